Context: an optimization exercise on an open-source flow, tuned for small area, a short achievable clock period and few clock cycles. The choices shown serve that exercise and are no tape-out recipe. RTL that was checked went through simulation tests only; none was proved equivalent to the original. Runs are listed by start time; runs that overlapped did not see each other's results, and the first one shown may already differ from the original design. Not every run is shown, and edits may drop behaviour that the tests do not exercise. Function not checked in runs 7, 8, 10, 11 and 19 to 21: the RTL went through the layout flow alone.

==> flow/design.v <==
`timescale 1ns / 1ps
package pcsp_pkg;
  function automatic longint unsigned pow10(input int n);
    longint unsigned p;
    p = 64'd1;
    for (int i = 0; i < n; i++) begin
      p = p * 64'd10;
    end
    pow10 = p;
  endfunction
  localparam int MAX_DIGITS = 10;
  localparam int COORD_BITS = 58;
  localparam longint unsigned ACC_HI_LIMIT = pow10(MAX_DIGITS - 1);
  localparam longint unsigned ACC_HI_SAT   = pow10(MAX_DIGITS - 2);
  localparam int              ACC_HI_BITS  = $clog2(ACC_HI_LIMIT);
  localparam int PADDR_BITS = 4;
  localparam int PDATA_BITS = 32;
  localparam logic [1:0] REG_X_DECIMALS = 2'd0;
  localparam logic [1:0] REG_Y_DECIMALS = 2'd1;
  localparam logic [1:0] REG_INCH_UNITS = 2'd2;
  localparam logic [7:0] CH_LF  = 8'd10;
  localparam logic [7:0] CH_CR  = 8'd13;
  localparam logic [7:0] CH_PCT = 8'h25;
  localparam logic [7:0] CH_0   = 8'h30;
  localparam logic [7:0] CH_9   = 8'h39;
  localparam logic [7:0] CH_D   = 8'h44;
  localparam logic [7:0] CH_X   = 8'h58;
  localparam logic [7:0] CH_Y   = 8'h59;
  localparam int SCALE_HI_BITS = 28;
  localparam int SCALE_LO_BITS = 25;
  localparam int FINE_LO_BITS  = 8;
  typedef enum logic [1:0] {
    EV_SEGMENT  = 2'd0,
    EV_APERTURE = 2'd1,
    EV_UNKNOWN  = 2'd2
  } pcsp_event_t;
  typedef enum logic [5:0] {
    M_LINE_START = 6'b000001,
    M_IN_LINE    = 6'b000010,
    M_XDIG       = 6'b000100,
    M_YDIG       = 6'b001000,
    M_DCODE      = 6'b010000,
    M_SKIP       = 6'b100000
  } pcsp_mode_t;
  typedef struct packed {
    logic [2:0] x_decimals;
    logic [2:0] y_decimals;
    logic       inch_units;
  } pcsp_cfg_t;
  typedef struct packed {
    pcsp_event_t           event_res;
    logic [COORD_BITS-1:0] x_from;
    logic [COORD_BITS-1:0] y_from;
    logic [COORD_BITS-1:0] x_to;
    logic [COORD_BITS-1:0] y_to;
    logic [6:0]            code_number;
  } pcsp_res_t;
endpackage
`timescale 1ns / 1ps
import pcsp_pkg::*;
module pcsp_cfg (
  input  logic                           clk,
  input  logic                           rst,
  input  logic                           psel,
  input  logic                           penable,
  input  logic                           pwrite,
  input  logic [pcsp_pkg::PADDR_BITS-1:0] paddr,
  input  logic [pcsp_pkg::PDATA_BITS-1:0] pwdata,
  output logic [pcsp_pkg::PDATA_BITS-1:0] prdata,
  output logic                           pready,
  output pcsp_pkg::pcsp_cfg_t            cfg
);
  logic       wr_en;
  logic [1:0] reg_idx;
  assign pready  = 1'b1;
  assign wr_en   = psel && penable && pwrite;
  assign reg_idx = paddr[3:2];
  always_ff @(posedge clk) begin
    if (rst) begin
      cfg <= '0;
    end else if (wr_en) begin
      unique case (reg_idx)
        REG_X_DECIMALS: cfg.x_decimals <= pwdata[2:0];
        REG_Y_DECIMALS: cfg.y_decimals <= pwdata[2:0];
        REG_INCH_UNITS: cfg.inch_units <= pwdata[0];
        default: ;
      endcase
    end
  end
  always_comb begin
    prdata = '0;
    unique case (reg_idx)
      REG_X_DECIMALS: prdata[2:0] = cfg.x_decimals;
      REG_Y_DECIMALS: prdata[2:0] = cfg.y_decimals;
      REG_INCH_UNITS: prdata[0]   = cfg.inch_units;
      default: ;
    endcase
  end
endmodule
`timescale 1ns / 1ps
import pcsp_pkg::*;
module pcsp_obuf (
  input  logic                clk,
  input  logic                rst,
  input  logic                push,
  input  pcsp_pkg::pcsp_res_t push_data,
  output logic                full,
  output logic                out_valid,
  input  logic                out_stall,
  output pcsp_pkg::pcsp_res_t out_data
);
  logic      skid_valid;
  pcsp_pkg::pcsp_res_t skid_data;
  logic      pop;
  assign pop  = out_valid && !out_stall;
  assign full = skid_valid;
  always_ff @(posedge clk) begin
    if (rst) begin
      out_valid  <= 1'b0;
      skid_valid <= 1'b0;
    end else if (skid_valid) begin
      if (pop) begin
        skid_valid <= 1'b0;
      end
    end else if (push) begin
      if (out_valid && !pop) begin
        skid_valid <= 1'b1;
      end else begin
        out_valid <= 1'b1;
      end
    end else if (pop) begin
      out_valid <= 1'b0;
    end
  end
  always_ff @(posedge clk) begin
    if (skid_valid) begin
      if (pop) begin
        out_data <= skid_data;
      end
    end else if (push) begin
      if (out_valid && !pop) begin
        skid_data <= push_data;
      end else begin
        out_data <= push_data;
      end
    end
  end
endmodule
`timescale 1ns / 1ps
import pcsp_pkg::*;
module pcsp_scale (
  input  logic [pcsp_pkg::ACC_HI_BITS-1:0] acc_hi,
  input  logic [3:0]                       acc_lo,
  input  logic [2:0]                       decimals,
  input  logic                             inch_units,
  output logic [pcsp_pkg::COORD_BITS-1:0]  nm
);
  function automatic logic [SCALE_HI_BITS-1:0] scale_hi_mm(input logic [2:0] d);
    scale_hi_mm = (d == 3'd0) ? 28'd10000000 :
        (d == 3'd1) ? 28'd1000000 :
        (d == 3'd2) ? 28'd100000 :
        (d == 3'd3) ? 28'd10000 :
        (d == 3'd4) ? 28'd1000 :
        (d == 3'd5) ? 28'd100 :
        28'd10;
  endfunction
  function automatic logic [SCALE_LO_BITS-1:0] scale_lo_mm(input logic [2:0] d);
    scale_lo_mm = (d == 3'd0) ? 25'd1000000 :
        (d == 3'd1) ? 25'd100000 :
        (d == 3'd2) ? 25'd10000 :
        (d == 3'd3) ? 25'd1000 :
        (d == 3'd4) ? 25'd100 :
        (d == 3'd5) ? 25'd10 :
        25'd1;
  endfunction
  function automatic logic [SCALE_HI_BITS-1:0] scale_hi_in(input logic [2:0] d);
    scale_hi_in = (d == 3'd0) ? 28'd254000000 :
        (d == 3'd1) ? 28'd25400000 :
        (d == 3'd2) ? 28'd2540000 :
        (d == 3'd3) ? 28'd254000 :
        (d == 3'd4) ? 28'd25400 :
        (d == 3'd5) ? 28'd2540 :
        28'd254;
  endfunction
  function automatic logic [SCALE_LO_BITS-1:0] scale_lo_in(input logic [2:0] d);
    scale_lo_in = (d == 3'd0) ? 25'd25400000 :
        (d == 3'd1) ? 25'd2540000 :
        (d == 3'd2) ? 25'd254000 :
        (d == 3'd3) ? 25'd25400 :
        (d == 3'd4) ? 25'd2540 :
        (d == 3'd5) ? 25'd254 :
        25'd0;
  endfunction
  function automatic logic [FINE_LO_BITS-1:0] fine_lo_in(input logic [3:0] v);
    fine_lo_in = (v == 4'd0) ? 8'd0 :
        (v == 4'd1) ? 8'd25 :
        (v == 4'd2) ? 8'd51 :
        (v == 4'd3) ? 8'd76 :
        (v == 4'd4) ? 8'd102 :
        (v == 4'd5) ? 8'd127 :
        (v == 4'd6) ? 8'd152 :
        (v == 4'd7) ? 8'd178 :
        (v == 4'd8) ? 8'd203 :
        (v == 4'd9) ? 8'd229 :
        8'd0;
  endfunction
  localparam int PROD_BITS = ACC_HI_BITS + SCALE_HI_BITS;
  localparam int LO_BITS   = 4 + SCALE_LO_BITS;
  logic [SCALE_HI_BITS-1:0] k_hi;
  logic [SCALE_LO_BITS-1:0] k_lo;
  logic [PROD_BITS-1:0]     hi_prod;
  logic [LO_BITS-1:0]       lo_term;
  logic                     fine_inch;
  assign k_hi      = inch_units ? scale_hi_in(decimals) : scale_hi_mm(decimals);
  assign k_lo      = inch_units ? scale_lo_in(decimals) : scale_lo_mm(decimals);
  assign fine_inch = inch_units && (decimals >= 3'd6);
  assign hi_prod = PROD_BITS'(acc_hi) * PROD_BITS'(k_hi);
  assign lo_term = fine_inch ? LO_BITS'(fine_lo_in(acc_lo))
                             : LO_BITS'(acc_lo) * LO_BITS'(k_lo);
  assign nm = COORD_BITS'(hi_prod) + COORD_BITS'(lo_term);
endmodule
`timescale 1ns / 1ps
import pcsp_pkg::*;
module pcsp_parse (
  input  logic                 clk,
  input  logic                 rst,
  input  logic                 beat,
  input  logic [7:0]           ch,
  input  pcsp_pkg::pcsp_cfg_t  cfg,
  output logic                 push,
  output pcsp_pkg::pcsp_res_t  res
);
  pcsp_pkg::pcsp_mode_t              mode, mode_next;
  logic                    line_has_coord, line_has_coord_next;
  logic [ACC_HI_BITS-1:0]  acc_hi, acc_hi_next;
  logic [3:0]              acc_lo, acc_lo_next;
  logic [6:0]              dval, dval_next;
  logic [1:0]              dseen, dseen_next;
  logic [COORD_BITS-1:0]   pos_x, pos_x_next, pos_y, pos_y_next;
  logic [COORD_BITS-1:0]   prev_x, prev_x_next, prev_y, prev_y_next;
  logic                    is_digit;
  logic [3:0]              dig;
  logic [2:0]              word_dec;
  logic [COORD_BITS-1:0]   word_nm;
  logic [6:0]              code_sel;
  logic                    fin_emit;
  pcsp_pkg::pcsp_event_t             fin_ev;
  pcsp_pkg::pcsp_mode_t              base_mode;
  assign is_digit = (ch >= CH_0) && (ch <= CH_9);
  assign dig      = ch[3:0];
  assign word_dec = (mode == M_YDIG) ? cfg.y_decimals : cfg.x_decimals;
  pcsp_scale u_scale (
    .acc_hi     (acc_hi),
    .acc_lo     (acc_lo),
    .decimals   (word_dec),
    .inch_units (cfg.inch_units),
    .nm         (word_nm)
  );
  always_comb begin
    code_sel = dval;
    if (ch != CH_LF && dseen == 2'd1 && is_digit) begin
      code_sel = 7'(dval * 7'd10) + 7'(dig);
    end
  end
  always_comb begin
    fin_emit = 1'b1;
    fin_ev   = EV_UNKNOWN;
    if (code_sel >= 7'd10) begin
      fin_ev = EV_APERTURE;
    end else if (code_sel == 7'd1 || code_sel == 7'd3) begin
      fin_ev   = EV_SEGMENT;
      fin_emit = line_has_coord;
    end else if (code_sel == 7'd2) begin
      fin_emit = 1'b0;
    end else begin
      fin_ev = EV_UNKNOWN;
    end
  end
  always_comb begin
    res             = '0;
    res.event_res   = fin_ev;
    res.code_number = code_sel;
    if (fin_ev == EV_SEGMENT) begin
      res.x_from = prev_x;
      res.y_from = prev_y;
      res.x_to   = pos_x;
      res.y_to   = pos_y;
    end
  end
  always_comb begin
    mode_next           = mode;
    line_has_coord_next = line_has_coord;
    acc_hi_next         = acc_hi;
    acc_lo_next         = acc_lo;
    dval_next           = dval;
    dseen_next          = dseen;
    pos_x_next          = pos_x;
    pos_y_next          = pos_y;
    prev_x_next         = prev_x;
    prev_y_next         = prev_y;
    base_mode           = mode;
    push                = 1'b0;
    if (beat && ch != CH_CR) begin
      unique case (mode)
        M_SKIP: begin
          if (ch == CH_LF) begin
            mode_next           = M_LINE_START;
            line_has_coord_next = 1'b0;
            acc_hi_next         = '0;
            acc_lo_next         = '0;
          end
        end
        M_DCODE: begin
          if (ch == CH_LF) begin
            push                = fin_emit;
            dseen_next          = 2'd0;
            mode_next           = M_LINE_START;
            line_has_coord_next = 1'b0;
            acc_hi_next         = '0;
            acc_lo_next         = '0;
          end else if (dseen == 2'd0) begin
            dval_next  = is_digit ? 7'(dig) : 7'd0;
            dseen_next = is_digit ? 2'd1 : 2'd2;
          end else begin
            push       = fin_emit;
            dval_next  = code_sel;
            dseen_next = 2'd0;
            mode_next  = M_IN_LINE;
          end
        end
        M_LINE_START, M_IN_LINE, M_XDIG, M_YDIG: begin
          if ((mode == M_XDIG || mode == M_YDIG) && is_digit) begin
            if (acc_hi >= ACC_HI_BITS'(ACC_HI_SAT)) begin
              acc_hi_next = ACC_HI_BITS'(ACC_HI_LIMIT - 64'd1);
              acc_lo_next = 4'd9;
            end else begin
              acc_hi_next = ACC_HI_BITS'(acc_hi * ACC_HI_BITS'(10)) + ACC_HI_BITS'(acc_lo);
              acc_lo_next = dig;
            end
          end else begin
            if (mode == M_XDIG || mode == M_YDIG) begin
              if (mode == M_XDIG) begin
                pos_x_next = word_nm;
              end else begin
                pos_y_next = word_nm;
              end
              acc_hi_next = '0;
              acc_lo_next = '0;
              base_mode   = M_IN_LINE;
            end
            if (ch == CH_LF) begin
              mode_next           = M_LINE_START;
              line_has_coord_next = 1'b0;
              acc_hi_next         = '0;
              acc_lo_next         = '0;
            end else if (ch == CH_PCT && base_mode == M_LINE_START) begin
              mode_next = M_SKIP;
            end else if (ch == CH_X || ch == CH_Y) begin
              if (!line_has_coord) begin
                prev_x_next = pos_x;
                prev_y_next = pos_y;
              end
              line_has_coord_next = 1'b1;
              acc_hi_next         = '0;
              acc_lo_next         = '0;
              mode_next           = (ch == CH_X) ? M_XDIG : M_YDIG;
            end else if (ch == CH_D) begin
              dval_next  = '0;
              dseen_next = 2'd0;
              mode_next  = M_DCODE;
            end else begin
              mode_next = M_IN_LINE;
            end
          end
        end
        default: mode_next = M_LINE_START;
      endcase
    end
  end
  always_ff @(posedge clk) begin
    if (rst) begin
      mode           <= M_LINE_START;
      line_has_coord <= 1'b0;
      acc_hi         <= '0;
      acc_lo         <= '0;
      dval           <= '0;
      dseen          <= '0;
      pos_x          <= '0;
      pos_y          <= '0;
      prev_x         <= '0;
      prev_y         <= '0;
    end else begin
      mode           <= mode_next;
      line_has_coord <= line_has_coord_next;
      acc_hi         <= acc_hi_next;
      acc_lo         <= acc_lo_next;
      dval           <= dval_next;
      dseen          <= dseen_next;
      pos_x          <= pos_x_next;
      pos_y          <= pos_y_next;
      prev_x         <= prev_x_next;
      prev_y         <= prev_y_next;
    end
  end
endmodule
`timescale 1ns / 1ps
import pcsp_pkg::*;
module plot_command_stream_parser_core (
  input  logic                                  clk,
  input  logic                                  rst,
  input  logic                                  psel,
  input  logic                                  penable,
  input  logic                                  pwrite,
  input  logic [pcsp_pkg::PADDR_BITS-1:0]        paddr,
  input  logic [pcsp_pkg::PDATA_BITS-1:0]        pwdata,
  output logic [pcsp_pkg::PDATA_BITS-1:0]        prdata,
  output logic                                  pready,
  input  logic                                  in_valid,
  output logic                                  in_stall,
  input  logic [7:0]                            ch,
  output logic                                  out_valid,
  input  logic                                  out_stall,
  output logic [1:0]                            event_res,
  output logic [pcsp_pkg::COORD_BITS-1:0]        x_from,
  output logic [pcsp_pkg::COORD_BITS-1:0]        y_from,
  output logic [pcsp_pkg::COORD_BITS-1:0]        x_to,
  output logic [pcsp_pkg::COORD_BITS-1:0]        y_to,
  output logic [6:0]                            code_number
);
  pcsp_pkg::pcsp_cfg_t cfg;
  pcsp_pkg::pcsp_res_t res, out_res;
  logic      push;
  logic      full;
  logic      beat;
  assign in_stall = full;
  assign beat     = in_valid && !in_stall;
  pcsp_cfg u_cfg (
    .clk     (clk),
    .rst     (rst),
    .psel    (psel),
    .penable (penable),
    .pwrite  (pwrite),
    .paddr   (paddr),
    .pwdata  (pwdata),
    .prdata  (prdata),
    .pready  (pready),
    .cfg     (cfg)
  );
  pcsp_parse u_parse (
    .clk  (clk),
    .rst  (rst),
    .beat (beat),
    .ch   (ch),
    .cfg  (cfg),
    .push (push),
    .res  (res)
  );
  pcsp_obuf u_obuf (
    .clk       (clk),
    .rst       (rst),
    .push      (push),
    .push_data (res),
    .full      (full),
    .out_valid (out_valid),
    .out_stall (out_stall),
    .out_data  (out_res)
  );
  assign event_res   = out_res.event_res;
  assign x_from      = out_res.x_from;
  assign y_from      = out_res.y_from;
  assign x_to        = out_res.x_to;
  assign y_to        = out_res.y_to;
  assign code_number = out_res.code_number;
endmodule
==> flow/run.sh <==
#!/bin/bash
# synth_recipe.tcl (not shown) runs the flow's synth.tcl, then flattens the netlist and writes it again
# the make line also repeats each setting of config.mk as NAME=value (left out here)
make -C /OpenROAD-flow-scripts/flow DESIGN_CONFIG=/design/flow/config.mk WORK_HOME=/design/flow/orfs CLKGATE_MAP_FILE= SYNTH_SCRIPT=/design/flow/synth_recipe.tcl finish
==> flow/config.mk <==
export PLATFORM = sky130hd
export DESIGN_NAME = plot_command_stream_parser_core
export DESIGN_NICKNAME = plot_command_stream_parser_core
export VERILOG_FILES = /design/flow/design.v
export SDC_FILE = /design/flow/constraint.sdc
export NUM_CORES = 4
export LEC_CHECK = 0
export CAP_MARGIN = 20
export CORE_MARGIN = 2
export CORE_UTILIZATION = 40
export SLEW_MARGIN = 20
==> flow/constraint.sdc <==
create_clock -name core_clock -period 11.0 [get_ports {clk}]
set_input_delay 2.2000 -clock core_clock [delete_from_list [all_inputs] [get_ports {clk}]]
set_output_delay 2.2000 -clock core_clock [all_outputs]
set_load 0.01 [all_outputs]
==> run summary, run 1 <==
- Outcome: complete, no violations
- Clock H-tree levels: 3
- DRC: 0
- Drt total wl: 170 mm
- RSZ-0062 raised after global routing: no
- Skew final: 0.0589 ns
- CTS resizes: 0
- Synth-to-Final Area Change: 11.7%
- Largest net degree at the start of global routing: about 230
- Critical path type: flip-flop to flip-flop
- First-pass GRT wire length: 267 mm
- Crit path time final: 10.29 ns
- Largest family of logic cells by synthesized area: adder cells
- Critical Path Sink Type: flip-flop
- Worst path bufs/invs: 8
- Placer Congestion: 0.903
- Yosys cell types: between 100 and 150
- Sink Count: 773
- Number of synthesized flops with an enable pin: between 400 and 500
- Final net count: 7721
- Vias per inst: ~5.2
- Post-synthesis sequential area ratio: between 30% and 40%
- Max Fclk: 97.2 MHz
- ANT nets after route: 0
- Final setup viols: 0
- Fin. max-slew vios: 0
- Core Area: ~160000 um2
- Mux cell area share after synthesis: 4.62%
- Asr flop ratio synth: 0%
- Relative slew slack: 24.7%
- Dpl hpwl: 124 mm
- Synth Instances: 6450
- Clk buf depth: 3
- DIE HEIGHT: 403 um
- Worst Max-Slew Pin Slew: 1.12 ns
- Compound-Gate Fraction of Synth Area: ~7.4%
- Grt ovf: 0
- CP most frequent cell: fa_1
- CTS tree: done
- Synth cell count leaders: 999 x nand2_1, 986 x inv_1, 734 x fa_1, 482 x edfxtp_1, 395 x ha_1
- Initial antenna violation count: 4
- Worst EP arrival: 10.82 ns
- Main synth FF type: edfxtp_1
- Crit path max-delay family: adder cells
- CP max stage cell: mux2i_1
- Yosys warnings: 4
- Max-cap viol count: 0
- # IOs: 327
- Total CTS buffers: 81
- Fin. Hold Viols: 0
- Synth area leader: fa_1
- Port-buffer cells: 265
- GRT Total Usage: approximately a fifth
- CP required: 11.52 ns
- CP max stage delay: between 0.6 and 0.7 ns
- Worst setup SP type: flip-flop
- Skew-Pair Late Insertion Delay: slightly above 0.7 ns
- Critical path startpoint: u_parse.mode[1]
- Share of layout cells above drive strength 1: between 8 and 9%
- Final Cycle Share: 93.6%
- Cell Area, Synth: 63700 um2
- Number of synthesized register bits: 773
- DRT Pass-1 Iters: 6
- Hold path start: u_parse.pos_x[12]
- Critical Path Fanout Max: 15
- First DRT Iteration DRCs: 3424
- Die area: 162000 um2
- Starting Density: between 40% and 50%
- Top cells by area, synth: fa_1 23%, edfxtp_1 23%, dfxtp_1 9.1%, ha_1 7.8%, nand2_1 5.9%
- Vias in the first global route: around 46k
- Reg clk slew, reported paths: 0.06 ns
- FP Rows: 146
- Root Buffer: clkbuf_16
- Count leader, synth: nand2_1
- Setup TNS: 0 ns
- Xor-xnor portion of the synthesized cell area: 1.75%
- Vias: 45.2k
- Area share of and/or/nand/nor cells after synthesis: 15.0%
- Post-Syn Area per Cell: 9.88 um2
- Die width: 403 um
- Worst min path class: flip-flop to flip-flop
- Post-synthesis adder-cell area fraction: roughly 31%
- Worst r2r src: u_parse.mode[1]
- Synth top area share: between 20 and 25%
- WL per Instance: between 15 and 20 um
-- per-stage QoR --
stage	hold slack, ns	area, um2	utilization [%]	setup slack (ns)	cells
CTS	0.433	71200	45.0	0.484	8680
finish	0.443	71200	45.0	0.707	8683
global placement	0.438	68500	43.3	0.775	8528
global route	0.463	71200	45.0	0.226	8682
detailed placement	0.442	68500	43.3	0.545	8528
floorplan	0.432	63800	-	0.370	6478
-- worst register-to-register path: cells and delay by family, from the launching register on --
family,cells,cell delay (ns)
AOI/OAI and AO/OA,9,2.23
xor gates and xnor gates,1,0.18
adders and majority gates,9,4.29
buffers and inverters,8,0.69
DFF,1,0.36
muxes,1,0.61
and+or+nand+nor,6,1.73
-- path summary, 6_finish.rpt --
kind / slack (ns) / endpoint / depth (start not counted)
worst max register to register: 0.71 / u_parse.pos_y[57] / 34
worst max-delay path: 0.71 / u_parse.pos_y[57] / 34
worst min-delay path: 0.44 / u_parse.prev_x[12] / 2
worst min register to register: 0.44 / u_parse.prev_x[12] / 2
-- per-layer routing --
metal / vias up / wire, um / track usage, %
met1: 22800 / 79800 / 30.1
met4: 2 / 2810 / 4.24
li1: 21000 / - / -
met2: 1217 / 77400 / 33.4
met5: - / 7 / 0
met3: 193 / 9740 / 2.98
-- final cells by class --
class | instances | area (um2)
timing repair buffer | 391 | 3690
sequential | 773 | 20300
inverter | 986 | 3700
antenna | 1 | 2.50
tap | 2072 | 2590
multi-input combinational | 4308 | 38200
clock inverter | 34 | 374
fill | 15000 | 87000
clock buffer | 118 | 2270
-- sequential cells by signal, summed over array words and instances, names as in the netlist, 7 cells and up --
name	flops
u_obuf.out_data	241
u_parse.prev_x	58
u_parse.pos_x	58
u_obuf.skid_data	241
u_parse.prev_y	58
u_cfg.cfg	7
u_parse.dval	7
u_parse.pos_y	58
u_parse.acc_hi	30
-- cell families after synthesis --
group	Yosys count
buf+inv	1397
fa+ha+maj	1129
xor+xnor	125
mux	263
other cells	2
simple gates	2003
compound gates	758
flops	773
-- cells in the final DEF, fill, tap and decap left out, types with 30 or more instances in the layout --
cell / netlist / final
o21ai_0: 107 / 105
nand3b_1: 33 / 33
and2_1: 226 / 226
clkbuf_16: 0 / 81
a21oi_1: 361 / 361
nor2_1: 211 / 205
dfxtp_1: 291 / 279
edfxtp_1: 482 / 482
conb_1: 2 / 30
a21o_1: 68 / 68
nand2_1: 999 / 999
clkdlybuf4s50_1: 0 / 264
inv_1: 986 / 986
fa_1: 734 / 734
nor3_1: 57 / 53
nor2b_1: 46 / 46
buf_4: 32 / 118
xnor2_1: 82 / 82
nand3_1: 48 / 47
mux2_2: 244 / 244
and3_1: 258 / 256
xor2_1: 41 / 41
ha_1: 395 / 395
-- timing repair --
| action | CTS | global route |
|---|---|---|
| hold buffers | 0 | 0 |
| setup buffers | 0 | 2 |
| endpoints found under the setup margin | 0 | 4 |
Testbench counts, summed over its fixed seeds: cycles 24,058.
Power of run 1 is not shown: the default activity estimate is doubtful for this run.
==> run 2: changes to the inputs <==
==> flow/design.v (replaced) <==
`timescale 1ns / 1ps
package pcsp_pkg;
  localparam int COORD_BITS = 58;
  localparam int PADDR_BITS = 4;
  localparam int PDATA_BITS = 32;
  localparam int TERM_BITS  = 29;    
  localparam logic [1:0] REG_X_DECIMALS = 2'd0;
  localparam logic [1:0] REG_Y_DECIMALS = 2'd1;
  localparam logic [1:0] REG_INCH_UNITS = 2'd2;
  localparam logic [7:0] CH_LF  = 8'd10;
  localparam logic [7:0] CH_CR  = 8'd13;
  localparam logic [7:0] CH_PCT = 8'h25;
  localparam logic [7:0] CH_0   = 8'h30;
  localparam logic [7:0] CH_9   = 8'h39;
  localparam logic [7:0] CH_D   = 8'h44;
  localparam logic [7:0] CH_X   = 8'h58;
  localparam logic [7:0] CH_Y   = 8'h59;
  localparam logic [1:0] EV_SEGMENT  = 2'd0;
  localparam logic [1:0] EV_APERTURE = 2'd1;
  localparam logic [1:0] EV_UNKNOWN  = 2'd2;
  localparam logic [2:0] M_LINE_START = 3'd0;
  localparam logic [2:0] M_IN_LINE    = 3'd1;
  localparam logic [2:0] M_XDIG       = 3'd2;
  localparam logic [2:0] M_YDIG       = 3'd3;
  localparam logic [2:0] M_DCODE      = 3'd4;
  localparam logic [2:0] M_SKIP       = 3'd5;
  typedef struct packed {
    logic [2:0] x_decimals;
    logic [2:0] y_decimals;
    logic       inch_units;
  } pcsp_cfg_t;
endpackage
`timescale 1ns / 1ps
import pcsp_pkg::*;
module pcsp_cfg (
  input  logic                           clk,
  input  logic                           rst,
  input  logic                           psel,
  input  logic                           penable,
  input  logic                           pwrite,
  input  logic [pcsp_pkg::PADDR_BITS-1:0] paddr,
  input  logic [pcsp_pkg::PDATA_BITS-1:0] pwdata,
  output logic [pcsp_pkg::PDATA_BITS-1:0] prdata,
  output logic                           pready,
  output pcsp_pkg::pcsp_cfg_t            cfg
);
  logic       wr_en;
  logic [1:0] reg_idx;
  assign pready  = 1'b1;
  assign wr_en   = psel && penable && pwrite;
  assign reg_idx = paddr[3:2];
  always_ff @(posedge clk) begin
    if (rst) begin
      cfg <= '0;
    end else if (wr_en) begin
      case (reg_idx)
        REG_X_DECIMALS: cfg.x_decimals <= pwdata[2:0];
        REG_Y_DECIMALS: cfg.y_decimals <= pwdata[2:0];
        REG_INCH_UNITS: cfg.inch_units <= pwdata[0];
        default: ;
      endcase
    end
  end
  always_comb begin
    prdata = '0;
    case (reg_idx)
      REG_X_DECIMALS: prdata[2:0] = cfg.x_decimals;
      REG_Y_DECIMALS: prdata[2:0] = cfg.y_decimals;
      REG_INCH_UNITS: prdata[0]   = cfg.inch_units;
      default: ;
    endcase
  end
endmodule
`timescale 1ns / 1ps
import pcsp_pkg::*;
module pcsp_obuf (
  input  logic       clk,
  input  logic       rst,
  input  logic       emit,
  input  logic [1:0] ev,
  input  logic [6:0] code,
  output logic       blocked,
  output logic       out_valid,
  input  logic       out_stall,
  output logic [1:0] event_res,
  output logic [6:0] code_number,
  output logic       seg
);
  assign blocked = out_valid && out_stall;
  always_ff @(posedge clk) begin
    if (rst) begin
      out_valid <= 1'b0;
    end else begin
      out_valid <= emit || blocked;
    end
  end
  always_ff @(posedge clk) begin
    if (!blocked) begin
      event_res   <= ev;
      code_number <= code;
      seg         <= (ev == EV_SEGMENT);
    end
  end
endmodule
`timescale 1ns / 1ps
import pcsp_pkg::*;
module pcsp_scale (
  input  logic [3:0]                          dig,
  input  logic [3:0]                          lo,
  input  logic [2:0]                          decimals,
  input  logic                                inch_units,
  output logic signed [pcsp_pkg::TERM_BITS-1:0] term,
  output logic [pcsp_pkg::COORD_BITS-1:0]     sat_nm
);
  logic [2:0]  d;
  logic        fine;
  logic [24:0] k;
  assign d    = (decimals > 3'd6) ? 3'd6 : decimals;
  assign fine = inch_units && (d == 3'd6);
  always_comb begin
    case ({inch_units, d})
      4'b0_000: k = 25'd1000000;
      4'b0_001: k = 25'd100000;
      4'b0_010: k = 25'd10000;
      4'b0_011: k = 25'd1000;
      4'b0_100: k = 25'd100;
      4'b0_101: k = 25'd10;
      4'b0_110: k = 25'd1;
      4'b1_000: k = 25'd25400000;
      4'b1_001: k = 25'd2540000;
      4'b1_010: k = 25'd254000;
      4'b1_011: k = 25'd25400;
      4'b1_100: k = 25'd2540;
      4'b1_101: k = 25'd254;
      default:  k = 25'd0;
    endcase
  end
  logic signed [8:0] fine_term;
  always_comb begin
    case (dig)
      4'd1: fine_term = 9'sd25;
      4'd2: fine_term = 9'sd51;
      4'd3: fine_term = 9'sd76;
      4'd4: fine_term = 9'sd102;
      4'd5: fine_term = 9'sd127;
      4'd6: fine_term = 9'sd152;
      4'd7: fine_term = 9'sd178;
      4'd8: fine_term = 9'sd203;
      4'd9: fine_term = 9'sd229;
      default: fine_term = 9'sd0;
    endcase
    case (lo)
      4'd1, 4'd6: fine_term = fine_term + 9'sd4;
      4'd2, 4'd7: fine_term = fine_term - 9'sd2;
      4'd3, 4'd8: fine_term = fine_term + 9'sd2;
      4'd4, 4'd9: fine_term = fine_term - 9'sd4;
      default: ;
    endcase
  end
  logic [TERM_BITS-1:0] coarse_term;
  assign coarse_term = TERM_BITS'(dig) * TERM_BITS'(k);
  assign term = fine ? TERM_BITS'(fine_term) : signed'(coarse_term);
  always_comb begin
    case ({inch_units, d})
      4'b0_000: sat_nm = 58'd9999999999000000;
      4'b0_001: sat_nm = 58'd999999999900000;
      4'b0_010: sat_nm = 58'd99999999990000;
      4'b0_011: sat_nm = 58'd9999999999000;
      4'b0_100: sat_nm = 58'd999999999900;
      4'b0_101: sat_nm = 58'd99999999990;
      4'b0_110: sat_nm = 58'd9999999999;
      4'b1_000: sat_nm = 58'd253999999974600000;
      4'b1_001: sat_nm = 58'd25399999997460000;
      4'b1_010: sat_nm = 58'd2539999999746000;
      4'b1_011: sat_nm = 58'd253999999974600;
      4'b1_100: sat_nm = 58'd25399999997460;
      4'b1_101: sat_nm = 58'd2539999999746;
      default:  sat_nm = 58'd253999999975;
    endcase
  end
endmodule
`timescale 1ns / 1ps
import pcsp_pkg::*;
module pcsp_parse (
  input  logic                           clk,
  input  logic                           rst,
  input  logic                           go,
  input  logic [7:0]                     ch,
  input  pcsp_pkg::pcsp_cfg_t            cfg,
  output logic                           emit,
  output logic [1:0]                     ev,
  output logic [6:0]                     code,
  output logic [pcsp_pkg::COORD_BITS-1:0] pos_x,
  output logic [pcsp_pkg::COORD_BITS-1:0] pos_y,
  output logic [pcsp_pkg::COORD_BITS-1:0] prev_x,
  output logic [pcsp_pkg::COORD_BITS-1:0] prev_y
);
  logic [2:0] mode;
  logic       has_coord;
  logic [3:0] dval;
  logic [1:0] dseen;
  logic [3:0] sig;
  logic [3:0] lo;
  logic       is_digit, is_lf, is_cr, is_x, is_y, is_d, is_pct;
  logic [3:0] dig;
  logic       in_word, word_y;
  assign is_digit = (ch >= CH_0) && (ch <= CH_9);
  assign is_lf    = (ch == CH_LF);
  assign is_cr    = (ch == CH_CR);
  assign is_x     = (ch == CH_X);
  assign is_y     = (ch == CH_Y);
  assign is_d     = (ch == CH_D);
  assign is_pct   = (ch == CH_PCT);
  assign dig      = ch[3:0];
  assign in_word  = (mode == M_XDIG) || (mode == M_YDIG);
  assign word_y   = (mode == M_YDIG);
  logic signed [TERM_BITS-1:0] term;
  logic [COORD_BITS-1:0]       sat_nm, acc, acc_next;
  pcsp_scale u_scale (
    .dig        (dig),
    .lo         (lo),
    .decimals   (word_y ? cfg.y_decimals : cfg.x_decimals),
    .inch_units (cfg.inch_units),
    .term       (term),
    .sat_nm     (sat_nm)
  );
  assign acc      = word_y ? pos_y : pos_x;
  assign acc_next = (sig == 4'd10) ? sat_nm
                  : (acc << 3) + (acc << 1) + COORD_BITS'(signed'(term));
  always_comb begin
    code = {3'd0, dval};
    if (!is_lf && dseen == 2'd1 && is_digit) begin
      code = 7'(dval * 7'd10) + 7'(dig);
    end
  end
  always_comb begin
    ev = EV_UNKNOWN;
    if (code >= 7'd10) begin
      ev = EV_APERTURE;
    end else if (code == 7'd1 || code == 7'd3) begin
      ev = EV_SEGMENT;
    end
  end
  logic dword_end;
  assign dword_end = (mode == M_DCODE) && (is_lf || dseen != 2'd0);
  assign emit      = go && !is_cr && dword_end && code != 7'd2 &&
                     !(ev == EV_SEGMENT && !has_coord);
  logic ctl, word_start, first_word, digit_step;
  assign ctl        = go && !is_cr && (mode != M_SKIP) && (mode != M_DCODE);
  assign word_start = ctl && (is_x || is_y);
  assign first_word = word_start && !has_coord;
  assign digit_step = ctl && in_word && is_digit;
  always_ff @(posedge clk) begin
    if (rst) begin
      pos_x <= '0;
    end else if (word_start && is_x) begin
      pos_x <= '0;
    end else if (digit_step && !word_y) begin
      pos_x <= acc_next;
    end
  end
  always_ff @(posedge clk) begin
    if (rst) begin
      pos_y <= '0;
    end else if (word_start && is_y) begin
      pos_y <= '0;
    end else if (digit_step && word_y) begin
      pos_y <= acc_next;
    end
  end
  always_ff @(posedge clk) begin
    if (first_word) begin
      prev_x <= pos_x;
      prev_y <= pos_y;
    end
  end
  always_ff @(posedge clk) begin
    if (rst) begin
      sig <= '0;
      lo  <= '0;
    end else if (word_start) begin
      sig <= '0;
      lo  <= '0;
    end else if (digit_step) begin
      lo <= dig;
      if (sig == 4'd10) begin
        lo <= 4'd9;
      end else if (sig != 4'd0 || dig != 4'd0) begin
        sig <= sig + 4'd1;
      end
    end
  end
  always_ff @(posedge clk) begin
    if (rst) begin
      mode      <= M_LINE_START;
      has_coord <= 1'b0;
      dval      <= '0;
      dseen     <= '0;
    end else if (go && !is_cr) begin
      if (is_lf) begin
        mode      <= M_LINE_START;
        has_coord <= 1'b0;
        dseen     <= 2'd0;
      end else if (mode == M_SKIP) begin
        mode <= M_SKIP;
      end else if (mode == M_DCODE) begin
        if (dseen == 2'd0) begin
          dval  <= is_digit ? dig : 4'd0;
          dseen <= is_digit ? 2'd1 : 2'd2;
        end else begin
          dseen <= 2'd0;
          mode  <= M_IN_LINE;
        end
      end else if (in_word && is_digit) begin
        mode <= mode;
      end else if (is_pct && mode == M_LINE_START) begin
        mode <= M_SKIP;
      end else if (is_x) begin
        mode      <= M_XDIG;
        has_coord <= 1'b1;
      end else if (is_y) begin
        mode      <= M_YDIG;
        has_coord <= 1'b1;
      end else if (is_d) begin
        mode  <= M_DCODE;
        dval  <= '0;
        dseen <= 2'd0;
      end else begin
        mode <= M_IN_LINE;
      end
    end
  end
endmodule
`timescale 1ns / 1ps
import pcsp_pkg::*;
module plot_command_stream_parser_core (
  input  logic                                  clk,
  input  logic                                  rst,
  input  logic                                  psel,
  input  logic                                  penable,
  input  logic                                  pwrite,
  input  logic [pcsp_pkg::PADDR_BITS-1:0]        paddr,
  input  logic [pcsp_pkg::PDATA_BITS-1:0]        pwdata,
  output logic [pcsp_pkg::PDATA_BITS-1:0]        prdata,
  output logic                                  pready,
  input  logic                                  in_valid,
  output logic                                  in_stall,
  input  logic [7:0]                            ch,
  output logic                                  out_valid,
  input  logic                                  out_stall,
  output logic [1:0]                            event_res,
  output logic [pcsp_pkg::COORD_BITS-1:0]        x_from,
  output logic [pcsp_pkg::COORD_BITS-1:0]        y_from,
  output logic [pcsp_pkg::COORD_BITS-1:0]        x_to,
  output logic [pcsp_pkg::COORD_BITS-1:0]        y_to,
  output logic [6:0]                            code_number
);
  pcsp_pkg::pcsp_cfg_t cfg;
  logic       q_valid;
  logic [7:0] q_ch;
  logic       blocked, go, emit, seg;
  logic [1:0] ev;
  logic [6:0] code;
  logic [pcsp_pkg::COORD_BITS-1:0] pos_x, pos_y, prev_x, prev_y;
  pcsp_cfg u_cfg (
    .clk     (clk),
    .rst     (rst),
    .psel    (psel),
    .penable (penable),
    .pwrite  (pwrite),
    .paddr   (paddr),
    .pwdata  (pwdata),
    .prdata  (prdata),
    .pready  (pready),
    .cfg     (cfg)
  );
  assign go       = q_valid && !blocked;
  assign in_stall = q_valid && blocked;
  always_ff @(posedge clk) begin
    if (rst) begin
      q_valid <= 1'b0;
    end else if (!in_stall) begin
      q_valid <= in_valid;
    end
  end
  always_ff @(posedge clk) begin
    if (!in_stall) begin
      q_ch <= ch;
    end
  end
  pcsp_parse u_parse (
    .clk    (clk),
    .rst    (rst),
    .go     (go),
    .ch     (q_ch),
    .cfg    (cfg),
    .emit   (emit),
    .ev     (ev),
    .code   (code),
    .pos_x  (pos_x),
    .pos_y  (pos_y),
    .prev_x (prev_x),
    .prev_y (prev_y)
  );
  pcsp_obuf u_obuf (
    .clk         (clk),
    .rst         (rst),
    .emit        (emit),
    .ev          (ev),
    .code        (code),
    .blocked     (blocked),
    .out_valid   (out_valid),
    .out_stall   (out_stall),
    .event_res   (event_res),
    .code_number (code_number),
    .seg         (seg)
  );
  assign x_from = seg ? prev_x : '0;
  assign y_from = seg ? prev_y : '0;
  assign x_to   = seg ? pos_x  : '0;
  assign y_to   = seg ? pos_y  : '0;
endmodule
==> run 2 against run 1 <==
Effect of this change: first-iteration DRC count shrank 57%; sequential share of layout area fell by 2.3 points; sequential cell count down 488; via count shrank 57%; clock-buffer cell count shrank 81; fmax grew 1.2%; final cell count decreased by 59%; largest cell class unchanged; highest routed layer is now met4.
==> run summary, run 2 <==
- Clk buf depth: 3 (unchanged)
- Max Fclk: 98.3 MHz (was 97.2 MHz)
- Critical Path Fanout Max: 20 (was 15)
- Fin. Hold Viols: 0 (unchanged)
- Critical path type: flip-flop to flip-flop (unchanged)
- Worst min path class: flip-flop to flip-flop (unchanged)
- # IOs: 327 (unchanged)
- Worst r2r src: u_parse.mode[0] (was u_parse.mode[1])
- GRT Total Usage: 23.3% (was 20.8%)
- Initial antenna violation count: 0 (was 4)
- Setup TNS: 0 ns (unchanged)
- Synth area leader: edfxtp_1 (was fa_1)
- Grt ovf: 0 (unchanged)
- CP max stage cell: dfxtp_1 (was mux2i_1)
- Share of layout cells above drive strength 1: 7.33% (was 8.61%)
- Top cells by area, synth: edfxtp_1 18%, dfxtp_1 13%, fa_1 8.6%, and2_1 7.6%, ha_1 7.4% (was fa_1 23%, edfxtp_1 23%, dfxtp_1 9.1%, ha_1 7.8%, nand2_1 5.9%)
- Dpl hpwl: 54.6 mm (was 124 mm)
- Reg2Reg Depth: 35 (was 34)
- Count leader, synth: and2_1 (was nand2_1)
- Vias in the first global route: 18.9k (was 46.0k)
- Final setup viols: 0 (unchanged)
- Die width: 242 um (was 403 um)
- ANT nets after route: 0 (unchanged)
- Fin. max-slew vios: 0 (unchanged)
- Synth Instances: 2584 (was 6450)
- Hold depth: 0 (was 2)
- Number of synthesized flops with an enable pin: 134 (was 482)
- First-pass GRT wire length: 109 mm (was 267 mm)
- Starting Density: 40.3% (about the same)
- Relative slew slack: 21.3% (was 24.7%)
- DIE HEIGHT: 242 um (was 403 um)
- Worst R2R Setup Slack: 0.83 ns (was 0.71 ns)
- Outcome: complete, no violations (unchanged)
- DRC: 0 (unchanged)
- Largest net degree at the start of global routing: 129 (was 234)
- Final net count: 3052 (was 7721)
- Core Area: 56300 um2 (was 158000 um2)
- Synth-to-Final Area Change: 18.6% (was 11.7%)
- CP max stage delay: 0.60 ns (was 0.61 ns)
- Placer Congestion: 0.919 (was 0.903)
- Worst r2r dst: u_parse.pos_y[51] (was u_parse.pos_y[57])
- Post-Syn Area per Cell: 8.78 um2 (was 9.88 um2)
- Root Buffer: clkbuf_16 (unchanged)
- Final Cycle Share: 92.4% (was 93.6%)
- Fill cells: 5384 (was 15.0k)
- Yosys warnings: 5 (was 4)
- Commonest cells after routing, fill and taps aside: 274 x and2_1, 265 x clkdlybuf4s50_1, 232 x nor2_1, 189 x a21oi_1, 172 x nand2_1 (was 999 x nand2_1, 986 x inv_1, 734 x fa_1, 482 x edfxtp_1, 395 x ha_1)
- Skew final: 0.0259 ns (was 0.0589 ns)
- Reg clk slew, reported paths: 0.06 ns (about the same)
- Total CTS buffers: 31 (was 81)
- Commonest non-fill, non-tap cell in the layout: and2_1 (was nand2_1)
- Reg area: 7050 um2 (was 20300 um2)
- Post-synthesis sequential area ratio: 31.1% (was 31.9%)
- Max-cap viol count: 0 (unchanged)
- Worst EP arrival: 10.61 ns (was 10.82 ns)
- First DRT Iteration DRCs: 1474 (was 3424)
- Port-buffer cells: 265 (unchanged)
- Clock H-tree levels: 1 (was 3)
- CTS tree: done (unchanged)
- Crit path time final: 10.17 ns (was 10.29 ns)
- ANT cells: 0 (was 1)
- Asr flop ratio synth: 0% (unchanged)
- Critical Path Sink Type: flip-flop (unchanged)
- Main synth FF type: dfxtp_1 (was edfxtp_1)
- Worst Max-Slew Pin Slew: 1.17 ns (was 1.12 ns)
- Synth top area share: 17.7% (was 23.1%)
- CTS resizes: 0 (unchanged)
- Drt total wl: 70.1 mm (was 170 mm)
- Final design utilization: 47.8% (was 45.0%)
- Vias per inst: 5.53 (was 5.21)
- Cts hold-fix bufs: 0 (unchanged)
- Hold path start: u_parse.pos_y[2] (was u_parse.pos_x[12])
- Synth cell count leaders: 274 x and2_1, 234 x nor2_1, 189 x a21oi_1, 172 x nand2_1, 155 x o21ai_0 (was 999 x nand2_1, 986 x inv_1, 734 x fa_1, 482 x edfxtp_1, 395 x ha_1)
- Skew-Pair Late Insertion Delay: 0.60 ns (was 0.72 ns)
- DRT Pass-1 Iters: 5 (was 6)
- RSZ-0062 raised after global routing: no (unchanged)
- FP Rows: 87 (was 146)
- Worst setup SP type: flip-flop (unchanged)
- WL per Instance: 19.7 um (was 19.5 um)
- Cell Area, Synth: 22700 um2 (was 63700 um2)
- Hold path endpoint: u_parse.prev_y[2] (was u_parse.prev_x[12])
- Vias: 19.6k (was 45.2k)
- Post-CTS setup buffer count: 0 (unchanged)
- Multi-input gate area: 14400 um2 (was 38200 um2)
- Number of synthesized register bits: 285 (was 773)
- Die area: 58600 um2 (was 162000 um2)
- Sink Count: 285 (was 773)
- CP required: 11.44 ns (was 11.52 ns)
- Yosys cell types: 106 (was 101)
## run 2: changes by cell type after synthesis, moves of 140 or more
| cell | change |
|---|---|
| nand2_1 | -827 |
| inv_1 | -861 |
| ha_1 | -261 |
| clkbuf_1 | -231 |
| mux2_2 | -189 |
| edfxtp_1 | -348 |
| and3_1 | -232 |
| dfxtp_1 | -140 |
| fa_1 | -637 |
| a21oi_1 | -172 |
## run 2: per-layer routing
| layer | vias up | track usage, % | wire (um) |
|---|---|---|---|
| met2 | 590 | 36.6 | 31400 |
| met4 | 0 | 5.76 | 1550 |
| met1 | 9580 | 33.9 | 33200 |
| met5 | - | 0 | 0 |
| li1 | 9370 | - | - |
| met3 | 85 | 2.90 | 3970 |
## run 2: final cells by class
| type | instances | area share, % |
|---|---|---|
| timing repair buffer | 311 | 11.1 |
| tap | 756 | 3.52 |
| clock buffer | 37 | 3.04 |
| inverter | 128 | 1.79 |
| sequential | 285 | 26.2 |
| clock inverter | 21 | 0.898 |
| multi-input combinational | 2013 | 53.4 |
## run 2: how the worst max path moves through the flow
stage,from,endpoint,slack [ns],cells after the start
after CTS,u_parse.mode[0],u_parse.pos_y[52],0.92,34
after floorplan,u_parse.mode[2],u_parse.pos_x[57],1.40,41
after global placement,u_parse.mode[0],u_parse.pos_y[57],1.10,35
after detailed placement,u_parse.mode[0],u_parse.pos_y[57],0.99,35
after global routing,u_parse.mode[0],u_parse.pos_y[52],0.09,34
final,u_parse.mode[0],u_parse.pos_y[51],0.83,35
## run 2: kinds of logic (layout without fill, tap and decap cells)
logic type	Yosys count	after routing	synth area share, %
AND/OR/NAND/NOR	955	955	21.8
AO/OA/AOI/OAI	624	624	17.4
buffers and inverters	314	497	6.17
flip-flops	285	285	31.1
adder cells (fa/ha/maj)	231	231	15.9
multiplexers	90	90	4.35
XOR/XNOR	83	83	3.20
other	2	30	0.0331
## run 2: critical path, delay by kind of cell, from the launching register on
| family | cells | cell delay, ns |
|---|---|---|
| adders and majority gates | 7 | 3.21 |
| AOI/OAI and AO/OA | 12 | 2.80 |
| and+or+nand+nor | 8 | 1.74 |
| buffers and inverters | 5 | 0.83 |
| muxes | 2 | 0.72 |
| DFF | 1 | 0.60 |
| xor gates and xnor gates | 1 | 0.08 |
## run 2: metrics by stage
| step | setup WS, ns | instances | cell area, um2 | hold WS [ns] |
|---|---|---|---|---|
| 3_5_place_dp | 0.988 | 3493 | 25800 | 0.465 |
| 3_3_place_gp | 1.10 | 3493 | 25800 | 0.454 |
| 2_1_floorplan | 1.40 | 2612 | 22800 | 0.422 |
| 4_1_cts | 0.924 | 3551 | 26900 | 0.478 |
| 5_1_grt | 0.0927 | 3551 | 26900 | 0.492 |
| 6_report | 0.831 | 3551 | 26900 | 0.473 |
Testbench counts for the RTL of run 2, summed over its fixed seeds: cycles 24,058.
Power of run 2 is not shown: the default activity estimate is doubtful for this run.
==> run 3: changes to the inputs <==
--- a/flow/design.v
+++ b/flow/design.v
@@ -110,6 +110,5 @@
   input  logic [2:0]                          decimals,
   input  logic                                inch_units,
-  output logic signed [pcsp_pkg::TERM_BITS-1:0] term,
-  output logic [pcsp_pkg::COORD_BITS-1:0]     sat_nm
+  output logic [pcsp_pkg::TERM_BITS-1:0]      term
 );
   logic [2:0]  d;
@@ -136,23 +135,23 @@
     endcase
   end
-  logic signed [8:0] fine_term;
+  logic [8:0] fine_term;
   always_comb begin
     case (dig)
-      4'd1: fine_term = 9'sd25;
-      4'd2: fine_term = 9'sd51;
-      4'd3: fine_term = 9'sd76;
-      4'd4: fine_term = 9'sd102;
-      4'd5: fine_term = 9'sd127;
-      4'd6: fine_term = 9'sd152;
-      4'd7: fine_term = 9'sd178;
-      4'd8: fine_term = 9'sd203;
-      4'd9: fine_term = 9'sd229;
-      default: fine_term = 9'sd0;
+      4'd1: fine_term = 9'd25;
+      4'd2: fine_term = 9'd51;
+      4'd3: fine_term = 9'd76;
+      4'd4: fine_term = 9'd102;
+      4'd5: fine_term = 9'd127;
+      4'd6: fine_term = 9'd152;
+      4'd7: fine_term = 9'd178;
+      4'd8: fine_term = 9'd203;
+      4'd9: fine_term = 9'd229;
+      default: fine_term = 9'd0;
     endcase
     case (lo)
-      4'd1, 4'd6: fine_term = fine_term + 9'sd4;
-      4'd2, 4'd7: fine_term = fine_term - 9'sd2;
-      4'd3, 4'd8: fine_term = fine_term + 9'sd2;
-      4'd4, 4'd9: fine_term = fine_term - 9'sd4;
+      4'd1, 4'd6: fine_term = fine_term + 9'd4;
+      4'd2, 4'd7: fine_term = fine_term - 9'd2;
+      4'd3, 4'd8: fine_term = fine_term + 9'd2;
+      4'd4, 4'd9: fine_term = fine_term - 9'd4;
       default: ;
     endcase
@@ -160,23 +159,5 @@
   logic [TERM_BITS-1:0] coarse_term;
   assign coarse_term = TERM_BITS'(dig) * TERM_BITS'(k);
-  assign term = fine ? TERM_BITS'(fine_term) : signed'(coarse_term);
-  always_comb begin
-    case ({inch_units, d})
-      4'b0_000: sat_nm = 58'd9999999999000000;
-      4'b0_001: sat_nm = 58'd999999999900000;
-      4'b0_010: sat_nm = 58'd99999999990000;
-      4'b0_011: sat_nm = 58'd9999999999000;
-      4'b0_100: sat_nm = 58'd999999999900;
-      4'b0_101: sat_nm = 58'd99999999990;
-      4'b0_110: sat_nm = 58'd9999999999;
-      4'b1_000: sat_nm = 58'd253999999974600000;
-      4'b1_001: sat_nm = 58'd25399999997460000;
-      4'b1_010: sat_nm = 58'd2539999999746000;
-      4'b1_011: sat_nm = 58'd253999999974600;
-      4'b1_100: sat_nm = 58'd25399999997460;
-      4'b1_101: sat_nm = 58'd2539999999746;
-      default:  sat_nm = 58'd253999999975;
-    endcase
-  end
+  assign term = fine ? {{(TERM_BITS-9){fine_term[8]}}, fine_term} : coarse_term;
 endmodule
 `timescale 1ns / 1ps
@@ -186,6 +167,15 @@
   input  logic                           rst,
   input  logic                           go,
-  input  logic [7:0]                     ch,
+  input  logic                           is_digit,
+  input  logic                           is_lf,
+  input  logic                           is_cr,
+  input  logic                           is_x,
+  input  logic                           is_y,
+  input  logic                           is_d,
+  input  logic                           is_pct,
+  input  logic [3:0]                     dig,
+  input  logic [pcsp_pkg::TERM_BITS-1:0] term,
   input  pcsp_pkg::pcsp_cfg_t            cfg,
+  output logic                           word_y,
   output logic                           emit,
   output logic [1:0]                     ev,
@@ -201,31 +191,32 @@
   logic [1:0] dseen;
   logic [3:0] sig;
-  logic [3:0] lo;
-  logic       is_digit, is_lf, is_cr, is_x, is_y, is_d, is_pct;
-  logic [3:0] dig;
-  logic       in_word, word_y;
-  assign is_digit = (ch >= CH_0) && (ch <= CH_9);
-  assign is_lf    = (ch == CH_LF);
-  assign is_cr    = (ch == CH_CR);
-  assign is_x     = (ch == CH_X);
-  assign is_y     = (ch == CH_Y);
-  assign is_d     = (ch == CH_D);
-  assign is_pct   = (ch == CH_PCT);
-  assign dig      = ch[3:0];
-  assign in_word  = (mode == M_XDIG) || (mode == M_YDIG);
-  assign word_y   = (mode == M_YDIG);
-  logic signed [TERM_BITS-1:0] term;
-  logic [COORD_BITS-1:0]       sat_nm, acc, acc_next;
-  pcsp_scale u_scale (
-    .dig        (dig),
-    .lo         (lo),
-    .decimals   (word_y ? cfg.y_decimals : cfg.x_decimals),
-    .inch_units (cfg.inch_units),
-    .term       (term),
-    .sat_nm     (sat_nm)
-  );
+  logic       in_word;
+  assign in_word = (mode == M_XDIG) || (mode == M_YDIG);
+  assign word_y  = (mode == M_YDIG);
+  logic [2:0]            sat_d;
+  logic [COORD_BITS-1:0] sat_nm;
+  assign sat_d = word_y ? cfg.y_decimals : cfg.x_decimals;
+  always_comb begin
+    case ({cfg.inch_units, (sat_d > 3'd6) ? 3'd6 : sat_d})
+      4'b0_000: sat_nm = 58'd9999999999000000;
+      4'b0_001: sat_nm = 58'd999999999900000;
+      4'b0_010: sat_nm = 58'd99999999990000;
+      4'b0_011: sat_nm = 58'd9999999999000;
+      4'b0_100: sat_nm = 58'd999999999900;
+      4'b0_101: sat_nm = 58'd99999999990;
+      4'b0_110: sat_nm = 58'd9999999999;
+      4'b1_000: sat_nm = 58'd253999999974600000;
+      4'b1_001: sat_nm = 58'd25399999997460000;
+      4'b1_010: sat_nm = 58'd2539999999746000;
+      4'b1_011: sat_nm = 58'd253999999974600;
+      4'b1_100: sat_nm = 58'd25399999997460;
+      4'b1_101: sat_nm = 58'd2539999999746;
+      default:  sat_nm = 58'd253999999975;
+    endcase
+  end
+  logic [COORD_BITS-1:0] acc, acc_next;
   assign acc      = word_y ? pos_y : pos_x;
   assign acc_next = (sig == 4'd10) ? sat_nm
-                  : (acc << 3) + (acc << 1) + COORD_BITS'(signed'(term));
+                  : (acc << 3) + (acc << 1) + {{(COORD_BITS-TERM_BITS){term[TERM_BITS-1]}}, term};
   always_comb begin
     code = {3'd0, dval};
@@ -278,15 +269,8 @@
     if (rst) begin
       sig <= '0;
-      lo  <= '0;
     end else if (word_start) begin
       sig <= '0;
-      lo  <= '0;
-    end else if (digit_step) begin
-      lo <= dig;
-      if (sig == 4'd10) begin
-        lo <= 4'd9;
-      end else if (sig != 4'd0 || dig != 4'd0) begin
-        sig <= sig + 4'd1;
-      end
+    end else if (digit_step && sig != 4'd10 && (sig != 4'd0 || dig != 4'd0)) begin
+      sig <= sig + 4'd1;
     end
   end
@@ -357,7 +341,5 @@
 );
   pcsp_pkg::pcsp_cfg_t cfg;
-  logic       q_valid;
-  logic [7:0] q_ch;
-  logic       blocked, go, emit, seg;
+  logic       blocked, go, emit, seg, word_y;
   logic [1:0] ev;
   logic [6:0] code;
@@ -375,31 +357,78 @@
     .cfg     (cfg)
   );
-  assign go       = q_valid && !blocked;
-  assign in_stall = q_valid && blocked;
+  assign in_stall = blocked;
+  logic       a_valid;
+  logic [7:0] a_ch;
+  always_ff @(posedge clk) begin
+    if (rst) begin
+      a_valid <= 1'b0;
+    end else if (!blocked) begin
+      a_valid <= in_valid;
+    end
+  end
+  always_ff @(posedge clk) begin
+    if (!blocked) begin
+      a_ch <= ch;
+    end
+  end
+  logic       b_valid, b_digit, b_lf, b_cr, b_x, b_y, b_d, b_pct;
+  logic [3:0] b_dig, lo, lo_n;
+  logic [pcsp_pkg::TERM_BITS-1:0] b_term, a_term;
+  logic       axis_y;
+  assign axis_y = (b_valid && (b_x || b_y)) ? b_y : word_y;
+  assign lo_n   = (b_valid && b_digit) ? b_dig :
+                  (b_valid && (b_x || b_y)) ? 4'd0 : lo;
+  pcsp_scale u_scale (
+    .dig        (a_ch[3:0]),
+    .lo         (lo_n),
+    .decimals   (axis_y ? cfg.y_decimals : cfg.x_decimals),
+    .inch_units (cfg.inch_units),
+    .term       (a_term)
+  );
   always_ff @(posedge clk) begin
     if (rst) begin
-      q_valid <= 1'b0;
-    end else if (!in_stall) begin
-      q_valid <= in_valid;
+      b_valid <= 1'b0;
+      lo      <= '0;
+    end else if (!blocked) begin
+      b_valid <= a_valid;
+      lo      <= lo_n;
     end
   end
   always_ff @(posedge clk) begin
-    if (!in_stall) begin
-      q_ch <= ch;
+    if (!blocked) begin
+      b_digit <= (a_ch >= CH_0) && (a_ch <= CH_9);
+      b_lf    <= (a_ch == CH_LF);
+      b_cr    <= (a_ch == CH_CR);
+      b_x     <= (a_ch == CH_X);
+      b_y     <= (a_ch == CH_Y);
+      b_d     <= (a_ch == CH_D);
+      b_pct   <= (a_ch == CH_PCT);
+      b_dig   <= a_ch[3:0];
+      b_term  <= a_term;
     end
   end
+  assign go = b_valid && !blocked;
   pcsp_parse u_parse (
-    .clk    (clk),
-    .rst    (rst),
-    .go     (go),
-    .ch     (q_ch),
-    .cfg    (cfg),
-    .emit   (emit),
-    .ev     (ev),
-    .code   (code),
-    .pos_x  (pos_x),
-    .pos_y  (pos_y),
-    .prev_x (prev_x),
-    .prev_y (prev_y)
+    .clk      (clk),
+    .rst      (rst),
+    .go       (go),
+    .is_digit (b_digit),
+    .is_lf    (b_lf),
+    .is_cr    (b_cr),
+    .is_x     (b_x),
+    .is_y     (b_y),
+    .is_d     (b_d),
+    .is_pct   (b_pct),
+    .dig      (b_dig),
+    .term     (b_term),
+    .cfg      (cfg),
+    .word_y   (word_y),
+    .emit     (emit),
+    .ev       (ev),
+    .code     (code),
+    .pos_x    (pos_x),
+    .pos_y    (pos_y),
+    .prev_x   (prev_x),
+    .prev_y   (prev_y)
   );
   pcsp_obuf u_obuf (
==> run 3 against run 2 <==
Effect of this change: die area grew 6.6%; non-clock buffer count shrank 20; global-route usage fell by 1.7 points; highest routed layer unchanged; worst hold slack lost 0.020 ns; still clean on timing, DRC and antenna.
==> run summary, run 3 <==
- Vias: 20.0k (was 19.6k)
- Total CTS buffers: 37 (was 31)
- CTS tree: done (unchanged)
- Root Buffer: clkbuf_16 (unchanged)
- WL per Instance: 18.8 um (was 19.7 um)
- Yosys cell types: 88 (was 106)
- Synth cell count leaders: 263 x and2_1, 230 x nor2_1, 221 x a21oi_1, 202 x nand2_1, 174 x edfxtp_1 (was 274 x and2_1, 234 x nor2_1, 189 x a21oi_1, 172 x nand2_1, 155 x o21ai_0)
- Critical path type: flip-flop to flip-flop (unchanged)
- Die area: 62500 um2 (was 58600 um2)
- Synth area leader: edfxtp_1 (unchanged)
- First-pass GRT wire length: 109 mm (about the same)
- Cts hold-fix bufs: 0 (unchanged)
- Share of layout cells above drive strength 1: 6.51% (was 7.33%)
- Max-cap viol count: 0 (unchanged)
- Met2 Routed Length: 34.5 mm (was 31.4 mm)
- Worst setup SP type: flip-flop (unchanged)
- Yosys warnings: 5 (unchanged)
- Vias in the first global route: 19.4k (was 18.9k)
- DP Cell Count: 3603 (was 3493)
- Critical Path Sink Type: flip-flop (unchanged)
- Clock H-tree levels: 2 (was 1)
- Drt total wl: 69.0 mm (was 70.1 mm)
- Asr flop ratio synth: 0% (unchanged)
- Commonest cells after routing, fill and taps aside: 265 x clkdlybuf4s50_1, 263 x and2_1, 230 x nor2_1, 221 x a21oi_1, 201 x nand2_1 (was 274 x and2_1, 265 x clkdlybuf4s50_1, 232 x nor2_1, 189 x a21oi_1, 172 x nand2_1)
- Fin. Hold Viols: 0 (unchanged)
- Reg area: 8270 um2 (was 7050 um2)
- CP max stage delay: 0.65 ns (was 0.60 ns)
- Cell Area, Synth: 24200 um2 (was 22700 um2)
- Skew-Pair Late Insertion Delay: 0.56 ns (was 0.60 ns)
- Largest net degree at the start of global routing: 117 (was 129)
- Worst EP arrival: 7.92 ns (was 10.61 ns)
- Clk buf depth: 3 (unchanged)
- Critical Path Fanout Max: 35 (was 20)
- Synth Instances: 2691 (was 2584)
- Setup TNS: 0 ns (unchanged)
- Vias per inst: 5.45 (was 5.53)
- Count leader, synth: and2_1 (unchanged)
- Starting Density: 40.3% (about the same)
- Number of synthesized register bits: 326 (was 285)
- DRC: 0 (unchanged)
- Initial antenna violation count: 0 (unchanged)
- Placer Congestion: 0.910 (was 0.919)
- Synth-to-Final Area Change: 17.4% (was 18.6%)
- Synth top area share: 21.6% (was 17.7%)
- Relative slew slack: 28.4% (was 21.3%)
- Outcome: complete, no violations (unchanged)
- GRT Total Usage: 21.6% (was 23.3%)
- Post-Syn Area per Cell: 9.00 um2 (was 8.78 um2)
- Grt ovf: 0 (unchanged)
- CP most frequent cell: inv_1
- CP required: 11.29 ns (was 11.44 ns)
- Die width: 250 um (was 242 um)
- RSZ-0062 raised after global routing: no (unchanged)
- Final Cycle Share: 69.4% (was 92.4%)
- # IOs: 327 (unchanged)
- Post-synthesis sequential area ratio: 34.2% (was 31.1%)
- Main synth FF type: edfxtp_1 (was dfxtp_1)
- ANT nets after route: 0 (unchanged)
- CP max stage cell: a21o_1 (was dfxtp_1)
- Worst min path class: flip-flop to flip-flop (unchanged)
- Met1 Wirelength: 30.6 mm (was 33.2 mm)
- Port-buffer cells: 265 (unchanged)
- Crit path time final: 7.63 ns (was 10.17 ns)
- Worst path bufs/invs: 4 (was 5)
- Final setup viols: 0 (unchanged)
- Skew final: 0.0323 ns (was 0.0259 ns)
- Dpl hpwl: 52.1 mm (was 54.6 mm)
- Max Fclk: 131 MHz (was 98.3 MHz)
- DRT Pass-1 Iters: 5 (unchanged)
- Multi-input gate area: 14600 um2 (was 14400 um2)
- Max Used Layer: met4 (unchanged)
- Fin. max-slew vios: 0 (unchanged)
- Sink Count: 326 (was 285)
- First DRT Iteration DRCs: 1326 (was 1474)
- DIE HEIGHT: 250 um (was 242 um)
- FP Rows: 90 (was 87)
- Met3 wire len: 2.81 mm (was 3.97 mm)
- Commonest non-fill, non-tap cell in the layout: clkdlybuf4s50_1 (was and2_1)
- Crit path max-delay family: compound AO/OA/AOI/OAI gates (was adder cells)
- Worst R2R Setup Slack: 3.37 ns (was 0.83 ns)
- Reg clk slew, reported paths: 0.06 ns (about the same)
- Top cells by area, synth: edfxtp_1 22%, dfxtp_1 13%, fa_1 8.0%, ha_1 7.3%, and2_1 6.8% (was edfxtp_1 18%, dfxtp_1 13%, fa_1 8.6%, and2_1 7.6%, ha_1 7.4%)
- Core Area: 60100 um2 (was 56300 um2)
- Number of synthesized flops with an enable pin: 174 (was 134)
- Fill cells: 5847 (was 5384)
- Fin cells: 3672 (was 3551)
- CTS resizes: 0 (unchanged)
- Worst Max-Slew Pin Slew: 1.07 ns (was 1.17 ns)
- Post-CTS setup buffer count: 0 (unchanged)
- Final net count: 3150 (was 3052)
## run 3: changes by cell type in the layout (fill, tap and decap cells not counted), sizes merged, moves of 12 or more
cell / previous run / this run
a21oi: 200 / 223
and2: 276 / 263
buf: 46 / 26
clkbuf: 37 / 52
edfxtp: 134 / 174
nand2: 174 / 202
nand2b: 33 / 8
nor3: 53 / 65
o21ai: 164 / 190
o31ai: 8 / 20
## run 3: path summary, 6_finish.rpt
kind | start | to | cells after the start
hold / removal | a_valid | a_valid | 2
setup / recovery | u_parse.mode[2] | b_term[26] | 28
setup reg to reg | u_parse.mode[2] | b_term[26] | 28
hold reg to reg | a_valid | a_valid | 2
## run 3: stage by stage
step	hold slack [ns]	instance area, um2	worst slack, ns	utilization [%]
floorplan	0.417	24300	2.95	-
global placement	0.448	27200	3.59	45.3
detailed placement	0.449	27200	3.44	45.3
CTS	0.457	28400	3.44	47.2
global route	0.487	28400	2.75	47.2
finish	0.453	28400	3.37	47.2
## run 3: layout make-up
| cell class | count | area share (%) |
|---|---|---|
| inverter | 133 | 1.76 |
| clock inverter | 16 | 0.343 |
| timing repair buffer | 291 | 10.0 |
| clock buffer | 52 | 3.86 |
| antenna | 1 | 0.00881 |
| sequential | 326 | 29.1 |
| multi-input combinational | 2071 | 51.5 |
| tap | 782 | 3.44 |
## run 3: kinds of logic (layout without fill, tap and decap cells)
kind of cell    Yosys count  in the layout  synth area share [%]
compound gates          683            683                  17.7
xor+xnor                 82             82                  2.97
fa+ha+maj               239            239                  15.4
buf+inv                 322            492                  6.09
flops                   326            326                  34.2
mux                      91             91                  4.05
other cells               2             31                0.0310
simple gates            946            946                  19.6
## run 3: metal layers
metal / vias to the layer above / GRT usage, %
li1: 9765 / -
met1: 9693 / 28.3
met4: 0 / 4.59
met3: 73 / 2.15
met2: 482 / 38.5
met5: - / 0
## run 3: worst reg2reg max path: cells and delay by family (launching register included)
family          cells  cell delay (ns)
compound gates     13             3.21
xor+xnor            1             0.13
fa+ha+maj           4             1.66
buf+inv             4             0.73
flops               1             0.46
simple gates        6             1.20
Testbench counts for the RTL of run 3, summed over its fixed seeds: cycles 24,064.
Power of run 3 is not shown: the default activity estimate is doubtful for this run.
==> run 4: changes to the inputs <==
--- a/flow/design.v
+++ b/flow/design.v
@@ -157,6 +157,9 @@
     endcase
   end
-  logic [TERM_BITS-1:0] coarse_term;
-  assign coarse_term = TERM_BITS'(dig) * TERM_BITS'(k);
+  logic [TERM_BITS-1:0] coarse_term, pp0, pp1, pp2;
+  assign pp0 = dig[0] ? TERM_BITS'(k) : '0;
+  assign pp1 = dig[1] ? TERM_BITS'(k) << 1 : '0;
+  assign pp2 = dig[3] ? TERM_BITS'(k) << 3 : dig[2] ? TERM_BITS'(k) << 2 : '0;
+  assign coarse_term = pp0 + pp1 + pp2;
   assign term = fine ? {{(TERM_BITS-9){fine_term[8]}}, fine_term} : coarse_term;
 endmodule
@@ -176,6 +179,6 @@
   input  logic [3:0]                     dig,
   input  logic [pcsp_pkg::TERM_BITS-1:0] term,
+  input  logic                           axis_y,
   input  pcsp_pkg::pcsp_cfg_t            cfg,
-  output logic                           word_y,
   output logic                           emit,
   output logic [1:0]                     ev,
@@ -191,7 +194,7 @@
   logic [1:0] dseen;
   logic [3:0] sig;
-  logic       in_word;
+  logic       in_word, word_y;
   assign in_word = (mode == M_XDIG) || (mode == M_YDIG);
-  assign word_y  = (mode == M_YDIG);
+  assign word_y  = axis_y;
   logic [2:0]            sat_d;
   logic [COORD_BITS-1:0] sat_nm;
@@ -341,5 +344,5 @@
 );
   pcsp_pkg::pcsp_cfg_t cfg;
-  logic       blocked, go, emit, seg, word_y;
+  logic       blocked, go, emit, seg;
   logic [1:0] ev;
   logic [6:0] code;
@@ -372,15 +375,17 @@
     end
   end
-  logic       b_valid, b_digit, b_lf, b_cr, b_x, b_y, b_d, b_pct;
-  logic [3:0] b_dig, lo, lo_n;
+  logic       b_valid, b_digit, b_lf, b_cr, b_x, b_y, b_d, b_pct, b_axis;
+  logic [3:0] b_dig;
   logic [pcsp_pkg::TERM_BITS-1:0] b_term, a_term;
-  logic       axis_y;
-  assign axis_y = (b_valid && (b_x || b_y)) ? b_y : word_y;
-  assign lo_n   = (b_valid && b_digit) ? b_dig :
-                  (b_valid && (b_x || b_y)) ? 4'd0 : lo;
+  logic       last_y;
+  logic [3:0] last_dig;
+  logic       a_digit, a_x, a_y;
+  assign a_digit = (a_ch >= CH_0) && (a_ch <= CH_9);
+  assign a_x     = (a_ch == CH_X);
+  assign a_y     = (a_ch == CH_Y);
   pcsp_scale u_scale (
     .dig        (a_ch[3:0]),
-    .lo         (lo_n),
-    .decimals   (axis_y ? cfg.y_decimals : cfg.x_decimals),
+    .lo         (last_dig),
+    .decimals   (last_y ? cfg.y_decimals : cfg.x_decimals),
     .inch_units (cfg.inch_units),
     .term       (a_term)
@@ -388,22 +393,29 @@
   always_ff @(posedge clk) begin
     if (rst) begin
-      b_valid <= 1'b0;
-      lo      <= '0;
+      b_valid  <= 1'b0;
+      last_y   <= 1'b0;
+      last_dig <= '0;
     end else if (!blocked) begin
       b_valid <= a_valid;
-      lo      <= lo_n;
+      if (a_valid && (a_x || a_y)) begin
+        last_y   <= a_y;
+        last_dig <= '0;
+      end else if (a_valid && a_digit) begin
+        last_dig <= a_ch[3:0];
+      end
     end
   end
   always_ff @(posedge clk) begin
     if (!blocked) begin
-      b_digit <= (a_ch >= CH_0) && (a_ch <= CH_9);
+      b_digit <= a_digit;
       b_lf    <= (a_ch == CH_LF);
       b_cr    <= (a_ch == CH_CR);
-      b_x     <= (a_ch == CH_X);
-      b_y     <= (a_ch == CH_Y);
+      b_x     <= a_x;
+      b_y     <= a_y;
       b_d     <= (a_ch == CH_D);
       b_pct   <= (a_ch == CH_PCT);
       b_dig   <= a_ch[3:0];
       b_term  <= a_term;
+      b_axis  <= last_y;
     end
   end
@@ -423,5 +435,5 @@
     .term     (b_term),
     .cfg      (cfg),
-    .word_y   (word_y),
+    .axis_y   (b_axis),
     .emit     (emit),
     .ev       (ev),
==> flow/flow/run.sh (new file) <==
#!/bin/bash
# The standard layout (standard.sh: the standard synthesis, floorplan, placement,
# CTS, routing) with two settings it does not expose: the port buffers are the
# smallest plain buffer, and timing repair aims at a setup slack of
# SETUP_SLACK_MARGIN ns at the design's clock period. make's output goes to
# flow_make.log; each ORFS step keeps its own log under orfs/logs.
set -euo pipefail
export SETUP_SLACK_MARGIN=5.5
export BUFFER_PORTS_ARGS="-buffer_cell sky130_fd_sc_hd__buf_1"
bash standard.sh > flow_make.log 2>&1
==> flow/standard.sh (new file) <==
#!/bin/bash
# synth_recipe.tcl (not shown) runs the flow's synth.tcl, then flattens the netlist and writes it again
# the make line also repeats each setting of config.mk as NAME=value (left out here)
make -C /OpenROAD-flow-scripts/flow DESIGN_CONFIG=/design/flow/config.mk WORK_HOME=/design/flow/orfs CLKGATE_MAP_FILE= SYNTH_SCRIPT=/design/flow/synth_recipe.tcl "${@:-finish}"
removed: flow/run.sh
==> run 4 against run 3 <==
Effect of this change: still clean; clock skew is 0.0035 ns lower; register-to-register slack better by 2.4 ns; global-route usage is 0.093 points lower; worst hold slack better by 0.0081 ns; first-iteration DRC count is 16% higher; fmax is 44% higher; critical endpoint is now in_stall; largest cell class unchanged; highest routed layer unchanged.
==> run summary, run 4 <==
- CP required: 8.80 ns (was 11.29 ns)
- Top cells by area, synth: edfxtp_1 23%, dfxtp_1 13%, ha_1 7.2%, fa_1 6.9%, and2_1 6.7% (was edfxtp_1 22%, dfxtp_1 13%, fa_1 8.0%, ha_1 7.3%, and2_1 6.8%)
- Worst r2r src: last_y (was u_parse.mode[2])
- Port-buffer cells: 265 (unchanged)
- # IOs: 327 (unchanged)
- Worst EP arrival: 3.11 ns (was 7.92 ns)
- CTS tree: done (unchanged)
- Final net count: 2987 (was 3150)
- Max Fclk: 188 MHz (was 131 MHz)
- Outcome: complete, no violations (unchanged)
- Vias in the first global route: 18.3k (was 19.4k)
- Fin. max-slew vios: 0 (unchanged)
- Fin. Hold Viols: 0 (unchanged)
- ANT cells: 0 (was 1)
- Worst setup SP type: primary input (was flip-flop)
- Skew-Pair Late Insertion Delay: 0.56 ns (about the same)
- Vias per inst: 5.44 (was 5.45)
- Relative slew slack: 28.8% (was 28.4%)
- Skew final: 0.0288 ns (was 0.0323 ns)
- Setup TNS: 0 ns (unchanged)
- Post-synthesis sequential area ratio: 36.1% (was 34.2%)
- Worst r2r dst: b_term[26] (unchanged)
- Clk buf depth: 3 (unchanged)
- ANT nets after route: 0 (unchanged)
- Number of synthesized register bits: 328 (was 326)
- DIE HEIGHT: 244 um (was 250 um)
- Critical Path Fanout Max: 65 (was 35)
- Hold depth: 0 (was 2)
- Grt ovf: 0 (unchanged)
- Synth-to-Final Area Change: 13.0% (was 17.4%)
- Total CTS buffers: 37 (unchanged)
- Fill cells: 5408 (was 5847)
- DRC: 0 (unchanged)
- Worst Max-Slew Pin Slew: 1.07 ns (about the same)
- Final setup viols: 0 (unchanged)
- Dpl hpwl: 49.8 mm (was 52.1 mm)
- Worst min path class: flip-flop to flip-flop (unchanged)
- Asr flop ratio synth: 0% (unchanged)
- Largest net degree at the start of global routing: 122 (was 117)
- Die width: 244 um (was 250 um)
- Yosys cell types: 84 (was 88)
- Cts hold-fix bufs: 0 (unchanged)
- Starting Density: 40.7% (was 40.3%)
- Die area: 59500 um2 (was 62500 um2)
- Crit path time final: 5.31 ns (was 7.63 ns)
- Core Area: 56600 um2 (was 60100 um2)
- Reg clk slew, reported paths: 0.06 ns (about the same)
- First DRT Iteration DRCs: 1537 (was 1326)
- GRT Total Usage: 21.5% (was 21.6%)
- Clock H-tree levels: 2 (unchanged)
- FP Rows: 87 (was 90)
- Number of synthesized flops with an enable pin: 175 (was 174)
- Synth top area share: 22.8% (was 21.6%)
- Worst R2R Setup Slack: 5.80 ns (was 3.37 ns)
- RSZ-0062 raised after global routing: yes (was no)
- Synth Instances: 2545 (was 2691)
- DRT Pass-1 Iters: 6 (was 5)
- Synth cell count leaders: 246 x and2_1, 240 x a21oi_1, 230 x nand2_1, 203 x nor2_1, 175 x edfxtp_1 (was 263 x and2_1, 230 x nor2_1, 221 x a21oi_1, 202 x nand2_1, 174 x edfxtp_1)
- Drt total wl: 65.7 mm (was 69.0 mm)
- Commonest cells after routing, fill and taps aside: 265 x buf_1, 245 x and2_1, 235 x a21oi_1, 228 x nand2_1, 202 x nor2_1 (was 265 x clkdlybuf4s50_1, 263 x and2_1, 230 x nor2_1, 221 x a21oi_1, 201 x nand2_1)
- Synth area leader: edfxtp_1 (unchanged)
- Hold path start: u_parse.pos_x[57] (was a_valid)
- Main synth FF type: edfxtp_1 (unchanged)
- Max-cap viol count: 0 (unchanged)
- WL per Instance: 18.7 um (was 18.8 um)
- Hold path endpoint: u_parse.prev_x[57] (was a_valid)
- First-pass GRT wire length: 103 mm (was 109 mm)
- Yosys warnings: 5 (unchanged)
- Critical path type: primary input to output port (was flip-flop to flip-flop)
- Share of layout cells above drive strength 1: 7.81% (was 6.51%)
- Commonest non-fill, non-tap cell in the layout: buf_1 (was clkdlybuf4s50_1)
- Root Buffer: clkbuf_16 (unchanged)
- Reg2Reg Depth: 19 (was 28)
- Post-Syn Area per Cell: 9.05 um2 (was 9.00 um2)
- Sink Count: 328 (was 326)
- Final Cycle Share: 48.3% (was 69.4%)
- Count leader, synth: and2_1 (unchanged)
- Vias: 19.1k (was 20.0k)
- Initial antenna violation count: 0 (unchanged)
- Placer Congestion: 0.922 (was 0.910)
- Critical Path Sink Type: output port (was flip-flop)
- Cell Area, Synth: 23000 um2 (was 24200 um2)
[run 4: cell count changes in the layout (fill, tap and decap cells not counted), moves of 27 or more]
cell,delta
nor2_1,-28
clkdlybuf4s50_1,-265
inv_1,-40
buf_1,+265
nand2_1,+27
[run 4: worst max-delay path by stage]
stage / from / to / slack (ns) / depth (start not counted)
after floorplan: out_stall / u_parse.prev_x[0] / 4.71 / 5
after global placement: last_y / b_term[27] / 5.02 / 20
after detailed placement: last_y / b_term[27] / 4.86 / 20
after CTS: u_cfg.cfg[3] / b_term[27] / 5.51 / 22
after global routing: last_y / b_term[26] / 5.50 / 23
final: out_stall / in_stall / 5.69 / 4
[run 4: logic make-up (layout without fill, tap and decap cells)]
group,Yosys count,after routing,synth area share (%)
AO/OA/AOI/OAI,658,658,17.7
AND/OR/NAND/NOR,883,883,19.1
other,2,30,0.0326
buffers and inverters,276,457,5.07
multiplexers,95,95,4.46
adder cells (fa/ha/maj),211,211,14.0
flip-flops,328,328,36.1
XOR/XNOR,92,92,3.50
[run 4: layout make-up]
cell class                 count  area [um2]  area share, %
tap                          756         946           3.63
clock inverter                16         181          0.697
timing repair buffer         296        1240           4.78
multi-input combinational   1969       13900           53.3
clock buffer                  52        1110           4.26
sequential                   328        8330           32.0
inverter                      93         357           1.37
[run 4: through the flow]
stage | hold WS (ns) | instances | area (um2) | util (%) | setup slack, ns
after floorplan | 0.406 | 2573 | 23200 | - | 4.71
after global placement | 0.439 | 3435 | 24500 | 43.3 | 5.02
after detailed placement | 0.447 | 3435 | 24500 | 43.3 | 4.86
after CTS | 0.464 | 3504 | 25900 | 45.7 | 5.51
after global routing | 0.480 | 3510 | 26000 | 46.0 | 5.50
final | 0.461 | 3510 | 26000 | 46.0 | 5.69
[run 4: what timing repair did]
item / in CTS / in global routing
pin swaps: 0 / 6
gates resized for setup: 8 / 26
setup buffers: 1 / 6
setup endpoints to repair: 15 / 12
[run 4: metal layers]
layer	global-route usage, %	vias to the layer above	part of all wire [%]
met5	0	-	0
met2	34.3	556	45
met4	6.92	0	3.1
met3	3.47	97	5.7
li1	-	9299	-
met1	29.8	9158	46
[run 4: worst max-delay path: stages]
cell and delay [ns]:
buf_1 0.19, nand2_8 0.33, inv_8 0.19, buf_1 0.16
Testbench counts for the RTL of run 4, summed over its fixed seeds: cycles 24,064.
Power of run 4 is not shown: the default activity estimate is doubtful for this run.
==> run 5: changes to the inputs <==
--- a/flow/flow/run.sh
+++ b/flow/flow/run.sh
@@ -6,5 +6,5 @@
 # flow_make.log; each ORFS step keeps its own log under orfs/logs.
 set -euo pipefail
-export SETUP_SLACK_MARGIN=5.5
+export SETUP_SLACK_MARGIN=6.0
 export BUFFER_PORTS_ARGS="-buffer_cell sky130_fd_sc_hd__buf_1"
 bash standard.sh > flow_make.log 2>&1
==> run 5 against run 4 <==
Effect of this change: clock-buffer cell count is 8 lower; sequential cell count stayed put; first-iteration DRC count is 0.65% lower; critical path depth stayed put; synthesized cell count stayed put; largest cell class unchanged; core utilization is 1.6 points higher; cell area is 3.4% higher; critical endpoint is now prdata[0]; non-clock buffer count is 43 higher; critical path type unchanged; still clean on timing, DRC and antenna; register-to-register slack better by 0.34 ns.
==> run summary, run 5 <==
- CP required: 8.80 ns (about the same)
- Largest net degree at the start of global routing: 125 (was 122)
- Reg clk slew, reported paths: 0.06 ns (about the same)
- Vias in the first global route: 18.5k (was 18.3k)
- Largest family of logic cells by synthesized area: simple AND/OR/NAND/NOR gates (unchanged)
- Placer Congestion: 0.926 (was 0.922)
- Fill cells: 5377 (was 5408)
- Final net count: 3032 (was 2987)
- DP Cell Count: 3435 (unchanged)
- Max Fclk: 202 MHz (was 188 MHz)
- Fin. max-slew vios: 0 (unchanged)
- Initial antenna violation count: 0 (unchanged)
- Clk buf depth: 3 (unchanged)
- Count leader, synth: and2_1 (unchanged)
- Final Cycle Share: 45.1% (was 48.3%)
- Reg2Reg Depth: 23 (was 19)
- Number of synthesized flops with an enable pin: 175 (unchanged)
- DRC: 0 (unchanged)
- RSZ-0062 raised after global routing: yes (unchanged)
- DRT Pass-1 Iters: 5 (was 6)
- Clock H-tree levels: 2 (unchanged)
- Final setup viols: 0 (unchanged)
- Drt total wl: 67.3 mm (was 65.7 mm)
- Yosys cell types: 84 (unchanged)
- Fin. Hold Viols: 0 (unchanged)
- GRT Total Usage: 21.7% (was 21.5%)
- Design area: 26900 um2 (was 26000 um2)
- Sink Count: 328 (unchanged)
- Synth area leader: edfxtp_1 (unchanged)
- Worst r2r dst: b_term[27] (was b_term[26])
- Number of synthesized register bits: 328 (unchanged)
- ANT cells: 0 (unchanged)
- Yosys warnings: 5 (unchanged)
- Fin cells: 3555 (was 3510)
- Synth cell count leaders: 246 x and2_1, 240 x a21oi_1, 230 x nand2_1, 203 x nor2_1, 175 x edfxtp_1 (unchanged)
- Critical Path Sink Type: output port (unchanged)
- Worst r2r src: last_y (unchanged)
- Crit path time final: 4.96 ns (was 5.31 ns)
- Compound-Gate Fraction of Synth Area: 17.7% (unchanged)
- Xor-xnor portion of the synthesized cell area: 3.50% (unchanged)
- Total CTS buffers: 37 (unchanged)
- WL per Instance: 18.9 um (was 18.7 um)
- Worst min path class: flip-flop to flip-flop (unchanged)
- Critical Path Fanout Max: 8 (was 65)
- Vias per inst: 5.46 (was 5.44)
- Hold depth: 0 (unchanged)
- Synth Instances: 2545 (unchanged)
- Post-synthesis adder-cell area fraction: 14.0% (unchanged)
- Starting Density: 40.7% (unchanged)
- Top cells by area, synth: edfxtp_1 23%, dfxtp_1 13%, ha_1 7.2%, fa_1 6.9%, and2_1 6.7% (unchanged)
- Worst setup SP type: primary input (unchanged)
- # IOs: 327 (unchanged)
- Grt ovf: 0 (unchanged)
- ANT nets after route: 0 (unchanged)
- Outcome: complete, no violations (unchanged)
- First DRT Iteration DRCs: 1527 (was 1537)
- Relative slew slack: 28.8% (about the same)
- Placed standard-cell area: 24500 um2 (about the same)
- Synth-to-Final Area Change: 16.9% (was 13.0%)
- Asr flop ratio synth: 0% (unchanged)
- CP max stage cell: o21ai_1 (was nand2_8)
- CP max stage delay: 0.15 ns (was 0.33 ns)
- Synth top area share: 22.8% (unchanged)
- Skew final: 0.0219 ns (was 0.0288 ns)
- Vias: 19.4k (was 19.1k)
- Main synth FF type: edfxtp_1 (unchanged)
- Die area: 59500 um2 (unchanged)
- Worst EP arrival: 2.76 ns (was 3.11 ns)
- Mux cell area share after synthesis: 4.46% (unchanged)
- Die width: 244 um (unchanged)
- Core Area: 56600 um2 (unchanged)
- Worst Max-Slew Pin Slew: 1.07 ns (about the same)
- DIE HEIGHT: 244 um (unchanged)
- Setup TNS: 0 ns (unchanged)
- Crit-path cells: buf_4 -> mux2i_1 -> o21ai_1 -> buf_2 (was buf_1 -> nand2_8 -> inv_8 -> buf_1)
- Post-Syn Area per Cell: 9.05 um2 (unchanged)
- Cts hold-fix bufs: 0 (unchanged)
- CTS tree: done (unchanged)
- Critical path type: primary input to output port (unchanged)
- Commonest non-fill, non-tap cell in the layout: buf_1 (unchanged)
- Dpl hpwl: 49.9 mm (was 49.8 mm)
- First-pass GRT wire length: 104 mm (was 103 mm)
- Port-buffer cells: 265 (unchanged)
- Cell Area, Synth: 23000 um2 (unchanged)
- Hold path endpoint: u_parse.prev_y[41] (was u_parse.prev_x[57])
- Hold path start: u_parse.pos_y[41] (was u_parse.pos_x[57])
- Commonest cells after routing, fill and taps aside: 261 x buf_1, 245 x and2_1, 231 x a21oi_1, 222 x nand2_1, 197 x nor2_1 (was 265 x buf_1, 245 x and2_1, 235 x a21oi_1, 228 x nand2_1, 202 x nor2_1)
- Max-cap viol count: 0 (unchanged)
- Skew-Pair Late Insertion Delay: 0.55 ns (was 0.56 ns)
- Root Buffer: clkbuf_16 (unchanged)
- Area share of and/or/nand/nor cells after synthesis: 19.1% (unchanged)
- Share of layout cells above drive strength 1: 11.3% (was 7.81%)
- FP Rows: 87 (unchanged)
- Post-synthesis sequential area ratio: 36.1% (unchanged)
- Worst R2R Setup Slack: 6.14 ns (was 5.80 ns)
==> run 5: layout make-up <==
| type | count | area [um2] | area share (%) |
|---|---|---|---|
| multi-input combinational | 1971 | 14200 | 52.8 |
| sequential | 328 | 8330 | 30.9 |
| timing repair buffer | 339 | 1670 | 6.22 |
| clock buffer | 44 | 1030 | 3.81 |
| tap | 756 | 946 | 3.52 |
| inverter | 93 | 367 | 1.36 |
| clock inverter | 24 | 353 | 1.31 |
==> run 5: routing by layer <==
layer  routed length (um)  global-route usage, %  vias to the layer above  part of all wire (%)
li1                     -                      -                     9398                     -
met1                31700                   30.8                     9374                    47
met2                31100                   35.4                      577                    46
met3                 3390                   2.86                       77                   5.0
met4                 1120                   4.82                        0                   1.7
met5                    0                      0                        -                     0
==> run 5: cells by family after synthesis <==
logic type | after synthesis
multiplexers | 95
AO/OA/AOI/OAI | 658
XOR/XNOR | 92
buffers and inverters | 276
other | 2
flip-flops | 328
adder cells (fa/ha/maj) | 211
AND/OR/NAND/NOR | 883
==> run 5: what timing repair did <==
item                                    4_1_cts  5_1_grt
hold endpoints to repair                      0        0
setup buffers                                14       34
pin swaps                                    13       32
endpoints found under the setup margin       67       42
resized for setup                            50       82
gates cloned                                  2        1
==> run 5: stage by stage <==
stage          hold slack (ns)  util, %  setup WS (ns)
6_report                 0.469     47.5           6.04
5_1_grt                  0.487     47.5           5.91
4_1_cts                  0.462     46.4           5.96
3_5_place_dp             0.444     43.4           5.12
3_3_place_gp             0.435     43.3           5.24
2_1_floorplan            0.406        -           4.71
==> run 5: worst max path at each step <==
stage,start,end,slack (ns),cells past startpoint
final,paddr[3],prdata[0],6.04,4
after global routing,last_y,b_term[27],5.91,23
after global placement,last_y,b_term[24],5.24,20
after CTS,last_y,b_term[27],5.96,20
after detailed placement,last_y,b_term[24],5.12,20
after floorplan,out_stall,u_parse.prev_x[0],4.71,5
==> run 5: critical path: cells and delay by family <==
kind / cells / cell delay (ns)
buf+inv: 2 / 0.29
compound gates: 1 / 0.15
mux: 1 / 0.12
Power of run 5 is not shown: the default activity estimate is doubtful for this run.
==> run 6: changes to the inputs <==
--- a/flow/flow/run.sh
+++ b/flow/flow/run.sh
@@ -6,5 +6,5 @@
 # flow_make.log; each ORFS step keeps its own log under orfs/logs.
 set -euo pipefail
-export SETUP_SLACK_MARGIN=6.0
+export SETUP_SLACK_MARGIN=6.5
 export BUFFER_PORTS_ARGS="-buffer_cell sky130_fd_sc_hd__buf_1"
 bash standard.sh > flow_make.log 2>&1
==> run 6 against run 5 <==
Effect of this change: still clean on timing, DRC and antenna; fmax up 1.3%; die area unchanged; worst setup slack better by 0.063 ns; via count up 1.9%; non-clock buffer count grew 17; clock skew down 0.012 ns; sequential share of layout area shrank 0.25 points; register-to-register slack better by 0.05 ns; clock-buffer cell count up 11.
==> run summary, run 6 <==
- Largest net degree at the start of global routing: 126 (was 125)
- Cts hold-fix bufs: 0 (unchanged)
- Fin. Hold Viols: 0 (unchanged)
- Count leader, synth: and2_1 (unchanged)
- Yosys warnings: 5 (unchanged)
- CP max stage delay: 0.14 ns (was 0.15 ns)
- Synth Instances: 2545 (unchanged)
- Synth-to-Final Area Change: 17.8% (was 16.9%)
- Final net count: 3050 (was 3032)
- Grt ovf: 0 (unchanged)
- Vias: 19.8k (was 19.4k)
- Critical Path Sink Type: output port (unchanged)
- # IOs: 327 (unchanged)
- ANT nets after route: 0 (unchanged)
- Max-cap viol count: 0 (unchanged)
- Main synth FF type: edfxtp_1 (unchanged)
- Worst r2r dst: b_term[27] (unchanged)
- FP Rows: 87 (unchanged)
- Commonest cells after routing, fill and taps aside: 258 x buf_1, 244 x and2_1, 221 x nand2_1, 221 x a21oi_1, 195 x nor2_1 (was 261 x buf_1, 245 x and2_1, 231 x a21oi_1, 222 x nand2_1, 197 x nor2_1)
- Max Fclk: 204 MHz (was 202 MHz)
- Top cells by area, synth: edfxtp_1 23%, dfxtp_1 13%, ha_1 7.2%, fa_1 6.9%, and2_1 6.7% (unchanged)
- Critical path startpoint: paddr[3] (unchanged)
- Setup TNS: 0 ns (unchanged)
- Share of layout cells above drive strength 1: 13.0% (was 11.3%)
- Asr flop ratio synth: 0% (unchanged)
- Final setup viols: 0 (unchanged)
- Hold path start: u_parse.pos_x[57] (was u_parse.pos_y[41])
- Worst Max-Slew Pin Slew: 1.09 ns (was 1.07 ns)
- Total CTS buffers: 35 (was 37)
- Crit-path cells: buf_8 -> mux2i_1 -> o21ai_1 -> buf_2 (was buf_4 -> mux2i_1 -> o21ai_1 -> buf_2)
- Skew-Pair Late Insertion Delay: 0.54 ns (was 0.55 ns)
- Post-Syn Area per Cell: 9.05 um2 (unchanged)
- Port-buffer cells: 265 (unchanged)
- Reg clk slew, reported paths: 0.06 ns (about the same)
- Worst min path class: flip-flop to flip-flop (unchanged)
- DRT Pass-1 Iters: 5 (unchanged)
- Worst setup SP type: primary input (unchanged)
- Reg2Reg Depth: 23 (unchanged)
- WL per Instance: 19.5 um (was 18.9 um)
- CP required: 8.80 ns (about the same)
- Final Cycle Share: 44.5% (was 45.1%)
- Worst r2r src: last_y (unchanged)
- Hold depth: 0 (unchanged)
- RSZ-0062 raised after global routing: yes (unchanged)
- Yosys cell types: 84 (unchanged)
- Worst EP arrival: 2.70 ns (was 2.76 ns)
- Clock H-tree levels: 2 (unchanged)
- CP max stage cell: o21ai_1 (unchanged)
- Vias in the first global route: 19.1k (was 18.5k)
- Worst path bufs/invs: 2 (unchanged)
- Dpl hpwl: 50.2 mm (was 49.9 mm)
- Relative slew slack: 27.4% (was 28.8%)
- Sink Count: 328 (unchanged)
- Crit path max-delay family: buffers and inverters (unchanged)
- Cell Area, Synth: 23000 um2 (unchanged)
- ANT cells: 0 (unchanged)
- CTS tree: done (unchanged)
- Commonest non-fill, non-tap cell in the layout: buf_1 (unchanged)
- Number of synthesized flops with an enable pin: 175 (unchanged)
- Synth area leader: edfxtp_1 (unchanged)
- Die area: 59500 um2 (unchanged)
- First DRT Iteration DRCs: 1536 (was 1527)
- Crit path time final: 4.90 ns (was 4.96 ns)
- Total stage count of the critical path: 4 (unchanged)
- Root Buffer: clkbuf_16 (unchanged)
- Worst R2R Setup Slack: 6.19 ns (was 6.14 ns)
- Drt total wl: 69.6 mm (was 67.3 mm)
- Skew final: 0.00996 ns (was 0.0219 ns)
- Critical Path Fanout Max: 4 (was 8)
- Core Area: 56600 um2 (unchanged)
- Fin. max-slew vios: 0 (unchanged)
- Starting Density: 40.7% (unchanged)
- GRT Total Usage: 22.6% (was 21.7%)
- Number of synthesized register bits: 328 (unchanged)
- Critical path type: primary input to output port (unchanged)
- Die width: 244 um (unchanged)
- DRC: 0 (unchanged)
- Clk buf depth: 3 (unchanged)
- Vias per inst: 5.54 (was 5.46)
- Post-synthesis sequential area ratio: 36.1% (unchanged)
- Synth top area share: 22.8% (unchanged)
- Placer Congestion: 0.933 (was 0.926)
- Outcome: complete, no violations (unchanged)
- Worst setup path end: prdata[0] (unchanged)
- Synth cell count leaders: 246 x and2_1, 240 x a21oi_1, 230 x nand2_1, 203 x nor2_1, 175 x edfxtp_1 (unchanged)
- Initial antenna violation count: 1 (was 0)
- DIE HEIGHT: 244 um (unchanged)
- First-pass GRT wire length: 108 mm (was 104 mm)
-- run 6: cell counts after synthesis --
No cell type changed its count.
-- run 6: layer usage --
layer  wire length (um)  part of all wire, %  vias to the layer above  track usage (%)
met4               2140                  3.1                        0             6.98
met5                  0                    0                        -                0
met1              32100                   46                     9655             31.5
met2              31600                   45                      611             36.5
li1                   -                    -                     9421                -
met3               3740                  5.4                      107             3.11
-- run 6: area by class of cell --
class / instances / area, um2
clock inverters: 9 / 82.6
inverters: 93 / 363
well taps: 756 / 946
clock buffers: 55 / 983
repair buffers: 356 / 1890
fillers: 5384 / 29500
multi-input cells: 1973 / 14500
flip-flops and latches: 328 / 8330
repair inverters: 1 / 5.00
-- run 6: how the worst min path moves through the flow --
stage / endpoint
final: u_parse.prev_x[57]
after global routing: u_parse.prev_x[57]
after CTS: u_parse.prev_x[57]
after detailed placement: u_parse.prev_x[57]
after global placement: u_parse.prev_x[57]
after floorplan: b_axis
-- run 6: per-stage QoR --
stage	utilization, %	setup WS (ns)	cell area (um2)	hold slack [ns]	cells
detailed placement	43.7	5.08	24800	0.439	3435
CTS	47.1	6.09	26600	0.455	3553
finish	47.9	6.10	27100	0.451	3571
global route	47.9	5.97	27100	0.472	3571
global placement	43.7	5.15	24800	0.436	3435
floorplan	-	4.71	23500	0.413	2573
-- run 6: logic make-up after synthesis --
kind of cell | share of synthesized area [%]
other | 0.0326
adder cells (fa/ha/maj) | 14.0
AO/OA/AOI/OAI | 17.7
XOR/XNOR | 3.50
buffers and inverters | 5.07
flip-flops | 36.1
multiplexers | 4.46
AND/OR/NAND/NOR | 19.1
-- run 6: what timing repair did --
action,CTS,global route
setup buffers,48,17
gates resized for setup,102,65
gates cloned,6,1
pin swaps,43,25
endpoints found under the setup margin,316,180
Power of run 6 is not shown: the default activity estimate is doubtful for this run.
==> run 7: changes to the inputs <==
--- a/flow/design.v
+++ b/flow/design.v
@@ -23,6 +23,15 @@
   localparam logic [2:0] M_XDIG       = 3'd2;
   localparam logic [2:0] M_YDIG       = 3'd3;
-  localparam logic [2:0] M_DCODE      = 3'd4;
-  localparam logic [2:0] M_SKIP       = 3'd5;
+  localparam logic [2:0] M_D0         = 3'd4;
+  localparam logic [2:0] M_D1         = 3'd5;
+  localparam logic [2:0] M_D2         = 3'd6;
+  localparam logic [2:0] M_SKIP       = 3'd7;
+  localparam logic [2:0] C_OTHER = 3'd0;
+  localparam logic [2:0] C_DIGIT = 3'd1;
+  localparam logic [2:0] C_LF    = 3'd2;
+  localparam logic [2:0] C_X     = 3'd3;
+  localparam logic [2:0] C_Y     = 3'd4;
+  localparam logic [2:0] C_D     = 3'd5;
+  localparam logic [2:0] C_PCT   = 3'd6;
   typedef struct packed {
     logic [2:0] x_decimals;
@@ -78,12 +87,9 @@
   input  logic       rst,
   input  logic       emit,
-  input  logic [1:0] ev,
-  input  logic [6:0] code,
+  input  logic       seg,
   output logic       blocked,
   output logic       out_valid,
   input  logic       out_stall,
-  output logic [1:0] event_res,
-  output logic [6:0] code_number,
-  output logic       seg
+  output logic       seg_n
 );
   assign blocked = out_valid && out_stall;
@@ -97,7 +103,5 @@
   always_ff @(posedge clk) begin
     if (!blocked) begin
-      event_res   <= ev;
-      code_number <= code;
-      seg         <= (ev == EV_SEGMENT);
+      seg_n <= !seg;
     end
   end
@@ -161,7 +165,42 @@
   assign pp1 = dig[1] ? TERM_BITS'(k) << 1 : '0;
   assign pp2 = dig[3] ? TERM_BITS'(k) << 3 : dig[2] ? TERM_BITS'(k) << 2 : '0;
-  assign coarse_term = pp0 + pp1 + pp2;
+  pcsp_add3 #(.W(TERM_BITS)) u_add (
+    .a   (pp0),
+    .b   (pp1),
+    .c   (pp2),
+    .sum (coarse_term)
+  );
   assign term = fine ? {{(TERM_BITS-9){fine_term[8]}}, fine_term} : coarse_term;
 endmodule
+module pcsp_add3 #(
+  parameter int W = 58
+) (
+  input  logic [W-1:0] a,
+  input  logic [W-1:0] b,
+  input  logic [W-1:0] c,
+  output logic [W-1:0] sum
+);
+  logic [W-1:0] s, cy, p, gg, pp;
+  always_comb begin
+    s  = a ^ b ^ c;
+    cy = ((a & b) | (a & c) | (b & c)) << 1;
+    p  = s ^ cy;
+    gg = s & cy;
+    pp = p;
+    for (int d = 1; d < W; d = d * 2) begin
+      for (int i = 2 * d - 1; i < W; i = i + 2 * d) begin
+        gg[i] = gg[i] | (pp[i] & gg[i - d]);
+        pp[i] = pp[i] & pp[i - d];
+      end
+    end
+    for (int d = 32; d >= 1; d = d / 2) begin
+      for (int i = 3 * d - 1; i < W; i = i + 2 * d) begin
+        gg[i] = gg[i] | (pp[i] & gg[i - d]);
+        pp[i] = pp[i] & pp[i - d];
+      end
+    end
+    sum = p ^ {gg[W-2:0], 1'b0};
+  end
+endmodule
 `timescale 1ns / 1ps
 import pcsp_pkg::*;
@@ -170,11 +209,5 @@
   input  logic                           rst,
   input  logic                           go,
-  input  logic                           is_digit,
-  input  logic                           is_lf,
-  input  logic                           is_cr,
-  input  logic                           is_x,
-  input  logic                           is_y,
-  input  logic                           is_d,
-  input  logic                           is_pct,
+  input  logic [2:0]                     cls,
   input  logic [3:0]                     dig,
   input  logic [pcsp_pkg::TERM_BITS-1:0] term,
@@ -182,17 +215,22 @@
   input  pcsp_pkg::pcsp_cfg_t            cfg,
   output logic                           emit,
-  output logic [1:0]                     ev,
-  output logic [6:0]                     code,
-  output logic [pcsp_pkg::COORD_BITS-1:0] pos_x,
-  output logic [pcsp_pkg::COORD_BITS-1:0] pos_y,
-  output logic [pcsp_pkg::COORD_BITS-1:0] prev_x,
-  output logic [pcsp_pkg::COORD_BITS-1:0] prev_y
+  output logic                           seg,
+  output logic [6:0]                     dval,
+  output logic [pcsp_pkg::COORD_BITS-1:0] pos_x_n,
+  output logic [pcsp_pkg::COORD_BITS-1:0] pos_y_n,
+  output logic [pcsp_pkg::COORD_BITS-1:0] prev_x_n,
+  output logic [pcsp_pkg::COORD_BITS-1:0] prev_y_n
 );
   logic [2:0] mode;
   logic       has_coord;
-  logic [3:0] dval;
-  logic [1:0] dseen;
   logic [3:0] sig;
-  logic       in_word, word_y;
+  logic is_digit, is_lf, is_x, is_y, is_d, is_pct;
+  assign is_digit = (cls == C_DIGIT);
+  assign is_lf    = (cls == C_LF);
+  assign is_x     = (cls == C_X);
+  assign is_y     = (cls == C_Y);
+  assign is_d     = (cls == C_D);
+  assign is_pct   = (cls == C_PCT);
+  logic in_word, word_y;
   assign in_word = (mode == M_XDIG) || (mode == M_YDIG);
   assign word_y  = axis_y;
@@ -218,53 +256,43 @@
     endcase
   end
-  logic [COORD_BITS-1:0] acc, acc_next;
-  assign acc      = word_y ? pos_y : pos_x;
-  assign acc_next = (sig == 4'd10) ? sat_nm
-                  : (acc << 3) + (acc << 1) + {{(COORD_BITS-TERM_BITS){term[TERM_BITS-1]}}, term};
-  always_comb begin
-    code = {3'd0, dval};
-    if (!is_lf && dseen == 2'd1 && is_digit) begin
-      code = 7'(dval * 7'd10) + 7'(dig);
-    end
-  end
-  always_comb begin
-    ev = EV_UNKNOWN;
-    if (code >= 7'd10) begin
-      ev = EV_APERTURE;
-    end else if (code == 7'd1 || code == 7'd3) begin
-      ev = EV_SEGMENT;
-    end
-  end
-  logic dword_end;
-  assign dword_end = (mode == M_DCODE) && (is_lf || dseen != 2'd0);
-  assign emit      = go && !is_cr && dword_end && code != 7'd2 &&
-                     !(ev == EV_SEGMENT && !has_coord);
+  logic [COORD_BITS-1:0] acc, acc_sum, acc_next;
+  assign acc = word_y ? ~pos_y_n : ~pos_x_n;
+  pcsp_add3 #(.W(COORD_BITS)) u_add (
+    .a   (acc << 3),
+    .b   (acc << 1),
+    .c   ({{(COORD_BITS-TERM_BITS){term[TERM_BITS-1]}}, term}),
+    .sum (acc_sum)
+  );
+  assign acc_next = (sig == 4'd10) ? sat_nm : acc_sum;
+  logic       d_end, seg_code;
+  logic [6:0] code;
+  assign d_end    = go && ((mode == M_D1) || (mode == M_D2) || (mode == M_D0 && is_lf));
+  assign code     = (mode == M_D1 && is_digit) ? 7'(dval * 7'd10) + 7'(dig) : dval;
+  assign seg_code = (code == 7'd1) || (code == 7'd3);
+  assign seg      = seg_code;
+  assign emit     = d_end && code != 7'd2 && !(seg_code && !has_coord);
   logic ctl, word_start, first_word, digit_step;
-  assign ctl        = go && !is_cr && (mode != M_SKIP) && (mode != M_DCODE);
+  assign ctl        = go && !mode[2];
   assign word_start = ctl && (is_x || is_y);
   assign first_word = word_start && !has_coord;
   assign digit_step = ctl && in_word && is_digit;
+  logic                  load_x, load_y, pos_zero;
+  logic [COORD_BITS-1:0] pos_d_n;
+  assign pos_zero = rst || word_start;
+  assign load_x   = rst || (word_start && is_x) || (digit_step && !word_y);
+  assign load_y   = rst || (word_start && is_y) || (digit_step && word_y);
+  assign pos_d_n  = pos_zero ? '1 : ~acc_next;
   always_ff @(posedge clk) begin
-    if (rst) begin
-      pos_x <= '0;
-    end else if (word_start && is_x) begin
-      pos_x <= '0;
-    end else if (digit_step && !word_y) begin
-      pos_x <= acc_next;
+    if (load_x) begin
+      pos_x_n <= pos_d_n;
     end
-  end
-  always_ff @(posedge clk) begin
-    if (rst) begin
-      pos_y <= '0;
-    end else if (word_start && is_y) begin
-      pos_y <= '0;
-    end else if (digit_step && word_y) begin
-      pos_y <= acc_next;
+    if (load_y) begin
+      pos_y_n <= pos_d_n;
     end
   end
   always_ff @(posedge clk) begin
     if (first_word) begin
-      prev_x <= pos_x;
-      prev_y <= pos_y;
+      prev_x_n <= pos_x_n;
+      prev_y_n <= pos_y_n;
     end
   end
@@ -283,36 +311,38 @@
       has_coord <= 1'b0;
       dval      <= '0;
-      dseen     <= '0;
-    end else if (go && !is_cr) begin
+    end else if (go) begin
+      if (mode == M_D1 && is_digit) begin
+        dval <= code;
+      end
       if (is_lf) begin
         mode      <= M_LINE_START;
         has_coord <= 1'b0;
-        dseen     <= 2'd0;
-      end else if (mode == M_SKIP) begin
-        mode <= M_SKIP;
-      end else if (mode == M_DCODE) begin
-        if (dseen == 2'd0) begin
-          dval  <= is_digit ? dig : 4'd0;
-          dseen <= is_digit ? 2'd1 : 2'd2;
-        end else begin
-          dseen <= 2'd0;
-          mode  <= M_IN_LINE;
-        end
-      end else if (in_word && is_digit) begin
-        mode <= mode;
-      end else if (is_pct && mode == M_LINE_START) begin
-        mode <= M_SKIP;
-      end else if (is_x) begin
-        mode      <= M_XDIG;
-        has_coord <= 1'b1;
-      end else if (is_y) begin
-        mode      <= M_YDIG;
-        has_coord <= 1'b1;
-      end else if (is_d) begin
-        mode  <= M_DCODE;
-        dval  <= '0;
-        dseen <= 2'd0;
       end else begin
-        mode <= M_IN_LINE;
+        case (mode)
+          M_SKIP: ;
+          M_D0: begin
+            mode <= is_digit ? M_D1 : M_D2;
+            dval <= is_digit ? 7'(dig) : 7'd0;
+          end
+          M_D1, M_D2: mode <= M_IN_LINE;
+          default: begin
+            if (in_word && is_digit) begin
+              mode <= mode;
+            end else if (is_pct && mode == M_LINE_START) begin
+              mode <= M_SKIP;
+            end else if (is_x) begin
+              mode      <= M_XDIG;
+              has_coord <= 1'b1;
+            end else if (is_y) begin
+              mode      <= M_YDIG;
+              has_coord <= 1'b1;
+            end else if (is_d) begin
+              mode <= M_D0;
+              dval <= '0;
+            end else begin
+              mode <= M_IN_LINE;
+            end
+          end
+        endcase
       end
     end
@@ -344,8 +374,7 @@
 );
   pcsp_pkg::pcsp_cfg_t cfg;
-  logic       blocked, go, emit, seg;
-  logic [1:0] ev;
-  logic [6:0] code;
-  logic [pcsp_pkg::COORD_BITS-1:0] pos_x, pos_y, prev_x, prev_y;
+  logic       blocked, go, emit, seg, seg_n;
+  logic [6:0] dval;
+  logic [pcsp_pkg::COORD_BITS-1:0] pos_x_n, pos_y_n, prev_x_n, prev_y_n;
   pcsp_cfg u_cfg (
     .clk     (clk),
@@ -375,13 +404,18 @@
     end
   end
-  logic       b_valid, b_digit, b_lf, b_cr, b_x, b_y, b_d, b_pct, b_axis;
+  logic       b_valid, b_axis;
+  logic [2:0] b_cls, a_cls;
   logic [3:0] b_dig;
   logic [pcsp_pkg::TERM_BITS-1:0] b_term, a_term;
   logic       last_y;
   logic [3:0] last_dig;
-  logic       a_digit, a_x, a_y;
-  assign a_digit = (a_ch >= CH_0) && (a_ch <= CH_9);
-  assign a_x     = (a_ch == CH_X);
-  assign a_y     = (a_ch == CH_Y);
+  logic       a_cr;
+  assign a_cr  = (a_ch == CH_CR);
+  assign a_cls = ((a_ch >= CH_0) && (a_ch <= CH_9)) ? C_DIGIT :
+                 (a_ch == CH_LF)  ? C_LF  :
+                 (a_ch == CH_X)   ? C_X   :
+                 (a_ch == CH_Y)   ? C_Y   :
+                 (a_ch == CH_D)   ? C_D   :
+                 (a_ch == CH_PCT) ? C_PCT : C_OTHER;
   pcsp_scale u_scale (
     .dig        (a_ch[3:0]),
@@ -397,9 +431,9 @@
       last_dig <= '0;
     end else if (!blocked) begin
-      b_valid <= a_valid;
-      if (a_valid && (a_x || a_y)) begin
-        last_y   <= a_y;
+      b_valid <= a_valid && !a_cr;
+      if (a_valid && (a_cls == C_X || a_cls == C_Y)) begin
+        last_y   <= (a_cls == C_Y);
         last_dig <= '0;
-      end else if (a_valid && a_digit) begin
+      end else if (a_valid && a_cls == C_DIGIT) begin
         last_dig <= a_ch[3:0];
       end
@@ -408,14 +442,8 @@
   always_ff @(posedge clk) begin
     if (!blocked) begin
-      b_digit <= a_digit;
-      b_lf    <= (a_ch == CH_LF);
-      b_cr    <= (a_ch == CH_CR);
-      b_x     <= a_x;
-      b_y     <= a_y;
-      b_d     <= (a_ch == CH_D);
-      b_pct   <= (a_ch == CH_PCT);
-      b_dig   <= a_ch[3:0];
-      b_term  <= a_term;
-      b_axis  <= last_y;
+      b_cls  <= a_cls;
+      b_dig  <= a_ch[3:0];
+      b_term <= a_term;
+      b_axis <= last_y;
     end
   end
@@ -425,39 +453,32 @@
     .rst      (rst),
     .go       (go),
-    .is_digit (b_digit),
-    .is_lf    (b_lf),
-    .is_cr    (b_cr),
-    .is_x     (b_x),
-    .is_y     (b_y),
-    .is_d     (b_d),
-    .is_pct   (b_pct),
+    .cls      (b_cls),
     .dig      (b_dig),
     .term     (b_term),
-    .cfg      (cfg),
     .axis_y   (b_axis),
+    .cfg      (cfg),
     .emit     (emit),
-    .ev       (ev),
-    .code     (code),
-    .pos_x    (pos_x),
-    .pos_y    (pos_y),
-    .prev_x   (prev_x),
-    .prev_y   (prev_y)
+    .seg      (seg),
+    .dval     (dval),
+    .pos_x_n  (pos_x_n),
+    .pos_y_n  (pos_y_n),
+    .prev_x_n (prev_x_n),
+    .prev_y_n (prev_y_n)
   );
   pcsp_obuf u_obuf (
-    .clk         (clk),
-    .rst         (rst),
-    .emit        (emit),
-    .ev          (ev),
-    .code        (code),
-    .blocked     (blocked),
-    .out_valid   (out_valid),
-    .out_stall   (out_stall),
-    .event_res   (event_res),
-    .code_number (code_number),
-    .seg         (seg)
+    .clk       (clk),
+    .rst       (rst),
+    .emit      (emit),
+    .seg       (seg),
+    .blocked   (blocked),
+    .out_valid (out_valid),
+    .out_stall (out_stall),
+    .seg_n     (seg_n)
   );
-  assign x_from = seg ? prev_x : '0;
-  assign y_from = seg ? prev_y : '0;
-  assign x_to   = seg ? pos_x  : '0;
-  assign y_to   = seg ? pos_y  : '0;
+  assign code_number = dval;
+  assign event_res   = !seg_n ? EV_SEGMENT : (dval >= 7'd10) ? EV_APERTURE : EV_UNKNOWN;
+  assign x_from = ~(prev_x_n | {pcsp_pkg::COORD_BITS{seg_n}});
+  assign y_from = ~(prev_y_n | {pcsp_pkg::COORD_BITS{seg_n}});
+  assign x_to   = ~(pos_x_n  | {pcsp_pkg::COORD_BITS{seg_n}});
+  assign y_to   = ~(pos_y_n  | {pcsp_pkg::COORD_BITS{seg_n}});
 endmodule
--- a/flow/flow/run.sh
+++ b/flow/flow/run.sh
@@ -6,5 +6,5 @@
 # flow_make.log; each ORFS step keeps its own log under orfs/logs.
 set -euo pipefail
-export SETUP_SLACK_MARGIN=6.5
+export SETUP_SLACK_MARGIN=6.3
 export BUFFER_PORTS_ARGS="-buffer_cell sky130_fd_sc_hd__buf_1"
 bash standard.sh > flow_make.log 2>&1
==> run 7 against run 6 <==
Effect of this change: cell area is 6.6% lower; via count shrank 20%; area after synthesis is 9.4% lower; sequential share of layout area rose by 5.3 points; first-iteration DRC count shrank 24%; worst setup slack better by 0.0081 ns; non-clock buffer count down 4; fmax increased by 0.17%; core utilization is 1.4 points higher; die area down 9.3%; sequential cell count down 12.
==> run summary, run 7 <==
- ANT nets after route: 0 (unchanged)
- Commonest non-fill, non-tap cell in the layout: nor2_1 (was buf_1)
- Outcome: complete, no violations (unchanged)
- Yosys cell types: 70 (was 84)
- Crit path time final: 4.89 ns (was 4.90 ns)
- Total CTS buffers: 36 (was 35)
- Worst Max-Slew Pin Slew: 1.16 ns (was 1.09 ns)
- DIE HEIGHT: 232 um (was 244 um)
- First DRT Iteration DRCs: 1161 (was 1536)
- Synth-to-Final Area Change: 21.5% (was 17.8%)
- Core Area: 51400 um2 (was 56600 um2)
- DRT Pass-1 Iters: 5 (unchanged)
- Die area: 54000 um2 (was 59500 um2)
- Critical Path Fanout Max: 5 (was 4)
- Max Fclk: 205 MHz (was 204 MHz)
- Die width: 232 um (was 244 um)
- Initial antenna violation count: 1 (unchanged)
- Reg clk slew, reported paths: 0.05 ns (was 0.06 ns)
- GRT Total Usage: 20.3% (was 22.6%)
- Grt ovf: 0 (unchanged)
- Count leader, synth: nor2_1 (was and2_1)
- Drt total wl: 55.9 mm (was 69.6 mm)
- Skew-Pair Late Insertion Delay: 0.55 ns (was 0.54 ns)
- Fin. max-slew vios: 0 (unchanged)
- Root Buffer: clkbuf_16 (unchanged)
- Hold path start: u_parse.pos_x_n[57] (was u_parse.pos_x[57])
- Vias: 15.8k (was 19.8k)
- Synth Instances: 1978 (was 2545)
- First-pass GRT wire length: 85.9 mm (was 108 mm)
- Post-synthesis sequential area ratio: 43.7% (was 36.1%)
- Final Cycle Share: 44.4% (was 44.5%)
- RSZ-0062 raised after global routing: yes (unchanged)
- Fin. Hold Viols: 0 (unchanged)
- Worst EP arrival: 2.69 ns (was 2.70 ns)
- Post-Syn Area per Cell: 10.5 um2 (was 9.05 um2)
- Number of synthesized flops with an enable pin: 278 (was 175)
- Port-buffer cells: 265 (unchanged)
- Vias in the first global route: 15.6k (was 19.1k)
- Number of synthesized register bits: 316 (was 328)
- CP required: 8.80 ns (about the same)
- Reg2Reg Depth: 18 (was 23)
- Hold depth: 0 (unchanged)
- Worst R2R Setup Slack: 6.19 ns (about the same)
- Commonest cells after routing, fill and taps aside: 327 x nor2_1, 278 x edfxtp_1, 258 x buf_1, 149 x nand2_1, 113 x ha_1 (was 258 x buf_1, 244 x and2_1, 221 x nand2_1, 221 x a21oi_1, 195 x nor2_1)
- Starting Density: 40.6% (was 40.7%)
- Final setup viols: 0 (unchanged)
- Share of layout cells above drive strength 1: 14.4% (was 13.0%)
- Cts hold-fix bufs: 0 (unchanged)
- Hold path endpoint: u_parse.prev_x_n[57] (was u_parse.prev_x[57])
- Yosys warnings: 7 (was 5)
- Critical Path Sink Type: output port (unchanged)
- Synth area leader: edfxtp_1 (unchanged)
- Top cells by area, synth: edfxtp_1 40%, fa_1 11%, ha_1 7.9%, nor2_1 6.0%, mux2i_1 4.4% (was edfxtp_1 23%, dfxtp_1 13%, ha_1 7.2%, fa_1 6.9%, and2_1 6.7%)
- WL per Instance: 18.8 um (was 19.5 um)
- Max-cap viol count: 0 (unchanged)
- Fill cells: 4658 (was 5384)
- Setup TNS: 0 ns (unchanged)
- Final net count: 2569 (was 3050)
- Placer Congestion: 0.868 (was 0.933)
- Dpl hpwl: 39.5 mm (was 50.2 mm)
- Synth cell count leaders: 331 x nor2_1, 278 x edfxtp_1, 159 x nand2_1, 132 x ha_1, 117 x fa_1 (was 246 x and2_1, 240 x a21oi_1, 230 x nand2_1, 203 x nor2_1, 175 x edfxtp_1)
- Min Hold Slack: 0.471 ns (was 0.451 ns)
- CTS tree: done (unchanged)
- Synth top area share: 40.0% (was 22.8%)
- Worst setup SP type: primary input (unchanged)
- FP Rows: 83 (was 87)
- Largest net degree at the start of global routing: 230 (was 126)
- Main synth FF type: edfxtp_1 (unchanged)
- Vias per inst: 5.31 (was 5.54)
- Critical path type: primary input to output port (unchanged)
- Worst r2r dst: u_parse.pos_x_n[57] (was b_term[27])
- Sink Count: 316 (was 328)
- Cell Area, Synth: 20900 um2 (was 23000 um2)
- DRC: 0 (unchanged)
- # IOs: 327 (unchanged)
- Worst r2r src: b_axis (was last_y)
- Clock H-tree levels: 2 (unchanged)
- Asr flop ratio synth: 0% (unchanged)
- Skew final: 0.0205 ns (was 0.00996 ns)
- Clk buf depth: 3 (unchanged)
- Worst min path class: flip-flop to flip-flop (unchanged)
- Relative slew slack: 22.3% (was 27.4%)
-- run 7: cell count changes in the layout (fill, tap and decap cells not counted), sizes merged, moves of 24 or more --
| cell | delta |
|---|---|
| o21ai | -68 |
| and2 | -223 |
| dfxtp | -115 |
| nor2 | +127 |
| mux2i | +56 |
| o211ai | +24 |
| a211oi | -38 |
| fa | +38 |
| edfxtp | +103 |
| mux2 | -54 |
| a21oi | -153 |
| nand2 | -71 |
-- run 7: through the flow --
stage                     area, um2  cells  setup slack [ns]  util (%)
after detailed placement      22600   2838              5.26      44.0
final                         25300   2976              6.11      49.3
after global placement        22600   2838              5.29      44.0
after global routing          25300   2975              5.95      49.3
after floorplan               21300   2006              4.31         -
after CTS                     24700   2952              6.07      48.0
-- run 7: layer usage --
metal	global-route usage, %	share of wire (%)	vias to the layer above
li1	-	-	7542
met1	26.6	43	7754
met2	34.5	49	415
met3	3.27	5.1	85
met4	6.57	2.7	0
met5	0	0	-
-- run 7: worst max-delay path, stage by stage --
cell	delay, ns
buf_8	0.10
mux2i_1	0.11
o21ai_1	0.13
buf_2	0.14
-- run 7: kinds of logic after synthesis --
logic type	share of synthesized area [%]
and+or+nand+nor	13.8
adders and majority gates	19.2
muxes	4.69
buffers and inverters	4.33
xor gates and xnor gates	2.60
AOI/OAI and AO/OA	11.7
DFF	43.7
other	0.0360
-- run 7: what timing repair did --
action / CTS / global route
endpoints found under the setup margin: 154 / 93
resized for setup: 105 / 110
pin swaps: 36 / 52
gates cloned: 5 / 0
setup buffers: 45 / 22
-- run 7: cell type report --
class	instances	area [um2]	area share (%)
multi-input cells	1483	12000	47.3
repair buffers	352	1880	7.40
clock inverters	20	246	0.973
diodes	1	2.50	0.00987
well taps	680	851	3.36
flip-flops and latches	316	9110	36.0
inverters	80	303	1.19
clock buffers	44	952	3.76
-- run 7: worst max-delay path by stage --
stage | startpoint | to | slack (ns) | cells past startpoint
final | paddr[3] | prdata[0] | 6.11 | 4
after global routing | b_axis | u_parse.pos_x_n[57] | 5.95 | 18
after CTS | b_axis | u_parse.pos_x_n[57] | 6.07 | 20
after detailed placement | b_axis | u_parse.pos_x_n[57] | 5.26 | 18
after global placement | b_axis | u_parse.pos_x_n[57] | 5.29 | 18
after floorplan | out_stall | u_parse.prev_x_n[0] | 4.31 | 4
Power of run 7 is not shown: the default activity estimate is doubtful for this run.
==> run 8: changes to the inputs <==
--- a/flow/config.mk
+++ b/flow/config.mk
@@ -9,3 +9,4 @@
 export CORE_MARGIN = 2
 export CORE_UTILIZATION = 40
+export CTS_BUF_LIST = sky130_fd_sc_hd__clkbuf_8
 export SLEW_MARGIN = 20
==> run 8 against run 7 <==
Effect of this change: core utilization down 0.25 points; worst setup slack got worse by 0.00058 ns; final cell count up 1.1%; clock skew up 0.017 ns; worst hold slack worse by 0.0088 ns; clock-buffer cell count up 9; highest routed layer unchanged; first-iteration DRC count down 5.3%.
==> run summary, run 8 <==
- Asr flop ratio synth: 0% (unchanged)
- Die area: 54000 um2 (unchanged)
- Synth area leader: edfxtp_1 (unchanged)
- Relative slew slack: 16.6% (was 22.3%)
- Yosys warnings: 7 (unchanged)
- Post-Syn Area per Cell: 10.5 um2 (unchanged)
- Crit path time final: 4.89 ns (about the same)
- ANT nets after route: 0 (unchanged)
- Max-cap viol count: 0 (unchanged)
- Sink Count: 316 (unchanged)
- Reg2Reg Depth: 20 (was 18)
- Critical Path Fanout Max: 5 (unchanged)
- CP required: 8.80 ns (about the same)
- Worst min path class: flip-flop to flip-flop (unchanged)
- Clock H-tree levels: 2 (unchanged)
- Dpl hpwl: 39.5 mm (unchanged)
- Share of layout cells above drive strength 1: 14.8% (was 14.4%)
- Cell Area, Synth: 20900 um2 (unchanged)
- Commonest non-fill, non-tap cell in the layout: nor2_1 (unchanged)
- Hold path endpoint: u_parse.prev_y_n[57] (was u_parse.prev_x_n[57])
- Worst R2R Setup Slack: 6.20 ns (was 6.19 ns)
- Outcome: complete, no violations (unchanged)
- Post-synthesis adder-cell area fraction: 19.2% (unchanged)
- Worst r2r dst: u_parse.pos_x_n[57] (unchanged)
- Synth-to-Final Area Change: 20.9% (was 21.5%)
- Critical Path Sink Type: output port (unchanged)
- Vias in the first global route: 15.7k (was 15.6k)
- Top cells by area, synth: edfxtp_1 40%, fa_1 11%, ha_1 7.9%, nor2_1 6.0%, mux2i_1 4.4% (unchanged)
- Fin. Hold Viols: 0 (unchanged)
- Die width: 232 um (unchanged)
- CTS tree: done (unchanged)
- Drt total wl: 56.4 mm (was 55.9 mm)
- Number of synthesized register bits: 316 (unchanged)
- RSZ-0062 raised after global routing: yes (unchanged)
- Skew final: 0.0380 ns (was 0.0205 ns)
- Final setup viols: 0 (unchanged)
- First DRT Iteration DRCs: 1100 (was 1161)
- Critical path type: primary input to output port (unchanged)
- Main synth FF type: edfxtp_1 (unchanged)
- Vias per inst: 5.28 (was 5.31)
- Total CTS buffers: 52 (was 36)
- Worst EP arrival: 2.69 ns (about the same)
- Placer Congestion: 0.868 (unchanged)
- Fin. max-slew vios: 0 (unchanged)
- Skew-Pair Late Insertion Delay: 0.62 ns (was 0.55 ns)
- Hold path start: u_parse.pos_y_n[57] (was u_parse.pos_x_n[57])
- Final Cycle Share: 44.5% (was 44.4%)
- Port-buffer cells: 265 (unchanged)
- Largest net degree at the start of global routing: 230 (unchanged)
- Setup TNS: 0 ns (unchanged)
- Final net count: 2584 (was 2569)
- Reg clk slew, reported paths: 0.06 ns (was 0.05 ns)
- Vias: 15.9k (was 15.8k)
- Mux cell area share after synthesis: 4.69% (unchanged)
- Area share of and/or/nand/nor cells after synthesis: 13.8% (unchanged)
- Yosys cell types: 70 (unchanged)
- # IOs: 327 (unchanged)
- Count leader, synth: nor2_1 (unchanged)
- Largest family of logic cells by synthesized area: adder cells (unchanged)
- Compound-Gate Fraction of Synth Area: 11.7% (unchanged)
- Clk buf depth: 3 (unchanged)
- Reg area: 9120 um2 (was 9110 um2)
- Synth Instances: 1978 (unchanged)
- Synth cell count leaders: 331 x nor2_1, 278 x edfxtp_1, 159 x nand2_1, 132 x ha_1, 117 x fa_1 (unchanged)
- Worst setup SP type: primary input (unchanged)
- FP Rows: 83 (unchanged)
- DRT Pass-1 Iters: 5 (unchanged)
- DRC: 0 (unchanged)
- Xor-xnor portion of the synthesized cell area: 2.60% (unchanged)
- First-pass GRT wire length: 85.8 mm (was 85.9 mm)
- DIE HEIGHT: 232 um (unchanged)
- Post-synthesis sequential area ratio: 43.7% (unchanged)
- Grt ovf: 0 (unchanged)
- Root Buffer: clkbuf_8 (was clkbuf_16)
- Fill cells: 4676 (was 4658)
- Cts hold-fix bufs: 0 (unchanged)
- Max Fclk: 204 MHz (was 205 MHz)
- Hold depth: 0 (unchanged)
- Number of synthesized flops with an enable pin: 278 (unchanged)
- WL per Instance: 18.7 um (was 18.8 um)
- Multi-input gate area: 12100 um2 (was 12000 um2)
- Worst Max-Slew Pin Slew: 1.25 ns (was 1.16 ns)
- Commonest cells after routing, fill and taps aside: 327 x nor2_1, 278 x edfxtp_1, 258 x buf_1, 151 x nand2_1, 117 x ha_1 (was 327 x nor2_1, 278 x edfxtp_1, 258 x buf_1, 149 x nand2_1, 113 x ha_1)
- Core Area: 51400 um2 (unchanged)
- Worst r2r src: b_axis (unchanged)
- Initial antenna violation count: 1 (unchanged)
- Starting Density: 40.6% (unchanged)
- Synth top area share: 40.0% (unchanged)
- GRT Total Usage: 20.3% (about the same)
## run 8: how the worst max path moves through the flow
stage	from	end	slack (ns)	cells past startpoint
6_report	paddr[3]	prdata[0]	6.11	4
5_1_grt	b_axis	u_parse.pos_x_n[57]	5.95	18
4_1_cts	b_axis	u_parse.pos_x_n[57]	6.06	20
3_5_place_dp	b_axis	u_parse.pos_x_n[57]	5.26	18
3_3_place_gp	b_axis	u_parse.pos_x_n[57]	5.29	18
2_1_floorplan	out_stall	u_parse.prev_x_n[0]	4.31	4
## run 8: logic make-up (layout without fill, tap and decap cells)
logic type               Yosys count  after routing
AND/OR/NAND/NOR                  663            665
AO/OA/AOI/OAI                    380            380
flip-flops                       316            316
adder cells (fa/ha/maj)          249            249
buffers and inverters            209            527
multiplexers                      97             97
XOR/XNOR                          62             62
other                              2             32
## run 8: final cells by class
class	instances	share of cell area (%)
antenna	2	0.0198
clock buffer	53	2.89
clock inverter	43	1.09
inverter	80	1.20
multi-input combinational	1483	47.8
sequential	316	36.2
tap	680	3.37
timing repair buffer	351	7.44
## run 8: per-stage QoR
stage	setup WS [ns]	instances	util, %	hold slack, ns	cell area (um2)
finish	6.11	3008	49.0	0.462	25200
global route	5.95	3006	49.0	0.486	25200
CTS	6.06	2981	47.6	0.469	24500
detailed placement	5.26	2838	44.0	0.455	22600
global placement	5.29	2838	44.0	0.436	22600
floorplan	4.31	2006	-	0.424	21300
## run 8: timing repair
item,in CTS,in global routing
pin swaps,35,60
gates cloned,5,1
endpoints found under the hold margin,0,0
setup buffers,42,23
resized for setup,104,127
endpoints found under the setup margin,119,164
## run 8: worst max-delay path, stage by stage
cell and delay, ns:
buf_8 0.10, mux2i_1 0.11, o21ai_1 0.13, buf_2 0.14
## run 8: per-layer routing
layer  up-vias  global-route usage, %  wire length, um
met5         -                      0                0
met2       469                   34.0            27200
met4         0                   7.13             1690
met3       101                   3.32             3090
li1       7593                      -                -
met1      7733                   26.6            24400
Power of run 8 is not shown: the default activity estimate is doubtful for this run.
==> run 9: changes to the inputs <==
--- a/flow/design.v
+++ b/flow/design.v
@@ -27,11 +27,10 @@
   localparam logic [2:0] M_D2         = 3'd6;
   localparam logic [2:0] M_SKIP       = 3'd7;
-  localparam logic [2:0] C_OTHER = 3'd0;
-  localparam logic [2:0] C_DIGIT = 3'd1;
-  localparam logic [2:0] C_LF    = 3'd2;
-  localparam logic [2:0] C_X     = 3'd3;
-  localparam logic [2:0] C_Y     = 3'd4;
-  localparam logic [2:0] C_D     = 3'd5;
-  localparam logic [2:0] C_PCT   = 3'd6;
+  localparam logic [3:0] C_LF    = 4'd10;
+  localparam logic [3:0] C_X     = 4'd11;
+  localparam logic [3:0] C_Y     = 4'd12;
+  localparam logic [3:0] C_D     = 4'd13;
+  localparam logic [3:0] C_PCT   = 4'd14;
+  localparam logic [3:0] C_OTHER = 4'd15;
   typedef struct packed {
     logic [2:0] x_decimals;
@@ -209,6 +208,5 @@
   input  logic                           rst,
   input  logic                           go,
-  input  logic [2:0]                     cls,
-  input  logic [3:0]                     dig,
+  input  logic [3:0]                     cc,
   input  logic [pcsp_pkg::TERM_BITS-1:0] term,
   input  logic                           axis_y,
@@ -225,11 +223,13 @@
   logic       has_coord;
   logic [3:0] sig;
-  logic is_digit, is_lf, is_x, is_y, is_d, is_pct;
-  assign is_digit = (cls == C_DIGIT);
-  assign is_lf    = (cls == C_LF);
-  assign is_x     = (cls == C_X);
-  assign is_y     = (cls == C_Y);
-  assign is_d     = (cls == C_D);
-  assign is_pct   = (cls == C_PCT);
+  logic       is_digit, is_lf, is_x, is_y, is_d, is_pct;
+  logic [3:0] dig;
+  assign is_digit = (cc < 4'd10);
+  assign is_lf    = (cc == C_LF);
+  assign is_x     = (cc == C_X);
+  assign is_y     = (cc == C_Y);
+  assign is_d     = (cc == C_D);
+  assign is_pct   = (cc == C_PCT);
+  assign dig      = cc;
   logic in_word, word_y;
   assign in_word = (mode == M_XDIG) || (mode == M_YDIG);
@@ -405,6 +405,6 @@
   end
   logic       b_valid, b_axis;
-  logic [2:0] b_cls, a_cls;
-  logic [3:0] b_dig;
+  logic [3:0] b_cc, a_cc;
+  logic       a_digit;
   logic [pcsp_pkg::TERM_BITS-1:0] b_term, a_term;
   logic       last_y;
@@ -412,10 +412,11 @@
   logic       a_cr;
   assign a_cr  = (a_ch == CH_CR);
-  assign a_cls = ((a_ch >= CH_0) && (a_ch <= CH_9)) ? C_DIGIT :
-                 (a_ch == CH_LF)  ? C_LF  :
-                 (a_ch == CH_X)   ? C_X   :
-                 (a_ch == CH_Y)   ? C_Y   :
-                 (a_ch == CH_D)   ? C_D   :
-                 (a_ch == CH_PCT) ? C_PCT : C_OTHER;
+  assign a_digit = (a_ch >= CH_0) && (a_ch <= CH_9);
+  assign a_cc    = a_digit          ? a_ch[3:0] :
+                   (a_ch == CH_LF)  ? C_LF  :
+                   (a_ch == CH_X)   ? C_X   :
+                   (a_ch == CH_Y)   ? C_Y   :
+                   (a_ch == CH_D)   ? C_D   :
+                   (a_ch == CH_PCT) ? C_PCT : C_OTHER;
   pcsp_scale u_scale (
     .dig        (a_ch[3:0]),
@@ -432,8 +433,8 @@
     end else if (!blocked) begin
       b_valid <= a_valid && !a_cr;
-      if (a_valid && (a_cls == C_X || a_cls == C_Y)) begin
-        last_y   <= (a_cls == C_Y);
+      if (a_valid && (a_cc == C_X || a_cc == C_Y)) begin
+        last_y   <= (a_cc == C_Y);
         last_dig <= '0;
-      end else if (a_valid && a_cls == C_DIGIT) begin
+      end else if (a_valid && a_digit) begin
         last_dig <= a_ch[3:0];
       end
@@ -442,6 +443,5 @@
   always_ff @(posedge clk) begin
     if (!blocked) begin
-      b_cls  <= a_cls;
-      b_dig  <= a_ch[3:0];
+      b_cc   <= a_cc;
       b_term <= a_term;
       b_axis <= last_y;
@@ -453,6 +453,5 @@
     .rst      (rst),
     .go       (go),
-    .cls      (b_cls),
-    .dig      (b_dig),
+    .cc       (b_cc),
     .term     (b_term),
     .axis_y   (b_axis),
--- a/flow/config.mk
+++ b/flow/config.mk
@@ -10,3 +10,4 @@
 export CORE_UTILIZATION = 40
 export CTS_BUF_LIST = sky130_fd_sc_hd__clkbuf_8
+export CTS_CLUSTER_SIZE = 30
 export SLEW_MARGIN = 20
==> run 9 against run 8 <==
Effect of this change: critical endpoint is now u_parse.pos_x_n[57]; synthesized cell count down 0.35%; register-to-register slack got worse by 0.57 ns; cell area shrank 0.29%; global-route usage increased by 0.48 points; sequential share of layout area shrank 0.26 points; fmax decreased by 8.9%; via count down 0.22%; die area down 0.76%; clock-buffer cell count is 2 higher; final cell count shrank 0.53%; clock skew down 0.0065 ns; routed wire length increased by 0.50%.
==> run summary, run 9 <==
- Synth area leader: edfxtp_1 (unchanged)
- Root Buffer: clkbuf_8 (unchanged)
- DRT Pass-1 Iters: 7 (was 5)
- Main synth FF type: edfxtp_1 (unchanged)
- Final setup viols: 0 (unchanged)
- Starting Density: 40.4% (was 40.6%)
- WL per Instance: 18.9 um (was 18.7 um)
- Core Area: 51200 um2 (was 51400 um2)
- Critical Path Fanout Max: 8 (was 5)
- Largest net degree at the start of global routing: 126 (was 230)
- Yosys warnings: 7 (unchanged)
- # IOs: 327 (unchanged)
- Compound-Gate Fraction of Synth Area: 11.5% (was 11.7%)
- First DRT Iteration DRCs: 1127 (was 1100)
- Reg2Reg Depth: 20 (unchanged)
- Drt total wl: 56.6 mm (was 56.4 mm)
- Critical Path Sink Type: flip-flop (was output port)
- Vias per inst: 5.30 (was 5.28)
- Die area: 53600 um2 (was 54000 um2)
- Number of synthesized flops with an enable pin: 275 (was 278)
- Reg clk slew, reported paths: 0.06 ns (about the same)
- Xor-xnor portion of the synthesized cell area: 2.71% (was 2.60%)
- Grt ovf: 0 (unchanged)
- FP Rows: 83 (unchanged)
- Initial antenna violation count: 2 (was 1)
- Yosys cell types: 65 (was 70)
- Fin. Hold Viols: 0 (unchanged)
- Crit path time final: 5.37 ns (was 4.89 ns)
- Top cells by area, synth: edfxtp_1 40%, fa_1 11%, ha_1 8.0%, nor2_1 5.9%, mux2i_1 4.2% (was edfxtp_1 40%, fa_1 11%, ha_1 7.9%, nor2_1 6.0%, mux2i_1 4.4%)
- Worst Max-Slew Pin Slew: 1.09 ns (was 1.25 ns)
- Final Cycle Share: 48.8% (was 44.5%)
- Skew-Pair Late Insertion Delay: 0.64 ns (was 0.62 ns)
- Hold depth: 0 (unchanged)
- Critical path type: flip-flop to flip-flop (was primary input to output port)
- RSZ-0062 raised after global routing: yes (unchanged)
- Synth cell count leaders: 326 x nor2_1, 275 x edfxtp_1, 166 x nand2_1, 132 x ha_1, 117 x fa_1 (was 331 x nor2_1, 278 x edfxtp_1, 159 x nand2_1, 132 x ha_1, 117 x fa_1)
- Mux cell area share after synthesis: 4.54% (was 4.69%)
- CP required: 11.34 ns (was 8.80 ns)
- DRC: 0 (unchanged)
- Vias in the first global route: 15.9k (was 15.7k)
- Sink Count: 313 (was 316)
- Synth Instances: 1971 (was 1978)
- Number of synthesized register bits: 313 (was 316)
- Pre-CTS setup slack: 4.88 ns (was 5.26 ns)
- Share of layout cells above drive strength 1: 14.5% (was 14.8%)
- Setup TNS: 0 ns (unchanged)
- Outcome: complete, no violations (unchanged)
- Synth top area share: 39.9% (was 40.0%)
- Max-cap viol count: 0 (unchanged)
- Fin cells: 2992 (was 3008)
- Fin. max-slew vios: 0 (unchanged)
- Final net count: 2570 (was 2584)
- Dpl hpwl: 40.0 mm (was 39.5 mm)
- Min Hold Slack: 0.481 ns (was 0.462 ns)
- DIE HEIGHT: 231 um (was 232 um)
- Largest family of logic cells by synthesized area: adder cells (unchanged)
- Cell Area, Synth: 20700 um2 (was 20900 um2)
- Worst setup SP type: flip-flop (was primary input)
- Area share of and/or/nand/nor cells after synthesis: 14.0% (was 13.8%)
- Port-buffer cells: 265 (unchanged)
- GRT Total Usage: 20.8% (was 20.3%)
- Placer Congestion: 0.887 (was 0.868)
- Die width: 231 um (was 232 um)
- DP Cell Count: 2826 (was 2838)
- Vias: 15.9k (about the same)
- Worst min path class: flip-flop to flip-flop (unchanged)
- Max Fclk: 186 MHz (was 204 MHz)
- Final Worst Setup Slack: 5.63 ns (was 6.11 ns)
- First-pass GRT wire length: 87.3 mm (was 85.8 mm)
- Worst EP arrival: 5.71 ns (was 2.69 ns)
- Post-synthesis adder-cell area fraction: 19.3% (was 19.2%)
- ANT nets after route: 0 (unchanged)
- Synth-to-Final Area Change: 21.5% (was 20.9%)
- Post-Syn Area per Cell: 10.5 um2 (about the same)
- Count leader, synth: nor2_1 (unchanged)
- Fill cells: 4707 (was 4676)
- Clock H-tree levels: 2 (unchanged)
- Skew final: 0.0315 ns (was 0.0380 ns)
- Commonest cells after routing, fill and taps aside: 321 x nor2_1, 275 x edfxtp_1, 258 x buf_1, 159 x nand2_1, 112 x ha_1 (was 327 x nor2_1, 278 x edfxtp_1, 258 x buf_1, 151 x nand2_1, 117 x ha_1)
- Commonest non-fill, non-tap cell in the layout: nor2_1 (unchanged)
- Cts hold-fix bufs: 0 (unchanged)
- CTS tree: done (unchanged)
- Asr flop ratio synth: 0% (unchanged)
- Relative slew slack: 27.0% (was 16.6%)
- Clk buf depth: 3 (unchanged)
- Post-synthesis sequential area ratio: 43.6% (was 43.7%)
- Total CTS buffers: 55 (was 52)
[run 9: cell types whose count changed after synthesis, sizes merged, moves of 5 or more]
cell    delta
clkbuf     +6
inv        -5
nand2      +7
nand3     +11
nor2       -5
nor2b      -8
nor3       -7
or3        +5
[run 9: layout make-up]
cell class	instances	area, um2	area share (%)
well taps	680	851	3.38
multi-input cells	1479	12100	47.9
repair buffers	346	1890	7.51
diodes	1	2.50	0.00995
clock inverters	43	270	1.07
inverters	75	294	1.17
flip-flops and latches	313	9020	35.9
clock buffers	55	757	3.01
[run 9: critical path, stage by stage (launching register included)]
cell and delay [ns]:
edfxtp_1 0.37, buf_12 0.17, buf_16 0.18, mux2i_4 0.29, fa_2 0.51, ha_4 0.30, nand4_1 0.19, nor4_4 0.30
o2111ai_2 0.17, and3_4 0.22, o21a_4 0.21, o31a_1 0.29, or4_4 0.45, o2111ai_2 0.22, o211ai_1 0.16, fa_2 0.36
xor2_1 0.15, xnor2_1 0.20, xnor2_1 0.10, o21ai_1 0.12, nand2_1 0.09
[run 9: cell families (layout without fill, tap and decap cells)]
family | count (synthesis) | in the layout
AO/OA/AOI/OAI | 375 | 375
AND/OR/NAND/NOR | 666 | 668
flip-flops | 313 | 313
XOR/XNOR | 64 | 64
buffers and inverters | 209 | 519
other | 2 | 31
multiplexers | 93 | 93
adder cells (fa/ha/maj) | 249 | 249
[run 9: layer usage]
metal,global-route usage (%),part of all wire (%),routed length (um),vias up
li1,-,-,-,7534
met1,25.5,41,23200,7811
met2,36.9,52,29300,414
met3,3.19,4.5,2550,100
met4,7.60,2.9,1670,2
met5,0,0.023,13,-
[run 9: timing repair]
item	4_1_cts	5_1_grt
gates cloned	5	0
pin swaps	31	54
resized for setup	114	127
setup buffers	43	18
endpoints found under the setup margin	385	79
[run 9: final timing paths]
| check | start | endpoint | slack, ns |
|---|---|---|---|
| worst max-delay path | b_axis | u_parse.pos_x_n[57] | 5.63 |
| worst min-delay path | u_parse.pos_x_n[43] | u_parse.prev_x_n[43] | 0.48 |
| worst max register to register | b_axis | u_parse.pos_x_n[57] | 5.63 |
| worst min register to register | u_parse.pos_x_n[43] | u_parse.prev_x_n[43] | 0.48 |
[run 9: per-stage QoR]
step | util, % | area, um2
4_1_cts | 47.7 | 24400
3_3_place_gp | 43.7 | 22400
6_report | 49.1 | 25100
5_1_grt | 49.1 | 25100
2_1_floorplan | - | 21100
3_5_place_dp | 43.7 | 22400
Testbench counts for the RTL of run 9, summed over its fixed seeds: cycles 24,064.
Power of run 9 is not shown: the default activity estimate is doubtful for this run.
==> run 10: changes to the inputs <==
--- a/flow/design.v
+++ b/flow/design.v
@@ -4,5 +4,4 @@
   localparam int PADDR_BITS = 4;
   localparam int PDATA_BITS = 32;
-  localparam int TERM_BITS  = 29;    
   localparam logic [1:0] REG_X_DECIMALS = 2'd0;
   localparam logic [1:0] REG_Y_DECIMALS = 2'd1;
@@ -27,10 +26,4 @@
   localparam logic [2:0] M_D2         = 3'd6;
   localparam logic [2:0] M_SKIP       = 3'd7;
-  localparam logic [3:0] C_LF    = 4'd10;
-  localparam logic [3:0] C_X     = 4'd11;
-  localparam logic [3:0] C_Y     = 4'd12;
-  localparam logic [3:0] C_D     = 4'd13;
-  localparam logic [3:0] C_PCT   = 4'd14;
-  localparam logic [3:0] C_OTHER = 4'd15;
   typedef struct packed {
     logic [2:0] x_decimals;
@@ -111,31 +104,36 @@
   input  logic [3:0]                          dig,
   input  logic [3:0]                          lo,
-  input  logic [2:0]                          decimals,
-  input  logic                                inch_units,
-  output logic [pcsp_pkg::TERM_BITS-1:0]      term
+  input  logic                                axis_y,
+  input  pcsp_pkg::pcsp_cfg_t                 cfg,
+  output logic [pcsp_pkg::COORD_BITS-1:0]     pp0,
+  output logic [pcsp_pkg::COORD_BITS-1:0]     pp1,
+  output logic [pcsp_pkg::COORD_BITS-1:0]     pp2
 );
-  logic [2:0]  d;
-  logic        fine;
-  logic [24:0] k;
-  assign d    = (decimals > 3'd6) ? 3'd6 : decimals;
-  assign fine = inch_units && (d == 3'd6);
-  always_comb begin
-    case ({inch_units, d})
-      4'b0_000: k = 25'd1000000;
-      4'b0_001: k = 25'd100000;
-      4'b0_010: k = 25'd10000;
-      4'b0_011: k = 25'd1000;
-      4'b0_100: k = 25'd100;
-      4'b0_101: k = 25'd10;
-      4'b0_110: k = 25'd1;
-      4'b1_000: k = 25'd25400000;
-      4'b1_001: k = 25'd2540000;
-      4'b1_010: k = 25'd254000;
-      4'b1_011: k = 25'd25400;
-      4'b1_100: k = 25'd2540;
-      4'b1_101: k = 25'd254;
-      default:  k = 25'd0;
-    endcase
-  end
+  function automatic logic [24:0] scale_k(input logic inch, input logic [2:0] dec);
+    logic [2:0] d;
+    d = (dec > 3'd6) ? 3'd6 : dec;
+    scale_k = ({inch, d} == 4'b0_000) ? 25'd1000000 :
+              ({inch, d} == 4'b0_001) ? 25'd100000 :
+              ({inch, d} == 4'b0_010) ? 25'd10000 :
+              ({inch, d} == 4'b0_011) ? 25'd1000 :
+              ({inch, d} == 4'b0_100) ? 25'd100 :
+              ({inch, d} == 4'b0_101) ? 25'd10 :
+              ({inch, d} == 4'b0_110) ? 25'd1 :
+              ({inch, d} == 4'b1_000) ? 25'd25400000 :
+              ({inch, d} == 4'b1_001) ? 25'd2540000 :
+              ({inch, d} == 4'b1_010) ? 25'd254000 :
+              ({inch, d} == 4'b1_011) ? 25'd25400 :
+              ({inch, d} == 4'b1_100) ? 25'd2540 :
+              ({inch, d} == 4'b1_101) ? 25'd254 :
+              25'd0;
+  endfunction
+  logic [24:0] kx, ky, k;
+  logic        fine_x, fine_y, fine;
+  assign kx     = scale_k(cfg.inch_units, cfg.x_decimals);
+  assign ky     = scale_k(cfg.inch_units, cfg.y_decimals);
+  assign fine_x = cfg.inch_units && (cfg.x_decimals >= 3'd6);
+  assign fine_y = cfg.inch_units && (cfg.y_decimals >= 3'd6);
+  assign k      = axis_y ? ky : kx;
+  assign fine   = axis_y ? fine_y : fine_x;
   logic [8:0] fine_term;
   always_comb begin
@@ -160,17 +158,10 @@
     endcase
   end
-  logic [TERM_BITS-1:0] coarse_term, pp0, pp1, pp2;
-  assign pp0 = dig[0] ? TERM_BITS'(k) : '0;
-  assign pp1 = dig[1] ? TERM_BITS'(k) << 1 : '0;
-  assign pp2 = dig[3] ? TERM_BITS'(k) << 3 : dig[2] ? TERM_BITS'(k) << 2 : '0;
-  pcsp_add3 #(.W(TERM_BITS)) u_add (
-    .a   (pp0),
-    .b   (pp1),
-    .c   (pp2),
-    .sum (coarse_term)
-  );
-  assign term = fine ? {{(TERM_BITS-9){fine_term[8]}}, fine_term} : coarse_term;
+  assign pp0 = fine   ? {{(COORD_BITS-9){fine_term[8]}}, fine_term} :
+               dig[0] ? COORD_BITS'(k) : '0;
+  assign pp1 = dig[1] ? COORD_BITS'(k) << 1 : '0;
+  assign pp2 = dig[3] ? COORD_BITS'(k) << 3 : dig[2] ? COORD_BITS'(k) << 2 : '0;
 endmodule
-module pcsp_add3 #(
+module pcsp_add5 #(
   parameter int W = 58
 ) (
@@ -178,23 +169,29 @@
   input  logic [W-1:0] b,
   input  logic [W-1:0] c,
+  input  logic [W-1:0] d,
+  input  logic [W-1:0] e,
   output logic [W-1:0] sum
 );
-  logic [W-1:0] s, cy, p, gg, pp;
+  logic [W-1:0] s1, c1, s2, c2, s, cy, p, gg, pp;
   always_comb begin
-    s  = a ^ b ^ c;
-    cy = ((a & b) | (a & c) | (b & c)) << 1;
+    s1 = a ^ b ^ c;
+    c1 = ((a & b) | (a & c) | (b & c)) << 1;
+    s2 = s1 ^ c1 ^ d;
+    c2 = ((s1 & c1) | (s1 & d) | (c1 & d)) << 1;
+    s  = s2 ^ c2 ^ e;
+    cy = ((s2 & c2) | (s2 & e) | (c2 & e)) << 1;
     p  = s ^ cy;
     gg = s & cy;
     pp = p;
-    for (int d = 1; d < W; d = d * 2) begin
-      for (int i = 2 * d - 1; i < W; i = i + 2 * d) begin
-        gg[i] = gg[i] | (pp[i] & gg[i - d]);
-        pp[i] = pp[i] & pp[i - d];
+    for (int dd = 1; dd < W; dd = dd * 2) begin
+      for (int i = 2 * dd - 1; i < W; i = i + 2 * dd) begin
+        gg[i] = gg[i] | (pp[i] & gg[i - dd]);
+        pp[i] = pp[i] & pp[i - dd];
       end
     end
-    for (int d = 32; d >= 1; d = d / 2) begin
-      for (int i = 3 * d - 1; i < W; i = i + 2 * d) begin
-        gg[i] = gg[i] | (pp[i] & gg[i - d]);
-        pp[i] = pp[i] & pp[i - d];
+    for (int dd = 32; dd >= 1; dd = dd / 2) begin
+      for (int i = 3 * dd - 1; i < W; i = i + 2 * dd) begin
+        gg[i] = gg[i] | (pp[i] & gg[i - dd]);
+        pp[i] = pp[i] & pp[i - dd];
       end
     end
@@ -208,7 +205,5 @@
   input  logic                           rst,
   input  logic                           go,
-  input  logic [3:0]                     cc,
-  input  logic [pcsp_pkg::TERM_BITS-1:0] term,
-  input  logic                           axis_y,
+  input  logic [7:0]                     ch,
   input  pcsp_pkg::pcsp_cfg_t            cfg,
   output logic                           emit,
@@ -223,16 +218,20 @@
   logic       has_coord;
   logic [3:0] sig;
-  logic       is_digit, is_lf, is_x, is_y, is_d, is_pct;
+  logic [3:0] lo;
+  logic       is_digit, is_lf, is_cr, is_x, is_y, is_d, is_pct;
   logic [3:0] dig;
-  assign is_digit = (cc < 4'd10);
-  assign is_lf    = (cc == C_LF);
-  assign is_x     = (cc == C_X);
-  assign is_y     = (cc == C_Y);
-  assign is_d     = (cc == C_D);
-  assign is_pct   = (cc == C_PCT);
-  assign dig      = cc;
+  assign is_digit = (ch >= CH_0) && (ch <= CH_9);
+  assign is_lf    = (ch == CH_LF);
+  assign is_cr    = (ch == CH_CR);
+  assign is_x     = (ch == CH_X);
+  assign is_y     = (ch == CH_Y);
+  assign is_d     = (ch == CH_D);
+  assign is_pct   = (ch == CH_PCT);
+  assign dig      = ch[3:0];
+  logic step;
+  assign step = go && !is_cr;
   logic in_word, word_y;
   assign in_word = (mode == M_XDIG) || (mode == M_YDIG);
-  assign word_y  = axis_y;
+  assign word_y  = mode[0];
   logic [2:0]            sat_d;
   logic [COORD_BITS-1:0] sat_nm;
@@ -258,8 +257,20 @@
   logic [COORD_BITS-1:0] acc, acc_sum, acc_next;
   assign acc = word_y ? ~pos_y_n : ~pos_x_n;
-  pcsp_add3 #(.W(COORD_BITS)) u_add (
+  logic [COORD_BITS-1:0] pp0, pp1, pp2;
+  pcsp_scale u_scale (
+    .dig    (dig),
+    .lo     (lo),
+    .axis_y (word_y),
+    .cfg    (cfg),
+    .pp0    (pp0),
+    .pp1    (pp1),
+    .pp2    (pp2)
+  );
+  pcsp_add5 #(.W(COORD_BITS)) u_add (
     .a   (acc << 3),
     .b   (acc << 1),
-    .c   ({{(COORD_BITS-TERM_BITS){term[TERM_BITS-1]}}, term}),
+    .c   (pp0),
+    .d   (pp1),
+    .e   (pp2),
     .sum (acc_sum)
   );
@@ -267,5 +278,5 @@
   logic       d_end, seg_code;
   logic [6:0] code;
-  assign d_end    = go && ((mode == M_D1) || (mode == M_D2) || (mode == M_D0 && is_lf));
+  assign d_end    = step && ((mode == M_D1) || (mode == M_D2) || (mode == M_D0 && is_lf));
   assign code     = (mode == M_D1 && is_digit) ? 7'(dval * 7'd10) + 7'(dig) : dval;
   assign seg_code = (code == 7'd1) || (code == 7'd3);
@@ -273,5 +284,5 @@
   assign emit     = d_end && code != 7'd2 && !(seg_code && !has_coord);
   logic ctl, word_start, first_word, digit_step;
-  assign ctl        = go && !mode[2];
+  assign ctl        = step && !mode[2];
   assign word_start = ctl && (is_x || is_y);
   assign first_word = word_start && !has_coord;
@@ -299,4 +310,13 @@
   always_ff @(posedge clk) begin
     if (rst) begin
+      lo <= '0;
+    end else if (word_start) begin
+      lo <= '0;
+    end else if (digit_step) begin
+      lo <= dig;
+    end
+  end
+  always_ff @(posedge clk) begin
+    if (rst) begin
       sig <= '0;
     end else if (word_start) begin
@@ -311,5 +331,5 @@
       has_coord <= 1'b0;
       dval      <= '0;
-    end else if (go) begin
+    end else if (step) begin
       if (mode == M_D1 && is_digit) begin
         dval <= code;
@@ -404,56 +424,10 @@
     end
   end
-  logic       b_valid, b_axis;
-  logic [3:0] b_cc, a_cc;
-  logic       a_digit;
-  logic [pcsp_pkg::TERM_BITS-1:0] b_term, a_term;
-  logic       last_y;
-  logic [3:0] last_dig;
-  logic       a_cr;
-  assign a_cr  = (a_ch == CH_CR);
-  assign a_digit = (a_ch >= CH_0) && (a_ch <= CH_9);
-  assign a_cc    = a_digit          ? a_ch[3:0] :
-                   (a_ch == CH_LF)  ? C_LF  :
-                   (a_ch == CH_X)   ? C_X   :
-                   (a_ch == CH_Y)   ? C_Y   :
-                   (a_ch == CH_D)   ? C_D   :
-                   (a_ch == CH_PCT) ? C_PCT : C_OTHER;
-  pcsp_scale u_scale (
-    .dig        (a_ch[3:0]),
-    .lo         (last_dig),
-    .decimals   (last_y ? cfg.y_decimals : cfg.x_decimals),
-    .inch_units (cfg.inch_units),
-    .term       (a_term)
-  );
-  always_ff @(posedge clk) begin
-    if (rst) begin
-      b_valid  <= 1'b0;
-      last_y   <= 1'b0;
-      last_dig <= '0;
-    end else if (!blocked) begin
-      b_valid <= a_valid && !a_cr;
-      if (a_valid && (a_cc == C_X || a_cc == C_Y)) begin
-        last_y   <= (a_cc == C_Y);
-        last_dig <= '0;
-      end else if (a_valid && a_digit) begin
-        last_dig <= a_ch[3:0];
-      end
-    end
-  end
-  always_ff @(posedge clk) begin
-    if (!blocked) begin
-      b_cc   <= a_cc;
-      b_term <= a_term;
-      b_axis <= last_y;
-    end
-  end
-  assign go = b_valid && !blocked;
+  assign go = a_valid && !blocked;
   pcsp_parse u_parse (
     .clk      (clk),
     .rst      (rst),
     .go       (go),
-    .cc       (b_cc),
-    .term     (b_term),
-    .axis_y   (b_axis),
+    .ch       (a_ch),
     .cfg      (cfg),
     .emit     (emit),
--- a/flow/config.mk
+++ b/flow/config.mk
@@ -6,8 +6,8 @@
 export NUM_CORES = 4
 export LEC_CHECK = 0
+export ABC_AREA = 1
 export CAP_MARGIN = 20
 export CORE_MARGIN = 2
 export CORE_UTILIZATION = 40
 export CTS_BUF_LIST = sky130_fd_sc_hd__clkbuf_8
-export CTS_CLUSTER_SIZE = 30
 export SLEW_MARGIN = 20
==> run 10 against run 9 <==
Effect of this change: first-iteration DRC count down 16%; clock-buffer cell count down 2; sequential share of layout area down 3.6 points; worst hold slack worse by 0.029 ns; clock skew down 0.0089 ns; register-to-register slack worse by 1.3 ns; routed wire length up 4.1%; worst setup slack worse by 1.3 ns; area after synthesis down 1.0%; global-route usage up 1.3 points; critical path depth up 21; final cell count up 7.5%; critical endpoint is now u_parse.pos_y_n[57]; highest routed layer is now met4.
==> run summary, run 10 <==
- Number of synthesized register bits: 277 (was 313)
- CP max stage delay: 0.56 ns (was 0.51 ns)
- Grt ovf: 0 (unchanged)
- Critical Path Fanout Max: 8 (unchanged)
- Placer Congestion: 0.879 (was 0.887)
- Worst r2r dst: u_parse.pos_y_n[57] (was u_parse.pos_x_n[57])
- Top cells by area, synth: edfxtp_1 35%, fa_1 13%, ha_1 9.8%, nor2_1 6.5%, nand2_1 5.8% (was edfxtp_1 40%, fa_1 11%, ha_1 8.0%, nor2_1 5.9%, mux2i_1 4.2%)
- Dpl hpwl: 43.4 mm (was 40.0 mm)
- CTS tree: done (unchanged)
- Core Area: 50400 um2 (was 51200 um2)
- Worst setup SP type: flip-flop (unchanged)
- Root Buffer: clkbuf_8 (unchanged)
- Asr flop ratio synth: 0% (unchanged)
- Count leader, synth: nor2_1 (unchanged)
- Cts hold-fix bufs: 0 (unchanged)
- Vias: 16.5k (was 15.9k)
- Final setup viols: 0 (unchanged)
- Main synth FF type: edfxtp_1 (unchanged)
- Total CTS buffers: 48 (was 55)
- Synth top area share: 35.3% (was 39.9%)
- Final net count: 2856 (was 2570)
- Number of synthesized flops with an enable pin: 241 (was 275)
- Crit path max-delay family: adder cells (was simple AND/OR/NAND/NOR gates)
- Hold depth: 0 (unchanged)
- DRT Pass-1 Iters: 7 (unchanged)
- Synth area leader: edfxtp_1 (unchanged)
- CP max stage cell: fa_1 (was fa_2)
- Worst R2R Setup Slack: 4.28 ns (was 5.63 ns)
- Drt total wl: 59.0 mm (was 56.6 mm)
- Reg2Reg Depth: 41 (was 20)
- Starting Density: 40.7% (was 40.4%)
- Largest net degree at the start of global routing: 102 (was 126)
- Fin. Hold Viols: 0 (unchanged)
- Fin. max-slew vios: 0 (unchanged)
- Final Cycle Share: 61.1% (was 48.8%)
- Synth-to-Final Area Change: 20.6% (was 21.5%)
- GRT Total Usage: 22.1% (was 20.8%)
- CP most frequent cell: nand2_4
- ANT nets after route: 0 (unchanged)
- Commonest non-fill, non-tap cell in the layout: nor2_1 (unchanged)
- Die area: 53000 um2 (was 53600 um2)
- Clock H-tree levels: 2 (unchanged)
- Max-cap viol count: 0 (unchanged)
- Placed standard-cell area: 22200 um2 (was 22400 um2)
- Design area: 24700 um2 (was 25100 um2)
- Worst EP arrival: 7.05 ns (was 5.71 ns)
- Outcome: complete, no violations (unchanged)
- Worst path bufs/invs: 3 (was 2)
- Setup TNS: 0 ns (unchanged)
- Critical Path Sink Type: flip-flop (unchanged)
- FP Rows: 82 (was 83)
- # IOs: 327 (unchanged)
- Yosys warnings: 6 (was 7)
- Port-buffer cells: 265 (unchanged)
- Sink Count: 277 (was 313)
- ANT cells: 0 (was 1)
- Worst r2r src: u_parse.lo[0] (was b_axis)
- Worst min path class: flip-flop to flip-flop (unchanged)
- Hold path endpoint: u_parse.prev_x_n[57] (was u_parse.prev_x_n[43])
- Share of layout cells above drive strength 1: 16.3% (was 14.5%)
- Commonest cells after routing, fill and taps aside: 342 x nor2_1, 291 x inv_1, 285 x nand2_1, 258 x buf_1, 241 x edfxtp_1 (was 321 x nor2_1, 275 x edfxtp_1, 258 x buf_1, 159 x nand2_1, 112 x ha_1)
- Cell Area, Synth: 20500 um2 (was 20700 um2)
- Worst Max-Slew Pin Slew: 1.04 ns (was 1.09 ns)
- WL per Instance: 18.3 um (was 18.9 um)
- Synth Instances: 2211 (was 1971)
- Vias per inst: 5.13 (was 5.30)
- Clk buf depth: 3 (unchanged)
- Max Fclk: 149 MHz (was 186 MHz)
- Synth cell count leaders: 355 x nor2_1, 318 x nand2_1, 300 x inv_1, 241 x edfxtp_1, 160 x ha_1 (was 326 x nor2_1, 275 x edfxtp_1, 166 x nand2_1, 132 x ha_1, 117 x fa_1)
- Final design utilization: 49.0% (was 49.1%)
- DRC: 0 (unchanged)
- Initial antenna violation count: 0 (was 2)
- Critical path type: flip-flop to flip-flop (unchanged)
- RSZ-0062 raised after global routing: yes (unchanged)
- Yosys cell types: 65 (unchanged)
- First-pass GRT wire length: 91.2 mm (was 87.3 mm)
- Reg clk slew, reported paths: 0.06 ns (about the same)
- Hold path start: u_parse.pos_x_n[57] (was u_parse.pos_x_n[43])
- First DRT Iteration DRCs: 947 (was 1127)
- Vias in the first global route: 16.4k (was 15.9k)
- DIE HEIGHT: 230 um (was 231 um)
- Skew-Pair Late Insertion Delay: 0.62 ns (was 0.64 ns)
- Post-synthesis sequential area ratio: 38.9% (was 43.6%)
- Skew final: 0.0226 ns (was 0.0315 ns)
- Post-Syn Area per Cell: 9.26 um2 (was 10.5 um2)
- Die width: 230 um (was 231 um)
- CP required: 11.33 ns (was 11.34 ns)
- Relative slew slack: 30.8% (was 27.0%)
- Crit path time final: 6.72 ns (was 5.37 ns)
[run 10: cell families (layout without fill, tap and decap cells)]
family / after synthesis / count (layout) / synth area share, %
xor gates and xnor gates: 25 / 25 / 1.07
DFF: 277 / 277 / 38.9
adders and majority gates: 293 / 293 / 22.8
and+or+nand+nor: 841 / 843 / 17.2
other: 2 / 30 / 0.0367
buffers and inverters: 425 / 729 / 8.87
muxes: 42 / 42 / 2.05
AOI/OAI and AO/OA: 306 / 306 / 9.10
[run 10: worst max-delay path by stage]
stage / startpoint / endpoint / slack (ns) / depth (start not counted)
detailed placement: u_parse.mode[0] / u_parse.pos_y_n[57] / 3.17 / 34
global placement: u_parse.mode[0] / u_parse.pos_x_n[57] / 3.21 / 35
floorplan: u_parse.lo[2] / u_parse.pos_x_n[57] / 4.52 / 40
global route: u_parse.lo[3] / u_parse.pos_x_n[57] / 3.98 / 42
CTS: u_parse.lo[2] / u_parse.pos_y_n[57] / 4.30 / 40
finish: u_parse.lo[0] / u_parse.pos_y_n[57] / 4.28 / 41
[run 10: repair_timing]
item | 4_1_cts | 5_1_grt
endpoints found under the setup margin | 211 | 113
gates cloned | 3 | 0
resized for setup | 148 | 77
pin swaps | 52 | 57
setup buffers | 34 | 16
[run 10: layer usage]
layer | wire, um | vias to the layer above | share of wire, % | GRT usage (%)
met2 | 27100 | 493 | 46 | 35.1
li1 | - | 7851 | - | -
met3 | 3590 | 83 | 6.1 | 3.93
met1 | 26700 | 8071 | 45 | 31.2
met5 | 0 | - | 0 | 0
met4 | 1520 | 0 | 2.6 | 5.99
[run 10: area by class of cell]
class,count,area (um2)
fillers,4793,25700
clock buffers,53,729
clock inverters,30,282
repair buffers,330,1640
flip-flops and latches,277,7970
multi-input cells,1539,12000
inverters,316,1230
well taps,672,841
[run 10: worst reg2reg max path: cells and delay by family, from the launching register on]
family,cells,cell delay (ns)
AOI/OAI and AO/OA,3,0.38
and+or+nand+nor,26,2.28
xor gates and xnor gates,3,0.66
adders and majority gates,6,2.45
DFF,1,0.34
buffers and inverters,3,0.32
[run 10: metrics by stage]
| step | worst slack (ns) | hold slack, ns | instances |
|---|---|---|---|
| final | 4.28 | 0.453 | 3217 |
| after CTS | 4.30 | 0.453 | 3201 |
| after floorplan | 4.52 | 0.427 | 2239 |
| after global placement | 3.21 | 0.436 | 3081 |
| after detailed placement | 3.17 | 0.443 | 3081 |
| after global routing | 3.98 | 0.480 | 3217 |
Power of run 10 is not shown: the default activity estimate is doubtful for this run.
==> run 11: changes to the inputs <==
--- a/flow/config.mk
+++ b/flow/config.mk
@@ -6,5 +6,4 @@
 export NUM_CORES = 4
 export LEC_CHECK = 0
-export ABC_AREA = 1
 export CAP_MARGIN = 20
 export CORE_MARGIN = 2
==> run 11 against run 10 <==
Effect of this change: highest routed layer unchanged; largest cell class unchanged; worst hold slack improved by 0.0095 ns; core utilization decreased by 0.21 points; area after synthesis down 0.40%; worst setup slack worse by 0.97 ns; via count shrank 4.1%; final cell count down 5.7%.
==> run summary, run 11 <==
- Critical Path Sink Type: flip-flop (unchanged)
- First-pass GRT wire length: 86.5 mm (was 91.2 mm)
- Synth-to-Final Area Change: 20.3% (was 20.6%)
- Final setup viols: 0 (unchanged)
- ANT nets after route: 0 (unchanged)
- RSZ-0062 raised after global routing: yes (unchanged)
- ANT cells: 0 (unchanged)
- Critical path type: flip-flop to flip-flop (unchanged)
- Main synth FF type: edfxtp_1 (unchanged)
- Reg area: 7980 um2 (was 7970 um2)
- Max-cap viol count: 0 (unchanged)
- Yosys warnings: 6 (unchanged)
- FP Rows: 82 (unchanged)
- Post-synthesis adder-cell area fraction: 22.9% (was 22.8%)
- Multi-input gate area: 12300 um2 (was 12000 um2)
- CP max stage cell: fa_1 (unchanged)
- Outcome: complete, no violations (unchanged)
- Final net count: 2670 (was 2856)
- Final Cycle Share: 69.9% (was 61.1%)
- Yosys cell types: 80 (was 65)
- Clock H-tree levels: 2 (unchanged)
- Crit path time final: 7.68 ns (was 6.72 ns)
- Largest net degree at the start of global routing: 98 (was 102)
- CP required: 11.36 ns (was 11.33 ns)
- CP most frequent cell: a21oi_2 (was nand2_4)
- Grt ovf: 0 (unchanged)
- DRT Pass-1 Iters: 8 (was 7)
- Post-Syn Area per Cell: 10.0 um2 (was 9.26 um2)
- Synth top area share: 35.5% (was 35.3%)
- Drt total wl: 55.6 mm (was 59.0 mm)
- Synth Instances: 2032 (was 2211)
- Number of synthesized register bits: 277 (unchanged)
- GRT Total Usage: 20.7% (was 22.1%)
- Fill cells: 4767 (was 4793)
- Root Buffer: clkbuf_8 (unchanged)
- Die area: 52800 um2 (was 53000 um2)
- Synth cell count leaders: 340 x nor2_1, 241 x edfxtp_1, 179 x inv_1, 164 x nand2_1, 160 x ha_1 (was 355 x nor2_1, 318 x nand2_1, 300 x inv_1, 241 x edfxtp_1, 160 x ha_1)
- Mux cell area share after synthesis: 4.09% (was 2.05%)
- Commonest non-fill, non-tap cell in the layout: nor2_1 (unchanged)
- Total CTS buffers: 49 (was 48)
- Commonest cells after routing, fill and taps aside: 332 x nor2_1, 258 x buf_1, 241 x edfxtp_1, 188 x inv_1, 151 x nand2_1 (was 342 x nor2_1, 291 x inv_1, 285 x nand2_1, 258 x buf_1, 241 x edfxtp_1)
- Initial antenna violation count: 0 (unchanged)
- Vias in the first global route: 15.8k (was 16.4k)
- Worst EP arrival: 8.05 ns (was 7.05 ns)
- Vias: 15.8k (was 16.5k)
- Starting Density: 40.6% (was 40.7%)
- # IOs: 327 (unchanged)
- CTS tree: done (unchanged)
- Port-buffer cells: 265 (unchanged)
- DIE HEIGHT: 230 um (about the same)
- Area share of and/or/nand/nor cells after synthesis: 14.3% (was 17.2%)
- Worst setup SP type: flip-flop (unchanged)
- Setup TNS: 0 ns (unchanged)
- First DRT Iteration DRCs: 1056 (was 947)
- Sink Count: 277 (unchanged)
- Number of synthesized flops with an enable pin: 241 (unchanged)
- Compound-Gate Fraction of Synth Area: 10.8% (was 9.10%)
- Reg clk slew, reported paths: 0.06 ns (about the same)
- DRC: 0 (unchanged)
- Skew-Pair Late Insertion Delay: 0.63 ns (was 0.62 ns)
- Vias per inst: 5.21 (was 5.13)
- Synth area leader: edfxtp_1 (unchanged)
- Asr flop ratio synth: 0% (unchanged)
- Fin. max-slew vios: 0 (unchanged)
- Die width: 230 um (about the same)
- Cell Area, Synth: 20400 um2 (was 20500 um2)
- Critical Path Fanout Max: 6 (was 8)
- Share of layout cells above drive strength 1: 15.7% (was 16.3%)
- Cts hold-fix bufs: 0 (unchanged)
- Top cells by area, synth: edfxtp_1 35%, fa_1 13%, ha_1 9.8%, nor2_1 6.3%, mux2i_1 4.0% (was edfxtp_1 35%, fa_1 13%, ha_1 9.8%, nor2_1 6.5%, nand2_1 5.8%)
- Placer Congestion: 0.881 (was 0.879)
- Clk buf depth: 3 (unchanged)
- Worst min path class: flip-flop to flip-flop (unchanged)
- Worst Max-Slew Pin Slew: 0.986 ns (was 1.04 ns)
- Post-synthesis sequential area ratio: 39.0% (was 38.9%)
- Core Area: 50300 um2 (was 50400 um2)
- Skew final: 0.0253 ns (was 0.0226 ns)
- Max Fclk: 130 MHz (was 149 MHz)
- Xor-xnor portion of the synthesized cell area: 2.28% (was 1.07%)
- Dpl hpwl: 39.7 mm (was 43.4 mm)
- CP max stage delay: 0.55 ns (was 0.56 ns)
- WL per Instance: 18.3 um (about the same)
- Relative slew slack: 33.6% (was 30.8%)
- Largest family of logic cells by synthesized area: adder cells (unchanged)
- Count leader, synth: nor2_1 (unchanged)
- Fin. Hold Viols: 0 (unchanged)
[run 11: kinds of logic after synthesis]
logic type | count (synthesis)
adder cells (fa/ha/maj) | 293
buffers and inverters | 318
flip-flops | 277
XOR/XNOR | 53
AND/OR/NAND/NOR | 663
multiplexers | 83
other | 2
AO/OA/AOI/OAI | 343
[run 11: worst paths after layout]
check	cells after the start	endpoint	slack (ns)	startpoint
hold reg to reg	2	a_valid	0.46	a_valid
setup reg to reg	35	u_parse.pos_y_n[57]	3.32	u_parse.lo[3]
setup / recovery	35	u_parse.pos_y_n[57]	3.32	u_parse.lo[3]
hold / removal	2	a_valid	0.46	a_valid
[run 11: area by class of cell]
cell class / count / area share [%]
flip-flops and latches: 277 / 32.5
well taps: 672 / 3.43
clock inverters: 32 / 0.658
repair buffers: 349 / 7.29
inverters: 183 / 2.87
multi-input cells: 1466 / 50.1
clock buffers: 56 / 3.14
[run 11: what timing repair did]
item                       4_1_cts  5_1_grt
gates cloned                     1        0
pin swaps                       91       62
setup endpoints to repair      294      112
setup buffers                   49       16
resized for setup              152       80
[run 11: per-layer routing]
layer / wire [um] / GRT usage [%]
met1: 24400 / 27.5
met2: 26400 / 34.4
met3: 3020 / 3.53
met4: 1750 / 7.12
met5: 0 / 0
[run 11: worst max-delay path: cells and delay by family (launching register included)]
family          cells  cell delay, ns
flops               1            0.38
simple gates        5            0.84
compound gates     17            2.84
fa+ha+maj           6            2.39
xor+xnor            3            0.56
buf+inv             4            0.40
[run 11: through the flow]
step / setup WS (ns) / utilization [%] / instance area [um2] / cells / hold slack (ns)
floorplan: 3.79 / - / 20800 / 2060 / 0.427
global placement: 2.06 / 43.9 / 22100 / 2881 / 0.439
detailed placement: 2.29 / 43.9 / 22100 / 2881 / 0.448
CTS: 3.31 / 47.9 / 24100 / 3019 / 0.461
global route: 3.00 / 48.8 / 24500 / 3035 / 0.492
finish: 3.32 / 48.8 / 24500 / 3035 / 0.462
Power of run 11 is not shown: the default activity estimate is doubtful for this run.
==> run 12: changes to the inputs <==
==> flow/design.v: back to that of run 9 <==
--- a/flow/config.mk
+++ b/flow/config.mk
@@ -6,4 +6,5 @@
 export NUM_CORES = 4
 export LEC_CHECK = 0
+export ABC_AREA = 1
 export CAP_MARGIN = 20
 export CORE_MARGIN = 2
==> run 12 against run 11 <==
Effect of this change: still clean on timing, DRC and antenna; clock skew grew 0.021 ns; synthesized cell count rose by 3.2%; cell area shrank 2.0%; final cell count is 2.6% higher; first-iteration DRC count grew 12%; sequential share of layout area is 5.0 points higher; worst setup slack improved by 2.7 ns; via count rose by 1.1%; register-to-register slack improved by 3.2 ns; fmax increased by 53%; global-route usage shrank 0.59 points; die area grew 1.5%; critical path type is now primary input to output port; critical endpoint is now prdata[0]; highest routed layer unchanged.
==> run summary, run 12 <==
- Yosys warnings: 7 (was 6)
- Port-buffer cells: 265 (unchanged)
- Drt total wl: 55.5 mm (was 55.6 mm)
- Initial antenna violation count: 1 (was 0)
- DRT Pass-1 Iters: 5 (was 8)
- Critical path startpoint: paddr[3] (was u_parse.lo[3])
- Critical path type: primary input to output port (was flip-flop to flip-flop)
- Starting Density: 40.4% (was 40.6%)
- Synth cell count leaders: 378 x nor2_1, 275 x edfxtp_1, 269 x nand2_1, 184 x inv_1, 132 x ha_1 (was 340 x nor2_1, 241 x edfxtp_1, 179 x inv_1, 164 x nand2_1, 160 x ha_1)
- Post-synthesis sequential area ratio: 43.5% (was 39.0%)
- Worst r2r src: last_y (was u_parse.lo[3])
- Die width: 232 um (was 230 um)
- Top cells by area, synth: edfxtp_1 40%, fa_1 11%, ha_1 8.0%, nor2_1 6.8%, nand2_1 4.9% (was edfxtp_1 35%, fa_1 13%, ha_1 9.8%, nor2_1 6.3%, mux2i_1 4.0%)
- Fin. max-slew vios: 0 (unchanged)
- Placer Congestion: 0.922 (was 0.881)
- Crit path time final: 5.03 ns (was 7.68 ns)
- Relative slew slack: 34.5% (was 33.6%)
- Synth area leader: edfxtp_1 (unchanged)
- First DRT Iteration DRCs: 1179 (was 1056)
- Largest net degree at the start of global routing: 91 (was 98)
- WL per Instance: 17.8 um (was 18.3 um)
- Worst r2r dst: b_term[23] (was u_parse.pos_y_n[57])
- Max Fclk: 199 MHz (was 130 MHz)
- Commonest cells after routing, fill and taps aside: 372 x nor2_1, 275 x edfxtp_1, 265 x nand2_1, 258 x buf_1, 192 x inv_1 (was 332 x nor2_1, 258 x buf_1, 241 x edfxtp_1, 188 x inv_1, 151 x nand2_1)
- CTS tree: done (unchanged)
- Worst setup path end: prdata[0] (was u_parse.pos_y_n[57])
- Worst R2R Setup Slack: 6.55 ns (was 3.32 ns)
- Synth Instances: 2097 (was 2032)
- Final design utilization: 46.9% (was 48.8%)
- Post-Syn Area per Cell: 9.88 um2 (was 10.0 um2)
- Skew-Pair Late Insertion Delay: 0.65 ns (was 0.63 ns)
- First-pass GRT wire length: 85.0 mm (was 86.5 mm)
- Clock H-tree levels: 2 (unchanged)
- Fin. Hold Viols: 0 (unchanged)
- Number of synthesized register bits: 313 (was 277)
- Dpl hpwl: 40.6 mm (was 39.7 mm)
- Cts hold-fix bufs: 0 (unchanged)
- Final setup viols: 0 (unchanged)
- Die area: 53600 um2 (was 52800 um2)
- Worst EP arrival: 2.83 ns (was 8.05 ns)
- Share of layout cells above drive strength 1: 11.3% (was 15.7%)
- Synth-to-Final Area Change: 16.0% (was 20.3%)
- DRC: 0 (unchanged)
- CP required: 8.80 ns (was 11.36 ns)
- Root Buffer: clkbuf_8 (unchanged)
- Critical Path Sink Type: output port (was flip-flop)
- DIE HEIGHT: 232 um (was 230 um)
- Vias in the first global route: 15.5k (was 15.8k)
- Yosys cell types: 60 (was 80)
- Cell Area, Synth: 20700 um2 (was 20400 um2)
- Clk buf depth: 3 (unchanged)
- Reg2Reg Depth: 21 (was 35)
- Total CTS buffers: 56 (was 49)
- Count leader, synth: nor2_1 (unchanged)
- Vias: 16.0k (was 15.8k)
- RSZ-0062 raised after global routing: yes (unchanged)
- Asr flop ratio synth: 0% (unchanged)
- Commonest non-fill, non-tap cell in the layout: nor2_1 (unchanged)
- Worst min path class: flip-flop to flip-flop (unchanged)
- Synth top area share: 39.9% (was 35.5%)
- Final net count: 2687 (was 2670)
- Number of synthesized flops with an enable pin: 275 (was 241)
- Worst Max-Slew Pin Slew: 0.982 ns (was 0.986 ns)
- FP Rows: 83 (was 82)
- Reg clk slew, reported paths: 0.05 ns (was 0.06 ns)
- Final Cycle Share: 45.8% (was 69.9%)
- Vias per inst: 5.14 (was 5.21)
- # IOs: 327 (unchanged)
- Sink Count: 313 (was 277)
- Main synth FF type: edfxtp_1 (unchanged)
- GRT Total Usage: 20.2% (was 20.7%)
- Critical Path Fanout Max: 4 (was 6)
- Skew final: 0.0463 ns (was 0.0253 ns)
- Core Area: 51300 um2 (was 50300 um2)
- Grt ovf: 0 (unchanged)
- Max-cap viol count: 0 (unchanged)
- Setup TNS: 0 ns (unchanged)
- Min Hold Slack: 0.457 ns (was 0.462 ns)
- Worst setup SP type: primary input (was flip-flop)
- Outcome: complete, no violations (unchanged)
- ANT nets after route: 0 (unchanged)
-- run 12: worst min-delay path by stage --
stage | from | endpoint | slack (ns) | cells past startpoint
detailed placement | u_parse.pos_x_n[57] | u_parse.prev_x_n[57] | 0.44 | 0
global route | u_parse.pos_y_n[57] | u_parse.prev_y_n[57] | 0.48 | 0
CTS | u_parse.pos_y_n[57] | u_parse.prev_y_n[57] | 0.46 | 0
floorplan | u_parse.pos_x_n[57] | u_parse.prev_x_n[57] | 0.43 | 0
global placement | u_parse.pos_x_n[57] | u_parse.prev_x_n[57] | 0.45 | 0
finish | u_parse.pos_y_n[57] | u_parse.prev_y_n[57] | 0.46 | 0
-- run 12: layout make-up --
class	count	area (um2)
Timing Repair Buffer	306	1480
Tap cell	680	851
Clock buffer	58	798
Timing Repair inverter	1	7.51
Multi-Input combinational cell	1508	10800
Sequential cell	313	9020
Antenna cell	1	2.50
Fill cell	4861	27300
Clock inverter	45	251
Inverter	201	788
-- run 12: cells by family after synthesis --
| kind of cell | share of synthesized area [%] |
|---|---|
| AND/OR/NAND/NOR | 15.8 |
| AO/OA/AOI/OAI | 10.3 |
| flip-flops | 43.5 |
| buffers and inverters | 6.58 |
| adder cells (fa/ha/maj) | 19.3 |
| multiplexers | 2.71 |
| XOR/XNOR | 1.78 |
| other | 0.0362 |
-- run 12: stage by stage --
step                      std cells  cell area [um2]  setup WS, ns
after detailed placement       2978            22300          5.46
after global placement         2978            22300          5.52
final                          3113            24000          5.97
after global routing           3113            24000          5.94
after floorplan                2125            20900          5.92
after CTS                      3091            23600          5.96
-- run 12: worst max-delay path: stages --
cell,delay (ns)
buf_8,0.11
nor2_4,0.11
inv_4,0.06
o221ai_4,0.20
buf_6,0.14
-- run 12: per-layer routing --
layer  global-route usage (%)  vias to the layer above  part of all wire, %
met3                     3.11                       83                  4.9
met2                     35.3                      427                   50
met4                     5.59                        0                  2.4
met1                     25.9                     7819                   43
li1                         -                     7671                    -
met5                        0                        -                    0
-- run 12: repair_timing --
item / CTS / global route
endpoints found under the hold margin: 0 / 0
setup buffers: 7 / 19
gates cloned: 3 / 2
resized for setup: 46 / 55
setup endpoints to repair: 206 / 121
pin swaps: 6 / 17
Testbench counts for the RTL of run 12, summed over its fixed seeds: cycles 24,064.
Power of run 12 is not shown: the default activity estimate is doubtful for this run.
==> run 13: changes to the inputs <==
--- a/flow/flow/run.sh
+++ b/flow/flow/run.sh
@@ -6,5 +6,5 @@
 # flow_make.log; each ORFS step keeps its own log under orfs/logs.
 set -euo pipefail
-export SETUP_SLACK_MARGIN=6.3
+export SETUP_SLACK_MARGIN=6.6
 export BUFFER_PORTS_ARGS="-buffer_cell sky130_fd_sc_hd__buf_1"
 bash standard.sh > flow_make.log 2>&1
--- a/flow/config.mk
+++ b/flow/config.mk
@@ -10,4 +10,4 @@
 export CORE_MARGIN = 2
 export CORE_UTILIZATION = 40
-export CTS_BUF_LIST = sky130_fd_sc_hd__clkbuf_8
+export CTS_BUF_LIST = sky130_fd_sc_hd__clkbuf_4
 export SLEW_MARGIN = 20
==> run 13 against run 12 <==
Effect of this change: synthesized cell count unchanged; via count is 2.2% higher; clock-buffer cell count grew 63; cell area is 4.0% higher; sequential share of layout area is 1.4 points lower; critical path type unchanged; critical endpoint is now prdata[1]; highest routed layer unchanged.
==> run summary, run 13 <==
- Critical path type: primary input to output port (unchanged)
- RSZ-0062 raised after global routing: yes (unchanged)
- Final net count: 2736 (was 2687)
- Vias: 16.4k (was 16.0k)
- Placer Congestion: 0.927 (was 0.922)
- Synth-to-Final Area Change: 20.6% (was 16.0%)
- Critical Path Sink Type: output port (unchanged)
- Final Cycle Share: 45.6% (was 45.8%)
- Relative slew slack: 33.8% (was 34.5%)
- Max-cap viol count: 0 (unchanged)
- Cell Area, Synth: 20700 um2 (unchanged)
- Dpl hpwl: 41.0 mm (was 40.6 mm)
- CTS tree: done (unchanged)
- Sink Count: 313 (unchanged)
- Post-synthesis sequential area ratio: 43.5% (unchanged)
- Commonest cells after routing, fill and taps aside: 363 x nor2_1, 275 x edfxtp_1, 258 x nand2_1, 256 x buf_1, 166 x inv_1 (was 372 x nor2_1, 275 x edfxtp_1, 265 x nand2_1, 258 x buf_1, 192 x inv_1)
- Die area: 53600 um2 (unchanged)
- Reg area: 9020 um2 (about the same)
- Critical Path Fanout Max: 4 (unchanged)
- Number of synthesized register bits: 313 (unchanged)
- Synth cell count leaders: 378 x nor2_1, 275 x edfxtp_1, 269 x nand2_1, 184 x inv_1, 132 x ha_1 (unchanged)
- Multi-input gate area: 11400 um2 (was 10800 um2)
- Reg clk slew, reported paths: 0.06 ns (was 0.05 ns)
- ANT nets after route: 0 (unchanged)
- Main synth FF type: edfxtp_1 (unchanged)
- Port-buffer cells: 265 (unchanged)
- CP max stage cell: o22ai_4 (was o221ai_4)
- Die width: 232 um (unchanged)
- CP required: 8.80 ns (about the same)
- Top cells by area, synth: edfxtp_1 40%, fa_1 11%, ha_1 8.0%, nor2_1 6.8%, nand2_1 4.9% (unchanged)
- Yosys cell types: 60 (unchanged)
- Worst min path class: flip-flop to flip-flop (unchanged)
- Min Hold Slack: 0.463 ns (was 0.457 ns)
- First-pass GRT wire length: 87.5 mm (was 85.0 mm)
- Asr flop ratio synth: 0% (unchanged)
- CP max stage delay: 0.19 ns (was 0.20 ns)
- Commonest non-fill, non-tap cell in the layout: nor2_1 (unchanged)
- Share of layout cells above drive strength 1: 17.5% (was 11.3%)
- DRT Pass-1 Iters: 9 (was 5)
- Synth area leader: edfxtp_1 (unchanged)
- Root Buffer: clkbuf_4 (was clkbuf_8)
- # IOs: 327 (unchanged)
- Skew final: 0.0652 ns (was 0.0463 ns)
- Fill cells: 4772 (was 4861)
- Worst Max-Slew Pin Slew: 0.990 ns (was 0.982 ns)
- Crit-path cells: buf_8 -> nor2_4 -> inv_4 -> o22ai_4 -> buf_6 (was buf_8 -> nor2_4 -> inv_4 -> o221ai_4 -> buf_6)
- Outcome: complete, no violations (unchanged)
- Vias per inst: 5.14 (about the same)
- Max Fclk: 199 MHz (about the same)
- Worst setup SP type: primary input (unchanged)
- Grt ovf: 0 (unchanged)
- Clock H-tree levels: 3 (was 2)
- Fin. Hold Viols: 0 (unchanged)
- Synth top area share: 39.9% (unchanged)
- Initial antenna violation count: 2 (was 1)
- Post-Syn Area per Cell: 9.88 um2 (unchanged)
- Crit path time final: 5.02 ns (was 5.03 ns)
- Yosys warnings: 7 (unchanged)
- Fin. max-slew vios: 0 (unchanged)
- Synth Instances: 2097 (unchanged)
- Count leader, synth: nor2_1 (unchanged)
- Starting Density: 40.4% (unchanged)
- Total CTS buffers: 86 (was 56)
- DIE HEIGHT: 232 um (unchanged)
- Worst EP arrival: 2.82 ns (was 2.83 ns)
- Number of synthesized flops with an enable pin: 275 (unchanged)
- FP Rows: 83 (unchanged)
- DRC: 0 (unchanged)
- Final setup viols: 0 (unchanged)
- Vias in the first global route: 16.2k (was 15.5k)
- GRT Total Usage: 20.8% (was 20.2%)
- Drt total wl: 57.1 mm (was 55.5 mm)
- Skew-Pair Late Insertion Delay: 0.84 ns (was 0.65 ns)
- Clk buf depth: 3 (unchanged)
- Largest net degree at the start of global routing: 82 (was 91)
- Setup TNS: 0 ns (unchanged)
- WL per Instance: 17.9 um (was 17.8 um)
- Core Area: 51300 um2 (unchanged)
- First DRT Iteration DRCs: 978 (was 1179)
- Cts hold-fix bufs: 0 (unchanged)
[run 13: layer usage]
| layer | track usage, % | share of wire, % |
|---|---|---|
| met3 | 3.65 | 5.1 |
| met2 | 35.7 | 50 |
| met1 | 26.5 | 43 |
| met5 | 0 | 0 |
| met4 | 7.31 | 2.5 |
[run 13: final timing paths]
kind	end	startpoint	depth (start not counted)	slack (ns)
worst max-delay path	prdata[1]	paddr[3]	5	5.98
worst min-delay path	b_valid	b_valid	2	0.46
worst max register to register	b_term[27]	last_y	21	6.74
worst min register to register	b_valid	b_valid	2	0.46
[run 13: cells by family (layout without fill, tap and decap cells)]
group                    after synthesis  in the layout  synth area share (%)
buffers and inverters                306            677                  6.58
flip-flops                           313            313                  43.5
AO/OA/AOI/OAI                        341            341                  10.3
multiplexers                          56             56                  2.71
XOR/XNOR                              42             42                  1.78
AND/OR/NAND/NOR                      788            790                  15.8
adder cells (fa/ha/maj)              249            249                  19.3
other                                  2             34                0.0362
[run 13: worst max-delay path, delay by kind of cell]
kind	cells	cell delay (ns)
and+or+nand+nor	1	0.11
buffers and inverters	3	0.31
AOI/OAI and AO/OA	1	0.19
[run 13: timing repair]
action,4_1_cts,5_1_grt
setup buffers,16,23
cloned,6,3
endpoints found under the setup margin,396,111
resized for setup,85,152
pin swaps,12,35
[run 13: per-stage QoR]
| stage | setup slack, ns | std cells | cell area [um2] | util (%) |
|---|---|---|---|---|
| 4_1_cts | 5.97 | 3152 | 24000 | 46.8 |
| 2_1_floorplan | 5.92 | 2125 | 21000 | - |
| 3_5_place_dp | 5.54 | 2980 | 22300 | 43.5 |
| 3_3_place_gp | 5.57 | 2980 | 22300 | 43.5 |
| 5_1_grt | 5.94 | 3182 | 25000 | 48.7 |
| 6_report | 5.98 | 3182 | 25000 | 48.7 |
[run 13: area by class of cell]
cell class              count  area share [%]
flip-flops and latches    313            36.1
repair inverters            1          0.0300
clock inverters            29           0.901
diodes                      4          0.0400
clock buffers             121            3.63
well taps                 680            3.40
repair buffers            325            6.90
multi-input cells        1508            45.8
inverters                 201            3.18
Power of run 13 is not shown: the default activity estimate is doubtful for this run.
==> run 14: changes to the inputs <==
--- a/flow/flow/run.sh
+++ b/flow/flow/run.sh
@@ -6,5 +6,5 @@
 # flow_make.log; each ORFS step keeps its own log under orfs/logs.
 set -euo pipefail
-export SETUP_SLACK_MARGIN=6.6
+export SETUP_SLACK_MARGIN=6.3
 export BUFFER_PORTS_ARGS="-buffer_cell sky130_fd_sc_hd__buf_1"
 bash standard.sh > flow_make.log 2>&1
--- a/flow/config.mk
+++ b/flow/config.mk
@@ -9,5 +9,5 @@
 export CAP_MARGIN = 20
 export CORE_MARGIN = 2
-export CORE_UTILIZATION = 40
-export CTS_BUF_LIST = sky130_fd_sc_hd__clkbuf_4
+export CORE_UTILIZATION = 55
+export CTS_BUF_LIST = sky130_fd_sc_hd__clkbuf_8
 export SLEW_MARGIN = 20
==> run 14 against run 13 <==
Effect of this change: still clean on timing, DRC and antenna; register-to-register slack got worse by 0.23 ns; routed wire length decreased by 7.9%; worst setup slack got worse by 0.0066 ns; synthesized cell count unchanged; worst hold slack improved by 0.0033 ns; via count decreased by 3.2%; cell area decreased by 5.8%; critical path depth unchanged; first-iteration DRC count increased by 13%; critical endpoint is now prdata[0].
==> run summary, run 14 <==
- Outcome: complete, no violations (unchanged)
- CP max stage cell: o221ai_4 (was o22ai_4)
- Grt ovf: 0 (unchanged)
- Crit path time final: 5.02 ns (about the same)
- Sink Count: 313 (unchanged)
- Skew final: 0.0411 ns (was 0.0652 ns)
- Skew-Pair Late Insertion Delay: 0.65 ns (was 0.84 ns)
- First-pass GRT wire length: 81.2 mm (was 87.5 mm)
- Yosys cell types: 60 (unchanged)
- Vias in the first global route: 15.0k (was 16.2k)
- CTS tree: done (unchanged)
- Met2 Use GR: 44.3% (was 35.7%)
- Share of layout cells above drive strength 1: 10.1% (was 17.5%)
- Yosys warnings: 7 (unchanged)
- Number of synthesized flops with an enable pin: 275 (unchanged)
- Worst path bufs/invs: 3 (unchanged)
- Port-buffer cells: 265 (unchanged)
- Clock H-tree levels: 2 (was 3)
- Critical Path Fanout Max: 3 (was 4)
- Cell Area, Synth: 20700 um2 (unchanged)
- Synth-to-Final Area Change: 13.7% (was 20.6%)
- Fin. Hold Viols: 0 (unchanged)
- Relative slew slack: 33.8% (about the same)
- GRT Total Usage: 26.7% (was 20.8%)
- Synth cell count leaders: 378 x nor2_1, 275 x edfxtp_1, 269 x nand2_1, 184 x inv_1, 132 x ha_1 (unchanged)
- Synth Instances: 2097 (unchanged)
- Placer Congestion: 0.931 (was 0.927)
- Post-synthesis sequential area ratio: 43.5% (unchanged)
- CP required: 8.80 ns (about the same)
- Top cells by area, synth: edfxtp_1 40%, fa_1 11%, ha_1 8.0%, nor2_1 6.8%, nand2_1 4.9% (unchanged)
- Drt total wl: 52.6 mm (was 57.1 mm)
- Root Buffer: clkbuf_8 (was clkbuf_4)
- Setup TNS: 0 ns (unchanged)
- Fin. max-slew vios: 0 (unchanged)
- Crit-path cells: buf_6 -> inv_12 -> nand2_2 -> o221ai_4 -> buf_6 (was buf_8 -> nor2_4 -> inv_4 -> o22ai_4 -> buf_6)
- Initial antenna violation count: 1 (was 2)
- Asr flop ratio synth: 0% (unchanged)
- Worst Max-Slew Pin Slew: 0.993 ns (was 0.990 ns)
- Starting Density: 55.4% (was 40.4%)
- RSZ-0062 raised after global routing: yes (unchanged)
- Post-Syn Area per Cell: 9.88 um2 (unchanged)
- DRC: 0 (unchanged)
- Die width: 198 um (was 232 um)
- Met1 Use GR: 36.1% (was 26.5%)
- Number of synthesized register bits: 313 (unchanged)
- Critical Path Sink Type: output port (unchanged)
- Design area: 23500 um2 (was 25000 um2)
- # IOs: 327 (unchanged)
- Crit path max-delay family: buffers and inverters (unchanged)
- First DRT Iteration DRCs: 1107 (was 978)
- Critical path type: primary input to output port (unchanged)
- DIE HEIGHT: 198 um (was 232 um)
- Vias: 15.8k (was 16.4k)
- Count leader, synth: nor2_1 (unchanged)
- Worst setup SP type: primary input (unchanged)
- Max-cap viol count: 0 (unchanged)
- Reg clk slew, reported paths: 0.06 ns (about the same)
- Hold path start: u_parse.pos_x_n[57] (was b_valid)
- Met3 GRT Util: 3.85% (was 3.65%)
- Main synth FF type: edfxtp_1 (unchanged)
- Hold path endpoint: u_parse.prev_x_n[57] (was b_valid)
- Reg area: 9020 um2 (about the same)
- Worst EP arrival: 2.82 ns (about the same)
- Commonest non-fill, non-tap cell in the layout: nor2_1 (unchanged)
- CP max stage delay: 0.22 ns (was 0.19 ns)
- Synth area leader: edfxtp_1 (unchanged)
- Max Fclk: 199 MHz (about the same)
- Final net count: 2671 (was 2736)
- Busiest grt layer: met2 (unchanged)
- Dpl hpwl: 38.9 mm (was 41.0 mm)
- DRT Pass-1 Iters: 5 (was 9)
- Worst r2r dst: b_term[21] (was b_term[27])
- Commonest cells after routing, fill and taps aside: 372 x nor2_1, 275 x edfxtp_1, 264 x nand2_1, 258 x buf_1, 193 x inv_1 (was 363 x nor2_1, 275 x edfxtp_1, 258 x nand2_1, 256 x buf_1, 166 x inv_1)
- Synth top area share: 39.9% (unchanged)
- Worst R2R Setup Slack: 6.51 ns (was 6.74 ns)
- Vias per inst: 5.41 (was 5.14)
- ANT nets after route: 0 (unchanged)
- Critical path startpoint: paddr[2] (was paddr[3])
- Die area: 39200 um2 (was 53600 um2)
- Core Area: 37400 um2 (was 51300 um2)
- Largest net degree at the start of global routing: 106 (was 82)
- FP Rows: 71 (was 83)
- Placed standard-cell area: 22100 um2 (was 22300 um2)
- WL per Instance: 18.0 um (was 17.9 um)
- Worst min path class: flip-flop to flip-flop (unchanged)
- Reg2Reg Depth: 21 (unchanged)
- Worst r2r src: last_y (unchanged)
- Clk buf depth: 3 (unchanged)
- Final Cycle Share: 45.7% (was 45.6%)
- Fill cells: 3242 (was 4772)
- Final setup viols: 0 (unchanged)
- CP most frequent cell: buf_6
- Hold depth: 0 (was 2)
- Multi-input gate area: 10700 um2 (was 11400 um2)
- Total CTS buffers: 54 (was 86)
- Final Worst Setup Slack: 5.98 ns (about the same)
- Cts hold-fix bufs: 0 (unchanged)
- Pre-CTS setup slack: 5.65 ns (was 5.54 ns)
-- run 14: cell families (layout without fill, tap and decap cells) --
logic type      after synthesis  count (layout)  share of synthesized area [%]
xor+xnor                     42              42                           1.78
simple gates                788             790                           15.8
mux                          56              56                           2.71
compound gates              341             341                           10.3
flops                       313             313                           43.5
other cells                   2              31                         0.0362
fa+ha+maj                   249             249                           19.3
buf+inv                     306             592                           6.58
-- run 14: layout make-up --
class | instances | area share, %
clock buffers | 64 | 3.74
flip-flops and latches | 313 | 38.3
diodes | 1 | 0.0106
repair inverters | 1 | 0.0319
multi-input cells | 1508 | 45.6
well taps | 511 | 2.72
repair buffers | 292 | 5.53
inverters | 201 | 3.35
clock inverters | 34 | 0.712
-- run 14: worst reg2reg max path: cells and delay by family (launching register included) --
family,cells,cell delay [ns]
flip-flops,1,0.41
AO/OA/AOI/OAI,4,0.58
adder cells (fa/ha/maj),5,1.73
AND/OR/NAND/NOR,9,1.03
XOR/XNOR,1,0.25
buffers and inverters,2,0.18
-- run 14: repair_timing --
action | CTS | global route
pin swaps | 6 | 8
setup buffers | 6 | 6
setup endpoints to repair | 227 | 51
gates cloned | 3 | 1
gates resized for setup | 38 | 37
-- run 14: through the flow --
stage | hold WS [ns] | util (%) | cells
detailed placement | 0.460 | 59.0 | 2810
global placement | 0.443 | 59.0 | 2809
floorplan | 0.427 | - | 2125
finish | 0.467 | 63.0 | 2925
CTS | 0.464 | 62.4 | 2917
global route | 0.488 | 63.0 | 2925
-- run 14: worst max path at each step --
stage,to,cells after the start
after global placement,prdata[1],6
after detailed placement,prdata[1],6
after floorplan,u_parse.prev_x_n[0],7
after global routing,prdata[0],5
final,prdata[0],5
after CTS,prdata[0],5
-- run 14: routing by layer --
| metal | wire length [um] | share of wire [%] | vias to the layer above |
|---|---|---|---|
| li1 | - | - | 7651 |
| met1 | 23000 | 44 | 7610 |
| met2 | 25200 | 48 | 470 |
| met3 | 2740 | 5.2 | 96 |
| met4 | 1600 | 3.0 | 0 |
| met5 | 0 | 0 | - |
Power of run 14 is not shown: the default activity estimate is doubtful for this run.
==> run 15: changes to the inputs <==
--- a/flow/config.mk
+++ b/flow/config.mk
@@ -9,5 +9,5 @@
 export CAP_MARGIN = 20
 export CORE_MARGIN = 2
-export CORE_UTILIZATION = 55
+export CORE_UTILIZATION = 70
 export CTS_BUF_LIST = sky130_fd_sc_hd__clkbuf_8
 export SLEW_MARGIN = 20
==> run 15 against run 14 <==
Effect of this change: sequential share of layout area grew 0.24 points; highest routed layer unchanged; still clean on timing, DRC and antenna; critical path depth is the same; die area shrank 21%; clock-buffer cell count shrank 9; critical path type unchanged; register-to-register slack lost 0.04 ns.
==> run summary, run 15 <==
- WL per Instance: 18.5 um (was 18.0 um)
- Yosys cell types: 60 (unchanged)
- Top cells by area, synth: edfxtp_1 40%, fa_1 11%, ha_1 8.0%, nor2_1 6.8%, nand2_1 4.9% (unchanged)
- Share of layout cells above drive strength 1: 9.98% (was 10.1%)
- Setup TNS: 0 ns (unchanged)
- Placer Congestion: 0.957 (was 0.931)
- Post-synthesis sequential area ratio: 43.5% (unchanged)
- Fin cells: 2801 (was 2925)
- Final net count: 2675 (was 2671)
- Initial antenna violation count: 1 (unchanged)
- Total CTS buffers: 51 (was 54)
- Dpl hpwl: 37.1 mm (was 38.9 mm)
- Worst setup path end: prdata[0] (unchanged)
- Placed standard-cell area: 21900 um2 (was 22100 um2)
- Final Cycle Share: 45.1% (was 45.7%)
- Starting Density: 71.6% (was 55.4%)
- Commonest non-fill, non-tap cell in the layout: nor2_1 (unchanged)
- Critical path startpoint: paddr[3] (was paddr[2])
- Grt ovf: 0 (unchanged)
- CP max stage cell: buf_2 (was o221ai_4)
- Cts hold-fix bufs: 0 (unchanged)
- Synth Instances: 2097 (unchanged)
- Fin. Hold Viols: 0 (unchanged)
- Number of synthesized flops with an enable pin: 275 (unchanged)
- First-pass GRT wire length: 79.2 mm (was 81.2 mm)
- Number of synthesized register bits: 313 (unchanged)
- Crit path time final: 4.96 ns (was 5.02 ns)
- First DRT Iteration DRCs: 1484 (was 1107)
- Worst r2r dst: b_term[19] (was b_term[21])
- FP Rows: 62 (was 71)
- Drt total wl: 51.7 mm (was 52.6 mm)
- Synth-to-Final Area Change: 13.0% (was 13.7%)
- Reg clk slew, reported paths: 0.09 ns (was 0.06 ns)
- Worst EP arrival: 2.76 ns (was 2.82 ns)
- Max Fclk: 202 MHz (was 199 MHz)
- Outcome: complete, no violations (unchanged)
- Relative slew slack: 39.1% (was 33.8%)
- Worst Max-Slew Pin Slew: 0.911 ns (was 0.993 ns)
- Post-Syn Area per Cell: 9.88 um2 (unchanged)
- Worst setup SP type: primary input (unchanged)
- Synth cell count leaders: 378 x nor2_1, 275 x edfxtp_1, 269 x nand2_1, 184 x inv_1, 132 x ha_1 (unchanged)
- Critical Path Sink Type: output port (unchanged)
- Skew-Pair Late Insertion Delay: 0.62 ns (was 0.65 ns)
- Design area: 23400 um2 (was 23500 um2)
- Fin. max-slew vios: 0 (unchanged)
- Count leader, synth: nor2_1 (unchanged)
- Vias per inst: 5.84 (was 5.41)
- Largest net degree at the start of global routing: 119 (was 106)
- Worst r2r src: a_ch[2] (was last_y)
- Die width: 176 um (was 198 um)
- DRC: 0 (unchanged)
- Reg2Reg Depth: 15 (was 21)
- Worst path bufs/invs: 3 (unchanged)
- Vias in the first global route: 15.5k (was 15.0k)
- DRT Pass-1 Iters: 7 (was 5)
- Sink Count: 313 (unchanged)
- Critical Path Fanout Max: 4 (was 3)
- Clock H-tree levels: 2 (unchanged)
- Pre-CTS setup slack: 5.66 ns (was 5.65 ns)
- Worst min path class: flip-flop to flip-flop (unchanged)
- CP required: 8.80 ns (about the same)
- # IOs: 327 (unchanged)
- CP max stage delay: 0.16 ns (was 0.22 ns)
- ANT nets after route: 0 (unchanged)
- Main synth FF type: edfxtp_1 (unchanged)
- Synth top area share: 39.9% (unchanged)
- RSZ-0062 raised after global routing: yes (unchanged)
- Die area: 31000 um2 (was 39200 um2)
- Commonest cells after routing, fill and taps aside: 372 x nor2_1, 275 x edfxtp_1, 264 x nand2_1, 258 x buf_1, 190 x inv_1 (was 372 x nor2_1, 275 x edfxtp_1, 264 x nand2_1, 258 x buf_1, 193 x inv_1)
- Core Area: 28900 um2 (was 37400 um2)
- Port-buffer cells: 265 (unchanged)
- Worst R2R Setup Slack: 6.47 ns (was 6.51 ns)
- Vias: 16.4k (was 15.8k)
- Yosys warnings: 7 (unchanged)
- Final Worst Setup Slack: 6.04 ns (was 5.98 ns)
- Asr flop ratio synth: 0% (unchanged)
- Crit-path cells: buf_8 -> nor2_4 -> inv_4 -> o221ai_2 -> buf_2 (was buf_6 -> inv_12 -> nand2_2 -> o221ai_4 -> buf_6)
- Final setup viols: 0 (unchanged)
- Synth area leader: edfxtp_1 (unchanged)
- CTS tree: done (unchanged)
- GRT Total Usage: 32.4% (was 26.7%)
- DIE HEIGHT: 176 um (was 198 um)
- Critical path type: primary input to output port (unchanged)
- Crit path max-delay family: buffers and inverters (unchanged)
- Skew final: 0.0448 ns (was 0.0411 ns)
- Root Buffer: clkbuf_8 (unchanged)
- Clk buf depth: 3 (unchanged)
- Total stage count of the critical path: 5 (unchanged)
- Cell Area, Synth: 20700 um2 (unchanged)
- DP Cell Count: 2680 (was 2810)
- Max-cap viol count: 0 (unchanged)
-- run 15: changes by cell type in the layout (fill, tap and decap cells not counted), sizes merged --
cell      delta
diode        +1
clkinvlp     +2
clkbuf       -7
clkinv       +3
buf          +5
inv          -2
bufinv       +1
-- run 15: worst min path at each step --
stage                   startpoint              endpoint  slack, ns  depth (start not counted)
3_5_place_dp               b_valid               b_valid       0.46                          2
5_1_grt        u_parse.pos_x_n[42]  u_parse.prev_x_n[42]       0.46                          0
6_report       u_parse.pos_y_n[45]  u_parse.prev_y_n[45]       0.45                          0
3_3_place_gp   u_parse.pos_x_n[57]  u_parse.prev_x_n[57]       0.44                          0
4_1_cts                    b_valid               b_valid       0.47                          2
2_1_floorplan  u_parse.pos_x_n[57]  u_parse.prev_x_n[57]       0.43                          0
-- run 15: what timing repair did --
| item | 4_1_cts | 5_1_grt |
|---|---|---|
| gates resized for setup | 43 | 33 |
| pin swaps | 5 | 8 |
| setup buffers | 6 | 15 |
| setup endpoints to repair | 218 | 158 |
| endpoints found under the hold margin | 0 | 0 |
| cloned | 2 | 3 |
-- run 15: cells by family (layout without fill, tap and decap cells) --
kind of cell	Yosys count	after routing	synth area share, %
AND/OR/NAND/NOR	788	790	15.8
AO/OA/AOI/OAI	341	341	10.3
flip-flops	313	313	43.5
buffers and inverters	306	594	6.58
adder cells (fa/ha/maj)	249	249	19.3
multiplexers	56	56	2.71
XOR/XNOR	42	42	1.78
other	2	32	0.0362
-- run 15: worst reg2reg max path: cells and delay by family, from the launching register on --
kind | cells | cell delay (ns)
AND/OR/NAND/NOR | 2 | 0.44
XOR/XNOR | 1 | 0.16
buffers and inverters | 3 | 0.72
adder cells (fa/ha/maj) | 3 | 1.28
AO/OA/AOI/OAI | 6 | 1.03
flip-flops | 1 | 0.61
-- run 15: area by class of cell --
type                    instances  area, um2
inverters                     201        791
fillers                      1805       5530
repair inverters                1       7.51
repair buffers                299       1400
clock buffers                  55        757
flip-flops and latches        313       9020
multi-input cells            1508      10700
well taps                     384        480
clock inverters                38        218
diodes                          2       5.00
-- run 15: metrics by stage --
| step | hold WS [ns] | utilization, % |
|---|---|---|
| 5_1_grt | 0.462 | 80.9 |
| 4_1_cts | 0.467 | 79.8 |
| 2_1_floorplan | 0.427 | - |
| 6_report | 0.446 | 80.9 |
| 3_3_place_gp | 0.437 | 75.6 |
| 3_5_place_dp | 0.460 | 75.6 |
-- run 15: metal layers --
metal | track usage [%] | share of wire [%] | wire (um) | vias up
met5 | 0 | 0 | 0 | -
met4 | 13.3 | 4.3 | 2220 | 0
met3 | 4.20 | 7.9 | 4080 | 152
met2 | 55.7 | 49 | 25200 | 771
met1 | 41.9 | 39 | 20200 | 7781
li1 | - | - | - | 7646
Power of run 15 is not shown: the default activity estimate is doubtful for this run.
==> run 16: changes to the inputs <==
--- a/flow/flow/run.sh
+++ b/flow/flow/run.sh
@@ -6,5 +6,5 @@
 # flow_make.log; each ORFS step keeps its own log under orfs/logs.
 set -euo pipefail
-export SETUP_SLACK_MARGIN=6.3
+export SETUP_SLACK_MARGIN=6.0
 export BUFFER_PORTS_ARGS="-buffer_cell sky130_fd_sc_hd__buf_1"
 bash standard.sh > flow_make.log 2>&1
--- a/flow/config.mk
+++ b/flow/config.mk
@@ -9,5 +9,5 @@
 export CAP_MARGIN = 20
 export CORE_MARGIN = 2
-export CORE_UTILIZATION = 70
+export CORE_UTILIZATION = 55
 export CTS_BUF_LIST = sky130_fd_sc_hd__clkbuf_8
 export SLEW_MARGIN = 20
==> run 16 against run 15 <==
Effect of this change: area after synthesis is the same; via count decreased by 4.2%; critical path depth unchanged; first-iteration DRC count fell by 35%; fmax is 1.5% lower; still clean on timing, DRC and antenna; register-to-register slack lost 0.25 ns; highest routed layer unchanged; die area increased by 27%.
==> run summary, run 16 <==
- Die area: 39200 um2 (was 31000 um2)
- Fin. max-slew vios: 0 (unchanged)
- Synth-to-Final Area Change: 12.3% (was 13.0%)
- Crit path time final: 5.04 ns (was 4.96 ns)
- Critical path type: primary input to output port (unchanged)
- Yosys warnings: 7 (unchanged)
- Skew final: 0.0356 ns (was 0.0448 ns)
- Final Cycle Share: 45.8% (was 45.1%)
- Drt total wl: 51.9 mm (was 51.7 mm)
- Reg clk slew, reported paths: 0.06 ns (was 0.09 ns)
- First DRT Iteration DRCs: 962 (was 1484)
- Placed standard-cell area: 22000 um2 (was 21900 um2)
- DIE HEIGHT: 198 um (was 176 um)
- Synth cell count leaders: 378 x nor2_1, 275 x edfxtp_1, 269 x nand2_1, 184 x inv_1, 132 x ha_1 (unchanged)
- Cts hold-fix bufs: 0 (unchanged)
- DRT Pass-1 Iters: 5 (was 7)
- First-pass GRT wire length: 80.6 mm (was 79.2 mm)
- Vias: 15.7k (was 16.4k)
- Vias per inst: 5.38 (was 5.84)
- # IOs: 327 (unchanged)
- Top cells by area, synth: edfxtp_1 40%, fa_1 11%, ha_1 8.0%, nor2_1 6.8%, nand2_1 4.9% (unchanged)
- Sink Count: 313 (unchanged)
- Crit-path cells: buf_8 -> nor2_4 -> inv_4 -> o22ai_4 -> buf_6 (was buf_8 -> nor2_4 -> inv_4 -> o221ai_2 -> buf_2)
- Reg area: 9020 um2 (unchanged)
- Commonest non-fill, non-tap cell in the layout: nor2_1 (unchanged)
- Final Worst Setup Slack: 5.96 ns (was 6.04 ns)
- Initial antenna violation count: 1 (unchanged)
- CTS tree: done (unchanged)
- Grt ovf: 0 (unchanged)
- WL per Instance: 17.8 um (was 18.5 um)
- Number of synthesized register bits: 313 (unchanged)
- Count leader, synth: nor2_1 (unchanged)
- Critical Path Fanout Max: 4 (unchanged)
- ANT nets after route: 0 (unchanged)
- GRT Total Usage: 26.5% (was 32.4%)
- Post-synthesis adder-cell area fraction: 19.3% (unchanged)
- Post-synthesis sequential area ratio: 43.5% (unchanged)
- Pre-CTS setup slack: 5.68 ns (was 5.66 ns)
- Worst setup SP type: primary input (unchanged)
- Cell Area, Synth: 20700 um2 (unchanged)
- Worst EP arrival: 2.84 ns (was 2.76 ns)
- Mux cell area share after synthesis: 2.71% (unchanged)
- Skew-Pair Late Insertion Delay: 0.64 ns (was 0.62 ns)
- Critical Path Sink Type: output port (unchanged)
- Synth Instances: 2097 (unchanged)
- Post-Syn Area per Cell: 9.88 um2 (unchanged)
- Multi-input gate area: 10600 um2 (was 10700 um2)
- Worst Max-Slew Pin Slew: 1.22 ns (was 0.911 ns)
- Crit path max-delay family: buffers and inverters (unchanged)
- Synth top area share: 39.9% (unchanged)
- Design area: 23300 um2 (was 23400 um2)
- Final setup viols: 0 (unchanged)
- Setup TNS: 0 ns (unchanged)
- Share of layout cells above drive strength 1: 8.58% (was 9.98%)
- Max Fclk: 198 MHz (was 202 MHz)
- RSZ-0062 raised after global routing: yes (unchanged)
- CP max stage delay: 0.20 ns (was 0.16 ns)
- DRC: 0 (unchanged)
- Starting Density: 55.4% (was 71.6%)
- Number of synthesized flops with an enable pin: 275 (unchanged)
- Synth area leader: edfxtp_1 (unchanged)
- Commonest cells after routing, fill and taps aside: 374 x nor2_1, 275 x edfxtp_1, 267 x nand2_1, 258 x buf_1, 197 x inv_1 (was 372 x nor2_1, 275 x edfxtp_1, 264 x nand2_1, 258 x buf_1, 190 x inv_1)
- FP Rows: 71 (was 62)
- Yosys cell types: 60 (unchanged)
- Largest net degree at the start of global routing: 234 (was 119)
- Outcome: complete, no violations (unchanged)
- Worst path bufs/invs: 3 (unchanged)
- Xor-xnor portion of the synthesized cell area: 1.78% (unchanged)
- Final net count: 2658 (was 2675)
- Port-buffer cells: 265 (unchanged)
- Main synth FF type: edfxtp_1 (unchanged)
- Clk buf depth: 3 (unchanged)
- CP required: 8.80 ns (about the same)
- Dpl hpwl: 38.6 mm (was 37.1 mm)
- Area share of and/or/nand/nor cells after synthesis: 15.8% (unchanged)
- CP max stage cell: o22ai_4 (was buf_2)
- Die width: 198 um (was 176 um)
- Total CTS buffers: 53 (was 51)
- Fill cells: 3211 (was 1805)
- Relative slew slack: 18.8% (was 39.1%)
- Compound-Gate Fraction of Synth Area: 10.3% (unchanged)
- Vias in the first global route: 14.9k (was 15.5k)
- Fin. Hold Viols: 0 (unchanged)
- Root Buffer: clkbuf_8 (unchanged)
- Largest family of logic cells by synthesized area: adder cells (unchanged)
- Clock H-tree levels: 2 (unchanged)
- Placer Congestion: 0.941 (was 0.957)
- Core Area: 37400 um2 (was 28900 um2)
- Worst min path class: flip-flop to flip-flop (unchanged)
- Max-cap viol count: 0 (unchanged)
- Asr flop ratio synth: 0% (unchanged)
run 16: worst paths after layout:
| kind | start | endpoint | slack [ns] | cells after the start |
|---|---|---|---|---|
| setup reg to reg | a_ch[2] | b_term[21] | 6.22 | 15 |
| setup / recovery | paddr[3] | prdata[1] | 5.96 | 5 |
| hold reg to reg | u_parse.pos_y_n[57] | u_parse.prev_y_n[57] | 0.46 | 0 |
| hold / removal | u_parse.pos_y_n[57] | u_parse.prev_y_n[57] | 0.46 | 0 |
run 16: stage by stage:
step	hold WS, ns	util, %	instances
after global placement	0.437	58.8	2807
after global routing	0.477	62.2	2913
after floorplan	0.427	-	2125
after CTS	0.451	61.8	2908
after detailed placement	0.438	58.8	2807
final	0.456	62.2	2913
run 16: final cells by class:
cell class / count / area share, %
inverters: 201 / 3.32
clock buffers: 54 / 3.20
flip-flops and latches: 313 / 38.8
repair buffers: 281 / 5.14
multi-input cells: 1508 / 45.7
clock inverters: 44 / 1.06
well taps: 511 / 2.75
diodes: 1 / 0.0108
run 16: cells by family after synthesis:
kind of cell | Yosys count
and+or+nand+nor | 788
AOI/OAI and AO/OA | 341
DFF | 313
buffers and inverters | 306
adders and majority gates | 249
muxes | 56
xor gates and xnor gates | 42
other | 2
run 16: worst register-to-register path: stages, from the launching register on:
cell	delay [ns]
edfxtp_1	0.59
inv_1	0.23
nor2_1	0.46
inv_1	0.48
nor2_1	0.24
fa_1	0.44
ha_1	0.22
fa_1	0.43
nand3_1	0.13
nand3_2	0.12
nand3_1	0.12
nand2_2	0.09
a21o_1	0.20
fa_1	0.38
xnor2_1	0.27
o21ai_0	0.11
run 16: routing by layer:
metal  vias up  track usage, %  share of wire [%]
met5         -               0                  0
met4         0            9.33                2.6
met3        74            3.34                4.6
met2       435            44.0                 48
met1      7534            36.2                 45
li1       7615               -                  -
run 16: repair_timing:
item | 4_1_cts | 5_1_grt
gates cloned | 2 | 0
endpoints found under the setup margin | 57 | 40
resized for setup | 35 | 25
setup buffers | 1 | 4
pin swaps | 5 | 4
Power of run 16 is not shown: the default activity estimate is doubtful for this run.
==> run 17: changes to the inputs <==
--- a/flow/design.v
+++ b/flow/design.v
@@ -118,4 +118,5 @@
   logic        fine;
   logic [24:0] k;
+  logic [26:0] k3;
   assign d    = (decimals > 3'd6) ? 3'd6 : decimals;
   assign fine = inch_units && (d == 3'd6);
@@ -135,5 +136,23 @@
       4'b1_100: k = 25'd2540;
       4'b1_101: k = 25'd254;
-      default:  k = 25'd0;
+      default:  k = '0;
+    endcase
+  end
+  always_comb begin
+    case ({inch_units, d})
+      4'b0_000: k3 = 27'd3000000;
+      4'b0_001: k3 = 27'd300000;
+      4'b0_010: k3 = 27'd30000;
+      4'b0_011: k3 = 27'd3000;
+      4'b0_100: k3 = 27'd300;
+      4'b0_101: k3 = 27'd30;
+      4'b0_110: k3 = 27'd3;
+      4'b1_000: k3 = 27'd76200000;
+      4'b1_001: k3 = 27'd7620000;
+      4'b1_010: k3 = 27'd762000;
+      4'b1_011: k3 = 27'd76200;
+      4'b1_100: k3 = 27'd7620;
+      4'b1_101: k3 = 27'd762;
+      default:  k3 = '0;
     endcase
   end
@@ -160,12 +179,12 @@
     endcase
   end
-  logic [TERM_BITS-1:0] coarse_term, pp0, pp1, pp2;
-  assign pp0 = dig[0] ? TERM_BITS'(k) : '0;
-  assign pp1 = dig[1] ? TERM_BITS'(k) << 1 : '0;
-  assign pp2 = dig[3] ? TERM_BITS'(k) << 3 : dig[2] ? TERM_BITS'(k) << 2 : '0;
-  pcsp_add3 #(.W(TERM_BITS)) u_add (
-    .a   (pp0),
-    .b   (pp1),
-    .c   (pp2),
+  logic [TERM_BITS-1:0] coarse_term, pa, pb;
+  assign pa = (dig[1:0] == 2'd3) ? TERM_BITS'(k3) :
+              (dig[1:0] == 2'd2) ? TERM_BITS'(k) << 1 :
+              (dig[1:0] == 2'd1) ? TERM_BITS'(k) : '0;
+  assign pb = dig[3] ? TERM_BITS'(k) << 3 : dig[2] ? TERM_BITS'(k) << 2 : '0;
+  pcsp_add2 #(.W(TERM_BITS)) u_add (
+    .a   (pa),
+    .b   (pb),
     .sum (coarse_term)
   );
@@ -188,4 +207,31 @@
     pp = p;
     for (int d = 1; d < W; d = d * 2) begin
+      for (int i = 2 * d - 1; i < W; i = i + 2 * d) begin
+        gg[i] = gg[i] | (pp[i] & gg[i - d]);
+        pp[i] = pp[i] & pp[i - d];
+      end
+    end
+    for (int d = 32; d >= 1; d = d / 2) begin
+      for (int i = 3 * d - 1; i < W; i = i + 2 * d) begin
+        gg[i] = gg[i] | (pp[i] & gg[i - d]);
+        pp[i] = pp[i] & pp[i - d];
+      end
+    end
+    sum = p ^ {gg[W-2:0], 1'b0};
+  end
+endmodule
+module pcsp_add2 #(
+  parameter int W = 29
+) (
+  input  logic [W-1:0] a,
+  input  logic [W-1:0] b,
+  output logic [W-1:0] sum
+);
+  logic [W-1:0] p, gg, pp;
+  always_comb begin
+    p  = a ^ b;
+    gg = a & b;
+    pp = p;
+    for (int d = 1; d < W; d = d * 2) begin
       for (int i = 2 * d - 1; i < W; i = i + 2 * d) begin
         gg[i] = gg[i] | (pp[i] & gg[i - d]);
--- a/flow/config.mk
+++ b/flow/config.mk
@@ -9,5 +9,5 @@
 export CAP_MARGIN = 20
 export CORE_MARGIN = 2
-export CORE_UTILIZATION = 55
+export CORE_UTILIZATION = 70
 export CTS_BUF_LIST = sky130_fd_sc_hd__clkbuf_8
 export SLEW_MARGIN = 20
==> run 17 against run 16 <==
Effect of this change: sequential share of layout area is 0.43 points higher; critical path type unchanged; worst setup slack worse by 0.0085 ns; area after synthesis is 0.77% lower; cell area is 1.1% lower; clock-buffer cell count is 1 higher.
==> run summary, run 17 <==
- Outcome: complete, no violations (unchanged)
- Top cells by area, synth: edfxtp_1 40%, fa_1 9.6%, ha_1 7.8%, nor2_1 6.3%, nand2_1 6.1% (was edfxtp_1 40%, fa_1 11%, ha_1 8.0%, nor2_1 6.8%, nand2_1 4.9%)
- ANT cells: 0 (was 1)
- Grt ovf: 0 (unchanged)
- Cts hold-fix bufs: 0 (unchanged)
- CTS tree: done (unchanged)
- RSZ-0062 raised after global routing: yes (unchanged)
- Skew final: 0.0250 ns (was 0.0356 ns)
- Placed standard-cell area: 21800 um2 (was 22000 um2)
- Reg area: 9020 um2 (unchanged)
- Worst EP arrival: 2.85 ns (was 2.84 ns)
- # IOs: 327 (unchanged)
- Final design utilization: 79.9% (was 62.2%)
- Final setup viols: 0 (unchanged)
- Vias per inst: 5.87 (was 5.38)
- Relative slew slack: 31.4% (was 18.8%)
- Cell Area, Synth: 20600 um2 (was 20700 um2)
- Commonest non-fill, non-tap cell in the layout: nor2_1 (unchanged)
- Clk buf depth: 3 (unchanged)
- Clock H-tree levels: 2 (unchanged)
- Post-Syn Area per Cell: 9.43 um2 (was 9.88 um2)
- First-pass GRT wire length: 82.5 mm (was 80.6 mm)
- Largest net degree at the start of global routing: 234 (unchanged)
- Post-synthesis sequential area ratio: 43.9% (was 43.5%)
- Number of synthesized register bits: 313 (unchanged)
- Final Cycle Share: 45.9% (was 45.8%)
- Reg clk slew, reported paths: 0.06 ns (about the same)
- ANT nets after route: 0 (unchanged)
- Crit path time final: 5.05 ns (was 5.04 ns)
- Critical Path Fanout Max: 4 (unchanged)
- DRC: 0 (unchanged)
- FP Rows: 62 (was 71)
- Fin. max-slew vios: 0 (unchanged)
- Synth-to-Final Area Change: 11.9% (was 12.3%)
- Root Buffer: clkbuf_8 (unchanged)
- Share of layout cells above drive strength 1: 7.44% (was 8.58%)
- Port-buffer cells: 265 (unchanged)
- DP Cell Count: 2766 (was 2807)
- Multi-input gate area: 10300 um2 (was 10600 um2)
- Setup TNS: 0 ns (unchanged)
- First DRT Iteration DRCs: 1845 (was 962)
- Hold path start: u_parse.pos_y_n[57] (unchanged)
- Starting Density: 71.4% (was 55.4%)
- DIE HEIGHT: 175 um (was 198 um)
- Worst setup SP type: primary input (unchanged)
- Fin cells: 2870 (was 2913)
- Fill cells: 1862 (was 3211)
- Synth top area share: 40.2% (was 39.9%)
- Worst r2r src: b_axis (was a_ch[2])
- Die area: 30800 um2 (was 39200 um2)
- Asr flop ratio synth: 0% (unchanged)
- Worst min path class: flip-flop to flip-flop (unchanged)
- Critical Path Sink Type: output port (unchanged)
- Initial antenna violation count: 0 (was 1)
- Count leader, synth: nor2_1 (unchanged)
- Vias: 16.8k (was 15.7k)
- Max-cap viol count: 0 (unchanged)
- WL per Instance: 18.6 um (was 17.8 um)
- Design area: 23000 um2 (was 23300 um2)
- Number of synthesized flops with an enable pin: 275 (unchanged)
- Core Area: 28800 um2 (was 37400 um2)
- Synth area leader: edfxtp_1 (unchanged)
- Synth cell count leaders: 346 x nor2_1, 334 x nand2_1, 275 x edfxtp_1, 229 x inv_1, 128 x ha_1 (was 378 x nor2_1, 275 x edfxtp_1, 269 x nand2_1, 184 x inv_1, 132 x ha_1)
- Final net count: 2723 (was 2658)
- Sink Count: 313 (unchanged)
- Drt total wl: 53.3 mm (was 51.9 mm)
- Critical path type: primary input to output port (unchanged)
- Total CTS buffers: 50 (was 53)
- Max Fclk: 198 MHz (about the same)
- DRT Pass-1 Iters: 6 (was 5)
- Synth Instances: 2180 (was 2097)
- CP required: 8.80 ns (about the same)
- Yosys warnings: 7 (unchanged)
- Die width: 175 um (was 198 um)
- Critical path startpoint: paddr[3] (unchanged)
- Main synth FF type: edfxtp_1 (unchanged)
- Skew-Pair Late Insertion Delay: 0.58 ns (was 0.64 ns)
- Worst Max-Slew Pin Slew: 1.03 ns (was 1.22 ns)
- Vias in the first global route: 16.1k (was 14.9k)
- Placer Congestion: 0.955 (was 0.941)
- Yosys cell types: 58 (was 60)
- Dpl hpwl: 38.1 mm (was 38.6 mm)
- GRT Total Usage: 33.8% (was 26.5%)
- Commonest cells after routing, fill and taps aside: 342 x nor2_1, 331 x nand2_1, 275 x edfxtp_1, 259 x buf_1, 239 x inv_1 (was 374 x nor2_1, 275 x edfxtp_1, 267 x nand2_1, 258 x buf_1, 197 x inv_1)
- Fin. Hold Viols: 0 (unchanged)
run 17: final cells by class:
class | count | area share [%]
Multi-Input combinational cell | 1547 | 44.8
Sequential cell | 313 | 39.2
Timing Repair Buffer | 289 | 5.47
Inverter | 244 | 4.05
Clock buffer | 55 | 3.29
Tap cell | 384 | 2.09
Clock inverter | 38 | 1.04
run 17: cells by family (layout without fill, tap and decap cells):
group,count (synthesis),after routing,synth area share (%)
AND/OR/NAND/NOR,830,832,16.6
AO/OA/AOI/OAI,372,372,10.8
buffers and inverters,350,626,7.23
flip-flops,313,313,43.9
adder cells (fa/ha/maj),227,227,17.4
multiplexers,54,54,2.63
XOR/XNOR,32,32,1.36
other,2,30,0.0365
run 17: timing repair:
action | CTS | global route
gates resized for setup | 25 | 22
pin swaps | 2 | 6
setup endpoints to repair | 17 | 81
cloned | 2 | 1
setup buffers | 1 | 7
run 17: per-stage QoR:
| stage | hold WS [ns] | setup WS (ns) |
|---|---|---|
| floorplan | 0.427 | 5.97 |
| global placement | 0.434 | 5.60 |
| detailed placement | 0.434 | 5.54 |
| CTS | 0.448 | 6.00 |
| global route | 0.458 | 5.93 |
| finish | 0.450 | 5.95 |
run 17: worst paths after layout:
kind | end | slack (ns) | cells after the start
worst min register to register | u_parse.prev_y_n[57] | 0.45 | 0
worst max-delay path | prdata[0] | 5.95 | 5
worst min-delay path | u_parse.prev_y_n[57] | 0.45 | 0
worst max register to register | u_parse.pos_y_n[57] | 6.22 | 24
run 17: per-layer routing:
metal | wire (um) | vias up | track usage [%]
met4 | 1960 | 0 | 13.8
met1 | 20100 | 7970 | 41.9
li1 | - | 7879 | -
met2 | 27400 | 834 | 59.5
met5 | 0 | - | 0
met3 | 3900 | 163 | 5.17
run 17: worst max-delay path, stage by stage:
cell and delay [ns]:
buf_8 0.11, nor2_4 0.11, inv_2 0.07, o221ai_2 0.19, buf_2 0.16
Testbench counts for the RTL of run 17, summed over its fixed seeds: cycles 24,064.
Power of run 17 is not shown: the default activity estimate is doubtful for this run.
==> run 18: changes to the inputs <==
--- a/flow/config.mk
+++ b/flow/config.mk
@@ -9,5 +9,5 @@
 export CAP_MARGIN = 20
 export CORE_MARGIN = 2
-export CORE_UTILIZATION = 70
+export CORE_UTILIZATION = 55
 export CTS_BUF_LIST = sky130_fd_sc_hd__clkbuf_8
 export SLEW_MARGIN = 20
==> run 18 against run 17 <==
Effect of this change: area after synthesis stayed put; non-clock buffer count up 15; first-iteration DRC count shrank 37%; core utilization fell by 17 points; highest routed layer unchanged; critical path depth is the same; final cell count grew 3.6%; cell area up 1.0%; sequential cell count unchanged; global-route usage fell by 6.7 points; critical path type unchanged; still clean.
==> run summary, run 18 <==
- Post-synthesis sequential area ratio: 43.9% (unchanged)
- Yosys cell types: 58 (unchanged)
- RSZ-0062 raised after global routing: yes (unchanged)
- ANT nets after route: 0 (unchanged)
- Commonest non-fill, non-tap cell in the layout: nor2_1 (unchanged)
- Dpl hpwl: 39.0 mm (was 38.1 mm)
- DRC: 0 (unchanged)
- Yosys warnings: 7 (unchanged)
- Multi-input gate area: 10300 um2 (about the same)
- Share of layout cells above drive strength 1: 7.86% (was 7.44%)
- Worst setup SP type: primary input (unchanged)
- Reg area: 9020 um2 (unchanged)
- Placer Congestion: 0.946 (was 0.955)
- Fill cells: 3198 (was 1862)
- Final Cycle Share: 45.4% (was 45.9%)
- Total CTS buffers: 52 (was 50)
- Main synth FF type: edfxtp_1 (unchanged)
- FP Rows: 70 (was 62)
- Skew-Pair Late Insertion Delay: 0.64 ns (was 0.58 ns)
- Setup TNS: 0 ns (unchanged)
- Sink Count: 313 (unchanged)
- Min Hold Slack: 0.452 ns (was 0.450 ns)
- Final design utilization: 63.3% (was 79.9%)
- Die width: 197 um (was 175 um)
- Final setup viols: 0 (unchanged)
- Port-buffer cells: 265 (unchanged)
- Worst min path class: flip-flop to flip-flop (unchanged)
- Hold path start: u_parse.pos_y_n[57] (unchanged)
- Fin. max-slew vios: 0 (unchanged)
- Outcome: complete, no violations (unchanged)
- DIE HEIGHT: 197 um (was 175 um)
- Cell Area, Synth: 20600 um2 (unchanged)
- Worst EP arrival: 2.80 ns (was 2.85 ns)
- Synth top area share: 40.2% (unchanged)
- Critical path type: primary input to output port (unchanged)
- ANT cells: 0 (unchanged)
- Cts hold-fix bufs: 0 (unchanged)
- # IOs: 327 (unchanged)
- Starting Density: 56.0% (was 71.4%)
- GRT Total Usage: 27.1% (was 33.8%)
- Vias in the first global route: 15.4k (was 16.1k)
- DRT Pass-1 Iters: 5 (was 6)
- Reg clk slew, reported paths: 0.05 ns (was 0.06 ns)
- Final net count: 2740 (was 2723)
- Crit path time final: 5.00 ns (was 5.05 ns)
- Relative slew slack: 30.5% (was 31.4%)
- Synth cell count leaders: 346 x nor2_1, 334 x nand2_1, 275 x edfxtp_1, 229 x inv_1, 128 x ha_1 (unchanged)
- CP required: 8.80 ns (about the same)
- Skew final: 0.0302 ns (was 0.0250 ns)
- Synth Instances: 2180 (unchanged)
- First-pass GRT wire length: 82.0 mm (was 82.5 mm)
- Synth-to-Final Area Change: 13.0% (was 11.9%)
- Critical Path Sink Type: output port (unchanged)
- Clock H-tree levels: 2 (unchanged)
- Root Buffer: clkbuf_8 (unchanged)
- Max Fclk: 200 MHz (was 198 MHz)
- Grt ovf: 0 (unchanged)
- Worst r2r src: b_axis (unchanged)
- Commonest cells after routing, fill and taps aside: 342 x nor2_1, 332 x nand2_1, 275 x edfxtp_1, 259 x buf_1, 237 x inv_1 (was 342 x nor2_1, 331 x nand2_1, 275 x edfxtp_1, 259 x buf_1, 239 x inv_1)
- WL per Instance: 17.9 um (was 18.6 um)
- Critical Path Fanout Max: 4 (unchanged)
- Top cells by area, synth: edfxtp_1 40%, fa_1 9.6%, ha_1 7.8%, nor2_1 6.3%, nand2_1 6.1% (unchanged)
- Vias per inst: 5.43 (was 5.87)
- Largest net degree at the start of global routing: 234 (unchanged)
- Max-cap viol count: 0 (unchanged)
- Worst Max-Slew Pin Slew: 1.04 ns (was 1.03 ns)
- Die area: 38900 um2 (was 30800 um2)
- Initial antenna violation count: 0 (unchanged)
- Number of synthesized register bits: 313 (unchanged)
- Count leader, synth: nor2_1 (unchanged)
- CTS tree: done (unchanged)
- Drt total wl: 53.2 mm (was 53.3 mm)
- Vias: 16.2k (was 16.8k)
- First DRT Iteration DRCs: 1159 (was 1845)
- Critical path startpoint: paddr[3] (unchanged)
- Core Area: 36700 um2 (was 28800 um2)
- Fin. Hold Viols: 0 (unchanged)
- Number of synthesized flops with an enable pin: 275 (unchanged)
- Post-Syn Area per Cell: 9.43 um2 (unchanged)
- Synth area leader: edfxtp_1 (unchanged)
- Clk buf depth: 3 (unchanged)
- Asr flop ratio synth: 0% (unchanged)
## run 18: critical path, stage by stage
cell	delay (ns)
buf_8	0.11
nor2_4	0.10
inv_2	0.06
o221ai_2	0.17
buf_2	0.16
## run 18: kinds of logic (layout without fill, tap and decap cells)
family,after synthesis,count (layout),synth area share (%)
DFF,313,313,43.9
muxes,54,54,2.63
buffers and inverters,350,646,7.23
adders and majority gates,227,227,17.4
xor gates and xnor gates,32,32,1.36
and+or+nand+nor,830,832,16.6
AOI/OAI and AO/OA,372,372,10.8
other,2,30,0.0365
## run 18: per-stage QoR
| stage | area (um2) | worst slack (ns) | std cells |
|---|---|---|---|
| finish | 23200 | 6.00 | 2974 |
| global route | 23200 | 5.95 | 2974 |
| CTS | 23000 | 5.98 | 2956 |
| detailed placement | 21900 | 5.30 | 2851 |
| global placement | 21900 | 5.37 | 2851 |
| floorplan | 20700 | 5.97 | 2208 |
## run 18: layout make-up
class	count	share of cell area [%]
Multi-Input combinational cell	1547	44.4
Clock buffer	56	3.32
Sequential cell	313	38.8
Inverter	244	4.03
Tap cell	468	2.52
Clock inverter	42	0.894
Timing Repair Buffer	304	6.01
## run 18: worst paths after layout
check	slack, ns	depth (start not counted)	endpoint
hold / removal	0.45	0	u_parse.prev_y_n[57]
hold reg to reg	0.45	0	u_parse.prev_y_n[57]
setup reg to reg	6.27	22	u_parse.pos_x_n[46]
setup / recovery	6.00	5	prdata[0]
## run 18: repair_timing
item | CTS | global route
setup endpoints to repair | 91 | 33
resized for setup | 35 | 14
pin swaps | 5 | 6
endpoints found under the hold margin | 0 | 0
setup buffers | 5 | 17
gates cloned | 2 | 1
## run 18: metal layers
metal / GRT usage (%) / wire length, um
met1: 35.4 / 22800
met2: 46.0 / 26200
met3: 4.27 / 2630
met4: 9.58 / 1640
met5: 0 / 0
Power of run 18 is not shown: the default activity estimate is doubtful for this run.
==> run 19: changes to the inputs <==
--- a/flow/design.v
+++ b/flow/design.v
@@ -438,16 +438,6 @@
   logic       a_valid;
   logic [7:0] a_ch;
-  always_ff @(posedge clk) begin
-    if (rst) begin
-      a_valid <= 1'b0;
-    end else if (!blocked) begin
-      a_valid <= in_valid;
-    end
-  end
-  always_ff @(posedge clk) begin
-    if (!blocked) begin
-      a_ch <= ch;
-    end
-  end
+  assign a_valid = in_valid;
+  assign a_ch    = ch;
   logic       b_valid, b_axis;
   logic [3:0] b_cc, a_cc;
--- a/flow/config.mk
+++ b/flow/config.mk
@@ -11,3 +11,5 @@
 export CORE_UTILIZATION = 55
 export CTS_BUF_LIST = sky130_fd_sc_hd__clkbuf_8
+export CTS_CLUSTER_DIAMETER = 50
+export CTS_CLUSTER_SIZE = 14
 export SLEW_MARGIN = 20
==> run 19 against run 18 <==
Effect of this change: clock skew shrank 0.0092 ns; largest cell class unchanged; core utilization shrank 0.33 points; register-to-register slack is essentially flat; sequential share of layout area shrank 1.3 points; die area shrank 1.5%; clock-buffer cell count shrank 25; highest routed layer unchanged; non-clock buffer count grew 15; worst hold slack lost 0.0052 ns; still clean on timing, DRC and antenna; global-route usage shrank 0.39 points.
==> run summary, run 19 <==
- Yosys warnings: 7 (unchanged)
- Dpl hpwl: 38.9 mm (was 39.0 mm)
- Final net count: 2748 (was 2740)
- Commonest non-fill, non-tap cell in the layout: nor2_1 (unchanged)
- Post-Syn Area per Cell: 9.22 um2 (was 9.43 um2)
- Clock H-tree levels: 1 (was 2)
- Root Buffer: clkbuf_8 (unchanged)
- Largest family of logic cells by synthesized area: simple AND/OR/NAND/NOR gates (was adder cells)
- Final setup viols: 0 (unchanged)
- Starting Density: 55.5% (was 56.0%)
- Fin. Hold Viols: 0 (unchanged)
- Setup TNS: 0 ns (unchanged)
- Critical path startpoint: paddr[2] (was paddr[3])
- Synth cell count leaders: 379 x nor2_1, 371 x nand2_1, 267 x edfxtp_1, 216 x inv_1, 128 x ha_1 (was 346 x nor2_1, 334 x nand2_1, 275 x edfxtp_1, 229 x inv_1, 128 x ha_1)
- Skew-Pair Late Insertion Delay: 0.61 ns (was 0.64 ns)
- Top cells by area, synth: edfxtp_1 40%, fa_1 9.8%, ha_1 7.9%, nor2_1 7.0%, nand2_1 6.9% (was edfxtp_1 40%, fa_1 9.6%, ha_1 7.8%, nor2_1 6.3%, nand2_1 6.1%)
- Compound-Gate Fraction of Synth Area: 10.4% (was 10.8%)
- Main synth FF type: edfxtp_1 (unchanged)
- First-pass GRT wire length: 81.1 mm (was 82.0 mm)
- Hold path start: u_parse.pos_x_n[57] (was u_parse.pos_y_n[57])
- Die area: 38300 um2 (was 38900 um2)
- Final Cycle Share: 46.2% (was 45.4%)
- WL per Instance: 17.8 um (was 17.9 um)
- Yosys cell types: 58 (unchanged)
- Largest net degree at the start of global routing: 234 (unchanged)
- Cell Area, Synth: 20200 um2 (was 20600 um2)
- Worst min path class: flip-flop to flip-flop (unchanged)
- Reg area: 8600 um2 (was 9020 um2)
- # IOs: 327 (unchanged)
- RSZ-0062 raised after global routing: yes (unchanged)
- Grt ovf: 0 (unchanged)
- DRT Pass-1 Iters: 5 (unchanged)
- Skew final: 0.0210 ns (was 0.0302 ns)
- Vias: 16.1k (was 16.2k)
- Xor-xnor portion of the synthesized cell area: 1.17% (was 1.36%)
- CP required: 8.80 ns (about the same)
- Port-buffer cells: 265 (unchanged)
- Sink Count: 296 (was 313)
- Placer Congestion: 0.902 (was 0.946)
- ANT cells: 0 (unchanged)
- Vias per inst: 5.46 (was 5.43)
- Multi-input gate area: 10700 um2 (was 10300 um2)
- Number of synthesized register bits: 296 (was 313)
- CTS tree: done (unchanged)
- Critical Path Sink Type: output port (unchanged)
- Post-synthesis sequential area ratio: 42.5% (was 43.9%)
- Die width: 196 um (was 197 um)
- Fill cells: 3190 (was 3198)
- Asr flop ratio synth: 0% (unchanged)
- Max Fclk: 197 MHz (was 200 MHz)
- Post-synthesis adder-cell area fraction: 17.7% (was 17.4%)
- GRT Total Usage: 26.7% (was 27.1%)
- Critical Path Fanout Max: 3 (was 4)
- ANT nets after route: 0 (unchanged)
- Worst setup SP type: primary input (unchanged)
- Synth-to-Final Area Change: 13.4% (was 13.0%)
- First DRT Iteration DRCs: 925 (was 1159)
- Max-cap viol count: 0 (unchanged)
- Share of layout cells above drive strength 1: 9.17% (was 7.86%)
- Total CTS buffers: 30 (was 52)
- Critical path type: primary input to output port (unchanged)
- Area share of and/or/nand/nor cells after synthesis: 18.4% (was 16.6%)
- Initial antenna violation count: 0 (unchanged)
- DRC: 0 (unchanged)
- Worst EP arrival: 2.88 ns (was 2.80 ns)
- Relative slew slack: 28.9% (was 30.5%)
- Cts hold-fix bufs: 0 (unchanged)
- Count leader, synth: nor2_1 (unchanged)
- Worst r2r src: last_y (was b_axis)
- Reg clk slew, reported paths: 0.09 ns (was 0.05 ns)
- Outcome: complete, no violations (unchanged)
- Core Area: 36400 um2 (was 36700 um2)
- Synth top area share: 39.6% (was 40.2%)
- Crit path time final: 5.08 ns (was 5.00 ns)
- Drt total wl: 52.6 mm (was 53.2 mm)
- Synth Instances: 2196 (was 2180)
- FP Rows: 70 (unchanged)
- Synth area leader: edfxtp_1 (unchanged)
- Mux cell area share after synthesis: 2.67% (was 2.63%)
- Clk buf depth: 3 (unchanged)
- Number of synthesized flops with an enable pin: 267 (was 275)
- Commonest cells after routing, fill and taps aside: 374 x nor2_1, 365 x nand2_1, 267 x edfxtp_1, 255 x buf_1, 209 x inv_1 (was 342 x nor2_1, 332 x nand2_1, 275 x edfxtp_1, 259 x buf_1, 237 x inv_1)
- Fin. max-slew vios: 0 (unchanged)
- DIE HEIGHT: 196 um (was 197 um)
- Worst Max-Slew Pin Slew: 1.07 ns (was 1.04 ns)
- Vias in the first global route: 15.2k (was 15.4k)
run 19: logic make-up (layout without fill, tap and decap cells):
kind of cell,count (synthesis),after routing
compound gates,353,353
xor+xnor,27,27
fa+ha+maj,227,227
buf+inv,338,599
flops,296,296
mux,54,54
other cells,2,30
simple gates,899,901
run 19: final cells by class:
cell class	count	area share, %
flip-flops and latches	296	37.5
well taps	468	2.55
clock inverters	18	0.839
multi-input cells	1592	46.4
repair buffers	319	6.79
clock buffers	31	1.86
inverters	231	4.03
run 19: through the flow:
step	hold slack (ns)	setup slack [ns]	cell area, um2	util [%]	cells
final	0.446	5.92	23000	63.0	2955
after global routing	0.467	5.89	23000	63.0	2955
after CTS	0.452	5.93	22600	62.0	2930
after detailed placement	0.445	3.81	21600	59.4	2868
after global placement	0.438	3.83	21600	59.4	2868
after floorplan	0.427	5.87	20500	-	2224
run 19: worst paths after layout:
| kind | endpoint | slack [ns] | cells past startpoint |
|---|---|---|---|
| setup / recovery | prdata[0] | 5.92 | 6 |
| hold / removal | u_parse.prev_x_n[57] | 0.45 | 0 |
| setup reg to reg | b_term[23] | 6.27 | 30 |
| hold reg to reg | u_parse.prev_x_n[57] | 0.45 | 0 |
run 19: critical path, cell delays in order:
cell	delay [ns]
buf_6	0.09
inv_2	0.04
nor2_4	0.11
inv_4	0.06
o221ai_4	0.20
buf_2	0.18
run 19: metal layers:
layer	global-route usage [%]	wire, um	up-vias
li1	-	-	7911
met1	35.1	22500	7651
met2	45.3	25300	459
met3	4.28	2990	99
met4	8.89	1780	0
met5	0	0	-
run 19: what timing repair did:
item                                    4_1_cts  5_1_grt
hold endpoints to repair                      0        0
pin swaps                                     7       14
endpoints found under the setup margin      114       55
setup buffers                                10       24
cloned                                        3        1
gates resized for setup                      51       44
Power of run 19 is not shown: the default activity estimate is doubtful for this run.
==> run 20: changes to the inputs <==
--- a/flow/config.mk
+++ b/flow/config.mk
@@ -11,5 +11,3 @@
 export CORE_UTILIZATION = 55
 export CTS_BUF_LIST = sky130_fd_sc_hd__clkbuf_8
-export CTS_CLUSTER_DIAMETER = 50
-export CTS_CLUSTER_SIZE = 14
 export SLEW_MARGIN = 20
==> run 20 against run 19 <==
Effect of this change: still clean; register-to-register slack got worse by 0.04 ns; routed wire length rose by 0.60%; synthesized cell count did not move; cell area rose by 1.4%.
==> run summary, run 20 <==
- Port-buffer cells: 265 (unchanged)
- Vias per inst: 5.42 (was 5.46)
- CP max stage cell: o22ai_2 (was o221ai_4)
- Yosys cell types: 58 (unchanged)
- Max-cap viol count: 0 (unchanged)
- Synth-to-Final Area Change: 15.0% (was 13.4%)
- Skew final: 0.0372 ns (was 0.0210 ns)
- Share of layout cells above drive strength 1: 9.83% (was 9.17%)
- Placer Congestion: 0.902 (unchanged)
- Fin. Hold Viols: 0 (unchanged)
- First DRT Iteration DRCs: 1001 (was 925)
- Fin cells: 2992 (was 2955)
- Core Area: 36400 um2 (unchanged)
- CTS tree: done (unchanged)
- First-pass GRT wire length: 82.0 mm (was 81.1 mm)
- Clk buf depth: 3 (unchanged)
- Number of synthesized flops with an enable pin: 267 (unchanged)
- Die width: 196 um (unchanged)
- Critical path type: primary input to output port (unchanged)
- Setup TNS: 0 ns (unchanged)
- Max Fclk: 197 MHz (about the same)
- Root Buffer: clkbuf_8 (unchanged)
- Largest net degree at the start of global routing: 234 (unchanged)
- Total CTS buffers: 49 (was 30)
- Drt total wl: 52.9 mm (was 52.6 mm)
- # IOs: 327 (unchanged)
- GRT Total Usage: 27.2% (was 26.7%)
- Worst min path class: flip-flop to flip-flop (unchanged)
- Dpl hpwl: 38.9 mm (unchanged)
- ANT nets after route: 0 (unchanged)
- Final Cycle Share: 46.2% (about the same)
- Die area: 38300 um2 (unchanged)
- Initial antenna violation count: 0 (unchanged)
- Final setup viols: 0 (unchanged)
- Count leader, synth: nor2_1 (unchanged)
- Vias: 16.2k (was 16.1k)
- Number of synthesized register bits: 296 (unchanged)
- Crit-path cells: buf_8 -> nor2_4 -> inv_2 -> o22ai_2 -> buf_2 (was buf_6 -> inv_2 -> nor2_4 -> inv_4 -> o221ai_4 -> buf_2)
- Crit path time final: 5.08 ns (about the same)
- RSZ-0062 raised after global routing: yes (unchanged)
- Skew-Pair Late Insertion Delay: 0.61 ns (about the same)
- Vias in the first global route: 15.4k (was 15.2k)
- Yosys warnings: 7 (unchanged)
- Reg clk slew, reported paths: 0.06 ns (was 0.09 ns)
- Sink Count: 296 (unchanged)
- Critical Path Sink Type: output port (unchanged)
- DRC: 0 (unchanged)
- DIE HEIGHT: 196 um (unchanged)
- CP max stage delay: 0.22 ns (was 0.20 ns)
- Grt ovf: 0 (unchanged)
- Synth area leader: edfxtp_1 (unchanged)
- FP Rows: 70 (unchanged)
- Top cells by area, synth: edfxtp_1 40%, fa_1 9.8%, ha_1 7.9%, nor2_1 7.0%, nand2_1 6.9% (unchanged)
- Cell Area, Synth: 20200 um2 (unchanged)
- Worst EP arrival: 2.88 ns (about the same)
- Design area: 23300 um2 (was 23000 um2)
- Outcome: complete, no violations (unchanged)
- Worst setup SP type: primary input (unchanged)
- Synth Instances: 2196 (unchanged)
- ANT cells: 0 (unchanged)
- Post-synthesis sequential area ratio: 42.5% (unchanged)
- CP required: 8.80 ns (about the same)
- Fin. max-slew vios: 0 (unchanged)
- Fill cells: 3128 (was 3190)
- DP Cell Count: 2868 (unchanged)
- DRT Pass-1 Iters: 5 (unchanged)
- Synth cell count leaders: 379 x nor2_1, 371 x nand2_1, 267 x edfxtp_1, 216 x inv_1, 128 x ha_1 (unchanged)
- Commonest non-fill, non-tap cell in the layout: nor2_1 (unchanged)
- Asr flop ratio synth: 0% (unchanged)
- Commonest cells after routing, fill and taps aside: 374 x nor2_1, 364 x nand2_1, 267 x edfxtp_1, 255 x buf_1, 221 x inv_1 (was 374 x nor2_1, 365 x nand2_1, 267 x edfxtp_1, 255 x buf_1, 209 x inv_1)
- Final net count: 2765 (was 2748)
- Worst Max-Slew Pin Slew: 1.06 ns (was 1.07 ns)
- Post-Syn Area per Cell: 9.22 um2 (unchanged)
- Starting Density: 55.5% (unchanged)
- Clock H-tree levels: 2 (was 1)
- Main synth FF type: edfxtp_1 (unchanged)
- Relative slew slack: 29.0% (was 28.9%)
- Critical Path Fanout Max: 4 (was 3)
- Min Hold Slack: 0.452 ns (was 0.446 ns)
- WL per Instance: 17.7 um (was 17.8 um)
- Cts hold-fix bufs: 0 (unchanged)
- Placed standard-cell area: 21600 um2 (unchanged)
- Synth top area share: 39.6% (unchanged)
## run 20: cell types whose count changed in the layout (fill, tap and decap cells not counted), moves of 2 or more
cell / previous run / this run
buf_4: 48 / 46
clkbuf_8: 31 / 54
clkinv_1: 4 / 10
clkinv_2: 3 / 8
clkinv_4: 3 / 1
inv_1: 209 / 221
inv_6: 4 / 1
inv_8: 4 / 1
## run 20: kinds of logic after synthesis
kind of cell               share of synthesized area (%)
and+or+nand+nor                                     18.4
AOI/OAI and AO/OA                                   10.4
buffers and inverters                               7.17
DFF                                                 42.5
adders and majority gates                           17.7
muxes                                               2.67
xor gates and xnor gates                            1.17
other                                             0.0371
## run 20: layout make-up
type / count / area (um2) / area share (%)
sequential: 296 / 8600 / 37.0
inverter: 231 / 923 / 3.97
multi-input combinational: 1592 / 10700 / 45.8
timing repair buffer: 316 / 1530 / 6.56
tap: 468 / 586 / 2.52
clock inverter: 34 / 219 / 0.941
clock buffer: 54 / 743 / 3.19
timing repair inverter: 1 / 5.00 / 0.0215
## run 20: critical path, delay by kind of cell
family / cells / cell delay (ns)
buffers and inverters: 3 / 0.36
AOI/OAI and AO/OA: 1 / 0.22
and+or+nand+nor: 1 / 0.09
## run 20: per-stage QoR
step | worst slack, ns | utilization (%)
after floorplan | 5.87 | -
after global placement | 3.83 | 59.4
after detailed placement | 3.81 | 59.4
after CTS | 5.93 | 63.0
after global routing | 5.89 | 63.9
final | 5.92 | 63.9
## run 20: repair_timing
action                                  CTS  global route
pin swaps                                 7            14
resized for setup                        53            41
endpoints found under the setup margin  114            55
setup buffers                            10            21
cloned                                    4             1
endpoints found under the hold margin     0             0
## run 20: per-layer routing
| metal | track usage [%] | up-vias | wire [um] | share of wire, % |
|---|---|---|---|---|
| met5 | 0 | - | 0 | 0 |
| met4 | 9.26 | 0 | 1530 | 2.9 |
| met3 | 4.80 | 82 | 3030 | 5.7 |
| met2 | 46.0 | 475 | 25700 | 48 |
| met1 | 35.5 | 7689 | 22700 | 43 |
| li1 | - | 7960 | - | - |
## run 20: path summary, 6_finish.rpt
kind | from | end | slack (ns) | depth (start not counted)
max reg2reg | last_y | b_term[23] | 6.23 | 30
min | u_parse.pos_x_n[57] | u_parse.prev_x_n[57] | 0.45 | 0
max | paddr[3] | prdata[1] | 5.92 | 5
min reg2reg | u_parse.pos_x_n[57] | u_parse.prev_x_n[57] | 0.45 | 0
Power of run 20 is not shown: the default activity estimate is doubtful for this run.
==> run 21: changes to the inputs <==
--- a/flow/config.mk
+++ b/flow/config.mk
@@ -11,3 +11,5 @@
 export CORE_UTILIZATION = 55
 export CTS_BUF_LIST = sky130_fd_sc_hd__clkbuf_8
+export CTS_CLUSTER_DIAMETER = 45
+export CTS_CLUSTER_SIZE = 20
 export SLEW_MARGIN = 20
==> run 21 against run 20 <==
Effect of this change: worst setup slack got worse by 0.0073 ns; clock-buffer cell count decreased by 23; sequential share of layout area increased by 0.43 points.
==> run summary, run 21 <==
- Die width: 196 um (unchanged)
- Vias in the first global route: 15.2k (was 15.4k)
- Cts hold-fix bufs: 0 (unchanged)
- Final setup viols: 0 (unchanged)
- Worst min path class: flip-flop to flip-flop (unchanged)
- Drt total wl: 52.8 mm (was 52.9 mm)
- Skew final: 0.0577 ns (was 0.0372 ns)
- Main synth FF type: edfxtp_1 (unchanged)
- Clk buf depth: 3 (unchanged)
- Starting Density: 55.5% (unchanged)
- DRC: 0 (unchanged)
- Root Buffer: clkbuf_8 (unchanged)
- Outcome: complete, no violations (unchanged)
- Post-Syn Area per Cell: 9.22 um2 (unchanged)
- Critical Path Fanout Max: 3 (was 4)
- First-pass GRT wire length: 81.9 mm (was 82.0 mm)
- Count leader, synth: nor2_1 (unchanged)
- Synth area leader: edfxtp_1 (unchanged)
- Initial antenna violation count: 0 (unchanged)
- Synth Instances: 2196 (unchanged)
- Placed standard-cell area: 21600 um2 (unchanged)
- Critical Path Sink Type: output port (unchanged)
- Number of synthesized register bits: 296 (unchanged)
- CP required: 8.80 ns (about the same)
- Synth-to-Final Area Change: 13.7% (was 15.0%)
- Setup TNS: 0 ns (unchanged)
- Worst EP arrival: 2.89 ns (was 2.88 ns)
- Number of synthesized flops with an enable pin: 267 (unchanged)
- Top cells by area, synth: edfxtp_1 40%, fa_1 9.8%, ha_1 7.9%, nor2_1 7.0%, nand2_1 6.9% (unchanged)
- Final Cycle Share: 46.2% (about the same)
- Vias: 16.2k (about the same)
- Yosys cell types: 58 (unchanged)
- Share of layout cells above drive strength 1: 9.34% (was 9.83%)
- Vias per inst: 5.47 (was 5.42)
- DIE HEIGHT: 196 um (unchanged)
- Commonest non-fill, non-tap cell in the layout: nor2_1 (unchanged)
- WL per Instance: 17.8 um (was 17.7 um)
- Fin. max-slew vios: 0 (unchanged)
- Max Fclk: 197 MHz (about the same)
- RSZ-0062 raised after global routing: yes (unchanged)
- Skew-Pair Late Insertion Delay: 0.65 ns (was 0.61 ns)
- Dpl hpwl: 38.9 mm (unchanged)
- Max-cap viol count: 0 (unchanged)
- FP Rows: 70 (unchanged)
- Crit-path cells: buf_8 -> nor2_4 -> inv_4 -> o221ai_4 -> buf_2 (was buf_8 -> nor2_4 -> inv_2 -> o22ai_2 -> buf_2)
- Crit path max-delay family: buffers and inverters (unchanged)
- Worst setup SP type: primary input (unchanged)
- Asr flop ratio synth: 0% (unchanged)
- CP max stage cell: o221ai_4 (was o22ai_2)
- Worst path bufs/invs: 3 (unchanged)
- Met2 Use GR: 46.2% (was 46.0%)
- Largest net degree at the start of global routing: 234 (unchanged)
- ANT cells: 0 (unchanged)
- Met1 Use GR: 36.1% (was 35.5%)
- CP max stage delay: 0.20 ns (was 0.22 ns)
- Clock H-tree levels: 1 (was 2)
- Cell Area, Synth: 20200 um2 (unchanged)
- Design area: 23000 um2 (was 23300 um2)
- ANT nets after route: 0 (unchanged)
- First DRT Iteration DRCs: 938 (was 1001)
- Final net count: 2747 (was 2765)
- Yosys warnings: 7 (unchanged)
- CTS tree: done (unchanged)
- Fin. Hold Viols: 0 (unchanged)
- Reg clk slew, reported paths: 0.09 ns (was 0.06 ns)
- Core Area: 36400 um2 (unchanged)
- GRT Total Usage: 26.8% (was 27.2%)
- Commonest cells after routing, fill and taps aside: 374 x nor2_1, 364 x nand2_1, 267 x edfxtp_1, 255 x buf_1, 208 x inv_1 (was 374 x nor2_1, 364 x nand2_1, 267 x edfxtp_1, 255 x buf_1, 221 x inv_1)
- Synth cell count leaders: 379 x nor2_1, 371 x nand2_1, 267 x edfxtp_1, 216 x inv_1, 128 x ha_1 (unchanged)
- Busiest grt layer: met2 (unchanged)
- Synth top area share: 39.6% (unchanged)
- # IOs: 327 (unchanged)
- Relative slew slack: 29.3% (was 29.0%)
- Total CTS buffers: 31 (was 49)
- Port-buffer cells: 265 (unchanged)
- Placer Congestion: 0.902 (unchanged)
- Sink Count: 296 (unchanged)
- Post-synthesis sequential area ratio: 42.5% (unchanged)
- Grt ovf: 0 (unchanged)
- Die area: 38300 um2 (unchanged)
- Crit path time final: 5.09 ns (was 5.08 ns)
- Met3 GRT Util: 3.01% (was 4.80%)
- Worst Max-Slew Pin Slew: 1.06 ns (about the same)
- DRT Pass-1 Iters: 5 (unchanged)
- Critical path type: primary input to output port (unchanged)
run 21: kinds of logic (layout without fill, tap and decap cells):
logic type	count (synthesis)	count (layout)	share of synthesized area [%]
compound gates	353	353	10.4
xor+xnor	27	27	1.17
fa+ha+maj	227	227	17.7
buf+inv	338	606	7.17
flops	296	296	42.5
mux	54	54	2.67
other cells	2	30	0.0371
simple gates	899	901	18.4
run 21: path summary, 6_finish.rpt:
| kind | from | cells after the start | slack [ns] | end |
|---|---|---|---|---|
| worst min-delay path | u_parse.pos_y_n[57] | 0 | 0.46 | u_parse.prev_y_n[57] |
| worst min register to register | u_parse.pos_y_n[57] | 0 | 0.46 | u_parse.prev_y_n[57] |
| worst max register to register | u_cfg.cfg[2] | 32 | 6.25 | b_term[23] |
| worst max-delay path | paddr[3] | 5 | 5.91 | prdata[0] |
run 21: metal layers:
layer / wire [um] / vias up / share of wire, %
met5: 0 / - / 0
met4: 1540 / 0 / 2.9
met3: 2810 / 84 / 5.3
met2: 25600 / 477 / 49
met1: 22800 / 7735 / 43
li1: - / 7907 / -
run 21: repair_timing:
item                       CTS  global route
setup buffers               10            21
pin swaps                    7            14
cloned                       3             2
gates resized for setup     48            46
setup endpoints to repair  114            55
run 21: layout make-up:
class                           count  area (um2)
Clock buffer                       31         427
Clock inverter                     27         284
Fill cell                        3167       13400
Inverter                          231         926
Multi-Input combinational cell   1592       10600
Sequential cell                   296        8600
Tap cell                          468         586
Timing Repair Buffer              316        1530
Timing Repair inverter              1        5.00
run 21: per-stage QoR:
| stage | util, % | instances | hold slack, ns | worst slack [ns] |
|---|---|---|---|---|
| after floorplan | - | 2224 | 0.427 | 5.87 |
| after global placement | 59.4 | 2868 | 0.438 | 3.83 |
| after detailed placement | 59.4 | 2868 | 0.445 | 3.81 |
| after CTS | 62.2 | 2939 | 0.467 | 5.93 |
| after global routing | 63.1 | 2962 | 0.486 | 5.89 |
| final | 63.1 | 2962 | 0.463 | 5.91 |
Power of run 21 is not shown: the default activity estimate is doubtful for this run.
==> run 22: changes to the inputs <==
--- a/flow/design.v
+++ b/flow/design.v
@@ -438,6 +438,16 @@
   logic       a_valid;
   logic [7:0] a_ch;
-  assign a_valid = in_valid;
-  assign a_ch    = ch;
+  always_ff @(posedge clk) begin
+    if (rst) begin
+      a_valid <= 1'b0;
+    end else if (!blocked) begin
+      a_valid <= in_valid;
+    end
+  end
+  always_ff @(posedge clk) begin
+    if (!blocked) begin
+      a_ch <= ch;
+    end
+  end
   logic       b_valid, b_axis;
   logic [3:0] b_cc, a_cc;
==> run 22 against run 21 <==
Effect of this change: still clean on timing, DRC and antenna; clock-buffer cell count is 8 higher; sequential cell count is 17 higher; first-iteration DRC count is 18% higher; die area is 1.6% higher; fmax is 1.7% higher; non-clock buffer count is 11 lower; global-route usage is 0.077 points higher; routed wire length is 0.45% higher; synthesized cell count is 0.73% lower; critical path depth stayed put; clock skew is 0.027 ns lower; critical endpoint is now prdata[1]; highest routed layer unchanged.
==> run summary, run 22 <==
- Count leader, synth: nor2_1 (unchanged)
- Yosys cell types: 58 (unchanged)
- Critical Path Sink Type: output port (unchanged)
- Max-cap viol count: 0 (unchanged)
- FP Rows: 70 (unchanged)
- Port-buffer cells: 265 (unchanged)
- Initial antenna violation count: 0 (unchanged)
- GRT Total Usage: 26.9% (was 26.8%)
- Setup TNS: 0 ns (unchanged)
- Final Cycle Share: 45.5% (was 46.2%)
- Met1 Use GR: 34.9% (was 36.1%)
- Core Area: 36700 um2 (was 36400 um2)
- Die area: 38900 um2 (was 38300 um2)
- Placed standard-cell area: 21900 um2 (was 21600 um2)
- Drt total wl: 53.0 mm (was 52.8 mm)
- Asr flop ratio synth: 0% (unchanged)
- Final Worst Setup Slack: 6.00 ns (was 5.91 ns)
- Crit path time final: 5.00 ns (was 5.09 ns)
- Design area: 23100 um2 (was 23000 um2)
- Vias in the first global route: 15.3k (was 15.2k)
- Share of layout cells above drive strength 1: 7.83% (was 9.34%)
- DRC: 0 (unchanged)
- Synth cell count leaders: 346 x nor2_1, 334 x nand2_1, 275 x edfxtp_1, 229 x inv_1, 128 x ha_1 (was 379 x nor2_1, 371 x nand2_1, 267 x edfxtp_1, 216 x inv_1, 128 x ha_1)
- Post-synthesis sequential area ratio: 43.9% (was 42.5%)
- Main synth FF type: edfxtp_1 (unchanged)
- Number of synthesized flops with an enable pin: 275 (was 267)
- RSZ-0062 raised after global routing: yes (unchanged)
- Synth area leader: edfxtp_1 (unchanged)
- Pre-CTS setup slack: 5.30 ns (was 3.81 ns)
- Critical path type: primary input to output port (unchanged)
- First DRT Iteration DRCs: 1103 (was 938)
- DIE HEIGHT: 197 um (was 196 um)
- Met3 GRT Util: 3.65% (was 3.01%)
- Total CTS buffers: 38 (was 31)
- Worst path bufs/invs: 3 (unchanged)
- Synth top area share: 40.2% (was 39.6%)
- Reg2Reg Depth: 24 (was 32)
- WL per Instance: 18.0 um (was 17.8 um)
- Commonest cells after routing, fill and taps aside: 342 x nor2_1, 333 x nand2_1, 275 x edfxtp_1, 259 x buf_1, 228 x inv_1 (was 374 x nor2_1, 364 x nand2_1, 267 x edfxtp_1, 255 x buf_1, 208 x inv_1)
- Number of synthesized register bits: 313 (was 296)
- Clock H-tree levels: 2 (was 1)
- Fin. Hold Viols: 0 (unchanged)
- Skew-Pair Late Insertion Delay: 0.62 ns (was 0.65 ns)
- Placer Congestion: 0.946 (was 0.902)
- DRT Pass-1 Iters: 8 (was 5)
- Met2 Use GR: 45.9% (was 46.2%)
- Commonest non-fill, non-tap cell in the layout: nor2_1 (unchanged)
- Largest net degree at the start of global routing: 234 (unchanged)
- Top cells by area, synth: edfxtp_1 40%, fa_1 9.6%, ha_1 7.8%, nor2_1 6.3%, nand2_1 6.1% (was edfxtp_1 40%, fa_1 9.8%, ha_1 7.9%, nor2_1 7.0%, nand2_1 6.9%)
- Skew final: 0.0306 ns (was 0.0577 ns)
- Vias: 16.1k (was 16.2k)
- First-pass GRT wire length: 81.4 mm (was 81.9 mm)
- CP max stage delay: 0.17 ns (was 0.20 ns)
- Cts hold-fix bufs: 0 (unchanged)
- Hold depth: 0 (unchanged)
- Final net count: 2727 (was 2747)
- Clk buf depth: 3 (unchanged)
- Die width: 197 um (was 196 um)
- Post-Syn Area per Cell: 9.43 um2 (was 9.22 um2)
- Sink Count: 313 (was 296)
- ANT cells: 0 (unchanged)
- CP required: 8.80 ns (about the same)
- Root Buffer: clkbuf_8 (unchanged)
- Fin. max-slew vios: 0 (unchanged)
- Starting Density: 56.0% (was 55.5%)
- Crit path max-delay family: buffers and inverters (unchanged)
- CTS tree: done (unchanged)
- Worst EP arrival: 2.80 ns (was 2.89 ns)
- Final setup viols: 0 (unchanged)
- Relative slew slack: 30.3% (was 29.3%)
- ANT nets after route: 0 (unchanged)
- Yosys warnings: 7 (unchanged)
- Grt ovf: 0 (unchanged)
- CP max stage cell: o22ai_2 (was o221ai_4)
- Total stage count of the critical path: 5 (unchanged)
- Worst min path class: flip-flop to flip-flop (unchanged)
- Busiest grt layer: met2 (unchanged)
- Worst Max-Slew Pin Slew: 1.05 ns (was 1.06 ns)
- Synth Instances: 2180 (was 2196)
- Max Fclk: 200 MHz (was 197 MHz)
- Outcome: complete, no violations (unchanged)
- Synth-to-Final Area Change: 12.6% (was 13.7%)
- Vias per inst: 5.48 (was 5.47)
- Worst setup SP type: primary input (unchanged)
- Crit-path cells: buf_8 -> nor2_4 -> inv_2 -> o22ai_2 -> buf_2 (was buf_8 -> nor2_4 -> inv_4 -> o221ai_4 -> buf_2)
- Min Hold Slack: 0.455 ns (was 0.463 ns)
- Dpl hpwl: 39.0 mm (was 38.9 mm)
- Cell Area, Synth: 20600 um2 (was 20200 um2)
- Critical Path Fanout Max: 4 (was 3)
- # IOs: 327 (unchanged)
- Reg clk slew, reported paths: 0.08 ns (was 0.09 ns)
[run 22: cell count changes in the layout (fill, tap and decap cells not counted), sizes merged, moves of 5 or more]
cell	delta
o22ai	-5
nand2	-41
clkbuf	+8
o21ai	+23
o211ai	+5
inv	+19
buf	-9
nor2	-28
dfxtp	+9
edfxtp	+8
[run 22: path summary, 6_finish.rpt]
check,endpoint,slack [ns],from
worst max-delay path,prdata[1],6.00,paddr[3]
worst min-delay path,u_parse.prev_y_n[57],0.46,u_parse.pos_y_n[57]
worst max register to register,u_parse.pos_x_n[57],6.28,b_axis
worst min register to register,u_parse.prev_y_n[57],0.46,u_parse.pos_y_n[57]
[run 22: metal layers]
| layer | routed length (um) | up-vias |
|---|---|---|
| met3 | 2530 | 101 |
| met1 | 22500 | 7681 |
| met2 | 26100 | 475 |
| met5 | 0 | - |
| met4 | 1830 | 0 |
| li1 | - | 7886 |
[run 22: stage by stage]
step / instances / utilization (%)
CTS: 2927 / 62.4
detailed placement: 2851 / 59.6
finish: 2946 / 63.1
global placement: 2851 / 59.6
global route: 2946 / 63.1
floorplan: 2208 / -
[run 22: logic make-up (layout without fill, tap and decap cells)]
logic type / count (synthesis) / count (layout) / share of synthesized area (%)
xor+xnor: 32 / 32 / 1.36
compound gates: 372 / 372 / 10.8
flops: 313 / 313 / 43.9
buf+inv: 350 / 618 / 7.23
simple gates: 830 / 832 / 16.6
other cells: 2 / 30 / 0.0365
fa+ha+maj: 227 / 227 / 17.4
mux: 54 / 54 / 2.63
[run 22: area by class of cell]
class                   count  area [um2]
fillers                  3197       13600
multi-input cells        1547       10300
flip-flops and latches    313        9020
repair buffers            305        1410
inverters                 244         936
well taps                 468         586
clock buffers              39         537
clock inverters            30         333
[run 22: timing repair]
action | CTS | global route
resized for setup | 30 | 20
gates cloned | 2 | 1
setup endpoints to repair | 91 | 39
setup buffers | 5 | 18
pin swaps | 4 | 7
Testbench counts for the RTL of run 22, summed over its fixed seeds: cycles 24,064.
Power of run 22 is not shown: the default activity estimate is doubtful for this run.
==> run 23: changes to the inputs <==
--- a/flow/config.mk
+++ b/flow/config.mk
@@ -11,5 +11,5 @@
 export CORE_UTILIZATION = 55
 export CTS_BUF_LIST = sky130_fd_sc_hd__clkbuf_8
-export CTS_CLUSTER_DIAMETER = 45
+export CTS_CLUSTER_DIAMETER = 60
 export CTS_CLUSTER_SIZE = 20
 export SLEW_MARGIN = 20
==> run 23 against run 22 <==
Effect of this change: highest routed layer unchanged; sequential share of layout area grew 0.31 points; synthesized cell count did not move; sequential cell count did not move; clock-buffer cell count is 12 lower; worst hold slack gained 0.011 ns; global-route usage decreased by 0.22 points; area after synthesis is the same; non-clock buffer count rose by 3; via count down 0.99%; critical path type unchanged; routed wire length hardly changed; largest cell class unchanged; cell area down 0.80%.
==> run summary, run 23 <==
- Outcome: complete, no violations (unchanged)
- Final Cycle Share: 45.4% (was 45.5%)
- CP max stage delay: 0.17 ns (about the same)
- ANT cells: 0 (unchanged)
- Vias in the first global route: 15.2k (was 15.3k)
- Starting Density: 56.0% (unchanged)
- Die area: 38900 um2 (unchanged)
- Crit path max-delay family: buffers and inverters (unchanged)
- Initial antenna violation count: 0 (unchanged)
- Skew final: 0.0565 ns (was 0.0306 ns)
- Fin. max-slew vios: 0 (unchanged)
- Final setup viols: 0 (unchanged)
- Number of synthesized flops with an enable pin: 275 (unchanged)
- Crit-path cells: buf_8 -> nor2_4 -> inv_2 -> o221ai_2 -> buf_2 (was buf_8 -> nor2_4 -> inv_2 -> o22ai_2 -> buf_2)
- Hold depth: 0 (unchanged)
- Count leader, synth: nor2_1 (unchanged)
- First-pass GRT wire length: 81.3 mm (was 81.4 mm)
- Fin. Hold Viols: 0 (unchanged)
- Commonest cells after routing, fill and taps aside: 342 x nor2_1, 333 x nand2_1, 275 x edfxtp_1, 259 x buf_1, 227 x inv_1 (was 342 x nor2_1, 333 x nand2_1, 275 x edfxtp_1, 259 x buf_1, 228 x inv_1)
- Skew-Pair Late Insertion Delay: 0.65 ns (was 0.62 ns)
- GRT Total Usage: 26.7% (was 26.9%)
- Crit path time final: 4.99 ns (was 5.00 ns)
- RSZ-0062 raised after global routing: yes (unchanged)
- Vias: 16.0k (was 16.1k)
- Reg2Reg Depth: 23 (was 24)
- DRT Pass-1 Iters: 5 (was 8)
- Synth-to-Final Area Change: 11.7% (was 12.6%)
- DIE HEIGHT: 197 um (unchanged)
- Grt ovf: 0 (unchanged)
- Worst setup SP type: primary input (unchanged)
- WL per Instance: 18.1 um (was 18.0 um)
- Placer Congestion: 0.946 (unchanged)
- Critical path startpoint: paddr[3] (unchanged)
- Commonest non-fill, non-tap cell in the layout: nor2_1 (unchanged)
- Worst EP arrival: 2.79 ns (was 2.80 ns)
- Worst Max-Slew Pin Slew: 1.04 ns (was 1.05 ns)
- Worst min path class: flip-flop to flip-flop (unchanged)
- ANT nets after route: 0 (unchanged)
- Reg clk slew, reported paths: 0.12 ns (was 0.08 ns)
- Total CTS buffers: 27 (was 38)
- Clk buf depth: 3 (unchanged)
- Drt total wl: 53.0 mm (about the same)
- Worst r2r src: b_axis (unchanged)
- Top cells by area, synth: edfxtp_1 40%, fa_1 9.6%, ha_1 7.8%, nor2_1 6.3%, nand2_1 6.1% (unchanged)
- Port-buffer cells: 265 (unchanged)
- Relative slew slack: 30.9% (was 30.3%)
- First DRT Iteration DRCs: 1105 (was 1103)
- Area share of and/or/nand/nor cells after synthesis: 16.6% (unchanged)
- Compound-Gate Fraction of Synth Area: 10.8% (unchanged)
- DRC: 0 (unchanged)
- Critical path type: primary input to output port (unchanged)
- Critical Path Fanout Max: 4 (unchanged)
- CP required: 8.80 ns (about the same)
- Core Area: 36700 um2 (unchanged)
- Yosys cell types: 58 (unchanged)
- Post-Syn Area per Cell: 9.43 um2 (unchanged)
- Synth Instances: 2180 (unchanged)
- Clock H-tree levels: 1 (was 2)
- Root Buffer: clkbuf_8 (unchanged)
- Largest family of logic cells by synthesized area: adder cells (unchanged)
- Yosys warnings: 7 (unchanged)
- Synth top area share: 40.2% (unchanged)
- Share of layout cells above drive strength 1: 7.16% (was 7.83%)
- Total stage count of the critical path: 5 (unchanged)
- Post-synthesis adder-cell area fraction: 17.4% (unchanged)
- Sink Count: 313 (unchanged)
- Xor-xnor portion of the synthesized cell area: 1.36% (unchanged)
- # IOs: 327 (unchanged)
- Setup TNS: 0 ns (unchanged)
- CTS tree: done (unchanged)
- Largest net degree at the start of global routing: 234 (unchanged)
- Max Fclk: 200 MHz (about the same)
- Max-cap viol count: 0 (unchanged)
- CP max stage cell: o221ai_2 (was o22ai_2)
- Worst r2r dst: u_parse.pos_x_n[57] (unchanged)
- FP Rows: 70 (unchanged)
- Main synth FF type: edfxtp_1 (unchanged)
- Cell Area, Synth: 20600 um2 (unchanged)
- Worst R2R Setup Slack: 6.26 ns (was 6.28 ns)
- Post-synthesis sequential area ratio: 43.9% (unchanged)
- Asr flop ratio synth: 0% (unchanged)
- Worst path bufs/invs: 3 (unchanged)
- Dpl hpwl: 39.0 mm (unchanged)
- Worst setup path end: prdata[0] (was prdata[1])
- Number of synthesized register bits: 313 (unchanged)
- Die width: 197 um (unchanged)
- Synth cell count leaders: 346 x nor2_1, 334 x nand2_1, 275 x edfxtp_1, 229 x inv_1, 128 x ha_1 (unchanged)
- Vias per inst: 5.46 (was 5.48)
- Synth area leader: edfxtp_1 (unchanged)
- Final net count: 2719 (was 2727)
- Critical Path Sink Type: output port (unchanged)
- Mux cell area share after synthesis: 2.63% (unchanged)
-- run 23: per-stage QoR --
| stage | instances | utilization (%) | setup WS [ns] | hold slack, ns | cell area [um2] |
|---|---|---|---|---|---|
| after floorplan | 2208 | - | 5.97 | 0.427 | 20700 |
| after global placement | 2851 | 59.6 | 5.37 | 0.437 | 21900 |
| after detailed placement | 2851 | 59.6 | 5.30 | 0.441 | 21900 |
| after CTS | 2904 | 61.9 | 5.98 | 0.473 | 22700 |
| after global routing | 2926 | 62.6 | 5.95 | 0.494 | 23000 |
| final | 2926 | 62.6 | 6.01 | 0.466 | 23000 |
-- run 23: kinds of logic after synthesis --
kind of cell / count (synthesis)
AO/OA/AOI/OAI: 372
buffers and inverters: 350
AND/OR/NAND/NOR: 830
adder cells (fa/ha/maj): 227
flip-flops: 313
other: 2
XOR/XNOR: 32
multiplexers: 54
-- run 23: worst min-delay path by stage --
stage	from	end	slack (ns)
after global placement	u_parse.pos_y_n[57]	u_parse.prev_y_n[57]	0.44
final	u_parse.pos_y_n[57]	u_parse.prev_y_n[57]	0.47
after floorplan	u_parse.pos_x_n[57]	u_parse.prev_x_n[57]	0.43
after global routing	u_parse.pos_y_n[57]	u_parse.prev_y_n[57]	0.49
after CTS	u_parse.pos_y_n[57]	u_parse.prev_y_n[57]	0.47
after detailed placement	u_parse.pos_y_n[57]	u_parse.prev_y_n[57]	0.44
-- run 23: what timing repair did --
action                     4_1_cts  5_1_grt
setup buffers                    5       21
gates resized for setup         36       12
hold buffers                     0        0
pin swaps                        5        6
setup endpoints to repair       89       33
gates cloned                     2        1
-- run 23: final cells by class --
cell class              instances  area [um2]
flip-flops and latches        313        9020
repair buffers                308        1430
multi-input cells            1547       10300
clock inverters                19         294
clock buffers                  27         372
inverters                     244         936
well taps                     468         586
fillers                      3204       13700
-- run 23: layer usage --
metal,GRT usage (%),wire [um],vias up,part of all wire [%]
met5,0,0,-,0
met4,8.83,1750,0,3.3
met3,3.45,2430,81,4.6
met2,45.7,26100,448,49
met1,35.2,22700,7605,43
li1,-,-,7849,-
Power of run 23 is not shown: the default activity estimate is doubtful for this run.
==> run 24: changes to the inputs <==
--- a/flow/flow/run.sh
+++ b/flow/flow/run.sh
@@ -6,5 +6,5 @@
 # flow_make.log; each ORFS step keeps its own log under orfs/logs.
 set -euo pipefail
-export SETUP_SLACK_MARGIN=6.0
+export SETUP_SLACK_MARGIN=6.2
 export BUFFER_PORTS_ARGS="-buffer_cell sky130_fd_sc_hd__buf_1"
 bash standard.sh > flow_make.log 2>&1
==> run 24 against run 23 <==
Effect of this change: still clean on timing, DRC and antenna; sequential cell count stayed put; non-clock buffer count is 7 higher; worst setup slack better by 0.013 ns; clock skew is 0.020 ns lower; die area stayed put; fmax is 0.27% higher; worst hold slack better by 0.0059 ns; core utilization is 0.81 points higher; final cell count is 0.34% higher.
==> run summary, run 24 <==
- Final Cycle Share: 45.3% (was 45.4%)
- Grt ovf: 0 (unchanged)
- DIE HEIGHT: 197 um (unchanged)
- CTS tree: done (unchanged)
- Commonest non-fill, non-tap cell in the layout: nor2_1 (unchanged)
- Number of synthesized register bits: 313 (unchanged)
- Crit path time final: 4.98 ns (was 4.99 ns)
- Worst EP arrival: 2.78 ns (was 2.79 ns)
- Number of synthesized flops with an enable pin: 275 (unchanged)
- Synth top area share: 40.2% (unchanged)
- Dpl hpwl: 38.7 mm (was 39.0 mm)
- Sink Count: 313 (unchanged)
- Final setup viols: 0 (unchanged)
- Clock H-tree levels: 1 (unchanged)
- GRT Total Usage: 26.6% (was 26.7%)
- First DRT Iteration DRCs: 1089 (was 1105)
- Synth-to-Final Area Change: 13.1% (was 11.7%)
- RSZ-0062 raised after global routing: yes (unchanged)
- DRC: 0 (unchanged)
- Reg clk slew, reported paths: 0.10 ns (was 0.12 ns)
- Fin. max-slew vios: 0 (unchanged)
- Critical path type: primary input to output port (unchanged)
- Yosys warnings: 7 (unchanged)
- CP required: 8.80 ns (about the same)
- Post-Syn Area per Cell: 9.43 um2 (unchanged)
- Die width: 197 um (unchanged)
- Fill cells: 3197 (was 3204)
- Critical Path Sink Type: output port (unchanged)
- Vias: 16.2k (was 16.0k)
- Placer Congestion: 0.947 (was 0.946)
- Final net count: 2726 (was 2719)
- Worst setup SP type: primary input (unchanged)
- Max-cap viol count: 0 (unchanged)
- Clk buf depth: 3 (unchanged)
- WL per Instance: 18.3 um (was 18.1 um)
- Synth area leader: edfxtp_1 (unchanged)
- # IOs: 327 (unchanged)
- ANT nets after route: 0 (unchanged)
- Starting Density: 56.0% (unchanged)
- Commonest cells after routing, fill and taps aside: 341 x nor2_1, 330 x nand2_1, 275 x edfxtp_1, 258 x buf_1, 225 x inv_1 (was 342 x nor2_1, 333 x nand2_1, 275 x edfxtp_1, 259 x buf_1, 227 x inv_1)
- Vias in the first global route: 15.2k (about the same)
- Synth cell count leaders: 346 x nor2_1, 334 x nand2_1, 275 x edfxtp_1, 229 x inv_1, 128 x ha_1 (unchanged)
- Root Buffer: clkbuf_8 (unchanged)
- Skew final: 0.0363 ns (was 0.0565 ns)
- Count leader, synth: nor2_1 (unchanged)
- Main synth FF type: edfxtp_1 (unchanged)
- Die area: 38900 um2 (unchanged)
- Synth Instances: 2180 (unchanged)
- Share of layout cells above drive strength 1: 8.79% (was 7.16%)
- Vias per inst: 5.53 (was 5.46)
- Yosys cell types: 58 (unchanged)
- Worst min path class: flip-flop to flip-flop (unchanged)
- Top cells by area, synth: edfxtp_1 40%, fa_1 9.6%, ha_1 7.8%, nor2_1 6.3%, nand2_1 6.1% (unchanged)
- Max Fclk: 201 MHz (was 200 MHz)
- Asr flop ratio synth: 0% (unchanged)
- First-pass GRT wire length: 81.4 mm (was 81.3 mm)
- Drt total wl: 53.7 mm (was 53.0 mm)
- Min Hold Slack: 0.472 ns (was 0.466 ns)
- Port-buffer cells: 265 (unchanged)
- Cts hold-fix bufs: 0 (unchanged)
- Total CTS buffers: 27 (unchanged)
- ANT cells: 0 (unchanged)
- Post-synthesis sequential area ratio: 43.9% (unchanged)
- Setup TNS: 0 ns (unchanged)
- Core Area: 36700 um2 (unchanged)
- Skew-Pair Late Insertion Delay: 0.64 ns (was 0.65 ns)
- Largest net degree at the start of global routing: 234 (unchanged)
- Worst Max-Slew Pin Slew: 1.01 ns (was 1.04 ns)
- FP Rows: 70 (unchanged)
- Initial antenna violation count: 0 (unchanged)
- DRT Pass-1 Iters: 6 (was 5)
- Critical Path Fanout Max: 4 (unchanged)
- Fin. Hold Viols: 0 (unchanged)
- Cell Area, Synth: 20600 um2 (unchanged)
- Outcome: complete, no violations (unchanged)
- Relative slew slack: 32.5% (was 30.9%)
## run 24: cell types whose count changed in the layout (fill, tap and decap cells not counted), moves of 3 or more
cell and change:
clkinv_8 -3, mux2i_4 +8, inv_6 +6, o21ai_0 -3
mux2i_1 -16, buf_4 +3, mux2i_2 +8, nand2_1 -3
nand2_2 +3
## run 24: logic make-up (layout without fill, tap and decap cells)
kind of cell	after synthesis	in the layout	synth area share, %
buf+inv	350	608	7.23
compound gates	372	372	10.8
mux	54	54	2.63
flops	313	313	43.9
xor+xnor	32	32	1.36
fa+ha+maj	227	227	17.4
other cells	2	30	0.0365
simple gates	830	832	16.6
## run 24: layout make-up
type	count	area, um2	share of cell area (%)
multi-input combinational	1547	10500	45.2
sequential	313	9020	38.8
timing repair buffer	315	1560	6.72
inverter	244	936	4.03
tap	468	586	2.52
clock buffer	27	372	1.60
clock inverter	22	270	1.16
## run 24: stage by stage
stage	worst slack (ns)	area (um2)	utilization, %	cells
after global placement	5.24	21900	59.6	2850
after CTS	6.02	22800	62.2	2908
after floorplan	5.97	20700	-	2208
final	6.02	23300	63.4	2936
after global routing	6.00	23300	63.4	2936
after detailed placement	5.20	21900	59.6	2850
## run 24: per-layer routing
metal / vias up / wire length, um / track usage, %
met3: 82 / 2910 / 3.65
met2: 486 / 26700 / 47.1
met5: - / 0 / 0
li1: 7856 / - / -
met1: 7798 / 22700 / 34.6
met4: 0 / 1380 / 6.93
## run 24: worst paths after layout
path	depth (start not counted)	start	slack, ns	end
setup / recovery	5	paddr[2]	6.02	prdata[0]
hold reg to reg	0	u_parse.pos_y_n[57]	0.47	u_parse.prev_y_n[57]
hold / removal	0	u_parse.pos_y_n[57]	0.47	u_parse.prev_y_n[57]
setup reg to reg	22	b_axis	6.44	u_parse.pos_y_n[46]
## run 24: worst max-delay path, cell delays in order
cell and delay, ns:
buf_8 0.10, nor2_4 0.12, inv_4 0.06, o221ai_2 0.14, buf_2 0.16
## run 24: timing repair
action | in CTS | in global routing
pin swaps | 4 | 9
endpoints found under the setup margin | 107 | 40
setup buffers | 5 | 26
resized for setup | 51 | 40
gates cloned | 4 | 2
Power of run 24 is not shown: the default activity estimate is doubtful for this run.
==> run 25: changes to the inputs <==
--- a/flow/flow/run.sh
+++ b/flow/flow/run.sh
@@ -6,5 +6,5 @@
 # flow_make.log; each ORFS step keeps its own log under orfs/logs.
 set -euo pipefail
-export SETUP_SLACK_MARGIN=6.2
+export SETUP_SLACK_MARGIN=6.0
 export BUFFER_PORTS_ARGS="-buffer_cell sky130_fd_sc_hd__buf_1"
 bash standard.sh > flow_make.log 2>&1
--- a/flow/config.mk
+++ b/flow/config.mk
@@ -10,5 +10,5 @@
 export CORE_MARGIN = 2
 export CORE_UTILIZATION = 55
-export CTS_BUF_LIST = sky130_fd_sc_hd__clkbuf_8
+export CTS_BUF_LIST = sky130_fd_sc_hd__clkbuf_8 sky130_fd_sc_hd__clkbuf_16
 export CTS_CLUSTER_DIAMETER = 60
 export CTS_CLUSTER_SIZE = 20
==> run 25 against run 24 <==
Effect of this change: still clean on timing, DRC and antenna; cell area hardly changed; synthesized cell count stayed put; worst setup slack worse by 0.025 ns; die area did not move; register-to-register slack worse by 0.17 ns; sequential share of layout area about the same; global-route usage barely moved; core utilization about the same; critical path depth unchanged; area after synthesis unchanged; clock-buffer cell count did not move; sequential cell count unchanged; highest routed layer unchanged.
==> run summary, run 25 <==
- Sink Count: 313 (unchanged)
- Final net count: 2717 (was 2726)
- First DRT Iteration DRCs: 1188 (was 1089)
- DIE HEIGHT: 197 um (unchanged)
- Critical path type: primary input to output port (unchanged)
- Crit path time final: 5.01 ns (was 4.98 ns)
- Total CTS buffers: 27 (unchanged)
- Drt total wl: 53.0 mm (was 53.7 mm)
- Placed standard-cell area: 21900 um2 (about the same)
- Worst Max-Slew Pin Slew: 1.05 ns (was 1.01 ns)
- Commonest non-fill, non-tap cell in the layout: nor2_1 (unchanged)
- CP required: 8.80 ns (about the same)
- Synth Instances: 2180 (unchanged)
- GRT Total Usage: 26.7% (was 26.6%)
- Skew-Pair Late Insertion Delay: 0.56 ns (was 0.64 ns)
- Setup TNS: 0 ns (unchanged)
- Synth area leader: edfxtp_1 (unchanged)
- Max Used Layer: met4 (unchanged)
- Met1 Wirelength: 22.4 mm (was 22.7 mm)
- Yosys warnings: 7 (unchanged)
- Commonest cells after routing, fill and taps aside: 342 x nor2_1, 333 x nand2_1, 275 x edfxtp_1, 259 x buf_1, 227 x inv_1 (was 341 x nor2_1, 330 x nand2_1, 275 x edfxtp_1, 258 x buf_1, 225 x inv_1)
- Crit path max-delay family: buffers and inverters (unchanged)
- CP max stage cell: o221ai_2 (was buf_2)
- Starting Density: 56.0% (unchanged)
- DRT Pass-1 Iters: 5 (was 6)
- Final design utilization: 63.3% (was 63.4%)
- # IOs: 327 (unchanged)
- Vias in the first global route: 15.2k (about the same)
- Synth-to-Final Area Change: 13.1% (about the same)
- Largest net degree at the start of global routing: 234 (unchanged)
- FP Rows: 70 (unchanged)
- Dpl hpwl: 39.0 mm (was 38.7 mm)
- Worst min path class: flip-flop to flip-flop (unchanged)
- Worst path bufs/invs: 3 (unchanged)
- Share of layout cells above drive strength 1: 7.08% (was 8.79%)
- First-pass GRT wire length: 81.4 mm (about the same)
- Vias: 16.1k (was 16.2k)
- Initial antenna violation count: 0 (unchanged)
- Critical Path Fanout Max: 4 (unchanged)
- Fin. Hold Viols: 0 (unchanged)
- Count leader, synth: nor2_1 (unchanged)
- Max-cap viol count: 0 (unchanged)
- Die area: 38900 um2 (unchanged)
- WL per Instance: 18.1 um (was 18.3 um)
- CTS tree: done (unchanged)
- Number of synthesized flops with an enable pin: 275 (unchanged)
- Cell Area, Synth: 20600 um2 (unchanged)
- Skew final: 0.0193 ns (was 0.0363 ns)
- Fin. max-slew vios: 0 (unchanged)
- Synth cell count leaders: 346 x nor2_1, 334 x nand2_1, 275 x edfxtp_1, 229 x inv_1, 128 x ha_1 (unchanged)
- Fill cells: 3165 (was 3197)
- Die width: 197 um (unchanged)
- Relative slew slack: 30.1% (was 32.5%)
- Root Buffer: clkbuf_16 (was clkbuf_8)
- Design area: 23200 um2 (was 23300 um2)
- Outcome: complete, no violations (unchanged)
- Synth top area share: 40.2% (unchanged)
- Top cells by area, synth: edfxtp_1 40%, fa_1 9.6%, ha_1 7.8%, nor2_1 6.3%, nand2_1 6.1% (unchanged)
- Port-buffer cells: 265 (unchanged)
- Asr flop ratio synth: 0% (unchanged)
- CP max stage delay: 0.17 ns (was 0.16 ns)
- Post-Syn Area per Cell: 9.43 um2 (unchanged)
- Met3 wire len: 2.58 mm (was 2.91 mm)
- Grt ovf: 0 (unchanged)
- Cts hold-fix bufs: 0 (unchanged)
- ANT nets after route: 0 (unchanged)
- Final setup viols: 0 (unchanged)
- ANT cells: 0 (unchanged)
- Placer Congestion: 0.946 (was 0.947)
- Post-synthesis sequential area ratio: 43.9% (unchanged)
- Max Fclk: 200 MHz (was 201 MHz)
- Vias per inst: 5.49 (was 5.53)
- Reg clk slew, reported paths: 0.08 ns (was 0.10 ns)
- DRC: 0 (unchanged)
- Worst setup SP type: primary input (unchanged)
- Crit-path cells: buf_8 -> nor2_4 -> inv_2 -> o221ai_2 -> buf_2 (was buf_8 -> nor2_4 -> inv_4 -> o221ai_2 -> buf_2)
- Main synth FF type: edfxtp_1 (unchanged)
- Met2 Routed Length: 26.1 mm (was 26.7 mm)
- Clk buf depth: 3 (unchanged)
- Core Area: 36700 um2 (unchanged)
- Final Cycle Share: 45.5% (was 45.3%)
- Yosys cell types: 58 (unchanged)
- Worst EP arrival: 2.81 ns (was 2.78 ns)
- Clock H-tree levels: 1 (unchanged)
- Critical Path Sink Type: output port (unchanged)
- Number of synthesized register bits: 313 (unchanged)
- RSZ-0062 raised after global routing: yes (unchanged)
run 25: timing repair:
item,in CTS,in global routing
pin swaps,5,6
gates resized for setup,35,14
setup buffers,5,19
cloned,2,1
setup endpoints to repair,87,39
run 25: worst paths after layout:
kind / to / slack [ns] / from / cells past startpoint
setup / recovery: prdata[0] / 5.99 / paddr[3] / 5
hold / removal: u_parse.prev_y_n[57] / 0.46 / u_parse.pos_y_n[57] / 0
setup reg to reg: u_parse.pos_x_n[46] / 6.27 / b_axis / 22
hold reg to reg: u_parse.prev_y_n[57] / 0.46 / u_parse.pos_y_n[57] / 0
run 25: metrics by stage:
step           worst slack, ns  hold slack, ns  instances
6_report                  5.99           0.461       2924
5_1_grt                   5.96           0.475       2924
4_1_cts                   5.98           0.461       2904
3_5_place_dp              5.30           0.441       2851
3_3_place_gp              5.37           0.437       2851
2_1_floorplan             5.97           0.427       2208
run 25: kinds of logic (layout without fill, tap and decap cells):
| kind of cell | Yosys count | after routing | synth area share (%) |
|---|---|---|---|
| fa+ha+maj | 227 | 227 | 17.4 |
| buf+inv | 350 | 596 | 7.23 |
| simple gates | 830 | 832 | 16.6 |
| mux | 54 | 54 | 2.63 |
| xor+xnor | 32 | 32 | 1.36 |
| compound gates | 372 | 372 | 10.8 |
| flops | 313 | 313 | 43.9 |
| other cells | 2 | 30 | 0.0365 |
run 25: area by class of cell:
type / instances / area, um2 / share of cell area, %
Clock buffer: 27 / 676 / 2.91
Clock inverter: 19 / 294 / 1.27
Inverter: 244 / 936 / 4.03
Multi-Input combinational cell: 1547 / 10300 / 44.4
Sequential cell: 313 / 9020 / 38.8
Tap cell: 468 / 586 / 2.52
Timing Repair Buffer: 306 / 1410 / 6.07
run 25: routing by layer:
metal  vias to the layer above  track usage [%]
li1                       7854                -
met1                      7678             35.0
met2                       437             46.2
met3                        88             3.53
met4                         0             8.52
met5                         -                0
Power of run 25 is not shown: the default activity estimate is doubtful for this run.
==> run 26: changes to the inputs <==
--- a/flow/config.mk
+++ b/flow/config.mk
@@ -9,6 +9,6 @@
 export CAP_MARGIN = 20
 export CORE_MARGIN = 2
-export CORE_UTILIZATION = 55
-export CTS_BUF_LIST = sky130_fd_sc_hd__clkbuf_8 sky130_fd_sc_hd__clkbuf_16
+export CORE_UTILIZATION = 70
+export CTS_BUF_LIST = sky130_fd_sc_hd__clkbuf_8
 export CTS_CLUSTER_DIAMETER = 60
 export CTS_CLUSTER_SIZE = 20
==> run 26 against run 25 <==
Effect of this change: non-clock buffer count fell by 18; area after synthesis stayed put; routed wire length is 2.7% lower; highest routed layer unchanged.
==> run summary, run 26 <==
- Synth top area share: 40.2% (unchanged)
- Final Cycle Share: 45.3% (was 45.5%)
- Relative slew slack: 31.8% (was 30.1%)
- Starting Density: 71.4% (was 56.0%)
- Max-cap viol count: 0 (unchanged)
- Top cells by area, synth: edfxtp_1 40%, fa_1 9.6%, ha_1 7.8%, nor2_1 6.3%, nand2_1 6.1% (unchanged)
- DRC: 0 (unchanged)
- Placer Congestion: 0.955 (was 0.946)
- CTS tree: done (unchanged)
- Core Area: 28800 um2 (was 36700 um2)
- Skew final: 0.0278 ns (was 0.0193 ns)
- Share of layout cells above drive strength 1: 6.41% (was 7.08%)
- Port-buffer cells: 265 (unchanged)
- Cts hold-fix bufs: 0 (unchanged)
- Fin. Hold Viols: 0 (unchanged)
- GRT Total Usage: 32.6% (was 26.7%)
- Max Fclk: 201 MHz (was 200 MHz)
- WL per Instance: 18.3 um (was 18.1 um)
- CP required: 8.80 ns (about the same)
- First-pass GRT wire length: 80.2 mm (was 81.4 mm)
- Number of synthesized register bits: 313 (unchanged)
- Vias in the first global route: 15.7k (was 15.2k)
- Critical Path Sink Type: output port (unchanged)
- Outcome: complete, no violations (unchanged)
- FP Rows: 62 (was 70)
- Skew-Pair Late Insertion Delay: 0.60 ns (was 0.56 ns)
- Fin. max-slew vios: 0 (unchanged)
- Final setup viols: 0 (unchanged)
- Post-synthesis sequential area ratio: 43.9% (unchanged)
- Sink Count: 313 (unchanged)
- DIE HEIGHT: 175 um (was 197 um)
- Worst min path class: flip-flop to flip-flop (unchanged)
- Critical Path Fanout Max: 13 (was 4)
- Reg clk slew, reported paths: 0.11 ns (was 0.08 ns)
- Largest net degree at the start of global routing: 234 (unchanged)
- Synth cell count leaders: 346 x nor2_1, 334 x nand2_1, 275 x edfxtp_1, 229 x inv_1, 128 x ha_1 (unchanged)
- Yosys cell types: 58 (unchanged)
- Die area: 30800 um2 (was 38900 um2)
- Drt total wl: 51.6 mm (was 53.0 mm)
- ANT nets after route: 0 (unchanged)
- # IOs: 327 (unchanged)
- DRT Pass-1 Iters: 6 (was 5)
- Asr flop ratio synth: 0% (unchanged)
- Die width: 175 um (was 197 um)
- Critical path type: primary input to output port (unchanged)
- Dpl hpwl: 38.1 mm (was 39.0 mm)
- Clock H-tree levels: 1 (unchanged)
- Vias: 16.6k (was 16.1k)
- Main synth FF type: edfxtp_1 (unchanged)
- Root Buffer: clkbuf_8 (was clkbuf_16)
- Number of synthesized flops with an enable pin: 275 (unchanged)
- ANT cells: 0 (unchanged)
- Count leader, synth: nor2_1 (unchanged)
- Vias per inst: 5.88 (was 5.49)
- Synth area leader: edfxtp_1 (unchanged)
- Commonest cells after routing, fill and taps aside: 342 x nor2_1, 330 x nand2_1, 275 x edfxtp_1, 259 x buf_1, 226 x inv_1 (was 342 x nor2_1, 333 x nand2_1, 275 x edfxtp_1, 259 x buf_1, 227 x inv_1)
- Worst EP arrival: 2.78 ns (was 2.81 ns)
- Crit path time final: 4.98 ns (was 5.01 ns)
- Clk buf depth: 3 (unchanged)
- Worst setup SP type: primary input (unchanged)
- RSZ-0062 raised after global routing: yes (unchanged)
- Final net count: 2697 (was 2717)
- Worst Max-Slew Pin Slew: 1.02 ns (was 1.05 ns)
- Synth Instances: 2180 (unchanged)
- Post-Syn Area per Cell: 9.43 um2 (unchanged)
- Commonest non-fill, non-tap cell in the layout: nor2_1 (unchanged)
- Initial antenna violation count: 0 (unchanged)
- Yosys warnings: 7 (unchanged)
- Setup TNS: 0 ns (unchanged)
- Total CTS buffers: 25 (was 27)
- Synth-to-Final Area Change: 9.78% (was 13.1%)
- Grt ovf: 0 (unchanged)
- Cell Area, Synth: 20600 um2 (unchanged)
- First DRT Iteration DRCs: 1631 (was 1188)
run 26: cell counts after synthesis:
No cell type changed its count.
run 26: path summary, 6_finish.rpt:
path / depth (start not counted) / end / start / slack (ns)
worst max-delay path: 4 / in_stall / out_stall / 6.02
worst min-delay path: 0 / u_parse.prev_x_n[57] / u_parse.pos_x_n[57] / 0.46
worst max register to register: 22 / u_parse.pos_x_n[46] / b_axis / 6.28
worst min register to register: 0 / u_parse.prev_x_n[57] / u_parse.pos_x_n[57] / 0.46
run 26: metrics by stage:
step	cell area (um2)	setup WS, ns	hold slack [ns]	instances	util [%]
after floorplan	20700	5.97	0.427	2208	-
after global placement	21800	5.60	0.434	2766	75.6
after detailed placement	21800	5.54	0.434	2766	75.6
after CTS	22400	6.00	0.460	2811	77.9
after global routing	22600	5.98	0.471	2818	78.4
final	22600	6.02	0.461	2818	78.4
run 26: timing repair:
action	in CTS	in global routing
resized for setup	25	22
gates cloned	2	1
pin swaps	2	5
setup buffers	1	6
endpoints found under the setup margin	20	36
run 26: kinds of logic after synthesis:
group | count (synthesis) | share of synthesized area, %
muxes | 54 | 2.63
buffers and inverters | 350 | 7.23
DFF | 313 | 43.9
and+or+nand+nor | 830 | 16.6
other | 2 | 0.0365
AOI/OAI and AO/OA | 372 | 10.8
adders and majority gates | 227 | 17.4
xor gates and xnor gates | 32 | 1.36
run 26: per-layer routing:
metal | routed length [um] | up-vias | GRT usage (%)
met2 | 26600 | 781 | 58.6
li1 | - | 7800 | -
met1 | 19500 | 7842 | 41.2
met4 | 1850 | 0 | 11.3
met5 | 0 | - | 0
met3 | 3600 | 141 | 3.57
run 26: area by class of cell:
type | count | area, um2
Sequential cell | 313 | 9020
Clock buffer | 25 | 344
Inverter | 244 | 931
Clock inverter | 17 | 224
Multi-Input combinational cell | 1547 | 10300
Fill cell | 1921 | 6210
Timing Repair Buffer | 288 | 1250
Tap cell | 384 | 480
run 26: critical path, stage by stage:
cell,delay (ns)
buf_4,0.18
nand2_8,0.14
inv_8,0.11
buf_1,0.15
Power of run 26 is not shown: the default activity estimate is doubtful for this run.
==> run 27: changes to the inputs <==
--- a/flow/config.mk
+++ b/flow/config.mk
@@ -9,5 +9,5 @@
 export CAP_MARGIN = 20
 export CORE_MARGIN = 2
-export CORE_UTILIZATION = 70
+export CORE_UTILIZATION = 80
 export CTS_BUF_LIST = sky130_fd_sc_hd__clkbuf_8
 export CTS_CLUSTER_DIAMETER = 60
==> run 27 against run 26 <==
Effect of this change: the flow now stops in global routing (5_1_grt); area after synthesis did not move; synthesized cell count stayed put.
==> run summary, run 27 <==
- Root Buffer: clkbuf_8 (unchanged)
- Die width: 164 um (was 175 um)
- Cell Area, Synth: 20600 um2 (unchanged)
- GRT Total Usage: ~75%
- Cts hold-fix bufs: 0 (unchanged)
- Worst_ep kind: primary output
- Port-buffer cells: 265 (unchanged)
- Placer Congestion: 0.976 (was 0.955)
- Error: [ERROR GRT-0232] Routing congestion too high. Check the congestion heatmap in the GUI.
- Outcome: did not finish (was complete, no violations)
- Grt ovf: 58
- Clock H-tree levels: 1 (unchanged)
- Number of synthesized register bits: 313 (unchanged)
- Number of synthesized flops with an enable pin: 275 (unchanged)
- Post-Syn Area per Cell: 9.43 um2 (unchanged)
- Starting Density: 81.6% (was 71.4%)
- Yosys warnings: 7 (unchanged)
- Worst EP post-GRT repair: prdata[0]
- Main synth FF type: edfxtp_1 (unchanged)
- Post-synthesis sequential area ratio: 43.9% (unchanged)
- Synth top area share: 40.2% (unchanged)
- Synth Instances: 2180 (unchanged)
- Dpl hpwl: 42.9 mm (was 38.1 mm)
- Failing step: global routing (5_1_grt)
- Largest net degree at the start of global routing: 234
- Sink Count: 313 (unchanged)
- # IOs: 327 (unchanged)
- Yosys cell types: 58 (unchanged)
- Synth area leader: edfxtp_1 (unchanged)
- Count leader, synth: nor2_1 (unchanged)
- Asr flop ratio synth: 0% (unchanged)
- Initial antenna violation count: 19
- Clk buf depth: 3 (unchanged)
- Total CTS buffers: 25 (unchanged)
- Synth cell count leaders: 346 x nor2_1, 334 x nand2_1, 275 x edfxtp_1, 229 x inv_1, 128 x ha_1 (unchanged)
- DIE HEIGHT: 164 um (was 175 um)
- FP Rows: 58 (was 62)
- Top cells by area, synth: edfxtp_1 40%, fa_1 9.6%, ha_1 7.8%, nor2_1 6.3%, nand2_1 6.1% (unchanged)
-- run 27: cell counts after synthesis --
No cell type changed its count.
-- run 27: per-layer routing --
| layer | track usage (%) | GRT overflow |
|---|---|---|
| met2 | 90.1 | 18 |
| met5 | 40.3 | 0 |
| met1 | 75.2 | 3 |
| met4 | 70.6 | 32 |
| met3 | 62.9 | 5 |
-- run 27: cells by family after synthesis --
logic type	synth area share, %
simple gates	16.6
compound gates	10.8
buf+inv	7.23
flops	43.9
fa+ha+maj	17.4
mux	2.63
xor+xnor	1.36
other cells	0.0365
-- run 27: how the worst max path moves through the flow --
stage                     startpoint             endpoint  slack [ns]  cells past startpoint
after floorplan            out_stall  u_parse.prev_x_n[0]        5.97                      7
after detailed placement      last_y           b_term[27]        5.67                     27
after CTS                   paddr[3]            prdata[1]        6.00                      5
after global placement      paddr[2]            prdata[2]        5.73                      5
-- run 27: repair_timing --
action	in CTS
setup endpoints to repair	43
gates cloned	3
resized for setup	41
setup buffers	5
pin swaps	4
-- run 27: through the flow --
stage | setup WS (ns) | cell area, um2 | hold WS [ns] | util (%) | std cells
4_1_cts | 6.00 | 22500 | 0.473 | 89.3 | 2761
3_5_place_dp | 5.67 | 21700 | 0.446 | 86.1 | 2711
3_3_place_gp | 5.73 | 21700 | 0.436 | 86.1 | 2711
2_1_floorplan | 5.97 | 20700 | 0.427 | - | 2208
==> run 28: changes to the inputs <==
--- a/flow/config.mk
+++ b/flow/config.mk
@@ -9,5 +9,5 @@
 export CAP_MARGIN = 20
 export CORE_MARGIN = 2
-export CORE_UTILIZATION = 80
+export CORE_UTILIZATION = 75
 export CTS_BUF_LIST = sky130_fd_sc_hd__clkbuf_8
 export CTS_CLUSTER_DIAMETER = 60
==> run 28 against run 27 <==
Effect of this change: now clean on timing, DRC and antenna; area after synthesis is the same; synthesized cell count is the same.
==> run summary, run 28 <==
- Synth area leader: edfxtp_1 (unchanged)
- Outcome: complete, no violations (was did not finish)
- Placer Congestion: 0.976 (about the same)
- FP Rows: 60 (was 58)
- Max Fclk: about 200 MHz
- Setup TNS: 0 ns
- Final setup viols: 0
- CP max stage delay: 0.17 ns
- DRT Pass-1 Iters: 8
- Yosys cell types: 58 (unchanged)
- Main synth FF type: edfxtp_1 (unchanged)
- Vias per inst: 6.26
- Worst EP arrival: 2.82 ns
- Root Buffer: clkbuf_8 (unchanged)
- Clk buf depth: 3 (unchanged)
- Mux cell area share after synthesis: 2.63% (unchanged)
- Largest family of logic cells by synthesized area: adder cells (unchanged)
- Xor-xnor portion of the synthesized cell area: 1.36% (unchanged)
- Core Area: 27000 um2
- Share of layout cells above drive strength 1: about 6.5%
- Count leader, synth: nor2_1 (unchanged)
- CTS tree: done
- # IOs: 327 (unchanged)
- Fin cells: between 2k and 3k
- Commonest cells after routing, fill and taps aside: 342 x nor2_1, 332 x nand2_1, 275 x edfxtp_1, 259 x buf_1, 226 x inv_1
- Number of synthesized flops with an enable pin: 275 (unchanged)
- Synth cell count leaders: 346 x nor2_1, 334 x nand2_1, 275 x edfxtp_1, 229 x inv_1, 128 x ha_1 (unchanged)
- Sink Count: 313 (unchanged)
- Crit path time final: 5.02 ns
- Grt ovf: 0
- Compound-Gate Fraction of Synth Area: 10.8% (unchanged)
- ANT nets after route: 0
- DIE HEIGHT: 170 um (was 164 um)
- Die area: 28800 um2
- Top cells by area, synth: edfxtp_1 40%, fa_1 9.6%, ha_1 7.8%, nor2_1 6.3%, nand2_1 6.1% (unchanged)
- Final net count: ~2.7k
- DP Cell Count: 2722 (was 2711)
- Vias in the first global route: 16.4k
- Final Cycle Share: 45.6%
- CP required: 8.80 ns
- Critical path type: primary input to output port
- Commonest non-fill, non-tap cell in the layout: nor2_1
- Critical Path Sink Type: output port
- ANT cells: 0
- Synth top area share: 40.2% (unchanged)
- Relative slew slack: 27.4%
- Worst Max-Slew Pin Slew: 1.09 ns
- First DRT Iteration DRCs: 1941
- Clock H-tree levels: 1 (unchanged)
- GRT Total Usage: 37.9%
- Fin. Hold Viols: 0
- Final Worst Setup Slack: 5.98 ns
- Cell Area, Synth: 20600 um2 (unchanged)
- RSZ-0062 raised after global routing: yes
- Post-synthesis sequential area ratio: 43.9% (unchanged)
- Synth Instances: 2180 (unchanged)
- Fin. max-slew vios: 0
- DRC: 0
- Post-synthesis adder-cell area fraction: 17.4% (unchanged)
- Synth-to-Final Area Change: 10.0%
- Die width: 170 um (was 164 um)
- Max-cap viol count: 0
- Crit-path cells: buf_8 -> nor2_4 -> inv_4 -> o22ai_1 -> buf_2
- Total CTS buffers: 25 (unchanged)
- Asr flop ratio synth: 0% (unchanged)
- Post-Syn Area per Cell: 9.43 um2 (unchanged)
- Largest net degree at the start of global routing: 229
- Reg clk slew, reported paths: 0.11 ns
- Skew final: 0.0296 ns
- Starting Density: 76.3% (was 81.6%)
- First-pass GRT wire length: 85.5 mm
- Skew-Pair Late Insertion Delay: 0.59 ns
- Pre-CTS setup slack: 5.38 ns (was 5.67 ns)
- CP max stage cell: o22ai_1
- Number of synthesized register bits: 313 (unchanged)
- Vias: 17.5k
- Drt total wl: 57.0 mm
- Worst min path class: flip-flop to flip-flop
- Initial antenna violation count: 0
- Worst setup SP type: primary input
- Cts hold-fix bufs: 0 (unchanged)
- Min Hold Slack: 0.468 ns
- Dpl hpwl: 39.7 mm (was 42.9 mm)
- Port-buffer cells: 265 (unchanged)
- WL per Instance: approximately 20 um
- Critical Path Fanout Max: 4
- Area share of and/or/nand/nor cells after synthesis: 16.6% (unchanged)
- Yosys warnings: 7 (unchanged)
run 28: cell type report:
cell class                      instances  area, um2
Multi-Input combinational cell       1547      10300
Sequential cell                       313       9020
Fill cell                            1514       4340
Timing Repair Buffer                  300       1370
Inverter                              244        933
Tap cell                              341        427
Clock buffer                           25        344
Clock inverter                         16        215
run 28: cells by family (layout without fill, tap and decap cells):
| group | Yosys count | after routing |
|---|---|---|
| multiplexers | 54 | 54 |
| flip-flops | 313 | 313 |
| buffers and inverters | 350 | 585 |
| AND/OR/NAND/NOR | 830 | 832 |
| adder cells (fa/ha/maj) | 227 | 227 |
| other | 2 | 30 |
| XOR/XNOR | 32 | 32 |
| AO/OA/AOI/OAI | 372 | 372 |
run 28: timing repair:
action,4_1_cts,5_1_grt
setup buffers,4,16
gates resized for setup,35,11
pin swaps,5,5
endpoints found under the hold margin,0,0
setup endpoints to repair,83,32
cloned,2,1
run 28: final timing paths:
check / start / endpoint / slack, ns / depth (start not counted)
worst max register to register: b_axis / u_parse.pos_y_n[57] / 6.09 / 23
worst min register to register: u_parse.pos_x_n[57] / u_parse.prev_x_n[57] / 0.47 / 0
worst max-delay path: paddr[2] / prdata[1] / 5.98 / 5
worst min-delay path: u_parse.pos_x_n[57] / u_parse.prev_x_n[57] / 0.47 / 0
run 28: critical path, delay by kind of cell:
| kind | cells | cell delay, ns |
|---|---|---|
| AOI/OAI and AO/OA | 1 | 0.17 |
| buffers and inverters | 3 | 0.34 |
| and+or+nand+nor | 1 | 0.11 |
run 28: stage by stage:
stage	utilization (%)	area [um2]
2_1_floorplan	-	20700
4_1_cts	83.2	22400
5_1_grt	83.9	22600
3_3_place_gp	80.5	21700
3_5_place_dp	80.5	21700
6_report	83.9	22600
run 28: per-layer routing:
| layer | up-vias | routed length, um | track usage (%) |
|---|---|---|---|
| met5 | - | 0 | 0 |
| met4 | 0 | 3330 | 17.6 |
| met3 | 282 | 5130 | 5.97 |
| met2 | 1185 | 28500 | 67.1 |
| met1 | 8160 | 20000 | 45.7 |
| li1 | 7824 | - | - |
Power of run 28 is not shown: the default activity estimate is doubtful for this run.

what the ideal ports hide:
The results above use ideal ports. As a check the final layouts listed here were re-extracted and re-timed, cells and wires unchanged.
Step 1: set_driving_cell puts a clkbuf_16 on clk and a buf_2 on each other input, an assumption about the parent block.
Step 2, shift: input delay + t, output delay - t, t = (earliest + latest rising clock arrival at the registers) / 2. This alone moves slack from input paths to output paths.
a / b / c = ideal / step 1 / step 2; a / b = the first two.
| run | shift t [ns] | setup slack, ns | hold WS [ns] |
|---|---|---|---|
| run 1 | 0.774 | 0.707 / 0.707 / 0.707 | 0.443 / 0.443 / 0.443 |
| run 2 | 0.647 | 0.831 / 0.831 / 0.831 | 0.473 / 0.473 / 0.473 |
| run 3 | 0.608 | 3.366 / 3.366 / 3.366 | 0.453 / 0.453 / 0.453 |
| run 4 | 0.599 | 5.690 / 5.669 / 5.258 | 0.461 / 0.461 / 0.461 |
| run 5 | 0.595 | 6.039 / 6.016 / 5.644 | 0.469 / 0.469 / 0.469 |
| run 6 | 0.594 | 6.102 / 6.064 / 6.064 | 0.451 / 0.451 / 0.451 |
| run 7 | 0.593 | 6.111 / 6.072 / 6.072 | 0.471 / 0.471 / 0.471 |
| run 8 | 0.653 | 6.110 / 6.071 / 6.071 | 0.462 / 0.462 / 0.462 |
| run 9 | 0.674 | 5.632 / 5.632 / 5.632 | 0.481 / 0.481 / 0.481 |
| run 10 | 0.659 | 4.284 / 4.284 / 4.284 | 0.453 / 0.453 / 0.453 |
| run 11 | 0.677 | 3.316 / 3.316 / 3.316 | 0.462 / 0.462 / 0.462 |
| run 12 | 0.682 | 5.967 / 5.901 / 5.870 | 0.457 / 0.457 / 0.457 |
| run 13 | 0.853 | 5.984 / 5.921 / 5.921 | 0.463 / 0.463 / 0.463 |
| run 14 | 0.678 | 5.977 / 5.916 / 5.916 | 0.467 / 0.467 / 0.467 |
| run 15 | 0.635 | 6.039 / 6.001 / 5.884 | 0.446 / 0.446 / 0.446 |
| run 16 | 0.673 | 5.962 / 5.918 / 5.918 | 0.456 / 0.456 / 0.456 |
| run 17 | 0.617 | 5.953 / 5.908 / 5.782 | 0.450 / 0.450 / 0.450 |
| run 18 | 0.667 | 6.003 / 5.914 / 5.783 | 0.452 / 0.452 / 0.452 |
| run 19 | 0.651 | 5.922 / 5.853 / 5.463 | 0.446 / 0.446 / 0.446 |
| run 20 | 0.644 | 5.922 / 5.855 / 5.449 | 0.452 / 0.452 / 0.452 |
| run 21 | 0.669 | 5.915 / 5.834 / 5.401 | 0.463 / 0.463 / 0.463 |
| run 22 | 0.651 | 5.999 / 5.922 / 5.807 | 0.455 / 0.455 / 0.455 |
| run 23 | 0.670 | 6.006 / 5.923 / 5.825 | 0.466 / 0.466 / 0.466 |
| run 24 | 0.678 | 6.019 / 5.981 / 5.913 | 0.472 / 0.472 / 0.472 |
| run 25 | 0.605 | 5.994 / 5.913 / 5.828 | 0.461 / 0.461 / 0.461 |
| run 26 | 0.634 | 6.017 / 5.966 / 5.547 | 0.461 / 0.461 / 0.461 |
| run 28 | 0.625 | 5.981 / 5.924 / 5.708 | 0.468 / 0.468 / 0.468 |
After both steps setup and hold are still met in every run listed. The setup slack of run 21, which loses most, moves by -0.081 ns with the drivers and by -0.514 ns with both steps.
